This is an optimization exercise on Yosys and OpenROAD, whose aim is small area, a short achievable clock period and few clock cycles, not a production implementation. At most, simulation tests tie the RTL to the original design; equivalence was not proved. The runs stand in the order in which they began. Some may have run side by side, so a run need not build on the results above it, and the first need not be the original design. The series may have gaps, and a smaller design here may also do less where the tests do not look. For runs 3, 4, 6, 13, 18, 20, 24 and 31, only the layout was checked, not whether the RTL still works. Power figures rest on the tool's default switching activity, not on a simulated workload.

==> flow/design.v <==
package wallace_pkg;
    localparam int WIDTH_MIN = 32'sd4;
    localparam int WIDTH_MAX = 32'sd64;
    function automatic int rows_next(input int rows);
        rows_next = (32'sd2 * (rows / 32'sd3)) + (rows % 32'sd3);
    endfunction
    function automatic int rows_at(input int rows, input int level);
        integer r, k;
        r = rows;
        for (k = 0; k < 64; k = k + 1) begin
            if (k < level) begin
                r = (2 * (r / 3)) + (r % 3);
            end
        end
        rows_at = r;
    endfunction
    function automatic int wallace_levels(input int rows);
        integer r, n, k;
        r = rows;
        n = 0;
        for (k = 0; k < 64; k = k + 1) begin
            if (r > 2) begin
                r = (2 * (r / 3)) + (r % 3);
                n = n + 1;
            end
        end
        wallace_levels = n;
    endfunction
    function automatic int latency(input int width);
        latency = wallace_levels(width) + 32'sd2;
    endfunction
endpackage
module csa_level
#(
    parameter int ROWS_IN = 3,
    parameter int W       = 16,
    localparam int ROWS_OUT = wallace_pkg::rows_next(ROWS_IN)
) (
    input  logic                  clk,
    input  logic                  rst,
    input  logic                  en_i,
    input  logic                  valid_i,
    input  logic [ROWS_IN*W-1:0]  rows_i,
    output logic                  valid_o,
    output logic [ROWS_OUT*W-1:0] rows_o
);
    localparam int GROUPS = ROWS_IN / 3;
    localparam int LEFT   = ROWS_IN % 3;
    logic [ROWS_OUT*W-1:0] rows_d;
    logic [ROWS_OUT*W-1:0] rows_q;
    logic                  valid_q;
    function automatic logic [W-1:0] carry3(input logic [W-1:0] x,
                                            input logic [W-1:0] y,
                                            input logic [W-1:0] z);
        logic [W-1:0] m;
        m = (x & y) | (x & z) | (y & z);
        carry3 = {m[W-2:0], 1'b0};
    endfunction
    always_comb begin
        rows_d = '0;
        for (int g = 0; g < GROUPS; g++) begin
            rows_d[(2*g)*W +: W]   = rows_i[(3*g)*W +: W] ^ rows_i[(3*g+1)*W +: W]
                                   ^ rows_i[(3*g+2)*W +: W];
            rows_d[(2*g+1)*W +: W] = carry3(rows_i[(3*g)*W +: W], rows_i[(3*g+1)*W +: W],
                                            rows_i[(3*g+2)*W +: W]);
        end
        for (int k = 0; k < LEFT; k++) begin
            rows_d[(2*GROUPS+k)*W +: W] = rows_i[(3*GROUPS+k)*W +: W];
        end
    end
    always_ff @(posedge clk) begin
        if (rst) begin
            valid_q <= 1'b0;
        end else if (en_i) begin
            valid_q <= valid_i;
            rows_q  <= rows_d;
        end
    end
    assign valid_o = valid_q;
    assign rows_o  = rows_q;
endmodule
module param_wallace_multiplier
#(
    parameter int WIDTH = 32
) (
    input  logic                 clk,
    input  logic                 rst,
    input  logic [WIDTH-1:0]     a,
    input  logic [WIDTH-1:0]     b,
    input  logic                 signed_mode,
    input  logic                 in_valid,
    output logic                 in_ready,
    output logic [2*WIDTH-1:0]   product,
    output logic                 out_valid,
    input  logic                 out_ready
);
    logic [192:0] r_q;
    logic [192:0] r_d;
    logic v_q;
    logic adv_s;
    logic [63:0] row_x;
    logic [63:0] row_y;
    logic pp_0_0;
    logic pp_0_1;
    logic pp_0_2;
    logic pp_0_3;
    logic pp_0_4;
    logic pp_0_5;
    logic pp_0_6;
    logic pp_0_7;
    logic pp_0_8;
    logic pp_0_9;
    logic pp_0_10;
    logic pp_0_11;
    logic pp_0_12;
    logic pp_0_13;
    logic pp_0_14;
    logic pp_0_15;
    logic pp_0_16;
    logic pp_0_17;
    logic pp_0_18;
    logic pp_0_19;
    logic pp_0_20;
    logic pp_0_21;
    logic pp_0_22;
    logic pp_0_23;
    logic pp_0_24;
    logic pp_0_25;
    logic pp_0_26;
    logic pp_0_27;
    logic pp_0_28;
    logic pp_0_29;
    logic pp_0_30;
    logic pp_0_31;
    logic pp_1_0;
    logic pp_1_1;
    logic pp_1_2;
    logic pp_1_3;
    logic pp_1_4;
    logic pp_1_5;
    logic pp_1_6;
    logic pp_1_7;
    logic pp_1_8;
    logic pp_1_9;
    logic pp_1_10;
    logic pp_1_11;
    logic pp_1_12;
    logic pp_1_13;
    logic pp_1_14;
    logic pp_1_15;
    logic pp_1_16;
    logic pp_1_17;
    logic pp_1_18;
    logic pp_1_19;
    logic pp_1_20;
    logic pp_1_21;
    logic pp_1_22;
    logic pp_1_23;
    logic pp_1_24;
    logic pp_1_25;
    logic pp_1_26;
    logic pp_1_27;
    logic pp_1_28;
    logic pp_1_29;
    logic pp_1_30;
    logic pp_1_31;
    logic pp_2_0;
    logic pp_2_1;
    logic pp_2_2;
    logic pp_2_3;
    logic pp_2_4;
    logic pp_2_5;
    logic pp_2_6;
    logic pp_2_7;
    logic pp_2_8;
    logic pp_2_9;
    logic pp_2_10;
    logic pp_2_11;
    logic pp_2_12;
    logic pp_2_13;
    logic pp_2_14;
    logic pp_2_15;
    logic pp_2_16;
    logic pp_2_17;
    logic pp_2_18;
    logic pp_2_19;
    logic pp_2_20;
    logic pp_2_21;
    logic pp_2_22;
    logic pp_2_23;
    logic pp_2_24;
    logic pp_2_25;
    logic pp_2_26;
    logic pp_2_27;
    logic pp_2_28;
    logic pp_2_29;
    logic pp_2_30;
    logic pp_2_31;
    logic pp_3_0;
    logic pp_3_1;
    logic pp_3_2;
    logic pp_3_3;
    logic pp_3_4;
    logic pp_3_5;
    logic pp_3_6;
    logic pp_3_7;
    logic pp_3_8;
    logic pp_3_9;
    logic pp_3_10;
    logic pp_3_11;
    logic pp_3_12;
    logic pp_3_13;
    logic pp_3_14;
    logic pp_3_15;
    logic pp_3_16;
    logic pp_3_17;
    logic pp_3_18;
    logic pp_3_19;
    logic pp_3_20;
    logic pp_3_21;
    logic pp_3_22;
    logic pp_3_23;
    logic pp_3_24;
    logic pp_3_25;
    logic pp_3_26;
    logic pp_3_27;
    logic pp_3_28;
    logic pp_3_29;
    logic pp_3_30;
    logic pp_3_31;
    logic pp_4_0;
    logic pp_4_1;
    logic pp_4_2;
    logic pp_4_3;
    logic pp_4_4;
    logic pp_4_5;
    logic pp_4_6;
    logic pp_4_7;
    logic pp_4_8;
    logic pp_4_9;
    logic pp_4_10;
    logic pp_4_11;
    logic pp_4_12;
    logic pp_4_13;
    logic pp_4_14;
    logic pp_4_15;
    logic pp_4_16;
    logic pp_4_17;
    logic pp_4_18;
    logic pp_4_19;
    logic pp_4_20;
    logic pp_4_21;
    logic pp_4_22;
    logic pp_4_23;
    logic pp_4_24;
    logic pp_4_25;
    logic pp_4_26;
    logic pp_4_27;
    logic pp_4_28;
    logic pp_4_29;
    logic pp_4_30;
    logic pp_4_31;
    logic pp_5_0;
    logic pp_5_1;
    logic pp_5_2;
    logic pp_5_3;
    logic pp_5_4;
    logic pp_5_5;
    logic pp_5_6;
    logic pp_5_7;
    logic pp_5_8;
    logic pp_5_9;
    logic pp_5_10;
    logic pp_5_11;
    logic pp_5_12;
    logic pp_5_13;
    logic pp_5_14;
    logic pp_5_15;
    logic pp_5_16;
    logic pp_5_17;
    logic pp_5_18;
    logic pp_5_19;
    logic pp_5_20;
    logic pp_5_21;
    logic pp_5_22;
    logic pp_5_23;
    logic pp_5_24;
    logic pp_5_25;
    logic pp_5_26;
    logic pp_5_27;
    logic pp_5_28;
    logic pp_5_29;
    logic pp_5_30;
    logic pp_5_31;
    logic pp_6_0;
    logic pp_6_1;
    logic pp_6_2;
    logic pp_6_3;
    logic pp_6_4;
    logic pp_6_5;
    logic pp_6_6;
    logic pp_6_7;
    logic pp_6_8;
    logic pp_6_9;
    logic pp_6_10;
    logic pp_6_11;
    logic pp_6_12;
    logic pp_6_13;
    logic pp_6_14;
    logic pp_6_15;
    logic pp_6_16;
    logic pp_6_17;
    logic pp_6_18;
    logic pp_6_19;
    logic pp_6_20;
    logic pp_6_21;
    logic pp_6_22;
    logic pp_6_23;
    logic pp_6_24;
    logic pp_6_25;
    logic pp_6_26;
    logic pp_6_27;
    logic pp_6_28;
    logic pp_6_29;
    logic pp_6_30;
    logic pp_6_31;
    logic pp_7_0;
    logic pp_7_1;
    logic pp_7_2;
    logic pp_7_3;
    logic pp_7_4;
    logic pp_7_5;
    logic pp_7_6;
    logic pp_7_7;
    logic pp_7_8;
    logic pp_7_9;
    logic pp_7_10;
    logic pp_7_11;
    logic pp_7_12;
    logic pp_7_13;
    logic pp_7_14;
    logic pp_7_15;
    logic pp_7_16;
    logic pp_7_17;
    logic pp_7_18;
    logic pp_7_19;
    logic pp_7_20;
    logic pp_7_21;
    logic pp_7_22;
    logic pp_7_23;
    logic pp_7_24;
    logic pp_7_25;
    logic pp_7_26;
    logic pp_7_27;
    logic pp_7_28;
    logic pp_7_29;
    logic pp_7_30;
    logic pp_7_31;
    logic pp_8_0;
    logic pp_8_1;
    logic pp_8_2;
    logic pp_8_3;
    logic pp_8_4;
    logic pp_8_5;
    logic pp_8_6;
    logic pp_8_7;
    logic pp_8_8;
    logic pp_8_9;
    logic pp_8_10;
    logic pp_8_11;
    logic pp_8_12;
    logic pp_8_13;
    logic pp_8_14;
    logic pp_8_15;
    logic pp_8_16;
    logic pp_8_17;
    logic pp_8_18;
    logic pp_8_19;
    logic pp_8_20;
    logic pp_8_21;
    logic pp_8_22;
    logic pp_8_23;
    logic pp_8_24;
    logic pp_8_25;
    logic pp_8_26;
    logic pp_8_27;
    logic pp_8_28;
    logic pp_8_29;
    logic pp_8_30;
    logic pp_8_31;
    logic pp_9_0;
    logic pp_9_1;
    logic pp_9_2;
    logic pp_9_3;
    logic pp_9_4;
    logic pp_9_5;
    logic pp_9_6;
    logic pp_9_7;
    logic pp_9_8;
    logic pp_9_9;
    logic pp_9_10;
    logic pp_9_11;
    logic pp_9_12;
    logic pp_9_13;
    logic pp_9_14;
    logic pp_9_15;
    logic pp_9_16;
    logic pp_9_17;
    logic pp_9_18;
    logic pp_9_19;
    logic pp_9_20;
    logic pp_9_21;
    logic pp_9_22;
    logic pp_9_23;
    logic pp_9_24;
    logic pp_9_25;
    logic pp_9_26;
    logic pp_9_27;
    logic pp_9_28;
    logic pp_9_29;
    logic pp_9_30;
    logic pp_9_31;
    logic pp_10_0;
    logic pp_10_1;
    logic pp_10_2;
    logic pp_10_3;
    logic pp_10_4;
    logic pp_10_5;
    logic pp_10_6;
    logic pp_10_7;
    logic pp_10_8;
    logic pp_10_9;
    logic pp_10_10;
    logic pp_10_11;
    logic pp_10_12;
    logic pp_10_13;
    logic pp_10_14;
    logic pp_10_15;
    logic pp_10_16;
    logic pp_10_17;
    logic pp_10_18;
    logic pp_10_19;
    logic pp_10_20;
    logic pp_10_21;
    logic pp_10_22;
    logic pp_10_23;
    logic pp_10_24;
    logic pp_10_25;
    logic pp_10_26;
    logic pp_10_27;
    logic pp_10_28;
    logic pp_10_29;
    logic pp_10_30;
    logic pp_10_31;
    logic pp_11_0;
    logic pp_11_1;
    logic pp_11_2;
    logic pp_11_3;
    logic pp_11_4;
    logic pp_11_5;
    logic pp_11_6;
    logic pp_11_7;
    logic pp_11_8;
    logic pp_11_9;
    logic pp_11_10;
    logic pp_11_11;
    logic pp_11_12;
    logic pp_11_13;
    logic pp_11_14;
    logic pp_11_15;
    logic pp_11_16;
    logic pp_11_17;
    logic pp_11_18;
    logic pp_11_19;
    logic pp_11_20;
    logic pp_11_21;
    logic pp_11_22;
    logic pp_11_23;
    logic pp_11_24;
    logic pp_11_25;
    logic pp_11_26;
    logic pp_11_27;
    logic pp_11_28;
    logic pp_11_29;
    logic pp_11_30;
    logic pp_11_31;
    logic pp_12_0;
    logic pp_12_1;
    logic pp_12_2;
    logic pp_12_3;
    logic pp_12_4;
    logic pp_12_5;
    logic pp_12_6;
    logic pp_12_7;
    logic pp_12_8;
    logic pp_12_9;
    logic pp_12_10;
    logic pp_12_11;
    logic pp_12_12;
    logic pp_12_13;
    logic pp_12_14;
    logic pp_12_15;
    logic pp_12_16;
    logic pp_12_17;
    logic pp_12_18;
    logic pp_12_19;
    logic pp_12_20;
    logic pp_12_21;
    logic pp_12_22;
    logic pp_12_23;
    logic pp_12_24;
    logic pp_12_25;
    logic pp_12_26;
    logic pp_12_27;
    logic pp_12_28;
    logic pp_12_29;
    logic pp_12_30;
    logic pp_12_31;
    logic pp_13_0;
    logic pp_13_1;
    logic pp_13_2;
    logic pp_13_3;
    logic pp_13_4;
    logic pp_13_5;
    logic pp_13_6;
    logic pp_13_7;
    logic pp_13_8;
    logic pp_13_9;
    logic pp_13_10;
    logic pp_13_11;
    logic pp_13_12;
    logic pp_13_13;
    logic pp_13_14;
    logic pp_13_15;
    logic pp_13_16;
    logic pp_13_17;
    logic pp_13_18;
    logic pp_13_19;
    logic pp_13_20;
    logic pp_13_21;
    logic pp_13_22;
    logic pp_13_23;
    logic pp_13_24;
    logic pp_13_25;
    logic pp_13_26;
    logic pp_13_27;
    logic pp_13_28;
    logic pp_13_29;
    logic pp_13_30;
    logic pp_13_31;
    logic pp_14_0;
    logic pp_14_1;
    logic pp_14_2;
    logic pp_14_3;
    logic pp_14_4;
    logic pp_14_5;
    logic pp_14_6;
    logic pp_14_7;
    logic pp_14_8;
    logic pp_14_9;
    logic pp_14_10;
    logic pp_14_11;
    logic pp_14_12;
    logic pp_14_13;
    logic pp_14_14;
    logic pp_14_15;
    logic pp_14_16;
    logic pp_14_17;
    logic pp_14_18;
    logic pp_14_19;
    logic pp_14_20;
    logic pp_14_21;
    logic pp_14_22;
    logic pp_14_23;
    logic pp_14_24;
    logic pp_14_25;
    logic pp_14_26;
    logic pp_14_27;
    logic pp_14_28;
    logic pp_14_29;
    logic pp_14_30;
    logic pp_14_31;
    logic pp_15_0;
    logic pp_15_1;
    logic pp_15_2;
    logic pp_15_3;
    logic pp_15_4;
    logic pp_15_5;
    logic pp_15_6;
    logic pp_15_7;
    logic pp_15_8;
    logic pp_15_9;
    logic pp_15_10;
    logic pp_15_11;
    logic pp_15_12;
    logic pp_15_13;
    logic pp_15_14;
    logic pp_15_15;
    logic pp_15_16;
    logic pp_15_17;
    logic pp_15_18;
    logic pp_15_19;
    logic pp_15_20;
    logic pp_15_21;
    logic pp_15_22;
    logic pp_15_23;
    logic pp_15_24;
    logic pp_15_25;
    logic pp_15_26;
    logic pp_15_27;
    logic pp_15_28;
    logic pp_15_29;
    logic pp_15_30;
    logic pp_15_31;
    logic pp_16_0;
    logic pp_16_1;
    logic pp_16_2;
    logic pp_16_3;
    logic pp_16_4;
    logic pp_16_5;
    logic pp_16_6;
    logic pp_16_7;
    logic pp_16_8;
    logic pp_16_9;
    logic pp_16_10;
    logic pp_16_11;
    logic pp_16_12;
    logic pp_16_13;
    logic pp_16_14;
    logic pp_16_15;
    logic pp_16_16;
    logic pp_16_17;
    logic pp_16_18;
    logic pp_16_19;
    logic pp_16_20;
    logic pp_16_21;
    logic pp_16_22;
    logic pp_16_23;
    logic pp_16_24;
    logic pp_16_25;
    logic pp_16_26;
    logic pp_16_27;
    logic pp_16_28;
    logic pp_16_29;
    logic pp_16_30;
    logic pp_16_31;
    logic pp_17_0;
    logic pp_17_1;
    logic pp_17_2;
    logic pp_17_3;
    logic pp_17_4;
    logic pp_17_5;
    logic pp_17_6;
    logic pp_17_7;
    logic pp_17_8;
    logic pp_17_9;
    logic pp_17_10;
    logic pp_17_11;
    logic pp_17_12;
    logic pp_17_13;
    logic pp_17_14;
    logic pp_17_15;
    logic pp_17_16;
    logic pp_17_17;
    logic pp_17_18;
    logic pp_17_19;
    logic pp_17_20;
    logic pp_17_21;
    logic pp_17_22;
    logic pp_17_23;
    logic pp_17_24;
    logic pp_17_25;
    logic pp_17_26;
    logic pp_17_27;
    logic pp_17_28;
    logic pp_17_29;
    logic pp_17_30;
    logic pp_17_31;
    logic pp_18_0;
    logic pp_18_1;
    logic pp_18_2;
    logic pp_18_3;
    logic pp_18_4;
    logic pp_18_5;
    logic pp_18_6;
    logic pp_18_7;
    logic pp_18_8;
    logic pp_18_9;
    logic pp_18_10;
    logic pp_18_11;
    logic pp_18_12;
    logic pp_18_13;
    logic pp_18_14;
    logic pp_18_15;
    logic pp_18_16;
    logic pp_18_17;
    logic pp_18_18;
    logic pp_18_19;
    logic pp_18_20;
    logic pp_18_21;
    logic pp_18_22;
    logic pp_18_23;
    logic pp_18_24;
    logic pp_18_25;
    logic pp_18_26;
    logic pp_18_27;
    logic pp_18_28;
    logic pp_18_29;
    logic pp_18_30;
    logic pp_18_31;
    logic pp_19_0;
    logic pp_19_1;
    logic pp_19_2;
    logic pp_19_3;
    logic pp_19_4;
    logic pp_19_5;
    logic pp_19_6;
    logic pp_19_7;
    logic pp_19_8;
    logic pp_19_9;
    logic pp_19_10;
    logic pp_19_11;
    logic pp_19_12;
    logic pp_19_13;
    logic pp_19_14;
    logic pp_19_15;
    logic pp_19_16;
    logic pp_19_17;
    logic pp_19_18;
    logic pp_19_19;
    logic pp_19_20;
    logic pp_19_21;
    logic pp_19_22;
    logic pp_19_23;
    logic pp_19_24;
    logic pp_19_25;
    logic pp_19_26;
    logic pp_19_27;
    logic pp_19_28;
    logic pp_19_29;
    logic pp_19_30;
    logic pp_19_31;
    logic pp_20_0;
    logic pp_20_1;
    logic pp_20_2;
    logic pp_20_3;
    logic pp_20_4;
    logic pp_20_5;
    logic pp_20_6;
    logic pp_20_7;
    logic pp_20_8;
    logic pp_20_9;
    logic pp_20_10;
    logic pp_20_11;
    logic pp_20_12;
    logic pp_20_13;
    logic pp_20_14;
    logic pp_20_15;
    logic pp_20_16;
    logic pp_20_17;
    logic pp_20_18;
    logic pp_20_19;
    logic pp_20_20;
    logic pp_20_21;
    logic pp_20_22;
    logic pp_20_23;
    logic pp_20_24;
    logic pp_20_25;
    logic pp_20_26;
    logic pp_20_27;
    logic pp_20_28;
    logic pp_20_29;
    logic pp_20_30;
    logic pp_20_31;
    logic pp_21_0;
    logic pp_21_1;
    logic pp_21_2;
    logic pp_21_3;
    logic pp_21_4;
    logic pp_21_5;
    logic pp_21_6;
    logic pp_21_7;
    logic pp_21_8;
    logic pp_21_9;
    logic pp_21_10;
    logic pp_21_11;
    logic pp_21_12;
    logic pp_21_13;
    logic pp_21_14;
    logic pp_21_15;
    logic pp_21_16;
    logic pp_21_17;
    logic pp_21_18;
    logic pp_21_19;
    logic pp_21_20;
    logic pp_21_21;
    logic pp_21_22;
    logic pp_21_23;
    logic pp_21_24;
    logic pp_21_25;
    logic pp_21_26;
    logic pp_21_27;
    logic pp_21_28;
    logic pp_21_29;
    logic pp_21_30;
    logic pp_21_31;
    logic pp_22_0;
    logic pp_22_1;
    logic pp_22_2;
    logic pp_22_3;
    logic pp_22_4;
    logic pp_22_5;
    logic pp_22_6;
    logic pp_22_7;
    logic pp_22_8;
    logic pp_22_9;
    logic pp_22_10;
    logic pp_22_11;
    logic pp_22_12;
    logic pp_22_13;
    logic pp_22_14;
    logic pp_22_15;
    logic pp_22_16;
    logic pp_22_17;
    logic pp_22_18;
    logic pp_22_19;
    logic pp_22_20;
    logic pp_22_21;
    logic pp_22_22;
    logic pp_22_23;
    logic pp_22_24;
    logic pp_22_25;
    logic pp_22_26;
    logic pp_22_27;
    logic pp_22_28;
    logic pp_22_29;
    logic pp_22_30;
    logic pp_22_31;
    logic pp_23_0;
    logic pp_23_1;
    logic pp_23_2;
    logic pp_23_3;
    logic pp_23_4;
    logic pp_23_5;
    logic pp_23_6;
    logic pp_23_7;
    logic pp_23_8;
    logic pp_23_9;
    logic pp_23_10;
    logic pp_23_11;
    logic pp_23_12;
    logic pp_23_13;
    logic pp_23_14;
    logic pp_23_15;
    logic pp_23_16;
    logic pp_23_17;
    logic pp_23_18;
    logic pp_23_19;
    logic pp_23_20;
    logic pp_23_21;
    logic pp_23_22;
    logic pp_23_23;
    logic pp_23_24;
    logic pp_23_25;
    logic pp_23_26;
    logic pp_23_27;
    logic pp_23_28;
    logic pp_23_29;
    logic pp_23_30;
    logic pp_23_31;
    logic pp_24_0;
    logic pp_24_1;
    logic pp_24_2;
    logic pp_24_3;
    logic pp_24_4;
    logic pp_24_5;
    logic pp_24_6;
    logic pp_24_7;
    logic pp_24_8;
    logic pp_24_9;
    logic pp_24_10;
    logic pp_24_11;
    logic pp_24_12;
    logic pp_24_13;
    logic pp_24_14;
    logic pp_24_15;
    logic pp_24_16;
    logic pp_24_17;
    logic pp_24_18;
    logic pp_24_19;
    logic pp_24_20;
    logic pp_24_21;
    logic pp_24_22;
    logic pp_24_23;
    logic pp_24_24;
    logic pp_24_25;
    logic pp_24_26;
    logic pp_24_27;
    logic pp_24_28;
    logic pp_24_29;
    logic pp_24_30;
    logic pp_24_31;
    logic pp_25_0;
    logic pp_25_1;
    logic pp_25_2;
    logic pp_25_3;
    logic pp_25_4;
    logic pp_25_5;
    logic pp_25_6;
    logic pp_25_7;
    logic pp_25_8;
    logic pp_25_9;
    logic pp_25_10;
    logic pp_25_11;
    logic pp_25_12;
    logic pp_25_13;
    logic pp_25_14;
    logic pp_25_15;
    logic pp_25_16;
    logic pp_25_17;
    logic pp_25_18;
    logic pp_25_19;
    logic pp_25_20;
    logic pp_25_21;
    logic pp_25_22;
    logic pp_25_23;
    logic pp_25_24;
    logic pp_25_25;
    logic pp_25_26;
    logic pp_25_27;
    logic pp_25_28;
    logic pp_25_29;
    logic pp_25_30;
    logic pp_25_31;
    logic pp_26_0;
    logic pp_26_1;
    logic pp_26_2;
    logic pp_26_3;
    logic pp_26_4;
    logic pp_26_5;
    logic pp_26_6;
    logic pp_26_7;
    logic pp_26_8;
    logic pp_26_9;
    logic pp_26_10;
    logic pp_26_11;
    logic pp_26_12;
    logic pp_26_13;
    logic pp_26_14;
    logic pp_26_15;
    logic pp_26_16;
    logic pp_26_17;
    logic pp_26_18;
    logic pp_26_19;
    logic pp_26_20;
    logic pp_26_21;
    logic pp_26_22;
    logic pp_26_23;
    logic pp_26_24;
    logic pp_26_25;
    logic pp_26_26;
    logic pp_26_27;
    logic pp_26_28;
    logic pp_26_29;
    logic pp_26_30;
    logic pp_26_31;
    logic pp_27_0;
    logic pp_27_1;
    logic pp_27_2;
    logic pp_27_3;
    logic pp_27_4;
    logic pp_27_5;
    logic pp_27_6;
    logic pp_27_7;
    logic pp_27_8;
    logic pp_27_9;
    logic pp_27_10;
    logic pp_27_11;
    logic pp_27_12;
    logic pp_27_13;
    logic pp_27_14;
    logic pp_27_15;
    logic pp_27_16;
    logic pp_27_17;
    logic pp_27_18;
    logic pp_27_19;
    logic pp_27_20;
    logic pp_27_21;
    logic pp_27_22;
    logic pp_27_23;
    logic pp_27_24;
    logic pp_27_25;
    logic pp_27_26;
    logic pp_27_27;
    logic pp_27_28;
    logic pp_27_29;
    logic pp_27_30;
    logic pp_27_31;
    logic pp_28_0;
    logic pp_28_1;
    logic pp_28_2;
    logic pp_28_3;
    logic pp_28_4;
    logic pp_28_5;
    logic pp_28_6;
    logic pp_28_7;
    logic pp_28_8;
    logic pp_28_9;
    logic pp_28_10;
    logic pp_28_11;
    logic pp_28_12;
    logic pp_28_13;
    logic pp_28_14;
    logic pp_28_15;
    logic pp_28_16;
    logic pp_28_17;
    logic pp_28_18;
    logic pp_28_19;
    logic pp_28_20;
    logic pp_28_21;
    logic pp_28_22;
    logic pp_28_23;
    logic pp_28_24;
    logic pp_28_25;
    logic pp_28_26;
    logic pp_28_27;
    logic pp_28_28;
    logic pp_28_29;
    logic pp_28_30;
    logic pp_28_31;
    logic pp_29_0;
    logic pp_29_1;
    logic pp_29_2;
    logic pp_29_3;
    logic pp_29_4;
    logic pp_29_5;
    logic pp_29_6;
    logic pp_29_7;
    logic pp_29_8;
    logic pp_29_9;
    logic pp_29_10;
    logic pp_29_11;
    logic pp_29_12;
    logic pp_29_13;
    logic pp_29_14;
    logic pp_29_15;
    logic pp_29_16;
    logic pp_29_17;
    logic pp_29_18;
    logic pp_29_19;
    logic pp_29_20;
    logic pp_29_21;
    logic pp_29_22;
    logic pp_29_23;
    logic pp_29_24;
    logic pp_29_25;
    logic pp_29_26;
    logic pp_29_27;
    logic pp_29_28;
    logic pp_29_29;
    logic pp_29_30;
    logic pp_29_31;
    logic pp_30_0;
    logic pp_30_1;
    logic pp_30_2;
    logic pp_30_3;
    logic pp_30_4;
    logic pp_30_5;
    logic pp_30_6;
    logic pp_30_7;
    logic pp_30_8;
    logic pp_30_9;
    logic pp_30_10;
    logic pp_30_11;
    logic pp_30_12;
    logic pp_30_13;
    logic pp_30_14;
    logic pp_30_15;
    logic pp_30_16;
    logic pp_30_17;
    logic pp_30_18;
    logic pp_30_19;
    logic pp_30_20;
    logic pp_30_21;
    logic pp_30_22;
    logic pp_30_23;
    logic pp_30_24;
    logic pp_30_25;
    logic pp_30_26;
    logic pp_30_27;
    logic pp_30_28;
    logic pp_30_29;
    logic pp_30_30;
    logic pp_30_31;
    logic pp_31_0;
    logic pp_31_1;
    logic pp_31_2;
    logic pp_31_3;
    logic pp_31_4;
    logic pp_31_5;
    logic pp_31_6;
    logic pp_31_7;
    logic pp_31_8;
    logic pp_31_9;
    logic pp_31_10;
    logic pp_31_11;
    logic pp_31_12;
    logic pp_31_13;
    logic pp_31_14;
    logic pp_31_15;
    logic pp_31_16;
    logic pp_31_17;
    logic pp_31_18;
    logic pp_31_19;
    logic pp_31_20;
    logic pp_31_21;
    logic pp_31_22;
    logic pp_31_23;
    logic pp_31_24;
    logic pp_31_25;
    logic pp_31_26;
    logic pp_31_27;
    logic pp_31_28;
    logic pp_31_29;
    logic pp_31_30;
    logic pp_31_31;
    logic m_32;
    logic m_63;
    logic s1;
    logic c2;
    logic s3;
    logic c4;
    logic s5;
    logic c6;
    logic s7;
    logic c8;
    logic s9;
    logic c10;
    logic s11;
    logic c12;
    logic s13;
    logic c14;
    logic s15;
    logic c16;
    logic s17;
    logic c18;
    logic s19;
    logic c20;
    logic s21;
    logic c22;
    logic s23;
    logic c24;
    logic s25;
    logic c26;
    logic s27;
    logic c28;
    logic s29;
    logic c30;
    logic s31;
    logic c32;
    logic s33;
    logic c34;
    logic s35;
    logic c36;
    logic s37;
    logic c38;
    logic s39;
    logic c40;
    logic s41;
    logic c42;
    logic s43;
    logic c44;
    logic s45;
    logic c46;
    logic s47;
    logic c48;
    logic s49;
    logic c50;
    logic s51;
    logic c52;
    logic s53;
    logic c54;
    logic s55;
    logic c56;
    logic s57;
    logic c58;
    logic s59;
    logic c60;
    logic s61;
    logic c62;
    logic s63;
    logic c64;
    logic s65;
    logic c66;
    logic s67;
    logic c68;
    logic s69;
    logic c70;
    logic s71;
    logic c72;
    logic s73;
    logic c74;
    logic s75;
    logic c76;
    logic s77;
    logic c78;
    logic s79;
    logic c80;
    logic s81;
    logic c82;
    logic s83;
    logic c84;
    logic s85;
    logic c86;
    logic s87;
    logic c88;
    logic s89;
    logic c90;
    logic s91;
    logic c92;
    logic s93;
    logic c94;
    logic s95;
    logic c96;
    logic s97;
    logic c98;
    logic s99;
    logic c100;
    logic s101;
    logic c102;
    logic s103;
    logic c104;
    logic s105;
    logic c106;
    logic s107;
    logic c108;
    logic s109;
    logic c110;
    logic s111;
    logic c112;
    logic s113;
    logic c114;
    logic s115;
    logic c116;
    logic s117;
    logic c118;
    logic s119;
    logic c120;
    logic s121;
    logic c122;
    logic s123;
    logic c124;
    logic s125;
    logic c126;
    logic s127;
    logic c128;
    logic s129;
    logic c130;
    logic s131;
    logic c132;
    logic s133;
    logic c134;
    logic s135;
    logic c136;
    logic s137;
    logic c138;
    logic s139;
    logic c140;
    logic s141;
    logic c142;
    logic s143;
    logic c144;
    logic s145;
    logic c146;
    logic s147;
    logic c148;
    logic s149;
    logic c150;
    logic s151;
    logic c152;
    logic s153;
    logic c154;
    logic s155;
    logic c156;
    logic s157;
    logic c158;
    logic s159;
    logic c160;
    logic s161;
    logic c162;
    logic s163;
    logic c164;
    logic s165;
    logic c166;
    logic s167;
    logic c168;
    logic s169;
    logic c170;
    logic s171;
    logic c172;
    logic s173;
    logic c174;
    logic s175;
    logic c176;
    logic s177;
    logic c178;
    logic s179;
    logic c180;
    logic s181;
    logic c182;
    logic s183;
    logic c184;
    logic s185;
    logic c186;
    logic s187;
    logic c188;
    logic s189;
    logic c190;
    logic s191;
    logic c192;
    logic s193;
    logic c194;
    logic s195;
    logic c196;
    logic s197;
    logic c198;
    logic s199;
    logic c200;
    logic s201;
    logic c202;
    logic s203;
    logic c204;
    logic s205;
    logic c206;
    logic s207;
    logic c208;
    logic s209;
    logic c210;
    logic s211;
    logic c212;
    logic s213;
    logic c214;
    logic s215;
    logic c216;
    logic s217;
    logic c218;
    logic s219;
    logic c220;
    logic s221;
    logic c222;
    logic s223;
    logic c224;
    logic s225;
    logic c226;
    logic s227;
    logic c228;
    logic s229;
    logic c230;
    logic s231;
    logic c232;
    logic s233;
    logic c234;
    logic s235;
    logic c236;
    logic s237;
    logic c238;
    logic s239;
    logic c240;
    logic s241;
    logic c242;
    logic s243;
    logic c244;
    logic s245;
    logic c246;
    logic s247;
    logic c248;
    logic s249;
    logic c250;
    logic s251;
    logic c252;
    logic s253;
    logic c254;
    logic s255;
    logic c256;
    logic s257;
    logic c258;
    logic s259;
    logic c260;
    logic s261;
    logic c262;
    logic s263;
    logic c264;
    logic s265;
    logic c266;
    logic s267;
    logic c268;
    logic s269;
    logic c270;
    logic s271;
    logic c272;
    logic s273;
    logic c274;
    logic s275;
    logic c276;
    logic s277;
    logic c278;
    logic s279;
    logic c280;
    logic s281;
    logic c282;
    logic s283;
    logic c284;
    logic s285;
    logic c286;
    logic s287;
    logic c288;
    logic s289;
    logic c290;
    logic s291;
    logic c292;
    logic s293;
    logic c294;
    logic s295;
    logic c296;
    logic s297;
    logic c298;
    logic s299;
    logic c300;
    logic s301;
    logic c302;
    logic s303;
    logic c304;
    logic s305;
    logic c306;
    logic s307;
    logic c308;
    logic s309;
    logic c310;
    logic s311;
    logic c312;
    logic s313;
    logic c314;
    logic s315;
    logic c316;
    logic s317;
    logic c318;
    logic s319;
    logic c320;
    logic s321;
    logic c322;
    logic s323;
    logic c324;
    logic s325;
    logic c326;
    logic s327;
    logic c328;
    logic s329;
    logic c330;
    logic s331;
    logic c332;
    logic s333;
    logic c334;
    logic s335;
    logic c336;
    logic s337;
    logic c338;
    logic s339;
    logic c340;
    logic s341;
    logic c342;
    logic s343;
    logic c344;
    logic s345;
    logic c346;
    logic s347;
    logic c348;
    logic s349;
    logic c350;
    logic s351;
    logic c352;
    logic s353;
    logic c354;
    logic s355;
    logic c356;
    logic s357;
    logic c358;
    logic s359;
    logic c360;
    logic s361;
    logic c362;
    logic s363;
    logic c364;
    logic s365;
    logic c366;
    logic s367;
    logic c368;
    logic s369;
    logic c370;
    logic s371;
    logic c372;
    logic s373;
    logic c374;
    logic s375;
    logic c376;
    logic s377;
    logic c378;
    logic s379;
    logic c380;
    logic s381;
    logic c382;
    logic s383;
    logic c384;
    logic s385;
    logic c386;
    logic s387;
    logic c388;
    logic s389;
    logic c390;
    logic s391;
    logic c392;
    logic s393;
    logic c394;
    logic s395;
    logic c396;
    logic s397;
    logic c398;
    logic s399;
    logic c400;
    logic s401;
    logic c402;
    logic s403;
    logic c404;
    logic s405;
    logic c406;
    logic s407;
    logic c408;
    logic s409;
    logic c410;
    logic s411;
    logic c412;
    logic s413;
    logic c414;
    logic s415;
    logic c416;
    logic s417;
    logic c418;
    logic s419;
    logic c420;
    logic s421;
    logic c422;
    logic s423;
    logic c424;
    logic s425;
    logic c426;
    logic s427;
    logic c428;
    logic s429;
    logic c430;
    logic s431;
    logic c432;
    logic s433;
    logic c434;
    logic s435;
    logic c436;
    logic s437;
    logic c438;
    logic s439;
    logic c440;
    logic s441;
    logic c442;
    logic s443;
    logic c444;
    logic s445;
    logic c446;
    logic s447;
    logic c448;
    logic s449;
    logic c450;
    logic s451;
    logic c452;
    logic s453;
    logic c454;
    logic s455;
    logic c456;
    logic s457;
    logic c458;
    logic s459;
    logic c460;
    logic s461;
    logic c462;
    logic s463;
    logic c464;
    logic s465;
    logic c466;
    logic s467;
    logic c468;
    logic s469;
    logic c470;
    logic s471;
    logic c472;
    logic s473;
    logic c474;
    logic s475;
    logic c476;
    logic s477;
    logic c478;
    logic s479;
    logic c480;
    logic s481;
    logic c482;
    logic s483;
    logic c484;
    logic s485;
    logic c486;
    logic s487;
    logic c488;
    logic s489;
    logic c490;
    logic s491;
    logic c492;
    logic s493;
    logic c494;
    logic s495;
    logic c496;
    logic s497;
    logic c498;
    logic s499;
    logic c500;
    logic s501;
    logic c502;
    logic s503;
    logic c504;
    logic s505;
    logic c506;
    logic s507;
    logic c508;
    logic s509;
    logic c510;
    logic s511;
    logic c512;
    logic s513;
    logic c514;
    logic s515;
    logic c516;
    logic s517;
    logic c518;
    logic s519;
    logic c520;
    logic s521;
    logic c522;
    logic s523;
    logic c524;
    logic s525;
    logic c526;
    logic s527;
    logic c528;
    logic s529;
    logic c530;
    logic s531;
    logic c532;
    logic s533;
    logic c534;
    logic s535;
    logic c536;
    logic s537;
    logic c538;
    logic s539;
    logic c540;
    logic s541;
    logic c542;
    logic s543;
    logic c544;
    logic s545;
    logic c546;
    logic s547;
    logic c548;
    logic s549;
    logic c550;
    logic s551;
    logic c552;
    logic s553;
    logic c554;
    logic s555;
    logic c556;
    logic s557;
    logic c558;
    logic s559;
    logic c560;
    logic s561;
    logic c562;
    logic s563;
    logic c564;
    logic s565;
    logic c566;
    logic s567;
    logic c568;
    logic s569;
    logic c570;
    logic s571;
    logic c572;
    logic s573;
    logic c574;
    logic s575;
    logic c576;
    logic s577;
    logic c578;
    logic s579;
    logic c580;
    logic s581;
    logic c582;
    logic s583;
    logic c584;
    logic s585;
    logic c586;
    logic s587;
    logic c588;
    logic s589;
    logic c590;
    logic s591;
    logic c592;
    logic s593;
    logic c594;
    logic s595;
    logic c596;
    logic s597;
    logic c598;
    logic s599;
    logic c600;
    logic s601;
    logic c602;
    logic s603;
    logic c604;
    logic s605;
    logic c606;
    logic s607;
    logic c608;
    logic s609;
    logic c610;
    logic s611;
    logic c612;
    logic s613;
    logic c614;
    logic s615;
    logic c616;
    logic s617;
    logic c618;
    logic s619;
    logic c620;
    logic s621;
    logic c622;
    logic s623;
    logic c624;
    logic s625;
    logic c626;
    logic s627;
    logic c628;
    logic s629;
    logic c630;
    logic s631;
    logic c632;
    logic s633;
    logic c634;
    logic s635;
    logic c636;
    logic s637;
    logic c638;
    logic s639;
    logic c640;
    logic s641;
    logic c642;
    logic s643;
    logic c644;
    logic s645;
    logic c646;
    logic s647;
    logic c648;
    logic s649;
    logic c650;
    logic s651;
    logic c652;
    logic s653;
    logic c654;
    logic s655;
    logic c656;
    logic s657;
    logic c658;
    logic s659;
    logic c660;
    logic s661;
    logic c662;
    logic s663;
    logic c664;
    logic s665;
    logic c666;
    logic s667;
    logic c668;
    logic s669;
    logic c670;
    logic s671;
    logic c672;
    logic s673;
    logic c674;
    logic s675;
    logic c676;
    logic s677;
    logic c678;
    logic s679;
    logic c680;
    logic s681;
    logic c682;
    logic s683;
    logic c684;
    logic s685;
    logic c686;
    logic s687;
    logic c688;
    logic s689;
    logic c690;
    logic s691;
    logic c692;
    logic s693;
    logic c694;
    logic s695;
    logic c696;
    logic s697;
    logic c698;
    logic s699;
    logic c700;
    logic s701;
    logic c702;
    logic s703;
    logic c704;
    logic s705;
    logic c706;
    logic s707;
    logic c708;
    logic s709;
    logic c710;
    logic s711;
    logic c712;
    logic s713;
    logic c714;
    logic s715;
    logic c716;
    logic s717;
    logic c718;
    logic s719;
    logic c720;
    logic s721;
    logic c722;
    logic s723;
    logic c724;
    logic s725;
    logic c726;
    logic s727;
    logic c728;
    logic s729;
    logic c730;
    logic s731;
    logic c732;
    logic s733;
    logic c734;
    logic s735;
    logic c736;
    logic s737;
    logic c738;
    logic s739;
    logic c740;
    logic s741;
    logic c742;
    logic s743;
    logic c744;
    logic s745;
    logic c746;
    logic s747;
    logic c748;
    logic s749;
    logic c750;
    logic s751;
    logic c752;
    logic s753;
    logic c754;
    logic s755;
    logic c756;
    logic s757;
    logic c758;
    logic s759;
    logic c760;
    logic s761;
    logic c762;
    logic s763;
    logic c764;
    logic s765;
    logic c766;
    logic s767;
    logic c768;
    logic s769;
    logic c770;
    logic s771;
    logic c772;
    logic s773;
    logic c774;
    logic s775;
    logic c776;
    logic s777;
    logic c778;
    logic s779;
    logic c780;
    logic s781;
    logic c782;
    logic s783;
    logic c784;
    logic s785;
    logic c786;
    logic s787;
    logic c788;
    logic s789;
    logic c790;
    logic s791;
    logic c792;
    logic s793;
    logic c794;
    logic s795;
    logic c796;
    logic s797;
    logic c798;
    logic s799;
    logic c800;
    logic s801;
    logic c802;
    logic s803;
    logic c804;
    logic s805;
    logic c806;
    logic s807;
    logic c808;
    logic s809;
    logic c810;
    logic s811;
    logic c812;
    logic s813;
    logic c814;
    logic s815;
    logic c816;
    logic s817;
    logic c818;
    logic s819;
    logic c820;
    logic s821;
    logic c822;
    logic s823;
    logic c824;
    logic s825;
    logic c826;
    logic s827;
    logic c828;
    logic s829;
    logic c830;
    logic s831;
    logic c832;
    logic s833;
    logic c834;
    logic s835;
    logic c836;
    logic s837;
    logic c838;
    logic s839;
    logic c840;
    logic s841;
    logic c842;
    logic s843;
    logic c844;
    logic s845;
    logic c846;
    logic s847;
    logic c848;
    logic s849;
    logic c850;
    logic s851;
    logic c852;
    logic s853;
    logic c854;
    logic s855;
    logic c856;
    logic s857;
    logic c858;
    logic s859;
    logic c860;
    logic s861;
    logic c862;
    logic s863;
    logic c864;
    logic s865;
    logic c866;
    logic s867;
    logic c868;
    logic s869;
    logic c870;
    logic s871;
    logic c872;
    logic s873;
    logic c874;
    logic s875;
    logic c876;
    logic s877;
    logic c878;
    logic s879;
    logic c880;
    logic s881;
    logic c882;
    logic s883;
    logic c884;
    logic s885;
    logic c886;
    logic s887;
    logic c888;
    logic s889;
    logic c890;
    logic s891;
    logic c892;
    logic s893;
    logic c894;
    logic s895;
    logic c896;
    logic s897;
    logic c898;
    logic s899;
    logic c900;
    logic s901;
    logic c902;
    logic s903;
    logic c904;
    logic s905;
    logic c906;
    logic s907;
    logic c908;
    logic s909;
    logic c910;
    logic s911;
    logic c912;
    logic s913;
    logic c914;
    logic s915;
    logic c916;
    logic s917;
    logic c918;
    logic s919;
    logic c920;
    logic s921;
    logic c922;
    logic s923;
    logic c924;
    logic s925;
    logic c926;
    logic s927;
    logic c928;
    logic s929;
    logic c930;
    logic s931;
    logic c932;
    logic s933;
    logic c934;
    logic s935;
    logic c936;
    logic s937;
    logic c938;
    logic s939;
    logic c940;
    logic s941;
    logic c942;
    logic s943;
    logic c944;
    logic s945;
    logic c946;
    logic s947;
    logic c948;
    logic s949;
    logic c950;
    logic s951;
    logic c952;
    logic s953;
    logic c954;
    logic s955;
    logic c956;
    logic s957;
    logic c958;
    logic s959;
    logic c960;
    logic s961;
    logic c962;
    logic s963;
    logic c964;
    logic s965;
    logic c966;
    logic s967;
    logic c968;
    logic s969;
    logic c970;
    logic s971;
    logic c972;
    logic s973;
    logic c974;
    logic s975;
    logic c976;
    logic s977;
    logic c978;
    logic s979;
    logic c980;
    logic s981;
    logic c982;
    logic s983;
    logic c984;
    logic s985;
    logic c986;
    logic s987;
    logic c988;
    logic s989;
    logic c990;
    logic s991;
    logic c992;
    logic s993;
    logic c994;
    logic s995;
    logic c996;
    logic s997;
    logic c998;
    logic s999;
    logic c1000;
    logic s1001;
    logic c1002;
    logic s1003;
    logic c1004;
    logic s1005;
    logic c1006;
    logic s1007;
    logic c1008;
    logic s1009;
    logic c1010;
    logic s1011;
    logic c1012;
    logic s1013;
    logic c1014;
    logic s1015;
    logic c1016;
    logic s1017;
    logic c1018;
    logic s1019;
    logic c1020;
    logic s1021;
    logic c1022;
    logic s1023;
    logic c1024;
    logic s1025;
    logic c1026;
    logic s1027;
    logic c1028;
    logic s1029;
    logic c1030;
    logic s1031;
    logic c1032;
    logic s1033;
    logic c1034;
    logic s1035;
    logic c1036;
    logic s1037;
    logic c1038;
    logic s1039;
    logic c1040;
    logic s1041;
    logic c1042;
    logic s1043;
    logic c1044;
    logic s1045;
    logic c1046;
    logic s1047;
    logic c1048;
    logic s1049;
    logic c1050;
    logic s1051;
    logic c1052;
    logic s1053;
    logic c1054;
    logic s1055;
    logic c1056;
    logic s1057;
    logic c1058;
    logic s1059;
    logic c1060;
    logic s1061;
    logic c1062;
    logic s1063;
    logic c1064;
    logic s1065;
    logic c1066;
    logic s1067;
    logic c1068;
    logic s1069;
    logic c1070;
    logic s1071;
    logic c1072;
    logic s1073;
    logic c1074;
    logic s1075;
    logic c1076;
    logic s1077;
    logic c1078;
    logic s1079;
    logic c1080;
    logic s1081;
    logic c1082;
    logic s1083;
    logic c1084;
    logic s1085;
    logic c1086;
    logic s1087;
    logic c1088;
    logic s1089;
    logic c1090;
    logic s1091;
    logic c1092;
    logic s1093;
    logic c1094;
    logic s1095;
    logic c1096;
    logic s1097;
    logic c1098;
    logic s1099;
    logic c1100;
    logic s1101;
    logic c1102;
    logic s1103;
    logic c1104;
    logic s1105;
    logic c1106;
    logic s1107;
    logic c1108;
    logic s1109;
    logic c1110;
    logic s1111;
    logic c1112;
    logic s1113;
    logic c1114;
    logic s1115;
    logic c1116;
    logic s1117;
    logic c1118;
    logic s1119;
    logic c1120;
    logic s1121;
    logic c1122;
    logic s1123;
    logic c1124;
    logic s1125;
    logic c1126;
    logic s1127;
    logic c1128;
    logic s1129;
    logic c1130;
    logic s1131;
    logic c1132;
    logic s1133;
    logic c1134;
    logic s1135;
    logic c1136;
    logic s1137;
    logic c1138;
    logic s1139;
    logic c1140;
    logic s1141;
    logic c1142;
    logic s1143;
    logic c1144;
    logic s1145;
    logic c1146;
    logic s1147;
    logic c1148;
    logic s1149;
    logic c1150;
    logic s1151;
    logic c1152;
    logic s1153;
    logic c1154;
    logic s1155;
    logic c1156;
    logic s1157;
    logic c1158;
    logic s1159;
    logic c1160;
    logic s1161;
    logic c1162;
    logic s1163;
    logic c1164;
    logic s1165;
    logic c1166;
    logic s1167;
    logic c1168;
    logic s1169;
    logic c1170;
    logic s1171;
    logic c1172;
    logic s1173;
    logic c1174;
    logic s1175;
    logic c1176;
    logic s1177;
    logic c1178;
    logic s1179;
    logic c1180;
    logic s1181;
    logic c1182;
    logic s1183;
    logic c1184;
    logic s1185;
    logic c1186;
    logic s1187;
    logic c1188;
    logic s1189;
    logic c1190;
    logic s1191;
    logic c1192;
    logic s1193;
    logic c1194;
    logic s1195;
    logic c1196;
    logic s1197;
    logic c1198;
    logic s1199;
    logic c1200;
    logic s1201;
    logic c1202;
    logic s1203;
    logic c1204;
    logic s1205;
    logic c1206;
    logic s1207;
    logic c1208;
    logic s1209;
    logic c1210;
    logic s1211;
    logic c1212;
    logic s1213;
    logic c1214;
    logic s1215;
    logic c1216;
    logic s1217;
    logic c1218;
    logic s1219;
    logic c1220;
    logic s1221;
    logic c1222;
    logic s1223;
    logic c1224;
    logic s1225;
    logic c1226;
    logic s1227;
    logic c1228;
    logic s1229;
    logic c1230;
    logic s1231;
    logic c1232;
    logic s1233;
    logic c1234;
    logic s1235;
    logic c1236;
    logic s1237;
    logic c1238;
    logic s1239;
    logic c1240;
    logic s1241;
    logic c1242;
    logic s1243;
    logic c1244;
    logic s1245;
    logic c1246;
    logic s1247;
    logic c1248;
    logic s1249;
    logic c1250;
    logic s1251;
    logic c1252;
    logic s1253;
    logic c1254;
    logic s1255;
    logic c1256;
    logic s1257;
    logic c1258;
    logic s1259;
    logic c1260;
    logic s1261;
    logic c1262;
    logic s1263;
    logic c1264;
    logic s1265;
    logic c1266;
    logic s1267;
    logic c1268;
    logic s1269;
    logic c1270;
    logic s1271;
    logic c1272;
    logic s1273;
    logic c1274;
    logic s1275;
    logic c1276;
    logic s1277;
    logic c1278;
    logic s1279;
    logic c1280;
    logic s1281;
    logic c1282;
    logic s1283;
    logic c1284;
    logic s1285;
    logic c1286;
    logic s1287;
    logic c1288;
    logic s1289;
    logic c1290;
    logic s1291;
    logic c1292;
    logic s1293;
    logic c1294;
    logic s1295;
    logic c1296;
    logic s1297;
    logic c1298;
    logic s1299;
    logic c1300;
    logic s1301;
    logic c1302;
    logic s1303;
    logic c1304;
    logic s1305;
    logic c1306;
    logic s1307;
    logic c1308;
    logic s1309;
    logic c1310;
    logic s1311;
    logic c1312;
    logic s1313;
    logic c1314;
    logic s1315;
    logic c1316;
    logic s1317;
    logic c1318;
    logic s1319;
    logic c1320;
    logic s1321;
    logic c1322;
    logic s1323;
    logic c1324;
    logic s1325;
    logic c1326;
    logic s1327;
    logic c1328;
    logic s1329;
    logic c1330;
    logic s1331;
    logic c1332;
    logic s1333;
    logic c1334;
    logic s1335;
    logic c1336;
    logic s1337;
    logic c1338;
    logic s1339;
    logic c1340;
    logic s1341;
    logic c1342;
    logic s1343;
    logic c1344;
    logic s1345;
    logic c1346;
    logic s1347;
    logic c1348;
    logic s1349;
    logic c1350;
    logic s1351;
    logic c1352;
    logic s1353;
    logic c1354;
    logic s1355;
    logic c1356;
    logic s1357;
    logic c1358;
    logic s1359;
    logic c1360;
    logic s1361;
    logic c1362;
    logic s1363;
    logic c1364;
    logic s1365;
    logic c1366;
    logic s1367;
    logic c1368;
    logic s1369;
    logic c1370;
    logic s1371;
    logic c1372;
    logic s1373;
    logic c1374;
    logic s1375;
    logic c1376;
    logic s1377;
    logic c1378;
    logic s1379;
    logic c1380;
    logic s1381;
    logic c1382;
    logic s1383;
    logic c1384;
    logic s1385;
    logic c1386;
    logic s1387;
    logic c1388;
    logic s1389;
    logic c1390;
    logic s1391;
    logic c1392;
    logic s1393;
    logic c1394;
    logic s1395;
    logic c1396;
    logic s1397;
    logic c1398;
    logic s1399;
    logic c1400;
    logic s1401;
    logic c1402;
    logic s1403;
    logic c1404;
    logic s1405;
    logic c1406;
    logic s1407;
    logic c1408;
    logic s1409;
    logic c1410;
    logic s1411;
    logic c1412;
    logic s1413;
    logic c1414;
    logic s1415;
    logic c1416;
    logic s1417;
    logic c1418;
    logic s1419;
    logic c1420;
    logic s1421;
    logic c1422;
    logic s1423;
    logic c1424;
    logic s1425;
    logic c1426;
    logic s1427;
    logic c1428;
    logic s1429;
    logic c1430;
    logic s1431;
    logic c1432;
    logic s1433;
    logic c1434;
    logic s1435;
    logic c1436;
    logic s1437;
    logic c1438;
    logic s1439;
    logic c1440;
    logic s1441;
    logic c1442;
    logic s1443;
    logic c1444;
    logic s1445;
    logic c1446;
    logic s1447;
    logic c1448;
    logic s1449;
    logic c1450;
    logic s1451;
    logic c1452;
    logic s1453;
    logic c1454;
    logic s1455;
    logic c1456;
    logic s1457;
    logic c1458;
    logic s1459;
    logic c1460;
    logic s1461;
    logic c1462;
    logic s1463;
    logic c1464;
    logic s1465;
    logic c1466;
    logic s1467;
    logic c1468;
    logic s1469;
    logic c1470;
    logic s1471;
    logic c1472;
    logic s1473;
    logic c1474;
    logic s1475;
    logic c1476;
    logic s1477;
    logic c1478;
    logic s1479;
    logic c1480;
    logic s1481;
    logic c1482;
    logic s1483;
    logic c1484;
    logic s1485;
    logic c1486;
    logic s1487;
    logic c1488;
    logic s1489;
    logic c1490;
    logic s1491;
    logic c1492;
    logic s1493;
    logic c1494;
    logic s1495;
    logic c1496;
    logic s1497;
    logic c1498;
    logic s1499;
    logic c1500;
    logic s1501;
    logic c1502;
    logic s1503;
    logic c1504;
    logic s1505;
    logic c1506;
    logic s1507;
    logic c1508;
    logic s1509;
    logic c1510;
    logic s1511;
    logic c1512;
    logic s1513;
    logic c1514;
    logic s1515;
    logic c1516;
    logic s1517;
    logic c1518;
    logic s1519;
    logic c1520;
    logic s1521;
    logic c1522;
    logic s1523;
    logic c1524;
    logic s1525;
    logic c1526;
    logic s1527;
    logic c1528;
    logic s1529;
    logic c1530;
    logic s1531;
    logic c1532;
    logic s1533;
    logic c1534;
    logic s1535;
    logic c1536;
    logic s1537;
    logic c1538;
    logic s1539;
    logic c1540;
    logic s1541;
    logic c1542;
    logic s1543;
    logic c1544;
    logic s1545;
    logic c1546;
    logic s1547;
    logic c1548;
    logic s1549;
    logic c1550;
    logic s1551;
    logic c1552;
    logic s1553;
    logic c1554;
    logic s1555;
    logic c1556;
    logic s1557;
    logic c1558;
    logic s1559;
    logic c1560;
    logic s1561;
    logic c1562;
    logic s1563;
    logic c1564;
    logic s1565;
    logic c1566;
    logic s1567;
    logic c1568;
    logic s1569;
    logic c1570;
    logic s1571;
    logic c1572;
    logic s1573;
    logic c1574;
    logic s1575;
    logic c1576;
    logic s1577;
    logic c1578;
    logic s1579;
    logic c1580;
    logic s1581;
    logic c1582;
    logic s1583;
    logic c1584;
    logic s1585;
    logic c1586;
    logic s1587;
    logic c1588;
    logic s1589;
    logic c1590;
    logic s1591;
    logic c1592;
    logic s1593;
    logic c1594;
    logic s1595;
    logic c1596;
    logic s1597;
    logic c1598;
    logic s1599;
    logic c1600;
    logic s1601;
    logic c1602;
    logic s1603;
    logic c1604;
    logic s1605;
    logic c1606;
    logic s1607;
    logic c1608;
    logic s1609;
    logic c1610;
    logic s1611;
    logic c1612;
    logic s1613;
    logic c1614;
    logic s1615;
    logic c1616;
    logic s1617;
    logic c1618;
    logic s1619;
    logic c1620;
    logic s1621;
    logic c1622;
    logic s1623;
    logic c1624;
    logic s1625;
    logic c1626;
    logic s1627;
    logic c1628;
    logic s1629;
    logic c1630;
    logic s1631;
    logic c1632;
    logic s1633;
    logic c1634;
    logic s1635;
    logic c1636;
    logic s1637;
    logic c1638;
    logic s1639;
    logic c1640;
    logic s1641;
    logic c1642;
    logic s1643;
    logic c1644;
    logic s1645;
    logic c1646;
    logic s1647;
    logic c1648;
    logic s1649;
    logic c1650;
    logic s1651;
    logic c1652;
    logic s1653;
    logic c1654;
    logic s1655;
    logic c1656;
    logic s1657;
    logic c1658;
    logic s1659;
    logic c1660;
    logic s1661;
    logic c1662;
    logic s1663;
    logic c1664;
    logic s1665;
    logic c1666;
    logic s1667;
    logic c1668;
    logic s1669;
    logic c1670;
    logic s1671;
    logic c1672;
    logic s1673;
    logic c1674;
    logic s1675;
    logic c1676;
    logic s1677;
    logic c1678;
    logic s1679;
    logic c1680;
    logic s1681;
    logic c1682;
    logic s1683;
    logic c1684;
    logic s1685;
    logic c1686;
    logic s1687;
    logic c1688;
    logic s1689;
    logic c1690;
    logic s1691;
    logic c1692;
    logic s1693;
    logic c1694;
    logic s1695;
    logic c1696;
    logic s1697;
    logic c1698;
    logic s1699;
    logic c1700;
    logic s1701;
    logic c1702;
    logic s1703;
    logic c1704;
    logic s1705;
    logic c1706;
    logic s1707;
    logic c1708;
    logic s1709;
    logic c1710;
    logic s1711;
    logic c1712;
    logic s1713;
    logic c1714;
    logic s1715;
    logic c1716;
    logic s1717;
    logic c1718;
    logic s1719;
    logic c1720;
    logic s1721;
    logic c1722;
    logic s1723;
    logic c1724;
    logic s1725;
    logic c1726;
    logic s1727;
    logic c1728;
    logic s1729;
    logic c1730;
    logic s1731;
    logic c1732;
    logic s1733;
    logic c1734;
    logic s1735;
    logic c1736;
    logic s1737;
    logic c1738;
    logic s1739;
    logic c1740;
    logic s1741;
    logic c1742;
    logic s1743;
    logic c1744;
    logic s1745;
    logic c1746;
    logic s1747;
    logic c1748;
    logic s1749;
    logic c1750;
    logic s1751;
    logic c1752;
    logic s1753;
    logic c1754;
    logic s1755;
    logic c1756;
    logic s1757;
    logic c1758;
    logic s1759;
    logic c1760;
    logic s1761;
    logic c1762;
    logic s1763;
    logic c1764;
    logic s1765;
    logic c1766;
    logic s1767;
    logic c1768;
    logic s1769;
    logic c1770;
    logic s1771;
    logic c1772;
    logic s1773;
    logic c1774;
    logic s1775;
    logic c1776;
    logic s1777;
    logic c1778;
    logic s1779;
    logic c1780;
    logic s1781;
    logic c1782;
    logic s1783;
    logic c1784;
    logic s1785;
    logic c1786;
    logic s1787;
    logic c1788;
    logic s1789;
    logic c1790;
    logic s1791;
    logic c1792;
    logic s1793;
    logic c1794;
    logic s1795;
    logic c1796;
    logic s1797;
    logic c1798;
    logic s1799;
    logic c1800;
    logic s1801;
    logic c1802;
    logic s1803;
    logic c1804;
    logic s1805;
    logic c1806;
    logic s1807;
    logic c1808;
    logic s1809;
    logic c1810;
    logic s1811;
    logic c1812;
    logic s1813;
    logic c1814;
    logic s1815;
    logic c1816;
    logic s1817;
    logic c1818;
    logic s1819;
    logic c1820;
    logic s1821;
    logic c1822;
    logic s1823;
    logic c1824;
    logic s1825;
    logic c1826;
    logic s1827;
    logic c1828;
    logic s1829;
    logic c1830;
    logic s1831;
    logic c1832;
    logic s1833;
    logic c1834;
    logic s1835;
    logic c1836;
    logic s1837;
    logic c1838;
    logic s1839;
    logic c1840;
    logic s1841;
    logic c1842;
    logic s1843;
    logic c1844;
    logic s1845;
    logic c1846;
    logic s1847;
    logic c1848;
    logic s1849;
    logic c1850;
    logic s1851;
    logic c1852;
    logic s1853;
    logic c1854;
    logic s1855;
    logic c1856;
    logic s1857;
    logic c1858;
    logic s1859;
    logic c1860;
    assign adv_s    = ~(v_q & ~out_ready);
    assign in_ready = adv_s;
    assign pp_0_0 = a[0] & b[0];
    assign pp_0_1 = a[1] & b[0];
    assign pp_0_2 = a[2] & b[0];
    assign pp_0_3 = a[3] & b[0];
    assign pp_0_4 = a[4] & b[0];
    assign pp_0_5 = a[5] & b[0];
    assign pp_0_6 = a[6] & b[0];
    assign pp_0_7 = a[7] & b[0];
    assign pp_0_8 = a[8] & b[0];
    assign pp_0_9 = a[9] & b[0];
    assign pp_0_10 = a[10] & b[0];
    assign pp_0_11 = a[11] & b[0];
    assign pp_0_12 = a[12] & b[0];
    assign pp_0_13 = a[13] & b[0];
    assign pp_0_14 = a[14] & b[0];
    assign pp_0_15 = a[15] & b[0];
    assign pp_0_16 = a[16] & b[0];
    assign pp_0_17 = a[17] & b[0];
    assign pp_0_18 = a[18] & b[0];
    assign pp_0_19 = a[19] & b[0];
    assign pp_0_20 = a[20] & b[0];
    assign pp_0_21 = a[21] & b[0];
    assign pp_0_22 = a[22] & b[0];
    assign pp_0_23 = a[23] & b[0];
    assign pp_0_24 = a[24] & b[0];
    assign pp_0_25 = a[25] & b[0];
    assign pp_0_26 = a[26] & b[0];
    assign pp_0_27 = a[27] & b[0];
    assign pp_0_28 = a[28] & b[0];
    assign pp_0_29 = a[29] & b[0];
    assign pp_0_30 = a[30] & b[0];
    assign pp_0_31 = (a[31] & b[0]) ^ signed_mode;
    assign pp_1_0 = a[0] & b[1];
    assign pp_1_1 = a[1] & b[1];
    assign pp_1_2 = a[2] & b[1];
    assign pp_1_3 = a[3] & b[1];
    assign pp_1_4 = a[4] & b[1];
    assign pp_1_5 = a[5] & b[1];
    assign pp_1_6 = a[6] & b[1];
    assign pp_1_7 = a[7] & b[1];
    assign pp_1_8 = a[8] & b[1];
    assign pp_1_9 = a[9] & b[1];
    assign pp_1_10 = a[10] & b[1];
    assign pp_1_11 = a[11] & b[1];
    assign pp_1_12 = a[12] & b[1];
    assign pp_1_13 = a[13] & b[1];
    assign pp_1_14 = a[14] & b[1];
    assign pp_1_15 = a[15] & b[1];
    assign pp_1_16 = a[16] & b[1];
    assign pp_1_17 = a[17] & b[1];
    assign pp_1_18 = a[18] & b[1];
    assign pp_1_19 = a[19] & b[1];
    assign pp_1_20 = a[20] & b[1];
    assign pp_1_21 = a[21] & b[1];
    assign pp_1_22 = a[22] & b[1];
    assign pp_1_23 = a[23] & b[1];
    assign pp_1_24 = a[24] & b[1];
    assign pp_1_25 = a[25] & b[1];
    assign pp_1_26 = a[26] & b[1];
    assign pp_1_27 = a[27] & b[1];
    assign pp_1_28 = a[28] & b[1];
    assign pp_1_29 = a[29] & b[1];
    assign pp_1_30 = a[30] & b[1];
    assign pp_1_31 = (a[31] & b[1]) ^ signed_mode;
    assign pp_2_0 = a[0] & b[2];
    assign pp_2_1 = a[1] & b[2];
    assign pp_2_2 = a[2] & b[2];
    assign pp_2_3 = a[3] & b[2];
    assign pp_2_4 = a[4] & b[2];
    assign pp_2_5 = a[5] & b[2];
    assign pp_2_6 = a[6] & b[2];
    assign pp_2_7 = a[7] & b[2];
    assign pp_2_8 = a[8] & b[2];
    assign pp_2_9 = a[9] & b[2];
    assign pp_2_10 = a[10] & b[2];
    assign pp_2_11 = a[11] & b[2];
    assign pp_2_12 = a[12] & b[2];
    assign pp_2_13 = a[13] & b[2];
    assign pp_2_14 = a[14] & b[2];
    assign pp_2_15 = a[15] & b[2];
    assign pp_2_16 = a[16] & b[2];
    assign pp_2_17 = a[17] & b[2];
    assign pp_2_18 = a[18] & b[2];
    assign pp_2_19 = a[19] & b[2];
    assign pp_2_20 = a[20] & b[2];
    assign pp_2_21 = a[21] & b[2];
    assign pp_2_22 = a[22] & b[2];
    assign pp_2_23 = a[23] & b[2];
    assign pp_2_24 = a[24] & b[2];
    assign pp_2_25 = a[25] & b[2];
    assign pp_2_26 = a[26] & b[2];
    assign pp_2_27 = a[27] & b[2];
    assign pp_2_28 = a[28] & b[2];
    assign pp_2_29 = a[29] & b[2];
    assign pp_2_30 = a[30] & b[2];
    assign pp_2_31 = (a[31] & b[2]) ^ signed_mode;
    assign pp_3_0 = a[0] & b[3];
    assign pp_3_1 = a[1] & b[3];
    assign pp_3_2 = a[2] & b[3];
    assign pp_3_3 = a[3] & b[3];
    assign pp_3_4 = a[4] & b[3];
    assign pp_3_5 = a[5] & b[3];
    assign pp_3_6 = a[6] & b[3];
    assign pp_3_7 = a[7] & b[3];
    assign pp_3_8 = a[8] & b[3];
    assign pp_3_9 = a[9] & b[3];
    assign pp_3_10 = a[10] & b[3];
    assign pp_3_11 = a[11] & b[3];
    assign pp_3_12 = a[12] & b[3];
    assign pp_3_13 = a[13] & b[3];
    assign pp_3_14 = a[14] & b[3];
    assign pp_3_15 = a[15] & b[3];
    assign pp_3_16 = a[16] & b[3];
    assign pp_3_17 = a[17] & b[3];
    assign pp_3_18 = a[18] & b[3];
    assign pp_3_19 = a[19] & b[3];
    assign pp_3_20 = a[20] & b[3];
    assign pp_3_21 = a[21] & b[3];
    assign pp_3_22 = a[22] & b[3];
    assign pp_3_23 = a[23] & b[3];
    assign pp_3_24 = a[24] & b[3];
    assign pp_3_25 = a[25] & b[3];
    assign pp_3_26 = a[26] & b[3];
    assign pp_3_27 = a[27] & b[3];
    assign pp_3_28 = a[28] & b[3];
    assign pp_3_29 = a[29] & b[3];
    assign pp_3_30 = a[30] & b[3];
    assign pp_3_31 = (a[31] & b[3]) ^ signed_mode;
    assign pp_4_0 = a[0] & b[4];
    assign pp_4_1 = a[1] & b[4];
    assign pp_4_2 = a[2] & b[4];
    assign pp_4_3 = a[3] & b[4];
    assign pp_4_4 = a[4] & b[4];
    assign pp_4_5 = a[5] & b[4];
    assign pp_4_6 = a[6] & b[4];
    assign pp_4_7 = a[7] & b[4];
    assign pp_4_8 = a[8] & b[4];
    assign pp_4_9 = a[9] & b[4];
    assign pp_4_10 = a[10] & b[4];
    assign pp_4_11 = a[11] & b[4];
    assign pp_4_12 = a[12] & b[4];
    assign pp_4_13 = a[13] & b[4];
    assign pp_4_14 = a[14] & b[4];
    assign pp_4_15 = a[15] & b[4];
    assign pp_4_16 = a[16] & b[4];
    assign pp_4_17 = a[17] & b[4];
    assign pp_4_18 = a[18] & b[4];
    assign pp_4_19 = a[19] & b[4];
    assign pp_4_20 = a[20] & b[4];
    assign pp_4_21 = a[21] & b[4];
    assign pp_4_22 = a[22] & b[4];
    assign pp_4_23 = a[23] & b[4];
    assign pp_4_24 = a[24] & b[4];
    assign pp_4_25 = a[25] & b[4];
    assign pp_4_26 = a[26] & b[4];
    assign pp_4_27 = a[27] & b[4];
    assign pp_4_28 = a[28] & b[4];
    assign pp_4_29 = a[29] & b[4];
    assign pp_4_30 = a[30] & b[4];
    assign pp_4_31 = (a[31] & b[4]) ^ signed_mode;
    assign pp_5_0 = a[0] & b[5];
    assign pp_5_1 = a[1] & b[5];
    assign pp_5_2 = a[2] & b[5];
    assign pp_5_3 = a[3] & b[5];
    assign pp_5_4 = a[4] & b[5];
    assign pp_5_5 = a[5] & b[5];
    assign pp_5_6 = a[6] & b[5];
    assign pp_5_7 = a[7] & b[5];
    assign pp_5_8 = a[8] & b[5];
    assign pp_5_9 = a[9] & b[5];
    assign pp_5_10 = a[10] & b[5];
    assign pp_5_11 = a[11] & b[5];
    assign pp_5_12 = a[12] & b[5];
    assign pp_5_13 = a[13] & b[5];
    assign pp_5_14 = a[14] & b[5];
    assign pp_5_15 = a[15] & b[5];
    assign pp_5_16 = a[16] & b[5];
    assign pp_5_17 = a[17] & b[5];
    assign pp_5_18 = a[18] & b[5];
    assign pp_5_19 = a[19] & b[5];
    assign pp_5_20 = a[20] & b[5];
    assign pp_5_21 = a[21] & b[5];
    assign pp_5_22 = a[22] & b[5];
    assign pp_5_23 = a[23] & b[5];
    assign pp_5_24 = a[24] & b[5];
    assign pp_5_25 = a[25] & b[5];
    assign pp_5_26 = a[26] & b[5];
    assign pp_5_27 = a[27] & b[5];
    assign pp_5_28 = a[28] & b[5];
    assign pp_5_29 = a[29] & b[5];
    assign pp_5_30 = a[30] & b[5];
    assign pp_5_31 = (a[31] & b[5]) ^ signed_mode;
    assign pp_6_0 = a[0] & b[6];
    assign pp_6_1 = a[1] & b[6];
    assign pp_6_2 = a[2] & b[6];
    assign pp_6_3 = a[3] & b[6];
    assign pp_6_4 = a[4] & b[6];
    assign pp_6_5 = a[5] & b[6];
    assign pp_6_6 = a[6] & b[6];
    assign pp_6_7 = a[7] & b[6];
    assign pp_6_8 = a[8] & b[6];
    assign pp_6_9 = a[9] & b[6];
    assign pp_6_10 = a[10] & b[6];
    assign pp_6_11 = a[11] & b[6];
    assign pp_6_12 = a[12] & b[6];
    assign pp_6_13 = a[13] & b[6];
    assign pp_6_14 = a[14] & b[6];
    assign pp_6_15 = a[15] & b[6];
    assign pp_6_16 = a[16] & b[6];
    assign pp_6_17 = a[17] & b[6];
    assign pp_6_18 = a[18] & b[6];
    assign pp_6_19 = a[19] & b[6];
    assign pp_6_20 = a[20] & b[6];
    assign pp_6_21 = a[21] & b[6];
    assign pp_6_22 = a[22] & b[6];
    assign pp_6_23 = a[23] & b[6];
    assign pp_6_24 = a[24] & b[6];
    assign pp_6_25 = a[25] & b[6];
    assign pp_6_26 = a[26] & b[6];
    assign pp_6_27 = a[27] & b[6];
    assign pp_6_28 = a[28] & b[6];
    assign pp_6_29 = a[29] & b[6];
    assign pp_6_30 = a[30] & b[6];
    assign pp_6_31 = (a[31] & b[6]) ^ signed_mode;
    assign pp_7_0 = a[0] & b[7];
    assign pp_7_1 = a[1] & b[7];
    assign pp_7_2 = a[2] & b[7];
    assign pp_7_3 = a[3] & b[7];
    assign pp_7_4 = a[4] & b[7];
    assign pp_7_5 = a[5] & b[7];
    assign pp_7_6 = a[6] & b[7];
    assign pp_7_7 = a[7] & b[7];
    assign pp_7_8 = a[8] & b[7];
    assign pp_7_9 = a[9] & b[7];
    assign pp_7_10 = a[10] & b[7];
    assign pp_7_11 = a[11] & b[7];
    assign pp_7_12 = a[12] & b[7];
    assign pp_7_13 = a[13] & b[7];
    assign pp_7_14 = a[14] & b[7];
    assign pp_7_15 = a[15] & b[7];
    assign pp_7_16 = a[16] & b[7];
    assign pp_7_17 = a[17] & b[7];
    assign pp_7_18 = a[18] & b[7];
    assign pp_7_19 = a[19] & b[7];
    assign pp_7_20 = a[20] & b[7];
    assign pp_7_21 = a[21] & b[7];
    assign pp_7_22 = a[22] & b[7];
    assign pp_7_23 = a[23] & b[7];
    assign pp_7_24 = a[24] & b[7];
    assign pp_7_25 = a[25] & b[7];
    assign pp_7_26 = a[26] & b[7];
    assign pp_7_27 = a[27] & b[7];
    assign pp_7_28 = a[28] & b[7];
    assign pp_7_29 = a[29] & b[7];
    assign pp_7_30 = a[30] & b[7];
    assign pp_7_31 = (a[31] & b[7]) ^ signed_mode;
    assign pp_8_0 = a[0] & b[8];
    assign pp_8_1 = a[1] & b[8];
    assign pp_8_2 = a[2] & b[8];
    assign pp_8_3 = a[3] & b[8];
    assign pp_8_4 = a[4] & b[8];
    assign pp_8_5 = a[5] & b[8];
    assign pp_8_6 = a[6] & b[8];
    assign pp_8_7 = a[7] & b[8];
    assign pp_8_8 = a[8] & b[8];
    assign pp_8_9 = a[9] & b[8];
    assign pp_8_10 = a[10] & b[8];
    assign pp_8_11 = a[11] & b[8];
    assign pp_8_12 = a[12] & b[8];
    assign pp_8_13 = a[13] & b[8];
    assign pp_8_14 = a[14] & b[8];
    assign pp_8_15 = a[15] & b[8];
    assign pp_8_16 = a[16] & b[8];
    assign pp_8_17 = a[17] & b[8];
    assign pp_8_18 = a[18] & b[8];
    assign pp_8_19 = a[19] & b[8];
    assign pp_8_20 = a[20] & b[8];
    assign pp_8_21 = a[21] & b[8];
    assign pp_8_22 = a[22] & b[8];
    assign pp_8_23 = a[23] & b[8];
    assign pp_8_24 = a[24] & b[8];
    assign pp_8_25 = a[25] & b[8];
    assign pp_8_26 = a[26] & b[8];
    assign pp_8_27 = a[27] & b[8];
    assign pp_8_28 = a[28] & b[8];
    assign pp_8_29 = a[29] & b[8];
    assign pp_8_30 = a[30] & b[8];
    assign pp_8_31 = (a[31] & b[8]) ^ signed_mode;
    assign pp_9_0 = a[0] & b[9];
    assign pp_9_1 = a[1] & b[9];
    assign pp_9_2 = a[2] & b[9];
    assign pp_9_3 = a[3] & b[9];
    assign pp_9_4 = a[4] & b[9];
    assign pp_9_5 = a[5] & b[9];
    assign pp_9_6 = a[6] & b[9];
    assign pp_9_7 = a[7] & b[9];
    assign pp_9_8 = a[8] & b[9];
    assign pp_9_9 = a[9] & b[9];
    assign pp_9_10 = a[10] & b[9];
    assign pp_9_11 = a[11] & b[9];
    assign pp_9_12 = a[12] & b[9];
    assign pp_9_13 = a[13] & b[9];
    assign pp_9_14 = a[14] & b[9];
    assign pp_9_15 = a[15] & b[9];
    assign pp_9_16 = a[16] & b[9];
    assign pp_9_17 = a[17] & b[9];
    assign pp_9_18 = a[18] & b[9];
    assign pp_9_19 = a[19] & b[9];
    assign pp_9_20 = a[20] & b[9];
    assign pp_9_21 = a[21] & b[9];
    assign pp_9_22 = a[22] & b[9];
    assign pp_9_23 = a[23] & b[9];
    assign pp_9_24 = a[24] & b[9];
    assign pp_9_25 = a[25] & b[9];
    assign pp_9_26 = a[26] & b[9];
    assign pp_9_27 = a[27] & b[9];
    assign pp_9_28 = a[28] & b[9];
    assign pp_9_29 = a[29] & b[9];
    assign pp_9_30 = a[30] & b[9];
    assign pp_9_31 = (a[31] & b[9]) ^ signed_mode;
    assign pp_10_0 = a[0] & b[10];
    assign pp_10_1 = a[1] & b[10];
    assign pp_10_2 = a[2] & b[10];
    assign pp_10_3 = a[3] & b[10];
    assign pp_10_4 = a[4] & b[10];
    assign pp_10_5 = a[5] & b[10];
    assign pp_10_6 = a[6] & b[10];
    assign pp_10_7 = a[7] & b[10];
    assign pp_10_8 = a[8] & b[10];
    assign pp_10_9 = a[9] & b[10];
    assign pp_10_10 = a[10] & b[10];
    assign pp_10_11 = a[11] & b[10];
    assign pp_10_12 = a[12] & b[10];
    assign pp_10_13 = a[13] & b[10];
    assign pp_10_14 = a[14] & b[10];
    assign pp_10_15 = a[15] & b[10];
    assign pp_10_16 = a[16] & b[10];
    assign pp_10_17 = a[17] & b[10];
    assign pp_10_18 = a[18] & b[10];
    assign pp_10_19 = a[19] & b[10];
    assign pp_10_20 = a[20] & b[10];
    assign pp_10_21 = a[21] & b[10];
    assign pp_10_22 = a[22] & b[10];
    assign pp_10_23 = a[23] & b[10];
    assign pp_10_24 = a[24] & b[10];
    assign pp_10_25 = a[25] & b[10];
    assign pp_10_26 = a[26] & b[10];
    assign pp_10_27 = a[27] & b[10];
    assign pp_10_28 = a[28] & b[10];
    assign pp_10_29 = a[29] & b[10];
    assign pp_10_30 = a[30] & b[10];
    assign pp_10_31 = (a[31] & b[10]) ^ signed_mode;
    assign pp_11_0 = a[0] & b[11];
    assign pp_11_1 = a[1] & b[11];
    assign pp_11_2 = a[2] & b[11];
    assign pp_11_3 = a[3] & b[11];
    assign pp_11_4 = a[4] & b[11];
    assign pp_11_5 = a[5] & b[11];
    assign pp_11_6 = a[6] & b[11];
    assign pp_11_7 = a[7] & b[11];
    assign pp_11_8 = a[8] & b[11];
    assign pp_11_9 = a[9] & b[11];
    assign pp_11_10 = a[10] & b[11];
    assign pp_11_11 = a[11] & b[11];
    assign pp_11_12 = a[12] & b[11];
    assign pp_11_13 = a[13] & b[11];
    assign pp_11_14 = a[14] & b[11];
    assign pp_11_15 = a[15] & b[11];
    assign pp_11_16 = a[16] & b[11];
    assign pp_11_17 = a[17] & b[11];
    assign pp_11_18 = a[18] & b[11];
    assign pp_11_19 = a[19] & b[11];
    assign pp_11_20 = a[20] & b[11];
    assign pp_11_21 = a[21] & b[11];
    assign pp_11_22 = a[22] & b[11];
    assign pp_11_23 = a[23] & b[11];
    assign pp_11_24 = a[24] & b[11];
    assign pp_11_25 = a[25] & b[11];
    assign pp_11_26 = a[26] & b[11];
    assign pp_11_27 = a[27] & b[11];
    assign pp_11_28 = a[28] & b[11];
    assign pp_11_29 = a[29] & b[11];
    assign pp_11_30 = a[30] & b[11];
    assign pp_11_31 = (a[31] & b[11]) ^ signed_mode;
    assign pp_12_0 = a[0] & b[12];
    assign pp_12_1 = a[1] & b[12];
    assign pp_12_2 = a[2] & b[12];
    assign pp_12_3 = a[3] & b[12];
    assign pp_12_4 = a[4] & b[12];
    assign pp_12_5 = a[5] & b[12];
    assign pp_12_6 = a[6] & b[12];
    assign pp_12_7 = a[7] & b[12];
    assign pp_12_8 = a[8] & b[12];
    assign pp_12_9 = a[9] & b[12];
    assign pp_12_10 = a[10] & b[12];
    assign pp_12_11 = a[11] & b[12];
    assign pp_12_12 = a[12] & b[12];
    assign pp_12_13 = a[13] & b[12];
    assign pp_12_14 = a[14] & b[12];
    assign pp_12_15 = a[15] & b[12];
    assign pp_12_16 = a[16] & b[12];
    assign pp_12_17 = a[17] & b[12];
    assign pp_12_18 = a[18] & b[12];
    assign pp_12_19 = a[19] & b[12];
    assign pp_12_20 = a[20] & b[12];
    assign pp_12_21 = a[21] & b[12];
    assign pp_12_22 = a[22] & b[12];
    assign pp_12_23 = a[23] & b[12];
    assign pp_12_24 = a[24] & b[12];
    assign pp_12_25 = a[25] & b[12];
    assign pp_12_26 = a[26] & b[12];
    assign pp_12_27 = a[27] & b[12];
    assign pp_12_28 = a[28] & b[12];
    assign pp_12_29 = a[29] & b[12];
    assign pp_12_30 = a[30] & b[12];
    assign pp_12_31 = (a[31] & b[12]) ^ signed_mode;
    assign pp_13_0 = a[0] & b[13];
    assign pp_13_1 = a[1] & b[13];
    assign pp_13_2 = a[2] & b[13];
    assign pp_13_3 = a[3] & b[13];
    assign pp_13_4 = a[4] & b[13];
    assign pp_13_5 = a[5] & b[13];
    assign pp_13_6 = a[6] & b[13];
    assign pp_13_7 = a[7] & b[13];
    assign pp_13_8 = a[8] & b[13];
    assign pp_13_9 = a[9] & b[13];
    assign pp_13_10 = a[10] & b[13];
    assign pp_13_11 = a[11] & b[13];
    assign pp_13_12 = a[12] & b[13];
    assign pp_13_13 = a[13] & b[13];
    assign pp_13_14 = a[14] & b[13];
    assign pp_13_15 = a[15] & b[13];
    assign pp_13_16 = a[16] & b[13];
    assign pp_13_17 = a[17] & b[13];
    assign pp_13_18 = a[18] & b[13];
    assign pp_13_19 = a[19] & b[13];
    assign pp_13_20 = a[20] & b[13];
    assign pp_13_21 = a[21] & b[13];
    assign pp_13_22 = a[22] & b[13];
    assign pp_13_23 = a[23] & b[13];
    assign pp_13_24 = a[24] & b[13];
    assign pp_13_25 = a[25] & b[13];
    assign pp_13_26 = a[26] & b[13];
    assign pp_13_27 = a[27] & b[13];
    assign pp_13_28 = a[28] & b[13];
    assign pp_13_29 = a[29] & b[13];
    assign pp_13_30 = a[30] & b[13];
    assign pp_13_31 = (a[31] & b[13]) ^ signed_mode;
    assign pp_14_0 = a[0] & b[14];
    assign pp_14_1 = a[1] & b[14];
    assign pp_14_2 = a[2] & b[14];
    assign pp_14_3 = a[3] & b[14];
    assign pp_14_4 = a[4] & b[14];
    assign pp_14_5 = a[5] & b[14];
    assign pp_14_6 = a[6] & b[14];
    assign pp_14_7 = a[7] & b[14];
    assign pp_14_8 = a[8] & b[14];
    assign pp_14_9 = a[9] & b[14];
    assign pp_14_10 = a[10] & b[14];
    assign pp_14_11 = a[11] & b[14];
    assign pp_14_12 = a[12] & b[14];
    assign pp_14_13 = a[13] & b[14];
    assign pp_14_14 = a[14] & b[14];
    assign pp_14_15 = a[15] & b[14];
    assign pp_14_16 = a[16] & b[14];
    assign pp_14_17 = a[17] & b[14];
    assign pp_14_18 = a[18] & b[14];
    assign pp_14_19 = a[19] & b[14];
    assign pp_14_20 = a[20] & b[14];
    assign pp_14_21 = a[21] & b[14];
    assign pp_14_22 = a[22] & b[14];
    assign pp_14_23 = a[23] & b[14];
    assign pp_14_24 = a[24] & b[14];
    assign pp_14_25 = a[25] & b[14];
    assign pp_14_26 = a[26] & b[14];
    assign pp_14_27 = a[27] & b[14];
    assign pp_14_28 = a[28] & b[14];
    assign pp_14_29 = a[29] & b[14];
    assign pp_14_30 = a[30] & b[14];
    assign pp_14_31 = (a[31] & b[14]) ^ signed_mode;
    assign pp_15_0 = a[0] & b[15];
    assign pp_15_1 = a[1] & b[15];
    assign pp_15_2 = a[2] & b[15];
    assign pp_15_3 = a[3] & b[15];
    assign pp_15_4 = a[4] & b[15];
    assign pp_15_5 = a[5] & b[15];
    assign pp_15_6 = a[6] & b[15];
    assign pp_15_7 = a[7] & b[15];
    assign pp_15_8 = a[8] & b[15];
    assign pp_15_9 = a[9] & b[15];
    assign pp_15_10 = a[10] & b[15];
    assign pp_15_11 = a[11] & b[15];
    assign pp_15_12 = a[12] & b[15];
    assign pp_15_13 = a[13] & b[15];
    assign pp_15_14 = a[14] & b[15];
    assign pp_15_15 = a[15] & b[15];
    assign pp_15_16 = a[16] & b[15];
    assign pp_15_17 = a[17] & b[15];
    assign pp_15_18 = a[18] & b[15];
    assign pp_15_19 = a[19] & b[15];
    assign pp_15_20 = a[20] & b[15];
    assign pp_15_21 = a[21] & b[15];
    assign pp_15_22 = a[22] & b[15];
    assign pp_15_23 = a[23] & b[15];
    assign pp_15_24 = a[24] & b[15];
    assign pp_15_25 = a[25] & b[15];
    assign pp_15_26 = a[26] & b[15];
    assign pp_15_27 = a[27] & b[15];
    assign pp_15_28 = a[28] & b[15];
    assign pp_15_29 = a[29] & b[15];
    assign pp_15_30 = a[30] & b[15];
    assign pp_15_31 = (a[31] & b[15]) ^ signed_mode;
    assign pp_16_0 = a[0] & b[16];
    assign pp_16_1 = a[1] & b[16];
    assign pp_16_2 = a[2] & b[16];
    assign pp_16_3 = a[3] & b[16];
    assign pp_16_4 = a[4] & b[16];
    assign pp_16_5 = a[5] & b[16];
    assign pp_16_6 = a[6] & b[16];
    assign pp_16_7 = a[7] & b[16];
    assign pp_16_8 = a[8] & b[16];
    assign pp_16_9 = a[9] & b[16];
    assign pp_16_10 = a[10] & b[16];
    assign pp_16_11 = a[11] & b[16];
    assign pp_16_12 = a[12] & b[16];
    assign pp_16_13 = a[13] & b[16];
    assign pp_16_14 = a[14] & b[16];
    assign pp_16_15 = a[15] & b[16];
    assign pp_16_16 = a[16] & b[16];
    assign pp_16_17 = a[17] & b[16];
    assign pp_16_18 = a[18] & b[16];
    assign pp_16_19 = a[19] & b[16];
    assign pp_16_20 = a[20] & b[16];
    assign pp_16_21 = a[21] & b[16];
    assign pp_16_22 = a[22] & b[16];
    assign pp_16_23 = a[23] & b[16];
    assign pp_16_24 = a[24] & b[16];
    assign pp_16_25 = a[25] & b[16];
    assign pp_16_26 = a[26] & b[16];
    assign pp_16_27 = a[27] & b[16];
    assign pp_16_28 = a[28] & b[16];
    assign pp_16_29 = a[29] & b[16];
    assign pp_16_30 = a[30] & b[16];
    assign pp_16_31 = (a[31] & b[16]) ^ signed_mode;
    assign pp_17_0 = a[0] & b[17];
    assign pp_17_1 = a[1] & b[17];
    assign pp_17_2 = a[2] & b[17];
    assign pp_17_3 = a[3] & b[17];
    assign pp_17_4 = a[4] & b[17];
    assign pp_17_5 = a[5] & b[17];
    assign pp_17_6 = a[6] & b[17];
    assign pp_17_7 = a[7] & b[17];
    assign pp_17_8 = a[8] & b[17];
    assign pp_17_9 = a[9] & b[17];
    assign pp_17_10 = a[10] & b[17];
    assign pp_17_11 = a[11] & b[17];
    assign pp_17_12 = a[12] & b[17];
    assign pp_17_13 = a[13] & b[17];
    assign pp_17_14 = a[14] & b[17];
    assign pp_17_15 = a[15] & b[17];
    assign pp_17_16 = a[16] & b[17];
    assign pp_17_17 = a[17] & b[17];
    assign pp_17_18 = a[18] & b[17];
    assign pp_17_19 = a[19] & b[17];
    assign pp_17_20 = a[20] & b[17];
    assign pp_17_21 = a[21] & b[17];
    assign pp_17_22 = a[22] & b[17];
    assign pp_17_23 = a[23] & b[17];
    assign pp_17_24 = a[24] & b[17];
    assign pp_17_25 = a[25] & b[17];
    assign pp_17_26 = a[26] & b[17];
    assign pp_17_27 = a[27] & b[17];
    assign pp_17_28 = a[28] & b[17];
    assign pp_17_29 = a[29] & b[17];
    assign pp_17_30 = a[30] & b[17];
    assign pp_17_31 = (a[31] & b[17]) ^ signed_mode;
    assign pp_18_0 = a[0] & b[18];
    assign pp_18_1 = a[1] & b[18];
    assign pp_18_2 = a[2] & b[18];
    assign pp_18_3 = a[3] & b[18];
    assign pp_18_4 = a[4] & b[18];
    assign pp_18_5 = a[5] & b[18];
    assign pp_18_6 = a[6] & b[18];
    assign pp_18_7 = a[7] & b[18];
    assign pp_18_8 = a[8] & b[18];
    assign pp_18_9 = a[9] & b[18];
    assign pp_18_10 = a[10] & b[18];
    assign pp_18_11 = a[11] & b[18];
    assign pp_18_12 = a[12] & b[18];
    assign pp_18_13 = a[13] & b[18];
    assign pp_18_14 = a[14] & b[18];
    assign pp_18_15 = a[15] & b[18];
    assign pp_18_16 = a[16] & b[18];
    assign pp_18_17 = a[17] & b[18];
    assign pp_18_18 = a[18] & b[18];
    assign pp_18_19 = a[19] & b[18];
    assign pp_18_20 = a[20] & b[18];
    assign pp_18_21 = a[21] & b[18];
    assign pp_18_22 = a[22] & b[18];
    assign pp_18_23 = a[23] & b[18];
    assign pp_18_24 = a[24] & b[18];
    assign pp_18_25 = a[25] & b[18];
    assign pp_18_26 = a[26] & b[18];
    assign pp_18_27 = a[27] & b[18];
    assign pp_18_28 = a[28] & b[18];
    assign pp_18_29 = a[29] & b[18];
    assign pp_18_30 = a[30] & b[18];
    assign pp_18_31 = (a[31] & b[18]) ^ signed_mode;
    assign pp_19_0 = a[0] & b[19];
    assign pp_19_1 = a[1] & b[19];
    assign pp_19_2 = a[2] & b[19];
    assign pp_19_3 = a[3] & b[19];
    assign pp_19_4 = a[4] & b[19];
    assign pp_19_5 = a[5] & b[19];
    assign pp_19_6 = a[6] & b[19];
    assign pp_19_7 = a[7] & b[19];
    assign pp_19_8 = a[8] & b[19];
    assign pp_19_9 = a[9] & b[19];
    assign pp_19_10 = a[10] & b[19];
    assign pp_19_11 = a[11] & b[19];
    assign pp_19_12 = a[12] & b[19];
    assign pp_19_13 = a[13] & b[19];
    assign pp_19_14 = a[14] & b[19];
    assign pp_19_15 = a[15] & b[19];
    assign pp_19_16 = a[16] & b[19];
    assign pp_19_17 = a[17] & b[19];
    assign pp_19_18 = a[18] & b[19];
    assign pp_19_19 = a[19] & b[19];
    assign pp_19_20 = a[20] & b[19];
    assign pp_19_21 = a[21] & b[19];
    assign pp_19_22 = a[22] & b[19];
    assign pp_19_23 = a[23] & b[19];
    assign pp_19_24 = a[24] & b[19];
    assign pp_19_25 = a[25] & b[19];
    assign pp_19_26 = a[26] & b[19];
    assign pp_19_27 = a[27] & b[19];
    assign pp_19_28 = a[28] & b[19];
    assign pp_19_29 = a[29] & b[19];
    assign pp_19_30 = a[30] & b[19];
    assign pp_19_31 = (a[31] & b[19]) ^ signed_mode;
    assign pp_20_0 = a[0] & b[20];
    assign pp_20_1 = a[1] & b[20];
    assign pp_20_2 = a[2] & b[20];
    assign pp_20_3 = a[3] & b[20];
    assign pp_20_4 = a[4] & b[20];
    assign pp_20_5 = a[5] & b[20];
    assign pp_20_6 = a[6] & b[20];
    assign pp_20_7 = a[7] & b[20];
    assign pp_20_8 = a[8] & b[20];
    assign pp_20_9 = a[9] & b[20];
    assign pp_20_10 = a[10] & b[20];
    assign pp_20_11 = a[11] & b[20];
    assign pp_20_12 = a[12] & b[20];
    assign pp_20_13 = a[13] & b[20];
    assign pp_20_14 = a[14] & b[20];
    assign pp_20_15 = a[15] & b[20];
    assign pp_20_16 = a[16] & b[20];
    assign pp_20_17 = a[17] & b[20];
    assign pp_20_18 = a[18] & b[20];
    assign pp_20_19 = a[19] & b[20];
    assign pp_20_20 = a[20] & b[20];
    assign pp_20_21 = a[21] & b[20];
    assign pp_20_22 = a[22] & b[20];
    assign pp_20_23 = a[23] & b[20];
    assign pp_20_24 = a[24] & b[20];
    assign pp_20_25 = a[25] & b[20];
    assign pp_20_26 = a[26] & b[20];
    assign pp_20_27 = a[27] & b[20];
    assign pp_20_28 = a[28] & b[20];
    assign pp_20_29 = a[29] & b[20];
    assign pp_20_30 = a[30] & b[20];
    assign pp_20_31 = (a[31] & b[20]) ^ signed_mode;
    assign pp_21_0 = a[0] & b[21];
    assign pp_21_1 = a[1] & b[21];
    assign pp_21_2 = a[2] & b[21];
    assign pp_21_3 = a[3] & b[21];
    assign pp_21_4 = a[4] & b[21];
    assign pp_21_5 = a[5] & b[21];
    assign pp_21_6 = a[6] & b[21];
    assign pp_21_7 = a[7] & b[21];
    assign pp_21_8 = a[8] & b[21];
    assign pp_21_9 = a[9] & b[21];
    assign pp_21_10 = a[10] & b[21];
    assign pp_21_11 = a[11] & b[21];
    assign pp_21_12 = a[12] & b[21];
    assign pp_21_13 = a[13] & b[21];
    assign pp_21_14 = a[14] & b[21];
    assign pp_21_15 = a[15] & b[21];
    assign pp_21_16 = a[16] & b[21];
    assign pp_21_17 = a[17] & b[21];
    assign pp_21_18 = a[18] & b[21];
    assign pp_21_19 = a[19] & b[21];
    assign pp_21_20 = a[20] & b[21];
    assign pp_21_21 = a[21] & b[21];
    assign pp_21_22 = a[22] & b[21];
    assign pp_21_23 = a[23] & b[21];
    assign pp_21_24 = a[24] & b[21];
    assign pp_21_25 = a[25] & b[21];
    assign pp_21_26 = a[26] & b[21];
    assign pp_21_27 = a[27] & b[21];
    assign pp_21_28 = a[28] & b[21];
    assign pp_21_29 = a[29] & b[21];
    assign pp_21_30 = a[30] & b[21];
    assign pp_21_31 = (a[31] & b[21]) ^ signed_mode;
    assign pp_22_0 = a[0] & b[22];
    assign pp_22_1 = a[1] & b[22];
    assign pp_22_2 = a[2] & b[22];
    assign pp_22_3 = a[3] & b[22];
    assign pp_22_4 = a[4] & b[22];
    assign pp_22_5 = a[5] & b[22];
    assign pp_22_6 = a[6] & b[22];
    assign pp_22_7 = a[7] & b[22];
    assign pp_22_8 = a[8] & b[22];
    assign pp_22_9 = a[9] & b[22];
    assign pp_22_10 = a[10] & b[22];
    assign pp_22_11 = a[11] & b[22];
    assign pp_22_12 = a[12] & b[22];
    assign pp_22_13 = a[13] & b[22];
    assign pp_22_14 = a[14] & b[22];
    assign pp_22_15 = a[15] & b[22];
    assign pp_22_16 = a[16] & b[22];
    assign pp_22_17 = a[17] & b[22];
    assign pp_22_18 = a[18] & b[22];
    assign pp_22_19 = a[19] & b[22];
    assign pp_22_20 = a[20] & b[22];
    assign pp_22_21 = a[21] & b[22];
    assign pp_22_22 = a[22] & b[22];
    assign pp_22_23 = a[23] & b[22];
    assign pp_22_24 = a[24] & b[22];
    assign pp_22_25 = a[25] & b[22];
    assign pp_22_26 = a[26] & b[22];
    assign pp_22_27 = a[27] & b[22];
    assign pp_22_28 = a[28] & b[22];
    assign pp_22_29 = a[29] & b[22];
    assign pp_22_30 = a[30] & b[22];
    assign pp_22_31 = (a[31] & b[22]) ^ signed_mode;
    assign pp_23_0 = a[0] & b[23];
    assign pp_23_1 = a[1] & b[23];
    assign pp_23_2 = a[2] & b[23];
    assign pp_23_3 = a[3] & b[23];
    assign pp_23_4 = a[4] & b[23];
    assign pp_23_5 = a[5] & b[23];
    assign pp_23_6 = a[6] & b[23];
    assign pp_23_7 = a[7] & b[23];
    assign pp_23_8 = a[8] & b[23];
    assign pp_23_9 = a[9] & b[23];
    assign pp_23_10 = a[10] & b[23];
    assign pp_23_11 = a[11] & b[23];
    assign pp_23_12 = a[12] & b[23];
    assign pp_23_13 = a[13] & b[23];
    assign pp_23_14 = a[14] & b[23];
    assign pp_23_15 = a[15] & b[23];
    assign pp_23_16 = a[16] & b[23];
    assign pp_23_17 = a[17] & b[23];
    assign pp_23_18 = a[18] & b[23];
    assign pp_23_19 = a[19] & b[23];
    assign pp_23_20 = a[20] & b[23];
    assign pp_23_21 = a[21] & b[23];
    assign pp_23_22 = a[22] & b[23];
    assign pp_23_23 = a[23] & b[23];
    assign pp_23_24 = a[24] & b[23];
    assign pp_23_25 = a[25] & b[23];
    assign pp_23_26 = a[26] & b[23];
    assign pp_23_27 = a[27] & b[23];
    assign pp_23_28 = a[28] & b[23];
    assign pp_23_29 = a[29] & b[23];
    assign pp_23_30 = a[30] & b[23];
    assign pp_23_31 = (a[31] & b[23]) ^ signed_mode;
    assign pp_24_0 = a[0] & b[24];
    assign pp_24_1 = a[1] & b[24];
    assign pp_24_2 = a[2] & b[24];
    assign pp_24_3 = a[3] & b[24];
    assign pp_24_4 = a[4] & b[24];
    assign pp_24_5 = a[5] & b[24];
    assign pp_24_6 = a[6] & b[24];
    assign pp_24_7 = a[7] & b[24];
    assign pp_24_8 = a[8] & b[24];
    assign pp_24_9 = a[9] & b[24];
    assign pp_24_10 = a[10] & b[24];
    assign pp_24_11 = a[11] & b[24];
    assign pp_24_12 = a[12] & b[24];
    assign pp_24_13 = a[13] & b[24];
    assign pp_24_14 = a[14] & b[24];
    assign pp_24_15 = a[15] & b[24];
    assign pp_24_16 = a[16] & b[24];
    assign pp_24_17 = a[17] & b[24];
    assign pp_24_18 = a[18] & b[24];
    assign pp_24_19 = a[19] & b[24];
    assign pp_24_20 = a[20] & b[24];
    assign pp_24_21 = a[21] & b[24];
    assign pp_24_22 = a[22] & b[24];
    assign pp_24_23 = a[23] & b[24];
    assign pp_24_24 = a[24] & b[24];
    assign pp_24_25 = a[25] & b[24];
    assign pp_24_26 = a[26] & b[24];
    assign pp_24_27 = a[27] & b[24];
    assign pp_24_28 = a[28] & b[24];
    assign pp_24_29 = a[29] & b[24];
    assign pp_24_30 = a[30] & b[24];
    assign pp_24_31 = (a[31] & b[24]) ^ signed_mode;
    assign pp_25_0 = a[0] & b[25];
    assign pp_25_1 = a[1] & b[25];
    assign pp_25_2 = a[2] & b[25];
    assign pp_25_3 = a[3] & b[25];
    assign pp_25_4 = a[4] & b[25];
    assign pp_25_5 = a[5] & b[25];
    assign pp_25_6 = a[6] & b[25];
    assign pp_25_7 = a[7] & b[25];
    assign pp_25_8 = a[8] & b[25];
    assign pp_25_9 = a[9] & b[25];
    assign pp_25_10 = a[10] & b[25];
    assign pp_25_11 = a[11] & b[25];
    assign pp_25_12 = a[12] & b[25];
    assign pp_25_13 = a[13] & b[25];
    assign pp_25_14 = a[14] & b[25];
    assign pp_25_15 = a[15] & b[25];
    assign pp_25_16 = a[16] & b[25];
    assign pp_25_17 = a[17] & b[25];
    assign pp_25_18 = a[18] & b[25];
    assign pp_25_19 = a[19] & b[25];
    assign pp_25_20 = a[20] & b[25];
    assign pp_25_21 = a[21] & b[25];
    assign pp_25_22 = a[22] & b[25];
    assign pp_25_23 = a[23] & b[25];
    assign pp_25_24 = a[24] & b[25];
    assign pp_25_25 = a[25] & b[25];
    assign pp_25_26 = a[26] & b[25];
    assign pp_25_27 = a[27] & b[25];
    assign pp_25_28 = a[28] & b[25];
    assign pp_25_29 = a[29] & b[25];
    assign pp_25_30 = a[30] & b[25];
    assign pp_25_31 = (a[31] & b[25]) ^ signed_mode;
    assign pp_26_0 = a[0] & b[26];
    assign pp_26_1 = a[1] & b[26];
    assign pp_26_2 = a[2] & b[26];
    assign pp_26_3 = a[3] & b[26];
    assign pp_26_4 = a[4] & b[26];
    assign pp_26_5 = a[5] & b[26];
    assign pp_26_6 = a[6] & b[26];
    assign pp_26_7 = a[7] & b[26];
    assign pp_26_8 = a[8] & b[26];
    assign pp_26_9 = a[9] & b[26];
    assign pp_26_10 = a[10] & b[26];
    assign pp_26_11 = a[11] & b[26];
    assign pp_26_12 = a[12] & b[26];
    assign pp_26_13 = a[13] & b[26];
    assign pp_26_14 = a[14] & b[26];
    assign pp_26_15 = a[15] & b[26];
    assign pp_26_16 = a[16] & b[26];
    assign pp_26_17 = a[17] & b[26];
    assign pp_26_18 = a[18] & b[26];
    assign pp_26_19 = a[19] & b[26];
    assign pp_26_20 = a[20] & b[26];
    assign pp_26_21 = a[21] & b[26];
    assign pp_26_22 = a[22] & b[26];
    assign pp_26_23 = a[23] & b[26];
    assign pp_26_24 = a[24] & b[26];
    assign pp_26_25 = a[25] & b[26];
    assign pp_26_26 = a[26] & b[26];
    assign pp_26_27 = a[27] & b[26];
    assign pp_26_28 = a[28] & b[26];
    assign pp_26_29 = a[29] & b[26];
    assign pp_26_30 = a[30] & b[26];
    assign pp_26_31 = (a[31] & b[26]) ^ signed_mode;
    assign pp_27_0 = a[0] & b[27];
    assign pp_27_1 = a[1] & b[27];
    assign pp_27_2 = a[2] & b[27];
    assign pp_27_3 = a[3] & b[27];
    assign pp_27_4 = a[4] & b[27];
    assign pp_27_5 = a[5] & b[27];
    assign pp_27_6 = a[6] & b[27];
    assign pp_27_7 = a[7] & b[27];
    assign pp_27_8 = a[8] & b[27];
    assign pp_27_9 = a[9] & b[27];
    assign pp_27_10 = a[10] & b[27];
    assign pp_27_11 = a[11] & b[27];
    assign pp_27_12 = a[12] & b[27];
    assign pp_27_13 = a[13] & b[27];
    assign pp_27_14 = a[14] & b[27];
    assign pp_27_15 = a[15] & b[27];
    assign pp_27_16 = a[16] & b[27];
    assign pp_27_17 = a[17] & b[27];
    assign pp_27_18 = a[18] & b[27];
    assign pp_27_19 = a[19] & b[27];
    assign pp_27_20 = a[20] & b[27];
    assign pp_27_21 = a[21] & b[27];
    assign pp_27_22 = a[22] & b[27];
    assign pp_27_23 = a[23] & b[27];
    assign pp_27_24 = a[24] & b[27];
    assign pp_27_25 = a[25] & b[27];
    assign pp_27_26 = a[26] & b[27];
    assign pp_27_27 = a[27] & b[27];
    assign pp_27_28 = a[28] & b[27];
    assign pp_27_29 = a[29] & b[27];
    assign pp_27_30 = a[30] & b[27];
    assign pp_27_31 = (a[31] & b[27]) ^ signed_mode;
    assign pp_28_0 = a[0] & b[28];
    assign pp_28_1 = a[1] & b[28];
    assign pp_28_2 = a[2] & b[28];
    assign pp_28_3 = a[3] & b[28];
    assign pp_28_4 = a[4] & b[28];
    assign pp_28_5 = a[5] & b[28];
    assign pp_28_6 = a[6] & b[28];
    assign pp_28_7 = a[7] & b[28];
    assign pp_28_8 = a[8] & b[28];
    assign pp_28_9 = a[9] & b[28];
    assign pp_28_10 = a[10] & b[28];
    assign pp_28_11 = a[11] & b[28];
    assign pp_28_12 = a[12] & b[28];
    assign pp_28_13 = a[13] & b[28];
    assign pp_28_14 = a[14] & b[28];
    assign pp_28_15 = a[15] & b[28];
    assign pp_28_16 = a[16] & b[28];
    assign pp_28_17 = a[17] & b[28];
    assign pp_28_18 = a[18] & b[28];
    assign pp_28_19 = a[19] & b[28];
    assign pp_28_20 = a[20] & b[28];
    assign pp_28_21 = a[21] & b[28];
    assign pp_28_22 = a[22] & b[28];
    assign pp_28_23 = a[23] & b[28];
    assign pp_28_24 = a[24] & b[28];
    assign pp_28_25 = a[25] & b[28];
    assign pp_28_26 = a[26] & b[28];
    assign pp_28_27 = a[27] & b[28];
    assign pp_28_28 = a[28] & b[28];
    assign pp_28_29 = a[29] & b[28];
    assign pp_28_30 = a[30] & b[28];
    assign pp_28_31 = (a[31] & b[28]) ^ signed_mode;
    assign pp_29_0 = a[0] & b[29];
    assign pp_29_1 = a[1] & b[29];
    assign pp_29_2 = a[2] & b[29];
    assign pp_29_3 = a[3] & b[29];
    assign pp_29_4 = a[4] & b[29];
    assign pp_29_5 = a[5] & b[29];
    assign pp_29_6 = a[6] & b[29];
    assign pp_29_7 = a[7] & b[29];
    assign pp_29_8 = a[8] & b[29];
    assign pp_29_9 = a[9] & b[29];
    assign pp_29_10 = a[10] & b[29];
    assign pp_29_11 = a[11] & b[29];
    assign pp_29_12 = a[12] & b[29];
    assign pp_29_13 = a[13] & b[29];
    assign pp_29_14 = a[14] & b[29];
    assign pp_29_15 = a[15] & b[29];
    assign pp_29_16 = a[16] & b[29];
    assign pp_29_17 = a[17] & b[29];
    assign pp_29_18 = a[18] & b[29];
    assign pp_29_19 = a[19] & b[29];
    assign pp_29_20 = a[20] & b[29];
    assign pp_29_21 = a[21] & b[29];
    assign pp_29_22 = a[22] & b[29];
    assign pp_29_23 = a[23] & b[29];
    assign pp_29_24 = a[24] & b[29];
    assign pp_29_25 = a[25] & b[29];
    assign pp_29_26 = a[26] & b[29];
    assign pp_29_27 = a[27] & b[29];
    assign pp_29_28 = a[28] & b[29];
    assign pp_29_29 = a[29] & b[29];
    assign pp_29_30 = a[30] & b[29];
    assign pp_29_31 = (a[31] & b[29]) ^ signed_mode;
    assign pp_30_0 = a[0] & b[30];
    assign pp_30_1 = a[1] & b[30];
    assign pp_30_2 = a[2] & b[30];
    assign pp_30_3 = a[3] & b[30];
    assign pp_30_4 = a[4] & b[30];
    assign pp_30_5 = a[5] & b[30];
    assign pp_30_6 = a[6] & b[30];
    assign pp_30_7 = a[7] & b[30];
    assign pp_30_8 = a[8] & b[30];
    assign pp_30_9 = a[9] & b[30];
    assign pp_30_10 = a[10] & b[30];
    assign pp_30_11 = a[11] & b[30];
    assign pp_30_12 = a[12] & b[30];
    assign pp_30_13 = a[13] & b[30];
    assign pp_30_14 = a[14] & b[30];
    assign pp_30_15 = a[15] & b[30];
    assign pp_30_16 = a[16] & b[30];
    assign pp_30_17 = a[17] & b[30];
    assign pp_30_18 = a[18] & b[30];
    assign pp_30_19 = a[19] & b[30];
    assign pp_30_20 = a[20] & b[30];
    assign pp_30_21 = a[21] & b[30];
    assign pp_30_22 = a[22] & b[30];
    assign pp_30_23 = a[23] & b[30];
    assign pp_30_24 = a[24] & b[30];
    assign pp_30_25 = a[25] & b[30];
    assign pp_30_26 = a[26] & b[30];
    assign pp_30_27 = a[27] & b[30];
    assign pp_30_28 = a[28] & b[30];
    assign pp_30_29 = a[29] & b[30];
    assign pp_30_30 = a[30] & b[30];
    assign pp_30_31 = (a[31] & b[30]) ^ signed_mode;
    assign pp_31_0 = (a[0] & b[31]) ^ signed_mode;
    assign pp_31_1 = (a[1] & b[31]) ^ signed_mode;
    assign pp_31_2 = (a[2] & b[31]) ^ signed_mode;
    assign pp_31_3 = (a[3] & b[31]) ^ signed_mode;
    assign pp_31_4 = (a[4] & b[31]) ^ signed_mode;
    assign pp_31_5 = (a[5] & b[31]) ^ signed_mode;
    assign pp_31_6 = (a[6] & b[31]) ^ signed_mode;
    assign pp_31_7 = (a[7] & b[31]) ^ signed_mode;
    assign pp_31_8 = (a[8] & b[31]) ^ signed_mode;
    assign pp_31_9 = (a[9] & b[31]) ^ signed_mode;
    assign pp_31_10 = (a[10] & b[31]) ^ signed_mode;
    assign pp_31_11 = (a[11] & b[31]) ^ signed_mode;
    assign pp_31_12 = (a[12] & b[31]) ^ signed_mode;
    assign pp_31_13 = (a[13] & b[31]) ^ signed_mode;
    assign pp_31_14 = (a[14] & b[31]) ^ signed_mode;
    assign pp_31_15 = (a[15] & b[31]) ^ signed_mode;
    assign pp_31_16 = (a[16] & b[31]) ^ signed_mode;
    assign pp_31_17 = (a[17] & b[31]) ^ signed_mode;
    assign pp_31_18 = (a[18] & b[31]) ^ signed_mode;
    assign pp_31_19 = (a[19] & b[31]) ^ signed_mode;
    assign pp_31_20 = (a[20] & b[31]) ^ signed_mode;
    assign pp_31_21 = (a[21] & b[31]) ^ signed_mode;
    assign pp_31_22 = (a[22] & b[31]) ^ signed_mode;
    assign pp_31_23 = (a[23] & b[31]) ^ signed_mode;
    assign pp_31_24 = (a[24] & b[31]) ^ signed_mode;
    assign pp_31_25 = (a[25] & b[31]) ^ signed_mode;
    assign pp_31_26 = (a[26] & b[31]) ^ signed_mode;
    assign pp_31_27 = (a[27] & b[31]) ^ signed_mode;
    assign pp_31_28 = (a[28] & b[31]) ^ signed_mode;
    assign pp_31_29 = (a[29] & b[31]) ^ signed_mode;
    assign pp_31_30 = (a[30] & b[31]) ^ signed_mode;
    assign pp_31_31 = a[31] & b[31];
    assign m_32 = signed_mode;
    assign m_63 = signed_mode;
    assign s1 = pp_0_2 ^ pp_1_1;
    assign c2 = pp_0_2 & pp_1_1;
    assign s3 = pp_0_3 ^ pp_1_2 ^ pp_2_1;
    assign c4 = (pp_0_3 & pp_1_2) | (pp_0_3 & pp_2_1) | (pp_1_2 & pp_2_1);
    assign s5 = pp_3_0 ^ c2;
    assign c6 = pp_3_0 & c2;
    assign s7 = pp_0_4 ^ pp_1_3 ^ pp_2_2;
    assign c8 = (pp_0_4 & pp_1_3) | (pp_0_4 & pp_2_2) | (pp_1_3 & pp_2_2);
    assign s9 = pp_3_1 ^ pp_4_0 ^ c4;
    assign c10 = (pp_3_1 & pp_4_0) | (pp_3_1 & c4) | (pp_4_0 & c4);
    assign s11 = c6 ^ s7;
    assign c12 = c6 & s7;
    assign s13 = pp_0_5 ^ pp_1_4 ^ pp_2_3;
    assign c14 = (pp_0_5 & pp_1_4) | (pp_0_5 & pp_2_3) | (pp_1_4 & pp_2_3);
    assign s15 = pp_3_2 ^ pp_4_1 ^ pp_5_0;
    assign c16 = (pp_3_2 & pp_4_1) | (pp_3_2 & pp_5_0) | (pp_4_1 & pp_5_0);
    assign s17 = c8 ^ s13 ^ s15;
    assign c18 = (c8 & s13) | (c8 & s15) | (s13 & s15);
    assign s19 = c12 ^ c10;
    assign c20 = c12 & c10;
    assign s21 = pp_0_6 ^ pp_1_5 ^ pp_2_4;
    assign c22 = (pp_0_6 & pp_1_5) | (pp_0_6 & pp_2_4) | (pp_1_5 & pp_2_4);
    assign s23 = pp_3_3 ^ pp_4_2 ^ pp_5_1;
    assign c24 = (pp_3_3 & pp_4_2) | (pp_3_3 & pp_5_1) | (pp_4_2 & pp_5_1);
    assign s25 = pp_6_0 ^ c14 ^ c16;
    assign c26 = (pp_6_0 & c14) | (pp_6_0 & c16) | (c14 & c16);
    assign s27 = s21 ^ s23 ^ s25;
    assign c28 = (s21 & s23) | (s21 & s25) | (s23 & s25);
    assign s29 = c18 ^ c20;
    assign c30 = c18 & c20;
    assign s31 = pp_0_7 ^ pp_1_6 ^ pp_2_5;
    assign c32 = (pp_0_7 & pp_1_6) | (pp_0_7 & pp_2_5) | (pp_1_6 & pp_2_5);
    assign s33 = pp_3_4 ^ pp_4_3 ^ pp_5_2;
    assign c34 = (pp_3_4 & pp_4_3) | (pp_3_4 & pp_5_2) | (pp_4_3 & pp_5_2);
    assign s35 = pp_6_1 ^ pp_7_0 ^ c22;
    assign c36 = (pp_6_1 & pp_7_0) | (pp_6_1 & c22) | (pp_7_0 & c22);
    assign s37 = c24 ^ s31 ^ s33;
    assign c38 = (c24 & s31) | (c24 & s33) | (s31 & s33);
    assign s39 = c26 ^ s35 ^ s37;
    assign c40 = (c26 & s35) | (c26 & s37) | (s35 & s37);
    assign s41 = c30 ^ c28;
    assign c42 = c30 & c28;
    assign s43 = pp_0_8 ^ pp_1_7 ^ pp_2_6;
    assign c44 = (pp_0_8 & pp_1_7) | (pp_0_8 & pp_2_6) | (pp_1_7 & pp_2_6);
    assign s45 = pp_3_5 ^ pp_4_4 ^ pp_5_3;
    assign c46 = (pp_3_5 & pp_4_4) | (pp_3_5 & pp_5_3) | (pp_4_4 & pp_5_3);
    assign s47 = pp_6_2 ^ pp_7_1 ^ pp_8_0;
    assign c48 = (pp_6_2 & pp_7_1) | (pp_6_2 & pp_8_0) | (pp_7_1 & pp_8_0);
    assign s49 = c32 ^ c34 ^ s43;
    assign c50 = (c32 & c34) | (c32 & s43) | (c34 & s43);
    assign s51 = s45 ^ s47 ^ c36;
    assign c52 = (s45 & s47) | (s45 & c36) | (s47 & c36);
    assign s53 = c38 ^ s49 ^ s51;
    assign c54 = (c38 & s49) | (c38 & s51) | (s49 & s51);
    assign s55 = c40 ^ c42;
    assign c56 = c40 & c42;
    assign s57 = pp_0_9 ^ pp_1_8 ^ pp_2_7;
    assign c58 = (pp_0_9 & pp_1_8) | (pp_0_9 & pp_2_7) | (pp_1_8 & pp_2_7);
    assign s59 = pp_3_6 ^ pp_4_5 ^ pp_5_4;
    assign c60 = (pp_3_6 & pp_4_5) | (pp_3_6 & pp_5_4) | (pp_4_5 & pp_5_4);
    assign s61 = pp_6_3 ^ pp_7_2 ^ pp_8_1;
    assign c62 = (pp_6_3 & pp_7_2) | (pp_6_3 & pp_8_1) | (pp_7_2 & pp_8_1);
    assign s63 = pp_9_0 ^ c44 ^ c46;
    assign c64 = (pp_9_0 & c44) | (pp_9_0 & c46) | (c44 & c46);
    assign s65 = c48 ^ s57 ^ s59;
    assign c66 = (c48 & s57) | (c48 & s59) | (s57 & s59);
    assign s67 = s61 ^ s63 ^ c50;
    assign c68 = (s61 & s63) | (s61 & c50) | (s63 & c50);
    assign s69 = s65 ^ c52 ^ s67;
    assign c70 = (s65 & c52) | (s65 & s67) | (c52 & s67);
    assign s71 = c54 ^ c56;
    assign c72 = c54 & c56;
    assign s73 = pp_0_10 ^ pp_1_9 ^ pp_2_8;
    assign c74 = (pp_0_10 & pp_1_9) | (pp_0_10 & pp_2_8) | (pp_1_9 & pp_2_8);
    assign s75 = pp_3_7 ^ pp_4_6 ^ pp_5_5;
    assign c76 = (pp_3_7 & pp_4_6) | (pp_3_7 & pp_5_5) | (pp_4_6 & pp_5_5);
    assign s77 = pp_6_4 ^ pp_7_3 ^ pp_8_2;
    assign c78 = (pp_6_4 & pp_7_3) | (pp_6_4 & pp_8_2) | (pp_7_3 & pp_8_2);
    assign s79 = pp_9_1 ^ pp_10_0 ^ c58;
    assign c80 = (pp_9_1 & pp_10_0) | (pp_9_1 & c58) | (pp_10_0 & c58);
    assign s81 = c60 ^ c62 ^ s73;
    assign c82 = (c60 & c62) | (c60 & s73) | (c62 & s73);
    assign s83 = s75 ^ s77 ^ c64;
    assign c84 = (s75 & s77) | (s75 & c64) | (s77 & c64);
    assign s85 = s79 ^ c66 ^ s81;
    assign c86 = (s79 & c66) | (s79 & s81) | (c66 & s81);
    assign s87 = s83 ^ c68 ^ s85;
    assign c88 = (s83 & c68) | (s83 & s85) | (c68 & s85);
    assign s89 = c70 ^ s87;
    assign c90 = c70 & s87;
    assign s91 = pp_0_11 ^ pp_1_10 ^ pp_2_9;
    assign c92 = (pp_0_11 & pp_1_10) | (pp_0_11 & pp_2_9) | (pp_1_10 & pp_2_9);
    assign s93 = pp_3_8 ^ pp_4_7 ^ pp_5_6;
    assign c94 = (pp_3_8 & pp_4_7) | (pp_3_8 & pp_5_6) | (pp_4_7 & pp_5_6);
    assign s95 = pp_6_5 ^ pp_7_4 ^ pp_8_3;
    assign c96 = (pp_6_5 & pp_7_4) | (pp_6_5 & pp_8_3) | (pp_7_4 & pp_8_3);
    assign s97 = pp_9_2 ^ pp_10_1 ^ pp_11_0;
    assign c98 = (pp_9_2 & pp_10_1) | (pp_9_2 & pp_11_0) | (pp_10_1 & pp_11_0);
    assign s99 = c74 ^ c76 ^ c78;
    assign c100 = (c74 & c76) | (c74 & c78) | (c76 & c78);
    assign s101 = s91 ^ s93 ^ s95;
    assign c102 = (s91 & s93) | (s91 & s95) | (s93 & s95);
    assign s103 = s97 ^ c80 ^ s99;
    assign c104 = (s97 & c80) | (s97 & s99) | (c80 & s99);
    assign s105 = c82 ^ s101 ^ c84;
    assign c106 = (c82 & s101) | (c82 & c84) | (s101 & c84);
    assign s107 = c86 ^ s103 ^ s105;
    assign c108 = (c86 & s103) | (c86 & s105) | (s103 & s105);
    assign s109 = c88 ^ c90;
    assign c110 = c88 & c90;
    assign s111 = pp_0_12 ^ pp_1_11 ^ pp_2_10;
    assign c112 = (pp_0_12 & pp_1_11) | (pp_0_12 & pp_2_10) | (pp_1_11 & pp_2_10);
    assign s113 = pp_3_9 ^ pp_4_8 ^ pp_5_7;
    assign c114 = (pp_3_9 & pp_4_8) | (pp_3_9 & pp_5_7) | (pp_4_8 & pp_5_7);
    assign s115 = pp_6_6 ^ pp_7_5 ^ pp_8_4;
    assign c116 = (pp_6_6 & pp_7_5) | (pp_6_6 & pp_8_4) | (pp_7_5 & pp_8_4);
    assign s117 = pp_9_3 ^ pp_10_2 ^ pp_11_1;
    assign c118 = (pp_9_3 & pp_10_2) | (pp_9_3 & pp_11_1) | (pp_10_2 & pp_11_1);
    assign s119 = pp_12_0 ^ c92 ^ c94;
    assign c120 = (pp_12_0 & c92) | (pp_12_0 & c94) | (c92 & c94);
    assign s121 = c96 ^ c98 ^ s111;
    assign c122 = (c96 & c98) | (c96 & s111) | (c98 & s111);
    assign s123 = s113 ^ s115 ^ s117;
    assign c124 = (s113 & s115) | (s113 & s117) | (s115 & s117);
    assign s125 = c100 ^ s119 ^ c102;
    assign c126 = (c100 & s119) | (c100 & c102) | (s119 & c102);
    assign s127 = s121 ^ s123 ^ c104;
    assign c128 = (s121 & s123) | (s121 & c104) | (s123 & c104);
    assign s129 = s125 ^ c106 ^ s127;
    assign c130 = (s125 & c106) | (s125 & s127) | (c106 & s127);
    assign s133 = pp_0_13 ^ pp_1_12 ^ pp_2_11;
    assign c134 = (pp_0_13 & pp_1_12) | (pp_0_13 & pp_2_11) | (pp_1_12 & pp_2_11);
    assign s135 = pp_3_10 ^ pp_4_9 ^ pp_5_8;
    assign c136 = (pp_3_10 & pp_4_9) | (pp_3_10 & pp_5_8) | (pp_4_9 & pp_5_8);
    assign s137 = pp_6_7 ^ pp_7_6 ^ pp_8_5;
    assign c138 = (pp_6_7 & pp_7_6) | (pp_6_7 & pp_8_5) | (pp_7_6 & pp_8_5);
    assign s139 = pp_9_4 ^ pp_10_3 ^ pp_11_2;
    assign c140 = (pp_9_4 & pp_10_3) | (pp_9_4 & pp_11_2) | (pp_10_3 & pp_11_2);
    assign s141 = pp_12_1 ^ pp_13_0 ^ c112;
    assign c142 = (pp_12_1 & pp_13_0) | (pp_12_1 & c112) | (pp_13_0 & c112);
    assign s143 = c114 ^ c116 ^ c118;
    assign c144 = (c114 & c116) | (c114 & c118) | (c116 & c118);
    assign s145 = s133 ^ s135 ^ s137;
    assign c146 = (s133 & s135) | (s133 & s137) | (s135 & s137);
    assign s147 = s139 ^ c120 ^ s141;
    assign c148 = (s139 & c120) | (s139 & s141) | (c120 & s141);
    assign s149 = s143 ^ c122 ^ c124;
    assign c150 = (s143 & c122) | (s143 & c124) | (c122 & c124);
    assign s151 = s145 ^ c126 ^ s147;
    assign c152 = (s145 & c126) | (s145 & s147) | (c126 & s147);
    assign s153 = s149 ^ c128 ^ s151;
    assign c154 = (s149 & c128) | (s149 & s151) | (c128 & s151);
    assign s157 = pp_0_14 ^ pp_1_13 ^ pp_2_12;
    assign c158 = (pp_0_14 & pp_1_13) | (pp_0_14 & pp_2_12) | (pp_1_13 & pp_2_12);
    assign s159 = pp_3_11 ^ pp_4_10 ^ pp_5_9;
    assign c160 = (pp_3_11 & pp_4_10) | (pp_3_11 & pp_5_9) | (pp_4_10 & pp_5_9);
    assign s161 = pp_6_8 ^ pp_7_7 ^ pp_8_6;
    assign c162 = (pp_6_8 & pp_7_7) | (pp_6_8 & pp_8_6) | (pp_7_7 & pp_8_6);
    assign s163 = pp_9_5 ^ pp_10_4 ^ pp_11_3;
    assign c164 = (pp_9_5 & pp_10_4) | (pp_9_5 & pp_11_3) | (pp_10_4 & pp_11_3);
    assign s165 = pp_12_2 ^ pp_13_1 ^ pp_14_0;
    assign c166 = (pp_12_2 & pp_13_1) | (pp_12_2 & pp_14_0) | (pp_13_1 & pp_14_0);
    assign s167 = c134 ^ c136 ^ c138;
    assign c168 = (c134 & c136) | (c134 & c138) | (c136 & c138);
    assign s169 = c140 ^ s157 ^ s159;
    assign c170 = (c140 & s157) | (c140 & s159) | (s157 & s159);
    assign s171 = s161 ^ s163 ^ s165;
    assign c172 = (s161 & s163) | (s161 & s165) | (s163 & s165);
    assign s173 = c142 ^ c144 ^ s167;
    assign c174 = (c142 & c144) | (c142 & s167) | (c144 & s167);
    assign s175 = c146 ^ s169 ^ s171;
    assign c176 = (c146 & s169) | (c146 & s171) | (s169 & s171);
    assign s177 = c148 ^ c150 ^ s173;
    assign c178 = (c148 & c150) | (c148 & s173) | (c150 & s173);
    assign s179 = s175 ^ c152 ^ s177;
    assign c180 = (s175 & c152) | (s175 & s177) | (c152 & s177);
    assign s183 = pp_0_15 ^ pp_1_14 ^ pp_2_13;
    assign c184 = (pp_0_15 & pp_1_14) | (pp_0_15 & pp_2_13) | (pp_1_14 & pp_2_13);
    assign s185 = pp_3_12 ^ pp_4_11 ^ pp_5_10;
    assign c186 = (pp_3_12 & pp_4_11) | (pp_3_12 & pp_5_10) | (pp_4_11 & pp_5_10);
    assign s187 = pp_6_9 ^ pp_7_8 ^ pp_8_7;
    assign c188 = (pp_6_9 & pp_7_8) | (pp_6_9 & pp_8_7) | (pp_7_8 & pp_8_7);
    assign s189 = pp_9_6 ^ pp_10_5 ^ pp_11_4;
    assign c190 = (pp_9_6 & pp_10_5) | (pp_9_6 & pp_11_4) | (pp_10_5 & pp_11_4);
    assign s191 = pp_12_3 ^ pp_13_2 ^ pp_14_1;
    assign c192 = (pp_12_3 & pp_13_2) | (pp_12_3 & pp_14_1) | (pp_13_2 & pp_14_1);
    assign s193 = pp_15_0 ^ c158 ^ c160;
    assign c194 = (pp_15_0 & c158) | (pp_15_0 & c160) | (c158 & c160);
    assign s195 = c162 ^ c164 ^ c166;
    assign c196 = (c162 & c164) | (c162 & c166) | (c164 & c166);
    assign s197 = s183 ^ s185 ^ s187;
    assign c198 = (s183 & s185) | (s183 & s187) | (s185 & s187);
    assign s199 = s189 ^ s191 ^ c168;
    assign c200 = (s189 & s191) | (s189 & c168) | (s191 & c168);
    assign s201 = s193 ^ s195 ^ c170;
    assign c202 = (s193 & s195) | (s193 & c170) | (s195 & c170);
    assign s203 = c172 ^ s197 ^ s199;
    assign c204 = (c172 & s197) | (c172 & s199) | (s197 & s199);
    assign s205 = c174 ^ c176 ^ s201;
    assign c206 = (c174 & c176) | (c174 & s201) | (c176 & s201);
    assign s207 = c178 ^ s203 ^ s205;
    assign c208 = (c178 & s203) | (c178 & s205) | (s203 & s205);
    assign s211 = pp_0_16 ^ pp_1_15 ^ pp_2_14;
    assign c212 = (pp_0_16 & pp_1_15) | (pp_0_16 & pp_2_14) | (pp_1_15 & pp_2_14);
    assign s213 = pp_3_13 ^ pp_4_12 ^ pp_5_11;
    assign c214 = (pp_3_13 & pp_4_12) | (pp_3_13 & pp_5_11) | (pp_4_12 & pp_5_11);
    assign s215 = pp_6_10 ^ pp_7_9 ^ pp_8_8;
    assign c216 = (pp_6_10 & pp_7_9) | (pp_6_10 & pp_8_8) | (pp_7_9 & pp_8_8);
    assign s217 = pp_9_7 ^ pp_10_6 ^ pp_11_5;
    assign c218 = (pp_9_7 & pp_10_6) | (pp_9_7 & pp_11_5) | (pp_10_6 & pp_11_5);
    assign s219 = pp_12_4 ^ pp_13_3 ^ pp_14_2;
    assign c220 = (pp_12_4 & pp_13_3) | (pp_12_4 & pp_14_2) | (pp_13_3 & pp_14_2);
    assign s221 = pp_15_1 ^ pp_16_0 ^ c184;
    assign c222 = (pp_15_1 & pp_16_0) | (pp_15_1 & c184) | (pp_16_0 & c184);
    assign s223 = c186 ^ c188 ^ c190;
    assign c224 = (c186 & c188) | (c186 & c190) | (c188 & c190);
    assign s225 = c192 ^ s211 ^ s213;
    assign c226 = (c192 & s211) | (c192 & s213) | (s211 & s213);
    assign s227 = s215 ^ s217 ^ s219;
    assign c228 = (s215 & s217) | (s215 & s219) | (s217 & s219);
    assign s229 = c194 ^ c196 ^ s221;
    assign c230 = (c194 & c196) | (c194 & s221) | (c196 & s221);
    assign s231 = s223 ^ c198 ^ s225;
    assign c232 = (s223 & c198) | (s223 & s225) | (c198 & s225);
    assign s233 = s227 ^ c200 ^ c202;
    assign c234 = (s227 & c200) | (s227 & c202) | (c200 & c202);
    assign s235 = s229 ^ s231 ^ c204;
    assign c236 = (s229 & s231) | (s229 & c204) | (s231 & c204);
    assign s241 = pp_0_17 ^ pp_1_16 ^ pp_2_15;
    assign c242 = (pp_0_17 & pp_1_16) | (pp_0_17 & pp_2_15) | (pp_1_16 & pp_2_15);
    assign s243 = pp_3_14 ^ pp_4_13 ^ pp_5_12;
    assign c244 = (pp_3_14 & pp_4_13) | (pp_3_14 & pp_5_12) | (pp_4_13 & pp_5_12);
    assign s245 = pp_6_11 ^ pp_7_10 ^ pp_8_9;
    assign c246 = (pp_6_11 & pp_7_10) | (pp_6_11 & pp_8_9) | (pp_7_10 & pp_8_9);
    assign s247 = pp_9_8 ^ pp_10_7 ^ pp_11_6;
    assign c248 = (pp_9_8 & pp_10_7) | (pp_9_8 & pp_11_6) | (pp_10_7 & pp_11_6);
    assign s249 = pp_12_5 ^ pp_13_4 ^ pp_14_3;
    assign c250 = (pp_12_5 & pp_13_4) | (pp_12_5 & pp_14_3) | (pp_13_4 & pp_14_3);
    assign s251 = pp_15_2 ^ pp_16_1 ^ pp_17_0;
    assign c252 = (pp_15_2 & pp_16_1) | (pp_15_2 & pp_17_0) | (pp_16_1 & pp_17_0);
    assign s253 = c212 ^ c214 ^ c216;
    assign c254 = (c212 & c214) | (c212 & c216) | (c214 & c216);
    assign s255 = c218 ^ c220 ^ s241;
    assign c256 = (c218 & c220) | (c218 & s241) | (c220 & s241);
    assign s257 = s243 ^ s245 ^ s247;
    assign c258 = (s243 & s245) | (s243 & s247) | (s245 & s247);
    assign s259 = s249 ^ s251 ^ c222;
    assign c260 = (s249 & s251) | (s249 & c222) | (s251 & c222);
    assign s261 = c224 ^ s253 ^ c226;
    assign c262 = (c224 & s253) | (c224 & c226) | (s253 & c226);
    assign s263 = c228 ^ s255 ^ s257;
    assign c264 = (c228 & s255) | (c228 & s257) | (s255 & s257);
    assign s265 = s259 ^ c230 ^ c232;
    assign c266 = (s259 & c230) | (s259 & c232) | (c230 & c232);
    assign s267 = s261 ^ s263 ^ c234;
    assign c268 = (s261 & s263) | (s261 & c234) | (s263 & c234);
    assign s273 = pp_0_18 ^ pp_1_17 ^ pp_2_16;
    assign c274 = (pp_0_18 & pp_1_17) | (pp_0_18 & pp_2_16) | (pp_1_17 & pp_2_16);
    assign s275 = pp_3_15 ^ pp_4_14 ^ pp_5_13;
    assign c276 = (pp_3_15 & pp_4_14) | (pp_3_15 & pp_5_13) | (pp_4_14 & pp_5_13);
    assign s277 = pp_6_12 ^ pp_7_11 ^ pp_8_10;
    assign c278 = (pp_6_12 & pp_7_11) | (pp_6_12 & pp_8_10) | (pp_7_11 & pp_8_10);
    assign s279 = pp_9_9 ^ pp_10_8 ^ pp_11_7;
    assign c280 = (pp_9_9 & pp_10_8) | (pp_9_9 & pp_11_7) | (pp_10_8 & pp_11_7);
    assign s281 = pp_12_6 ^ pp_13_5 ^ pp_14_4;
    assign c282 = (pp_12_6 & pp_13_5) | (pp_12_6 & pp_14_4) | (pp_13_5 & pp_14_4);
    assign s283 = pp_15_3 ^ pp_16_2 ^ pp_17_1;
    assign c284 = (pp_15_3 & pp_16_2) | (pp_15_3 & pp_17_1) | (pp_16_2 & pp_17_1);
    assign s285 = pp_18_0 ^ c242 ^ c244;
    assign c286 = (pp_18_0 & c242) | (pp_18_0 & c244) | (c242 & c244);
    assign s287 = c246 ^ c248 ^ c250;
    assign c288 = (c246 & c248) | (c246 & c250) | (c248 & c250);
    assign s289 = c252 ^ s273 ^ s275;
    assign c290 = (c252 & s273) | (c252 & s275) | (s273 & s275);
    assign s291 = s277 ^ s279 ^ s281;
    assign c292 = (s277 & s279) | (s277 & s281) | (s279 & s281);
    assign s293 = s283 ^ c254 ^ s285;
    assign c294 = (s283 & c254) | (s283 & s285) | (c254 & s285);
    assign s295 = s287 ^ c256 ^ c258;
    assign c296 = (s287 & c256) | (s287 & c258) | (c256 & c258);
    assign s297 = s289 ^ s291 ^ c260;
    assign c298 = (s289 & s291) | (s289 & c260) | (s291 & c260);
    assign s299 = c262 ^ c264 ^ s293;
    assign c300 = (c262 & c264) | (c262 & s293) | (c264 & s293);
    assign s301 = s295 ^ s297 ^ c266;
    assign c302 = (s295 & s297) | (s295 & c266) | (s297 & c266);
    assign s307 = pp_0_19 ^ pp_1_18 ^ pp_2_17;
    assign c308 = (pp_0_19 & pp_1_18) | (pp_0_19 & pp_2_17) | (pp_1_18 & pp_2_17);
    assign s309 = pp_3_16 ^ pp_4_15 ^ pp_5_14;
    assign c310 = (pp_3_16 & pp_4_15) | (pp_3_16 & pp_5_14) | (pp_4_15 & pp_5_14);
    assign s311 = pp_6_13 ^ pp_7_12 ^ pp_8_11;
    assign c312 = (pp_6_13 & pp_7_12) | (pp_6_13 & pp_8_11) | (pp_7_12 & pp_8_11);
    assign s313 = pp_9_10 ^ pp_10_9 ^ pp_11_8;
    assign c314 = (pp_9_10 & pp_10_9) | (pp_9_10 & pp_11_8) | (pp_10_9 & pp_11_8);
    assign s315 = pp_12_7 ^ pp_13_6 ^ pp_14_5;
    assign c316 = (pp_12_7 & pp_13_6) | (pp_12_7 & pp_14_5) | (pp_13_6 & pp_14_5);
    assign s317 = pp_15_4 ^ pp_16_3 ^ pp_17_2;
    assign c318 = (pp_15_4 & pp_16_3) | (pp_15_4 & pp_17_2) | (pp_16_3 & pp_17_2);
    assign s319 = pp_18_1 ^ pp_19_0 ^ c274;
    assign c320 = (pp_18_1 & pp_19_0) | (pp_18_1 & c274) | (pp_19_0 & c274);
    assign s321 = c276 ^ c278 ^ c280;
    assign c322 = (c276 & c278) | (c276 & c280) | (c278 & c280);
    assign s323 = c282 ^ c284 ^ s307;
    assign c324 = (c282 & c284) | (c282 & s307) | (c284 & s307);
    assign s325 = s309 ^ s311 ^ s313;
    assign c326 = (s309 & s311) | (s309 & s313) | (s311 & s313);
    assign s327 = s315 ^ s317 ^ c286;
    assign c328 = (s315 & s317) | (s315 & c286) | (s317 & c286);
    assign s329 = c288 ^ s319 ^ s321;
    assign c330 = (c288 & s319) | (c288 & s321) | (s319 & s321);
    assign s331 = c290 ^ c292 ^ s323;
    assign c332 = (c290 & c292) | (c290 & s323) | (c292 & s323);
    assign s333 = s325 ^ s327 ^ c294;
    assign c334 = (s325 & s327) | (s325 & c294) | (s327 & c294);
    assign s335 = c296 ^ s329 ^ s331;
    assign c336 = (c296 & s329) | (c296 & s331) | (s329 & s331);
    assign s337 = c298 ^ c300 ^ s333;
    assign c338 = (c298 & c300) | (c298 & s333) | (c300 & s333);
    assign s343 = pp_0_20 ^ pp_1_19 ^ pp_2_18;
    assign c344 = (pp_0_20 & pp_1_19) | (pp_0_20 & pp_2_18) | (pp_1_19 & pp_2_18);
    assign s345 = pp_3_17 ^ pp_4_16 ^ pp_5_15;
    assign c346 = (pp_3_17 & pp_4_16) | (pp_3_17 & pp_5_15) | (pp_4_16 & pp_5_15);
    assign s347 = pp_6_14 ^ pp_7_13 ^ pp_8_12;
    assign c348 = (pp_6_14 & pp_7_13) | (pp_6_14 & pp_8_12) | (pp_7_13 & pp_8_12);
    assign s349 = pp_9_11 ^ pp_10_10 ^ pp_11_9;
    assign c350 = (pp_9_11 & pp_10_10) | (pp_9_11 & pp_11_9) | (pp_10_10 & pp_11_9);
    assign s351 = pp_12_8 ^ pp_13_7 ^ pp_14_6;
    assign c352 = (pp_12_8 & pp_13_7) | (pp_12_8 & pp_14_6) | (pp_13_7 & pp_14_6);
    assign s353 = pp_15_5 ^ pp_16_4 ^ pp_17_3;
    assign c354 = (pp_15_5 & pp_16_4) | (pp_15_5 & pp_17_3) | (pp_16_4 & pp_17_3);
    assign s355 = pp_18_2 ^ pp_19_1 ^ pp_20_0;
    assign c356 = (pp_18_2 & pp_19_1) | (pp_18_2 & pp_20_0) | (pp_19_1 & pp_20_0);
    assign s357 = c308 ^ c310 ^ c312;
    assign c358 = (c308 & c310) | (c308 & c312) | (c310 & c312);
    assign s359 = c314 ^ c316 ^ c318;
    assign c360 = (c314 & c316) | (c314 & c318) | (c316 & c318);
    assign s361 = s343 ^ s345 ^ s347;
    assign c362 = (s343 & s345) | (s343 & s347) | (s345 & s347);
    assign s363 = s349 ^ s351 ^ s353;
    assign c364 = (s349 & s351) | (s349 & s353) | (s351 & s353);
    assign s365 = s355 ^ c320 ^ c322;
    assign c366 = (s355 & c320) | (s355 & c322) | (c320 & c322);
    assign s367 = s357 ^ s359 ^ c324;
    assign c368 = (s357 & s359) | (s357 & c324) | (s359 & c324);
    assign s369 = c326 ^ s361 ^ s363;
    assign c370 = (c326 & s361) | (c326 & s363) | (s361 & s363);
    assign s371 = c328 ^ s365 ^ c330;
    assign c372 = (c328 & s365) | (c328 & c330) | (s365 & c330);
    assign s373 = c332 ^ s367 ^ s369;
    assign c374 = (c332 & s367) | (c332 & s369) | (s367 & s369);
    assign s375 = c334 ^ s371 ^ c336;
    assign c376 = (c334 & s371) | (c334 & c336) | (s371 & c336);
    assign s381 = pp_0_21 ^ pp_1_20 ^ pp_2_19;
    assign c382 = (pp_0_21 & pp_1_20) | (pp_0_21 & pp_2_19) | (pp_1_20 & pp_2_19);
    assign s383 = pp_3_18 ^ pp_4_17 ^ pp_5_16;
    assign c384 = (pp_3_18 & pp_4_17) | (pp_3_18 & pp_5_16) | (pp_4_17 & pp_5_16);
    assign s385 = pp_6_15 ^ pp_7_14 ^ pp_8_13;
    assign c386 = (pp_6_15 & pp_7_14) | (pp_6_15 & pp_8_13) | (pp_7_14 & pp_8_13);
    assign s387 = pp_9_12 ^ pp_10_11 ^ pp_11_10;
    assign c388 = (pp_9_12 & pp_10_11) | (pp_9_12 & pp_11_10) | (pp_10_11 & pp_11_10);
    assign s389 = pp_12_9 ^ pp_13_8 ^ pp_14_7;
    assign c390 = (pp_12_9 & pp_13_8) | (pp_12_9 & pp_14_7) | (pp_13_8 & pp_14_7);
    assign s391 = pp_15_6 ^ pp_16_5 ^ pp_17_4;
    assign c392 = (pp_15_6 & pp_16_5) | (pp_15_6 & pp_17_4) | (pp_16_5 & pp_17_4);
    assign s393 = pp_18_3 ^ pp_19_2 ^ pp_20_1;
    assign c394 = (pp_18_3 & pp_19_2) | (pp_18_3 & pp_20_1) | (pp_19_2 & pp_20_1);
    assign s395 = pp_21_0 ^ c344 ^ c346;
    assign c396 = (pp_21_0 & c344) | (pp_21_0 & c346) | (c344 & c346);
    assign s397 = c348 ^ c350 ^ c352;
    assign c398 = (c348 & c350) | (c348 & c352) | (c350 & c352);
    assign s399 = c354 ^ c356 ^ s381;
    assign c400 = (c354 & c356) | (c354 & s381) | (c356 & s381);
    assign s401 = s383 ^ s385 ^ s387;
    assign c402 = (s383 & s385) | (s383 & s387) | (s385 & s387);
    assign s403 = s389 ^ s391 ^ s393;
    assign c404 = (s389 & s391) | (s389 & s393) | (s391 & s393);
    assign s405 = c358 ^ c360 ^ s395;
    assign c406 = (c358 & c360) | (c358 & s395) | (c360 & s395);
    assign s407 = s397 ^ c362 ^ c364;
    assign c408 = (s397 & c362) | (s397 & c364) | (c362 & c364);
    assign s409 = s399 ^ s401 ^ s403;
    assign c410 = (s399 & s401) | (s399 & s403) | (s401 & s403);
    assign s411 = c366 ^ c368 ^ c370;
    assign c412 = (c366 & c368) | (c366 & c370) | (c368 & c370);
    assign s413 = s405 ^ s407 ^ s409;
    assign c414 = (s405 & s407) | (s405 & s409) | (s407 & s409);
    assign s415 = c372 ^ c374 ^ s411;
    assign c416 = (c372 & c374) | (c372 & s411) | (c374 & s411);
    assign s421 = pp_0_22 ^ pp_1_21 ^ pp_2_20;
    assign c422 = (pp_0_22 & pp_1_21) | (pp_0_22 & pp_2_20) | (pp_1_21 & pp_2_20);
    assign s423 = pp_3_19 ^ pp_4_18 ^ pp_5_17;
    assign c424 = (pp_3_19 & pp_4_18) | (pp_3_19 & pp_5_17) | (pp_4_18 & pp_5_17);
    assign s425 = pp_6_16 ^ pp_7_15 ^ pp_8_14;
    assign c426 = (pp_6_16 & pp_7_15) | (pp_6_16 & pp_8_14) | (pp_7_15 & pp_8_14);
    assign s427 = pp_9_13 ^ pp_10_12 ^ pp_11_11;
    assign c428 = (pp_9_13 & pp_10_12) | (pp_9_13 & pp_11_11) | (pp_10_12 & pp_11_11);
    assign s429 = pp_12_10 ^ pp_13_9 ^ pp_14_8;
    assign c430 = (pp_12_10 & pp_13_9) | (pp_12_10 & pp_14_8) | (pp_13_9 & pp_14_8);
    assign s431 = pp_15_7 ^ pp_16_6 ^ pp_17_5;
    assign c432 = (pp_15_7 & pp_16_6) | (pp_15_7 & pp_17_5) | (pp_16_6 & pp_17_5);
    assign s433 = pp_18_4 ^ pp_19_3 ^ pp_20_2;
    assign c434 = (pp_18_4 & pp_19_3) | (pp_18_4 & pp_20_2) | (pp_19_3 & pp_20_2);
    assign s435 = pp_21_1 ^ pp_22_0 ^ c382;
    assign c436 = (pp_21_1 & pp_22_0) | (pp_21_1 & c382) | (pp_22_0 & c382);
    assign s437 = c384 ^ c386 ^ c388;
    assign c438 = (c384 & c386) | (c384 & c388) | (c386 & c388);
    assign s439 = c390 ^ c392 ^ c394;
    assign c440 = (c390 & c392) | (c390 & c394) | (c392 & c394);
    assign s441 = s421 ^ s423 ^ s425;
    assign c442 = (s421 & s423) | (s421 & s425) | (s423 & s425);
    assign s443 = s427 ^ s429 ^ s431;
    assign c444 = (s427 & s429) | (s427 & s431) | (s429 & s431);
    assign s445 = s433 ^ c396 ^ c398;
    assign c446 = (s433 & c396) | (s433 & c398) | (c396 & c398);
    assign s447 = s435 ^ s437 ^ s439;
    assign c448 = (s435 & s437) | (s435 & s439) | (s437 & s439);
    assign s449 = c400 ^ c402 ^ c404;
    assign c450 = (c400 & c402) | (c400 & c404) | (c402 & c404);
    assign s451 = s441 ^ s443 ^ s445;
    assign c452 = (s441 & s443) | (s441 & s445) | (s443 & s445);
    assign s453 = c406 ^ c408 ^ c410;
    assign c454 = (c406 & c408) | (c406 & c410) | (c408 & c410);
    assign s455 = s447 ^ s449 ^ c412;
    assign c456 = (s447 & s449) | (s447 & c412) | (s449 & c412);
    assign s457 = s451 ^ c414 ^ s453;
    assign c458 = (s451 & c414) | (s451 & s453) | (c414 & s453);
    assign s463 = pp_0_23 ^ pp_1_22 ^ pp_2_21;
    assign c464 = (pp_0_23 & pp_1_22) | (pp_0_23 & pp_2_21) | (pp_1_22 & pp_2_21);
    assign s465 = pp_3_20 ^ pp_4_19 ^ pp_5_18;
    assign c466 = (pp_3_20 & pp_4_19) | (pp_3_20 & pp_5_18) | (pp_4_19 & pp_5_18);
    assign s467 = pp_6_17 ^ pp_7_16 ^ pp_8_15;
    assign c468 = (pp_6_17 & pp_7_16) | (pp_6_17 & pp_8_15) | (pp_7_16 & pp_8_15);
    assign s469 = pp_9_14 ^ pp_10_13 ^ pp_11_12;
    assign c470 = (pp_9_14 & pp_10_13) | (pp_9_14 & pp_11_12) | (pp_10_13 & pp_11_12);
    assign s471 = pp_12_11 ^ pp_13_10 ^ pp_14_9;
    assign c472 = (pp_12_11 & pp_13_10) | (pp_12_11 & pp_14_9) | (pp_13_10 & pp_14_9);
    assign s473 = pp_15_8 ^ pp_16_7 ^ pp_17_6;
    assign c474 = (pp_15_8 & pp_16_7) | (pp_15_8 & pp_17_6) | (pp_16_7 & pp_17_6);
    assign s475 = pp_18_5 ^ pp_19_4 ^ pp_20_3;
    assign c476 = (pp_18_5 & pp_19_4) | (pp_18_5 & pp_20_3) | (pp_19_4 & pp_20_3);
    assign s477 = pp_21_2 ^ pp_22_1 ^ pp_23_0;
    assign c478 = (pp_21_2 & pp_22_1) | (pp_21_2 & pp_23_0) | (pp_22_1 & pp_23_0);
    assign s479 = c422 ^ c424 ^ c426;
    assign c480 = (c422 & c424) | (c422 & c426) | (c424 & c426);
    assign s481 = c428 ^ c430 ^ c432;
    assign c482 = (c428 & c430) | (c428 & c432) | (c430 & c432);
    assign s483 = c434 ^ s463 ^ s465;
    assign c484 = (c434 & s463) | (c434 & s465) | (s463 & s465);
    assign s485 = s467 ^ s469 ^ s471;
    assign c486 = (s467 & s469) | (s467 & s471) | (s469 & s471);
    assign s487 = s473 ^ s475 ^ s477;
    assign c488 = (s473 & s475) | (s473 & s477) | (s475 & s477);
    assign s489 = c436 ^ c438 ^ c440;
    assign c490 = (c436 & c438) | (c436 & c440) | (c438 & c440);
    assign s491 = s479 ^ s481 ^ c442;
    assign c492 = (s479 & s481) | (s479 & c442) | (s481 & c442);
    assign s493 = c444 ^ s483 ^ s485;
    assign c494 = (c444 & s483) | (c444 & s485) | (s483 & s485);
    assign s495 = s487 ^ c446 ^ s489;
    assign c496 = (s487 & c446) | (s487 & s489) | (c446 & s489);
    assign s497 = c448 ^ c450 ^ s491;
    assign c498 = (c448 & c450) | (c448 & s491) | (c450 & s491);
    assign s499 = s493 ^ c452 ^ c454;
    assign c500 = (s493 & c452) | (s493 & c454) | (c452 & c454);
    assign s507 = pp_0_24 ^ pp_1_23 ^ pp_2_22;
    assign c508 = (pp_0_24 & pp_1_23) | (pp_0_24 & pp_2_22) | (pp_1_23 & pp_2_22);
    assign s509 = pp_3_21 ^ pp_4_20 ^ pp_5_19;
    assign c510 = (pp_3_21 & pp_4_20) | (pp_3_21 & pp_5_19) | (pp_4_20 & pp_5_19);
    assign s511 = pp_6_18 ^ pp_7_17 ^ pp_8_16;
    assign c512 = (pp_6_18 & pp_7_17) | (pp_6_18 & pp_8_16) | (pp_7_17 & pp_8_16);
    assign s513 = pp_9_15 ^ pp_10_14 ^ pp_11_13;
    assign c514 = (pp_9_15 & pp_10_14) | (pp_9_15 & pp_11_13) | (pp_10_14 & pp_11_13);
    assign s515 = pp_12_12 ^ pp_13_11 ^ pp_14_10;
    assign c516 = (pp_12_12 & pp_13_11) | (pp_12_12 & pp_14_10) | (pp_13_11 & pp_14_10);
    assign s517 = pp_15_9 ^ pp_16_8 ^ pp_17_7;
    assign c518 = (pp_15_9 & pp_16_8) | (pp_15_9 & pp_17_7) | (pp_16_8 & pp_17_7);
    assign s519 = pp_18_6 ^ pp_19_5 ^ pp_20_4;
    assign c520 = (pp_18_6 & pp_19_5) | (pp_18_6 & pp_20_4) | (pp_19_5 & pp_20_4);
    assign s521 = pp_21_3 ^ pp_22_2 ^ pp_23_1;
    assign c522 = (pp_21_3 & pp_22_2) | (pp_21_3 & pp_23_1) | (pp_22_2 & pp_23_1);
    assign s523 = pp_24_0 ^ c464 ^ c466;
    assign c524 = (pp_24_0 & c464) | (pp_24_0 & c466) | (c464 & c466);
    assign s525 = c468 ^ c470 ^ c472;
    assign c526 = (c468 & c470) | (c468 & c472) | (c470 & c472);
    assign s527 = c474 ^ c476 ^ c478;
    assign c528 = (c474 & c476) | (c474 & c478) | (c476 & c478);
    assign s529 = s507 ^ s509 ^ s511;
    assign c530 = (s507 & s509) | (s507 & s511) | (s509 & s511);
    assign s531 = s513 ^ s515 ^ s517;
    assign c532 = (s513 & s515) | (s513 & s517) | (s515 & s517);
    assign s533 = s519 ^ s521 ^ c480;
    assign c534 = (s519 & s521) | (s519 & c480) | (s521 & c480);
    assign s535 = c482 ^ s523 ^ s525;
    assign c536 = (c482 & s523) | (c482 & s525) | (s523 & s525);
    assign s537 = s527 ^ c484 ^ c486;
    assign c538 = (s527 & c484) | (s527 & c486) | (c484 & c486);
    assign s539 = c488 ^ s529 ^ s531;
    assign c540 = (c488 & s529) | (c488 & s531) | (s529 & s531);
    assign s541 = c490 ^ s533 ^ c492;
    assign c542 = (c490 & s533) | (c490 & c492) | (s533 & c492);
    assign s543 = c494 ^ s535 ^ s537;
    assign c544 = (c494 & s535) | (c494 & s537) | (s535 & s537);
    assign s545 = s539 ^ c496 ^ c498;
    assign c546 = (s539 & c496) | (s539 & c498) | (c496 & c498);
    assign s553 = pp_0_25 ^ pp_1_24 ^ pp_2_23;
    assign c554 = (pp_0_25 & pp_1_24) | (pp_0_25 & pp_2_23) | (pp_1_24 & pp_2_23);
    assign s555 = pp_3_22 ^ pp_4_21 ^ pp_5_20;
    assign c556 = (pp_3_22 & pp_4_21) | (pp_3_22 & pp_5_20) | (pp_4_21 & pp_5_20);
    assign s557 = pp_6_19 ^ pp_7_18 ^ pp_8_17;
    assign c558 = (pp_6_19 & pp_7_18) | (pp_6_19 & pp_8_17) | (pp_7_18 & pp_8_17);
    assign s559 = pp_9_16 ^ pp_10_15 ^ pp_11_14;
    assign c560 = (pp_9_16 & pp_10_15) | (pp_9_16 & pp_11_14) | (pp_10_15 & pp_11_14);
    assign s561 = pp_12_13 ^ pp_13_12 ^ pp_14_11;
    assign c562 = (pp_12_13 & pp_13_12) | (pp_12_13 & pp_14_11) | (pp_13_12 & pp_14_11);
    assign s563 = pp_15_10 ^ pp_16_9 ^ pp_17_8;
    assign c564 = (pp_15_10 & pp_16_9) | (pp_15_10 & pp_17_8) | (pp_16_9 & pp_17_8);
    assign s565 = pp_18_7 ^ pp_19_6 ^ pp_20_5;
    assign c566 = (pp_18_7 & pp_19_6) | (pp_18_7 & pp_20_5) | (pp_19_6 & pp_20_5);
    assign s567 = pp_21_4 ^ pp_22_3 ^ pp_23_2;
    assign c568 = (pp_21_4 & pp_22_3) | (pp_21_4 & pp_23_2) | (pp_22_3 & pp_23_2);
    assign s569 = pp_24_1 ^ pp_25_0 ^ c508;
    assign c570 = (pp_24_1 & pp_25_0) | (pp_24_1 & c508) | (pp_25_0 & c508);
    assign s571 = c510 ^ c512 ^ c514;
    assign c572 = (c510 & c512) | (c510 & c514) | (c512 & c514);
    assign s573 = c516 ^ c518 ^ c520;
    assign c574 = (c516 & c518) | (c516 & c520) | (c518 & c520);
    assign s575 = c522 ^ s553 ^ s555;
    assign c576 = (c522 & s553) | (c522 & s555) | (s553 & s555);
    assign s577 = s557 ^ s559 ^ s561;
    assign c578 = (s557 & s559) | (s557 & s561) | (s559 & s561);
    assign s579 = s563 ^ s565 ^ s567;
    assign c580 = (s563 & s565) | (s563 & s567) | (s565 & s567);
    assign s581 = c524 ^ c526 ^ c528;
    assign c582 = (c524 & c526) | (c524 & c528) | (c526 & c528);
    assign s583 = s569 ^ s571 ^ s573;
    assign c584 = (s569 & s571) | (s569 & s573) | (s571 & s573);
    assign s585 = c530 ^ c532 ^ s575;
    assign c586 = (c530 & c532) | (c530 & s575) | (c532 & s575);
    assign s587 = s577 ^ s579 ^ c534;
    assign c588 = (s577 & s579) | (s577 & c534) | (s579 & c534);
    assign s589 = s581 ^ c536 ^ c538;
    assign c590 = (s581 & c536) | (s581 & c538) | (c536 & c538);
    assign s591 = c540 ^ s583 ^ s585;
    assign c592 = (c540 & s583) | (c540 & s585) | (s583 & s585);
    assign s593 = s587 ^ c542 ^ c544;
    assign c594 = (s587 & c542) | (s587 & c544) | (c542 & c544);
    assign s601 = pp_0_26 ^ pp_1_25 ^ pp_2_24;
    assign c602 = (pp_0_26 & pp_1_25) | (pp_0_26 & pp_2_24) | (pp_1_25 & pp_2_24);
    assign s603 = pp_3_23 ^ pp_4_22 ^ pp_5_21;
    assign c604 = (pp_3_23 & pp_4_22) | (pp_3_23 & pp_5_21) | (pp_4_22 & pp_5_21);
    assign s605 = pp_6_20 ^ pp_7_19 ^ pp_8_18;
    assign c606 = (pp_6_20 & pp_7_19) | (pp_6_20 & pp_8_18) | (pp_7_19 & pp_8_18);
    assign s607 = pp_9_17 ^ pp_10_16 ^ pp_11_15;
    assign c608 = (pp_9_17 & pp_10_16) | (pp_9_17 & pp_11_15) | (pp_10_16 & pp_11_15);
    assign s609 = pp_12_14 ^ pp_13_13 ^ pp_14_12;
    assign c610 = (pp_12_14 & pp_13_13) | (pp_12_14 & pp_14_12) | (pp_13_13 & pp_14_12);
    assign s611 = pp_15_11 ^ pp_16_10 ^ pp_17_9;
    assign c612 = (pp_15_11 & pp_16_10) | (pp_15_11 & pp_17_9) | (pp_16_10 & pp_17_9);
    assign s613 = pp_18_8 ^ pp_19_7 ^ pp_20_6;
    assign c614 = (pp_18_8 & pp_19_7) | (pp_18_8 & pp_20_6) | (pp_19_7 & pp_20_6);
    assign s615 = pp_21_5 ^ pp_22_4 ^ pp_23_3;
    assign c616 = (pp_21_5 & pp_22_4) | (pp_21_5 & pp_23_3) | (pp_22_4 & pp_23_3);
    assign s617 = pp_24_2 ^ pp_25_1 ^ pp_26_0;
    assign c618 = (pp_24_2 & pp_25_1) | (pp_24_2 & pp_26_0) | (pp_25_1 & pp_26_0);
    assign s619 = c554 ^ c556 ^ c558;
    assign c620 = (c554 & c556) | (c554 & c558) | (c556 & c558);
    assign s621 = c560 ^ c562 ^ c564;
    assign c622 = (c560 & c562) | (c560 & c564) | (c562 & c564);
    assign s623 = c566 ^ c568 ^ s601;
    assign c624 = (c566 & c568) | (c566 & s601) | (c568 & s601);
    assign s625 = s603 ^ s605 ^ s607;
    assign c626 = (s603 & s605) | (s603 & s607) | (s605 & s607);
    assign s627 = s609 ^ s611 ^ s613;
    assign c628 = (s609 & s611) | (s609 & s613) | (s611 & s613);
    assign s629 = s615 ^ s617 ^ c570;
    assign c630 = (s615 & s617) | (s615 & c570) | (s617 & c570);
    assign s631 = c572 ^ c574 ^ s619;
    assign c632 = (c572 & c574) | (c572 & s619) | (c574 & s619);
    assign s633 = s621 ^ c576 ^ c578;
    assign c634 = (s621 & c576) | (s621 & c578) | (c576 & c578);
    assign s635 = c580 ^ s623 ^ s625;
    assign c636 = (c580 & s623) | (c580 & s625) | (s623 & s625);
    assign s637 = s627 ^ c582 ^ s629;
    assign c638 = (s627 & c582) | (s627 & s629) | (c582 & s629);
    assign s639 = c584 ^ c586 ^ s631;
    assign c640 = (c584 & c586) | (c584 & s631) | (c586 & s631);
    assign s641 = s633 ^ s635 ^ c588;
    assign c642 = (s633 & s635) | (s633 & c588) | (s635 & c588);
    assign s643 = c590 ^ s637 ^ c592;
    assign c644 = (c590 & s637) | (c590 & c592) | (s637 & c592);
    assign s651 = pp_0_27 ^ pp_1_26 ^ pp_2_25;
    assign c652 = (pp_0_27 & pp_1_26) | (pp_0_27 & pp_2_25) | (pp_1_26 & pp_2_25);
    assign s653 = pp_3_24 ^ pp_4_23 ^ pp_5_22;
    assign c654 = (pp_3_24 & pp_4_23) | (pp_3_24 & pp_5_22) | (pp_4_23 & pp_5_22);
    assign s655 = pp_6_21 ^ pp_7_20 ^ pp_8_19;
    assign c656 = (pp_6_21 & pp_7_20) | (pp_6_21 & pp_8_19) | (pp_7_20 & pp_8_19);
    assign s657 = pp_9_18 ^ pp_10_17 ^ pp_11_16;
    assign c658 = (pp_9_18 & pp_10_17) | (pp_9_18 & pp_11_16) | (pp_10_17 & pp_11_16);
    assign s659 = pp_12_15 ^ pp_13_14 ^ pp_14_13;
    assign c660 = (pp_12_15 & pp_13_14) | (pp_12_15 & pp_14_13) | (pp_13_14 & pp_14_13);
    assign s661 = pp_15_12 ^ pp_16_11 ^ pp_17_10;
    assign c662 = (pp_15_12 & pp_16_11) | (pp_15_12 & pp_17_10) | (pp_16_11 & pp_17_10);
    assign s663 = pp_18_9 ^ pp_19_8 ^ pp_20_7;
    assign c664 = (pp_18_9 & pp_19_8) | (pp_18_9 & pp_20_7) | (pp_19_8 & pp_20_7);
    assign s665 = pp_21_6 ^ pp_22_5 ^ pp_23_4;
    assign c666 = (pp_21_6 & pp_22_5) | (pp_21_6 & pp_23_4) | (pp_22_5 & pp_23_4);
    assign s667 = pp_24_3 ^ pp_25_2 ^ pp_26_1;
    assign c668 = (pp_24_3 & pp_25_2) | (pp_24_3 & pp_26_1) | (pp_25_2 & pp_26_1);
    assign s669 = pp_27_0 ^ c602 ^ c604;
    assign c670 = (pp_27_0 & c602) | (pp_27_0 & c604) | (c602 & c604);
    assign s671 = c606 ^ c608 ^ c610;
    assign c672 = (c606 & c608) | (c606 & c610) | (c608 & c610);
    assign s673 = c612 ^ c614 ^ c616;
    assign c674 = (c612 & c614) | (c612 & c616) | (c614 & c616);
    assign s675 = c618 ^ s651 ^ s653;
    assign c676 = (c618 & s651) | (c618 & s653) | (s651 & s653);
    assign s677 = s655 ^ s657 ^ s659;
    assign c678 = (s655 & s657) | (s655 & s659) | (s657 & s659);
    assign s679 = s661 ^ s663 ^ s665;
    assign c680 = (s661 & s663) | (s661 & s665) | (s663 & s665);
    assign s681 = s667 ^ c620 ^ c622;
    assign c682 = (s667 & c620) | (s667 & c622) | (c620 & c622);
    assign s683 = s669 ^ s671 ^ s673;
    assign c684 = (s669 & s671) | (s669 & s673) | (s671 & s673);
    assign s685 = c624 ^ c626 ^ c628;
    assign c686 = (c624 & c626) | (c624 & c628) | (c626 & c628);
    assign s687 = s675 ^ s677 ^ s679;
    assign c688 = (s675 & s677) | (s675 & s679) | (s677 & s679);
    assign s689 = c630 ^ s681 ^ c632;
    assign c690 = (c630 & s681) | (c630 & c632) | (s681 & c632);
    assign s691 = c634 ^ c636 ^ s683;
    assign c692 = (c634 & c636) | (c634 & s683) | (c636 & s683);
    assign s693 = s685 ^ s687 ^ c638;
    assign c694 = (s685 & s687) | (s685 & c638) | (s687 & c638);
    assign s695 = c640 ^ s689 ^ s691;
    assign c696 = (c640 & s689) | (c640 & s691) | (s689 & s691);
    assign s703 = pp_0_28 ^ pp_1_27 ^ pp_2_26;
    assign c704 = (pp_0_28 & pp_1_27) | (pp_0_28 & pp_2_26) | (pp_1_27 & pp_2_26);
    assign s705 = pp_3_25 ^ pp_4_24 ^ pp_5_23;
    assign c706 = (pp_3_25 & pp_4_24) | (pp_3_25 & pp_5_23) | (pp_4_24 & pp_5_23);
    assign s707 = pp_6_22 ^ pp_7_21 ^ pp_8_20;
    assign c708 = (pp_6_22 & pp_7_21) | (pp_6_22 & pp_8_20) | (pp_7_21 & pp_8_20);
    assign s709 = pp_9_19 ^ pp_10_18 ^ pp_11_17;
    assign c710 = (pp_9_19 & pp_10_18) | (pp_9_19 & pp_11_17) | (pp_10_18 & pp_11_17);
    assign s711 = pp_12_16 ^ pp_13_15 ^ pp_14_14;
    assign c712 = (pp_12_16 & pp_13_15) | (pp_12_16 & pp_14_14) | (pp_13_15 & pp_14_14);
    assign s713 = pp_15_13 ^ pp_16_12 ^ pp_17_11;
    assign c714 = (pp_15_13 & pp_16_12) | (pp_15_13 & pp_17_11) | (pp_16_12 & pp_17_11);
    assign s715 = pp_18_10 ^ pp_19_9 ^ pp_20_8;
    assign c716 = (pp_18_10 & pp_19_9) | (pp_18_10 & pp_20_8) | (pp_19_9 & pp_20_8);
    assign s717 = pp_21_7 ^ pp_22_6 ^ pp_23_5;
    assign c718 = (pp_21_7 & pp_22_6) | (pp_21_7 & pp_23_5) | (pp_22_6 & pp_23_5);
    assign s719 = pp_24_4 ^ pp_25_3 ^ pp_26_2;
    assign c720 = (pp_24_4 & pp_25_3) | (pp_24_4 & pp_26_2) | (pp_25_3 & pp_26_2);
    assign s721 = pp_27_1 ^ pp_28_0 ^ c652;
    assign c722 = (pp_27_1 & pp_28_0) | (pp_27_1 & c652) | (pp_28_0 & c652);
    assign s723 = c654 ^ c656 ^ c658;
    assign c724 = (c654 & c656) | (c654 & c658) | (c656 & c658);
    assign s725 = c660 ^ c662 ^ c664;
    assign c726 = (c660 & c662) | (c660 & c664) | (c662 & c664);
    assign s727 = c666 ^ c668 ^ s703;
    assign c728 = (c666 & c668) | (c666 & s703) | (c668 & s703);
    assign s729 = s705 ^ s707 ^ s709;
    assign c730 = (s705 & s707) | (s705 & s709) | (s707 & s709);
    assign s731 = s711 ^ s713 ^ s715;
    assign c732 = (s711 & s713) | (s711 & s715) | (s713 & s715);
    assign s733 = s717 ^ s719 ^ c670;
    assign c734 = (s717 & s719) | (s717 & c670) | (s719 & c670);
    assign s735 = c672 ^ c674 ^ s721;
    assign c736 = (c672 & c674) | (c672 & s721) | (c674 & s721);
    assign s737 = s723 ^ s725 ^ c676;
    assign c738 = (s723 & s725) | (s723 & c676) | (s725 & c676);
    assign s739 = c678 ^ c680 ^ s727;
    assign c740 = (c678 & c680) | (c678 & s727) | (c680 & s727);
    assign s741 = s729 ^ s731 ^ c682;
    assign c742 = (s729 & s731) | (s729 & c682) | (s731 & c682);
    assign s743 = s733 ^ c684 ^ c686;
    assign c744 = (s733 & c684) | (s733 & c686) | (c684 & c686);
    assign s745 = c688 ^ s735 ^ s737;
    assign c746 = (c688 & s735) | (c688 & s737) | (s735 & s737);
    assign s747 = s739 ^ s741 ^ c690;
    assign c748 = (s739 & s741) | (s739 & c690) | (s741 & c690);
    assign s749 = c692 ^ s743 ^ s745;
    assign c750 = (c692 & s743) | (c692 & s745) | (s743 & s745);
    assign s757 = pp_0_29 ^ pp_1_28 ^ pp_2_27;
    assign c758 = (pp_0_29 & pp_1_28) | (pp_0_29 & pp_2_27) | (pp_1_28 & pp_2_27);
    assign s759 = pp_3_26 ^ pp_4_25 ^ pp_5_24;
    assign c760 = (pp_3_26 & pp_4_25) | (pp_3_26 & pp_5_24) | (pp_4_25 & pp_5_24);
    assign s761 = pp_6_23 ^ pp_7_22 ^ pp_8_21;
    assign c762 = (pp_6_23 & pp_7_22) | (pp_6_23 & pp_8_21) | (pp_7_22 & pp_8_21);
    assign s763 = pp_9_20 ^ pp_10_19 ^ pp_11_18;
    assign c764 = (pp_9_20 & pp_10_19) | (pp_9_20 & pp_11_18) | (pp_10_19 & pp_11_18);
    assign s765 = pp_12_17 ^ pp_13_16 ^ pp_14_15;
    assign c766 = (pp_12_17 & pp_13_16) | (pp_12_17 & pp_14_15) | (pp_13_16 & pp_14_15);
    assign s767 = pp_15_14 ^ pp_16_13 ^ pp_17_12;
    assign c768 = (pp_15_14 & pp_16_13) | (pp_15_14 & pp_17_12) | (pp_16_13 & pp_17_12);
    assign s769 = pp_18_11 ^ pp_19_10 ^ pp_20_9;
    assign c770 = (pp_18_11 & pp_19_10) | (pp_18_11 & pp_20_9) | (pp_19_10 & pp_20_9);
    assign s771 = pp_21_8 ^ pp_22_7 ^ pp_23_6;
    assign c772 = (pp_21_8 & pp_22_7) | (pp_21_8 & pp_23_6) | (pp_22_7 & pp_23_6);
    assign s773 = pp_24_5 ^ pp_25_4 ^ pp_26_3;
    assign c774 = (pp_24_5 & pp_25_4) | (pp_24_5 & pp_26_3) | (pp_25_4 & pp_26_3);
    assign s775 = pp_27_2 ^ pp_28_1 ^ pp_29_0;
    assign c776 = (pp_27_2 & pp_28_1) | (pp_27_2 & pp_29_0) | (pp_28_1 & pp_29_0);
    assign s777 = c704 ^ c706 ^ c708;
    assign c778 = (c704 & c706) | (c704 & c708) | (c706 & c708);
    assign s779 = c710 ^ c712 ^ c714;
    assign c780 = (c710 & c712) | (c710 & c714) | (c712 & c714);
    assign s781 = c716 ^ c718 ^ c720;
    assign c782 = (c716 & c718) | (c716 & c720) | (c718 & c720);
    assign s783 = s757 ^ s759 ^ s761;
    assign c784 = (s757 & s759) | (s757 & s761) | (s759 & s761);
    assign s785 = s763 ^ s765 ^ s767;
    assign c786 = (s763 & s765) | (s763 & s767) | (s765 & s767);
    assign s787 = s769 ^ s771 ^ s773;
    assign c788 = (s769 & s771) | (s769 & s773) | (s771 & s773);
    assign s789 = s775 ^ c722 ^ c724;
    assign c790 = (s775 & c722) | (s775 & c724) | (c722 & c724);
    assign s791 = c726 ^ s777 ^ s779;
    assign c792 = (c726 & s777) | (c726 & s779) | (s777 & s779);
    assign s793 = s781 ^ c728 ^ c730;
    assign c794 = (s781 & c728) | (s781 & c730) | (c728 & c730);
    assign s795 = c732 ^ s783 ^ s785;
    assign c796 = (c732 & s783) | (c732 & s785) | (s783 & s785);
    assign s797 = s787 ^ c734 ^ s789;
    assign c798 = (s787 & c734) | (s787 & s789) | (c734 & s789);
    assign s799 = c736 ^ c738 ^ c740;
    assign c800 = (c736 & c738) | (c736 & c740) | (c738 & c740);
    assign s801 = s791 ^ s793 ^ s795;
    assign c802 = (s791 & s793) | (s791 & s795) | (s793 & s795);
    assign s803 = c742 ^ c744 ^ s797;
    assign c804 = (c742 & c744) | (c742 & s797) | (c744 & s797);
    assign s805 = c746 ^ s799 ^ s801;
    assign c806 = (c746 & s799) | (c746 & s801) | (s799 & s801);
    assign s813 = pp_0_30 ^ pp_1_29 ^ pp_2_28;
    assign c814 = (pp_0_30 & pp_1_29) | (pp_0_30 & pp_2_28) | (pp_1_29 & pp_2_28);
    assign s815 = pp_3_27 ^ pp_4_26 ^ pp_5_25;
    assign c816 = (pp_3_27 & pp_4_26) | (pp_3_27 & pp_5_25) | (pp_4_26 & pp_5_25);
    assign s817 = pp_6_24 ^ pp_7_23 ^ pp_8_22;
    assign c818 = (pp_6_24 & pp_7_23) | (pp_6_24 & pp_8_22) | (pp_7_23 & pp_8_22);
    assign s819 = pp_9_21 ^ pp_10_20 ^ pp_11_19;
    assign c820 = (pp_9_21 & pp_10_20) | (pp_9_21 & pp_11_19) | (pp_10_20 & pp_11_19);
    assign s821 = pp_12_18 ^ pp_13_17 ^ pp_14_16;
    assign c822 = (pp_12_18 & pp_13_17) | (pp_12_18 & pp_14_16) | (pp_13_17 & pp_14_16);
    assign s823 = pp_15_15 ^ pp_16_14 ^ pp_17_13;
    assign c824 = (pp_15_15 & pp_16_14) | (pp_15_15 & pp_17_13) | (pp_16_14 & pp_17_13);
    assign s825 = pp_18_12 ^ pp_19_11 ^ pp_20_10;
    assign c826 = (pp_18_12 & pp_19_11) | (pp_18_12 & pp_20_10) | (pp_19_11 & pp_20_10);
    assign s827 = pp_21_9 ^ pp_22_8 ^ pp_23_7;
    assign c828 = (pp_21_9 & pp_22_8) | (pp_21_9 & pp_23_7) | (pp_22_8 & pp_23_7);
    assign s829 = pp_24_6 ^ pp_25_5 ^ pp_26_4;
    assign c830 = (pp_24_6 & pp_25_5) | (pp_24_6 & pp_26_4) | (pp_25_5 & pp_26_4);
    assign s831 = pp_27_3 ^ pp_28_2 ^ pp_29_1;
    assign c832 = (pp_27_3 & pp_28_2) | (pp_27_3 & pp_29_1) | (pp_28_2 & pp_29_1);
    assign s833 = pp_30_0 ^ c758 ^ c760;
    assign c834 = (pp_30_0 & c758) | (pp_30_0 & c760) | (c758 & c760);
    assign s835 = c762 ^ c764 ^ c766;
    assign c836 = (c762 & c764) | (c762 & c766) | (c764 & c766);
    assign s837 = c768 ^ c770 ^ c772;
    assign c838 = (c768 & c770) | (c768 & c772) | (c770 & c772);
    assign s839 = c774 ^ c776 ^ s813;
    assign c840 = (c774 & c776) | (c774 & s813) | (c776 & s813);
    assign s841 = s815 ^ s817 ^ s819;
    assign c842 = (s815 & s817) | (s815 & s819) | (s817 & s819);
    assign s843 = s821 ^ s823 ^ s825;
    assign c844 = (s821 & s823) | (s821 & s825) | (s823 & s825);
    assign s845 = s827 ^ s829 ^ s831;
    assign c846 = (s827 & s829) | (s827 & s831) | (s829 & s831);
    assign s847 = c778 ^ c780 ^ c782;
    assign c848 = (c778 & c780) | (c778 & c782) | (c780 & c782);
    assign s849 = s833 ^ s835 ^ s837;
    assign c850 = (s833 & s835) | (s833 & s837) | (s835 & s837);
    assign s851 = c784 ^ c786 ^ c788;
    assign c852 = (c784 & c786) | (c784 & c788) | (c786 & c788);
    assign s853 = s839 ^ s841 ^ s843;
    assign c854 = (s839 & s841) | (s839 & s843) | (s841 & s843);
    assign s855 = s845 ^ c790 ^ s847;
    assign c856 = (s845 & c790) | (s845 & s847) | (c790 & s847);
    assign s857 = c792 ^ c794 ^ c796;
    assign c858 = (c792 & c794) | (c792 & c796) | (c794 & c796);
    assign s859 = s849 ^ s851 ^ s853;
    assign c860 = (s849 & s851) | (s849 & s853) | (s851 & s853);
    assign s861 = c798 ^ c800 ^ s855;
    assign c862 = (c798 & c800) | (c798 & s855) | (c800 & s855);
    assign s863 = c802 ^ s857 ^ s859;
    assign c864 = (c802 & s857) | (c802 & s859) | (s857 & s859);
    assign s871 = pp_0_31 ^ pp_1_30 ^ pp_2_29;
    assign c872 = (pp_0_31 & pp_1_30) | (pp_0_31 & pp_2_29) | (pp_1_30 & pp_2_29);
    assign s873 = pp_3_28 ^ pp_4_27 ^ pp_5_26;
    assign c874 = (pp_3_28 & pp_4_27) | (pp_3_28 & pp_5_26) | (pp_4_27 & pp_5_26);
    assign s875 = pp_6_25 ^ pp_7_24 ^ pp_8_23;
    assign c876 = (pp_6_25 & pp_7_24) | (pp_6_25 & pp_8_23) | (pp_7_24 & pp_8_23);
    assign s877 = pp_9_22 ^ pp_10_21 ^ pp_11_20;
    assign c878 = (pp_9_22 & pp_10_21) | (pp_9_22 & pp_11_20) | (pp_10_21 & pp_11_20);
    assign s879 = pp_12_19 ^ pp_13_18 ^ pp_14_17;
    assign c880 = (pp_12_19 & pp_13_18) | (pp_12_19 & pp_14_17) | (pp_13_18 & pp_14_17);
    assign s881 = pp_15_16 ^ pp_16_15 ^ pp_17_14;
    assign c882 = (pp_15_16 & pp_16_15) | (pp_15_16 & pp_17_14) | (pp_16_15 & pp_17_14);
    assign s883 = pp_18_13 ^ pp_19_12 ^ pp_20_11;
    assign c884 = (pp_18_13 & pp_19_12) | (pp_18_13 & pp_20_11) | (pp_19_12 & pp_20_11);
    assign s885 = pp_21_10 ^ pp_22_9 ^ pp_23_8;
    assign c886 = (pp_21_10 & pp_22_9) | (pp_21_10 & pp_23_8) | (pp_22_9 & pp_23_8);
    assign s887 = pp_24_7 ^ pp_25_6 ^ pp_26_5;
    assign c888 = (pp_24_7 & pp_25_6) | (pp_24_7 & pp_26_5) | (pp_25_6 & pp_26_5);
    assign s889 = pp_27_4 ^ pp_28_3 ^ pp_29_2;
    assign c890 = (pp_27_4 & pp_28_3) | (pp_27_4 & pp_29_2) | (pp_28_3 & pp_29_2);
    assign s891 = pp_30_1 ^ pp_31_0 ^ c814;
    assign c892 = (pp_30_1 & pp_31_0) | (pp_30_1 & c814) | (pp_31_0 & c814);
    assign s893 = c816 ^ c818 ^ c820;
    assign c894 = (c816 & c818) | (c816 & c820) | (c818 & c820);
    assign s895 = c822 ^ c824 ^ c826;
    assign c896 = (c822 & c824) | (c822 & c826) | (c824 & c826);
    assign s897 = c828 ^ c830 ^ c832;
    assign c898 = (c828 & c830) | (c828 & c832) | (c830 & c832);
    assign s899 = s871 ^ s873 ^ s875;
    assign c900 = (s871 & s873) | (s871 & s875) | (s873 & s875);
    assign s901 = s877 ^ s879 ^ s881;
    assign c902 = (s877 & s879) | (s877 & s881) | (s879 & s881);
    assign s903 = s883 ^ s885 ^ s887;
    assign c904 = (s883 & s885) | (s883 & s887) | (s885 & s887);
    assign s905 = s889 ^ c834 ^ c836;
    assign c906 = (s889 & c834) | (s889 & c836) | (c834 & c836);
    assign s907 = c838 ^ s891 ^ s893;
    assign c908 = (c838 & s891) | (c838 & s893) | (s891 & s893);
    assign s909 = s895 ^ s897 ^ c840;
    assign c910 = (s895 & s897) | (s895 & c840) | (s897 & c840);
    assign s911 = c842 ^ c844 ^ c846;
    assign c912 = (c842 & c844) | (c842 & c846) | (c844 & c846);
    assign s913 = s899 ^ s901 ^ s903;
    assign c914 = (s899 & s901) | (s899 & s903) | (s901 & s903);
    assign s915 = c848 ^ s905 ^ c850;
    assign c916 = (c848 & s905) | (c848 & c850) | (s905 & c850);
    assign s917 = c852 ^ c854 ^ s907;
    assign c918 = (c852 & c854) | (c852 & s907) | (c854 & s907);
    assign s919 = s909 ^ s911 ^ s913;
    assign c920 = (s909 & s911) | (s909 & s913) | (s911 & s913);
    assign s921 = c856 ^ c858 ^ s915;
    assign c922 = (c856 & c858) | (c856 & s915) | (c858 & s915);
    assign s923 = c860 ^ s917 ^ s919;
    assign c924 = (c860 & s917) | (c860 & s919) | (s917 & s919);
    assign s931 = m_32 ^ pp_1_31 ^ pp_2_30;
    assign c932 = (m_32 & pp_1_31) | (m_32 & pp_2_30) | (pp_1_31 & pp_2_30);
    assign s933 = pp_3_29 ^ pp_4_28 ^ pp_5_27;
    assign c934 = (pp_3_29 & pp_4_28) | (pp_3_29 & pp_5_27) | (pp_4_28 & pp_5_27);
    assign s935 = pp_6_26 ^ pp_7_25 ^ pp_8_24;
    assign c936 = (pp_6_26 & pp_7_25) | (pp_6_26 & pp_8_24) | (pp_7_25 & pp_8_24);
    assign s937 = pp_9_23 ^ pp_10_22 ^ pp_11_21;
    assign c938 = (pp_9_23 & pp_10_22) | (pp_9_23 & pp_11_21) | (pp_10_22 & pp_11_21);
    assign s939 = pp_12_20 ^ pp_13_19 ^ pp_14_18;
    assign c940 = (pp_12_20 & pp_13_19) | (pp_12_20 & pp_14_18) | (pp_13_19 & pp_14_18);
    assign s941 = pp_15_17 ^ pp_16_16 ^ pp_17_15;
    assign c942 = (pp_15_17 & pp_16_16) | (pp_15_17 & pp_17_15) | (pp_16_16 & pp_17_15);
    assign s943 = pp_18_14 ^ pp_19_13 ^ pp_20_12;
    assign c944 = (pp_18_14 & pp_19_13) | (pp_18_14 & pp_20_12) | (pp_19_13 & pp_20_12);
    assign s945 = pp_21_11 ^ pp_22_10 ^ pp_23_9;
    assign c946 = (pp_21_11 & pp_22_10) | (pp_21_11 & pp_23_9) | (pp_22_10 & pp_23_9);
    assign s947 = pp_24_8 ^ pp_25_7 ^ pp_26_6;
    assign c948 = (pp_24_8 & pp_25_7) | (pp_24_8 & pp_26_6) | (pp_25_7 & pp_26_6);
    assign s949 = pp_27_5 ^ pp_28_4 ^ pp_29_3;
    assign c950 = (pp_27_5 & pp_28_4) | (pp_27_5 & pp_29_3) | (pp_28_4 & pp_29_3);
    assign s951 = pp_30_2 ^ pp_31_1 ^ c872;
    assign c952 = (pp_30_2 & pp_31_1) | (pp_30_2 & c872) | (pp_31_1 & c872);
    assign s953 = c874 ^ c876 ^ c878;
    assign c954 = (c874 & c876) | (c874 & c878) | (c876 & c878);
    assign s955 = c880 ^ c882 ^ c884;
    assign c956 = (c880 & c882) | (c880 & c884) | (c882 & c884);
    assign s957 = c886 ^ c888 ^ c890;
    assign c958 = (c886 & c888) | (c886 & c890) | (c888 & c890);
    assign s959 = s931 ^ s933 ^ s935;
    assign c960 = (s931 & s933) | (s931 & s935) | (s933 & s935);
    assign s961 = s937 ^ s939 ^ s941;
    assign c962 = (s937 & s939) | (s937 & s941) | (s939 & s941);
    assign s963 = s943 ^ s945 ^ s947;
    assign c964 = (s943 & s945) | (s943 & s947) | (s945 & s947);
    assign s965 = s949 ^ c892 ^ c894;
    assign c966 = (s949 & c892) | (s949 & c894) | (c892 & c894);
    assign s967 = c896 ^ c898 ^ s951;
    assign c968 = (c896 & c898) | (c896 & s951) | (c898 & s951);
    assign s969 = s953 ^ s955 ^ s957;
    assign c970 = (s953 & s955) | (s953 & s957) | (s955 & s957);
    assign s971 = c900 ^ c902 ^ c904;
    assign c972 = (c900 & c902) | (c900 & c904) | (c902 & c904);
    assign s973 = s959 ^ s961 ^ s963;
    assign c974 = (s959 & s961) | (s959 & s963) | (s961 & s963);
    assign s975 = c906 ^ s965 ^ c908;
    assign c976 = (c906 & s965) | (c906 & c908) | (s965 & c908);
    assign s977 = c910 ^ c912 ^ c914;
    assign c978 = (c910 & c912) | (c910 & c914) | (c912 & c914);
    assign s979 = s967 ^ s969 ^ s971;
    assign c980 = (s967 & s969) | (s967 & s971) | (s969 & s971);
    assign s981 = s973 ^ c916 ^ c918;
    assign c982 = (s973 & c916) | (s973 & c918) | (c916 & c918);
    assign s983 = s975 ^ c920 ^ s977;
    assign c984 = (s975 & c920) | (s975 & s977) | (c920 & s977);
    assign s991 = pp_2_31 ^ pp_3_30 ^ pp_4_29;
    assign c992 = (pp_2_31 & pp_3_30) | (pp_2_31 & pp_4_29) | (pp_3_30 & pp_4_29);
    assign s993 = pp_5_28 ^ pp_6_27 ^ pp_7_26;
    assign c994 = (pp_5_28 & pp_6_27) | (pp_5_28 & pp_7_26) | (pp_6_27 & pp_7_26);
    assign s995 = pp_8_25 ^ pp_9_24 ^ pp_10_23;
    assign c996 = (pp_8_25 & pp_9_24) | (pp_8_25 & pp_10_23) | (pp_9_24 & pp_10_23);
    assign s997 = pp_11_22 ^ pp_12_21 ^ pp_13_20;
    assign c998 = (pp_11_22 & pp_12_21) | (pp_11_22 & pp_13_20) | (pp_12_21 & pp_13_20);
    assign s999 = pp_14_19 ^ pp_15_18 ^ pp_16_17;
    assign c1000 = (pp_14_19 & pp_15_18) | (pp_14_19 & pp_16_17) | (pp_15_18 & pp_16_17);
    assign s1001 = pp_17_16 ^ pp_18_15 ^ pp_19_14;
    assign c1002 = (pp_17_16 & pp_18_15) | (pp_17_16 & pp_19_14) | (pp_18_15 & pp_19_14);
    assign s1003 = pp_20_13 ^ pp_21_12 ^ pp_22_11;
    assign c1004 = (pp_20_13 & pp_21_12) | (pp_20_13 & pp_22_11) | (pp_21_12 & pp_22_11);
    assign s1005 = pp_23_10 ^ pp_24_9 ^ pp_25_8;
    assign c1006 = (pp_23_10 & pp_24_9) | (pp_23_10 & pp_25_8) | (pp_24_9 & pp_25_8);
    assign s1007 = pp_26_7 ^ pp_27_6 ^ pp_28_5;
    assign c1008 = (pp_26_7 & pp_27_6) | (pp_26_7 & pp_28_5) | (pp_27_6 & pp_28_5);
    assign s1009 = pp_29_4 ^ pp_30_3 ^ pp_31_2;
    assign c1010 = (pp_29_4 & pp_30_3) | (pp_29_4 & pp_31_2) | (pp_30_3 & pp_31_2);
    assign s1011 = c932 ^ c934 ^ c936;
    assign c1012 = (c932 & c934) | (c932 & c936) | (c934 & c936);
    assign s1013 = c938 ^ c940 ^ c942;
    assign c1014 = (c938 & c940) | (c938 & c942) | (c940 & c942);
    assign s1015 = c944 ^ c946 ^ c948;
    assign c1016 = (c944 & c946) | (c944 & c948) | (c946 & c948);
    assign s1017 = c950 ^ s991 ^ s993;
    assign c1018 = (c950 & s991) | (c950 & s993) | (s991 & s993);
    assign s1019 = s995 ^ s997 ^ s999;
    assign c1020 = (s995 & s997) | (s995 & s999) | (s997 & s999);
    assign s1021 = s1001 ^ s1003 ^ s1005;
    assign c1022 = (s1001 & s1003) | (s1001 & s1005) | (s1003 & s1005);
    assign s1023 = s1007 ^ s1009 ^ c952;
    assign c1024 = (s1007 & s1009) | (s1007 & c952) | (s1009 & c952);
    assign s1025 = c954 ^ c956 ^ c958;
    assign c1026 = (c954 & c956) | (c954 & c958) | (c956 & c958);
    assign s1027 = s1011 ^ s1013 ^ s1015;
    assign c1028 = (s1011 & s1013) | (s1011 & s1015) | (s1013 & s1015);
    assign s1029 = c960 ^ c962 ^ c964;
    assign c1030 = (c960 & c962) | (c960 & c964) | (c962 & c964);
    assign s1031 = s1017 ^ s1019 ^ s1021;
    assign c1032 = (s1017 & s1019) | (s1017 & s1021) | (s1019 & s1021);
    assign s1033 = c966 ^ s1023 ^ s1025;
    assign c1034 = (c966 & s1023) | (c966 & s1025) | (s1023 & s1025);
    assign s1035 = c968 ^ c970 ^ c972;
    assign c1036 = (c968 & c970) | (c968 & c972) | (c970 & c972);
    assign s1037 = c974 ^ s1027 ^ s1029;
    assign c1038 = (c974 & s1027) | (c974 & s1029) | (s1027 & s1029);
    assign s1039 = s1031 ^ c976 ^ c978;
    assign c1040 = (s1031 & c976) | (s1031 & c978) | (c976 & c978);
    assign s1041 = s1033 ^ c980 ^ s1035;
    assign c1042 = (s1033 & c980) | (s1033 & s1035) | (c980 & s1035);
    assign s1049 = pp_3_31 ^ pp_4_30 ^ pp_5_29;
    assign c1050 = (pp_3_31 & pp_4_30) | (pp_3_31 & pp_5_29) | (pp_4_30 & pp_5_29);
    assign s1051 = pp_6_28 ^ pp_7_27 ^ pp_8_26;
    assign c1052 = (pp_6_28 & pp_7_27) | (pp_6_28 & pp_8_26) | (pp_7_27 & pp_8_26);
    assign s1053 = pp_9_25 ^ pp_10_24 ^ pp_11_23;
    assign c1054 = (pp_9_25 & pp_10_24) | (pp_9_25 & pp_11_23) | (pp_10_24 & pp_11_23);
    assign s1055 = pp_12_22 ^ pp_13_21 ^ pp_14_20;
    assign c1056 = (pp_12_22 & pp_13_21) | (pp_12_22 & pp_14_20) | (pp_13_21 & pp_14_20);
    assign s1057 = pp_15_19 ^ pp_16_18 ^ pp_17_17;
    assign c1058 = (pp_15_19 & pp_16_18) | (pp_15_19 & pp_17_17) | (pp_16_18 & pp_17_17);
    assign s1059 = pp_18_16 ^ pp_19_15 ^ pp_20_14;
    assign c1060 = (pp_18_16 & pp_19_15) | (pp_18_16 & pp_20_14) | (pp_19_15 & pp_20_14);
    assign s1061 = pp_21_13 ^ pp_22_12 ^ pp_23_11;
    assign c1062 = (pp_21_13 & pp_22_12) | (pp_21_13 & pp_23_11) | (pp_22_12 & pp_23_11);
    assign s1063 = pp_24_10 ^ pp_25_9 ^ pp_26_8;
    assign c1064 = (pp_24_10 & pp_25_9) | (pp_24_10 & pp_26_8) | (pp_25_9 & pp_26_8);
    assign s1065 = pp_27_7 ^ pp_28_6 ^ pp_29_5;
    assign c1066 = (pp_27_7 & pp_28_6) | (pp_27_7 & pp_29_5) | (pp_28_6 & pp_29_5);
    assign s1067 = pp_30_4 ^ pp_31_3 ^ c992;
    assign c1068 = (pp_30_4 & pp_31_3) | (pp_30_4 & c992) | (pp_31_3 & c992);
    assign s1069 = c994 ^ c996 ^ c998;
    assign c1070 = (c994 & c996) | (c994 & c998) | (c996 & c998);
    assign s1071 = c1000 ^ c1002 ^ c1004;
    assign c1072 = (c1000 & c1002) | (c1000 & c1004) | (c1002 & c1004);
    assign s1073 = c1006 ^ c1008 ^ c1010;
    assign c1074 = (c1006 & c1008) | (c1006 & c1010) | (c1008 & c1010);
    assign s1075 = s1049 ^ s1051 ^ s1053;
    assign c1076 = (s1049 & s1051) | (s1049 & s1053) | (s1051 & s1053);
    assign s1077 = s1055 ^ s1057 ^ s1059;
    assign c1078 = (s1055 & s1057) | (s1055 & s1059) | (s1057 & s1059);
    assign s1079 = s1061 ^ s1063 ^ s1065;
    assign c1080 = (s1061 & s1063) | (s1061 & s1065) | (s1063 & s1065);
    assign s1081 = c1012 ^ c1014 ^ c1016;
    assign c1082 = (c1012 & c1014) | (c1012 & c1016) | (c1014 & c1016);
    assign s1083 = s1067 ^ s1069 ^ s1071;
    assign c1084 = (s1067 & s1069) | (s1067 & s1071) | (s1069 & s1071);
    assign s1085 = s1073 ^ c1018 ^ c1020;
    assign c1086 = (s1073 & c1018) | (s1073 & c1020) | (c1018 & c1020);
    assign s1087 = c1022 ^ s1075 ^ s1077;
    assign c1088 = (c1022 & s1075) | (c1022 & s1077) | (s1075 & s1077);
    assign s1089 = s1079 ^ c1024 ^ c1026;
    assign c1090 = (s1079 & c1024) | (s1079 & c1026) | (c1024 & c1026);
    assign s1091 = s1081 ^ c1028 ^ c1030;
    assign c1092 = (s1081 & c1028) | (s1081 & c1030) | (c1028 & c1030);
    assign s1093 = c1032 ^ s1083 ^ s1085;
    assign c1094 = (c1032 & s1083) | (c1032 & s1085) | (s1083 & s1085);
    assign s1095 = s1087 ^ s1089 ^ c1034;
    assign c1096 = (s1087 & s1089) | (s1087 & c1034) | (s1089 & c1034);
    assign s1097 = c1036 ^ c1038 ^ s1091;
    assign c1098 = (c1036 & c1038) | (c1036 & s1091) | (c1038 & s1091);
    assign s1105 = pp_4_31 ^ pp_5_30 ^ pp_6_29;
    assign c1106 = (pp_4_31 & pp_5_30) | (pp_4_31 & pp_6_29) | (pp_5_30 & pp_6_29);
    assign s1107 = pp_7_28 ^ pp_8_27 ^ pp_9_26;
    assign c1108 = (pp_7_28 & pp_8_27) | (pp_7_28 & pp_9_26) | (pp_8_27 & pp_9_26);
    assign s1109 = pp_10_25 ^ pp_11_24 ^ pp_12_23;
    assign c1110 = (pp_10_25 & pp_11_24) | (pp_10_25 & pp_12_23) | (pp_11_24 & pp_12_23);
    assign s1111 = pp_13_22 ^ pp_14_21 ^ pp_15_20;
    assign c1112 = (pp_13_22 & pp_14_21) | (pp_13_22 & pp_15_20) | (pp_14_21 & pp_15_20);
    assign s1113 = pp_16_19 ^ pp_17_18 ^ pp_18_17;
    assign c1114 = (pp_16_19 & pp_17_18) | (pp_16_19 & pp_18_17) | (pp_17_18 & pp_18_17);
    assign s1115 = pp_19_16 ^ pp_20_15 ^ pp_21_14;
    assign c1116 = (pp_19_16 & pp_20_15) | (pp_19_16 & pp_21_14) | (pp_20_15 & pp_21_14);
    assign s1117 = pp_22_13 ^ pp_23_12 ^ pp_24_11;
    assign c1118 = (pp_22_13 & pp_23_12) | (pp_22_13 & pp_24_11) | (pp_23_12 & pp_24_11);
    assign s1119 = pp_25_10 ^ pp_26_9 ^ pp_27_8;
    assign c1120 = (pp_25_10 & pp_26_9) | (pp_25_10 & pp_27_8) | (pp_26_9 & pp_27_8);
    assign s1121 = pp_28_7 ^ pp_29_6 ^ pp_30_5;
    assign c1122 = (pp_28_7 & pp_29_6) | (pp_28_7 & pp_30_5) | (pp_29_6 & pp_30_5);
    assign s1123 = pp_31_4 ^ c1050 ^ c1052;
    assign c1124 = (pp_31_4 & c1050) | (pp_31_4 & c1052) | (c1050 & c1052);
    assign s1125 = c1054 ^ c1056 ^ c1058;
    assign c1126 = (c1054 & c1056) | (c1054 & c1058) | (c1056 & c1058);
    assign s1127 = c1060 ^ c1062 ^ c1064;
    assign c1128 = (c1060 & c1062) | (c1060 & c1064) | (c1062 & c1064);
    assign s1129 = c1066 ^ s1105 ^ s1107;
    assign c1130 = (c1066 & s1105) | (c1066 & s1107) | (s1105 & s1107);
    assign s1131 = s1109 ^ s1111 ^ s1113;
    assign c1132 = (s1109 & s1111) | (s1109 & s1113) | (s1111 & s1113);
    assign s1133 = s1115 ^ s1117 ^ s1119;
    assign c1134 = (s1115 & s1117) | (s1115 & s1119) | (s1117 & s1119);
    assign s1135 = s1121 ^ c1068 ^ c1070;
    assign c1136 = (s1121 & c1068) | (s1121 & c1070) | (c1068 & c1070);
    assign s1137 = c1072 ^ c1074 ^ s1123;
    assign c1138 = (c1072 & c1074) | (c1072 & s1123) | (c1074 & s1123);
    assign s1139 = s1125 ^ s1127 ^ c1076;
    assign c1140 = (s1125 & s1127) | (s1125 & c1076) | (s1127 & c1076);
    assign s1141 = c1078 ^ c1080 ^ s1129;
    assign c1142 = (c1078 & c1080) | (c1078 & s1129) | (c1080 & s1129);
    assign s1143 = s1131 ^ s1133 ^ c1082;
    assign c1144 = (s1131 & s1133) | (s1131 & c1082) | (s1133 & c1082);
    assign s1145 = s1135 ^ c1084 ^ c1086;
    assign c1146 = (s1135 & c1084) | (s1135 & c1086) | (c1084 & c1086);
    assign s1147 = c1088 ^ s1137 ^ s1139;
    assign c1148 = (c1088 & s1137) | (c1088 & s1139) | (s1137 & s1139);
    assign s1149 = s1141 ^ c1090 ^ s1143;
    assign c1150 = (s1141 & c1090) | (s1141 & s1143) | (c1090 & s1143);
    assign s1151 = c1092 ^ c1094 ^ s1145;
    assign c1152 = (c1092 & c1094) | (c1092 & s1145) | (c1094 & s1145);
    assign s1159 = pp_5_31 ^ pp_6_30 ^ pp_7_29;
    assign c1160 = (pp_5_31 & pp_6_30) | (pp_5_31 & pp_7_29) | (pp_6_30 & pp_7_29);
    assign s1161 = pp_8_28 ^ pp_9_27 ^ pp_10_26;
    assign c1162 = (pp_8_28 & pp_9_27) | (pp_8_28 & pp_10_26) | (pp_9_27 & pp_10_26);
    assign s1163 = pp_11_25 ^ pp_12_24 ^ pp_13_23;
    assign c1164 = (pp_11_25 & pp_12_24) | (pp_11_25 & pp_13_23) | (pp_12_24 & pp_13_23);
    assign s1165 = pp_14_22 ^ pp_15_21 ^ pp_16_20;
    assign c1166 = (pp_14_22 & pp_15_21) | (pp_14_22 & pp_16_20) | (pp_15_21 & pp_16_20);
    assign s1167 = pp_17_19 ^ pp_18_18 ^ pp_19_17;
    assign c1168 = (pp_17_19 & pp_18_18) | (pp_17_19 & pp_19_17) | (pp_18_18 & pp_19_17);
    assign s1169 = pp_20_16 ^ pp_21_15 ^ pp_22_14;
    assign c1170 = (pp_20_16 & pp_21_15) | (pp_20_16 & pp_22_14) | (pp_21_15 & pp_22_14);
    assign s1171 = pp_23_13 ^ pp_24_12 ^ pp_25_11;
    assign c1172 = (pp_23_13 & pp_24_12) | (pp_23_13 & pp_25_11) | (pp_24_12 & pp_25_11);
    assign s1173 = pp_26_10 ^ pp_27_9 ^ pp_28_8;
    assign c1174 = (pp_26_10 & pp_27_9) | (pp_26_10 & pp_28_8) | (pp_27_9 & pp_28_8);
    assign s1175 = pp_29_7 ^ pp_30_6 ^ pp_31_5;
    assign c1176 = (pp_29_7 & pp_30_6) | (pp_29_7 & pp_31_5) | (pp_30_6 & pp_31_5);
    assign s1177 = c1106 ^ c1108 ^ c1110;
    assign c1178 = (c1106 & c1108) | (c1106 & c1110) | (c1108 & c1110);
    assign s1179 = c1112 ^ c1114 ^ c1116;
    assign c1180 = (c1112 & c1114) | (c1112 & c1116) | (c1114 & c1116);
    assign s1181 = c1118 ^ c1120 ^ c1122;
    assign c1182 = (c1118 & c1120) | (c1118 & c1122) | (c1120 & c1122);
    assign s1183 = s1159 ^ s1161 ^ s1163;
    assign c1184 = (s1159 & s1161) | (s1159 & s1163) | (s1161 & s1163);
    assign s1185 = s1165 ^ s1167 ^ s1169;
    assign c1186 = (s1165 & s1167) | (s1165 & s1169) | (s1167 & s1169);
    assign s1187 = s1171 ^ s1173 ^ s1175;
    assign c1188 = (s1171 & s1173) | (s1171 & s1175) | (s1173 & s1175);
    assign s1189 = c1124 ^ c1126 ^ c1128;
    assign c1190 = (c1124 & c1126) | (c1124 & c1128) | (c1126 & c1128);
    assign s1191 = s1177 ^ s1179 ^ s1181;
    assign c1192 = (s1177 & s1179) | (s1177 & s1181) | (s1179 & s1181);
    assign s1193 = c1130 ^ c1132 ^ c1134;
    assign c1194 = (c1130 & c1132) | (c1130 & c1134) | (c1132 & c1134);
    assign s1195 = s1183 ^ s1185 ^ s1187;
    assign c1196 = (s1183 & s1185) | (s1183 & s1187) | (s1185 & s1187);
    assign s1197 = c1136 ^ s1189 ^ c1138;
    assign c1198 = (c1136 & s1189) | (c1136 & c1138) | (s1189 & c1138);
    assign s1199 = c1140 ^ c1142 ^ s1191;
    assign c1200 = (c1140 & c1142) | (c1140 & s1191) | (c1142 & s1191);
    assign s1201 = s1193 ^ s1195 ^ c1144;
    assign c1202 = (s1193 & s1195) | (s1193 & c1144) | (s1195 & c1144);
    assign s1203 = c1146 ^ c1148 ^ s1197;
    assign c1204 = (c1146 & c1148) | (c1146 & s1197) | (c1148 & s1197);
    assign s1211 = pp_6_31 ^ pp_7_30 ^ pp_8_29;
    assign c1212 = (pp_6_31 & pp_7_30) | (pp_6_31 & pp_8_29) | (pp_7_30 & pp_8_29);
    assign s1213 = pp_9_28 ^ pp_10_27 ^ pp_11_26;
    assign c1214 = (pp_9_28 & pp_10_27) | (pp_9_28 & pp_11_26) | (pp_10_27 & pp_11_26);
    assign s1215 = pp_12_25 ^ pp_13_24 ^ pp_14_23;
    assign c1216 = (pp_12_25 & pp_13_24) | (pp_12_25 & pp_14_23) | (pp_13_24 & pp_14_23);
    assign s1217 = pp_15_22 ^ pp_16_21 ^ pp_17_20;
    assign c1218 = (pp_15_22 & pp_16_21) | (pp_15_22 & pp_17_20) | (pp_16_21 & pp_17_20);
    assign s1219 = pp_18_19 ^ pp_19_18 ^ pp_20_17;
    assign c1220 = (pp_18_19 & pp_19_18) | (pp_18_19 & pp_20_17) | (pp_19_18 & pp_20_17);
    assign s1221 = pp_21_16 ^ pp_22_15 ^ pp_23_14;
    assign c1222 = (pp_21_16 & pp_22_15) | (pp_21_16 & pp_23_14) | (pp_22_15 & pp_23_14);
    assign s1223 = pp_24_13 ^ pp_25_12 ^ pp_26_11;
    assign c1224 = (pp_24_13 & pp_25_12) | (pp_24_13 & pp_26_11) | (pp_25_12 & pp_26_11);
    assign s1225 = pp_27_10 ^ pp_28_9 ^ pp_29_8;
    assign c1226 = (pp_27_10 & pp_28_9) | (pp_27_10 & pp_29_8) | (pp_28_9 & pp_29_8);
    assign s1227 = pp_30_7 ^ pp_31_6 ^ c1160;
    assign c1228 = (pp_30_7 & pp_31_6) | (pp_30_7 & c1160) | (pp_31_6 & c1160);
    assign s1229 = c1162 ^ c1164 ^ c1166;
    assign c1230 = (c1162 & c1164) | (c1162 & c1166) | (c1164 & c1166);
    assign s1231 = c1168 ^ c1170 ^ c1172;
    assign c1232 = (c1168 & c1170) | (c1168 & c1172) | (c1170 & c1172);
    assign s1233 = c1174 ^ c1176 ^ s1211;
    assign c1234 = (c1174 & c1176) | (c1174 & s1211) | (c1176 & s1211);
    assign s1235 = s1213 ^ s1215 ^ s1217;
    assign c1236 = (s1213 & s1215) | (s1213 & s1217) | (s1215 & s1217);
    assign s1237 = s1219 ^ s1221 ^ s1223;
    assign c1238 = (s1219 & s1221) | (s1219 & s1223) | (s1221 & s1223);
    assign s1239 = s1225 ^ c1178 ^ c1180;
    assign c1240 = (s1225 & c1178) | (s1225 & c1180) | (c1178 & c1180);
    assign s1241 = c1182 ^ s1227 ^ s1229;
    assign c1242 = (c1182 & s1227) | (c1182 & s1229) | (s1227 & s1229);
    assign s1243 = s1231 ^ c1184 ^ c1186;
    assign c1244 = (s1231 & c1184) | (s1231 & c1186) | (c1184 & c1186);
    assign s1245 = c1188 ^ s1233 ^ s1235;
    assign c1246 = (c1188 & s1233) | (c1188 & s1235) | (s1233 & s1235);
    assign s1247 = s1237 ^ c1190 ^ s1239;
    assign c1248 = (s1237 & c1190) | (s1237 & s1239) | (c1190 & s1239);
    assign s1249 = c1192 ^ c1194 ^ c1196;
    assign c1250 = (c1192 & c1194) | (c1192 & c1196) | (c1194 & c1196);
    assign s1251 = s1241 ^ s1243 ^ s1245;
    assign c1252 = (s1241 & s1243) | (s1241 & s1245) | (s1243 & s1245);
    assign s1253 = c1198 ^ c1200 ^ s1247;
    assign c1254 = (c1198 & c1200) | (c1198 & s1247) | (c1200 & s1247);
    assign s1255 = s1249 ^ s1251 ^ c1202;
    assign c1256 = (s1249 & s1251) | (s1249 & c1202) | (s1251 & c1202);
    assign s1261 = pp_7_31 ^ pp_8_30 ^ pp_9_29;
    assign c1262 = (pp_7_31 & pp_8_30) | (pp_7_31 & pp_9_29) | (pp_8_30 & pp_9_29);
    assign s1263 = pp_10_28 ^ pp_11_27 ^ pp_12_26;
    assign c1264 = (pp_10_28 & pp_11_27) | (pp_10_28 & pp_12_26) | (pp_11_27 & pp_12_26);
    assign s1265 = pp_13_25 ^ pp_14_24 ^ pp_15_23;
    assign c1266 = (pp_13_25 & pp_14_24) | (pp_13_25 & pp_15_23) | (pp_14_24 & pp_15_23);
    assign s1267 = pp_16_22 ^ pp_17_21 ^ pp_18_20;
    assign c1268 = (pp_16_22 & pp_17_21) | (pp_16_22 & pp_18_20) | (pp_17_21 & pp_18_20);
    assign s1269 = pp_19_19 ^ pp_20_18 ^ pp_21_17;
    assign c1270 = (pp_19_19 & pp_20_18) | (pp_19_19 & pp_21_17) | (pp_20_18 & pp_21_17);
    assign s1271 = pp_22_16 ^ pp_23_15 ^ pp_24_14;
    assign c1272 = (pp_22_16 & pp_23_15) | (pp_22_16 & pp_24_14) | (pp_23_15 & pp_24_14);
    assign s1273 = pp_25_13 ^ pp_26_12 ^ pp_27_11;
    assign c1274 = (pp_25_13 & pp_26_12) | (pp_25_13 & pp_27_11) | (pp_26_12 & pp_27_11);
    assign s1275 = pp_28_10 ^ pp_29_9 ^ pp_30_8;
    assign c1276 = (pp_28_10 & pp_29_9) | (pp_28_10 & pp_30_8) | (pp_29_9 & pp_30_8);
    assign s1277 = pp_31_7 ^ c1212 ^ c1214;
    assign c1278 = (pp_31_7 & c1212) | (pp_31_7 & c1214) | (c1212 & c1214);
    assign s1279 = c1216 ^ c1218 ^ c1220;
    assign c1280 = (c1216 & c1218) | (c1216 & c1220) | (c1218 & c1220);
    assign s1281 = c1222 ^ c1224 ^ c1226;
    assign c1282 = (c1222 & c1224) | (c1222 & c1226) | (c1224 & c1226);
    assign s1283 = s1261 ^ s1263 ^ s1265;
    assign c1284 = (s1261 & s1263) | (s1261 & s1265) | (s1263 & s1265);
    assign s1285 = s1267 ^ s1269 ^ s1271;
    assign c1286 = (s1267 & s1269) | (s1267 & s1271) | (s1269 & s1271);
    assign s1287 = s1273 ^ s1275 ^ c1228;
    assign c1288 = (s1273 & s1275) | (s1273 & c1228) | (s1275 & c1228);
    assign s1289 = c1230 ^ c1232 ^ s1277;
    assign c1290 = (c1230 & c1232) | (c1230 & s1277) | (c1232 & s1277);
    assign s1291 = s1279 ^ s1281 ^ c1234;
    assign c1292 = (s1279 & s1281) | (s1279 & c1234) | (s1281 & c1234);
    assign s1293 = c1236 ^ c1238 ^ s1283;
    assign c1294 = (c1236 & c1238) | (c1236 & s1283) | (c1238 & s1283);
    assign s1295 = s1285 ^ c1240 ^ s1287;
    assign c1296 = (s1285 & c1240) | (s1285 & s1287) | (c1240 & s1287);
    assign s1297 = c1242 ^ c1244 ^ c1246;
    assign c1298 = (c1242 & c1244) | (c1242 & c1246) | (c1244 & c1246);
    assign s1299 = s1289 ^ s1291 ^ s1293;
    assign c1300 = (s1289 & s1291) | (s1289 & s1293) | (s1291 & s1293);
    assign s1301 = c1248 ^ c1250 ^ s1295;
    assign c1302 = (c1248 & c1250) | (c1248 & s1295) | (c1250 & s1295);
    assign s1303 = c1252 ^ s1297 ^ s1299;
    assign c1304 = (c1252 & s1297) | (c1252 & s1299) | (s1297 & s1299);
    assign s1309 = pp_8_31 ^ pp_9_30 ^ pp_10_29;
    assign c1310 = (pp_8_31 & pp_9_30) | (pp_8_31 & pp_10_29) | (pp_9_30 & pp_10_29);
    assign s1311 = pp_11_28 ^ pp_12_27 ^ pp_13_26;
    assign c1312 = (pp_11_28 & pp_12_27) | (pp_11_28 & pp_13_26) | (pp_12_27 & pp_13_26);
    assign s1313 = pp_14_25 ^ pp_15_24 ^ pp_16_23;
    assign c1314 = (pp_14_25 & pp_15_24) | (pp_14_25 & pp_16_23) | (pp_15_24 & pp_16_23);
    assign s1315 = pp_17_22 ^ pp_18_21 ^ pp_19_20;
    assign c1316 = (pp_17_22 & pp_18_21) | (pp_17_22 & pp_19_20) | (pp_18_21 & pp_19_20);
    assign s1317 = pp_20_19 ^ pp_21_18 ^ pp_22_17;
    assign c1318 = (pp_20_19 & pp_21_18) | (pp_20_19 & pp_22_17) | (pp_21_18 & pp_22_17);
    assign s1319 = pp_23_16 ^ pp_24_15 ^ pp_25_14;
    assign c1320 = (pp_23_16 & pp_24_15) | (pp_23_16 & pp_25_14) | (pp_24_15 & pp_25_14);
    assign s1321 = pp_26_13 ^ pp_27_12 ^ pp_28_11;
    assign c1322 = (pp_26_13 & pp_27_12) | (pp_26_13 & pp_28_11) | (pp_27_12 & pp_28_11);
    assign s1323 = pp_29_10 ^ pp_30_9 ^ pp_31_8;
    assign c1324 = (pp_29_10 & pp_30_9) | (pp_29_10 & pp_31_8) | (pp_30_9 & pp_31_8);
    assign s1325 = c1262 ^ c1264 ^ c1266;
    assign c1326 = (c1262 & c1264) | (c1262 & c1266) | (c1264 & c1266);
    assign s1327 = c1268 ^ c1270 ^ c1272;
    assign c1328 = (c1268 & c1270) | (c1268 & c1272) | (c1270 & c1272);
    assign s1329 = c1274 ^ c1276 ^ s1309;
    assign c1330 = (c1274 & c1276) | (c1274 & s1309) | (c1276 & s1309);
    assign s1331 = s1311 ^ s1313 ^ s1315;
    assign c1332 = (s1311 & s1313) | (s1311 & s1315) | (s1313 & s1315);
    assign s1333 = s1317 ^ s1319 ^ s1321;
    assign c1334 = (s1317 & s1319) | (s1317 & s1321) | (s1319 & s1321);
    assign s1335 = s1323 ^ c1278 ^ c1280;
    assign c1336 = (s1323 & c1278) | (s1323 & c1280) | (c1278 & c1280);
    assign s1337 = c1282 ^ s1325 ^ s1327;
    assign c1338 = (c1282 & s1325) | (c1282 & s1327) | (s1325 & s1327);
    assign s1339 = c1284 ^ c1286 ^ s1329;
    assign c1340 = (c1284 & c1286) | (c1284 & s1329) | (c1286 & s1329);
    assign s1341 = s1331 ^ s1333 ^ c1288;
    assign c1342 = (s1331 & s1333) | (s1331 & c1288) | (s1333 & c1288);
    assign s1343 = s1335 ^ c1290 ^ c1292;
    assign c1344 = (s1335 & c1290) | (s1335 & c1292) | (c1290 & c1292);
    assign s1345 = c1294 ^ s1337 ^ s1339;
    assign c1346 = (c1294 & s1337) | (c1294 & s1339) | (s1337 & s1339);
    assign s1347 = s1341 ^ c1296 ^ c1298;
    assign c1348 = (s1341 & c1296) | (s1341 & c1298) | (c1296 & c1298);
    assign s1349 = s1343 ^ c1300 ^ s1345;
    assign c1350 = (s1343 & c1300) | (s1343 & s1345) | (c1300 & s1345);
    assign s1355 = pp_9_31 ^ pp_10_30 ^ pp_11_29;
    assign c1356 = (pp_9_31 & pp_10_30) | (pp_9_31 & pp_11_29) | (pp_10_30 & pp_11_29);
    assign s1357 = pp_12_28 ^ pp_13_27 ^ pp_14_26;
    assign c1358 = (pp_12_28 & pp_13_27) | (pp_12_28 & pp_14_26) | (pp_13_27 & pp_14_26);
    assign s1359 = pp_15_25 ^ pp_16_24 ^ pp_17_23;
    assign c1360 = (pp_15_25 & pp_16_24) | (pp_15_25 & pp_17_23) | (pp_16_24 & pp_17_23);
    assign s1361 = pp_18_22 ^ pp_19_21 ^ pp_20_20;
    assign c1362 = (pp_18_22 & pp_19_21) | (pp_18_22 & pp_20_20) | (pp_19_21 & pp_20_20);
    assign s1363 = pp_21_19 ^ pp_22_18 ^ pp_23_17;
    assign c1364 = (pp_21_19 & pp_22_18) | (pp_21_19 & pp_23_17) | (pp_22_18 & pp_23_17);
    assign s1365 = pp_24_16 ^ pp_25_15 ^ pp_26_14;
    assign c1366 = (pp_24_16 & pp_25_15) | (pp_24_16 & pp_26_14) | (pp_25_15 & pp_26_14);
    assign s1367 = pp_27_13 ^ pp_28_12 ^ pp_29_11;
    assign c1368 = (pp_27_13 & pp_28_12) | (pp_27_13 & pp_29_11) | (pp_28_12 & pp_29_11);
    assign s1369 = pp_30_10 ^ pp_31_9 ^ c1310;
    assign c1370 = (pp_30_10 & pp_31_9) | (pp_30_10 & c1310) | (pp_31_9 & c1310);
    assign s1371 = c1312 ^ c1314 ^ c1316;
    assign c1372 = (c1312 & c1314) | (c1312 & c1316) | (c1314 & c1316);
    assign s1373 = c1318 ^ c1320 ^ c1322;
    assign c1374 = (c1318 & c1320) | (c1318 & c1322) | (c1320 & c1322);
    assign s1375 = c1324 ^ s1355 ^ s1357;
    assign c1376 = (c1324 & s1355) | (c1324 & s1357) | (s1355 & s1357);
    assign s1377 = s1359 ^ s1361 ^ s1363;
    assign c1378 = (s1359 & s1361) | (s1359 & s1363) | (s1361 & s1363);
    assign s1379 = s1365 ^ s1367 ^ c1326;
    assign c1380 = (s1365 & s1367) | (s1365 & c1326) | (s1367 & c1326);
    assign s1381 = c1328 ^ s1369 ^ s1371;
    assign c1382 = (c1328 & s1369) | (c1328 & s1371) | (s1369 & s1371);
    assign s1383 = s1373 ^ c1330 ^ c1332;
    assign c1384 = (s1373 & c1330) | (s1373 & c1332) | (c1330 & c1332);
    assign s1385 = c1334 ^ s1375 ^ s1377;
    assign c1386 = (c1334 & s1375) | (c1334 & s1377) | (s1375 & s1377);
    assign s1387 = c1336 ^ s1379 ^ c1338;
    assign c1388 = (c1336 & s1379) | (c1336 & c1338) | (s1379 & c1338);
    assign s1389 = c1340 ^ s1381 ^ s1383;
    assign c1390 = (c1340 & s1381) | (c1340 & s1383) | (s1381 & s1383);
    assign s1391 = s1385 ^ c1342 ^ c1344;
    assign c1392 = (s1385 & c1342) | (s1385 & c1344) | (c1342 & c1344);
    assign s1393 = s1387 ^ c1346 ^ s1389;
    assign c1394 = (s1387 & c1346) | (s1387 & s1389) | (c1346 & s1389);
    assign s1399 = pp_10_31 ^ pp_11_30 ^ pp_12_29;
    assign c1400 = (pp_10_31 & pp_11_30) | (pp_10_31 & pp_12_29) | (pp_11_30 & pp_12_29);
    assign s1401 = pp_13_28 ^ pp_14_27 ^ pp_15_26;
    assign c1402 = (pp_13_28 & pp_14_27) | (pp_13_28 & pp_15_26) | (pp_14_27 & pp_15_26);
    assign s1403 = pp_16_25 ^ pp_17_24 ^ pp_18_23;
    assign c1404 = (pp_16_25 & pp_17_24) | (pp_16_25 & pp_18_23) | (pp_17_24 & pp_18_23);
    assign s1405 = pp_19_22 ^ pp_20_21 ^ pp_21_20;
    assign c1406 = (pp_19_22 & pp_20_21) | (pp_19_22 & pp_21_20) | (pp_20_21 & pp_21_20);
    assign s1407 = pp_22_19 ^ pp_23_18 ^ pp_24_17;
    assign c1408 = (pp_22_19 & pp_23_18) | (pp_22_19 & pp_24_17) | (pp_23_18 & pp_24_17);
    assign s1409 = pp_25_16 ^ pp_26_15 ^ pp_27_14;
    assign c1410 = (pp_25_16 & pp_26_15) | (pp_25_16 & pp_27_14) | (pp_26_15 & pp_27_14);
    assign s1411 = pp_28_13 ^ pp_29_12 ^ pp_30_11;
    assign c1412 = (pp_28_13 & pp_29_12) | (pp_28_13 & pp_30_11) | (pp_29_12 & pp_30_11);
    assign s1413 = pp_31_10 ^ c1356 ^ c1358;
    assign c1414 = (pp_31_10 & c1356) | (pp_31_10 & c1358) | (c1356 & c1358);
    assign s1415 = c1360 ^ c1362 ^ c1364;
    assign c1416 = (c1360 & c1362) | (c1360 & c1364) | (c1362 & c1364);
    assign s1417 = c1366 ^ c1368 ^ s1399;
    assign c1418 = (c1366 & c1368) | (c1366 & s1399) | (c1368 & s1399);
    assign s1419 = s1401 ^ s1403 ^ s1405;
    assign c1420 = (s1401 & s1403) | (s1401 & s1405) | (s1403 & s1405);
    assign s1421 = s1407 ^ s1409 ^ s1411;
    assign c1422 = (s1407 & s1409) | (s1407 & s1411) | (s1409 & s1411);
    assign s1423 = c1370 ^ c1372 ^ c1374;
    assign c1424 = (c1370 & c1372) | (c1370 & c1374) | (c1372 & c1374);
    assign s1425 = s1413 ^ s1415 ^ c1376;
    assign c1426 = (s1413 & s1415) | (s1413 & c1376) | (s1415 & c1376);
    assign s1427 = c1378 ^ s1417 ^ s1419;
    assign c1428 = (c1378 & s1417) | (c1378 & s1419) | (s1417 & s1419);
    assign s1429 = s1421 ^ c1380 ^ s1423;
    assign c1430 = (s1421 & c1380) | (s1421 & s1423) | (c1380 & s1423);
    assign s1431 = c1382 ^ c1384 ^ c1386;
    assign c1432 = (c1382 & c1384) | (c1382 & c1386) | (c1384 & c1386);
    assign s1433 = s1425 ^ s1427 ^ c1388;
    assign c1434 = (s1425 & s1427) | (s1425 & c1388) | (s1427 & c1388);
    assign s1435 = s1429 ^ c1390 ^ s1431;
    assign c1436 = (s1429 & c1390) | (s1429 & s1431) | (c1390 & s1431);
    assign s1441 = pp_11_31 ^ pp_12_30 ^ pp_13_29;
    assign c1442 = (pp_11_31 & pp_12_30) | (pp_11_31 & pp_13_29) | (pp_12_30 & pp_13_29);
    assign s1443 = pp_14_28 ^ pp_15_27 ^ pp_16_26;
    assign c1444 = (pp_14_28 & pp_15_27) | (pp_14_28 & pp_16_26) | (pp_15_27 & pp_16_26);
    assign s1445 = pp_17_25 ^ pp_18_24 ^ pp_19_23;
    assign c1446 = (pp_17_25 & pp_18_24) | (pp_17_25 & pp_19_23) | (pp_18_24 & pp_19_23);
    assign s1447 = pp_20_22 ^ pp_21_21 ^ pp_22_20;
    assign c1448 = (pp_20_22 & pp_21_21) | (pp_20_22 & pp_22_20) | (pp_21_21 & pp_22_20);
    assign s1449 = pp_23_19 ^ pp_24_18 ^ pp_25_17;
    assign c1450 = (pp_23_19 & pp_24_18) | (pp_23_19 & pp_25_17) | (pp_24_18 & pp_25_17);
    assign s1451 = pp_26_16 ^ pp_27_15 ^ pp_28_14;
    assign c1452 = (pp_26_16 & pp_27_15) | (pp_26_16 & pp_28_14) | (pp_27_15 & pp_28_14);
    assign s1453 = pp_29_13 ^ pp_30_12 ^ pp_31_11;
    assign c1454 = (pp_29_13 & pp_30_12) | (pp_29_13 & pp_31_11) | (pp_30_12 & pp_31_11);
    assign s1455 = c1400 ^ c1402 ^ c1404;
    assign c1456 = (c1400 & c1402) | (c1400 & c1404) | (c1402 & c1404);
    assign s1457 = c1406 ^ c1408 ^ c1410;
    assign c1458 = (c1406 & c1408) | (c1406 & c1410) | (c1408 & c1410);
    assign s1459 = c1412 ^ s1441 ^ s1443;
    assign c1460 = (c1412 & s1441) | (c1412 & s1443) | (s1441 & s1443);
    assign s1461 = s1445 ^ s1447 ^ s1449;
    assign c1462 = (s1445 & s1447) | (s1445 & s1449) | (s1447 & s1449);
    assign s1463 = s1451 ^ s1453 ^ c1414;
    assign c1464 = (s1451 & s1453) | (s1451 & c1414) | (s1453 & c1414);
    assign s1465 = c1416 ^ s1455 ^ s1457;
    assign c1466 = (c1416 & s1455) | (c1416 & s1457) | (s1455 & s1457);
    assign s1467 = c1418 ^ c1420 ^ c1422;
    assign c1468 = (c1418 & c1420) | (c1418 & c1422) | (c1420 & c1422);
    assign s1469 = s1459 ^ s1461 ^ c1424;
    assign c1470 = (s1459 & s1461) | (s1459 & c1424) | (s1461 & c1424);
    assign s1471 = s1463 ^ c1426 ^ c1428;
    assign c1472 = (s1463 & c1426) | (s1463 & c1428) | (c1426 & c1428);
    assign s1473 = s1465 ^ s1467 ^ s1469;
    assign c1474 = (s1465 & s1467) | (s1465 & s1469) | (s1467 & s1469);
    assign s1475 = c1430 ^ c1432 ^ s1471;
    assign c1476 = (c1430 & c1432) | (c1430 & s1471) | (c1432 & s1471);
    assign s1481 = pp_12_31 ^ pp_13_30 ^ pp_14_29;
    assign c1482 = (pp_12_31 & pp_13_30) | (pp_12_31 & pp_14_29) | (pp_13_30 & pp_14_29);
    assign s1483 = pp_15_28 ^ pp_16_27 ^ pp_17_26;
    assign c1484 = (pp_15_28 & pp_16_27) | (pp_15_28 & pp_17_26) | (pp_16_27 & pp_17_26);
    assign s1485 = pp_18_25 ^ pp_19_24 ^ pp_20_23;
    assign c1486 = (pp_18_25 & pp_19_24) | (pp_18_25 & pp_20_23) | (pp_19_24 & pp_20_23);
    assign s1487 = pp_21_22 ^ pp_22_21 ^ pp_23_20;
    assign c1488 = (pp_21_22 & pp_22_21) | (pp_21_22 & pp_23_20) | (pp_22_21 & pp_23_20);
    assign s1489 = pp_24_19 ^ pp_25_18 ^ pp_26_17;
    assign c1490 = (pp_24_19 & pp_25_18) | (pp_24_19 & pp_26_17) | (pp_25_18 & pp_26_17);
    assign s1491 = pp_27_16 ^ pp_28_15 ^ pp_29_14;
    assign c1492 = (pp_27_16 & pp_28_15) | (pp_27_16 & pp_29_14) | (pp_28_15 & pp_29_14);
    assign s1493 = pp_30_13 ^ pp_31_12 ^ c1442;
    assign c1494 = (pp_30_13 & pp_31_12) | (pp_30_13 & c1442) | (pp_31_12 & c1442);
    assign s1495 = c1444 ^ c1446 ^ c1448;
    assign c1496 = (c1444 & c1446) | (c1444 & c1448) | (c1446 & c1448);
    assign s1497 = c1450 ^ c1452 ^ c1454;
    assign c1498 = (c1450 & c1452) | (c1450 & c1454) | (c1452 & c1454);
    assign s1499 = s1481 ^ s1483 ^ s1485;
    assign c1500 = (s1481 & s1483) | (s1481 & s1485) | (s1483 & s1485);
    assign s1501 = s1487 ^ s1489 ^ s1491;
    assign c1502 = (s1487 & s1489) | (s1487 & s1491) | (s1489 & s1491);
    assign s1503 = c1456 ^ c1458 ^ s1493;
    assign c1504 = (c1456 & c1458) | (c1456 & s1493) | (c1458 & s1493);
    assign s1505 = s1495 ^ s1497 ^ c1460;
    assign c1506 = (s1495 & s1497) | (s1495 & c1460) | (s1497 & c1460);
    assign s1507 = c1462 ^ s1499 ^ s1501;
    assign c1508 = (c1462 & s1499) | (c1462 & s1501) | (s1499 & s1501);
    assign s1509 = c1464 ^ c1466 ^ c1468;
    assign c1510 = (c1464 & c1466) | (c1464 & c1468) | (c1466 & c1468);
    assign s1511 = s1503 ^ s1505 ^ s1507;
    assign c1512 = (s1503 & s1505) | (s1503 & s1507) | (s1505 & s1507);
    assign s1513 = c1470 ^ c1472 ^ s1509;
    assign c1514 = (c1470 & c1472) | (c1470 & s1509) | (c1472 & s1509);
    assign s1519 = pp_13_31 ^ pp_14_30 ^ pp_15_29;
    assign c1520 = (pp_13_31 & pp_14_30) | (pp_13_31 & pp_15_29) | (pp_14_30 & pp_15_29);
    assign s1521 = pp_16_28 ^ pp_17_27 ^ pp_18_26;
    assign c1522 = (pp_16_28 & pp_17_27) | (pp_16_28 & pp_18_26) | (pp_17_27 & pp_18_26);
    assign s1523 = pp_19_25 ^ pp_20_24 ^ pp_21_23;
    assign c1524 = (pp_19_25 & pp_20_24) | (pp_19_25 & pp_21_23) | (pp_20_24 & pp_21_23);
    assign s1525 = pp_22_22 ^ pp_23_21 ^ pp_24_20;
    assign c1526 = (pp_22_22 & pp_23_21) | (pp_22_22 & pp_24_20) | (pp_23_21 & pp_24_20);
    assign s1527 = pp_25_19 ^ pp_26_18 ^ pp_27_17;
    assign c1528 = (pp_25_19 & pp_26_18) | (pp_25_19 & pp_27_17) | (pp_26_18 & pp_27_17);
    assign s1529 = pp_28_16 ^ pp_29_15 ^ pp_30_14;
    assign c1530 = (pp_28_16 & pp_29_15) | (pp_28_16 & pp_30_14) | (pp_29_15 & pp_30_14);
    assign s1531 = pp_31_13 ^ c1482 ^ c1484;
    assign c1532 = (pp_31_13 & c1482) | (pp_31_13 & c1484) | (c1482 & c1484);
    assign s1533 = c1486 ^ c1488 ^ c1490;
    assign c1534 = (c1486 & c1488) | (c1486 & c1490) | (c1488 & c1490);
    assign s1535 = c1492 ^ s1519 ^ s1521;
    assign c1536 = (c1492 & s1519) | (c1492 & s1521) | (s1519 & s1521);
    assign s1537 = s1523 ^ s1525 ^ s1527;
    assign c1538 = (s1523 & s1525) | (s1523 & s1527) | (s1525 & s1527);
    assign s1539 = s1529 ^ c1494 ^ c1496;
    assign c1540 = (s1529 & c1494) | (s1529 & c1496) | (c1494 & c1496);
    assign s1541 = c1498 ^ s1531 ^ s1533;
    assign c1542 = (c1498 & s1531) | (c1498 & s1533) | (s1531 & s1533);
    assign s1543 = c1500 ^ c1502 ^ s1535;
    assign c1544 = (c1500 & c1502) | (c1500 & s1535) | (c1502 & s1535);
    assign s1545 = s1537 ^ s1539 ^ c1504;
    assign c1546 = (s1537 & s1539) | (s1537 & c1504) | (s1539 & c1504);
    assign s1547 = c1506 ^ c1508 ^ s1541;
    assign c1548 = (c1506 & c1508) | (c1506 & s1541) | (c1508 & s1541);
    assign s1549 = s1543 ^ c1510 ^ s1545;
    assign c1550 = (s1543 & c1510) | (s1543 & s1545) | (c1510 & s1545);
    assign s1555 = pp_14_31 ^ pp_15_30 ^ pp_16_29;
    assign c1556 = (pp_14_31 & pp_15_30) | (pp_14_31 & pp_16_29) | (pp_15_30 & pp_16_29);
    assign s1557 = pp_17_28 ^ pp_18_27 ^ pp_19_26;
    assign c1558 = (pp_17_28 & pp_18_27) | (pp_17_28 & pp_19_26) | (pp_18_27 & pp_19_26);
    assign s1559 = pp_20_25 ^ pp_21_24 ^ pp_22_23;
    assign c1560 = (pp_20_25 & pp_21_24) | (pp_20_25 & pp_22_23) | (pp_21_24 & pp_22_23);
    assign s1561 = pp_23_22 ^ pp_24_21 ^ pp_25_20;
    assign c1562 = (pp_23_22 & pp_24_21) | (pp_23_22 & pp_25_20) | (pp_24_21 & pp_25_20);
    assign s1563 = pp_26_19 ^ pp_27_18 ^ pp_28_17;
    assign c1564 = (pp_26_19 & pp_27_18) | (pp_26_19 & pp_28_17) | (pp_27_18 & pp_28_17);
    assign s1565 = pp_29_16 ^ pp_30_15 ^ pp_31_14;
    assign c1566 = (pp_29_16 & pp_30_15) | (pp_29_16 & pp_31_14) | (pp_30_15 & pp_31_14);
    assign s1567 = c1520 ^ c1522 ^ c1524;
    assign c1568 = (c1520 & c1522) | (c1520 & c1524) | (c1522 & c1524);
    assign s1569 = c1526 ^ c1528 ^ c1530;
    assign c1570 = (c1526 & c1528) | (c1526 & c1530) | (c1528 & c1530);
    assign s1571 = s1555 ^ s1557 ^ s1559;
    assign c1572 = (s1555 & s1557) | (s1555 & s1559) | (s1557 & s1559);
    assign s1573 = s1561 ^ s1563 ^ s1565;
    assign c1574 = (s1561 & s1563) | (s1561 & s1565) | (s1563 & s1565);
    assign s1575 = c1532 ^ c1534 ^ s1567;
    assign c1576 = (c1532 & c1534) | (c1532 & s1567) | (c1534 & s1567);
    assign s1577 = s1569 ^ c1536 ^ c1538;
    assign c1578 = (s1569 & c1536) | (s1569 & c1538) | (c1536 & c1538);
    assign s1579 = s1571 ^ s1573 ^ c1540;
    assign c1580 = (s1571 & s1573) | (s1571 & c1540) | (s1573 & c1540);
    assign s1581 = c1542 ^ c1544 ^ s1575;
    assign c1582 = (c1542 & c1544) | (c1542 & s1575) | (c1544 & s1575);
    assign s1583 = s1577 ^ s1579 ^ c1546;
    assign c1584 = (s1577 & s1579) | (s1577 & c1546) | (s1579 & c1546);
    assign s1589 = pp_15_31 ^ pp_16_30 ^ pp_17_29;
    assign c1590 = (pp_15_31 & pp_16_30) | (pp_15_31 & pp_17_29) | (pp_16_30 & pp_17_29);
    assign s1591 = pp_18_28 ^ pp_19_27 ^ pp_20_26;
    assign c1592 = (pp_18_28 & pp_19_27) | (pp_18_28 & pp_20_26) | (pp_19_27 & pp_20_26);
    assign s1593 = pp_21_25 ^ pp_22_24 ^ pp_23_23;
    assign c1594 = (pp_21_25 & pp_22_24) | (pp_21_25 & pp_23_23) | (pp_22_24 & pp_23_23);
    assign s1595 = pp_24_22 ^ pp_25_21 ^ pp_26_20;
    assign c1596 = (pp_24_22 & pp_25_21) | (pp_24_22 & pp_26_20) | (pp_25_21 & pp_26_20);
    assign s1597 = pp_27_19 ^ pp_28_18 ^ pp_29_17;
    assign c1598 = (pp_27_19 & pp_28_18) | (pp_27_19 & pp_29_17) | (pp_28_18 & pp_29_17);
    assign s1599 = pp_30_16 ^ pp_31_15 ^ c1556;
    assign c1600 = (pp_30_16 & pp_31_15) | (pp_30_16 & c1556) | (pp_31_15 & c1556);
    assign s1601 = c1558 ^ c1560 ^ c1562;
    assign c1602 = (c1558 & c1560) | (c1558 & c1562) | (c1560 & c1562);
    assign s1603 = c1564 ^ c1566 ^ s1589;
    assign c1604 = (c1564 & c1566) | (c1564 & s1589) | (c1566 & s1589);
    assign s1605 = s1591 ^ s1593 ^ s1595;
    assign c1606 = (s1591 & s1593) | (s1591 & s1595) | (s1593 & s1595);
    assign s1607 = s1597 ^ c1568 ^ c1570;
    assign c1608 = (s1597 & c1568) | (s1597 & c1570) | (c1568 & c1570);
    assign s1609 = s1599 ^ s1601 ^ c1572;
    assign c1610 = (s1599 & s1601) | (s1599 & c1572) | (s1601 & c1572);
    assign s1611 = c1574 ^ s1603 ^ s1605;
    assign c1612 = (c1574 & s1603) | (c1574 & s1605) | (s1603 & s1605);
    assign s1613 = s1607 ^ c1576 ^ c1578;
    assign c1614 = (s1607 & c1576) | (s1607 & c1578) | (c1576 & c1578);
    assign s1615 = s1609 ^ s1611 ^ c1580;
    assign c1616 = (s1609 & s1611) | (s1609 & c1580) | (s1611 & c1580);
    assign s1621 = pp_16_31 ^ pp_17_30 ^ pp_18_29;
    assign c1622 = (pp_16_31 & pp_17_30) | (pp_16_31 & pp_18_29) | (pp_17_30 & pp_18_29);
    assign s1623 = pp_19_28 ^ pp_20_27 ^ pp_21_26;
    assign c1624 = (pp_19_28 & pp_20_27) | (pp_19_28 & pp_21_26) | (pp_20_27 & pp_21_26);
    assign s1625 = pp_22_25 ^ pp_23_24 ^ pp_24_23;
    assign c1626 = (pp_22_25 & pp_23_24) | (pp_22_25 & pp_24_23) | (pp_23_24 & pp_24_23);
    assign s1627 = pp_25_22 ^ pp_26_21 ^ pp_27_20;
    assign c1628 = (pp_25_22 & pp_26_21) | (pp_25_22 & pp_27_20) | (pp_26_21 & pp_27_20);
    assign s1629 = pp_28_19 ^ pp_29_18 ^ pp_30_17;
    assign c1630 = (pp_28_19 & pp_29_18) | (pp_28_19 & pp_30_17) | (pp_29_18 & pp_30_17);
    assign s1631 = pp_31_16 ^ c1590 ^ c1592;
    assign c1632 = (pp_31_16 & c1590) | (pp_31_16 & c1592) | (c1590 & c1592);
    assign s1633 = c1594 ^ c1596 ^ c1598;
    assign c1634 = (c1594 & c1596) | (c1594 & c1598) | (c1596 & c1598);
    assign s1635 = s1621 ^ s1623 ^ s1625;
    assign c1636 = (s1621 & s1623) | (s1621 & s1625) | (s1623 & s1625);
    assign s1637 = s1627 ^ s1629 ^ c1600;
    assign c1638 = (s1627 & s1629) | (s1627 & c1600) | (s1629 & c1600);
    assign s1639 = c1602 ^ s1631 ^ s1633;
    assign c1640 = (c1602 & s1631) | (c1602 & s1633) | (s1631 & s1633);
    assign s1641 = c1604 ^ c1606 ^ s1635;
    assign c1642 = (c1604 & c1606) | (c1604 & s1635) | (c1606 & s1635);
    assign s1643 = c1608 ^ s1637 ^ c1610;
    assign c1644 = (c1608 & s1637) | (c1608 & c1610) | (s1637 & c1610);
    assign s1645 = c1612 ^ s1639 ^ s1641;
    assign c1646 = (c1612 & s1639) | (c1612 & s1641) | (s1639 & s1641);
    assign s1647 = c1614 ^ s1643 ^ s1645;
    assign c1648 = (c1614 & s1643) | (c1614 & s1645) | (s1643 & s1645);
    assign s1651 = pp_17_31 ^ pp_18_30 ^ pp_19_29;
    assign c1652 = (pp_17_31 & pp_18_30) | (pp_17_31 & pp_19_29) | (pp_18_30 & pp_19_29);
    assign s1653 = pp_20_28 ^ pp_21_27 ^ pp_22_26;
    assign c1654 = (pp_20_28 & pp_21_27) | (pp_20_28 & pp_22_26) | (pp_21_27 & pp_22_26);
    assign s1655 = pp_23_25 ^ pp_24_24 ^ pp_25_23;
    assign c1656 = (pp_23_25 & pp_24_24) | (pp_23_25 & pp_25_23) | (pp_24_24 & pp_25_23);
    assign s1657 = pp_26_22 ^ pp_27_21 ^ pp_28_20;
    assign c1658 = (pp_26_22 & pp_27_21) | (pp_26_22 & pp_28_20) | (pp_27_21 & pp_28_20);
    assign s1659 = pp_29_19 ^ pp_30_18 ^ pp_31_17;
    assign c1660 = (pp_29_19 & pp_30_18) | (pp_29_19 & pp_31_17) | (pp_30_18 & pp_31_17);
    assign s1661 = c1622 ^ c1624 ^ c1626;
    assign c1662 = (c1622 & c1624) | (c1622 & c1626) | (c1624 & c1626);
    assign s1663 = c1628 ^ c1630 ^ s1651;
    assign c1664 = (c1628 & c1630) | (c1628 & s1651) | (c1630 & s1651);
    assign s1665 = s1653 ^ s1655 ^ s1657;
    assign c1666 = (s1653 & s1655) | (s1653 & s1657) | (s1655 & s1657);
    assign s1667 = s1659 ^ c1632 ^ c1634;
    assign c1668 = (s1659 & c1632) | (s1659 & c1634) | (c1632 & c1634);
    assign s1669 = s1661 ^ c1636 ^ s1663;
    assign c1670 = (s1661 & c1636) | (s1661 & s1663) | (c1636 & s1663);
    assign s1671 = s1665 ^ c1638 ^ s1667;
    assign c1672 = (s1665 & c1638) | (s1665 & s1667) | (c1638 & s1667);
    assign s1673 = c1640 ^ c1642 ^ s1669;
    assign c1674 = (c1640 & c1642) | (c1640 & s1669) | (c1642 & s1669);
    assign s1675 = c1644 ^ s1671 ^ c1646;
    assign c1676 = (c1644 & s1671) | (c1644 & c1646) | (s1671 & c1646);
    assign s1679 = pp_18_31 ^ pp_19_30 ^ pp_20_29;
    assign c1680 = (pp_18_31 & pp_19_30) | (pp_18_31 & pp_20_29) | (pp_19_30 & pp_20_29);
    assign s1681 = pp_21_28 ^ pp_22_27 ^ pp_23_26;
    assign c1682 = (pp_21_28 & pp_22_27) | (pp_21_28 & pp_23_26) | (pp_22_27 & pp_23_26);
    assign s1683 = pp_24_25 ^ pp_25_24 ^ pp_26_23;
    assign c1684 = (pp_24_25 & pp_25_24) | (pp_24_25 & pp_26_23) | (pp_25_24 & pp_26_23);
    assign s1685 = pp_27_22 ^ pp_28_21 ^ pp_29_20;
    assign c1686 = (pp_27_22 & pp_28_21) | (pp_27_22 & pp_29_20) | (pp_28_21 & pp_29_20);
    assign s1687 = pp_30_19 ^ pp_31_18 ^ c1652;
    assign c1688 = (pp_30_19 & pp_31_18) | (pp_30_19 & c1652) | (pp_31_18 & c1652);
    assign s1689 = c1654 ^ c1656 ^ c1658;
    assign c1690 = (c1654 & c1656) | (c1654 & c1658) | (c1656 & c1658);
    assign s1691 = c1660 ^ s1679 ^ s1681;
    assign c1692 = (c1660 & s1679) | (c1660 & s1681) | (s1679 & s1681);
    assign s1693 = s1683 ^ s1685 ^ c1662;
    assign c1694 = (s1683 & s1685) | (s1683 & c1662) | (s1685 & c1662);
    assign s1695 = s1687 ^ s1689 ^ c1664;
    assign c1696 = (s1687 & s1689) | (s1687 & c1664) | (s1689 & c1664);
    assign s1697 = c1666 ^ s1691 ^ c1668;
    assign c1698 = (c1666 & s1691) | (c1666 & c1668) | (s1691 & c1668);
    assign s1699 = s1693 ^ c1670 ^ s1695;
    assign c1700 = (s1693 & c1670) | (s1693 & s1695) | (c1670 & s1695);
    assign s1701 = s1697 ^ c1672 ^ c1674;
    assign c1702 = (s1697 & c1672) | (s1697 & c1674) | (c1672 & c1674);
    assign s1705 = pp_19_31 ^ pp_20_30 ^ pp_21_29;
    assign c1706 = (pp_19_31 & pp_20_30) | (pp_19_31 & pp_21_29) | (pp_20_30 & pp_21_29);
    assign s1707 = pp_22_28 ^ pp_23_27 ^ pp_24_26;
    assign c1708 = (pp_22_28 & pp_23_27) | (pp_22_28 & pp_24_26) | (pp_23_27 & pp_24_26);
    assign s1709 = pp_25_25 ^ pp_26_24 ^ pp_27_23;
    assign c1710 = (pp_25_25 & pp_26_24) | (pp_25_25 & pp_27_23) | (pp_26_24 & pp_27_23);
    assign s1711 = pp_28_22 ^ pp_29_21 ^ pp_30_20;
    assign c1712 = (pp_28_22 & pp_29_21) | (pp_28_22 & pp_30_20) | (pp_29_21 & pp_30_20);
    assign s1713 = pp_31_19 ^ c1680 ^ c1682;
    assign c1714 = (pp_31_19 & c1680) | (pp_31_19 & c1682) | (c1680 & c1682);
    assign s1715 = c1684 ^ c1686 ^ s1705;
    assign c1716 = (c1684 & c1686) | (c1684 & s1705) | (c1686 & s1705);
    assign s1717 = s1707 ^ s1709 ^ s1711;
    assign c1718 = (s1707 & s1709) | (s1707 & s1711) | (s1709 & s1711);
    assign s1719 = c1688 ^ c1690 ^ s1713;
    assign c1720 = (c1688 & c1690) | (c1688 & s1713) | (c1690 & s1713);
    assign s1721 = c1692 ^ s1715 ^ s1717;
    assign c1722 = (c1692 & s1715) | (c1692 & s1717) | (s1715 & s1717);
    assign s1723 = c1694 ^ c1696 ^ s1719;
    assign c1724 = (c1694 & c1696) | (c1694 & s1719) | (c1696 & s1719);
    assign s1725 = s1721 ^ c1698 ^ c1700;
    assign c1726 = (s1721 & c1698) | (s1721 & c1700) | (c1698 & c1700);
    assign s1729 = pp_20_31 ^ pp_21_30 ^ pp_22_29;
    assign c1730 = (pp_20_31 & pp_21_30) | (pp_20_31 & pp_22_29) | (pp_21_30 & pp_22_29);
    assign s1731 = pp_23_28 ^ pp_24_27 ^ pp_25_26;
    assign c1732 = (pp_23_28 & pp_24_27) | (pp_23_28 & pp_25_26) | (pp_24_27 & pp_25_26);
    assign s1733 = pp_26_25 ^ pp_27_24 ^ pp_28_23;
    assign c1734 = (pp_26_25 & pp_27_24) | (pp_26_25 & pp_28_23) | (pp_27_24 & pp_28_23);
    assign s1735 = pp_29_22 ^ pp_30_21 ^ pp_31_20;
    assign c1736 = (pp_29_22 & pp_30_21) | (pp_29_22 & pp_31_20) | (pp_30_21 & pp_31_20);
    assign s1737 = c1706 ^ c1708 ^ c1710;
    assign c1738 = (c1706 & c1708) | (c1706 & c1710) | (c1708 & c1710);
    assign s1739 = c1712 ^ s1729 ^ s1731;
    assign c1740 = (c1712 & s1729) | (c1712 & s1731) | (s1729 & s1731);
    assign s1741 = s1733 ^ s1735 ^ c1714;
    assign c1742 = (s1733 & s1735) | (s1733 & c1714) | (s1735 & c1714);
    assign s1743 = s1737 ^ c1716 ^ c1718;
    assign c1744 = (s1737 & c1716) | (s1737 & c1718) | (c1716 & c1718);
    assign s1745 = s1739 ^ s1741 ^ c1720;
    assign c1746 = (s1739 & s1741) | (s1739 & c1720) | (s1741 & c1720);
    assign s1747 = c1722 ^ s1743 ^ c1724;
    assign c1748 = (c1722 & s1743) | (c1722 & c1724) | (s1743 & c1724);
    assign s1751 = pp_21_31 ^ pp_22_30 ^ pp_23_29;
    assign c1752 = (pp_21_31 & pp_22_30) | (pp_21_31 & pp_23_29) | (pp_22_30 & pp_23_29);
    assign s1753 = pp_24_28 ^ pp_25_27 ^ pp_26_26;
    assign c1754 = (pp_24_28 & pp_25_27) | (pp_24_28 & pp_26_26) | (pp_25_27 & pp_26_26);
    assign s1755 = pp_27_25 ^ pp_28_24 ^ pp_29_23;
    assign c1756 = (pp_27_25 & pp_28_24) | (pp_27_25 & pp_29_23) | (pp_28_24 & pp_29_23);
    assign s1757 = pp_30_22 ^ pp_31_21 ^ c1730;
    assign c1758 = (pp_30_22 & pp_31_21) | (pp_30_22 & c1730) | (pp_31_21 & c1730);
    assign s1759 = c1732 ^ c1734 ^ c1736;
    assign c1760 = (c1732 & c1734) | (c1732 & c1736) | (c1734 & c1736);
    assign s1761 = s1751 ^ s1753 ^ s1755;
    assign c1762 = (s1751 & s1753) | (s1751 & s1755) | (s1753 & s1755);
    assign s1763 = c1738 ^ s1757 ^ s1759;
    assign c1764 = (c1738 & s1757) | (c1738 & s1759) | (s1757 & s1759);
    assign s1765 = c1740 ^ s1761 ^ c1742;
    assign c1766 = (c1740 & s1761) | (c1740 & c1742) | (s1761 & c1742);
    assign s1767 = c1744 ^ s1763 ^ s1765;
    assign c1768 = (c1744 & s1763) | (c1744 & s1765) | (s1763 & s1765);
    assign s1771 = pp_22_31 ^ pp_23_30 ^ pp_24_29;
    assign c1772 = (pp_22_31 & pp_23_30) | (pp_22_31 & pp_24_29) | (pp_23_30 & pp_24_29);
    assign s1773 = pp_25_28 ^ pp_26_27 ^ pp_27_26;
    assign c1774 = (pp_25_28 & pp_26_27) | (pp_25_28 & pp_27_26) | (pp_26_27 & pp_27_26);
    assign s1775 = pp_28_25 ^ pp_29_24 ^ pp_30_23;
    assign c1776 = (pp_28_25 & pp_29_24) | (pp_28_25 & pp_30_23) | (pp_29_24 & pp_30_23);
    assign s1777 = pp_31_22 ^ c1752 ^ c1754;
    assign c1778 = (pp_31_22 & c1752) | (pp_31_22 & c1754) | (c1752 & c1754);
    assign s1779 = c1756 ^ s1771 ^ s1773;
    assign c1780 = (c1756 & s1771) | (c1756 & s1773) | (s1771 & s1773);
    assign s1781 = s1775 ^ c1758 ^ c1760;
    assign c1782 = (s1775 & c1758) | (s1775 & c1760) | (c1758 & c1760);
    assign s1783 = s1777 ^ c1762 ^ s1779;
    assign c1784 = (s1777 & c1762) | (s1777 & s1779) | (c1762 & s1779);
    assign s1785 = s1781 ^ c1764 ^ s1783;
    assign c1786 = (s1781 & c1764) | (s1781 & s1783) | (c1764 & s1783);
    assign s1789 = pp_23_31 ^ pp_24_30 ^ pp_25_29;
    assign c1790 = (pp_23_31 & pp_24_30) | (pp_23_31 & pp_25_29) | (pp_24_30 & pp_25_29);
    assign s1791 = pp_26_28 ^ pp_27_27 ^ pp_28_26;
    assign c1792 = (pp_26_28 & pp_27_27) | (pp_26_28 & pp_28_26) | (pp_27_27 & pp_28_26);
    assign s1793 = pp_29_25 ^ pp_30_24 ^ pp_31_23;
    assign c1794 = (pp_29_25 & pp_30_24) | (pp_29_25 & pp_31_23) | (pp_30_24 & pp_31_23);
    assign s1795 = c1772 ^ c1774 ^ c1776;
    assign c1796 = (c1772 & c1774) | (c1772 & c1776) | (c1774 & c1776);
    assign s1797 = s1789 ^ s1791 ^ s1793;
    assign c1798 = (s1789 & s1791) | (s1789 & s1793) | (s1791 & s1793);
    assign s1799 = c1778 ^ s1795 ^ c1780;
    assign c1800 = (c1778 & s1795) | (c1778 & c1780) | (s1795 & c1780);
    assign s1801 = s1797 ^ c1782 ^ c1784;
    assign c1802 = (s1797 & c1782) | (s1797 & c1784) | (c1782 & c1784);
    assign s1803 = s1799 ^ c1786 ^ s1801;
    assign c1804 = (s1799 & c1786) | (s1799 & s1801) | (c1786 & s1801);
    assign s1805 = pp_24_31 ^ pp_25_30 ^ pp_26_29;
    assign c1806 = (pp_24_31 & pp_25_30) | (pp_24_31 & pp_26_29) | (pp_25_30 & pp_26_29);
    assign s1807 = pp_27_28 ^ pp_28_27 ^ pp_29_26;
    assign c1808 = (pp_27_28 & pp_28_27) | (pp_27_28 & pp_29_26) | (pp_28_27 & pp_29_26);
    assign s1809 = pp_30_25 ^ pp_31_24 ^ c1790;
    assign c1810 = (pp_30_25 & pp_31_24) | (pp_30_25 & c1790) | (pp_31_24 & c1790);
    assign s1811 = c1792 ^ c1794 ^ s1805;
    assign c1812 = (c1792 & c1794) | (c1792 & s1805) | (c1794 & s1805);
    assign s1813 = s1807 ^ c1796 ^ s1809;
    assign c1814 = (s1807 & c1796) | (s1807 & s1809) | (c1796 & s1809);
    assign s1815 = c1798 ^ s1811 ^ c1800;
    assign c1816 = (c1798 & s1811) | (c1798 & c1800) | (s1811 & c1800);
    assign s1817 = s1813 ^ c1802 ^ s1815;
    assign c1818 = (s1813 & c1802) | (s1813 & s1815) | (c1802 & s1815);
    assign s1819 = pp_25_31 ^ pp_26_30 ^ pp_27_29;
    assign c1820 = (pp_25_31 & pp_26_30) | (pp_25_31 & pp_27_29) | (pp_26_30 & pp_27_29);
    assign s1821 = pp_28_28 ^ pp_29_27 ^ pp_30_26;
    assign c1822 = (pp_28_28 & pp_29_27) | (pp_28_28 & pp_30_26) | (pp_29_27 & pp_30_26);
    assign s1823 = pp_31_25 ^ c1806 ^ c1808;
    assign c1824 = (pp_31_25 & c1806) | (pp_31_25 & c1808) | (c1806 & c1808);
    assign s1825 = s1819 ^ s1821 ^ c1810;
    assign c1826 = (s1819 & s1821) | (s1819 & c1810) | (s1821 & c1810);
    assign s1827 = s1823 ^ c1812 ^ s1825;
    assign c1828 = (s1823 & c1812) | (s1823 & s1825) | (c1812 & s1825);
    assign s1829 = c1814 ^ c1816 ^ s1827;
    assign c1830 = (c1814 & c1816) | (c1814 & s1827) | (c1816 & s1827);
    assign s1831 = pp_26_31 ^ pp_27_30 ^ pp_28_29;
    assign c1832 = (pp_26_31 & pp_27_30) | (pp_26_31 & pp_28_29) | (pp_27_30 & pp_28_29);
    assign s1833 = pp_29_28 ^ pp_30_27 ^ pp_31_26;
    assign c1834 = (pp_29_28 & pp_30_27) | (pp_29_28 & pp_31_26) | (pp_30_27 & pp_31_26);
    assign s1835 = c1820 ^ c1822 ^ s1831;
    assign c1836 = (c1820 & c1822) | (c1820 & s1831) | (c1822 & s1831);
    assign s1837 = s1833 ^ c1824 ^ s1835;
    assign c1838 = (s1833 & c1824) | (s1833 & s1835) | (c1824 & s1835);
    assign s1839 = c1826 ^ s1837 ^ c1828;
    assign c1840 = (c1826 & s1837) | (c1826 & c1828) | (s1837 & c1828);
    assign s1841 = pp_27_31 ^ pp_28_30 ^ pp_29_29;
    assign c1842 = (pp_27_31 & pp_28_30) | (pp_27_31 & pp_29_29) | (pp_28_30 & pp_29_29);
    assign s1843 = pp_30_28 ^ pp_31_27 ^ c1832;
    assign c1844 = (pp_30_28 & pp_31_27) | (pp_30_28 & c1832) | (pp_31_27 & c1832);
    assign s1845 = c1834 ^ s1841 ^ s1843;
    assign c1846 = (c1834 & s1841) | (c1834 & s1843) | (s1841 & s1843);
    assign s1847 = c1836 ^ c1838 ^ s1845;
    assign c1848 = (c1836 & c1838) | (c1836 & s1845) | (c1838 & s1845);
    assign s1849 = pp_28_31 ^ pp_29_30 ^ pp_30_29;
    assign c1850 = (pp_28_31 & pp_29_30) | (pp_28_31 & pp_30_29) | (pp_29_30 & pp_30_29);
    assign s1851 = pp_31_28 ^ c1842 ^ s1849;
    assign c1852 = (pp_31_28 & c1842) | (pp_31_28 & s1849) | (c1842 & s1849);
    assign s1853 = c1844 ^ s1851 ^ c1846;
    assign c1854 = (c1844 & s1851) | (c1844 & c1846) | (s1851 & c1846);
    assign s1855 = pp_29_31 ^ pp_30_30 ^ pp_31_29;
    assign c1856 = (pp_29_31 & pp_30_30) | (pp_29_31 & pp_31_29) | (pp_30_30 & pp_31_29);
    assign s1857 = c1850 ^ s1855 ^ c1852;
    assign c1858 = (c1850 & s1855) | (c1850 & c1852) | (s1855 & c1852);
    assign s1859 = pp_30_31 ^ pp_31_30 ^ c1856;
    assign c1860 = (pp_30_31 & pp_31_30) | (pp_30_31 & c1856) | (pp_31_30 & c1856);
    assign r_d[0] = c108;
    assign r_d[1] = s129;
    assign r_d[2] = c130;
    assign r_d[3] = s153;
    assign r_d[4] = c154;
    assign r_d[5] = s179;
    assign r_d[6] = c180;
    assign r_d[7] = s207;
    assign r_d[8] = c206;
    assign r_d[9] = s233;
    assign r_d[10] = s235;
    assign r_d[11] = c208;
    assign r_d[12] = s265;
    assign r_d[13] = c236;
    assign r_d[14] = s267;
    assign r_d[15] = s299;
    assign r_d[16] = c268;
    assign r_d[17] = s301;
    assign r_d[18] = s335;
    assign r_d[19] = c302;
    assign r_d[20] = s337;
    assign r_d[21] = s373;
    assign r_d[22] = c338;
    assign r_d[23] = s375;
    assign r_d[24] = s413;
    assign r_d[25] = c376;
    assign r_d[26] = s415;
    assign r_d[27] = c416;
    assign r_d[28] = s455;
    assign r_d[29] = s457;
    assign r_d[30] = s495;
    assign r_d[31] = s497;
    assign r_d[32] = c456;
    assign r_d[33] = c458;
    assign r_d[34] = s499;
    assign r_d[35] = s541;
    assign r_d[36] = s543;
    assign r_d[37] = c500;
    assign r_d[38] = s545;
    assign r_d[39] = s589;
    assign r_d[40] = s591;
    assign r_d[41] = c546;
    assign r_d[42] = s593;
    assign r_d[43] = s639;
    assign r_d[44] = s641;
    assign r_d[45] = c594;
    assign r_d[46] = s643;
    assign r_d[47] = c642;
    assign r_d[48] = s693;
    assign r_d[49] = c644;
    assign r_d[50] = s695;
    assign r_d[51] = c694;
    assign r_d[52] = s747;
    assign r_d[53] = c696;
    assign r_d[54] = s749;
    assign r_d[55] = c748;
    assign r_d[56] = c750;
    assign r_d[57] = s803;
    assign r_d[58] = s805;
    assign r_d[59] = c804;
    assign r_d[60] = s861;
    assign r_d[61] = c806;
    assign r_d[62] = s863;
    assign r_d[63] = c862;
    assign r_d[64] = s921;
    assign r_d[65] = c864;
    assign r_d[66] = s923;
    assign r_d[67] = s979;
    assign r_d[68] = c922;
    assign r_d[69] = s981;
    assign r_d[70] = c924;
    assign r_d[71] = s983;
    assign r_d[72] = s1037;
    assign r_d[73] = c982;
    assign r_d[74] = c984;
    assign r_d[75] = s1039;
    assign r_d[76] = s1041;
    assign r_d[77] = s1093;
    assign r_d[78] = c1040;
    assign r_d[79] = c1042;
    assign r_d[80] = s1095;
    assign r_d[81] = s1097;
    assign r_d[82] = s1147;
    assign r_d[83] = c1096;
    assign r_d[84] = s1149;
    assign r_d[85] = c1098;
    assign r_d[86] = s1151;
    assign r_d[87] = s1199;
    assign r_d[88] = c1150;
    assign r_d[89] = s1201;
    assign r_d[90] = c1152;
    assign r_d[91] = s1203;
    assign r_d[92] = c1204;
    assign r_d[93] = s1253;
    assign r_d[94] = s1255;
    assign r_d[95] = c1254;
    assign r_d[96] = s1301;
    assign r_d[97] = s1303;
    assign r_d[98] = c1256;
    assign r_d[99] = c1302;
    assign r_d[100] = s1347;
    assign r_d[101] = c1304;
    assign r_d[102] = s1349;
    assign r_d[103] = c1348;
    assign r_d[104] = s1391;
    assign r_d[105] = c1350;
    assign r_d[106] = s1393;
    assign r_d[107] = c1392;
    assign r_d[108] = s1433;
    assign r_d[109] = c1394;
    assign r_d[110] = s1435;
    assign r_d[111] = c1434;
    assign r_d[112] = s1473;
    assign r_d[113] = c1436;
    assign r_d[114] = s1475;
    assign r_d[115] = s1511;
    assign r_d[116] = c1474;
    assign r_d[117] = c1476;
    assign r_d[118] = s1513;
    assign r_d[119] = c1512;
    assign r_d[120] = s1547;
    assign r_d[121] = c1514;
    assign r_d[122] = s1549;
    assign r_d[123] = c1548;
    assign r_d[124] = s1581;
    assign r_d[125] = c1550;
    assign r_d[126] = s1583;
    assign r_d[127] = c1582;
    assign r_d[128] = s1613;
    assign r_d[129] = c1584;
    assign r_d[130] = s1615;
    assign r_d[131] = c1616;
    assign r_d[132] = s1647;
    assign r_d[133] = s1673;
    assign r_d[134] = c1648;
    assign r_d[135] = s1675;
    assign r_d[136] = s1699;
    assign r_d[137] = c1676;
    assign r_d[138] = s1701;
    assign r_d[139] = s1723;
    assign r_d[140] = c1702;
    assign r_d[141] = s1725;
    assign r_d[142] = s1745;
    assign r_d[143] = c1726;
    assign r_d[144] = s1747;
    assign r_d[145] = c1746;
    assign r_d[146] = c1748;
    assign r_d[147] = s1767;
    assign r_d[148] = c1766;
    assign r_d[149] = s1785;
    assign r_d[150] = c1768;
    assign r_d[151] = pp_0_0;
    assign r_d[152] = pp_0_1;
    assign r_d[153] = pp_1_0;
    assign r_d[154] = pp_2_0;
    assign r_d[155] = s1;
    assign r_d[156] = s3;
    assign r_d[157] = s5;
    assign r_d[158] = s9;
    assign r_d[159] = s11;
    assign r_d[160] = s17;
    assign r_d[161] = s19;
    assign r_d[162] = s27;
    assign r_d[163] = s29;
    assign r_d[164] = s39;
    assign r_d[165] = s41;
    assign r_d[166] = s53;
    assign r_d[167] = s55;
    assign r_d[168] = s69;
    assign r_d[169] = s71;
    assign r_d[170] = c72;
    assign r_d[171] = s89;
    assign r_d[172] = s107;
    assign r_d[173] = s109;
    assign r_d[174] = c110;
    assign r_d[175] = s1803;
    assign r_d[176] = c1804;
    assign r_d[177] = s1817;
    assign r_d[178] = c1818;
    assign r_d[179] = s1829;
    assign r_d[180] = c1830;
    assign r_d[181] = s1839;
    assign r_d[182] = c1840;
    assign r_d[183] = s1847;
    assign r_d[184] = c1848;
    assign r_d[185] = s1853;
    assign r_d[186] = c1854;
    assign r_d[187] = s1857;
    assign r_d[188] = c1858;
    assign r_d[189] = s1859;
    assign r_d[190] = pp_31_31;
    assign r_d[191] = c1860;
    assign r_d[192] = m_63;
    always_ff @(posedge clk) begin
        if (rst) begin
            v_q <= 1'b0;
        end else if (adv_s) begin
            v_q <= in_valid;
        end
    end
    always_ff @(posedge clk) begin
        if (adv_s) begin
            r_q <= r_d;
        end
    end
    assign s131 = r_q[0] ^ r_q[1];
    assign c132 = r_q[0] & r_q[1];
    assign s155 = r_q[2] ^ r_q[3];
    assign c156 = r_q[2] & r_q[3];
    assign s181 = r_q[4] ^ r_q[5];
    assign c182 = r_q[4] & r_q[5];
    assign s209 = r_q[6] ^ r_q[7];
    assign c210 = r_q[6] & r_q[7];
    assign s237 = r_q[8] ^ r_q[9] ^ r_q[10];
    assign c238 = (r_q[8] & r_q[9]) | (r_q[8] & r_q[10]) | (r_q[9] & r_q[10]);
    assign s239 = r_q[11] ^ c210;
    assign c240 = r_q[11] & c210;
    assign s269 = r_q[12] ^ r_q[13] ^ r_q[14];
    assign c270 = (r_q[12] & r_q[13]) | (r_q[12] & r_q[14]) | (r_q[13] & r_q[14]);
    assign s271 = c238 ^ s269;
    assign c272 = c238 & s269;
    assign s303 = r_q[15] ^ r_q[16] ^ r_q[17];
    assign c304 = (r_q[15] & r_q[16]) | (r_q[15] & r_q[17]) | (r_q[16] & r_q[17]);
    assign s305 = c270 ^ s303;
    assign c306 = c270 & s303;
    assign s339 = r_q[18] ^ r_q[19] ^ r_q[20];
    assign c340 = (r_q[18] & r_q[19]) | (r_q[18] & r_q[20]) | (r_q[19] & r_q[20]);
    assign s341 = c304 ^ s339;
    assign c342 = c304 & s339;
    assign s377 = r_q[21] ^ r_q[22] ^ r_q[23];
    assign c378 = (r_q[21] & r_q[22]) | (r_q[21] & r_q[23]) | (r_q[22] & r_q[23]);
    assign s379 = c340 ^ s377;
    assign c380 = c340 & s377;
    assign s417 = r_q[24] ^ r_q[25] ^ r_q[26];
    assign c418 = (r_q[24] & r_q[25]) | (r_q[24] & r_q[26]) | (r_q[25] & r_q[26]);
    assign s419 = c378 ^ s417;
    assign c420 = c378 & s417;
    assign s459 = r_q[27] ^ r_q[28] ^ r_q[29];
    assign c460 = (r_q[27] & r_q[28]) | (r_q[27] & r_q[29]) | (r_q[28] & r_q[29]);
    assign s461 = c418 ^ s459;
    assign c462 = c418 & s459;
    assign s501 = r_q[30] ^ r_q[31] ^ r_q[32];
    assign c502 = (r_q[30] & r_q[31]) | (r_q[30] & r_q[32]) | (r_q[31] & r_q[32]);
    assign s503 = r_q[33] ^ r_q[34] ^ s501;
    assign c504 = (r_q[33] & r_q[34]) | (r_q[33] & s501) | (r_q[34] & s501);
    assign s505 = c460 ^ c462;
    assign c506 = c460 & c462;
    assign s547 = r_q[35] ^ r_q[36] ^ r_q[37];
    assign c548 = (r_q[35] & r_q[36]) | (r_q[35] & r_q[37]) | (r_q[36] & r_q[37]);
    assign s549 = r_q[38] ^ c502 ^ s547;
    assign c550 = (r_q[38] & c502) | (r_q[38] & s547) | (c502 & s547);
    assign s551 = c504 ^ s549;
    assign c552 = c504 & s549;
    assign s595 = r_q[39] ^ r_q[40] ^ r_q[41];
    assign c596 = (r_q[39] & r_q[40]) | (r_q[39] & r_q[41]) | (r_q[40] & r_q[41]);
    assign s597 = r_q[42] ^ c548 ^ s595;
    assign c598 = (r_q[42] & c548) | (r_q[42] & s595) | (c548 & s595);
    assign s599 = c550 ^ s597;
    assign c600 = c550 & s597;
    assign s645 = r_q[43] ^ r_q[44] ^ r_q[45];
    assign c646 = (r_q[43] & r_q[44]) | (r_q[43] & r_q[45]) | (r_q[44] & r_q[45]);
    assign s647 = r_q[46] ^ c596 ^ s645;
    assign c648 = (r_q[46] & c596) | (r_q[46] & s645) | (c596 & s645);
    assign s649 = c598 ^ s647;
    assign c650 = c598 & s647;
    assign s697 = r_q[47] ^ r_q[48] ^ r_q[49];
    assign c698 = (r_q[47] & r_q[48]) | (r_q[47] & r_q[49]) | (r_q[48] & r_q[49]);
    assign s699 = r_q[50] ^ c646 ^ s697;
    assign c700 = (r_q[50] & c646) | (r_q[50] & s697) | (c646 & s697);
    assign s701 = c648 ^ s699;
    assign c702 = c648 & s699;
    assign s751 = r_q[51] ^ r_q[52] ^ r_q[53];
    assign c752 = (r_q[51] & r_q[52]) | (r_q[51] & r_q[53]) | (r_q[52] & r_q[53]);
    assign s753 = r_q[54] ^ c698 ^ s751;
    assign c754 = (r_q[54] & c698) | (r_q[54] & s751) | (c698 & s751);
    assign s755 = c700 ^ s753;
    assign c756 = c700 & s753;
    assign s807 = r_q[55] ^ r_q[56] ^ r_q[57];
    assign c808 = (r_q[55] & r_q[56]) | (r_q[55] & r_q[57]) | (r_q[56] & r_q[57]);
    assign s809 = r_q[58] ^ c752 ^ s807;
    assign c810 = (r_q[58] & c752) | (r_q[58] & s807) | (c752 & s807);
    assign s811 = c754 ^ s809;
    assign c812 = c754 & s809;
    assign s865 = r_q[59] ^ r_q[60] ^ r_q[61];
    assign c866 = (r_q[59] & r_q[60]) | (r_q[59] & r_q[61]) | (r_q[60] & r_q[61]);
    assign s867 = r_q[62] ^ c808 ^ s865;
    assign c868 = (r_q[62] & c808) | (r_q[62] & s865) | (c808 & s865);
    assign s869 = c810 ^ s867;
    assign c870 = c810 & s867;
    assign s925 = r_q[63] ^ r_q[64] ^ r_q[65];
    assign c926 = (r_q[63] & r_q[64]) | (r_q[63] & r_q[65]) | (r_q[64] & r_q[65]);
    assign s927 = r_q[66] ^ c866 ^ s925;
    assign c928 = (r_q[66] & c866) | (r_q[66] & s925) | (c866 & s925);
    assign s929 = c868 ^ s927;
    assign c930 = c868 & s927;
    assign s985 = r_q[67] ^ r_q[68] ^ r_q[69];
    assign c986 = (r_q[67] & r_q[68]) | (r_q[67] & r_q[69]) | (r_q[68] & r_q[69]);
    assign s987 = r_q[70] ^ r_q[71] ^ c926;
    assign c988 = (r_q[70] & r_q[71]) | (r_q[70] & c926) | (r_q[71] & c926);
    assign s989 = s985 ^ c928 ^ s987;
    assign c990 = (s985 & c928) | (s985 & s987) | (c928 & s987);
    assign s1043 = r_q[72] ^ r_q[73] ^ r_q[74];
    assign c1044 = (r_q[72] & r_q[73]) | (r_q[72] & r_q[74]) | (r_q[73] & r_q[74]);
    assign s1045 = r_q[75] ^ r_q[76] ^ c986;
    assign c1046 = (r_q[75] & r_q[76]) | (r_q[75] & c986) | (r_q[76] & c986);
    assign s1047 = s1043 ^ c988 ^ s1045;
    assign c1048 = (s1043 & c988) | (s1043 & s1045) | (c988 & s1045);
    assign s1099 = r_q[77] ^ r_q[78] ^ r_q[79];
    assign c1100 = (r_q[77] & r_q[78]) | (r_q[77] & r_q[79]) | (r_q[78] & r_q[79]);
    assign s1101 = r_q[80] ^ r_q[81] ^ c1044;
    assign c1102 = (r_q[80] & r_q[81]) | (r_q[80] & c1044) | (r_q[81] & c1044);
    assign s1103 = s1099 ^ c1046 ^ s1101;
    assign c1104 = (s1099 & c1046) | (s1099 & s1101) | (c1046 & s1101);
    assign s1153 = r_q[82] ^ r_q[83] ^ r_q[84];
    assign c1154 = (r_q[82] & r_q[83]) | (r_q[82] & r_q[84]) | (r_q[83] & r_q[84]);
    assign s1155 = r_q[85] ^ r_q[86] ^ c1100;
    assign c1156 = (r_q[85] & r_q[86]) | (r_q[85] & c1100) | (r_q[86] & c1100);
    assign s1157 = s1153 ^ c1102 ^ s1155;
    assign c1158 = (s1153 & c1102) | (s1153 & s1155) | (c1102 & s1155);
    assign s1205 = r_q[87] ^ r_q[88] ^ r_q[89];
    assign c1206 = (r_q[87] & r_q[88]) | (r_q[87] & r_q[89]) | (r_q[88] & r_q[89]);
    assign s1207 = r_q[90] ^ r_q[91] ^ c1154;
    assign c1208 = (r_q[90] & r_q[91]) | (r_q[90] & c1154) | (r_q[91] & c1154);
    assign s1209 = s1205 ^ c1156 ^ s1207;
    assign c1210 = (s1205 & c1156) | (s1205 & s1207) | (c1156 & s1207);
    assign s1257 = r_q[92] ^ r_q[93] ^ c1206;
    assign c1258 = (r_q[92] & r_q[93]) | (r_q[92] & c1206) | (r_q[93] & c1206);
    assign s1259 = r_q[94] ^ c1208 ^ s1257;
    assign c1260 = (r_q[94] & c1208) | (r_q[94] & s1257) | (c1208 & s1257);
    assign s1305 = r_q[95] ^ r_q[96] ^ r_q[97];
    assign c1306 = (r_q[95] & r_q[96]) | (r_q[95] & r_q[97]) | (r_q[96] & r_q[97]);
    assign s1307 = r_q[98] ^ s1305 ^ c1258;
    assign c1308 = (r_q[98] & s1305) | (r_q[98] & c1258) | (s1305 & c1258);
    assign s1351 = r_q[99] ^ r_q[100] ^ r_q[101];
    assign c1352 = (r_q[99] & r_q[100]) | (r_q[99] & r_q[101]) | (r_q[100] & r_q[101]);
    assign s1353 = r_q[102] ^ c1306 ^ s1351;
    assign c1354 = (r_q[102] & c1306) | (r_q[102] & s1351) | (c1306 & s1351);
    assign s1395 = r_q[103] ^ r_q[104] ^ r_q[105];
    assign c1396 = (r_q[103] & r_q[104]) | (r_q[103] & r_q[105]) | (r_q[104] & r_q[105]);
    assign s1397 = r_q[106] ^ c1352 ^ s1395;
    assign c1398 = (r_q[106] & c1352) | (r_q[106] & s1395) | (c1352 & s1395);
    assign s1437 = r_q[107] ^ r_q[108] ^ r_q[109];
    assign c1438 = (r_q[107] & r_q[108]) | (r_q[107] & r_q[109]) | (r_q[108] & r_q[109]);
    assign s1439 = r_q[110] ^ c1396 ^ s1437;
    assign c1440 = (r_q[110] & c1396) | (r_q[110] & s1437) | (c1396 & s1437);
    assign s1477 = r_q[111] ^ r_q[112] ^ r_q[113];
    assign c1478 = (r_q[111] & r_q[112]) | (r_q[111] & r_q[113]) | (r_q[112] & r_q[113]);
    assign s1479 = r_q[114] ^ c1438 ^ s1477;
    assign c1480 = (r_q[114] & c1438) | (r_q[114] & s1477) | (c1438 & s1477);
    assign s1515 = r_q[115] ^ r_q[116] ^ r_q[117];
    assign c1516 = (r_q[115] & r_q[116]) | (r_q[115] & r_q[117]) | (r_q[116] & r_q[117]);
    assign s1517 = r_q[118] ^ c1478 ^ s1515;
    assign c1518 = (r_q[118] & c1478) | (r_q[118] & s1515) | (c1478 & s1515);
    assign s1551 = r_q[119] ^ r_q[120] ^ r_q[121];
    assign c1552 = (r_q[119] & r_q[120]) | (r_q[119] & r_q[121]) | (r_q[120] & r_q[121]);
    assign s1553 = r_q[122] ^ c1516 ^ s1551;
    assign c1554 = (r_q[122] & c1516) | (r_q[122] & s1551) | (c1516 & s1551);
    assign s1585 = r_q[123] ^ r_q[124] ^ r_q[125];
    assign c1586 = (r_q[123] & r_q[124]) | (r_q[123] & r_q[125]) | (r_q[124] & r_q[125]);
    assign s1587 = r_q[126] ^ c1552 ^ s1585;
    assign c1588 = (r_q[126] & c1552) | (r_q[126] & s1585) | (c1552 & s1585);
    assign s1617 = r_q[127] ^ r_q[128] ^ r_q[129];
    assign c1618 = (r_q[127] & r_q[128]) | (r_q[127] & r_q[129]) | (r_q[128] & r_q[129]);
    assign s1619 = r_q[130] ^ c1586 ^ s1617;
    assign c1620 = (r_q[130] & c1586) | (r_q[130] & s1617) | (c1586 & s1617);
    assign s1649 = r_q[131] ^ r_q[132] ^ c1618;
    assign c1650 = (r_q[131] & r_q[132]) | (r_q[131] & c1618) | (r_q[132] & c1618);
    assign s1677 = r_q[133] ^ r_q[134] ^ r_q[135];
    assign c1678 = (r_q[133] & r_q[134]) | (r_q[133] & r_q[135]) | (r_q[134] & r_q[135]);
    assign s1703 = r_q[136] ^ r_q[137] ^ r_q[138];
    assign c1704 = (r_q[136] & r_q[137]) | (r_q[136] & r_q[138]) | (r_q[137] & r_q[138]);
    assign s1727 = r_q[139] ^ r_q[140] ^ r_q[141];
    assign c1728 = (r_q[139] & r_q[140]) | (r_q[139] & r_q[141]) | (r_q[140] & r_q[141]);
    assign s1749 = r_q[142] ^ r_q[143] ^ r_q[144];
    assign c1750 = (r_q[142] & r_q[143]) | (r_q[142] & r_q[144]) | (r_q[143] & r_q[144]);
    assign s1769 = r_q[145] ^ r_q[146] ^ r_q[147];
    assign c1770 = (r_q[145] & r_q[146]) | (r_q[145] & r_q[147]) | (r_q[146] & r_q[147]);
    assign s1787 = r_q[148] ^ r_q[149] ^ r_q[150];
    assign c1788 = (r_q[148] & r_q[149]) | (r_q[148] & r_q[150]) | (r_q[149] & r_q[150]);
    assign row_x = {r_q[192], r_q[190], r_q[188], r_q[186], r_q[184], r_q[182], r_q[180], r_q[178], r_q[176], c1788, c1770, c1750, c1728, c1704, c1678, c1650, c1620, c1588, c1554, c1518, c1480, c1440, c1398, c1354, c1308, c1260, c1210, c1158, c1104, c1048, c990, c930, c870, c812, c756, c702, c650, c600, c552, c506, s503, c420, c380, c342, c306, c272, c240, s237, c182, c156, c132, r_q[174], r_q[172], r_q[170], r_q[168], r_q[166], r_q[164], r_q[162], r_q[160], r_q[158], r_q[156], r_q[154], r_q[152], r_q[151]};
    assign row_y = {1'b0, r_q[191], r_q[189], r_q[187], r_q[185], r_q[183], r_q[181], r_q[179], r_q[177], r_q[175], s1787, s1769, s1749, s1727, s1703, s1677, s1649, s1619, s1587, s1553, s1517, s1479, s1439, s1397, s1353, s1307, s1259, s1209, s1157, s1103, s1047, s989, s929, s869, s811, s755, s701, s649, s599, s551, s505, s461, s419, s379, s341, s305, s271, s239, s209, s181, s155, s131, r_q[173], r_q[171], r_q[169], r_q[167], r_q[165], r_q[163], r_q[161], r_q[159], r_q[157], r_q[155], r_q[153], 1'b0};
    assign product   = row_x + row_y;
    assign out_valid = v_q;
endmodule
==> flow/run.sh <==
#!/bin/bash
# synth_recipe.tcl (not shown) runs the flow's synth.tcl, then flattens the netlist and writes it again
# the make line also repeats each setting of config.mk as NAME=value (left out here)
make -C /OpenROAD-flow-scripts/flow DESIGN_CONFIG=/design/flow/config.mk WORK_HOME=/design/flow/orfs CLKGATE_MAP_FILE= SYNTH_SCRIPT=/design/flow/synth_recipe.tcl finish
==> flow/config.mk <==
export PLATFORM = sky130hd
export DESIGN_NAME = param_wallace_multiplier
export DESIGN_NICKNAME = param_wallace_multiplier
export VERILOG_FILES = /design/flow/design.v
export SDC_FILE = /design/flow/constraint.sdc
export NUM_CORES = 4
export LEC_CHECK = 0
export CAP_MARGIN = 20
export CORE_MARGIN = 2
export CORE_UTILIZATION = 40
export SLEW_MARGIN = 20
==> flow/constraint.sdc <==
create_clock -name core_clock -period 10.0 [get_ports {clk}]
set_input_delay 2.0000 -clock core_clock [delete_from_list [all_inputs] [get_ports {clk}]]
set_output_delay 2.0000 -clock core_clock [all_outputs]
set_load 0.01 [all_outputs]
==> metrics.cfg, run 1 <==
[route]
antenna_left=0
vias=27100
via_per_inst=5.22
dr.pass1.iters=5
drc=0
drtIter0Drc=2350
wirelength_um=125000
drt-wirelength-per-cell_um=24.1

[synth]
synth_area_per_cell_um2=9.84
ys_warn_count=1
ys.flop_type=edfxtp_1
ys_seq_area_share_pct=15.1
postSynth.asyncResetShare_pct=0
syn_area_um2=38500
synth-seq-cells=194
syn-num-nets=4969
synthDistinctLibCells=68
syn_inst=3908
synth_edf_count=193

[placed_design]
dp_hpwl_um=83100
dpl_worst_slack_ns=2.76
place.gp.congestion=0.888
io_buffers=134
post-place-cells=5153

[final_layout]
final_common_cell=inv_1
fin_nets=4968
final_cells=5186
area_growth_syn_to_layout_pct=8.24
layout-drive-gt1-share_pct=3.14
layout_common_cells=inv_1, fa_1, and2_1

[global_route]
grt_max_degree=148
grt-ovfl-total=0
grt_antenna_before_repair=14
grt_pass1_wl_um=189000
grt_usage_pct=26.3
grt_pass1_vias=29500

[floorplan]
start_util_pct=40.4
rows=113
die_area_um2=98700
core_area_um2=95200
dieWidth_um=314
die_h_um=314
num_io_pins=135

[worst_setup_path]
start_kind=flop
reg2reg_depth=2
path_class=reg2out
r2r_setup_slack_ns=7.79
crit_arrival_ns=5.76
critPathMaxFanout=10
reg2reg_to=r_q[102]$_DFFE_PN_
worstReg2RegStart=v_q$_SDFFE_PP0N_
required_ns=8.00
end_kind=output pin

[worst_hold_path]
hp-start=v_q$_SDFFE_PP0N_
hp-class=reg2reg
whs_path_depth=2
hold_end=v_q$_SDFFE_PP0N_

[clock_tree]
clock-sinks=194
cts_setup_buffers=0
cts_tree=done
cts_resized=0
cts_hold_buffers=0
clockBufferDepth=2
cts-root-buf=clkbuf_16
clkTransAtPathRegs_ns=0.08
cts_buffers=17
clk_latency_ns=0.51
htree_levels=4

[timing]
rsz0062_at_grt=no
tightest_slew_ns=1.24
hold_violations=0
skew_ns=0.00932
post-route-period-util_pct=77.6
drv_slew=0
fmax_mhz=129
worst_slack_ns=2.24
fin_setup_tns_ns=0
timing.slew.headroom_pct=16.9
setup_violations=0
post-route-min-period_ns=7.76

[outcome]
status=no timing/DRC/antenna violations

[job]
maxCapViolCount=0

[per-stage QoR]
step,instance area [um^2],utilization [%],hold WS (ns)
floorplan,38500,-,2.07
global placement,41000,43.1,1.11
detailed placement,41000,43.1,1.13
CTS,41600,43.8,1.15
global route,41600,43.8,1.20
finish,41600,43.8,1.10
[worst max-delay path by stage]
stage	cells after the start	slack [ns]	from	endpoint
4_1_cts	16	2.19	r_q[82]$_DFFE_PN_	product[62]
5_1_grt	16	1.96	r_q[82]$_DFFE_PN_	product[62]
3_3_place_gp	16	2.82	r_q[82]$_DFFE_PN_	product[62]
3_5_place_dp	16	2.76	r_q[82]$_DFFE_PN_	product[62]
6_report	16	2.24	r_q[82]$_DFFE_PN_	product[60]
2_1_floorplan	1	1.28	out_ready	in_ready
[sequential cells by signal, summed over array words and instances (netlist names)]
name and cells:
r_q 193, v_q 1
[cells in the mapped netlist (all sizes together), types with 14 or more instances]
cell type	instances	area, um^2
clkbuf	205	771
and2	732	4580
o21ai	33	169
xnor2	58	508
xor2	62	543
inv	1002	3760
edfxtp	193	5800
buf	14	78.8
nor2	35	131
nand2	338	1270
o21bai	15	113
a21o	36	272
a21oi	76	380
fa	900	18000
nand4	18	125
ha	92	1150
[worst max-delay path, stage by stage (launching register included)]
cell	delay, ns
edfxtp_1	0.40
fa_1	0.46
fa_1	0.50
inv_1	0.06
fa_1	0.53
inv_1	0.04
ha_1	0.48
nand4_2	0.22
nor4_4	0.35
nand2_1	0.13
a2111oi_2	0.26
a211oi_2	0.14
o31ai_4	0.42
a41oi_2	0.23
o21a_1	0.26
o311a_1	0.29
clkdlybuf4s50_1	0.48
[routing by layer]
layer / up-vias / GRT usage [%] / share of wire [%] / wire length, um
li1: 11200 / - / - / -
met1: 14100 / 35.2 / 40 / 50300
met2: 1382 / 42.0 / 46 / 57400
met3: 315 / 6.39 / 10 / 12600
met4: 16 / 8.85 / 3.6 / 4530
met5: - / 0 / 0.076 / 95
[layout make-up]
class,count,area [um^2]
Clock inverter,15,213
Fill cell,9188,53500
Antenna cell,1,2.50
Inverter,1002,3760
Timing Repair Buffer,199,1790
Multi-Input combinational cell,2493,28100
Clock buffer,17,425
Tap cell,1265,1580
Sequential cell,194,5820
[cells by family (layout without fill, tap and decap cells)]
logic type | count (synthesis) | after routing | share of synthesized area [%]
buffers and inverters | 1221 | 1233 | 12.0
other | 0 | 1 | 0
DFF | 194 | 194 | 15.1
and+or+nand+nor | 1162 | 1162 | 16.6
xor gates and xnor gates | 120 | 120 | 2.73
AOI/OAI and AO/OA | 219 | 219 | 3.79
adders and majority gates | 992 | 992 | 49.8
Testbench counts, summed over its fixed seeds: cycles 2,408.
Power of run 1 is not shown: default switching activity piles up to over one toggle a cycle in this logic, so the estimate is an artifact.
==> inputs of run 2 (changes only) <==
--- a/flow/config.mk
+++ b/flow/config.mk
@@ -7,2 +7,3 @@
 export LEC_CHECK = 0
+export ABC_CLOCK_PERIOD_IN_PS = 5000
 export CAP_MARGIN = 20
@@ -10,2 +11,3 @@
 export CORE_UTILIZATION = 40
+export SETUP_SLACK_MARGIN = 4.5
 export SLEW_MARGIN = 20
==> metrics.cfg, run 2 <==
[outcome]
status=no timing/DRC/antenna violations

[final_layout]
area_growth_syn_to_layout_pct=15.3
fillers=8915
largest_reg_flops=193
layout-drive-gt1-share_pct=10.7
final_cells=5292
final_common_cell=inv_1
final_core_util_pct=46.6
largest_register=r_q
finalInstanceArea_um2=44300
largest_registers=r_q: 193 flops, v_q: 1 flops
fin_nets=5069
layout_common_cells=inv_1, fa_1, and2_1

[timing]
drv_slew=0
post-route-period-util_pct=68.5
rsz0062_at_grt=yes
timing.slew.headroom_pct=33.7
whs_ns=1.05
tightest_slew_ns=0.994
fin_setup_tns_ns=0
worst_slack_ns=3.15
post-route-min-period_ns=6.85
fmax_mhz=146
setup_violations=0
hold_violations=0
skew_ns=0.00754

[worst_hold_path]
hp-class=reg2reg

[route]
drtIter0Drc=2307
antenna_left=0
drt-wirelength-per-cell_um=25.2
wirelength_um=133000
drc=0
via_per_inst=5.24
vias=27700
dr.pass1.iters=5

[synth]
ys_warn_count=1
yosys.area.top_type_share_pct=46.8
synthDistinctLibCells=68
syn_area_um2=38500
ys_seq_area_share_pct=15.1
synthTopCellsByCount=inv_1, fa_1, and2_1
postSynth.asyncResetShare_pct=0
synth-seq-cells=194
synth_area_per_cell_um2=9.84
synth_area_leader_cell=fa_1
syn-num-nets=4969
synthTopCellsByArea=fa_1, edfxtp_1, and2_1, inv_1, nand2_1
synth_edf_count=193
ys.flop_type=edfxtp_1
synth.most_common_cell=inv_1
syn_inst=3908

[placed_design]
dp_hpwl_um=82700
placedInstanceArea_um2=41100
post-place-cells=5155
io_buffers=134
place.gp.congestion=0.879
dpl_worst_slack_ns=2.85

[floorplan]
start_util_pct=40.4
core_area_um2=95200
rows=113
die_h_um=314
num_io_pins=135
dieWidth_um=314
die_area_um2=98700

[global_route]
grt_usage_pct=26.8
grt_antenna_before_repair=15
grt-ovfl-total=0
grt_pass1_wl_um=192000
grt_max_degree=59
grt_pass1_vias=29700

[worst_setup_path]
critPathMaxFanout=5
path_class=reg2out
max_stage_delay_ns=0.52
crit_chain=inv_2, fa_1, inv_1, fa_1, ha_4, ha_4, nand4_1, nor4_4, nand2_2, a2111oi_4, a211oi_4, o31ai_4, buf_12, a41oi_4, o21a_1, o311a_1, buf_2
critPathBufInv=4
end_kind=output pin
crit_arrival_ns=4.85
start_kind=flop
required_ns=8.00
critPathSlowestCell=fa_1
crit_family=adder cells

[job]
maxCapViolCount=0

[clock_tree]
clkTransAtPathRegs_ns=0.08
htree_levels=4
clk_latency_ns=0.48
clock-sinks=194
cts_tree=done
cts_buffers=17
cts-root-buf=clkbuf_16
cts_hold_buffers=0
clockBufferDepth=2

-- run 2: cell counts after synthesis --
Identical to the previous run, type by type.
-- run 2: final timing paths --
path	endpoint	depth (start not counted)	slack, ns	from
setup / recovery	product[60]	17	3.15	r_q[43]$_DFFE_PN_
hold / removal	r_q[12]$_DFFE_PN_	1	1.05	v_q$_SDFFE_PP0N_
setup reg to reg	r_q[128]$_DFFE_PN_	5	6.49	v_q$_SDFFE_PP0N_
hold reg to reg	r_q[12]$_DFFE_PN_	1	1.05	v_q$_SDFFE_PP0N_
-- run 2: layer usage --
| layer | global-route usage (%) | vias to the layer above | routed length, um |
|---|---|---|---|
| li1 | - | 11400 | - |
| met4 | 8.36 | 12 | 4260 |
| met2 | 42.5 | 1444 | 61300 |
| met1 | 36.5 | 14600 | 52900 |
| met3 | 6.48 | 258 | 14700 |
| met5 | 0 | - | 82 |
-- run 2: repair_timing --
| item | CTS | global route |
|---|---|---|
| pin swaps | 70 | 85 |
| gates resized for setup | 413 | 219 |
| setup endpoints to repair | 160 | 84 |
| cloned | 5 | 8 |
| setup buffers | 44 | 42 |
-- run 2: logic make-up after synthesis --
group	synth area share [%]
DFF	15.1
AOI/OAI and AO/OA	3.79
xor gates and xnor gates	2.73
and+or+nand+nor	16.6
adders and majority gates	49.8
buffers and inverters	12.0
-- run 2: layout make-up --
| class | instances | area (um^2) | area share (%) |
|---|---|---|---|
| inverters | 1002 | 3760 | 8.48 |
| well taps | 1265 | 1580 | 3.57 |
| repair buffers | 299 | 3230 | 7.28 |
| clock inverters | 14 | 193 | 0.434 |
| diodes | 6 | 15.0 | 0.0339 |
| flip-flops and latches | 194 | 5820 | 13.1 |
| clock buffers | 18 | 429 | 0.968 |
| multi-input cells | 2494 | 29300 | 66.1 |
Power of run 2 is left out for the same reason.
--- run 3: outline of the changes from run 2 ---
flow/design.v: 6086 -> 6048 lines; modules unchanged: 1
  param_wallace_multiplier: edited, 6005 -> 5967 lines, shown in part
==> module param_wallace_multiplier, changes in run 3, first 39 of 823 lines <==
@@ -15,4 +15,4 @@
 );
-    logic [192:0] r_q;
-    logic [192:0] r_d;
+    logic [154:0] r_q;
+    logic [154:0] r_d;
     logic v_q;
@@ -4065,2 +4065,4 @@
     assign c130 = (s125 & c106) | (s125 & s127) | (c106 & s127);
+    assign s131 = c108 ^ s129;
+    assign c132 = c108 & s129;
     assign s133 = pp_0_13 ^ pp_1_12 ^ pp_2_11;
@@ -4087,2 +4089,4 @@
     assign c154 = (s149 & c128) | (s149 & s151) | (c128 & s151);
+    assign s155 = c130 ^ s153;
+    assign c156 = c130 & s153;
     assign s157 = pp_0_14 ^ pp_1_13 ^ pp_2_12;
@@ -4111,2 +4115,4 @@
     assign c180 = (s175 & c152) | (s175 & s177) | (c152 & s177);
+    assign s181 = c154 ^ s179;
+    assign c182 = c154 & s179;
     assign s183 = pp_0_15 ^ pp_1_14 ^ pp_2_13;
@@ -4137,2 +4143,4 @@
     assign c208 = (c178 & s203) | (c178 & s205) | (s203 & s205);
+    assign s209 = c180 ^ s207;
+    assign c210 = c180 & s207;
     assign s211 = pp_0_16 ^ pp_1_15 ^ pp_2_14;
@@ -4163,2 +4171,6 @@
     assign c236 = (s229 & s231) | (s229 & c204) | (s231 & c204);
+    assign s237 = c206 ^ s233 ^ s235;
+    assign c238 = (c206 & s233) | (c206 & s235) | (s233 & s235);
+    assign s239 = c208 ^ c210;
+    assign c240 = c208 & c210;
     assign s241 = pp_0_17 ^ pp_1_16 ^ pp_2_15;
@@ -4191,2 +4203,6 @@
     assign c268 = (s261 & s263) | (s261 & c234) | (s263 & c234);
+    assign s269 = s265 ^ c236 ^ s267;
+    assign c270 = (s265 & c236) | (s265 & s267) | (c236 & s267);
+    assign s271 = c238 ^ s269;
==> metrics.cfg, run 3 <==
[route]
top_layer_used=met5
dr_wl_met3_um=15400
drc=0
wirelength_um=128000
dr.pass1.iters=5
drt-wirelength-per-cell_um=25.4
via_per_inst=5.33
wl_met1_um=49500
drtIter0Drc=2300
antenna_left=0
vias=26900
wl_met2_um=57900

[synth]
synthTopCellsByArea=fa_1, edfxtp_1, inv_1, and2_1, nand2_1
ys.flop_type=edfxtp_1
ys_warn_count=1
yosys.area.top_type_share_pct=49.8
synthTopCellsByCount=fa_1, inv_1, nand2_1
synthDistinctLibCells=53
synth_area_leader_cell=fa_1
synth_area_per_cell_um2=9.70
syn_area_um2=36200
syn-num-nets=4792
syn_inst=3731
synth.most_common_cell=fa_1
synth_edf_count=155
ys_seq_area_share_pct=12.9
synth-seq-cells=156
postSynth.asyncResetShare_pct=0

[clock_tree]
clk_latency_ns=0.50
clock-sinks=156
cts-root-buf=clkbuf_16
cts_setup_buffers=58
cts_tree=done
cts_hold_buffers=0
htree_levels=4
cts_resized=412
cts_buffers=17
clockBufferDepth=2
clkTransAtPathRegs_ns=0.07

[worst_setup_path]
start_kind=flop
crit_arrival_ns=4.48
max_stage_delay_ns=0.56
reg2reg_to=r_q[98]$_DFFE_PN_
crit_chain=fa_1, fa_1, ha_4, a21oi_4, o21ai_2, a211oi_2, o211ai_1, a31oi_2, o21ai_4, buf_12, a221o_2, a31oi_4, buf_6, o21ai_2, xor2_1, buf_2
r2r_setup_slack_ns=7.89
critPathMaxFanout=3
required_ns=8.00
worstSetupStartpoint=r_q[50]$_DFFE_PN_
end_kind=output pin
critPathSlowestCell=fa_1
worstReg2RegStart=v_q$_SDFFE_PP0N_
cp-endpoint=product[57]
path_class=reg2out
reg2reg_depth=3

[final_layout]
layout-drive-gt1-share_pct=14.2
fillers=8329
final_common_cell=inv_1
area_growth_syn_to_layout_pct=17.0
multiInputGateArea_um2=28500
largest_registers=r_q: 155 flops, v_q: 1 flops
final_cells=5047
finalInstanceArea_um2=42400
largest_register=r_q
final_core_util_pct=47.1
regArea_um2=4670
largest_reg_flops=155
fin_nets=4917
layout_common_cells=inv_1, fa_1, nand2_1

[placed_design]
place.gp.congestion=0.856
post-place-cells=4858
dpl_worst_slack_ns=2.83
placedInstanceArea_um2=38400
dp_hpwl_um=79500
io_buffers=134

[floorplan]
core_area_um2=89900
die_area_um2=92900
num_io_pins=135
rows=110
dieWidth_um=305
die_h_um=305
start_util_pct=40.3

[job]
maxCapViolCount=0

[global_route]
grt_max_degree=54
grt_antenna_before_repair=4
grt.met1_usage_pct=35.3
grt_use_met3_pct=7.73
use_met2_pct=42.9
grt_pass1_vias=29200
grt_pass1_wl_um=184000
grt.busiest_layer=met2
grt-ovfl-total=0
grt_usage_pct=27.2

[timing]
fmax_mhz=154
worst_slack_ns=3.52
post-route-min-period_ns=6.48
whs_ns=0.698
timing.slew.headroom_pct=32.7
setup_violations=0
hold_violations=0
post-route-period-util_pct=64.8
rsz0062_at_grt=yes
tightest_slew_ns=0.996
skew_ns=0.0106
drv_slew=0
fin_setup_tns_ns=0

[outcome]
status=no timing/DRC/antenna violations

[worst_hold_path]
hp-class=reg2reg

run 3: cell count changes after synthesis, sizes merged, moves of 9 or more:
cell,previous run,this run
clkbuf,205,219
and2,732,511
inv,1002,867
xor2,62,50
xnor2,58,70
buf,14,5
nand2,338,561
nand3,7,16
a21oi,76,63
edfxtp,193,155
run 3: cells by family (layout without fill, tap and decap cells):
logic type / count (synthesis) / in the layout / share of synthesized area [%]
xor gates and xnor gates: 120 / 120 / 2.90
and+or+nand+nor: 1162 / 1162 / 15.9
DFF: 156 / 156 / 12.9
buffers and inverters: 1091 / 1229 / 11.3
adders and majority gates: 992 / 992 / 53.0
other: 0 / 2 / 0
muxes: 2 / 2 / 0.0553
AOI/OAI and AO/OA: 208 / 208 / 3.92
run 3: worst min-delay path by stage:
stage / startpoint / to / depth (start not counted) / slack, ns
floorplan: v_q$_SDFFE_PP0N_ / v_q$_SDFFE_PP0N_ / 2 / 1.62
global placement: v_q$_SDFFE_PP0N_ / v_q$_SDFFE_PP0N_ / 2 / 0.70
detailed placement: v_q$_SDFFE_PP0N_ / v_q$_SDFFE_PP0N_ / 2 / 0.71
CTS: v_q$_SDFFE_PP0N_ / v_q$_SDFFE_PP0N_ / 2 / 0.72
global route: v_q$_SDFFE_PP0N_ / v_q$_SDFFE_PP0N_ / 2 / 0.75
finish: v_q$_SDFFE_PP0N_ / v_q$_SDFFE_PP0N_ / 2 / 0.70
run 3: worst max-delay path, delay by kind of cell, from the launching register on:
family,cells,cell delay (ns)
buf+inv,3,0.45
flops,1,0.39
xor+xnor,1,0.19
fa+ha+maj,3,1.29
compound gates,9,1.64
run 3: layout make-up:
| cell class | count | area share (%) |
|---|---|---|
| inverter | 867 | 7.68 |
| clock buffer | 18 | 1.01 |
| sequential | 156 | 11.0 |
| clock inverter | 14 | 0.378 |
| timing repair buffer | 330 | 9.02 |
| antenna | 2 | 0.0118 |
| tap | 1176 | 3.47 |
| multi-input combinational | 2484 | 67.4 |
Power of run 3 is not shown: the default activity estimate is doubtful for this run.
==> run 4: too many edits to list; what changed since run 3 <==
flow/design.v: 6048 -> 3666 lines; modules unchanged: 1
  param_wallace_multiplier: edited, 5967 -> 3585 lines, shown in part
==> module param_wallace_multiplier, changes in run 4, first 35 of 6353 lines <==
@@ -15,8 +15,30 @@
 );
-    logic [154:0] r_q;
-    logic [154:0] r_d;
-    logic v_q;
-    logic adv_s;
+    logic [146:0] r_q;
+    logic [146:0] r_d;
+    logic        v_q;
+    logic        adv_s;
     logic [63:0] row_x;
     logic [63:0] row_y;
+    logic [33:0] ax;
+    logic [34:0] bx;
+    logic [33:0] xa_0;
+    logic [33:0] xa_1;
+    logic [33:0] xa_2;
+    logic [33:0] xa_3;
+    logic [33:0] xa_4;
+    logic [33:0] xa_5;
+    logic [33:0] xa_6;
+    logic [33:0] xa_7;
+    logic [33:0] xa_8;
+    logic [33:0] xa_9;
+    logic [33:0] xa_10;
+    logic [33:0] xa_11;
+    logic [33:0] xa_12;
+    logic [33:0] xa_13;
+    logic [33:0] xa_14;
+    logic [33:0] xa_15;
+    logic [33:0] xa_16;
+    logic one_0;
+    logic two_0;
+    logic neg_0;
     logic pp_0_0;
removed: flow/run.sh
==> flow/flow/run.sh (new file) <==
#!/bin/bash
# Own layout flow: the standard ORFS flow, with Yosys's generic "abc -fast"
# inside "synth" skipped (SYNTH_ARGS=-noabc). That pass re-maps the
# XOR3/majority full-adder logic before ORFS's extract_fa, which then finds the
# adders in inverted form and leaves an inverter on most adder-to-adder nets.
# Everything else (registers, their names, the final ABC mapping, floorplan,
# placement, CTS, routing) is the standard flow.
set -euo pipefail
bash standard.sh SYNTH_ARGS=-noabc finish > standard_flow.log 2>&1
==> flow/standard.sh (new file) <==
#!/bin/bash
# synth_recipe.tcl (not shown) runs the flow's synth.tcl, then flattens the netlist and writes it again
# the make line also repeats each setting of config.mk as NAME=value (left out here)
make -C /OpenROAD-flow-scripts/flow DESIGN_CONFIG=/design/flow/config.mk WORK_HOME=/design/flow/orfs CLKGATE_MAP_FILE= SYNTH_SCRIPT=/design/flow/synth_recipe.tcl "${@:-finish}"
==> metrics.cfg, run 4 <==
[clock_tree]
cts_hold_buffers=0
cts-root-buf=clkbuf_16
cts_tree=done
cts_buffers=17
clockBufferDepth=2
clkTransAtPathRegs_ns=0.08
clock-sinks=148
clk_latency_ns=0.51
htree_levels=4

[final_layout]
area_growth_syn_to_layout_pct=28.3
largest_reg_flops=147
final_common_cell=xnor2_1
layout_common_cells=xnor2_1, o22ai_1, fa_1
fin_nets=3727
fillers=6218
regArea_um2=4430
layout-drive-gt1-share_pct=28.0
largest_register=r_q
largest_registers=r_q: 147 flops, v_q: 1 flops
multiInputGateArea_um2=26000

[worst_setup_path]
worstReg2RegStart=v_q$_SDFFE_PP0N_
path_class=reg2out
worstSetupStartpoint=r_q[34]$_DFFE_PN_
r2r_setup_slack_ns=8.06
required_ns=8.00
start_kind=flop
critPathMaxFanout=6
end_kind=output pin
crit_arrival_ns=4.66

[timing]
fmax_mhz=150
whs_ns=0.933
drv_slew=0
timing.slew.headroom_pct=31.7
tightest_slew_ns=1.02
hold_violations=0
post-route-period-util_pct=66.6
worst_slack_ns=3.34
setup_violations=0
skew_ns=0.0139
post-route-min-period_ns=6.66
rsz0062_at_grt=yes
fin_setup_tns_ns=0

[floorplan]
core_area_um2=71600
die_h_um=273
start_util_pct=40.5
rows=98
num_io_pins=135
die_area_um2=74700
dieWidth_um=273

[synth]
synth.most_common_cell=xnor2_1
yosys.area.top_type_share_pct=32.0
synth-simple-area-share_pct=5.47
synth-seq-cells=148
syn_area_um2=29000
syn-num-nets=3541
synth_compound_area_share_pct=17.7
muxShareOfSynthArea_pct=0.966
ys.flop_type=edfxtp_1
yosys.area_share.adder_pct=38.1
synth_edf_count=147
synthTopCellsByCount=xnor2_1, fa_1, o22ai_1
synthXorXnorAreaFrac_pct=17.7
ys_seq_area_share_pct=15.3
syn_inst=2866
synthTopCellsByArea=fa_1, edfxtp_1, xnor2_1, o22ai_1, ha_1
ys_warn_count=1
synth_comb_area_leader=adder cells
synth_area_per_cell_um2=10.1
synth_area_leader_cell=fa_1
synthDistinctLibCells=72
postSynth.asyncResetShare_pct=0

[route]
antenna_left=0
vias=26100
wirelength_um=120000
via_per_inst=6.50
drc=0
dr.pass1.iters=8
drtIter0Drc=3808
drt-wirelength-per-cell_um=29.8

[job]
maxCapViolCount=0

[global_route]
grt_max_degree=120
grt_antenna_before_repair=3
grt-ovfl-total=0
grt_pass1_vias=26200
grt_pass1_wl_um=170000
grt_usage_pct=30.9

[placed_design]
dp_hpwl_um=79300
io_buffers=134
dpl_worst_slack_ns=2.60
place.gp.congestion=0.978

[worst_hold_path]
hp-start=v_q$_SDFFE_PP0N_
hp-class=reg2reg

[outcome]
status=no timing/DRC/antenna violations

[run 4: cell families after synthesis]
logic type	after synthesis
compound gates	803
xor+xnor	587
fa+ha+maj	606
buf+inv	363
flops	148
mux	28
simple gates	331
[run 4: worst paths after layout]
path,end,depth (start not counted)
setup / recovery,product[58],15
hold / removal,r_q[107]$_DFFE_PN_,1
setup reg to reg,r_q[140]$_DFFE_PN_,3
hold reg to reg,r_q[107]$_DFFE_PN_,1
[run 4: worst max-delay path, cell delays in order, from the launching register on]
cell and delay, ns:
edfxtp_1 0.42, fa_1 0.58, fa_2 0.46, ha_4 0.33, nand2_2 0.06, o211ai_1 0.22
a21oi_2 0.13, nand4b_1 0.31, a31oi_4 0.37, buf_6 0.16, o2111ai_4 0.18, a31oi_4 0.33
buf_6 0.14, mux2i_1 0.07, a2111oi_2 0.20, buf_2 0.19
[run 4: cell type report]
cell class,count,share of cell area (%)
Multi-Input combinational cell,2362,69.9
Timing Repair Buffer,417,12.0
Sequential cell,148,11.9
Tap cell,950,3.19
Inverter,103,1.25
Clock buffer,17,1.14
Clock inverter,15,0.477
Timing Repair inverter,3,0.0807
Antenna cell,1,0.00672
[run 4: metrics by stage]
| stage | util, % | std cells | instance area [um^2] |
|---|---|---|---|
| 2_1_floorplan | - | 2866 | 29800 |
| 6_report | 52.0 | 4016 | 37200 |
| 3_3_place_gp | 43.7 | 3755 | 31300 |
| 5_1_grt | 52.0 | 4016 | 37200 |
| 3_5_place_dp | 43.7 | 3755 | 31300 |
| 4_1_cts | 49.5 | 3938 | 35400 |
[run 4: what timing repair did]
action / 4_1_cts / 5_1_grt
setup buffers: 127 / 71
setup endpoints to repair: 162 / 107
gates resized for setup: 610 / 289
pin swaps: 133 / 109
gates cloned: 24 / 6
[run 4: routing by layer]
metal / track usage [%] / wire length (um) / vias to the layer above
li1: - / - / 10600
met1: 39.8 / 44100 / 13000
met2: 46.8 / 51900 / 2038
met3: 8.65 / 15100 / 502
met4: 17.6 / 8440 / 4
met5: 0 / 26 / -
Power of run 4 is not shown: the default activity estimate is doubtful for this run.
--- run 5: outline of the changes from run 4 ---
flow/design.v: 3666 -> 3651 lines; modules unchanged: 1
  param_wallace_multiplier: edited, 3585 -> 3570 lines, shown in part
==> module param_wallace_multiplier, changes in run 5, first 40 of 541 lines <==
@@ -15,4 +15,4 @@
 );
-    logic [146:0] r_q;
-    logic [146:0] r_d;
+    logic [131:0] r_q;
+    logic [131:0] r_d;
     logic        v_q;
@@ -2566,2 +2566,4 @@
     assign c198 = (s193 & c176) | (s193 & s195) | (c176 & s195);
+    assign s199 = c178 ^ s197;
+    assign c200 = c178 & s197;
     assign s201 = pp_0_21 ^ pp_1_19 ^ pp_2_17;
@@ -2584,2 +2586,4 @@
     assign c218 = (s213 & c196) | (s213 & s215) | (c196 & s215);
+    assign s219 = c198 ^ s217;
+    assign c220 = c198 & s217;
     assign s221 = neg_11 ^ pp_0_22 ^ pp_1_20;
@@ -2604,2 +2608,4 @@
     assign c240 = (s235 & c216) | (s235 & s237) | (c216 & s237);
+    assign s241 = c218 ^ s239;
+    assign c242 = c218 & s239;
     assign s243 = pp_0_23 ^ pp_1_21 ^ pp_2_19;
@@ -2624,2 +2630,4 @@
     assign c262 = (s257 & c238) | (s257 & s259) | (c238 & s259);
+    assign s263 = c240 ^ s261;
+    assign c264 = c240 & s261;
     assign s265 = neg_12 ^ pp_0_24 ^ pp_1_22;
@@ -2646,2 +2654,4 @@
     assign c286 = (s281 & c260) | (s281 & s283) | (c260 & s283);
+    assign s287 = c262 ^ s285;
+    assign c288 = c262 & s285;
     assign s289 = pp_0_25 ^ pp_1_23 ^ pp_2_21;
@@ -2668,2 +2678,4 @@
     assign c310 = (s305 & c284) | (s305 & s307) | (c284 & s307);
+    assign s311 = c286 ^ s309;
+    assign c312 = c286 & s309;
     assign s313 = neg_13 ^ pp_0_26 ^ pp_1_24;
@@ -2692,2 +2704,4 @@
     assign c336 = (s331 & c308) | (s331 & s333) | (c308 & s333);
+    assign s337 = c310 ^ s335;
==> metrics.cfg, run 5 <==
[floorplan]
die_h_um=272
start_util_pct=40.3
dieWidth_um=272
die_area_um2=74100
rows=98
core_area_um2=71400
num_io_pins=135

[worst_setup_path]
crit_arrival_ns=6.06
r2r_setup_slack_ns=7.17
reg2reg_to=r_q[114]$_DFFE_PN_
critPathSlowestCell=fa_2
worstReg2RegStart=v_q$_SDFFE_PP0N_
max_stage_delay_ns=0.59
path_common_cell=fa_2
required_ns=10.24
crit_chain=buf_12, ha_4, nor2b_4, buf_12, buf_16, xnor2_1, o22ai_1, fa_2, fa_2, fa_2, fa_2, fa_2, ha_4
start_kind=input port
end_kind=flop
critPathBufInv=3
critPathMaxFanout=4
path_class=in2reg
reg2reg_depth=4
crit_family=adder cells

[synth]
synth_area_leader_cell=fa_1
syn-num-nets=3557
synth-simple-area-share_pct=4.98
ys_seq_area_share_pct=13.8
syn_inst=2882
ys.flop_type=edfxtp_1
ys_warn_count=1
synth_edf_count=132
muxShareOfSynthArea_pct=1.01
synthDistinctLibCells=72
yosys.area.top_type_share_pct=32.3
synth.most_common_cell=xnor2_1
synth_comb_area_leader=adder cells
synth_compound_area_share_pct=19.0
synth-seq-cells=133
synthTopCellsByCount=xnor2_1, fa_1, o22ai_1
syn_area_um2=28800
yosys.area_share.adder_pct=38.4
synthTopCellsByArea=fa_1, xnor2_1, edfxtp_1, o22ai_1, ha_1
synth_area_per_cell_um2=9.99
synthXorXnorAreaFrac_pct=17.8
postSynth.asyncResetShare_pct=0

[timing]
tightest_slew_ns=0.991
timing.slew.headroom_pct=33.9
post-route-min-period_ns=5.83
worst_slack_ns=4.17
drv_slew=0
rsz0062_at_grt=yes
fmax_mhz=172
setup_violations=0
fin_setup_tns_ns=0
post-route-period-util_pct=58.3
skew_ns=0.0190
hold_violations=0

[final_layout]
largest_registers=r_q: 132 flops, v_q: 1 flops
area_growth_syn_to_layout_pct=49.0
fillers=5462
fin_nets=3970
largest_reg_flops=132
layout-drive-gt1-share_pct=44.2
layout_common_cells=xnor2_1, o22ai_1, buf_4
largest_register=r_q
final_common_cell=xnor2_1

[pwr]
top_power_group=combinational cells
power.density_nw_per_um2=359
swShare_pct=48.0
power.net_switching_uw=7390
comb_power_share_pct=85.0
seq_power_share_pct=10.8
clkPwrFrac_pct=4.2
vdd_drop_max_uv=406
p_int_uw=8020
powerComb_uw=13100
powerSeq_uw=1660
p_leak_uw=0.0165
p_clk_uw=648

[clock_tree]
clock-sinks=133
htree_levels=4
cts_resized=1057
cts_tree=done
clockBufferDepth=2
cts_setup_buffers=293
cts_hold_buffers=0
cts_buffers=17
clkTransAtPathRegs_ns=0.08
cts-root-buf=clkbuf_16
clk_latency_ns=0.49

[route]
wirelength_um=128000
vias=27500
antenna_left=0
dr.pass1.iters=7
drc=0
via_per_inst=6.46
drtIter0Drc=3198
drt-wirelength-per-cell_um=30.1

[worst_hold_path]
hp-start=v_q$_SDFFE_PP0N_
hp-class=reg2reg
hold_end=r_q[21]$_DFFE_PN_
whs_path_depth=1

[global_route]
grt_max_degree=71
grt_usage_pct=32.7
grt_antenna_before_repair=3
grt_pass1_vias=28100
grt_pass1_wl_um=179000
grt-ovfl-total=0

[job]
maxCapViolCount=0

[placed_design]
place.gp.congestion=0.938
io_buffers=134
dp_hpwl_um=78700
dpl_worst_slack_ns=2.43

[outcome]
status=no timing/DRC/antenna violations

run 5: cell count changes in the layout (fill, tap and decap cells not counted), sizes merged, moves of 12 or more:
cell    delta
buf      +233
xor2      -35
xnor2     +34
clkbuf    -15
edfxtp    -15
a21o      +14
o21bai    +13
clkinv    +12
nor2      +12
run 5: cell type report:
class	count	area, um^2	share of cell area [%]
Timing Repair Buffer	646	7600	17.7
Sequential cell	133	3980	9.29
Antenna cell	1	2.50	0.00583
Tap cell	950	1190	2.77
Inverter	105	524	1.22
Clock inverter	15	131	0.306
Clock buffer	17	425	0.992
Multi-Input combinational cell	2383	28900	67.4
Timing Repair inverter	9	138	0.321
run 5: metrics by stage:
step                      instances  hold WS, ns  utilization, %  instance area, um^2  power [uW]
after CTS                      4141        0.758            56.1                40000       14400
after global routing           4258        0.766            60.1                42900       16500
final                          4259        0.737            60.1                42900       15400
after detailed placement       3775        0.750            45.1                32200       12600
after global placement         3775        0.745            45.1                32200       12400
after floorplan                2882         1.49               -                30900        8360
run 5: cells by family after synthesis:
kind of cell,after synthesis
buffers and inverters,374
muxes,29
adders and majority gates,606
AOI/OAI and AO/OA,839
xor gates and xnor gates,586
DFF,133
and+or+nand+nor,315
run 5: worst max path at each step:
stage / startpoint / end / slack (ns) / cells past startpoint
final: b[3] / r_q[79]$_DFFE_PN_ / 4.17 / 13
after global routing: b[7] / r_q[81]$_DFFE_PN_ / 4.16 / 14
after CTS: b[1] / r_q[81]$_DFFE_PN_ / 4.21 / 16
after detailed placement: b[3] / r_q[85]$_DFFE_PN_ / 2.43 / 15
after global placement: b[3] / r_q[85]$_DFFE_PN_ / 2.46 / 15
after floorplan: signed_mode / r_q[83]$_DFFE_PN_ / 3.75 / 16
run 5: routing by layer:
metal | GRT usage (%) | vias to the layer above | wire (um)
met5 | 0 | - | 75
met4 | 21.1 | 8 | 10800
met3 | 8.62 | 638 | 14600
met2 | 51.2 | 1976 | 57500
met1 | 39.9 | 13800 | 45400
li1 | - | 11100 | -
Testbench counts for the RTL of run 5, summed over its fixed seeds: cycles 2,408.
==> inputs of run 6 (changes only) <==
--- a/flow/design.v
+++ b/flow/design.v
@@ -1808,3 +1808,3 @@
     assign neg_0 = bx[2] & ~(bx[1] & bx[0]);
-    assign xa_0 = ax ^ {34{neg_0}};
+    assign xa_0 = ax ^ {34{bx[2]}};
     assign pp_0_0 = (one_0 & xa_0[1]) | (two_0 & xa_0[0]);
@@ -1846,3 +1846,3 @@
     assign neg_1 = bx[4] & ~(bx[3] & bx[2]);
-    assign xa_1 = ax ^ {34{neg_1}};
+    assign xa_1 = ax ^ {34{bx[4]}};
     assign pp_1_0 = (one_1 & xa_1[1]) | (two_1 & xa_1[0]);
@@ -1884,3 +1884,3 @@
     assign neg_2 = bx[6] & ~(bx[5] & bx[4]);
-    assign xa_2 = ax ^ {34{neg_2}};
+    assign xa_2 = ax ^ {34{bx[6]}};
     assign pp_2_0 = (one_2 & xa_2[1]) | (two_2 & xa_2[0]);
@@ -1922,3 +1922,3 @@
     assign neg_3 = bx[8] & ~(bx[7] & bx[6]);
-    assign xa_3 = ax ^ {34{neg_3}};
+    assign xa_3 = ax ^ {34{bx[8]}};
     assign pp_3_0 = (one_3 & xa_3[1]) | (two_3 & xa_3[0]);
@@ -1960,3 +1960,3 @@
     assign neg_4 = bx[10] & ~(bx[9] & bx[8]);
-    assign xa_4 = ax ^ {34{neg_4}};
+    assign xa_4 = ax ^ {34{bx[10]}};
     assign pp_4_0 = (one_4 & xa_4[1]) | (two_4 & xa_4[0]);
@@ -1998,3 +1998,3 @@
     assign neg_5 = bx[12] & ~(bx[11] & bx[10]);
-    assign xa_5 = ax ^ {34{neg_5}};
+    assign xa_5 = ax ^ {34{bx[12]}};
     assign pp_5_0 = (one_5 & xa_5[1]) | (two_5 & xa_5[0]);
@@ -2036,3 +2036,3 @@
     assign neg_6 = bx[14] & ~(bx[13] & bx[12]);
-    assign xa_6 = ax ^ {34{neg_6}};
+    assign xa_6 = ax ^ {34{bx[14]}};
     assign pp_6_0 = (one_6 & xa_6[1]) | (two_6 & xa_6[0]);
@@ -2074,3 +2074,3 @@
     assign neg_7 = bx[16] & ~(bx[15] & bx[14]);
-    assign xa_7 = ax ^ {34{neg_7}};
+    assign xa_7 = ax ^ {34{bx[16]}};
     assign pp_7_0 = (one_7 & xa_7[1]) | (two_7 & xa_7[0]);
@@ -2112,3 +2112,3 @@
     assign neg_8 = bx[18] & ~(bx[17] & bx[16]);
-    assign xa_8 = ax ^ {34{neg_8}};
+    assign xa_8 = ax ^ {34{bx[18]}};
     assign pp_8_0 = (one_8 & xa_8[1]) | (two_8 & xa_8[0]);
@@ -2150,3 +2150,3 @@
     assign neg_9 = bx[20] & ~(bx[19] & bx[18]);
-    assign xa_9 = ax ^ {34{neg_9}};
+    assign xa_9 = ax ^ {34{bx[20]}};
     assign pp_9_0 = (one_9 & xa_9[1]) | (two_9 & xa_9[0]);
@@ -2188,3 +2188,3 @@
     assign neg_10 = bx[22] & ~(bx[21] & bx[20]);
-    assign xa_10 = ax ^ {34{neg_10}};
+    assign xa_10 = ax ^ {34{bx[22]}};
     assign pp_10_0 = (one_10 & xa_10[1]) | (two_10 & xa_10[0]);
@@ -2226,3 +2226,3 @@
     assign neg_11 = bx[24] & ~(bx[23] & bx[22]);
-    assign xa_11 = ax ^ {34{neg_11}};
+    assign xa_11 = ax ^ {34{bx[24]}};
     assign pp_11_0 = (one_11 & xa_11[1]) | (two_11 & xa_11[0]);
@@ -2264,3 +2264,3 @@
     assign neg_12 = bx[26] & ~(bx[25] & bx[24]);
-    assign xa_12 = ax ^ {34{neg_12}};
+    assign xa_12 = ax ^ {34{bx[26]}};
     assign pp_12_0 = (one_12 & xa_12[1]) | (two_12 & xa_12[0]);
@@ -2302,3 +2302,3 @@
     assign neg_13 = bx[28] & ~(bx[27] & bx[26]);
-    assign xa_13 = ax ^ {34{neg_13}};
+    assign xa_13 = ax ^ {34{bx[28]}};
     assign pp_13_0 = (one_13 & xa_13[1]) | (two_13 & xa_13[0]);
@@ -2340,3 +2340,3 @@
     assign neg_14 = bx[30] & ~(bx[29] & bx[28]);
-    assign xa_14 = ax ^ {34{neg_14}};
+    assign xa_14 = ax ^ {34{bx[30]}};
     assign pp_14_0 = (one_14 & xa_14[1]) | (two_14 & xa_14[0]);
@@ -2378,3 +2378,3 @@
     assign neg_15 = bx[32] & ~(bx[31] & bx[30]);
-    assign xa_15 = ax ^ {34{neg_15}};
+    assign xa_15 = ax ^ {34{bx[32]}};
     assign pp_15_0 = (one_15 & xa_15[1]) | (two_15 & xa_15[0]);
@@ -2416,3 +2416,3 @@
     assign neg_16 = bx[34] & ~(bx[33] & bx[32]);
-    assign xa_16 = ax ^ {34{neg_16}};
+    assign xa_16 = ax ^ {34{bx[34]}};
     assign pp_16_0 = (one_16 & xa_16[1]) | (two_16 & xa_16[0]);
--- a/flow/config.mk
+++ b/flow/config.mk
@@ -11,3 +11,3 @@
 export CORE_UTILIZATION = 40
-export SETUP_SLACK_MARGIN = 4.5
+export SETUP_SLACK_MARGIN = 2.0
 export SLEW_MARGIN = 20
==> metrics.cfg, run 6 <==
[worst_setup_path]
cp-endpoint=r_q[85]$_DFFE_PN_
start_kind=input port
end_kind=flop
worstSetupStartpoint=b[3]
path_class=in2reg
reg2reg_depth=4
crit_arrival_ns=7.88
r2r_setup_slack_ns=7.34
critPathMaxFanout=74
worstReg2RegStart=v_q$_SDFFE_PP0N_
required_ns=10.25
reg2reg_to=r_q[114]$_DFFE_PN_

[clock_tree]
clock-sinks=133
cts-root-buf=clkbuf_16
clkTransAtPathRegs_ns=0.07
cts_hold_buffers=0
cts_resized=0
cts_tree=done
clockBufferDepth=2
cts_setup_buffers=0
cts_buffers=17
htree_levels=4
clk_latency_ns=0.50

[final_layout]
area_growth_syn_to_layout_pct=7.11
layout-drive-gt1-share_pct=7.82
largest_registers=r_q: 132 flops, v_q: 1 flops
diodes=0
fin_nets=4215
largest_register=r_q
final_core_util_pct=43.1
final_common_cell=a21oi_1
final_cells=4623
layout_common_cells=a21oi_1, fa_1, a221oi_1
largest_reg_flops=132
finalInstanceArea_um2=35300

[timing]
fmax_mhz=131
fin_setup_tns_ns=0
tightest_slew_ns=1.10
drv_slew=0
rsz0062_at_grt=no
setup_violations=0
skew_ns=0.0107
timing.slew.headroom_pct=26.1
whs_ns=1.16
hold_violations=0
post-route-period-util_pct=76.3
post-route-min-period_ns=7.63

[floorplan]
num_io_pins=135
dieWidth_um=291
start_util_pct=40.2
rows=105
die_h_um=291
core_area_um2=81800
die_area_um2=84600

[pwr]
vdd_drop_max_uv=167
power.density_nw_per_um2=346
p_leak_uw=0.0133

[synth]
syn-num-nets=4472
syn_area_um2=32900
syn_inst=3797
postSynth.asyncResetShare_pct=0
ys_seq_area_share_pct=12.1
synth.most_common_cell=a21oi_1
synth_edf_count=132
ys_warn_count=1
synth_area_leader_cell=fa_1
synthDistinctLibCells=74
synthTopCellsByCount=a21oi_1, clkbuf_1, fa_1
synth_area_per_cell_um2=8.67
yosys.area.top_type_share_pct=28.2
ys.flop_type=edfxtp_1
synthTopCellsByArea=fa_1, edfxtp_1, a221oi_1, a21oi_1, clkbuf_1
synth-seq-cells=133

[placed_design]
dp_hpwl_um=104000
placedInstanceArea_um2=34700
place.gp.congestion=0.978
post-place-cells=4591
io_buffers=134

[route]
drc=0
antenna_left=0
via_per_inst=7.20
dr.pass1.iters=10
vias=33300
drtIter0Drc=5580
drt-wirelength-per-cell_um=32.0
wirelength_um=148000

[worst_hold_path]
whs_path_depth=2
hp-class=reg2reg

[global_route]
grt_usage_pct=34.3
grt_pass1_vias=31100
grt_max_degree=75
grt-ovfl-total=0
grt_pass1_wl_um=216000
grt_antenna_before_repair=2

[job]
maxCapViolCount=0

[outcome]
status=no timing/DRC/antenna violations

run 6: worst min path at each step:
stage | from | end
after global routing | v_q$_SDFFE_PP0N_ | r_q[36]$_DFFE_PN_
after CTS | v_q$_SDFFE_PP0N_ | r_q[36]$_DFFE_PN_
after global placement | v_q$_SDFFE_PP0N_ | r_q[48]$_DFFE_PN_
final | v_q$_SDFFE_PP0N_ | r_q[36]$_DFFE_PN_
after floorplan | rst | v_q$_SDFFE_PP0N_
after detailed placement | v_q$_SDFFE_PP0N_ | r_q[47]$_DFFE_PN_
run 6: worst max-delay path, cell delays in order:
cell and delay (ns):
buf_2 0.10, buf_4 0.58, ha_2 1.02, inv_1 0.28, o221ai_1 0.25, o21ai_0 0.25
fa_1 0.64, inv_1 0.10, fa_1 0.46, fa_1 0.45, fa_1 0.43, fa_1 0.57
fa_1 0.42, ha_1 0.28
run 6: metal layers:
metal / track usage [%] / part of all wire [%]
met2: 49.3 / 42
met5: 0 / 0.039
met3: 10.9 / 14
met4: 17.5 / 5.9
met1: 46.2 / 39
run 6: cell families after synthesis:
family	after synthesis	synth area share, %
compound gates	1678	34.9
buf+inv	700	8.06
fa+ha+maj	606	33.6
simple gates	523	7.04
flops	133	12.1
xor+xnor	126	3.35
mux	31	0.950
run 6: metrics by stage:
step / worst slack (ns) / power [uW]
2_1_floorplan: 2.73 / 7490
3_3_place_gp: 2.00 / 11200
3_5_place_dp: 1.98 / 11400
4_1_cts: 2.53 / 12100
5_1_grt: 2.14 / 13200
6_report: 2.37 / 12200
run 6: area by class of cell:
cell class	instances	area, um^2
clock buffer	19	433
clock inverter	13	181
fill	7995	46600
inverter	130	488
multi-input combinational	2964	26400
sequential	133	3980
tap	1070	1340
timing repair buffer	294	2450
run 6: report_power, final:
group	switching [uW]	internal (uW)	leakage, uW
Combinational	5650	4350	0.0116
Clock	280	415	0.000300
Sequential	91.6	1440	0.00141
Total	6020	6200	0.0133
==> inputs of run 7 (changes only) <==
==> flow/design.v: back to that of run 5 <==
--- a/flow/config.mk
+++ b/flow/config.mk
@@ -11,3 +11,3 @@
 export CORE_UTILIZATION = 40
-export SETUP_SLACK_MARGIN = 2.0
+export SETUP_SLACK_MARGIN = 3.0
 export SLEW_MARGIN = 20
==> metrics.cfg, run 7 <==
[route]
antenna_left=0
drt-wirelength-per-cell_um=26.8
dr.pass1.iters=7
wirelength_um=103000
via_per_inst=6.24
drc=0
vias=24000
drtIter0Drc=2379

[placed_design]
post-place-cells=3771
place.gp.congestion=0.992
placedInstanceArea_um2=30900
dp_hpwl_um=79000
dpl_worst_slack_ns=1.94
io_buffers=134

[synth]
synthTopCellsByCount=xnor2_1, fa_1, o22ai_1
synth.most_common_cell=xnor2_1
synthTopCellsByArea=fa_1, xnor2_1, edfxtp_1, o22ai_1, ha_1
postSynth.asyncResetShare_pct=0
ys_seq_area_share_pct=13.8
synth_area_per_cell_um2=9.99
synth_edf_count=132
synth_area_leader_cell=fa_1
syn-num-nets=3557
synthDistinctLibCells=72
yosys.area.top_type_share_pct=32.3
ys_warn_count=1
syn_area_um2=28800
ys.flop_type=edfxtp_1
synth-seq-cells=133
syn_inst=2882

[final_layout]
n_all_buffers=240
multiInputGateArea_um2=23700
layout-drive-gt1-share_pct=7.57
fillers=6742
diodes=2
nFlopsAndLatches=133
final_common_cell=xnor2_1
clkCellAreaFrac_pct=1.91
regArea_um2=3980
multi_input_area_share_pct=74.0
dominant_cells=multi-input gates
largest_registers=r_q: 132 flops, v_q: 1 flops
largest_reg_flops=132
layout_common_cells=xnor2_1, fa_1, o22ai_1
multi_input_gates=2383
final_core_util_pct=44.8
clkbuf_count=18
finalInstanceArea_um2=32000
nonClkBufAreaFrac_pct=6.69
area_growth_syn_to_layout_pct=11.2
final_cells=3844
fin_nets=3555
largest_register=r_q
seq_share_pct=12.4
inv_count=105

[clock_tree]
clockBufferDepth=2
htree_levels=4
clock-sinks=133
clk_latency_ns=0.50
cts_buffers=17
cts_hold_buffers=0
cts-root-buf=clkbuf_16
clkTransAtPathRegs_ns=0.06
cts_tree=done

[global_route]
grt-ovfl-total=0
grt_pass1_wl_um=154000
grt_usage_pct=27.6
grt_pass1_vias=24900
grt_max_degree=60
grt_antenna_before_repair=3

[timing]
setup_violations=0
tightest_slew_ns=1.24
post-route-period-util_pct=68.6
rsz0062_at_grt=no
skew_ns=0.00789
worst_slack_ns=3.14
whs_ns=1.13
drv_slew=0
hold_violations=0
fmax_mhz=146
fin_setup_tns_ns=0
timing.slew.headroom_pct=16.7
post-route-min-period_ns=6.86

[worst_setup_path]
critPathMaxFanout=17
reg2reg_depth=3
worstSetupStartpoint=b[3]
end_kind=flop
required_ns=10.24
worstReg2RegStart=v_q$_SDFFE_PP0N_
path_class=in2reg
crit_arrival_ns=7.11
start_kind=input port

[floorplan]
num_io_pins=135
die_h_um=272
rows=98
tap_cells=950
dieWidth_um=272
core_area_um2=71400
start_util_pct=40.3
die_area_um2=74100

[job]
maxCapViolCount=0

[outcome]
status=no timing/DRC/antenna violations

[pwr]
p_total_uw=12500
vdd_drop_max_uv=250
p_leak_uw=0.0121
power.density_nw_per_um2=389

[worst_hold_path]
whs_path_depth=1
hp-class=reg2reg
hp-start=v_q$_SDFFE_PP0N_

run 7: changes by cell type after synthesis, moves of 45 or more:
cell / previous run / this run
clkbuf_1: 539 / 192
a22oi_1: 249 / 12
o22ai_1: 32 / 437
nand2_1: 140 / 95
xnor2_1: 72 / 526
nor2_1: 242 / 111
a21oi_1: 649 / 128
a221oi_1: 396 / 3
buf_1: 16 / 71
run 7: metal layers:
metal | wire (um) | track usage [%] | part of all wire [%]
met1 | 40200 | 35.1 | 39
met2 | 47900 | 44.5 | 47
met3 | 8810 | 4.64 | 8.6
met4 | 5910 | 15.6 | 5.7
met5 | 0 | 0 | 0
run 7: timing repair:
action                                  4_1_cts  5_1_grt
gates cloned                                  1        7
hold endpoints to repair                      0        0
pin swaps                                     0        1
setup buffers                                 2       30
gates resized for setup                       8       20
endpoints found under the setup margin       34       25
run 7: where the power goes:
part,internal (uW),switching [uW]
logic,4580,5520
registers,1530,141
clock network,413,279
run 7: logic make-up (layout without fill, tap and decap cells):
kind of cell             Yosys count  in the layout  share of synthesized area [%]
flip-flops                       133            133                           13.8
buffers and inverters            374            376                           4.90
adder cells (fa/ha/maj)          606            606                           38.4
multiplexers                      29             29                           1.01
AO/OA/AOI/OAI                    839            839                           19.0
AND/OR/NAND/NOR                  315            323                           4.98
XOR/XNOR                         586            586                           17.8
other                              0              2                              0
run 7: worst max-delay path, cell delays in order:
cell and delay, ns:
clkdlybuf4s50_1 0.57, ha_1 0.49, clkinvlp_4 0.34, buf_4 0.31, o22ai_1 0.25, fa_1 0.52, fa_1 0.43, fa_1 0.47
fa_1 0.44, fa_1 0.56, fa_1 0.41, ha_1 0.28
run 7: path summary, 6_finish.rpt:
kind | endpoint | slack (ns)
setup reg to reg | r_q[107]$_DFFE_PN_ | 7.37
hold / removal | r_q[45]$_DFFE_PN_ | 1.13
setup / recovery | r_q[79]$_DFFE_PN_ | 3.14
hold reg to reg | r_q[45]$_DFFE_PN_ | 1.13
Testbench counts for the RTL of run 7, summed over its fixed seeds: cycles 2,408.
==> inputs of run 8 (changes only) <==
--- a/flow/config.mk
+++ b/flow/config.mk
@@ -11,3 +11,3 @@
 export CORE_UTILIZATION = 40
-export SETUP_SLACK_MARGIN = 3.0
+export SETUP_SLACK_MARGIN = 3.5
 export SLEW_MARGIN = 20
==> metrics.cfg, run 8 <==
[route]
wirelength_um=106000
via_per_inst=6.27
antenna_left=0
drt-wirelength-per-cell_um=27.1
vias=24400
dr.pass1.iters=5
drc=0
drtIter0Drc=2309

[pwr]
vdd_drop_max_uv=241
p_leak_uw=0.0126
clkPwrFrac_pct=5.5
comb_power_share_pct=81.3
p_total_uw=12600
swShare_pct=47.7
p_clk_uw=687
power.density_nw_per_um2=380
powerSeq_uw=1670
powerComb_uw=10200
power.net_switching_uw=6000
seq_power_share_pct=13.3
top_power_group=combinational cells
p_int_uw=6590

[global_route]
grt_antenna_before_repair=1
grt.met1_usage_pct=34.9
grt.busiest_layer=met2
grt-ovfl-total=0
grt_pass1_wl_um=159000
grt_use_met3_pct=7.07
grt_max_degree=69
grt_pass1_vias=25400
use_met2_pct=45.6
grt_usage_pct=28.5

[synth]
muxShareOfSynthArea_pct=1.01
synthXorXnorAreaFrac_pct=17.8
ys_warn_count=1
syn_area_um2=28800
synthDistinctLibCells=72
postSynth.asyncResetShare_pct=0
syn-num-nets=3557
synth_comb_area_leader=adder cells
synth_edf_count=132
yosys.area.top_type_share_pct=32.3
ys_seq_area_share_pct=13.8
synth-seq-cells=133
synth-simple-area-share_pct=4.98
ys.flop_type=edfxtp_1
synthTopCellsByCount=xnor2_1, fa_1, o22ai_1
syn_inst=2882
synth_area_per_cell_um2=9.99
synth_compound_area_share_pct=19.0
synth.most_common_cell=xnor2_1
yosys.area_share.adder_pct=38.4
synthTopCellsByArea=fa_1, xnor2_1, edfxtp_1, o22ai_1, ha_1
synth_area_leader_cell=fa_1

[clock_tree]
cts_buffers=17
cts_tree=done
cts-root-buf=clkbuf_16
htree_levels=4
clock-sinks=133
clkTransAtPathRegs_ns=0.06
cts_hold_buffers=0
clk_latency_ns=0.49
clockBufferDepth=2

[final_layout]
regArea_um2=3980
final_core_util_pct=46.4
largest_registers=r_q: 132 flops, v_q: 1 flops
largest_register=r_q
layout_common_cells=xnor2_1, fa_1, o22ai_1
final_common_cell=xnor2_1
fillers=6699
layout-drive-gt1-share_pct=11.1
multiInputGateArea_um2=24100
finalInstanceArea_um2=33100
fin_nets=3605
area_growth_syn_to_layout_pct=15.0
final_cells=3894
largest_reg_flops=132

[placed_design]
io_buffers=134
post-place-cells=3770
dp_hpwl_um=78700
placedInstanceArea_um2=30900
place.gp.congestion=0.991
dpl_worst_slack_ns=1.88

[floorplan]
start_util_pct=40.3
core_area_um2=71400
num_io_pins=135
die_area_um2=74100
dieWidth_um=272
rows=98
die_h_um=272

[timing]
whs_ns=1.04
timing.slew.headroom_pct=19.7
skew_ns=0.00869
fin_setup_tns_ns=0
worst_slack_ns=3.56
rsz0062_at_grt=yes
hold_violations=0
setup_violations=0
tightest_slew_ns=1.19
fmax_mhz=155
post-route-min-period_ns=6.44
post-route-period-util_pct=64.4
drv_slew=0

[worst_setup_path]
end_kind=flop
crit_arrival_ns=6.68
path_class=in2reg
r2r_setup_slack_ns=7.41
path_common_cell=fa_1
start_kind=input port
worstReg2RegStart=v_q$_SDFFE_PP0N_
reg2reg_to=r_q[91]$_DFFE_PN_
critPathBufInv=2
crit_family=adder cells
reg2reg_depth=3
critPathMaxFanout=16
required_ns=10.24
max_stage_delay_ns=0.59
critPathSlowestCell=fa_1
crit_chain=clkdlybuf4s50_1, ha_1, nand2b_4, clkinv_8, xnor2_2, o22ai_1, fa_1, fa_1, fa_1, fa_1, fa_1, fa_1, ha_1

[worst_hold_path]
hp-class=reg2reg
hold_end=r_q[43]$_DFFE_PN_
whs_path_depth=1
hp-start=v_q$_SDFFE_PP0N_

[job]
maxCapViolCount=0

[outcome]
status=no timing/DRC/antenna violations

==> run 8: cell types whose count changed in the layout (fill, tap and decap cells not counted), sizes merged <==
cell | before | now
buf | 125 | 170
clkbuf | 19 | 23
clkdlybuf4s15 | 0 | 1
dlymetal6s2s | 2 | 8
diode | 2 | 1
clkdlybuf4s50 | 111 | 96
bufbuf | 0 | 1
inv | 104 | 93
nor2b | 39 | 37
clkinvlp | 3 | 18
dlygate4sd2 | 1 | 7
clkinv | 7 | 9
nor2 | 112 | 111
==> run 8: kinds of logic (layout without fill, tap and decap cells) <==
| kind of cell | Yosys count | after routing |
|---|---|---|
| AOI/OAI and AO/OA | 839 | 839 |
| xor gates and xnor gates | 586 | 586 |
| adders and majority gates | 606 | 606 |
| buffers and inverters | 374 | 430 |
| DFF | 133 | 133 |
| muxes | 29 | 29 |
| other | 0 | 1 |
| and+or+nand+nor | 315 | 320 |
==> run 8: how the worst max path moves through the flow <==
stage	depth (start not counted)	startpoint	slack, ns	to
after floorplan	16	signed_mode	3.44	r_q[83]$_DFFE_PN_
final	13	b[10]	3.56	r_q[83]$_DFFE_PN_
after global placement	13	b[25]	1.91	r_q[83]$_DFFE_PN_
after detailed placement	13	b[25]	1.88	r_q[87]$_DFFE_PN_
after CTS	12	b[23]	3.48	r_q[87]$_DFFE_PN_
after global routing	10	r_q[18]$_DFFE_PN_	3.42	product[58]
==> run 8: per-layer routing <==
layer	wire (um)	part of all wire, %	up-vias
li1	-	-	10400
met2	48800	46	1359
met1	40300	38	12400
met3	9620	9.1	350
met5	0	0	-
met4	6840	6.5	0
==> run 8: cell type report <==
type / count / area share (%)
clock buffer: 18 / 1.30
clock inverter: 14 / 0.556
tap: 950 / 3.59
multi-input combinational: 2380 / 72.7
sequential: 133 / 12.0
antenna: 1 / 0.00756
timing repair inverter: 5 / 0.0945
timing repair buffer: 288 / 8.29
inverter: 105 / 1.46
==> run 8: what timing repair did <==
item,4_1_cts,5_1_grt
cloned,11,1
gates resized for setup,82,76
setup endpoints to repair,98,42
pin swaps,3,4
setup buffers,41,38
==> inputs of run 9 (changes only) <==
--- a/flow/config.mk
+++ b/flow/config.mk
@@ -10,4 +10,4 @@
 export CORE_MARGIN = 2
-export CORE_UTILIZATION = 40
-export SETUP_SLACK_MARGIN = 3.5
+export CORE_UTILIZATION = 55
+export SETUP_SLACK_MARGIN = 4.0
 export SLEW_MARGIN = 20
==> metrics.cfg, run 9 <==
[outcome]
status=no timing/DRC/antenna violations

[synth]
syn_inst=2882
synth_edf_count=132
ys_seq_area_share_pct=13.8
yosys.area.top_type_share_pct=32.3
synth.most_common_cell=xnor2_1
ys_warn_count=1
postSynth.asyncResetShare_pct=0
syn-num-nets=3557
syn_area_um2=28800
synthDistinctLibCells=72
synthTopCellsByArea=fa_1, xnor2_1, edfxtp_1, o22ai_1, ha_1
synth_area_leader_cell=fa_1
ys.flop_type=edfxtp_1
synth_area_per_cell_um2=9.99
synthTopCellsByCount=xnor2_1, fa_1, o22ai_1
synth-seq-cells=133

[clock_tree]
cts-root-buf=clkbuf_16
cts_buffers=17
clkTransAtPathRegs_ns=0.07
htree_levels=4
cts_tree=done
clockBufferDepth=2
clock-sinks=133
cts_hold_buffers=0
clk_latency_ns=0.50

[pwr]
vdd_drop_max_uv=219
p_clk_uw=647
p_total_uw=13200
p_leak_uw=0.0138
powerSeq_uw=1710
powerComb_uw=10900
power.density_nw_per_um2=371
swShare_pct=48.1
clkPwrFrac_pct=4.9
top_power_group=combinational cells
p_int_uw=6870
seq_power_share_pct=12.9
power.net_switching_uw=6370
comb_power_share_pct=82.2

[placed_design]
dpl_worst_slack_ns=2.17
io_buffers=134
placedInstanceArea_um2=30700
place.gp.congestion=0.933
dp_hpwl_um=76600

[timing]
post-route-period-util_pct=61.5
skew_ns=0.0124
whs_ns=1.16
tightest_slew_ns=1.07
fmax_mhz=163
worst_slack_ns=3.85
timing.slew.headroom_pct=28.2
post-route-min-period_ns=6.15
setup_violations=0
fin_setup_tns_ns=0
hold_violations=0
rsz0062_at_grt=yes
drv_slew=0

[global_route]
grt_pass1_vias=25400
grt-ovfl-total=0
grt_pass1_wl_um=158000
grt_max_degree=57
grt_usage_pct=39.6
grt_antenna_before_repair=1

[final_layout]
layout-drive-gt1-share_pct=22.7
fillers=3889
diodes=0
largest_register=r_q
layout_common_cells=xnor2_1, o22ai_1, fa_1
fin_nets=3722
largest_registers=r_q: 132 flops, v_q: 1 flops
largest_reg_flops=132
finalInstanceArea_um2=35700
area_growth_syn_to_layout_pct=24.0
final_common_cell=xnor2_1

[worst_setup_path]
critPathSlowestCell=fa_2
reg2reg_to=r_q[118]$_DFFE_PN_
worstReg2RegStart=v_q$_SDFFE_PP0N_
reg2reg_depth=3
path_common_cell=fa_2
start_kind=input port
path_class=in2reg
max_stage_delay_ns=0.54
critPathMaxFanout=19
required_ns=10.24
end_kind=flop
crit_arrival_ns=6.39
r2r_setup_slack_ns=7.75
crit_chain=clkdlybuf4s50_1, ha_4, nor2_4, buf_12, xnor2_1, o22ai_1, fa_1, fa_2, fa_2, fa_2, fa_2, fa_1, ha_2

[floorplan]
die_area_um2=54200
rows=83
dieWidth_um=233
start_util_pct=55.9
core_area_um2=51500
num_io_pins=135
die_h_um=233

[worst_hold_path]
whs_path_depth=2
hp-class=reg2reg
hold_end=r_q[77]$_DFFE_PN_
hp-start=v_q$_SDFFE_PP0N_

[route]
via_per_inst=6.86
vias=25700
drt-wirelength-per-cell_um=29.4
wirelength_um=110000
dr.pass1.iters=6
antenna_left=0
drc=0
drtIter0Drc=3206

[job]
maxCapViolCount=0

run 9: worst max-delay path by stage:
stage | start | end | cells after the start
finish | b[30] | r_q[83]$_DFFE_PN_ | 13
global route | b[30] | r_q[83]$_DFFE_PN_ | 13
CTS | b[10] | r_q[83]$_DFFE_PN_ | 13
detailed placement | b[25] | r_q[83]$_DFFE_PN_ | 13
global placement | b[25] | r_q[83]$_DFFE_PN_ | 13
floorplan | signed_mode | r_q[83]$_DFFE_PN_ | 16
run 9: critical path: cells and delay by family:
kind,cells,cell delay (ns)
adder cells (fa/ha/maj),8,3.07
XOR/XNOR,1,0.12
buffers and inverters,2,0.71
AO/OA/AOI/OAI,1,0.33
AND/OR/NAND/NOR,1,0.14
run 9: kinds of logic after synthesis:
group / count (synthesis) / share of synthesized area [%]
adders and majority gates: 606 / 38.4
buffers and inverters: 374 / 4.90
and+or+nand+nor: 315 / 4.98
DFF: 133 / 13.8
xor gates and xnor gates: 586 / 17.8
AOI/OAI and AO/OA: 839 / 19.0
muxes: 29 / 1.01
run 9: per-stage QoR:
stage	cells	util, %
after floorplan	2882	-
after global placement	3500	59.7
after detailed placement	3500	59.7
after CTS	3644	65.6
after global routing	3740	69.3
final	3740	69.3
run 9: area by class of cell:
cell class	instances	area, um^2	area share [%]
flip-flops and latches	133	3980	11.2
repair inverters	6	70.1	0.196
repair buffers	403	4250	11.9
multi-input cells	2381	25500	71.4
inverters	105	492	1.38
clock inverters	15	145	0.406
well taps	680	851	2.38
clock buffers	17	425	1.19
run 9: routing by layer:
metal / wire length [um] / global-route usage (%) / up-vias / share of wire (%)
met5: 13 / 0 / - / 0.012
met4: 5610 / 17.2 / 2 / 5.1
met3: 13300 / 11.0 / 361 / 12
met2: 47700 / 58.4 / 1853 / 43
met1: 43200 / 54.6 / 12800 / 39
li1: - / - / 10600 / -
run 9: repair_timing:
| item | in CTS | in global routing |
|---|---|---|
| resized for setup | 319 | 268 |
| setup buffers | 98 | 89 |
| setup endpoints to repair | 131 | 65 |
| pin swaps | 47 | 59 |
| gates cloned | 14 | 6 |
==> inputs of run 10 (changes only) <==
--- a/flow/config.mk
+++ b/flow/config.mk
@@ -10,4 +10,4 @@
 export CORE_MARGIN = 2
-export CORE_UTILIZATION = 55
-export SETUP_SLACK_MARGIN = 4.0
+export CORE_UTILIZATION = 40
+export SETUP_SLACK_MARGIN = 3.8
 export SLEW_MARGIN = 20
==> metrics.cfg, run 10 <==
[timing]
whs_ns=1.17
drv_slew=0
fin_setup_tns_ns=0
post-route-min-period_ns=6.20
setup_violations=0
timing.slew.headroom_pct=31.5
post-route-period-util_pct=62.0
tightest_slew_ns=1.02
skew_ns=0.00752
fmax_mhz=161
hold_violations=0
rsz0062_at_grt=yes

[clock_tree]
clockBufferDepth=2
clkTransAtPathRegs_ns=0.06
cts_setup_buffers=55
cts_resized=165
cts_tree=done
cts_buffers=17
cts-root-buf=clkbuf_16
clk_latency_ns=0.49
cts_hold_buffers=0
htree_levels=4
clock-sinks=133

[final_layout]
final_common_cell=xnor2_1
area_growth_syn_to_layout_pct=19.2
largest_reg_flops=132
fillers=6502
fin_nets=3624
layout_common_cells=xnor2_1, fa_1, o22ai_1
multiInputGateArea_um2=24900
regArea_um2=3980
largest_register=r_q
layout-drive-gt1-share_pct=16.4
largest_registers=r_q: 132 flops, v_q: 1 flops

[route]
antenna_left=0
via_per_inst=6.30
vias=24600
dr.pass1.iters=6
drc=0
drtIter0Drc=2322
wirelength_um=107000
drt-wirelength-per-cell_um=27.4

[synth]
syn-num-nets=3557
synth-seq-cells=133
postSynth.asyncResetShare_pct=0
synth.most_common_cell=xnor2_1
syn_area_um2=28800
ys.flop_type=edfxtp_1
ys_seq_area_share_pct=13.8
yosys.area.top_type_share_pct=32.3
synth_compound_area_share_pct=19.0
ys_warn_count=1
synth_comb_area_leader=adder cells
synth_area_leader_cell=fa_1
synth-simple-area-share_pct=4.98
synthDistinctLibCells=72
synthXorXnorAreaFrac_pct=17.8
synth_edf_count=132
synthTopCellsByArea=fa_1, xnor2_1, edfxtp_1, o22ai_1, ha_1
muxShareOfSynthArea_pct=1.01
yosys.area_share.adder_pct=38.4
synthTopCellsByCount=xnor2_1, fa_1, o22ai_1
synth_area_per_cell_um2=9.99
syn_inst=2882

[worst_setup_path]
start_kind=input port
critPathMaxFanout=5
required_ns=10.23
path_class=in2reg
end_kind=flop
crit_arrival_ns=6.44

[pwr]
p_clk_uw=622
powerComb_uw=10500
power.net_switching_uw=6080
comb_power_share_pct=82.0
p_leak_uw=0.0131
top_power_group=combinational cells
p_int_uw=6690
seq_power_share_pct=13.1
swShare_pct=47.6
vdd_drop_max_uv=229
clkPwrFrac_pct=4.9
power.density_nw_per_um2=372
powerSeq_uw=1680

[floorplan]
dieWidth_um=272
num_io_pins=135
rows=98
start_util_pct=40.3
die_h_um=272
core_area_um2=71400
die_area_um2=74100

[global_route]
grt_usage_pct=28.6
grt_antenna_before_repair=0
grt-ovfl-total=0
grt_pass1_wl_um=160000
grt_max_degree=54
grt_pass1_vias=25900

[placed_design]
place.gp.congestion=0.970
dp_hpwl_um=78300
io_buffers=134

[worst_hold_path]
hp-class=reg2reg

[outcome]
status=no timing/DRC/antenna violations

[job]
maxCapViolCount=0

-- run 10: cell counts after synthesis --
No cell type changed its count.
-- run 10: area by class of cell --
class | count | share of cell area [%]
Timing Repair Buffer | 303 | 9.15
Inverter | 105 | 1.38
Clock buffer | 17 | 1.24
Timing Repair inverter | 5 | 0.124
Clock inverter | 15 | 0.379
Tap cell | 950 | 3.46
Multi-Input combinational cell | 2384 | 72.6
Antenna cell | 1 | 0.00729
Sequential cell | 133 | 11.6
-- run 10: routing by layer --
metal	GRT usage, %	up-vias	routed length [um]
met5	0	-	0
met4	14.0	0	6050
met3	6.92	331	10200
met2	46.9	1432	50100
met1	35.2	12500	40700
li1	-	10400	-
-- run 10: worst paths after layout --
path               startpoint  cells after the start  slack (ns)                 end
max                     b[24]                     14        3.80   r_q[85]$_DFFE_PN_
min          v_q$_SDFFE_PP0N_                      2        1.17    v_q$_SDFFE_PP0N_
max reg2reg  v_q$_SDFFE_PP0N_                      3        7.31  r_q[100]$_DFFE_PN_
min reg2reg  v_q$_SDFFE_PP0N_                      2        1.17    v_q$_SDFFE_PP0N_
-- run 10: worst max-delay path: stages --
cell	delay (ns)
clkdlybuf4s50_1	0.54
ha_4	0.16
nor2b_4	0.04
buf_12	0.14
clkbuf_16	0.17
xnor2_1	0.27
o22ai_2	0.14
fa_1	0.44
fa_1	0.40
fa_1	0.47
fa_2	0.38
fa_1	0.55
fa_1	0.41
ha_1	0.30
-- run 10: metrics by stage --
| stage | util [%] | setup WS [ns] | instances | total power (uW) | instance area [um^2] |
|---|---|---|---|---|---|
| 2_1_floorplan | - | 3.75 | 2882 | 7980 | 29200 |
| 3_3_place_gp | 43.4 | 2.06 | 3775 | 11500 | 31000 |
| 3_5_place_dp | 43.4 | 1.96 | 3775 | 11700 | 31000 |
| 4_1_cts | 46.2 | 3.72 | 3874 | 12600 | 32900 |
| 5_1_grt | 48.1 | 3.67 | 3912 | 14000 | 34300 |
| 6_report | 48.1 | 3.80 | 3913 | 12800 | 34300 |
==> inputs of run 11 (changes only) <==
--- a/flow/config.mk
+++ b/flow/config.mk
@@ -7,2 +7,3 @@
 export LEC_CHECK = 0
+export ABC_AREA = 1
 export ABC_CLOCK_PERIOD_IN_PS = 5000
@@ -11,3 +12,3 @@
 export CORE_UTILIZATION = 40
-export SETUP_SLACK_MARGIN = 3.8
+export SETUP_SLACK_MARGIN = 4.0
 export SLEW_MARGIN = 20
==> metrics.cfg, run 11 <==
[outcome]
status=no timing/DRC/antenna violations

[clock_tree]
htree_levels=4
clkTransAtPathRegs_ns=0.06
clk_latency_ns=0.43
clock-sinks=133
cts_tree=done
cts-root-buf=clkbuf_16
cts_hold_buffers=0
cts_buffers=17
clockBufferDepth=2

[worst_setup_path]
cp-endpoint=r_q[79]$_DFFE_PN_
path_class=in2reg
crit_family=adder cells
end_kind=flop
critical_path_depth=14
reg2reg_to=r_q[80]$_DFFE_PN_
start_kind=input port
critPathSlowestCell=fa_1
critPathMaxFanout=8
worstSetupStartpoint=b[20]
crit_arrival_ns=6.25
r2r_setup_slack_ns=8.33
crit_chain=dlygate4sd2_1, ha_4, nor2_4, buf_12, buf_12, xor2_1, o22ai_1, fa_2, fa_1, fa_2, fa_2, fa_2, fa_1, ha_1
critPathBufInv=3
max_stage_delay_ns=0.44
path_common_cell=fa_2
worstReg2RegStart=v_q$_SDFFE_PP0N_
required_ns=10.17
reg2reg_depth=2

[route]
dr_wl_met3_um=14600
drc=0
dr.pass1.iters=6
top_layer_used=met5
drtIter0Drc=3189
wl_met2_um=52800
antenna_left=0
vias=28000
via_per_inst=5.74
wl_met1_um=45800
drt-wirelength-per-cell_um=24.8
wirelength_um=121000

[synth]
synth_edf_count=132
ys_seq_area_share_pct=13.0
synth-seq-cells=133
synthTopCellsByCount=nand2_1, inv_1, xor2_1
ys_warn_count=1
yosys.area.top_type_share_pct=30.2
synth_area_leader_cell=fa_1
ys.flop_type=edfxtp_1
syn_area_um2=30700
synth.most_common_cell=nand2_1
postSynth.asyncResetShare_pct=0
synth_area_per_cell_um2=8.40
syn_inst=3658
synthDistinctLibCells=34
syn-num-nets=4333
synthTopCellsByArea=fa_1, xor2_1, edfxtp_1, o22ai_1, nand2_1

[floorplan]
die_area_um2=79100
start_util_pct=40.5
rows=101
num_io_pins=135
dieWidth_um=281
die_h_um=281
core_area_um2=75900

[final_layout]
layout_common_cells=nand2_1, inv_1, o22ai_1
final_cells=4883
largest_reg_flops=132
area_growth_syn_to_layout_pct=24.3
fillers=6991
largest_registers=r_q: 132 flops, v_q: 1 flops
final_common_cell=nand2_1
final_core_util_pct=50.3
largest_register=r_q
fin_nets=4514
finalInstanceArea_um2=38200
layout-drive-gt1-share_pct=17.9

[placed_design]
placedInstanceArea_um2=33000
post-place-cells=4675
dpl_worst_slack_ns=2.54
dp_hpwl_um=87800
io_buffers=134
place.gp.congestion=0.962

[global_route]
grt_antenna_before_repair=6
grt_usage_pct=30.2
grt-ovfl-total=0
grt.busiest_layer=met2
grt_pass1_wl_um=177000
grt_pass1_vias=28000
use_met2_pct=46.8
grt.met1_usage_pct=38.4
grt_use_met3_pct=8.80
grt_max_degree=61

[timing]
fin_setup_tns_ns=0
rsz0062_at_grt=yes
worst_slack_ns=3.92
fmax_mhz=164
skew_ns=0.0117
hold_violations=0
post-route-min-period_ns=6.08
post-route-period-util_pct=60.8
tightest_slew_ns=0.974
setup_violations=0
whs_ns=0.833
timing.slew.headroom_pct=35.1
drv_slew=0

[job]
maxCapViolCount=0

[worst_hold_path]
hp-class=reg2reg

[run 11: cell type report]
cell class,instances,area (um^2),area share (%)
Inverter,530,2440,6.40
Multi-Input combinational cell,2808,25900,67.9
Timing Repair Buffer,343,3920,10.3
Timing Repair inverter,6,46.3,0.121
Antenna cell,1,2.50,0.00655
Clock inverter,14,165,0.433
Sequential cell,133,3980,10.4
Tap cell,1030,1290,3.38
Clock buffer,18,429,1.12
[run 11: repair_timing]
action / CTS / global route
pin swaps: 55 / 42
hold endpoints to repair: 0 / 0
gates cloned: 26 / 6
gates resized for setup: 430 / 222
setup endpoints to repair: 89 / 47
setup buffers: 110 / 33
[run 11: kinds of logic (layout without fill, tap and decap cells)]
family | Yosys count | count (layout) | share of synthesized area [%]
AO/OA/AOI/OAI | 696 | 696 | 13.3
XOR/XNOR | 537 | 537 | 15.3
flip-flops | 133 | 133 | 13.0
buffers and inverters | 726 | 911 | 9.37
AND/OR/NAND/NOR | 960 | 969 | 13.0
other | 0 | 1 | 0
adder cells (fa/ha/maj) | 606 | 606 | 36.0
[run 11: how the worst min path moves through the flow]
stage / slack [ns] / cells after the start / endpoint / start
floorplan: 2.07 / 1 / v_q$_SDFFE_PP0N_ / rst
global placement: 0.83 / 2 / v_q$_SDFFE_PP0N_ / v_q$_SDFFE_PP0N_
detailed placement: 0.85 / 2 / v_q$_SDFFE_PP0N_ / v_q$_SDFFE_PP0N_
CTS: 0.86 / 2 / v_q$_SDFFE_PP0N_ / v_q$_SDFFE_PP0N_
global route: 0.89 / 2 / v_q$_SDFFE_PP0N_ / v_q$_SDFFE_PP0N_
finish: 0.83 / 2 / v_q$_SDFFE_PP0N_ / v_q$_SDFFE_PP0N_
[run 11: worst min-delay path: stages (launching register included)]
cell,delay [ns]
dfxtp_1,0.36
nand2_8,0.32
a21oi_1,0.11
Power of run 11 is not shown: the default activity estimate is doubtful for this run.
==> inputs of run 12 (changes only) <==
--- a/flow/config.mk
+++ b/flow/config.mk
@@ -7,4 +7,3 @@
 export LEC_CHECK = 0
-export ABC_AREA = 1
-export ABC_CLOCK_PERIOD_IN_PS = 5000
+export ABC_CLOCK_PERIOD_IN_PS = 2500
 export CAP_MARGIN = 20
==> metrics.cfg, run 12 <==
[global_route]
grt_pass1_vias=25800
grt-ovfl-total=0
grt_usage_pct=28.1
grt_pass1_wl_um=157000
grt_antenna_before_repair=1
grt_max_degree=73

[synth]
postSynth.asyncResetShare_pct=0
synth_area_per_cell_um2=9.99
synth_comb_area_leader=adder cells
yosys.area_share.adder_pct=38.4
syn-num-nets=3557
ys_seq_area_share_pct=13.8
synth.most_common_cell=xnor2_1
yosys.area.top_type_share_pct=32.3
ys_warn_count=1
synthTopCellsByCount=xnor2_1, fa_1, o22ai_1
synth_compound_area_share_pct=19.0
syn_inst=2882
synthXorXnorAreaFrac_pct=17.8
synth-seq-cells=133
synth_area_leader_cell=fa_1
synthTopCellsByArea=fa_1, xnor2_1, edfxtp_1, o22ai_1, ha_1
synthDistinctLibCells=72
synth_edf_count=132
ys.flop_type=edfxtp_1
muxShareOfSynthArea_pct=1.01
synth-simple-area-share_pct=4.98
syn_area_um2=28800

[final_layout]
final_cells=3959
fin_nets=3670
finalInstanceArea_um2=35000
layout-drive-gt1-share_pct=19.2
layout_common_cells=xnor2_1, o22ai_1, fa_1
largest_registers=r_q: 132 flops, v_q: 1 flops
largest_reg_flops=132
final_common_cell=xnor2_1
area_growth_syn_to_layout_pct=21.5
regArea_um2=3980
multiInputGateArea_um2=24900
final_core_util_pct=49.0
fillers=6477
largest_register=r_q

[timing]
fin_setup_tns_ns=0
worst_slack_ns=4.06
hold_violations=0
skew_ns=0.0109
whs_ns=0.678
drv_slew=0
rsz0062_at_grt=yes
tightest_slew_ns=0.990
post-route-period-util_pct=59.4
post-route-min-period_ns=5.94
setup_violations=0
timing.slew.headroom_pct=34.0
fmax_mhz=168

[route]
drc=0
vias=24600
wirelength_um=105000
via_per_inst=6.22
dr.pass1.iters=6
drt-wirelength-per-cell_um=26.6
antenna_left=0
drtIter0Drc=2639

[worst_setup_path]
start_kind=flop
critPathSlowestCell=clkdlybuf4s50_1
end_kind=output pin
crit_family=compound AO/OA/AOI/OAI gates
critPathBufInv=3
crit_arrival_ns=3.94
required_ns=8.00
critPathMaxFanout=5
path_class=reg2out
max_stage_delay_ns=0.57
crit_chain=ha_4, nand3_1, a211oi_4, a41oi_2, a21oi_2, buf_4, a31oi_4, buf_12, o21ai_2, a221oi_1, nand3b_1, xor2_1, clkdlybuf4s50_1

[floorplan]
dieWidth_um=272
die_h_um=272
num_io_pins=135
die_area_um2=74100
core_area_um2=71400
start_util_pct=40.3
rows=98

[placed_design]
post-place-cells=3768
io_buffers=134
dp_hpwl_um=76300
dpl_worst_slack_ns=2.13
placedInstanceArea_um2=31100
place.gp.congestion=0.958

[pwr]
comb_power_share_pct=81.9
p_int_uw=6650
power.net_switching_uw=6040
swShare_pct=47.6
seq_power_share_pct=13.1
power.density_nw_per_um2=363
p_leak_uw=0.0133
p_total_uw=12700
clkPwrFrac_pct=4.9
vdd_drop_max_uv=230

[clock_tree]
clockBufferDepth=2
clk_latency_ns=0.49
htree_levels=4
cts_buffers=17
clkTransAtPathRegs_ns=0.07
cts-root-buf=clkbuf_16
cts_tree=done
clock-sinks=133

[worst_hold_path]
hp-class=reg2reg

[job]
maxCapViolCount=0

[outcome]
status=no timing/DRC/antenna violations

==> run 12: power by group through the flow <==
stage | Combinational, uW | Clock, uW | Sequential, uW
after floorplan | 6450 | 0 | 1600
after global routing | 11600 | 662 | 1680
final | 10400 | 627 | 1670
after detailed placement | 10000 | 0 | 1670
after CTS | 10300 | 644 | 1660
after global placement | 9840 | 0 | 1660
==> run 12: layout make-up <==
cell class	instances	area share, %
Antenna cell	1	0.00715
Clock buffer	17	1.22
Clock inverter	15	0.376
Inverter	105	1.37
Multi-Input combinational cell	2383	71.3
Sequential cell	133	11.4
Tap cell	950	3.40
Timing Repair Buffer	346	10.7
Timing Repair inverter	9	0.261
==> run 12: worst paths after layout <==
kind | from | to | slack [ns] | depth (start not counted)
max | r_q[25]$_DFFE_PN_ | product[61] | 4.06 | 13
min | v_q$_SDFFE_PP0N_ | v_q$_SDFFE_PP0N_ | 0.68 | 2
max reg2reg | v_q$_SDFFE_PP0N_ | r_q[100]$_DFFE_PN_ | 8.22 | 2
min reg2reg | v_q$_SDFFE_PP0N_ | v_q$_SDFFE_PP0N_ | 0.68 | 2
==> run 12: routing by layer <==
metal | wire length (um) | track usage (%) | up-vias | part of all wire (%)
met4 | 7020 | 16.4 | 2 | 6.7
met2 | 48400 | 45.1 | 1426 | 46
met3 | 9920 | 7.40 | 356 | 9.4
met1 | 40000 | 34.2 | 12300 | 38
met5 | 61 | 0 | - | 0.058
li1 | - | - | 10500 | -
==> run 12: what timing repair did <==
| item | CTS | global route |
|---|---|---|
| endpoints found under the setup margin | 124 | 64 |
| hold buffers | 0 | 0 |
| pin swaps | 40 | 38 |
| gates resized for setup | 299 | 193 |
| setup buffers | 70 | 60 |
| gates cloned | 21 | 7 |
==> run 12: kinds of logic after synthesis <==
group | count (synthesis)
simple gates | 315
mux | 29
buf+inv | 374
fa+ha+maj | 606
xor+xnor | 586
compound gates | 839
flops | 133
==> run 13: too many edits to list; what changed since run 12 <==
flow/design.v: 3651 -> 3651 lines; modules unchanged: 1
  param_wallace_multiplier: edited, 3570 -> 3570 lines, shown in part
==> module param_wallace_multiplier, changes in run 13, first 32 of 262 lines <==
@@ -2758,4 +2758,2 @@
     assign c390 = (c360 & s385) | (c360 & s387) | (s385 & s387);
-    assign s391 = c362 ^ c364;
-    assign c392 = c362 & c364;
     assign s393 = pp_0_29 ^ pp_1_27 ^ pp_2_25;
@@ -2786,4 +2784,2 @@
     assign c418 = (s413 & c388) | (s413 & s415) | (c388 & s415);
-    assign s419 = c390 ^ s417;
-    assign c420 = c390 & s417;
     assign s421 = neg_15 ^ pp_0_30 ^ pp_1_28;
@@ -2934,4 +2930,2 @@
     assign c574 = (s569 & c540) | (s569 & s571) | (c540 & s571);
-    assign s575 = c542 ^ s573;
-    assign c576 = c542 & s573;
     assign s577 = pp_1_33 ^ pp_2_31 ^ pp_3_29;
@@ -2992,4 +2986,2 @@
     assign c634 = (c602 & s629) | (c602 & s631) | (s629 & s631);
-    assign s635 = c604 ^ s633;
-    assign c636 = c604 & s633;
     assign s637 = pp_2_33 ^ pp_3_31 ^ pp_4_29;
@@ -3046,4 +3038,2 @@
     assign c690 = (s685 & c660) | (s685 & s687) | (c660 & s687);
-    assign s691 = c662 ^ s689;
-    assign c692 = c662 & s689;
     assign s693 = pp_3_33 ^ pp_4_31 ^ pp_5_29;
@@ -3096,4 +3086,2 @@
     assign c742 = (c714 & s737) | (c714 & s739) | (s737 & s739);
-    assign s743 = c716 ^ s741;
-    assign c744 = c716 & s741;
     assign s745 = pp_4_33 ^ pp_5_31 ^ pp_6_29;
@@ -3405,91 +3393,91 @@
     assign s1053 = pp_15_33 ^ pp_16_31 ^ c1050;
--- a/flow/config.mk
+++ b/flow/config.mk
@@ -7,3 +7,3 @@
 export LEC_CHECK = 0
-export ABC_CLOCK_PERIOD_IN_PS = 2500
+export ABC_CLOCK_PERIOD_IN_PS = 5000
 export CAP_MARGIN = 20
==> metrics.cfg, run 13 <==
[floorplan]
dieWidth_um=272
core_area_um2=71200
num_io_pins=135
rows=98
die_area_um2=73800
start_util_pct=40.2
die_h_um=272

[synth]
synth.most_common_cell=xnor2_1
syn_inst=2915
synthTopCellsByArea=fa_1, xnor2_1, edfxtp_1, o22ai_1, ha_1
synthDistinctLibCells=61
syn_area_um2=28600
ys_warn_count=1
ys.flop_type=edfxtp_1
ys_seq_area_share_pct=13.9
yosys.area.top_type_share_pct=32.4
synth-seq-cells=133
syn-num-nets=3590
synthTopCellsByCount=xnor2_1, fa_1, o22ai_1
postSynth.asyncResetShare_pct=0
synth_area_leader_cell=fa_1
synth_edf_count=132
synth_area_per_cell_um2=9.83

[timing]
hold_violations=0
fmax_mhz=166
rsz0062_at_grt=yes
timing.slew.headroom_pct=34.0
setup_violations=0
tightest_slew_ns=0.989
post-route-period-util_pct=60.2
fin_setup_tns_ns=0
drv_slew=0
post-route-min-period_ns=6.02
skew_ns=0.0133

[pwr]
comb_power_share_pct=82.2
power.net_switching_uw=6120
power.density_nw_per_um2=367
p_int_uw=6680
powerSeq_uw=1660
seq_power_share_pct=13.0
p_clk_uw=626
vdd_drop_max_uv=209
swShare_pct=47.8
powerComb_uw=10500
top_power_group=combinational cells
clkPwrFrac_pct=4.9
p_leak_uw=0.0131

[final_layout]
largest_reg_flops=132
final_core_util_pct=49.0
layout-drive-gt1-share_pct=19.2
area_growth_syn_to_layout_pct=21.8
largest_register=r_q
fin_nets=3666
diodes=0
layout_common_cells=xnor2_1, o22ai_1, fa_1
final_common_cell=xnor2_1
largest_registers=r_q: 132 flops, v_q: 1 flops

[worst_setup_path]
cp-endpoint=r_q[24]$_DFFE_PN_
critPathMaxFanout=7
required_ns=10.22
worstReg2RegStart=v_q$_SDFFE_PP0N_
path_class=in2reg
reg2reg_depth=2
worstSetupStartpoint=b[10]
end_kind=flop
crit_arrival_ns=6.24
start_kind=input port
r2r_setup_slack_ns=8.07
reg2reg_to=r_q[121]$_DFFE_PN_

[clock_tree]
clock-sinks=133
clkTransAtPathRegs_ns=0.07
cts-root-buf=clkbuf_16
cts_tree=done
clockBufferDepth=2
cts_buffers=17
clk_latency_ns=0.48
htree_levels=4

[route]
wirelength_um=106000
drt-wirelength-per-cell_um=26.8
vias=24800
dr.pass1.iters=6
drtIter0Drc=2225
drc=0
via_per_inst=6.28
antenna_left=0

[job]
maxCapViolCount=0

[global_route]
grt_antenna_before_repair=0
grt_usage_pct=28.3
grt_max_degree=57
grt-ovfl-total=0
grt_pass1_wl_um=158000
grt_pass1_vias=26100

[placed_design]
place.gp.congestion=0.990
dp_hpwl_um=76500
io_buffers=134

[worst_hold_path]
hold_end=v_q$_SDFFE_PP0N_
hp-class=reg2reg
whs_path_depth=2
hp-start=v_q$_SDFFE_PP0N_

[outcome]
status=no timing/DRC/antenna violations

[run 13: cell types whose count changed in the layout (fill, tap and decap cells not counted), sizes merged, moves of 18 or more]
cell | before | now
xor2 | 60 | 95
a21o | 45 | 27
nand2 | 95 | 128
a22o | 28 | 0
mux2i | 29 | 1
o21ai | 60 | 104
buf | 221 | 175
[run 13: critical path: stages]
cell             delay (ns)
clkdlybuf4s50_1        0.50
ha_1                   0.16
nand2b_4               0.17
clkinv_4               0.13
clkbuf_16              0.23
xnor2_2                0.20
o22ai_1                0.14
fa_1                   0.42
fa_2                   0.39
fa_1                   0.47
fa_1                   0.46
fa_1                   0.56
fa_1                   0.41
[run 13: metal layers]
layer | part of all wire (%) | vias to the layer above | global-route usage, %
li1 | - | 10500 | -
met2 | 47 | 1493 | 46.5
met5 | 0 | - | 0
met3 | 9.4 | 389 | 6.57
met4 | 6.9 | 0 | 17.4
met1 | 37 | 12500 | 33.7
[run 13: cell type report]
cell class	instances	area, um^2
fill	6368	36300
clock inverter	13	134
clock buffer	18	429
tap	950	1190
inverter	114	495
multi-input combinational	2418	25300
sequential	133	3980
timing repair buffer	305	3380
timing repair inverter	2	16.3
[run 13: what timing repair did]
item / CTS / global route
pin swaps: 25 / 44
setup buffers: 63 / 22
cloned: 19 / 6
endpoints found under the setup margin: 130 / 74
resized for setup: 258 / 250
endpoints found under the hold margin: 0 / 0
hold buffers: 0 / 0
[run 13: metrics by stage]
stage	worst slack [ns]	total power [uW]	instance area, um^2	hold WS [ns]	std cells
after floorplan	3.97	7810	29000	2.07	2915
after global placement	1.98	11300	30800	0.893	3812
after detailed placement	2.00	11500	30800	0.920	3812
after CTS	3.92	12500	33400	0.929	3925
after global routing	3.89	14000	34900	0.969	3953
final	3.98	12800	34900	0.907	3953
[run 13: cells by family after synthesis]
logic type	after synthesis	synth area share (%)
xor gates and xnor gates	623	19.0
muxes	1	0.0349
adders and majority gates	606	38.6
DFF	133	13.9
and+or+nand+nor	342	5.44
AOI/OAI and AO/OA	835	18.0
buffers and inverters	375	4.96
==> inputs of run 14 (changes only) <==
==> flow/design.v: back to that of run 5 <==
==> metrics.cfg, run 14 <==
[outcome]
status=no timing/DRC/antenna violations

[pwr]
powerSeq_uw=1670
p_clk_uw=627
top_power_group=combinational cells
p_leak_uw=0.0133
comb_power_share_pct=81.9
power.density_nw_per_um2=363
power.net_switching_uw=6040
clkPwrFrac_pct=4.9
vdd_drop_max_uv=230
seq_power_share_pct=13.1
swShare_pct=47.6
powerComb_uw=10400
p_int_uw=6650

[final_layout]
largest_registers=r_q: 132 flops, v_q: 1 flops
area_growth_syn_to_layout_pct=21.5
multiInputGateArea_um2=24900
layout_common_cells=xnor2_1, o22ai_1, fa_1
layout-drive-gt1-share_pct=19.2
regArea_um2=3980
fillers=6477
final_common_cell=xnor2_1
fin_nets=3670
largest_reg_flops=132
largest_register=r_q

[global_route]
grt_use_met3_pct=7.40
grt_usage_pct=28.1
grt_pass1_vias=25800
grt-ovfl-total=0
grt.met1_usage_pct=34.2
grt_max_degree=73
grt_pass1_wl_um=157000
grt.busiest_layer=met2
use_met2_pct=45.1
grt_antenna_before_repair=1

[synth]
synthTopCellsByArea=fa_1, xnor2_1, edfxtp_1, o22ai_1, ha_1
postSynth.asyncResetShare_pct=0
syn_area_um2=28800
yosys.area.top_type_share_pct=32.3
synthDistinctLibCells=72
synth_area_leader_cell=fa_1
synth-seq-cells=133
syn-num-nets=3557
syn_inst=2882
ys.flop_type=edfxtp_1
synth_edf_count=132
synthTopCellsByCount=xnor2_1, fa_1, o22ai_1
synth.most_common_cell=xnor2_1
ys_warn_count=1
ys_seq_area_share_pct=13.8
synth_area_per_cell_um2=9.99

[clock_tree]
clockBufferDepth=2
cts_tree=done
htree_levels=4
clock-sinks=133
cts_buffers=17
clk_latency_ns=0.49
cts-root-buf=clkbuf_16
clkTransAtPathRegs_ns=0.07

[route]
antenna_left=0
wl_met1_um=40000
dr_wl_met3_um=9920
drc=0
vias=24600
wl_met2_um=48400
drt-wirelength-per-cell_um=26.6
drtIter0Drc=2639
via_per_inst=6.22
top_layer_used=met5
wirelength_um=105000
dr.pass1.iters=6

[floorplan]
start_util_pct=40.3
die_area_um2=74100
num_io_pins=135
die_h_um=272
core_area_um2=71400
dieWidth_um=272
rows=98

[worst_setup_path]
critPathMaxFanout=5
max_stage_delay_ns=0.57
path_class=reg2out
worstReg2RegStart=v_q$_SDFFE_PP0N_
end_kind=output pin
cp-endpoint=product[61]
required_ns=8.00
worstSetupStartpoint=r_q[25]$_DFFE_PN_
start_kind=flop
crit_arrival_ns=3.94
crit_chain=ha_4, nand3_1, a211oi_4, a41oi_2, a21oi_2, buf_4, a31oi_4, buf_12, o21ai_2, a221oi_1, nand3b_1, xor2_1, clkdlybuf4s50_1
critPathSlowestCell=clkdlybuf4s50_1
reg2reg_depth=2
r2r_setup_slack_ns=8.22
critical_path_depth=13
crit_family=compound AO/OA/AOI/OAI gates
critPathBufInv=3
reg2reg_to=r_q[100]$_DFFE_PN_

[timing]
fin_setup_tns_ns=0
worst_slack_ns=4.06
setup_violations=0
post-route-min-period_ns=5.94
hold_violations=0
tightest_slew_ns=0.990
post-route-period-util_pct=59.4
rsz0062_at_grt=yes
skew_ns=0.0109
drv_slew=0
timing.slew.headroom_pct=34.0
fmax_mhz=168

[worst_hold_path]
hp-start=v_q$_SDFFE_PP0N_
hold_end=v_q$_SDFFE_PP0N_
hp-class=reg2reg
whs_path_depth=2

[placed_design]
dp_hpwl_um=76300
io_buffers=134
dpl_worst_slack_ns=2.13
place.gp.congestion=0.958

[job]
maxCapViolCount=0

run 14: cell types whose count changed in the layout (fill, tap and decap cells not counted), moves of 17 or more:
cell | before | now
a21o_1 | 27 | 44
a22o_1 | 0 | 28
buf_6 | 13 | 33
clkdlybuf4s50_1 | 83 | 66
fa_1 | 363 | 384
fa_2 | 101 | 80
mux2i_1 | 1 | 29
nand2_1 | 126 | 93
o21ai_0 | 90 | 53
xnor2_1 | 452 | 488
xnor2_2 | 67 | 36
xor2_1 | 92 | 56
run 14: cell type report:
| cell class | count | share of cell area, % |
|---|---|---|
| Tap cell | 950 | 3.40 |
| Antenna cell | 1 | 0.00715 |
| Timing Repair inverter | 9 | 0.261 |
| Timing Repair Buffer | 346 | 10.7 |
| Inverter | 105 | 1.37 |
| Multi-Input combinational cell | 2383 | 71.3 |
| Clock inverter | 15 | 0.376 |
| Sequential cell | 133 | 11.4 |
| Clock buffer | 17 | 1.22 |
run 14: cell families after synthesis:
logic type,count (synthesis),share of synthesized area (%)
adders and majority gates,606,38.4
xor gates and xnor gates,586,17.8
AOI/OAI and AO/OA,839,19.0
and+or+nand+nor,315,4.98
muxes,29,1.01
buffers and inverters,374,4.90
DFF,133,13.8
run 14: repair_timing:
item / in CTS / in global routing
gates resized for setup: 299 / 193
setup endpoints to repair: 124 / 64
setup buffers: 70 / 60
hold buffers: 0 / 0
cloned: 21 / 7
pin swaps: 40 / 38
run 14: per-stage QoR:
step / utilization [%] / hold WS (ns) / instances / power [uW] / instance area, um^2
after CTS: 47.1 / 0.722 / 3891 / 12600 / 33600
final: 49.0 / 0.678 / 3959 / 12700 / 35000
after floorplan: - / 2.07 / 2882 / 8040 / 29400
after detailed placement: 43.5 / 0.715 / 3768 / 11700 / 31100
after global routing: 49.0 / 0.730 / 3958 / 13900 / 35000
after global placement: 43.5 / 0.684 / 3768 / 11500 / 31100
run 14: worst reg2reg max path, delay by kind of cell, from the launching register on:
kind / cells / cell delay (ns)
flops: 1 / 0.34
buf+inv: 1 / 0.77
simple gates: 1 / 0.20
Testbench counts for the RTL of run 14, summed over its fixed seeds: cycles 2,408.
==> inputs of run 15 (changes only) <==
--- a/flow/flow/run.sh
+++ b/flow/flow/run.sh
@@ -8,2 +8,2 @@
 set -euo pipefail
-bash standard.sh SYNTH_ARGS=-noabc finish > standard_flow.log 2>&1
+bash standard.sh SYNTH_ARGS=-noabc SYNTH_OPERATIONS_ARGS=-nordff finish > standard_flow.log 2>&1
==> metrics.cfg, run 15 <==
[outcome]
status=no timing/DRC/antenna violations

[route]
wl_met1_um=38700
wirelength_um=99000
top_layer_used=met5
wl_met2_um=44100
vias=22700
drc=0
drtIter0Drc=2523
via_per_inst=6.16
dr_wl_met3_um=10900
drt-wirelength-per-cell_um=26.9
antenna_left=0
dr.pass1.iters=6

[synth]
synthTopCellsByCount=fa_1, xnor2_1, o22ai_1
yosys.area.top_type_share_pct=36.1
syn-num-nets=3316
synthTopCellsByArea=fa_1, xnor2_1, edfxtp_1, o22ai_1, ha_1
synthDistinctLibCells=53
ys.flop_type=edfxtp_1
synth-seq-cells=133
syn_inst=2611
syn_area_um2=27500
ys_warn_count=1
ys_seq_area_share_pct=14.5
synth_area_leader_cell=fa_1
synth.most_common_cell=fa_1
synth_area_per_cell_um2=10.5
synth_edf_count=132
postSynth.asyncResetShare_pct=0

[pwr]
power.density_nw_per_um2=337
comb_power_share_pct=79.6
vdd_drop_max_uv=248
seq_power_share_pct=14.9
power.net_switching_uw=5270
p_total_uw=11600
p_int_uw=6300
p_leak_uw=0.0133
clkPwrFrac_pct=5.5
swShare_pct=45.5

[timing]
post-route-min-period_ns=6.22
drv_slew=0
rsz0062_at_grt=yes
timing.slew.headroom_pct=35.4
post-route-period-util_pct=62.2
fin_setup_tns_ns=0
whs_ns=0.788
hold_violations=0
setup_violations=0
tightest_slew_ns=0.969
skew_ns=0.0136
fmax_mhz=161
worst_slack_ns=3.78

[clock_tree]
clkTransAtPathRegs_ns=0.07
clockBufferDepth=2
clk_latency_ns=0.52
cts_hold_buffers=0
cts_tree=done
clock-sinks=133
cts-root-buf=clkbuf_16
htree_levels=4
cts_buffers=17

[worst_hold_path]
hp-class=reg2reg

[worst_setup_path]
critPathSlowestCell=fa_2
crit_family=adder cells
critPathMaxFanout=4
path_common_cell=fa_2
path_class=reg2out
required_ns=8.00
critPathBufInv=3
crit_chain=fa_2, ha_4, and4_4, nand4_1, buf_6, nor2_4, buf_12, a221oi_4, o311a_4, a31o_4, a31oi_4, fa_2, xnor2_2, xnor2_1, buf_2
start_kind=flop
crit_arrival_ns=4.22
end_kind=output pin
max_stage_delay_ns=0.70

[final_layout]
largest_register=r_q
final_cells=3683
fin_nets=3494
diodes=0
final_core_util_pct=50.2
layout-drive-gt1-share_pct=23.6
area_growth_syn_to_layout_pct=24.8
layout_common_cells=xnor2_1, o22ai_1, fa_1
largest_reg_flops=132
largest_registers=r_q: 132 flops, v_q: 1 flops
finalInstanceArea_um2=34300
final_common_cell=xnor2_1

[global_route]
grt_usage_pct=27.9
grt-ovfl-total=0
grt_antenna_before_repair=3
grt.met1_usage_pct=36.3
grt.busiest_layer=met2
grt_pass1_wl_um=147000
use_met2_pct=42.3
grt_use_met3_pct=7.92
grt_max_degree=64
grt_pass1_vias=23700

[floorplan]
start_util_pct=40.2
die_area_um2=70800
num_io_pins=135
die_h_um=266
dieWidth_um=266
core_area_um2=68300
rows=96

[placed_design]
io_buffers=134
place.gp.congestion=0.978
post-place-cells=3465
dpl_worst_slack_ns=2.20
placedInstanceArea_um2=29800
dp_hpwl_um=70300

[job]
maxCapViolCount=0

run 15: cell types whose count changed after synthesis, sizes merged, moves of 27 or more:
cell	previous run	this run
nor2	111	72
fa	464	495
a22o	28	1
mux2i	29	1
xnor2	526	478
xor2	60	115
a21oi	131	75
run 15: timing repair:
action | in CTS | in global routing
pin swaps | 48 | 66
resized for setup | 324 | 279
setup buffers | 108 | 55
cloned | 17 | 7
endpoints found under the setup margin | 138 | 76
run 15: final timing paths:
| kind | from | to | slack (ns) | cells after the start |
|---|---|---|---|---|
| hold / removal | v_q$_SDFFE_PP0N_ | v_q$_SDFFE_PP0N_ | 0.79 | 2 |
| setup / recovery | r_q[6]$_DFFE_PN_ | product[63] | 3.78 | 15 |
| setup reg to reg | v_q$_SDFFE_PP0N_ | r_q[78]$_DFFE_PN_ | 8.02 | 3 |
| hold reg to reg | v_q$_SDFFE_PP0N_ | v_q$_SDFFE_PP0N_ | 0.79 | 2 |
run 15: final cells by class:
type / count / area (um^2)
clock buffers: 17 / 425
clock inverters: 14 / 128
fillers: 5965 / 34000
inverters: 99 / 532
multi-input cells: 2143 / 24000
flip-flops and latches: 133 / 3980
well taps: 882 / 1100
repair buffers: 385 / 3970
repair inverters: 10 / 126
run 15: cell families (layout without fill, tap and decap cells):
| family | after synthesis | in the layout | share of synthesized area [%] |
|---|---|---|---|
| AOI/OAI and AO/OA | 687 | 687 | 15.8 |
| adders and majority gates | 636 | 636 | 42.5 |
| xor gates and xnor gates | 593 | 593 | 18.9 |
| buffers and inverters | 340 | 525 | 4.70 |
| and+or+nand+nor | 221 | 226 | 3.60 |
| DFF | 133 | 133 | 14.5 |
| muxes | 1 | 1 | 0.0364 |
run 15: power by group through the flow:
stage	Combinational, uW	Sequential [uW]	Clock [uW]
detailed placement	8770	1720	0
finish	9210	1720	642
floorplan	5580	1660	0
global route	10400	1750	671
CTS	9070	1720	658
global placement	8600	1710	0
==> inputs of run 16 (changes only) <==
--- a/flow/flow/run.sh
+++ b/flow/flow/run.sh
@@ -8,2 +8,2 @@
 set -euo pipefail
-bash standard.sh SYNTH_ARGS=-noabc SYNTH_OPERATIONS_ARGS=-nordff finish > standard_flow.log 2>&1
+bash standard.sh SYNTH_ARGS=-noabc finish > standard_flow.log 2>&1
--- a/flow/config.mk
+++ b/flow/config.mk
@@ -11,3 +11,3 @@
 export CORE_UTILIZATION = 40
-export SETUP_SLACK_MARGIN = 4.0
+export SETUP_SLACK_MARGIN = 4.15
 export SLEW_MARGIN = 20
==> metrics.cfg, run 16 <==
[synth]
synth_edf_count=132
synthDistinctLibCells=72
yosys.area.top_type_share_pct=32.3
ys_warn_count=1
synth-seq-cells=133
synth_area_leader_cell=fa_1
ys.flop_type=edfxtp_1
synth_area_per_cell_um2=9.99
syn_inst=2882
synthTopCellsByCount=xnor2_1, fa_1, o22ai_1
syn-num-nets=3557
postSynth.asyncResetShare_pct=0
ys_seq_area_share_pct=13.8
syn_area_um2=28800
synthTopCellsByArea=fa_1, xnor2_1, edfxtp_1, o22ai_1, ha_1
synth.most_common_cell=xnor2_1

[worst_setup_path]
crit_arrival_ns=6.17
reg2reg_to=r_q[116]$_DFFE_PN_
required_ns=10.25
critPathMaxFanout=14
worstReg2RegStart=v_q$_SDFFE_PP0N_
start_kind=input port
reg2reg_depth=3
r2r_setup_slack_ns=8.01
path_class=in2reg
end_kind=flop

[global_route]
grt_pass1_wl_um=163000
grt_pass1_vias=26500
grt_usage_pct=29.3
grt_antenna_before_repair=2
grt-ovfl-total=0
grt_max_degree=51

[final_layout]
largest_registers=r_q: 132 flops, v_q: 1 flops
area_growth_syn_to_layout_pct=29.0
layout-drive-gt1-share_pct=26.7
final_common_cell=xnor2_1
final_cells=4029
final_core_util_pct=52.1
finalInstanceArea_um2=37200
largest_register=r_q
largest_reg_flops=132
layout_common_cells=xnor2_1, o22ai_1, fa_1
diodes=0
fin_nets=3743

[placed_design]
dpl_worst_slack_ns=2.03
place.gp.congestion=0.920
placedInstanceArea_um2=31400
dp_hpwl_um=76500
post-place-cells=3772
io_buffers=134

[route]
antenna_left=0
dr.pass1.iters=6
drt-wirelength-per-cell_um=27.4
wirelength_um=110000
vias=25400
drc=0
via_per_inst=6.30
drtIter0Drc=2722

[floorplan]
num_io_pins=135
dieWidth_um=272
die_h_um=272
rows=98
core_area_um2=71400
start_util_pct=40.3
die_area_um2=74100

[pwr]
clkPwrFrac_pct=4.6
swShare_pct=48.1
power.density_nw_per_um2=372
powerComb_uw=11500
comb_power_share_pct=83.5
p_clk_uw=636
p_int_uw=7160
p_leak_uw=0.0141
power.net_switching_uw=6640
top_power_group=combinational cells
powerSeq_uw=1640
seq_power_share_pct=11.9
p_total_uw=13800
vdd_drop_max_uv=282

[timing]
drv_slew=0
setup_violations=0
skew_ns=0.0103
tightest_slew_ns=0.970
timing.slew.headroom_pct=35.4
post-route-period-util_pct=59.3
worst_slack_ns=4.07
whs_ns=0.737
fin_setup_tns_ns=0
rsz0062_at_grt=yes
post-route-min-period_ns=5.93
hold_violations=0
fmax_mhz=169

[clock_tree]
clk_latency_ns=0.49
clockBufferDepth=2
cts-root-buf=clkbuf_16
cts_hold_buffers=0
cts_resized=466
cts_setup_buffers=128
cts_buffers=17
htree_levels=4
cts_tree=done
clkTransAtPathRegs_ns=0.06
clock-sinks=133

[worst_hold_path]
hp-class=reg2reg
hp-start=v_q$_SDFFE_PP0N_
hold_end=v_q$_SDFFE_PP0N_
whs_path_depth=2

[outcome]
status=no timing/DRC/antenna violations

[job]
maxCapViolCount=0

-- run 16: cell count changes after synthesis, sizes merged, moves of 27 or more --
cell / previous run / this run
a21oi: 75 / 131
xor2: 115 / 60
xnor2: 478 / 526
nor2: 72 / 111
fa: 495 / 464
mux2i: 1 / 29
a22o: 1 / 28
-- run 16: layer usage --
layer  routed length (um)  part of all wire, %  GRT usage (%)
met5                    0                    0              0
met4                 6870                  6.2           15.9
met3                11500                   10           7.56
met2                50300                   46           46.5
met1                41600                   38           36.5
-- run 16: logic make-up after synthesis --
group / after synthesis / synth area share (%)
AO/OA/AOI/OAI: 839 / 19.0
XOR/XNOR: 586 / 17.8
adder cells (fa/ha/maj): 606 / 38.4
buffers and inverters: 374 / 4.90
flip-flops: 133 / 13.8
multiplexers: 29 / 1.01
AND/OR/NAND/NOR: 315 / 4.98
-- run 16: worst max-delay path, stage by stage --
cell,delay (ns)
buf_2,0.19
buf_12,0.18
ha_4,0.13
nand2b_4,0.20
inv_16,0.07
xnor2_1,0.26
o22ai_1,0.18
fa_2,0.42
fa_1,0.53
fa_2,0.41
fa_2,0.36
fa_1,0.47
fa_1,0.50
ha_2,0.26
-- run 16: area by class of cell --
type                    instances  area (um^2)
clock buffers                  18          429
clock inverters                12          130
fillers                      6195        34200
inverters                     105          519
multi-input cells            2380        26000
flip-flops and latches        133         3980
well taps                     950         1190
repair buffers                420         4750
repair inverters               11          153
-- run 16: worst max path at each step --
| stage | to | startpoint | cells after the start | slack (ns) |
|---|---|---|---|---|
| floorplan | r_q[83]$_DFFE_PN_ | signed_mode | 16 | 3.71 |
| global placement | r_q[99]$_DFFE_PN_ | b[27] | 12 | 2.14 |
| detailed placement | r_q[99]$_DFFE_PN_ | b[27] | 12 | 2.03 |
| CTS | product[55] | r_q[26]$_DFFE_PN_ | 15 | 3.97 |
| global route | r_q[87]$_DFFE_PN_ | a[30] | 13 | 4.02 |
| finish | r_q[81]$_DFFE_PN_ | b[1] | 14 | 4.07 |
==> inputs of run 17 (changes only) <==
--- a/flow/config.mk
+++ b/flow/config.mk
@@ -11,3 +11,4 @@
 export CORE_UTILIZATION = 40
-export SETUP_SLACK_MARGIN = 4.15
+export PLACE_DENSITY = 0.75
+export SETUP_SLACK_MARGIN = 4.0
 export SLEW_MARGIN = 20
==> metrics.cfg, run 17 <==
[synth]
synth_edf_count=132
synth_comb_area_leader=adder cells
ys_warn_count=1
synth_compound_area_share_pct=19.0
synthTopCellsByArea=fa_1, xnor2_1, edfxtp_1, o22ai_1, ha_1
synth.most_common_cell=xnor2_1
syn_area_um2=28800
synthTopCellsByCount=xnor2_1, fa_1, o22ai_1
synth-seq-cells=133
synth-simple-area-share_pct=4.98
muxShareOfSynthArea_pct=1.01
yosys.area_share.adder_pct=38.4
synth_area_per_cell_um2=9.99
synthXorXnorAreaFrac_pct=17.8
postSynth.asyncResetShare_pct=0
ys.flop_type=edfxtp_1
synth_area_leader_cell=fa_1
syn-num-nets=3557
ys_seq_area_share_pct=13.8
syn_inst=2882
yosys.area.top_type_share_pct=32.3
synthDistinctLibCells=72

[final_layout]
layout-drive-gt1-share_pct=17.9
area_growth_syn_to_layout_pct=19.7
multiInputGateArea_um2=24900
final_cells=3929
finalInstanceArea_um2=34500
regArea_um2=3980
largest_register=r_q
fillers=6306
largest_registers=r_q: 132 flops, v_q: 1 flops
fin_nets=3640
largest_reg_flops=132
final_common_cell=xnor2_1
layout_common_cells=xnor2_1, o22ai_1, fa_1
final_core_util_pct=48.3

[worst_setup_path]
path_class=in2reg
critPathSlowestCell=fa_2
required_ns=10.24
path_common_cell=fa_2
critPathMaxFanout=23
crit_arrival_ns=6.30
crit_chain=clkdlybuf4s15_2, buf_12, ha_4, nand2b_4, inv_16, xnor2_1, o22ai_1, fa_2, fa_2, fa_2, fa_2, fa_2, fa_1, ha_2
max_stage_delay_ns=0.61
start_kind=input port
end_kind=flop

[global_route]
grt_pass1_vias=25400
grt_max_degree=79
grt.met1_usage_pct=32.5
grt-ovfl-total=0
use_met2_pct=41.2
grt_use_met3_pct=7.58
grt.busiest_layer=met2
grt_usage_pct=26.6
grt_pass1_wl_um=150000
grt_antenna_before_repair=0

[route]
drc=0
top_layer_used=met4
wl_met1_um=35900
wl_met2_um=45000
drtIter0Drc=3505
via_per_inst=6.36
dr_wl_met3_um=12000
antenna_left=0
dr.pass1.iters=6
wirelength_um=100000
drt-wirelength-per-cell_um=25.5
vias=25000

[floorplan]
core_area_um2=71400
num_io_pins=135
die_h_um=272
rows=98
dieWidth_um=272
start_util_pct=40.3
die_area_um2=74100

[placed_design]
place.gp.congestion=0.976
placedInstanceArea_um2=31100
dp_hpwl_um=71300
post-place-cells=3767
dpl_worst_slack_ns=2.22
io_buffers=134

[timing]
tightest_slew_ns=1.02
fmax_mhz=165
rsz0062_at_grt=yes
post-route-min-period_ns=6.06
fin_setup_tns_ns=0
hold_violations=0
skew_ns=0.0110
whs_ns=0.948
drv_slew=0
worst_slack_ns=3.94
timing.slew.headroom_pct=31.1
setup_violations=0
post-route-period-util_pct=60.6

[clock_tree]
cts-root-buf=clkbuf_16
clk_latency_ns=0.48
htree_levels=4
cts_tree=done
clkTransAtPathRegs_ns=0.06
clockBufferDepth=2
clock-sinks=133
cts_buffers=17

[pwr]
power.density_nw_per_um2=369
p_leak_uw=0.0129
p_total_uw=12700
vdd_drop_max_uv=230

[worst_hold_path]
hp-class=reg2reg

[outcome]
status=no timing/DRC/antenna violations

[job]
maxCapViolCount=0

run 17: cell counts after synthesis:
No cell type changed its count.
run 17: where the power goes:
part | switching (uW) | internal [uW] | total, uW
clock | 272 | 366 | 639
combinational | 5650 | 4790 | 10400
sequential | 118 | 1530 | 1640
run 17: cell families after synthesis:
family          count (synthesis)
buf+inv                       374
mux                            29
xor+xnor                      586
flops                         133
fa+ha+maj                     606
simple gates                  315
compound gates                839
run 17: layout make-up:
| cell class | instances | area share, % |
|---|---|---|
| Antenna cell | 1 | 0.00726 |
| Inverter | 105 | 1.42 |
| Tap cell | 950 | 3.45 |
| Multi-Input combinational cell | 2386 | 72.3 |
| Sequential cell | 133 | 11.6 |
| Timing Repair Buffer | 307 | 9.29 |
| Clock inverter | 15 | 0.450 |
| Timing Repair inverter | 15 | 0.338 |
| Clock buffer | 17 | 1.23 |
run 17: timing repair:
| action | CTS | global route |
|---|---|---|
| hold buffers | 0 | 0 |
| setup endpoints to repair | 124 | 55 |
| pin swaps | 34 | 40 |
| endpoints found under the hold margin | 0 | 0 |
| setup buffers | 61 | 36 |
| resized for setup | 243 | 192 |
| cloned | 28 | 3 |
run 17: worst paths after layout:
| kind | from | end | slack (ns) | depth (start not counted) |
|---|---|---|---|---|
| setup / recovery | b[1] | r_q[83]$_DFFE_PN_ | 3.94 | 14 |
| hold / removal | v_q$_SDFFE_PP0N_ | r_q[46]$_DFFE_PN_ | 0.95 | 1 |
| setup reg to reg | v_q$_SDFFE_PP0N_ | r_q[103]$_DFFE_PN_ | 8.09 | 3 |
| hold reg to reg | v_q$_SDFFE_PP0N_ | r_q[46]$_DFFE_PN_ | 0.95 | 1 |
run 17: critical path: cells and delay by family:
| family | cells | cell delay, ns |
|---|---|---|
| buffers and inverters | 3 | 0.49 |
| AOI/OAI and AO/OA | 1 | 0.18 |
| xor gates and xnor gates | 1 | 0.24 |
| adders and majority gates | 8 | 3.19 |
| and+or+nand+nor | 1 | 0.18 |
## Run 18: large edit since run 17, in outline
flow/design.v: 3651 -> 3647 lines; modules unchanged: 1
  param_wallace_multiplier: edited, 3570 -> 3566 lines, shown in part
==> module param_wallace_multiplier, changes in run 18, first 34 of 330 lines <==
@@ -15,4 +15,4 @@
 );
-    logic [131:0] r_q;
-    logic [131:0] r_d;
+    logic [127:0] r_q;
+    logic [127:0] r_d;
     logic        v_q;
@@ -2816,2 +2816,4 @@
     assign c448 = (s443 & c416) | (s443 & s445) | (c416 & s445);
+    assign s449 = c418 ^ s447;
+    assign c450 = c418 & s447;
     assign s451 = pp_0_31 ^ pp_1_29 ^ pp_2_27;
@@ -2844,2 +2846,4 @@
     assign c478 = (s473 & c446) | (s473 & s475) | (c446 & s475);
+    assign s479 = c448 ^ s477;
+    assign c480 = c448 & s477;
     assign s481 = neg_16 ^ pp_0_32 ^ pp_1_30;
@@ -2874,2 +2878,4 @@
     assign c510 = (s505 & c476) | (s505 & s507) | (c476 & s507);
+    assign s511 = c478 ^ s509;
+    assign c512 = c478 & s509;
     assign s513 = 1'b1 ^ pp_0_33 ^ pp_1_31;
@@ -2964,2 +2970,4 @@
     assign c604 = (c570 & s599) | (c570 & s601) | (s599 & s601);
+    assign s605 = c572 ^ s603 ^ c574;
+    assign c606 = (c572 & s603) | (c572 & c574) | (s603 & c574);
     assign s607 = 1'b1 ^ pp_2_32 ^ pp_3_30;
@@ -3020,2 +3028,4 @@
     assign c662 = (c630 & s657) | (c630 & c632) | (s657 & c632);
+    assign s663 = s659 ^ c634 ^ s661;
+    assign c664 = (s659 & c634) | (s659 & s661) | (c634 & s661);
     assign s665 = 1'b1 ^ pp_3_32 ^ pp_4_30;
@@ -3072,2 +3082,4 @@
     assign c716 = (c686 & s711) | (c686 & s713) | (s711 & s713);
--- a/flow/config.mk
+++ b/flow/config.mk
@@ -11,3 +11,2 @@
 export CORE_UTILIZATION = 40
-export PLACE_DENSITY = 0.75
 export SETUP_SLACK_MARGIN = 4.0
==> metrics.cfg, run 18 <==
[synth]
synthTopCellsByArea=fa_1, xnor2_1, edfxtp_1, o22ai_1, ha_1
synth_area_per_cell_um2=9.90
synth.most_common_cell=xnor2_1
synth_comb_area_leader=adder cells
ys_seq_area_share_pct=13.5
postSynth.asyncResetShare_pct=0
syn_inst=2892
yosys.area.top_type_share_pct=32.4
ys.flop_type=edfxtp_1
synthXorXnorAreaFrac_pct=18.0
synthDistinctLibCells=64
synth_edf_count=128
muxShareOfSynthArea_pct=0.979
ys_warn_count=1
yosys.area_share.adder_pct=38.6
syn_area_um2=28600
synth-seq-cells=129
synth_compound_area_share_pct=18.7
syn-num-nets=3567
synth-simple-area-share_pct=5.21
synth_area_leader_cell=fa_1
synthTopCellsByCount=xnor2_1, fa_1, o22ai_1

[timing]
drv_slew=0
skew_ns=0.00795
setup_violations=0
timing.slew.headroom_pct=28.6
tightest_slew_ns=1.06
hold_violations=0
rsz0062_at_grt=yes
fmax_mhz=163
fin_setup_tns_ns=0
post-route-period-util_pct=61.2
post-route-min-period_ns=6.12
whs_ns=1.15

[clock_tree]
cts_buffers=17
htree_levels=4
cts_tree=done
clockBufferDepth=2
clock-sinks=129
clkTransAtPathRegs_ns=0.06
cts-root-buf=clkbuf_16
clk_latency_ns=0.43

[final_layout]
regArea_um2=3860
area_growth_syn_to_layout_pct=29.5
largest_reg_flops=128
fillers=6163
layout-drive-gt1-share_pct=27.5
multiInputGateArea_um2=26200
final_core_util_pct=52.1
fin_nets=3757
finalInstanceArea_um2=37100
largest_registers=r_q: 128 flops, v_q: 1 flops
final_common_cell=xnor2_1
layout_common_cells=xnor2_1, o22ai_1, fa_1
largest_register=r_q

[worst_setup_path]
crit_arrival_ns=6.28
critPathMaxFanout=12
path_class=in2reg
start_kind=input port
worstReg2RegStart=v_q$_SDFFE_PP0N_
critPathSlowestCell=fa_2
max_stage_delay_ns=0.57
required_ns=10.16
end_kind=flop
r2r_setup_slack_ns=7.81
crit_chain=clkdlybuf4s18_2, buf_6, xnor2_1, o22ai_1, fa_2, fa_2, fa_2, fa_2, fa_2, fa_2, fa_2
path_common_cell=fa_2
worstSetupStartpoint=a[16]

[floorplan]
core_area_um2=71100
dieWidth_um=272
die_area_um2=73700
rows=98
num_io_pins=135
start_util_pct=40.3
die_h_um=272

[placed_design]
placedInstanceArea_um2=31100
io_buffers=134
dp_hpwl_um=79000
place.gp.congestion=0.961

[global_route]
grt_usage_pct=29.7
grt-ovfl-total=0
grt_antenna_before_repair=2
grt_max_degree=70
grt_pass1_vias=26000
grt_pass1_wl_um=164000

[route]
drc=0
wirelength_um=113000
drt-wirelength-per-cell_um=27.9
drtIter0Drc=3027
via_per_inst=6.30
vias=25500
antenna_left=0
dr.pass1.iters=6

[outcome]
status=no timing/DRC/antenna violations

[job]
maxCapViolCount=0

[worst_hold_path]
hp-start=v_q$_SDFFE_PP0N_
hp-class=reg2reg

## run 18: layout make-up
type | count | area share, %
clock buffer | 20 | 1.18
antenna | 1 | 0.00675
tap | 950 | 3.21
multi-input combinational | 2391 | 70.8
clock inverter | 12 | 0.314
sequential | 129 | 10.4
timing repair inverter | 9 | 0.230
timing repair buffer | 421 | 12.4
inverter | 113 | 1.44
## run 18: repair_timing
| action | 4_1_cts | 5_1_grt |
|---|---|---|
| gates resized for setup | 498 | 268 |
| setup buffers | 127 | 79 |
| hold buffers | 0 | 0 |
| endpoints found under the setup margin | 108 | 71 |
| pin swaps | 100 | 96 |
| gates cloned | 25 | 2 |
## run 18: worst max-delay path, delay by kind of cell
family | cells | cell delay, ns
compound gates | 1 | 0.24
buf+inv | 2 | 0.83
xor+xnor | 1 | 0.14
fa+ha+maj | 7 | 3.04
## run 18: final timing paths
path | end | cells past startpoint
max | r_q[75]$_DFFE_PN_ | 11
max reg2reg | r_q[26]$_DFFE_PN_ | 2
min reg2reg | v_q$_SDFFE_PP0N_ | 2
min | v_q$_SDFFE_PP0N_ | 2
## run 18: cells by family (layout without fill, tap and decap cells)
group	count (synthesis)	count (layout)
buffers and inverters	380	575
XOR/XNOR	588	588
other	0	1
multiplexers	28	28
AO/OA/AOI/OAI	833	834
adder cells (fa/ha/maj)	606	606
AND/OR/NAND/NOR	328	335
flip-flops	129	129
## run 18: through the flow
stage	cells	setup WS, ns
after floorplan	2892	3.68
after global placement	3780	2.19
after detailed placement	3780	2.12
after CTS	3964	3.84
after global routing	4046	3.90
final	4046	3.88
## run 18: metal layers
layer / GRT usage, % / wire length (um)
met5: 0 / 13
met4: 15.2 / 7140
met3: 9.44 / 14600
met2: 44.1 / 47900
met1: 38.7 / 43200
Power of run 18 is not shown: the default activity estimate is doubtful for this run.
==> inputs of run 19 (changes only) <==
==> flow/design.v: back to that of run 5 <==
--- a/flow/config.mk
+++ b/flow/config.mk
@@ -8,3 +8,3 @@
 export ABC_CLOCK_PERIOD_IN_PS = 5000
-export CAP_MARGIN = 20
+export CAP_MARGIN = 0
 export CORE_MARGIN = 2
@@ -12,2 +12,2 @@
 export SETUP_SLACK_MARGIN = 4.0
-export SLEW_MARGIN = 20
+export SLEW_MARGIN = 0
==> metrics.cfg, run 19 <==
[final_layout]
n_all_buffers=346
nonClkBufAreaFrac_pct=10.7
final_core_util_pct=49.0
clkCellAreaFrac_pct=1.59
final_cells=3959
dominant_cells=multi-input gates
largest_registers=r_q: 132 flops, v_q: 1 flops
regArea_um2=3980
diodes=1
seq_share_pct=11.4
multiInputGateArea_um2=24900
layout-drive-gt1-share_pct=19.2
clkbuf_count=17
multi_input_area_share_pct=71.3
fin_nets=3670
layout_common_cells=xnor2_1, o22ai_1, fa_1
fillers=6477
area_growth_syn_to_layout_pct=21.5
inv_count=114
final_common_cell=xnor2_1
largest_register=r_q
largest_reg_flops=132
multi_input_gates=2383
nFlopsAndLatches=133

[worst_setup_path]
critPathSlowestCell=clkdlybuf4s50_1
max_stage_delay_ns=0.57
crit_chain=ha_4, nand3_1, a211oi_4, a41oi_2, a21oi_2, buf_4, a31oi_4, buf_12, o21ai_2, a221oi_1, nand3b_1, xor2_1, clkdlybuf4s50_1
critPathMaxFanout=5
crit_family=compound AO/OA/AOI/OAI gates
path_class=reg2out
start_kind=flop
crit_arrival_ns=3.94
end_kind=output pin
required_ns=8.00
critPathBufInv=3

[global_route]
grt_max_degree=73
grt_pass1_wl_um=157000
grt_pass1_vias=25800
grt_antenna_before_repair=1
grt_usage_pct=28.1
grt-ovfl-total=0

[floorplan]
tap_cells=950
rows=98
die_area_um2=74100
die_h_um=272
dieWidth_um=272
core_area_um2=71400
start_util_pct=40.3
num_io_pins=135

[timing]
rsz0062_at_grt=yes
worst_slack_ns=4.06
post-route-min-period_ns=5.94
fin_setup_tns_ns=0
hold_violations=0
setup_violations=0
post-route-period-util_pct=59.4
tightest_slew_ns=0.990
timing.slew.headroom_pct=34.0
fmax_mhz=168
skew_ns=0.0109
drv_slew=0

[placed_design]
dpl_worst_slack_ns=2.13
post-place-cells=3768
io_buffers=134
dp_hpwl_um=76300
place.gp.congestion=0.958

[synth]
yosys.area.top_type_share_pct=32.3
syn_inst=2882
synth_area_per_cell_um2=9.99
syn_area_um2=28800
ys_seq_area_share_pct=13.8
synth.most_common_cell=xnor2_1
ys.flop_type=edfxtp_1
synth_edf_count=132
syn-num-nets=3557
ys_warn_count=1
postSynth.asyncResetShare_pct=0
synthTopCellsByCount=xnor2_1, fa_1, o22ai_1
synth_area_leader_cell=fa_1
synth-seq-cells=133
synthTopCellsByArea=fa_1, xnor2_1, edfxtp_1, o22ai_1, ha_1
synthDistinctLibCells=72

[clock_tree]
cts_tree=done
clkTransAtPathRegs_ns=0.07
clock-sinks=133
cts_hold_buffers=0
cts_setup_buffers=70
clk_latency_ns=0.49
cts_buffers=17
cts_resized=299
clockBufferDepth=2
cts-root-buf=clkbuf_16
htree_levels=4

[pwr]
p_leak_uw=0.0133
p_total_uw=12700
power.density_nw_per_um2=363
vdd_drop_max_uv=230

[route]
via_per_inst=6.22
dr.pass1.iters=6
wirelength_um=105000
vias=24600
drc=0
drt-wirelength-per-cell_um=26.6
drtIter0Drc=2639
antenna_left=0

[worst_hold_path]
hp-class=reg2reg

[job]
maxCapViolCount=0

[outcome]
status=no timing/DRC/antenna violations

-- run 19: changes by cell type after synthesis, moves of 5 or more --
cell / previous run / this run
a21oi_1: 137 / 128
clkbuf_1: 185 / 192
buf_1: 78 / 71
a21boi_0: 6 / 0
inv_1: 109 / 101
xnor2_1: 521 / 526
a21o_1: 29 / 44
nor2_1: 116 / 111
and3_1: 8 / 3
xor2_1: 67 / 60
-- run 19: power breakdown --
| group | internal, uW | total [uW] | switching [uW] |
|---|---|---|---|
| Sequential | 1530 | 1670 | 140 |
| Combinational | 4780 | 10400 | 5610 |
| Clock | 341 | 627 | 286 |
| Total | 6650 | 12700 | 6040 |
-- run 19: logic make-up (layout without fill, tap and decap cells) --
family | after synthesis | count (layout) | synth area share, %
AOI/OAI and AO/OA | 839 | 840 | 19.0
adders and majority gates | 606 | 606 | 38.4
xor gates and xnor gates | 586 | 586 | 17.8
buffers and inverters | 374 | 492 | 4.90
and+or+nand+nor | 315 | 322 | 4.98
DFF | 133 | 133 | 13.8
muxes | 29 | 29 | 1.01
other | 0 | 1 | 0
-- run 19: final timing paths --
| kind | startpoint | end | slack [ns] | depth (start not counted) |
|---|---|---|---|---|
| worst max-delay path | r_q[25]$_DFFE_PN_ | product[61] | 4.06 | 13 |
| worst min-delay path | v_q$_SDFFE_PP0N_ | v_q$_SDFFE_PP0N_ | 0.68 | 2 |
| worst max register to register | v_q$_SDFFE_PP0N_ | r_q[100]$_DFFE_PN_ | 8.22 | 2 |
| worst min register to register | v_q$_SDFFE_PP0N_ | v_q$_SDFFE_PP0N_ | 0.68 | 2 |
-- run 19: routing by layer --
layer	vias to the layer above	track usage [%]	wire length [um]	share of wire, %
met5	-	0	61	0.058
met4	2	16.4	7020	6.7
met3	356	7.40	9920	9.4
met2	1426	45.1	48400	46
met1	12300	34.2	40000	38
li1	10500	-	-	-
-- run 19: metrics by stage --
step,hold WS (ns),instance area [um^2]
finish,0.678,35000
global route,0.730,35000
CTS,0.722,33600
detailed placement,0.715,31100
global placement,0.684,31100
floorplan,2.07,29400
Testbench counts for the RTL of run 19, summed over its fixed seeds: cycles 2,408.
==> inputs of run 20 (changes only) <==
--- a/flow/design.v
+++ b/flow/design.v
@@ -96,8 +96,12 @@
 );
-    logic [131:0] r_q;
-    logic [131:0] r_d;
+    logic [115:0] r_q;
+    logic [115:0] r_d;
     logic        v_q;
     logic        adv_s;
-    logic [63:0] row_x;
-    logic [63:0] row_y;
+    logic [45:0] row_x;
+    logic [45:0] row_y;
+    logic [17:0] lo_x;
+    logic [17:0] lo_y;
+    logic [18:0] lo_s;
+    logic [46:0] hi_s;
     logic [33:0] ax;
@@ -3486,2 +3490,5 @@
     assign s1053 = pp_15_33 ^ pp_16_31 ^ c1050;
+    assign lo_x = {c128, c112, c98, c84, s81, c60, c50, s47, s37, c24, s21, s15, s9, s5, c2, pp_1_0, pp_0_1, pp_0_0};
+    assign lo_y = {s143, s127, s111, s97, s83, s71, s59, s49, s39, s31, s23, s17, s11, s7, s3, s1, 1'b0, neg_0};
+    assign lo_s = {1'b0, lo_x} + {1'b0, lo_y};
     assign r_d[0] = c418;
@@ -3507,113 +3514,97 @@
     assign r_d[20] = c742;
-    assign r_d[21] = pp_0_0;
-    assign r_d[22] = neg_0;
-    assign r_d[23] = pp_0_1;
-    assign r_d[24] = pp_1_0;
-    assign r_d[25] = s1;
-    assign r_d[26] = c2;
-    assign r_d[27] = s3;
-    assign r_d[28] = s5;
-    assign r_d[29] = s7;
-    assign r_d[30] = s9;
-    assign r_d[31] = s11;
-    assign r_d[32] = s15;
-    assign r_d[33] = s17;
-    assign r_d[34] = s21;
-    assign r_d[35] = s23;
-    assign r_d[36] = c24;
-    assign r_d[37] = s31;
-    assign r_d[38] = s37;
-    assign r_d[39] = s39;
-    assign r_d[40] = s47;
-    assign r_d[41] = s49;
-    assign r_d[42] = c50;
-    assign r_d[43] = s59;
-    assign r_d[44] = c60;
-    assign r_d[45] = s71;
-    assign r_d[46] = s81;
-    assign r_d[47] = s83;
-    assign r_d[48] = c84;
-    assign r_d[49] = s97;
-    assign r_d[50] = c98;
-    assign r_d[51] = s111;
-    assign r_d[52] = c112;
-    assign r_d[53] = s127;
-    assign r_d[54] = c128;
-    assign r_d[55] = s143;
-    assign r_d[56] = c144;
-    assign r_d[57] = s161;
-    assign r_d[58] = s177;
-    assign r_d[59] = s179;
-    assign r_d[60] = c180;
-    assign r_d[61] = s199;
-    assign r_d[62] = c200;
-    assign r_d[63] = s219;
-    assign r_d[64] = c220;
-    assign r_d[65] = s241;
-    assign r_d[66] = c242;
-    assign r_d[67] = s263;
-    assign r_d[68] = c264;
-    assign r_d[69] = s287;
-    assign r_d[70] = c288;
-    assign r_d[71] = s311;
-    assign r_d[72] = c312;
-    assign r_d[73] = s337;
-    assign r_d[74] = c338;
-    assign r_d[75] = s363;
-    assign r_d[76] = s389;
-    assign r_d[77] = s391;
-    assign r_d[78] = c392;
-    assign r_d[79] = s419;
-    assign r_d[80] = c420;
-    assign r_d[81] = s575;
-    assign r_d[82] = c576;
-    assign r_d[83] = s635;
-    assign r_d[84] = c636;
-    assign r_d[85] = s691;
-    assign r_d[86] = c692;
-    assign r_d[87] = s743;
-    assign r_d[88] = c744;
-    assign r_d[89] = s791;
-    assign r_d[90] = c792;
-    assign r_d[91] = s813;
-    assign r_d[92] = c814;
-    assign r_d[93] = s835;
-    assign r_d[94] = c836;
-    assign r_d[95] = s855;
-    assign r_d[96] = c856;
-    assign r_d[97] = s875;
-    assign r_d[98] = c876;
-    assign r_d[99] = s893;
-    assign r_d[100] = c894;
-    assign r_d[101] = s911;
-    assign r_d[102] = c912;
-    assign r_d[103] = s927;
-    assign r_d[104] = c928;
-    assign r_d[105] = s943;
-    assign r_d[106] = c944;
-    assign r_d[107] = s957;
-    assign r_d[108] = c958;
-    assign r_d[109] = s971;
-    assign r_d[110] = c972;
-    assign r_d[111] = s983;
-    assign r_d[112] = c984;
-    assign r_d[113] = s995;
-    assign r_d[114] = c996;
-    assign r_d[115] = s1005;
-    assign r_d[116] = c1006;
-    assign r_d[117] = s1015;
-    assign r_d[118] = c1016;
-    assign r_d[119] = s1023;
-    assign r_d[120] = c1024;
-    assign r_d[121] = s1031;
-    assign r_d[122] = c1032;
-    assign r_d[123] = s1037;
-    assign r_d[124] = c1038;
-    assign r_d[125] = s1043;
-    assign r_d[126] = c1044;
-    assign r_d[127] = s1047;
-    assign r_d[128] = c1048;
-    assign r_d[129] = s1051;
-    assign r_d[130] = c1052;
-    assign r_d[131] = s1053;
+    assign r_d[21] = lo_s[0];
+    assign r_d[22] = lo_s[1];
+    assign r_d[23] = lo_s[2];
+    assign r_d[24] = lo_s[3];
+    assign r_d[25] = lo_s[4];
+    assign r_d[26] = lo_s[5];
+    assign r_d[27] = lo_s[6];
+    assign r_d[28] = lo_s[7];
+    assign r_d[29] = lo_s[8];
+    assign r_d[30] = lo_s[9];
+    assign r_d[31] = lo_s[10];
+    assign r_d[32] = lo_s[11];
+    assign r_d[33] = lo_s[12];
+    assign r_d[34] = lo_s[13];
+    assign r_d[35] = lo_s[14];
+    assign r_d[36] = lo_s[15];
+    assign r_d[37] = lo_s[16];
+    assign r_d[38] = lo_s[17];
+    assign r_d[39] = lo_s[18];
+    assign r_d[40] = c144;
+    assign r_d[41] = s161;
+    assign r_d[42] = s177;
+    assign r_d[43] = s179;
+    assign r_d[44] = c180;
+    assign r_d[45] = s199;
+    assign r_d[46] = c200;
+    assign r_d[47] = s219;
+    assign r_d[48] = c220;
+    assign r_d[49] = s241;
+    assign r_d[50] = c242;
+    assign r_d[51] = s263;
+    assign r_d[52] = c264;
+    assign r_d[53] = s287;
+    assign r_d[54] = c288;
+    assign r_d[55] = s311;
+    assign r_d[56] = c312;
+    assign r_d[57] = s337;
+    assign r_d[58] = c338;
+    assign r_d[59] = s363;
+    assign r_d[60] = s389;
+    assign r_d[61] = s391;
+    assign r_d[62] = c392;
+    assign r_d[63] = s419;
+    assign r_d[64] = c420;
+    assign r_d[65] = s575;
+    assign r_d[66] = c576;
+    assign r_d[67] = s635;
+    assign r_d[68] = c636;
+    assign r_d[69] = s691;
+    assign r_d[70] = c692;
+    assign r_d[71] = s743;
+    assign r_d[72] = c744;
+    assign r_d[73] = s791;
+    assign r_d[74] = c792;
+    assign r_d[75] = s813;
+    assign r_d[76] = c814;
+    assign r_d[77] = s835;
+    assign r_d[78] = c836;
+    assign r_d[79] = s855;
+    assign r_d[80] = c856;
+    assign r_d[81] = s875;
+    assign r_d[82] = c876;
+    assign r_d[83] = s893;
+    assign r_d[84] = c894;
+    assign r_d[85] = s911;
+    assign r_d[86] = c912;
+    assign r_d[87] = s927;
+    assign r_d[88] = c928;
+    assign r_d[89] = s943;
+    assign r_d[90] = c944;
+    assign r_d[91] = s957;
+    assign r_d[92] = c958;
+    assign r_d[93] = s971;
+    assign r_d[94] = c972;
+    assign r_d[95] = s983;
+    assign r_d[96] = c984;
+    assign r_d[97] = s995;
+    assign r_d[98] = c996;
+    assign r_d[99] = s1005;
+    assign r_d[100] = c1006;
+    assign r_d[101] = s1015;
+    assign r_d[102] = c1016;
+    assign r_d[103] = s1023;
+    assign r_d[104] = c1024;
+    assign r_d[105] = s1031;
+    assign r_d[106] = c1032;
+    assign r_d[107] = s1037;
+    assign r_d[108] = c1038;
+    assign r_d[109] = s1043;
+    assign r_d[110] = c1044;
+    assign r_d[111] = s1047;
+    assign r_d[112] = c1048;
+    assign r_d[113] = s1051;
+    assign r_d[114] = c1052;
+    assign r_d[115] = s1053;
     always_ff @(posedge clk) begin
@@ -3646,5 +3637,6 @@
     assign c768 = (r_q[18] & r_q[19]) | (r_q[18] & r_q[20]) | (r_q[19] & r_q[20]);
-    assign row_x = {r_q[130], r_q[128], r_q[126], r_q[124], r_q[122], r_q[120], r_q[118], r_q[116], r_q[114], r_q[112], r_q[110], r_q[108], r_q[106], r_q[104], r_q[102], r_q[100], r_q[98], r_q[96], r_q[94], r_q[92], r_q[90], c768, r_q[88], c718, r_q[86], c664, r_q[84], c606, r_q[82], c544, c512, c480, c450, r_q[80], r_q[78], r_q[76], r_q[74], r_q[72], r_q[70], r_q[68], r_q[66], r_q[64], r_q[62], r_q[60], r_q[58], r_q[56], r_q[54], r_q[52], r_q[50], r_q[48], r_q[46], r_q[44], r_q[42], r_q[40], r_q[38], r_q[36], r_q[34], r_q[32], r_q[30], r_q[28], r_q[26], r_q[24], r_q[23], r_q[21]};
-    assign row_y = {r_q[131], r_q[129], r_q[127], r_q[125], r_q[123], r_q[121], r_q[119], r_q[117], r_q[115], r_q[113], r_q[111], r_q[109], r_q[107], r_q[105], r_q[103], r_q[101], r_q[99], r_q[97], r_q[95], r_q[93], r_q[91], r_q[89], s767, r_q[87], s717, r_q[85], s663, r_q[83], s605, r_q[81], s543, s511, s479, s449, r_q[79], r_q[77], r_q[75], r_q[73], r_q[71], r_q[69], r_q[67], r_q[65], r_q[63], r_q[61], r_q[59], r_q[57], r_q[55], r_q[53], r_q[51], r_q[49], r_q[47], r_q[45], r_q[43], r_q[41], r_q[39], r_q[37], r_q[35], r_q[33], r_q[31], r_q[29], r_q[27], r_q[25], 1'b0, r_q[22]};
-    assign product   = row_x + row_y;
+    assign row_x = {r_q[114], r_q[112], r_q[110], r_q[108], r_q[106], r_q[104], r_q[102], r_q[100], r_q[98], r_q[96], r_q[94], r_q[92], r_q[90], r_q[88], r_q[86], r_q[84], r_q[82], r_q[80], r_q[78], r_q[76], r_q[74], c768, r_q[72], c718, r_q[70], c664, r_q[68], c606, r_q[66], c544, c512, c480, c450, r_q[64], r_q[62], r_q[60], r_q[58], r_q[56], r_q[54], r_q[52], r_q[50], r_q[48], r_q[46], r_q[44], r_q[42], r_q[40]};
+    assign row_y = {r_q[115], r_q[113], r_q[111], r_q[109], r_q[107], r_q[105], r_q[103], r_q[101], r_q[99], r_q[97], r_q[95], r_q[93], r_q[91], r_q[89], r_q[87], r_q[85], r_q[83], r_q[81], r_q[79], r_q[77], r_q[75], r_q[73], s767, r_q[71], s717, r_q[69], s663, r_q[67], s605, r_q[65], s543, s511, s479, s449, r_q[63], r_q[61], r_q[59], r_q[57], r_q[55], r_q[53], r_q[51], r_q[49], r_q[47], r_q[45], r_q[43], r_q[41]};
+    assign hi_s = {row_x, 1'b1} + {row_y, r_q[39]};
+    assign product   = {hi_s[46:1], r_q[38], r_q[37], r_q[36], r_q[35], r_q[34], r_q[33], r_q[32], r_q[31], r_q[30], r_q[29], r_q[28], r_q[27], r_q[26], r_q[25], r_q[24], r_q[23], r_q[22], r_q[21]};
     assign out_valid = v_q;
--- a/flow/config.mk
+++ b/flow/config.mk
@@ -8,3 +8,3 @@
 export ABC_CLOCK_PERIOD_IN_PS = 5000
-export CAP_MARGIN = 0
+export CAP_MARGIN = 20
 export CORE_MARGIN = 2
@@ -12,2 +12,2 @@
 export SETUP_SLACK_MARGIN = 4.0
-export SLEW_MARGIN = 0
+export SLEW_MARGIN = 20
==> metrics.cfg, run 20 <==
[clock_tree]
cts_tree=done
cts_hold_buffers=0
cts_setup_buffers=75
clkTransAtPathRegs_ns=0.06
htree_levels=4
clk_latency_ns=0.48
cts_resized=287
cts_buffers=17
clockBufferDepth=2
clock-sinks=117
cts-root-buf=clkbuf_16

[synth]
synthXorXnorAreaFrac_pct=18.3
synthDistinctLibCells=57
synth_comb_area_leader=adder cells
postSynth.asyncResetShare_pct=0
synth_compound_area_share_pct=18.3
ys.flop_type=edfxtp_1
yosys.area.top_type_share_pct=33.3
syn_inst=2815
yosys.area_share.adder_pct=39.7
muxShareOfSynthArea_pct=1.04
synth-simple-area-share_pct=4.94
ys_seq_area_share_pct=12.5
synth.most_common_cell=xnor2_1
syn_area_um2=27900
synth_area_per_cell_um2=9.93
synthTopCellsByArea=fa_1, xnor2_1, edfxtp_1, o22ai_1, ha_1
ys_warn_count=1
synth_area_leader_cell=fa_1
syn-num-nets=3491
synthTopCellsByCount=xnor2_1, fa_1, o22ai_1
synth_edf_count=116
synth-seq-cells=117

[final_layout]
area_growth_syn_to_layout_pct=26.3
fin_nets=3673
fillers=6039
final_cells=3941
largest_registers=r_q: 116 flops, v_q: 1 flops
final_common_cell=xnor2_1
diodes=0
final_core_util_pct=51.3
layout-drive-gt1-share_pct=23.1
largest_register=r_q
finalInstanceArea_um2=35300
layout_common_cells=xnor2_1, o22ai_1, fa_1
largest_reg_flops=116

[route]
via_per_inst=6.39
drtIter0Drc=2839
dr.pass1.iters=6
vias=25200
antenna_left=0
drc=0
wirelength_um=110000
drt-wirelength-per-cell_um=27.8

[worst_setup_path]
required_ns=10.23
cp-endpoint=r_q[63]$_DFFE_PN_
critPathSlowestCell=fa_1
end_kind=flop
worstReg2RegStart=v_q$_SDFFE_PP0N_
start_kind=input port
critPathMaxFanout=8
reg2reg_to=r_q[67]$_DFFE_PN_
crit_chain=clkbuf_4, ha_4, nand2b_4, inv_16, buf_4, xnor2_1, o22ai_1, fa_2, fa_2, fa_2, fa_2, fa_1, fa_1, ha_1
max_stage_delay_ns=0.55
reg2reg_depth=2
crit_arrival_ns=6.21
path_common_cell=fa_2
r2r_setup_slack_ns=8.27
worstSetupStartpoint=b[1]
crit_family=adder cells
critical_path_depth=14
path_class=in2reg
critPathBufInv=3

[outcome]
status=no timing/DRC/antenna violations

[pwr]
p_total_uw=13400
vdd_drop_max_uv=260
swShare_pct=47.2
seq_power_share_pct=11.7
comb_power_share_pct=83.2
p_leak_uw=0.0135
power.net_switching_uw=6310
p_int_uw=7050
clkPwrFrac_pct=5.1
power.density_nw_per_um2=378

[worst_hold_path]
hp-class=reg2reg

[placed_design]
dpl_worst_slack_ns=2.26
io_buffers=134
post-place-cells=3681
placedInstanceArea_um2=30500
place.gp.congestion=0.962
dp_hpwl_um=74600

[timing]
setup_violations=0
tightest_slew_ns=0.916
post-route-period-util_pct=59.8
drv_slew=0
timing.slew.headroom_pct=38.9
rsz0062_at_grt=yes
worst_slack_ns=4.02
whs_ns=0.805
skew_ns=0.00919
hold_violations=0
fmax_mhz=167
post-route-min-period_ns=5.98
fin_setup_tns_ns=0

[floorplan]
die_area_um2=72000
rows=96
start_util_pct=40.6
core_area_um2=68800
num_io_pins=135
die_h_um=268
dieWidth_um=268

[global_route]
grt_antenna_before_repair=3
grt_max_degree=59
grt-ovfl-total=0
grt_pass1_wl_um=156000
grt_usage_pct=29.4
grt_pass1_vias=25500

[job]
maxCapViolCount=0

-- run 20: cell families (layout without fill, tap and decap cells) --
logic type,count (synthesis),in the layout
compound gates,806,807
fa+ha+maj,607,607
xor+xnor,585,585
buf+inv,369,558
simple gates,302,307
flops,117,117
mux,29,29
-- run 20: area by class of cell --
type                            count  area [um^2]  area share, %
Clock buffer                       17          425           1.20
Clock inverter                     15          193          0.546
Inverter                          101          542           1.53
Multi-Input combinational cell   2335        25000           70.8
Sequential cell                   117         3500           9.92
Tap cell                          931         1160           3.30
Timing Repair Buffer              407         4260           12.1
Timing Repair inverter             18          213          0.602
-- run 20: how the worst min path moves through the flow --
stage	from	to	slack (ns)	cells past startpoint
3_5_place_dp	v_q$_SDFFE_PP0N_	v_q$_SDFFE_PP0N_	0.83	2
6_report	v_q$_SDFFE_PP0N_	v_q$_SDFFE_PP0N_	0.80	2
4_1_cts	v_q$_SDFFE_PP0N_	v_q$_SDFFE_PP0N_	0.84	2
3_3_place_gp	v_q$_SDFFE_PP0N_	v_q$_SDFFE_PP0N_	0.79	2
2_1_floorplan	v_q$_SDFFE_PP0N_	v_q$_SDFFE_PP0N_	1.95	2
5_1_grt	v_q$_SDFFE_PP0N_	v_q$_SDFFE_PP0N_	0.88	2
-- run 20: power by group through the flow --
stage	logic [uW]	clock network [uW]	registers [uW]
6_report	11100	685	1560
5_1_grt	12300	722	1580
4_1_cts	10800	710	1560
3_5_place_dp	10400	0	1570
3_3_place_gp	10200	0	1570
2_1_floorplan	6830	0	1540
-- run 20: worst register-to-register path, stage by stage, from the launching register on --
cell and delay [ns]:
dfxtp_1 0.33, nand2b_4 0.30, buf_4 0.68
-- run 20: routing by layer --
layer  global-route usage [%]  share of wire, %  wire length (um)
met1                     36.4                37             40500
met2                     46.1                45             49700
met3                     8.44                12             12600
met4                     16.3               6.3              6930
met5                        0             0.032                35
==> inputs of run 21 (changes only) <==
--- a/flow/design.v
+++ b/flow/design.v
@@ -96,12 +96,12 @@
 );
-    logic [115:0] r_q;
-    logic [115:0] r_d;
+    logic [121:0] r_q;
+    logic [121:0] r_d;
     logic        v_q;
     logic        adv_s;
-    logic [45:0] row_x;
-    logic [45:0] row_y;
-    logic [17:0] lo_x;
-    logic [17:0] lo_y;
-    logic [18:0] lo_s;
-    logic [46:0] hi_s;
+    logic [51:0] row_x;
+    logic [51:0] row_y;
+    logic [11:0] lo_x;
+    logic [11:0] lo_y;
+    logic [12:0] lo_s;
+    logic [52:0] hi_s;
     logic [33:0] ax;
@@ -3490,4 +3490,4 @@
     assign s1053 = pp_15_33 ^ pp_16_31 ^ c1050;
-    assign lo_x = {c128, c112, c98, c84, s81, c60, c50, s47, s37, c24, s21, s15, s9, s5, c2, pp_1_0, pp_0_1, pp_0_0};
-    assign lo_y = {s143, s127, s111, s97, s83, s71, s59, s49, s39, s31, s23, s17, s11, s7, s3, s1, 1'b0, neg_0};
+    assign lo_x = {c50, s47, s37, c24, s21, s15, s9, s5, c2, pp_1_0, pp_0_1, pp_0_0};
+    assign lo_y = {s59, s49, s39, s31, s23, s17, s11, s7, s3, s1, 1'b0, neg_0};
     assign lo_s = {1'b0, lo_x} + {1'b0, lo_y};
@@ -3527,84 +3527,90 @@
     assign r_d[33] = lo_s[12];
-    assign r_d[34] = lo_s[13];
-    assign r_d[35] = lo_s[14];
-    assign r_d[36] = lo_s[15];
-    assign r_d[37] = lo_s[16];
-    assign r_d[38] = lo_s[17];
-    assign r_d[39] = lo_s[18];
-    assign r_d[40] = c144;
-    assign r_d[41] = s161;
-    assign r_d[42] = s177;
-    assign r_d[43] = s179;
-    assign r_d[44] = c180;
-    assign r_d[45] = s199;
-    assign r_d[46] = c200;
-    assign r_d[47] = s219;
-    assign r_d[48] = c220;
-    assign r_d[49] = s241;
-    assign r_d[50] = c242;
-    assign r_d[51] = s263;
-    assign r_d[52] = c264;
-    assign r_d[53] = s287;
-    assign r_d[54] = c288;
-    assign r_d[55] = s311;
-    assign r_d[56] = c312;
-    assign r_d[57] = s337;
-    assign r_d[58] = c338;
-    assign r_d[59] = s363;
-    assign r_d[60] = s389;
-    assign r_d[61] = s391;
-    assign r_d[62] = c392;
-    assign r_d[63] = s419;
-    assign r_d[64] = c420;
-    assign r_d[65] = s575;
-    assign r_d[66] = c576;
-    assign r_d[67] = s635;
-    assign r_d[68] = c636;
-    assign r_d[69] = s691;
-    assign r_d[70] = c692;
-    assign r_d[71] = s743;
-    assign r_d[72] = c744;
-    assign r_d[73] = s791;
-    assign r_d[74] = c792;
-    assign r_d[75] = s813;
-    assign r_d[76] = c814;
-    assign r_d[77] = s835;
-    assign r_d[78] = c836;
-    assign r_d[79] = s855;
-    assign r_d[80] = c856;
-    assign r_d[81] = s875;
-    assign r_d[82] = c876;
-    assign r_d[83] = s893;
-    assign r_d[84] = c894;
-    assign r_d[85] = s911;
-    assign r_d[86] = c912;
-    assign r_d[87] = s927;
-    assign r_d[88] = c928;
-    assign r_d[89] = s943;
-    assign r_d[90] = c944;
-    assign r_d[91] = s957;
-    assign r_d[92] = c958;
-    assign r_d[93] = s971;
-    assign r_d[94] = c972;
-    assign r_d[95] = s983;
-    assign r_d[96] = c984;
-    assign r_d[97] = s995;
-    assign r_d[98] = c996;
-    assign r_d[99] = s1005;
-    assign r_d[100] = c1006;
-    assign r_d[101] = s1015;
-    assign r_d[102] = c1016;
-    assign r_d[103] = s1023;
-    assign r_d[104] = c1024;
-    assign r_d[105] = s1031;
-    assign r_d[106] = c1032;
-    assign r_d[107] = s1037;
-    assign r_d[108] = c1038;
-    assign r_d[109] = s1043;
-    assign r_d[110] = c1044;
-    assign r_d[111] = s1047;
-    assign r_d[112] = c1048;
-    assign r_d[113] = s1051;
-    assign r_d[114] = c1052;
-    assign r_d[115] = s1053;
+    assign r_d[34] = c60;
+    assign r_d[35] = s71;
+    assign r_d[36] = s81;
+    assign r_d[37] = s83;
+    assign r_d[38] = c84;
+    assign r_d[39] = s97;
+    assign r_d[40] = c98;
+    assign r_d[41] = s111;
+    assign r_d[42] = c112;
+    assign r_d[43] = s127;
+    assign r_d[44] = c128;
+    assign r_d[45] = s143;
+    assign r_d[46] = c144;
+    assign r_d[47] = s161;
+    assign r_d[48] = s177;
+    assign r_d[49] = s179;
+    assign r_d[50] = c180;
+    assign r_d[51] = s199;
+    assign r_d[52] = c200;
+    assign r_d[53] = s219;
+    assign r_d[54] = c220;
+    assign r_d[55] = s241;
+    assign r_d[56] = c242;
+    assign r_d[57] = s263;
+    assign r_d[58] = c264;
+    assign r_d[59] = s287;
+    assign r_d[60] = c288;
+    assign r_d[61] = s311;
+    assign r_d[62] = c312;
+    assign r_d[63] = s337;
+    assign r_d[64] = c338;
+    assign r_d[65] = s363;
+    assign r_d[66] = s389;
+    assign r_d[67] = s391;
+    assign r_d[68] = c392;
+    assign r_d[69] = s419;
+    assign r_d[70] = c420;
+    assign r_d[71] = s575;
+    assign r_d[72] = c576;
+    assign r_d[73] = s635;
+    assign r_d[74] = c636;
+    assign r_d[75] = s691;
+    assign r_d[76] = c692;
+    assign r_d[77] = s743;
+    assign r_d[78] = c744;
+    assign r_d[79] = s791;
+    assign r_d[80] = c792;
+    assign r_d[81] = s813;
+    assign r_d[82] = c814;
+    assign r_d[83] = s835;
+    assign r_d[84] = c836;
+    assign r_d[85] = s855;
+    assign r_d[86] = c856;
+    assign r_d[87] = s875;
+    assign r_d[88] = c876;
+    assign r_d[89] = s893;
+    assign r_d[90] = c894;
+    assign r_d[91] = s911;
+    assign r_d[92] = c912;
+    assign r_d[93] = s927;
+    assign r_d[94] = c928;
+    assign r_d[95] = s943;
+    assign r_d[96] = c944;
+    assign r_d[97] = s957;
+    assign r_d[98] = c958;
+    assign r_d[99] = s971;
+    assign r_d[100] = c972;
+    assign r_d[101] = s983;
+    assign r_d[102] = c984;
+    assign r_d[103] = s995;
+    assign r_d[104] = c996;
+    assign r_d[105] = s1005;
+    assign r_d[106] = c1006;
+    assign r_d[107] = s1015;
+    assign r_d[108] = c1016;
+    assign r_d[109] = s1023;
+    assign r_d[110] = c1024;
+    assign r_d[111] = s1031;
+    assign r_d[112] = c1032;
+    assign r_d[113] = s1037;
+    assign r_d[114] = c1038;
+    assign r_d[115] = s1043;
+    assign r_d[116] = c1044;
+    assign r_d[117] = s1047;
+    assign r_d[118] = c1048;
+    assign r_d[119] = s1051;
+    assign r_d[120] = c1052;
+    assign r_d[121] = s1053;
     always_ff @(posedge clk) begin
@@ -3637,6 +3643,6 @@
     assign c768 = (r_q[18] & r_q[19]) | (r_q[18] & r_q[20]) | (r_q[19] & r_q[20]);
-    assign row_x = {r_q[114], r_q[112], r_q[110], r_q[108], r_q[106], r_q[104], r_q[102], r_q[100], r_q[98], r_q[96], r_q[94], r_q[92], r_q[90], r_q[88], r_q[86], r_q[84], r_q[82], r_q[80], r_q[78], r_q[76], r_q[74], c768, r_q[72], c718, r_q[70], c664, r_q[68], c606, r_q[66], c544, c512, c480, c450, r_q[64], r_q[62], r_q[60], r_q[58], r_q[56], r_q[54], r_q[52], r_q[50], r_q[48], r_q[46], r_q[44], r_q[42], r_q[40]};
-    assign row_y = {r_q[115], r_q[113], r_q[111], r_q[109], r_q[107], r_q[105], r_q[103], r_q[101], r_q[99], r_q[97], r_q[95], r_q[93], r_q[91], r_q[89], r_q[87], r_q[85], r_q[83], r_q[81], r_q[79], r_q[77], r_q[75], r_q[73], s767, r_q[71], s717, r_q[69], s663, r_q[67], s605, r_q[65], s543, s511, s479, s449, r_q[63], r_q[61], r_q[59], r_q[57], r_q[55], r_q[53], r_q[51], r_q[49], r_q[47], r_q[45], r_q[43], r_q[41]};
-    assign hi_s = {row_x, 1'b1} + {row_y, r_q[39]};
-    assign product   = {hi_s[46:1], r_q[38], r_q[37], r_q[36], r_q[35], r_q[34], r_q[33], r_q[32], r_q[31], r_q[30], r_q[29], r_q[28], r_q[27], r_q[26], r_q[25], r_q[24], r_q[23], r_q[22], r_q[21]};
+    assign row_x = {r_q[120], r_q[118], r_q[116], r_q[114], r_q[112], r_q[110], r_q[108], r_q[106], r_q[104], r_q[102], r_q[100], r_q[98], r_q[96], r_q[94], r_q[92], r_q[90], r_q[88], r_q[86], r_q[84], r_q[82], r_q[80], c768, r_q[78], c718, r_q[76], c664, r_q[74], c606, r_q[72], c544, c512, c480, c450, r_q[70], r_q[68], r_q[66], r_q[64], r_q[62], r_q[60], r_q[58], r_q[56], r_q[54], r_q[52], r_q[50], r_q[48], r_q[46], r_q[44], r_q[42], r_q[40], r_q[38], r_q[36], r_q[34]};
+    assign row_y = {r_q[121], r_q[119], r_q[117], r_q[115], r_q[113], r_q[111], r_q[109], r_q[107], r_q[105], r_q[103], r_q[101], r_q[99], r_q[97], r_q[95], r_q[93], r_q[91], r_q[89], r_q[87], r_q[85], r_q[83], r_q[81], r_q[79], s767, r_q[77], s717, r_q[75], s663, r_q[73], s605, r_q[71], s543, s511, s479, s449, r_q[69], r_q[67], r_q[65], r_q[63], r_q[61], r_q[59], r_q[57], r_q[55], r_q[53], r_q[51], r_q[49], r_q[47], r_q[45], r_q[43], r_q[41], r_q[39], r_q[37], r_q[35]};
+    assign hi_s = {row_x, 1'b1} + {row_y, r_q[33]};
+    assign product   = {hi_s[52:1], r_q[32], r_q[31], r_q[30], r_q[29], r_q[28], r_q[27], r_q[26], r_q[25], r_q[24], r_q[23], r_q[22], r_q[21]};
     assign out_valid = v_q;
==> metrics.cfg, run 21 <==
[route]
drc=0
drt-wirelength-per-cell_um=26.2
antenna_left=0
wirelength_um=101000
drtIter0Drc=2420
via_per_inst=6.15
vias=23700
dr.pass1.iters=6

[final_layout]
finalInstanceArea_um2=34300
final_core_util_pct=49.1
final_common_cell=xnor2_1
fin_nets=3578
largest_reg_flops=122
layout-drive-gt1-share_pct=21.6
largest_registers=r_q: 122 flops, v_q: 1 flops
area_growth_syn_to_layout_pct=21.6
largest_register=r_q
layout_common_cells=xnor2_1, o22ai_1, fa_1
fillers=6373

[floorplan]
start_util_pct=40.4
core_area_um2=69900
die_h_um=270
num_io_pins=135
die_area_um2=72700
rows=97
dieWidth_um=270

[synth]
synthXorXnorAreaFrac_pct=18.2
syn_inst=2804
synthDistinctLibCells=73
muxShareOfSynthArea_pct=1.17
ys_seq_area_share_pct=13.0
synth-simple-area-share_pct=4.50
yosys.area.top_type_share_pct=33.0
synth_edf_count=122
synthTopCellsByArea=fa_1, xnor2_1, edfxtp_1, o22ai_1, ha_1
synth_comb_area_leader=adder cells
postSynth.asyncResetShare_pct=0
synthTopCellsByCount=xnor2_1, fa_1, o22ai_1
synth_compound_area_share_pct=18.5
synth_area_per_cell_um2=10.1
synth_area_leader_cell=fa_1
synth-seq-cells=123
ys_warn_count=1
ys.flop_type=edfxtp_1
yosys.area_share.adder_pct=39.3
syn-num-nets=3480
synth.most_common_cell=xnor2_1
syn_area_um2=28200

[pwr]
power.density_nw_per_um2=379
swShare_pct=47.6
comb_power_share_pct=83.0
p_int_uw=6830
clkPwrFrac_pct=4.9
seq_power_share_pct=12.1
power.net_switching_uw=6200
vdd_drop_max_uv=260
p_leak_uw=0.0132

[timing]
drv_slew=0
post-route-period-util_pct=60.0
setup_violations=0
post-route-min-period_ns=6.00
fmax_mhz=167
skew_ns=0.0131
hold_violations=0
fin_setup_tns_ns=0
timing.slew.headroom_pct=36.5
rsz0062_at_grt=yes
tightest_slew_ns=0.953

[placed_design]
placedInstanceArea_um2=30400
io_buffers=134
place.gp.congestion=0.923
dp_hpwl_um=74100

[global_route]
grt_pass1_wl_um=151000
grt_antenna_before_repair=1
grt_pass1_vias=25000
grt-ovfl-total=0
grt_max_degree=55
grt_usage_pct=27.3

[clock_tree]
cts_buffers=17
clock-sinks=123
htree_levels=4
clk_latency_ns=0.48
cts_tree=done
cts-root-buf=clkbuf_16
cts_hold_buffers=0
clkTransAtPathRegs_ns=0.07
clockBufferDepth=2

[worst_setup_path]
max_stage_delay_ns=0.57
critPathMaxFanout=7
critPathSlowestCell=fa_1
required_ns=10.23
critPathBufInv=3
path_class=in2reg
crit_chain=clkdlybuf4s18_2, ha_4, nand2b_4, buf_12, clkinv_4, xnor2_2, o22ai_2, fa_1, fa_2, fa_2, fa_2, fa_1, fa_1, ha_1
crit_arrival_ns=6.23
crit_family=adder cells
start_kind=input port
end_kind=flop

[worst_hold_path]
hp-class=reg2reg

[outcome]
status=no timing/DRC/antenna violations

[job]
maxCapViolCount=0

==> run 21: path summary, 6_finish.rpt <==
path | from | to | slack (ns) | depth (start not counted)
worst max-delay path | b[7] | r_q[69]$_DFFE_PN_ | 4.00 | 14
worst min register to register | v_q$_SDFFE_PP0N_ | r_q[114]$_DFFE_PN_ | 0.97 | 1
worst max register to register | v_q$_SDFFE_PP0N_ | r_q[29]$_DFFE_PN_ | 7.62 | 3
worst min-delay path | v_q$_SDFFE_PP0N_ | r_q[114]$_DFFE_PN_ | 0.97 | 1
==> run 21: power groups by stage <==
stage / logic (uW) / clock network [uW] / registers [uW]
2_1_floorplan: 6370 / 0 / 1560
3_3_place_gp: 10100 / 0 / 1590
3_5_place_dp: 10300 / 0 / 1590
4_1_cts: 10600 / 661 / 1580
5_1_grt: 11900 / 673 / 1610
6_report: 10800 / 638 / 1580
==> run 21: what timing repair did <==
item / in CTS / in global routing
cloned: 17 / 3
setup endpoints to repair: 119 / 55
resized for setup: 270 / 261
setup buffers: 78 / 42
pin swaps: 24 / 68
==> run 21: layout make-up <==
cell class	count	area, um^2	share of cell area, %
multi-input combinational	2309	24900	72.5
sequential	123	3680	10.7
timing repair buffer	336	3430	9.99
tap	940	1180	3.42
inverter	107	492	1.43
clock buffer	17	425	1.24
clock inverter	15	165	0.481
timing repair inverter	8	77.6	0.226
antenna	1	2.50	0.00729
==> run 21: stage by stage <==
stage | hold slack (ns) | power [uW] | instances | worst slack, ns
3_5_place_dp | 0.980 | 11900 | 3683 | 2.23
2_1_floorplan | 2.01 | 7930 | 2804 | 3.82
6_report | 0.968 | 13000 | 3856 | 4.00
4_1_cts | 0.997 | 12800 | 3810 | 3.85
5_1_grt | 1.05 | 14100 | 3855 | 3.87
3_3_place_gp | 0.964 | 11700 | 3683 | 2.26
==> run 21: per-layer routing <==
metal / global-route usage, % / share of wire [%] / up-vias
met5: 0 / 0 / -
met4: 14.1 / 5.7 / 0
met3: 5.65 / 8.3 / 304
met2: 45.4 / 48 / 1347
met1: 33.5 / 38 / 11900
li1: - / - / 10100
Testbench counts for the RTL of run 21, summed over its fixed seeds: cycles 2,408.
==> inputs of run 22 (changes only) <==
--- a/flow/config.mk
+++ b/flow/config.mk
@@ -11,2 +11,3 @@
 export CORE_UTILIZATION = 40
+export GPL_ROUTABILITY_DRIVEN = 0
 export SETUP_SLACK_MARGIN = 4.0
==> metrics.cfg, run 22 <==
[clock_tree]
cts_tree=done
cts_hold_buffers=0
cts_setup_buffers=62
cts_resized=268
clkTransAtPathRegs_ns=0.07
clock-sinks=123
cts_buffers=17
cts-root-buf=clkbuf_16
clk_latency_ns=0.51
clockBufferDepth=2
htree_levels=4

[pwr]
swShare_pct=46.8
p_leak_uw=0.0132
p_clk_uw=707
powerComb_uw=10300
clkPwrFrac_pct=5.6
vdd_drop_max_uv=206
powerSeq_uw=1620
power.density_nw_per_um2=365
p_int_uw=6710
top_power_group=combinational cells
seq_power_share_pct=12.8
comb_power_share_pct=81.6
power.net_switching_uw=5900

[final_layout]
final_common_cell=xnor2_1
finalInstanceArea_um2=34500
layout-drive-gt1-share_pct=20.7
largest_registers=r_q: 122 flops, v_q: 1 flops
final_core_util_pct=49.4
fillers=6294
fin_nets=3590
diodes=0
layout_common_cells=xnor2_1, o22ai_1, fa_1
area_growth_syn_to_layout_pct=22.3
largest_register=r_q
largest_reg_flops=122

[job]
maxCapViolCount=0

[route]
drt-wirelength-per-cell_um=26.1
drc=0
via_per_inst=6.23
vias=24100
wirelength_um=101000
drtIter0Drc=2569
antenna_left=0
dr.pass1.iters=6

[floorplan]
rows=97
dieWidth_um=270
start_util_pct=40.4
die_area_um2=72700
die_h_um=270
core_area_um2=69900
num_io_pins=135

[synth]
ys_warn_count=1
postSynth.asyncResetShare_pct=0
synthDistinctLibCells=73
syn_area_um2=28200
synth_area_leader_cell=fa_1
synthTopCellsByArea=fa_1, xnor2_1, edfxtp_1, o22ai_1, ha_1
synth-seq-cells=123
yosys.area.top_type_share_pct=33.0
synth_area_per_cell_um2=10.1
synthTopCellsByCount=xnor2_1, fa_1, o22ai_1
synth_edf_count=122
synth.most_common_cell=xnor2_1
syn-num-nets=3480
syn_inst=2804
ys.flop_type=edfxtp_1
ys_seq_area_share_pct=13.0

[timing]
hold_violations=0
drv_slew=0
fmax_mhz=166
rsz0062_at_grt=yes
post-route-period-util_pct=60.3
worst_slack_ns=3.97
tightest_slew_ns=0.981
setup_violations=0
timing.slew.headroom_pct=34.6
post-route-min-period_ns=6.03
skew_ns=0.0164
fin_setup_tns_ns=0

[worst_setup_path]
end_kind=flop
critPathMaxFanout=10
required_ns=10.24
critPathSlowestCell=fa_1
crit_family=adder cells
path_class=in2reg
max_stage_delay_ns=0.72
critPathBufInv=2
crit_arrival_ns=6.26
crit_chain=clkdlybuf4s15_2, buf_4, xnor2_1, o22ai_1, fa_1, fa_1, fa_1, fa_1, fa_1, fa_1
start_kind=input port
path_common_cell=fa_1

[global_route]
grt_pass1_vias=24900
grt_pass1_wl_um=151000
grt-ovfl-total=0
grt_antenna_before_repair=0
grt_usage_pct=27.3
grt_max_degree=68

[placed_design]
dp_hpwl_um=73200
placedInstanceArea_um2=30500
io_buffers=134
dpl_worst_slack_ns=2.04

[outcome]
status=no timing/DRC/antenna violations

[worst_hold_path]
hp-class=reg2reg

-- run 22: cell counts after synthesis --
Identical to the previous run, type by type.
-- run 22: area by class of cell --
class | instances | area (um^2) | area share [%]
clock buffer | 17 | 425 | 1.23
clock inverter | 15 | 210 | 0.609
inverter | 107 | 528 | 1.53
multi-input combinational | 2309 | 24700 | 71.6
sequential | 123 | 3680 | 10.7
tap | 940 | 1180 | 3.41
timing repair buffer | 343 | 3670 | 10.6
timing repair inverter | 13 | 120 | 0.348
-- run 22: final timing paths --
kind / slack, ns / depth (start not counted) / endpoint / from
worst max-delay path: 3.97 / 10 / r_q[3]$_DFFE_PN_ / a[27]
worst min register to register: 0.60 / 1 / r_q[98]$_DFFE_PN_ / v_q$_SDFFE_PP0N_
worst max register to register: 7.58 / 3 / r_q[29]$_DFFE_PN_ / v_q$_SDFFE_PP0N_
worst min-delay path: 0.60 / 1 / r_q[98]$_DFFE_PN_ / v_q$_SDFFE_PP0N_
-- run 22: per-layer routing --
metal	share of wire, %	GRT usage, %	vias up
met3	8.7	5.14	345
li1	-	-	10200
met5	0	0	-
met1	38	33.7	12100
met2	47	44.6	1479
met4	6.5	15.9	0
-- run 22: cells by family (layout without fill, tap and decap cells) --
family                   count (synthesis)  count (layout)  synth area share, %
buffers and inverters                  379             495                 5.33
flip-flops                             123             123                 13.0
AO/OA/AOI/OAI                          801             801                 18.5
XOR/XNOR                               588             588                 18.2
AND/OR/NAND/NOR                        273             280                 4.50
multiplexers                            33              33                 1.17
adder cells (fa/ha/maj)                607             607                 39.3
-- run 22: stage by stage --
| stage | total power [uW] | hold slack [ns] | cells |
|---|---|---|---|
| 6_report | 12600 | 0.596 | 3867 |
| 5_1_grt | 13800 | 0.626 | 3867 |
| 4_1_cts | 12400 | 0.607 | 3801 |
| 3_5_place_dp | 11400 | 0.597 | 3683 |
| 3_3_place_gp | 11200 | 0.599 | 3683 |
| 2_1_floorplan | 7930 | 2.01 | 2804 |
==> inputs of run 23 (changes only) <==
--- a/flow/flow/run.sh
+++ b/flow/flow/run.sh
@@ -8,2 +8,2 @@
 set -euo pipefail
-bash standard.sh SYNTH_ARGS=-noabc finish > standard_flow.log 2>&1
+bash standard.sh SYNTH_ARGS=-noabc SETUP_MOVE_SEQUENCE=unbuffer,sizeup,swap finish > standard_flow.log 2>&1
--- a/flow/config.mk
+++ b/flow/config.mk
@@ -11,3 +11,2 @@
 export CORE_UTILIZATION = 40
-export GPL_ROUTABILITY_DRIVEN = 0
 export SETUP_SLACK_MARGIN = 4.0
==> metrics.cfg, run 23 <==
[synth]
synthTopCellsByCount=xnor2_1, fa_1, o22ai_1
synthDistinctLibCells=73
ys_seq_area_share_pct=13.0
synth-seq-cells=123
ys.flop_type=edfxtp_1
synth.most_common_cell=xnor2_1
syn-num-nets=3480
synth_area_per_cell_um2=10.1
syn_inst=2804
synth_edf_count=122
yosys.area.top_type_share_pct=33.0
syn_area_um2=28200
postSynth.asyncResetShare_pct=0
synth_area_leader_cell=fa_1
synthTopCellsByArea=fa_1, xnor2_1, edfxtp_1, o22ai_1, ha_1
ys_warn_count=1

[floorplan]
die_h_um=270
rows=97
dieWidth_um=270
die_area_um2=72700
num_io_pins=135
start_util_pct=40.4
core_area_um2=69900

[timing]
whs_ns=0.976
skew_ns=0.0104
post-route-min-period_ns=6.40
fmax_mhz=156
post-route-period-util_pct=64.0
fin_setup_tns_ns=0
setup_violations=0
hold_violations=0
timing.slew.headroom_pct=24.3
rsz0062_at_grt=yes
drv_slew=0
tightest_slew_ns=1.13

[clock_tree]
cts_setup_buffers=0
clock-sinks=123
cts_tree=done
cts_hold_buffers=0
clk_latency_ns=0.48
cts_buffers=17
clockBufferDepth=2
cts-root-buf=clkbuf_16
clkTransAtPathRegs_ns=0.06
htree_levels=4

[worst_setup_path]
crit_family=adder cells
critPathBufInv=2
critPathMaxFanout=28
required_ns=10.23
worstReg2RegStart=v_q$_SDFFE_PP0N_
max_stage_delay_ns=0.85
path_class=in2reg
reg2reg_depth=3
critPathSlowestCell=nor2b_4
crit_arrival_ns=6.63
start_kind=input port
r2r_setup_slack_ns=7.63
end_kind=flop
critical_path_depth=13
crit_chain=buf_12, ha_4, nor2b_4, buf_12, xnor2_4, o22ai_2, fa_1, fa_2, fa_2, fa_2, fa_1, fa_1, ha_1
worstSetupStartpoint=b[11]

[global_route]
grt_usage_pct=26.0
grt_antenna_before_repair=0
grt_pass1_vias=24000
grt-ovfl-total=0
grt_pass1_wl_um=145000
grt_max_degree=55

[final_layout]
final_common_cell=xnor2_1
largest_registers=r_q: 122 flops, v_q: 1 flops
area_growth_syn_to_layout_pct=15.8
fin_nets=3439
layout_common_cells=xnor2_1, o22ai_1, fa_1
fillers=6509
layout-drive-gt1-share_pct=16.5
largest_register=r_q
largest_reg_flops=122
diodes=0

[route]
drc=0
vias=22600
antenna_left=0
dr.pass1.iters=5
drt-wirelength-per-cell_um=25.4
via_per_inst=6.09
wirelength_um=94300
drtIter0Drc=2145

[job]
maxCapViolCount=0

[placed_design]
place.gp.congestion=0.923
dp_hpwl_um=74100
io_buffers=134

[worst_hold_path]
hp-class=reg2reg
whs_path_depth=1
hp-start=v_q$_SDFFE_PP0N_

[outcome]
status=no timing/DRC/antenna violations

## run 23: cell count changes in the layout (fill, tap and decap cells not counted), moves of 7 or more
cell,change
ha_4,-7
clkbuf_2,-12
buf_4,-70
fa_2,+27
buf_8,-9
buf_12,-18
buf_6,-18
ha_1,+7
fa_1,-27
xnor2_2,-12
xnor2_4,+9
## run 23: path summary, 6_finish.rpt
path,end
setup / recovery,r_q[69]$_DFFE_PN_
hold / removal,r_q[118]$_DFFE_PN_
setup reg to reg,r_q[29]$_DFFE_PN_
hold reg to reg,r_q[118]$_DFFE_PN_
## run 23: through the flow
stage | setup WS [ns] | utilization (%) | cell area, um^2 | instances
finish | 3.60 | 46.8 | 32700 | 3716
global route | 3.48 | 46.8 | 32700 | 3716
CTS | 3.63 | 46.2 | 32300 | 3715
detailed placement | 2.23 | 43.5 | 30400 | 3683
global placement | 2.26 | 43.5 | 30400 | 3683
floorplan | 3.82 | - | 28800 | 2804
## run 23: what timing repair did
item	CTS	global route
endpoints found under the setup margin	119	74
pin swaps	63	28
gates resized for setup	347	85
## run 23: worst reg2reg max path, cell delays in order, from the launching register on
cell and delay, ns:
dfxtp_1 0.33, nand2b_4 0.40, buf_4 0.52, buf_4 0.65
## run 23: cell type report
cell class                      instances  area, um^2  share of cell area [%]
Clock buffer                           17         425                    1.30
Multi-Input combinational cell       2302       24700                    75.4
Clock inverter                         15         165                   0.505
Sequential cell                       123        3680                    11.3
Inverter                              107         520                    1.59
Tap cell                              940        1180                    3.60
Timing Repair Buffer                  212        2070                    6.34
## run 23: routing by layer
metal / part of all wire, % / GRT usage, % / wire length (um)
met1: 39 / 32.2 / 36800
met2: 49 / 44.2 / 46100
met3: 6.7 / 4.29 / 6340
met4: 5.3 / 12.7 / 5000
met5: 0 / 0 / 0
## run 23: cell families after synthesis
group                      Yosys count  share of synthesized area, %
buffers and inverters              379                          5.33
adders and majority gates          607                          39.3
AOI/OAI and AO/OA                  801                          18.5
and+or+nand+nor                    273                          4.50
xor gates and xnor gates           588                          18.2
muxes                               33                          1.17
DFF                                123                          13.0
Power of run 23 is not shown: the default activity estimate is doubtful for this run.
==> inputs of run 24 (changes only) <==
--- a/flow/design.v
+++ b/flow/design.v
@@ -96,12 +96,12 @@
 );
-    logic [121:0] r_q;
-    logic [121:0] r_d;
+    logic [125:0] r_q;
+    logic [125:0] r_d;
     logic        v_q;
     logic        adv_s;
-    logic [51:0] row_x;
-    logic [51:0] row_y;
-    logic [11:0] lo_x;
-    logic [11:0] lo_y;
-    logic [12:0] lo_s;
-    logic [52:0] hi_s;
+    logic [55:0] row_x;
+    logic [55:0] row_y;
+    logic [7:0] lo_x;
+    logic [7:0] lo_y;
+    logic [8:0] lo_s;
+    logic [56:0] hi_s;
     logic [33:0] ax;
@@ -3490,4 +3490,4 @@
     assign s1053 = pp_15_33 ^ pp_16_31 ^ c1050;
-    assign lo_x = {c50, s47, s37, c24, s21, s15, s9, s5, c2, pp_1_0, pp_0_1, pp_0_0};
-    assign lo_y = {s59, s49, s39, s31, s23, s17, s11, s7, s3, s1, 1'b0, neg_0};
+    assign lo_x = {s21, s15, s9, s5, c2, pp_1_0, pp_0_1, pp_0_0};
+    assign lo_y = {s23, s17, s11, s7, s3, s1, 1'b0, neg_0};
     assign lo_s = {1'b0, lo_x} + {1'b0, lo_y};
@@ -3523,94 +3523,98 @@
     assign r_d[29] = lo_s[8];
-    assign r_d[30] = lo_s[9];
-    assign r_d[31] = lo_s[10];
-    assign r_d[32] = lo_s[11];
-    assign r_d[33] = lo_s[12];
-    assign r_d[34] = c60;
-    assign r_d[35] = s71;
-    assign r_d[36] = s81;
-    assign r_d[37] = s83;
-    assign r_d[38] = c84;
-    assign r_d[39] = s97;
-    assign r_d[40] = c98;
-    assign r_d[41] = s111;
-    assign r_d[42] = c112;
-    assign r_d[43] = s127;
-    assign r_d[44] = c128;
-    assign r_d[45] = s143;
-    assign r_d[46] = c144;
-    assign r_d[47] = s161;
-    assign r_d[48] = s177;
-    assign r_d[49] = s179;
-    assign r_d[50] = c180;
-    assign r_d[51] = s199;
-    assign r_d[52] = c200;
-    assign r_d[53] = s219;
-    assign r_d[54] = c220;
-    assign r_d[55] = s241;
-    assign r_d[56] = c242;
-    assign r_d[57] = s263;
-    assign r_d[58] = c264;
-    assign r_d[59] = s287;
-    assign r_d[60] = c288;
-    assign r_d[61] = s311;
-    assign r_d[62] = c312;
-    assign r_d[63] = s337;
-    assign r_d[64] = c338;
-    assign r_d[65] = s363;
-    assign r_d[66] = s389;
-    assign r_d[67] = s391;
-    assign r_d[68] = c392;
-    assign r_d[69] = s419;
-    assign r_d[70] = c420;
-    assign r_d[71] = s575;
-    assign r_d[72] = c576;
-    assign r_d[73] = s635;
-    assign r_d[74] = c636;
-    assign r_d[75] = s691;
-    assign r_d[76] = c692;
-    assign r_d[77] = s743;
-    assign r_d[78] = c744;
-    assign r_d[79] = s791;
-    assign r_d[80] = c792;
-    assign r_d[81] = s813;
-    assign r_d[82] = c814;
-    assign r_d[83] = s835;
-    assign r_d[84] = c836;
-    assign r_d[85] = s855;
-    assign r_d[86] = c856;
-    assign r_d[87] = s875;
-    assign r_d[88] = c876;
-    assign r_d[89] = s893;
-    assign r_d[90] = c894;
-    assign r_d[91] = s911;
-    assign r_d[92] = c912;
-    assign r_d[93] = s927;
-    assign r_d[94] = c928;
-    assign r_d[95] = s943;
-    assign r_d[96] = c944;
-    assign r_d[97] = s957;
-    assign r_d[98] = c958;
-    assign r_d[99] = s971;
-    assign r_d[100] = c972;
-    assign r_d[101] = s983;
-    assign r_d[102] = c984;
-    assign r_d[103] = s995;
-    assign r_d[104] = c996;
-    assign r_d[105] = s1005;
-    assign r_d[106] = c1006;
-    assign r_d[107] = s1015;
-    assign r_d[108] = c1016;
-    assign r_d[109] = s1023;
-    assign r_d[110] = c1024;
-    assign r_d[111] = s1031;
-    assign r_d[112] = c1032;
-    assign r_d[113] = s1037;
-    assign r_d[114] = c1038;
-    assign r_d[115] = s1043;
-    assign r_d[116] = c1044;
-    assign r_d[117] = s1047;
-    assign r_d[118] = c1048;
-    assign r_d[119] = s1051;
-    assign r_d[120] = c1052;
-    assign r_d[121] = s1053;
+    assign r_d[30] = c24;
+    assign r_d[31] = s31;
+    assign r_d[32] = s37;
+    assign r_d[33] = s39;
+    assign r_d[34] = s47;
+    assign r_d[35] = s49;
+    assign r_d[36] = c50;
+    assign r_d[37] = s59;
+    assign r_d[38] = c60;
+    assign r_d[39] = s71;
+    assign r_d[40] = s81;
+    assign r_d[41] = s83;
+    assign r_d[42] = c84;
+    assign r_d[43] = s97;
+    assign r_d[44] = c98;
+    assign r_d[45] = s111;
+    assign r_d[46] = c112;
+    assign r_d[47] = s127;
+    assign r_d[48] = c128;
+    assign r_d[49] = s143;
+    assign r_d[50] = c144;
+    assign r_d[51] = s161;
+    assign r_d[52] = s177;
+    assign r_d[53] = s179;
+    assign r_d[54] = c180;
+    assign r_d[55] = s199;
+    assign r_d[56] = c200;
+    assign r_d[57] = s219;
+    assign r_d[58] = c220;
+    assign r_d[59] = s241;
+    assign r_d[60] = c242;
+    assign r_d[61] = s263;
+    assign r_d[62] = c264;
+    assign r_d[63] = s287;
+    assign r_d[64] = c288;
+    assign r_d[65] = s311;
+    assign r_d[66] = c312;
+    assign r_d[67] = s337;
+    assign r_d[68] = c338;
+    assign r_d[69] = s363;
+    assign r_d[70] = s389;
+    assign r_d[71] = s391;
+    assign r_d[72] = c392;
+    assign r_d[73] = s419;
+    assign r_d[74] = c420;
+    assign r_d[75] = s575;
+    assign r_d[76] = c576;
+    assign r_d[77] = s635;
+    assign r_d[78] = c636;
+    assign r_d[79] = s691;
+    assign r_d[80] = c692;
+    assign r_d[81] = s743;
+    assign r_d[82] = c744;
+    assign r_d[83] = s791;
+    assign r_d[84] = c792;
+    assign r_d[85] = s813;
+    assign r_d[86] = c814;
+    assign r_d[87] = s835;
+    assign r_d[88] = c836;
+    assign r_d[89] = s855;
+    assign r_d[90] = c856;
+    assign r_d[91] = s875;
+    assign r_d[92] = c876;
+    assign r_d[93] = s893;
+    assign r_d[94] = c894;
+    assign r_d[95] = s911;
+    assign r_d[96] = c912;
+    assign r_d[97] = s927;
+    assign r_d[98] = c928;
+    assign r_d[99] = s943;
+    assign r_d[100] = c944;
+    assign r_d[101] = s957;
+    assign r_d[102] = c958;
+    assign r_d[103] = s971;
+    assign r_d[104] = c972;
+    assign r_d[105] = s983;
+    assign r_d[106] = c984;
+    assign r_d[107] = s995;
+    assign r_d[108] = c996;
+    assign r_d[109] = s1005;
+    assign r_d[110] = c1006;
+    assign r_d[111] = s1015;
+    assign r_d[112] = c1016;
+    assign r_d[113] = s1023;
+    assign r_d[114] = c1024;
+    assign r_d[115] = s1031;
+    assign r_d[116] = c1032;
+    assign r_d[117] = s1037;
+    assign r_d[118] = c1038;
+    assign r_d[119] = s1043;
+    assign r_d[120] = c1044;
+    assign r_d[121] = s1047;
+    assign r_d[122] = c1048;
+    assign r_d[123] = s1051;
+    assign r_d[124] = c1052;
+    assign r_d[125] = s1053;
     always_ff @(posedge clk) begin
@@ -3643,6 +3647,6 @@
     assign c768 = (r_q[18] & r_q[19]) | (r_q[18] & r_q[20]) | (r_q[19] & r_q[20]);
-    assign row_x = {r_q[120], r_q[118], r_q[116], r_q[114], r_q[112], r_q[110], r_q[108], r_q[106], r_q[104], r_q[102], r_q[100], r_q[98], r_q[96], r_q[94], r_q[92], r_q[90], r_q[88], r_q[86], r_q[84], r_q[82], r_q[80], c768, r_q[78], c718, r_q[76], c664, r_q[74], c606, r_q[72], c544, c512, c480, c450, r_q[70], r_q[68], r_q[66], r_q[64], r_q[62], r_q[60], r_q[58], r_q[56], r_q[54], r_q[52], r_q[50], r_q[48], r_q[46], r_q[44], r_q[42], r_q[40], r_q[38], r_q[36], r_q[34]};
-    assign row_y = {r_q[121], r_q[119], r_q[117], r_q[115], r_q[113], r_q[111], r_q[109], r_q[107], r_q[105], r_q[103], r_q[101], r_q[99], r_q[97], r_q[95], r_q[93], r_q[91], r_q[89], r_q[87], r_q[85], r_q[83], r_q[81], r_q[79], s767, r_q[77], s717, r_q[75], s663, r_q[73], s605, r_q[71], s543, s511, s479, s449, r_q[69], r_q[67], r_q[65], r_q[63], r_q[61], r_q[59], r_q[57], r_q[55], r_q[53], r_q[51], r_q[49], r_q[47], r_q[45], r_q[43], r_q[41], r_q[39], r_q[37], r_q[35]};
-    assign hi_s = {row_x, 1'b1} + {row_y, r_q[33]};
-    assign product   = {hi_s[52:1], r_q[32], r_q[31], r_q[30], r_q[29], r_q[28], r_q[27], r_q[26], r_q[25], r_q[24], r_q[23], r_q[22], r_q[21]};
+    assign row_x = {r_q[124], r_q[122], r_q[120], r_q[118], r_q[116], r_q[114], r_q[112], r_q[110], r_q[108], r_q[106], r_q[104], r_q[102], r_q[100], r_q[98], r_q[96], r_q[94], r_q[92], r_q[90], r_q[88], r_q[86], r_q[84], c768, r_q[82], c718, r_q[80], c664, r_q[78], c606, r_q[76], c544, c512, c480, c450, r_q[74], r_q[72], r_q[70], r_q[68], r_q[66], r_q[64], r_q[62], r_q[60], r_q[58], r_q[56], r_q[54], r_q[52], r_q[50], r_q[48], r_q[46], r_q[44], r_q[42], r_q[40], r_q[38], r_q[36], r_q[34], r_q[32], r_q[30]};
+    assign row_y = {r_q[125], r_q[123], r_q[121], r_q[119], r_q[117], r_q[115], r_q[113], r_q[111], r_q[109], r_q[107], r_q[105], r_q[103], r_q[101], r_q[99], r_q[97], r_q[95], r_q[93], r_q[91], r_q[89], r_q[87], r_q[85], r_q[83], s767, r_q[81], s717, r_q[79], s663, r_q[77], s605, r_q[75], s543, s511, s479, s449, r_q[73], r_q[71], r_q[69], r_q[67], r_q[65], r_q[63], r_q[61], r_q[59], r_q[57], r_q[55], r_q[53], r_q[51], r_q[49], r_q[47], r_q[45], r_q[43], r_q[41], r_q[39], r_q[37], r_q[35], r_q[33], r_q[31]};
+    assign hi_s = {row_x, 1'b1} + {row_y, r_q[29]};
+    assign product   = {hi_s[56:1], r_q[28], r_q[27], r_q[26], r_q[25], r_q[24], r_q[23], r_q[22], r_q[21]};
     assign out_valid = v_q;
--- a/flow/flow/run.sh
+++ b/flow/flow/run.sh
@@ -8,2 +8,2 @@
 set -euo pipefail
-bash standard.sh SYNTH_ARGS=-noabc SETUP_MOVE_SEQUENCE=unbuffer,sizeup,swap finish > standard_flow.log 2>&1
+bash standard.sh SYNTH_ARGS=-noabc finish > standard_flow.log 2>&1
==> metrics.cfg, run 24 <==
[job]
maxCapViolCount=0

[timing]
tightest_slew_ns=1.19
drv_slew=0
skew_ns=0.00858
setup_violations=0
post-route-min-period_ns=6.07
timing.slew.headroom_pct=19.7
post-route-period-util_pct=60.7
fmax_mhz=165
hold_violations=0
rsz0062_at_grt=yes
fin_setup_tns_ns=0

[final_layout]
layout-drive-gt1-share_pct=21.6
largest_registers=r_q: 126 flops, v_q: 1 flops
final_common_cell=xnor2_1
largest_register=r_q
finalInstanceArea_um2=35000
area_growth_syn_to_layout_pct=23.8
regArea_um2=3800
largest_reg_flops=126
layout_common_cells=xnor2_1, o22ai_1, fa_1
fillers=6216
multiInputGateArea_um2=24900
fin_nets=3598

[route]
drt-wirelength-per-cell_um=28.4
wl_met2_um=48000
drc=0
drtIter0Drc=3181
vias=24600
via_per_inst=6.33
wirelength_um=110000
dr_wl_met3_um=14000
antenna_left=0
top_layer_used=met5
dr.pass1.iters=6
wl_met1_um=43000

[global_route]
grt-ovfl-total=0
grt_pass1_wl_um=160000
grt_max_degree=70
grt_antenna_before_repair=10
grt.met1_usage_pct=38.6
grt_use_met3_pct=9.89
grt.busiest_layer=met2
grt_usage_pct=29.5
grt_pass1_vias=25000
use_met2_pct=44.5

[worst_setup_path]
end_kind=flop
required_ns=10.20
critPathMaxFanout=11
critPathBufInv=5
critPathSlowestCell=fa_1
path_common_cell=fa_1
max_stage_delay_ns=0.56
start_kind=input port
crit_chain=buf_4, ha_4, nor2b_4, buf_12, buf_4, buf_12, buf_16, xnor2_2, o22ai_1, fa_2, fa_1, fa_1, fa_1, fa_1, fa_1
path_class=in2reg
crit_family=adder cells
crit_arrival_ns=6.26

[worst_hold_path]
hp-class=reg2reg

[pwr]
p_total_uw=12800
power.density_nw_per_um2=366
p_leak_uw=0.0133
vdd_drop_max_uv=226

[synth]
synth.most_common_cell=xnor2_1
ys.flop_type=edfxtp_1
synth_area_leader_cell=fa_1
yosys.area.top_type_share_pct=33.0
synthTopCellsByArea=fa_1, xnor2_1, edfxtp_1, o22ai_1, ha_1
ys_seq_area_share_pct=13.5
synth_edf_count=126
synthTopCellsByCount=xnor2_1, fa_1, o22ai_1
postSynth.asyncResetShare_pct=0
syn_area_um2=28200
ys_warn_count=1
syn-num-nets=3482
syn_inst=2806
synthDistinctLibCells=68
synth_area_per_cell_um2=10.1
synth-seq-cells=127

[clock_tree]
htree_levels=4
clkTransAtPathRegs_ns=0.06
clockBufferDepth=2
cts_buffers=17
cts_tree=done
cts-root-buf=clkbuf_16
clock-sinks=127
clk_latency_ns=0.46

[floorplan]
core_area_um2=70000
start_util_pct=40.3
die_area_um2=72800
rows=97
num_io_pins=135
die_h_um=270
dieWidth_um=270

[placed_design]
dp_hpwl_um=79800
place.gp.congestion=1.01
io_buffers=134
placedInstanceArea_um2=30500

[outcome]
status=no timing/DRC/antenna violations

run 24: changes by cell type after synthesis, sizes merged, moves of 6 or more:
cell | previous run | this run
a21oi | 111 | 103
nand3 | 15 | 21
buf | 100 | 83
a211oi | 11 | 4
clkbuf | 172 | 191
o21bai | 13 | 6
a21o | 27 | 37
xor2 | 84 | 91
inv | 102 | 92
run 24: final timing paths:
kind,start,endpoint,slack [ns],cells past startpoint
worst min-delay path,v_q$_SDFFE_PP0N_,v_q$_SDFFE_PP0N_,0.73,2
worst max register to register,v_q$_SDFFE_PP0N_,r_q[34]$_DFFE_PN_,8.23,2
worst min register to register,v_q$_SDFFE_PP0N_,v_q$_SDFFE_PP0N_,0.73,2
worst max-delay path,b[7],r_q[3]$_DFFE_PN_,3.93,15
run 24: power by group:
| part | internal, uW | total [uW] | switching (uW) |
|---|---|---|---|
| registers | 1500 | 1610 | 110 |
| logic | 4940 | 10500 | 5610 |
| clock network | 369 | 634 | 264 |
run 24: through the flow:
step	hold WS [ns]	setup WS, ns	util (%)	instances
finish	0.730	3.93	49.9	3879
global route	0.794	3.93	49.9	3876
CTS	0.751	3.96	47.9	3821
detailed placement	0.739	2.41	43.5	3676
global placement	0.725	2.48	43.5	3676
floorplan	2.05	3.92	-	2806
run 24: kinds of logic after synthesis:
logic type                 after synthesis  synth area share, %
muxes                                   31                 1.10
and+or+nand+nor                        292                 4.85
AOI/OAI and AO/OA                      788                 18.0
adders and majority gates              607                 39.2
buffers and inverters                  370                 5.05
DFF                                    127                 13.5
xor gates and xnor gates               591                 18.3
run 24: what timing repair did:
item,4_1_cts,5_1_grt
cloned,27,7
setup endpoints to repair,119,62
resized for setup,325,251
hold buffers,0,0
setup buffers,86,47
hold endpoints to repair,0,0
pin swaps,39,59
run 24: layout make-up:
class	instances	area share, %
clock inverter	14	0.469
timing repair buffer	354	11.3
multi-input combinational	2318	71.3
sequential	127	10.9
timing repair inverter	8	0.182
clock buffer	18	1.23
antenna	4	0.0286
tap	940	3.36
inverter	96	1.28
==> inputs of run 25 (changes only) <==
==> flow/design.v: back to that of run 21 <==
--- a/flow/flow/run.sh
+++ b/flow/flow/run.sh
@@ -8,2 +8,2 @@
 set -euo pipefail
-bash standard.sh SYNTH_ARGS=-noabc finish > standard_flow.log 2>&1
+bash standard.sh SYNTH_ARGS=-noabc SETUP_MOVE_SEQUENCE=unbuffer,sizeup,swap,buffer finish > standard_flow.log 2>&1
==> metrics.cfg, run 25 <==
[outcome]
status=no timing/DRC/antenna violations

[synth]
muxShareOfSynthArea_pct=1.17
synth.most_common_cell=xnor2_1
yosys.area.top_type_share_pct=33.0
synthTopCellsByCount=xnor2_1, fa_1, o22ai_1
yosys.area_share.adder_pct=39.3
synthDistinctLibCells=73
synthTopCellsByArea=fa_1, xnor2_1, edfxtp_1, o22ai_1, ha_1
synth_area_leader_cell=fa_1
syn_area_um2=28200
ys.flop_type=edfxtp_1
syn_inst=2804
synth_edf_count=122
synth-simple-area-share_pct=4.50
ys_seq_area_share_pct=13.0
synth_compound_area_share_pct=18.5
synth_area_per_cell_um2=10.1
syn-num-nets=3480
synth-seq-cells=123
ys_warn_count=1
postSynth.asyncResetShare_pct=0
synthXorXnorAreaFrac_pct=18.2
synth_comb_area_leader=adder cells

[worst_setup_path]
crit_family=adder cells
critPathMaxFanout=28
path_class=in2reg
max_stage_delay_ns=0.84
cp-endpoint=r_q[69]$_DFFE_PN_
required_ns=10.24
critPathBufInv=2
reg2reg_depth=3
worstSetupStartpoint=b[11]
crit_chain=buf_12, ha_4, nor2b_4, buf_8, xnor2_4, o22ai_2, fa_1, fa_2, fa_2, fa_2, fa_1, fa_1, ha_2
start_kind=input port
critical_path_depth=13
crit_arrival_ns=6.61
critPathSlowestCell=nor2b_4
reg2reg_to=r_q[29]$_DFFE_PN_
r2r_setup_slack_ns=7.62
worstReg2RegStart=v_q$_SDFFE_PP0N_
end_kind=flop

[global_route]
grt_usage_pct=26.4
grt_pass1_wl_um=147000
grt_pass1_vias=24400
grt-ovfl-total=0
grt_antenna_before_repair=0
grt_max_degree=55

[route]
vias=23100
wirelength_um=96000
drc=0
dr.pass1.iters=8
drtIter0Drc=2016
drt-wirelength-per-cell_um=25.3
via_per_inst=6.10
antenna_left=0

[placed_design]
place.gp.congestion=0.923
dp_hpwl_um=74100
io_buffers=134

[worst_hold_path]
whs_path_depth=1
hp-class=reg2reg

[clock_tree]
cts_hold_buffers=0
cts-root-buf=clkbuf_16
clkTransAtPathRegs_ns=0.07
clk_latency_ns=0.48
clockBufferDepth=2
cts_tree=done
cts_buffers=17
htree_levels=4
clock-sinks=123

[timing]
rsz0062_at_grt=yes
skew_ns=0.0133
fin_setup_tns_ns=0
post-route-min-period_ns=6.37
setup_violations=0
whs_ns=0.984
timing.slew.headroom_pct=25.0
hold_violations=0
post-route-period-util_pct=63.7
tightest_slew_ns=1.12
fmax_mhz=157
drv_slew=0

[floorplan]
rows=97
start_util_pct=40.4
die_area_um2=72700
core_area_um2=69900
dieWidth_um=270
num_io_pins=135
die_h_um=270

[final_layout]
layout-drive-gt1-share_pct=21.7
multiInputGateArea_um2=25000
largest_registers=r_q: 122 flops, v_q: 1 flops
regArea_um2=3680
fin_nets=3512
final_common_cell=xnor2_1
area_growth_syn_to_layout_pct=19.4
largest_reg_flops=122
largest_register=r_q
layout_common_cells=xnor2_1, o22ai_1, fa_1
diodes=0
fillers=6403

[job]
maxCapViolCount=0

==> run 25: cell types whose count changed in the layout (fill, tap and decap cells not counted), sizes merged, moves of 7 or more <==
cell           previous run  this run
nor2b                    33        24
clkinvlp                 18        10
inv                      85       100
clkdlybuf4s50            75        84
xor2                     91        84
a21o                     37        27
a211oi                    4        11
o21bai                    6        13
buf                     222       174
clkbuf                   47        20
==> run 25: repair_timing <==
action | CTS | global route
setup buffers | 49 | 24
pin swaps | 110 | 70
resized for setup | 374 | 150
setup endpoints to repair | 119 | 88
==> run 25: metrics by stage <==
step | setup WS, ns | instance area (um^2) | instances | utilization (%)
floorplan | 3.82 | 28800 | 2804 | -
global placement | 2.26 | 30400 | 3683 | 43.5
finish | 3.63 | 33700 | 3789 | 48.2
detailed placement | 2.23 | 30400 | 3683 | 43.5
global route | 3.51 | 33700 | 3789 | 48.2
CTS | 3.66 | 32800 | 3764 | 46.9
==> run 25: layer usage <==
layer	wire (um)	track usage [%]
met1	37300	32.4
met2	46800	44.7
met3	6360	4.30
met4	5590	13.6
met5	0	0
==> run 25: worst min-delay path by stage <==
stage                           startpoint                 end  slack [ns]
after global placement    v_q$_SDFFE_PP0N_  r_q[119]$_DFFE_PN_        0.96
after detailed placement  v_q$_SDFFE_PP0N_  r_q[118]$_DFFE_PN_        0.98
after CTS                 v_q$_SDFFE_PP0N_  r_q[108]$_DFFE_PN_         1.0
after floorplan           v_q$_SDFFE_PP0N_    v_q$_SDFFE_PP0N_        2.01
final                     v_q$_SDFFE_PP0N_  r_q[118]$_DFFE_PN_        0.98
after global routing      v_q$_SDFFE_PP0N_  r_q[110]$_DFFE_PN_        1.05
==> run 25: final cells by class <==
| cell class | instances | area share (%) |
|---|---|---|
| Timing Repair Buffer | 285 | 8.16 |
| Inverter | 107 | 1.51 |
| Multi-Input combinational cell | 2302 | 74.2 |
| Sequential cell | 123 | 10.9 |
| Clock buffer | 17 | 1.26 |
| Clock inverter | 15 | 0.490 |
| Tap cell | 940 | 3.49 |
Testbench counts for the RTL of run 25, summed over its fixed seeds: cycles 2,408.
Power of run 25 is not shown: the default activity estimate is doubtful for this run.
==> inputs of run 26 (changes only) <==
--- a/flow/flow/run.sh
+++ b/flow/flow/run.sh
@@ -8,2 +8,2 @@
 set -euo pipefail
-bash standard.sh SYNTH_ARGS=-noabc SETUP_MOVE_SEQUENCE=unbuffer,sizeup,swap,buffer finish > standard_flow.log 2>&1
+bash standard.sh SYNTH_ARGS=-noabc SETUP_MOVE_SEQUENCE=unbuffer,sizeup,swap finish > standard_flow.log 2>&1
--- a/flow/config.mk
+++ b/flow/config.mk
@@ -11,3 +11,3 @@
 export CORE_UTILIZATION = 40
-export SETUP_SLACK_MARGIN = 4.0
+export SETUP_SLACK_MARGIN = 4.5
 export SLEW_MARGIN = 20
==> metrics.cfg, run 26 <==
[final_layout]
fillers=6149
largest_reg_flops=122
final_common_cell=xnor2_1
layout_common_cells=xnor2_1, o22ai_1, fa_2
largest_register=r_q
regArea_um2=3680
largest_registers=r_q: 122 flops, v_q: 1 flops
multiInputGateArea_um2=27600
area_growth_syn_to_layout_pct=26.5
fin_nets=3445
layout-drive-gt1-share_pct=31.9

[synth]
postSynth.asyncResetShare_pct=0
synthDistinctLibCells=73
ys_seq_area_share_pct=13.0
ys.flop_type=edfxtp_1
syn_inst=2804
synth_area_per_cell_um2=10.1
synthTopCellsByArea=fa_1, xnor2_1, edfxtp_1, o22ai_1, ha_1
synth.most_common_cell=xnor2_1
syn-num-nets=3480
yosys.area.top_type_share_pct=33.0
synth-seq-cells=123
synth_edf_count=122
synth_area_leader_cell=fa_1
synthTopCellsByCount=xnor2_1, fa_1, o22ai_1
ys_warn_count=1
syn_area_um2=28200

[global_route]
grt_pass1_wl_um=152000
grt_max_degree=53
grt_pass1_vias=24500
grt_antenna_before_repair=1
grt-ovfl-total=0
grt_usage_pct=27.6

[outcome]
status=no timing/DRC/antenna violations

[timing]
fin_setup_tns_ns=0
hold_violations=0
rsz0062_at_grt=yes
drv_slew=0
fmax_mhz=161
setup_violations=0
timing.slew.headroom_pct=34.1
tightest_slew_ns=0.978
whs_ns=0.848
skew_ns=0.0119
post-route-min-period_ns=6.22
post-route-period-util_pct=62.2

[worst_setup_path]
start_kind=input port
end_kind=flop
required_ns=10.24
critPathMaxFanout=22
critPathBufInv=2
crit_family=adder cells
max_stage_delay_ns=0.66
critPathSlowestCell=nor2b_4
crit_arrival_ns=6.46
path_class=in2reg
path_common_cell=fa_2
crit_chain=buf_12, ha_4, nor2b_4, buf_12, xnor2_4, o22ai_2, fa_2, fa_1, fa_2, fa_2, fa_1, fa_2, ha_4

[placed_design]
dp_hpwl_um=78600
io_buffers=134
place.gp.congestion=0.983

[clock_tree]
clkTransAtPathRegs_ns=0.07
clk_latency_ns=0.48
cts_hold_buffers=0
cts_buffers=17
clock-sinks=123
cts_tree=done
htree_levels=4
clockBufferDepth=2
cts-root-buf=clkbuf_16

[route]
dr.pass1.iters=6
drt-wirelength-per-cell_um=27.1
vias=23100
wirelength_um=101000
drtIter0Drc=2094
via_per_inst=6.22
drc=0
antenna_left=0

[floorplan]
num_io_pins=135
core_area_um2=69900
start_util_pct=40.4
die_h_um=270
rows=97
die_area_um2=72700
dieWidth_um=270

[worst_hold_path]
hp-class=reg2reg

[job]
maxCapViolCount=0

run 26: cell counts after synthesis:
Identical to the previous run, type by type.
run 26: cells by family after synthesis:
kind of cell	Yosys count	synth area share, %
compound gates	801	18.5
mux	33	1.17
buf+inv	379	5.33
fa+ha+maj	607	39.3
simple gates	273	4.50
xor+xnor	588	18.2
flops	123	13.0
run 26: layer usage:
layer / global-route usage (%) / vias up / part of all wire (%)
li1: - / 9885 / -
met1: 35.6 / 11900 / 40
met2: 45.7 / 1159 / 48
met3: 4.62 / 245 / 7.6
met4: 12.0 / 0 / 4.7
met5: 0 / - / 0
run 26: worst paths after layout:
path / start / end / slack [ns] / cells past startpoint
max: b[15] / r_q[71]$_DFFE_PN_ / 3.78 / 13
min: v_q$_SDFFE_PP0N_ / v_q$_SDFFE_PP0N_ / 0.85 / 2
max reg2reg: v_q$_SDFFE_PP0N_ / r_q[26]$_DFFE_PN_ / 8.20 / 2
min reg2reg: v_q$_SDFFE_PP0N_ / v_q$_SDFFE_PP0N_ / 0.85 / 2
run 26: per-stage QoR:
| step | cell area, um^2 | setup WS (ns) | util, % | std cells |
|---|---|---|---|---|
| after floorplan | 30600 | 3.88 | - | 2804 |
| after global routing | 35700 | 3.72 | 51.1 | 3723 |
| after CTS | 34400 | 3.77 | 49.3 | 3721 |
| final | 35700 | 3.78 | 51.1 | 3723 |
| after detailed placement | 31800 | 2.45 | 45.6 | 3689 |
| after global placement | 31800 | 2.53 | 45.6 | 3689 |
run 26: worst register-to-register path, stage by stage (launching register included):
cell	delay, ns
dfxtp_1	0.33
nand2b_4	0.35
buf_4	0.66
run 26: area by class of cell:
cell class	instances	share of cell area [%]
multi-input cells	2302	77.1
flip-flops and latches	123	10.3
repair buffers	218	5.91
well taps	940	3.29
inverters	107	1.62
clock buffers	19	1.21
clock inverters	13	0.539
diodes	1	0.00700
run 26: what timing repair did:
action                                  in CTS  in global routing
endpoints found under the setup margin     146                112
setup buffers                                0                  0
gates resized for setup                    606                276
pin swaps                                  169                123
Power of run 26 is not shown: the default activity estimate is doubtful for this run.
==> inputs of run 27 (changes only) <==
--- a/flow/flow/run.sh
+++ b/flow/flow/run.sh
@@ -8,2 +8,2 @@
 set -euo pipefail
-bash standard.sh SYNTH_ARGS=-noabc SETUP_MOVE_SEQUENCE=unbuffer,sizeup,swap finish > standard_flow.log 2>&1
+bash standard.sh SYNTH_ARGS=-noabc finish > standard_flow.log 2>&1
--- a/flow/config.mk
+++ b/flow/config.mk
@@ -11,3 +11,3 @@
 export CORE_UTILIZATION = 40
-export SETUP_SLACK_MARGIN = 4.5
+export SETUP_SLACK_MARGIN = 3.9
 export SLEW_MARGIN = 20
==> metrics.cfg, run 27 <==
[clock_tree]
clk_latency_ns=0.49
cts-root-buf=clkbuf_16
cts_hold_buffers=0
cts_setup_buffers=82
cts_buffers=17
clockBufferDepth=2
clkTransAtPathRegs_ns=0.06
cts_resized=264
clock-sinks=123
htree_levels=4
cts_tree=done

[synth]
synth_area_leader_cell=fa_1
synth-seq-cells=123
syn_area_um2=28200
ys.flop_type=edfxtp_1
synth.most_common_cell=xnor2_1
synthDistinctLibCells=73
syn_inst=2804
synthTopCellsByCount=xnor2_1, fa_1, o22ai_1
yosys.area.top_type_share_pct=33.0
postSynth.asyncResetShare_pct=0
synthTopCellsByArea=fa_1, xnor2_1, edfxtp_1, o22ai_1, ha_1
ys_seq_area_share_pct=13.0
synth_area_per_cell_um2=10.1
syn-num-nets=3480
ys_warn_count=1
synth_edf_count=122

[floorplan]
rows=97
die_area_um2=72700
core_area_um2=69900
dieWidth_um=270
die_h_um=270
start_util_pct=40.4
num_io_pins=135

[final_layout]
finalInstanceArea_um2=33700
largest_registers=r_q: 122 flops, v_q: 1 flops
layout-drive-gt1-share_pct=17.0
area_growth_syn_to_layout_pct=19.4
fillers=6435
final_common_cell=xnor2_1
layout_common_cells=xnor2_1, o22ai_1, fa_1
largest_reg_flops=122
largest_register=r_q
fin_nets=3571

[worst_setup_path]
worstSetupStartpoint=r_q[8]$_DFFE_PN_
reg2reg_to=r_q[96]$_DFFE_PN_
max_stage_delay_ns=0.56
critPathBufInv=2
critPathSlowestCell=clkdlybuf4s50_1
start_kind=flop
required_ns=8.00
crit_arrival_ns=4.12
worstReg2RegStart=v_q$_SDFFE_PP0N_
r2r_setup_slack_ns=7.75
reg2reg_depth=3
path_class=reg2out
crit_family=compound AO/OA/AOI/OAI gates
end_kind=output pin
crit_chain=fa_1, ha_4, nand3_1, nor4_4, a21bo_2, a21oi_4, buf_12, o311a_1, o21ai_1, xor2_1, clkdlybuf4s50_1
critPathMaxFanout=4

[timing]
tightest_slew_ns=0.897
post-route-min-period_ns=6.12
timing.slew.headroom_pct=40.2
hold_violations=0
worst_slack_ns=3.88
fmax_mhz=163
fin_setup_tns_ns=0
skew_ns=0.0116
rsz0062_at_grt=yes
setup_violations=0
drv_slew=0
post-route-period-util_pct=61.2
whs_ns=1.00

[global_route]
grt-ovfl-total=0
grt_antenna_before_repair=5
grt_usage_pct=28.4
grt_pass1_wl_um=156000
grt_max_degree=65
grt_pass1_vias=25000

[placed_design]
dpl_worst_slack_ns=1.91
place.gp.congestion=0.951
placedInstanceArea_um2=30400
io_buffers=134
dp_hpwl_um=75400

[route]
via_per_inst=6.25
antenna_left=0
drt-wirelength-per-cell_um=26.9
dr.pass1.iters=6
drc=0
wirelength_um=104000
drtIter0Drc=2953
vias=24100

[pwr]
vdd_drop_max_uv=213
power.density_nw_per_um2=372
p_leak_uw=0.0128

[worst_hold_path]
hp-class=reg2reg
whs_path_depth=3
hold_end=v_q$_SDFFE_PP0N_
hp-start=v_q$_SDFFE_PP0N_

[outcome]
status=no timing/DRC/antenna violations

[job]
maxCapViolCount=0

==> run 27: logic make-up (layout without fill, tap and decap cells) <==
family	Yosys count	after routing	share of synthesized area, %
AOI/OAI and AO/OA	801	801	18.5
xor gates and xnor gates	588	588	18.2
adders and majority gates	607	607	39.3
buffers and inverters	379	480	5.33
DFF	123	123	13.0
muxes	33	33	1.17
other	0	6	0
and+or+nand+nor	273	276	4.50
==> run 27: worst max-delay path by stage <==
stage	end	slack, ns	depth (start not counted)
finish	product[62]	3.88	11
global route	product[51]	3.79	11
CTS	r_q[73]$_DFFE_PN_	3.84	13
detailed placement	r_q[69]$_DFFE_PN_	1.91	14
global placement	r_q[69]$_DFFE_PN_	1.90	14
floorplan	r_q[73]$_DFFE_PN_	3.71	15
==> run 27: per-layer routing <==
layer / wire [um] / vias up / track usage (%) / part of all wire (%)
met1: 39300 / 12000 / 36.2 / 38
met3: 11400 / 340 / 7.71 / 11
li1: - / 10100 / - / -
met5: 0 / - / 0 / 0
met2: 46000 / 1651 / 43.2 / 44
met4: 6880 / 0 / 16.5 / 6.6
==> run 27: layout make-up <==
type / count / area [um^2] / area share (%)
tap: 940 / 1180 / 3.49
antenna: 6 / 15.0 / 0.0445
clock inverter: 9 / 100 / 0.297
timing repair buffer: 329 / 3440 / 10.2
multi-input combinational: 2305 / 24200 / 71.9
inverter: 107 / 509 / 1.51
sequential: 123 / 3680 / 10.9
timing repair inverter: 12 / 86.3 / 0.256
clock buffer: 23 / 458 / 1.36
==> run 27: through the flow <==
stage	power (uW)	std cells	utilization [%]
final	12500	3854	48.2
after global routing	13700	3853	48.2
after CTS	12500	3821	47.2
after detailed placement	11300	3685	43.5
after global placement	11200	3685	43.5
after floorplan	7890	2804	-
==> run 27: report_power, final <==
group	internal, uW	total [uW]	switching [uW]
Clock	368	616	247
Sequential	1490	1590	103
Combinational	4770	10300	5550
Total	6630	12500	5900
==> run 27: tightest hold or removal path, stage by stage, from the launching register on <==
cell and delay, ns:
dfxtp_1 0.37, nand2b_4 0.06, buf_4 0.31, a21oi_1 0.22
==> inputs of run 28 (changes only) <==
--- a/flow/config.mk
+++ b/flow/config.mk
@@ -11,3 +11,3 @@
 export CORE_UTILIZATION = 40
-export SETUP_SLACK_MARGIN = 3.9
+export SETUP_SLACK_MARGIN = 4.05
 export SLEW_MARGIN = 20
==> metrics.cfg, run 28 <==
[floorplan]
die_h_um=270
start_util_pct=40.4
dieWidth_um=270
die_area_um2=72700
core_area_um2=69900
num_io_pins=135
rows=97

[synth]
synthXorXnorAreaFrac_pct=18.2
synth-simple-area-share_pct=4.50
synth_compound_area_share_pct=18.5
synthTopCellsByCount=xnor2_1, fa_1, o22ai_1
synth.most_common_cell=xnor2_1
ys_warn_count=1
synthDistinctLibCells=73
yosys.area_share.adder_pct=39.3
syn-num-nets=3480
syn_inst=2804
synth_area_per_cell_um2=10.1
muxShareOfSynthArea_pct=1.17
synth_area_leader_cell=fa_1
synth-seq-cells=123
synth_comb_area_leader=adder cells
synth_edf_count=122
synthTopCellsByArea=fa_1, xnor2_1, edfxtp_1, o22ai_1, ha_1
ys_seq_area_share_pct=13.0
postSynth.asyncResetShare_pct=0
ys.flop_type=edfxtp_1
yosys.area.top_type_share_pct=33.0
syn_area_um2=28200

[global_route]
grt_antenna_before_repair=3
grt.met1_usage_pct=33.6
grt_use_met3_pct=5.98
grt.busiest_layer=met2
grt_max_degree=62
use_met2_pct=46.4
grt_usage_pct=27.7
grt-ovfl-total=0
grt_pass1_vias=25100
grt_pass1_wl_um=153000

[timing]
fmax_mhz=168
setup_violations=0
rsz0062_at_grt=yes
hold_violations=0
post-route-min-period_ns=5.96
drv_slew=0
fin_setup_tns_ns=0
timing.slew.headroom_pct=28.3
post-route-period-util_pct=59.6
skew_ns=0.0109
whs_ns=0.856
tightest_slew_ns=1.06

[clock_tree]
cts-root-buf=clkbuf_16
clkTransAtPathRegs_ns=0.07
cts_buffers=17
htree_levels=4
cts_tree=done
clock-sinks=123
clockBufferDepth=2
clk_latency_ns=0.50

[pwr]
vdd_drop_max_uv=257
p_leak_uw=0.0133
power.density_nw_per_um2=367

[final_layout]
final_common_cell=xnor2_1
largest_reg_flops=122
layout_common_cells=xnor2_1, o22ai_1, fa_1
fillers=6320
regArea_um2=3680
largest_register=r_q
layout-drive-gt1-share_pct=21.5
fin_nets=3614
area_growth_syn_to_layout_pct=23.6
multiInputGateArea_um2=24700
largest_registers=r_q: 122 flops, v_q: 1 flops

[worst_setup_path]
crit_arrival_ns=3.96
end_kind=output pin
max_stage_delay_ns=0.57
required_ns=8.00
critPathSlowestCell=clkdlybuf4s50_1
crit_chain=fa_1, ha_2, nand2_1, o21bai_4, nor2_1, a21oi_2, nand4_1, nand2_4, a22oi_2, o21ai_2, xnor2_1, clkdlybuf4s50_1
critPathBufInv=1
critPathMaxFanout=6
start_kind=flop
crit_family=adder cells
path_class=reg2out

[route]
drc=0
drtIter0Drc=2102
drt-wirelength-per-cell_um=26.2
antenna_left=0
wirelength_um=102000
via_per_inst=6.10
vias=23700
dr.pass1.iters=6

[job]
maxCapViolCount=0

[placed_design]
io_buffers=134
place.gp.congestion=0.927
dp_hpwl_um=75700

[outcome]
status=no timing/DRC/antenna violations

[worst_hold_path]
hp-class=reg2reg

run 28: cell counts after synthesis:
Identical to the previous run, type by type.
run 28: worst register-to-register path, delay by kind of cell (launching register included):
family	cells	cell delay (ns)
and+or+nand+nor	1	0.36
DFF	1	0.33
buffers and inverters	1	0.72
run 28: routing by layer:
layer  routed length, um  share of wire [%]
met5                  30              0.029
met4                6100                6.0
met3                8200                8.1
met2               49000                 48
met1               38400                 38
run 28: worst paths after layout:
| kind | start | end | slack [ns] | depth (start not counted) |
|---|---|---|---|---|
| hold reg to reg | v_q$_SDFFE_PP0N_ | v_q$_SDFFE_PP0N_ | 0.86 | 2 |
| setup reg to reg | v_q$_SDFFE_PP0N_ | r_q[98]$_DFFE_PN_ | 8.09 | 2 |
| hold / removal | v_q$_SDFFE_PP0N_ | v_q$_SDFFE_PP0N_ | 0.86 | 2 |
| setup / recovery | r_q[12]$_DFFE_PN_ | product[63] | 4.04 | 12 |
run 28: per-stage QoR:
stage	setup WS (ns)	total power [uW]	utilization, %	cell area [um^2]	instances
after floorplan	3.84	7960	-	29000	2804
after global placement	2.22	11300	43.8	30600	3689
after detailed placement	2.22	11400	43.8	30600	3689
after CTS	3.83	12600	47.9	33500	3825
after global routing	3.87	14000	49.9	34900	3891
final	4.04	12800	49.9	34900	3892
run 28: final cells by class:
type / instances / area share [%]
timing repair inverter: 10 / 0.233
antenna: 1 / 0.00717
clock inverter: 14 / 0.559
clock buffer: 18 / 1.26
inverter: 107 / 1.46
multi-input combinational: 2306 / 70.9
sequential: 123 / 10.6
timing repair buffer: 373 / 11.7
tap: 940 / 3.37
run 28: timing repair:
item / 4_1_cts / 5_1_grt
pin swaps: 30 / 65
resized for setup: 322 / 201
endpoints found under the setup margin: 127 / 64
hold buffers: 0 / 0
gates cloned: 20 / 4
setup buffers: 84 / 62
run 28: where the power goes:
part	internal, uW	switching [uW]
Combinational	4940	5610
Clock	423	270
Sequential	1480	102
==> inputs of run 29 (changes only) <==
--- a/flow/config.mk
+++ b/flow/config.mk
@@ -11,3 +11,5 @@
 export CORE_UTILIZATION = 40
-export SETUP_SLACK_MARGIN = 4.05
+export CTS_BUF_LIST = sky130_fd_sc_hd__clkbuf_8
+export CTS_CLUSTER_SIZE = 30
+export SETUP_SLACK_MARGIN = 4.0
 export SLEW_MARGIN = 20
==> metrics.cfg, run 29 <==
[final_layout]
regArea_um2=3680
largest_register=r_q
layout-drive-gt1-share_pct=19.0
multiInputGateArea_um2=24500
fin_nets=3568
final_common_cell=xnor2_1
area_growth_syn_to_layout_pct=19.0
fillers=6441
largest_reg_flops=122
layout_common_cells=xnor2_1, o22ai_1, fa_1
largest_registers=r_q: 122 flops, v_q: 1 flops

[timing]
drv_slew=0
fin_setup_tns_ns=0
rsz0062_at_grt=yes
hold_violations=0
post-route-period-util_pct=60.7
setup_violations=0
fmax_mhz=165
tightest_slew_ns=0.921
post-route-min-period_ns=6.07
timing.slew.headroom_pct=38.6
skew_ns=0.0198

[synth]
synth_edf_count=122
syn-num-nets=3480
yosys.area.top_type_share_pct=33.0
synth-seq-cells=123
synthTopCellsByCount=xnor2_1, fa_1, o22ai_1
synthDistinctLibCells=73
synth_area_leader_cell=fa_1
ys_seq_area_share_pct=13.0
syn_area_um2=28200
synth_area_per_cell_um2=10.1
ys.flop_type=edfxtp_1
synth.most_common_cell=xnor2_1
syn_inst=2804
synthTopCellsByArea=fa_1, xnor2_1, edfxtp_1, o22ai_1, ha_1
ys_warn_count=1
postSynth.asyncResetShare_pct=0

[route]
vias=23600
antenna_left=0
dr.pass1.iters=8
drt-wirelength-per-cell_um=26.0
via_per_inst=6.14
wirelength_um=99900
drc=0
drtIter0Drc=2409

[worst_setup_path]
critPathSlowestCell=ha_4
reg2reg_to=r_q[29]$_DFFE_PN_
max_stage_delay_ns=0.57
start_kind=input port
crit_arrival_ns=6.36
end_kind=flop
reg2reg_depth=3
worstReg2RegStart=v_q$_SDFFE_PP0N_
critPathMaxFanout=32
r2r_setup_slack_ns=7.61
crit_chain=clkdlybuf4s18_2, and2_1, ha_4, nor2_1, fa_1, fa_1, fa_2, fa_2, fa_1, fa_1, ha_1
worstSetupStartpoint=signed_mode
path_class=in2reg
required_ns=10.30
cp-endpoint=r_q[73]$_DFFE_PN_
path_common_cell=fa_1

[clock_tree]
cts_tree=done
htree_levels=4
cts-root-buf=clkbuf_8
cts_hold_buffers=0
cts_buffers=17
clk_latency_ns=0.55
clockBufferDepth=2
clock-sinks=123
clkTransAtPathRegs_ns=0.10

[worst_hold_path]
hp-start=v_q$_SDFFE_PP0N_
hold_end=r_q[108]$_DFFE_PN_
whs_path_depth=1
hp-class=reg2reg

[floorplan]
rows=97
start_util_pct=40.4
core_area_um2=69900
dieWidth_um=270
die_area_um2=72700
num_io_pins=135
die_h_um=270

[global_route]
grt_pass1_wl_um=151000
grt_max_degree=55
grt-ovfl-total=0
grt_usage_pct=27.2
grt_pass1_vias=24900
grt_antenna_before_repair=2

[job]
maxCapViolCount=0

[placed_design]
place.gp.congestion=0.923
dp_hpwl_um=74100
io_buffers=134

[outcome]
status=no timing/DRC/antenna violations

[run 29: timing repair]
| item | in CTS | in global routing |
|---|---|---|
| setup buffers | 80 | 29 |
| resized for setup | 245 | 160 |
| endpoints found under the setup margin | 121 | 58 |
| gates cloned | 15 | 6 |
| pin swaps | 21 | 33 |
[run 29: final cells by class]
cell class	instances	share of cell area [%]
multi-input combinational	2309	73.0
sequential	123	11.0
timing repair buffer	326	9.68
tap	940	3.50
inverter	107	1.46
clock buffer	17	0.697
clock inverter	15	0.492
timing repair inverter	8	0.238
antenna	1	0.00745
[run 29: metal layers]
layer  up-vias  routed length [um]  share of wire (%)  track usage (%)
li1      10100                   -                  -                -
met4         6                5790                5.8             14.2
met1     11800               37900                 38             33.4
met3       306                8260                8.3             5.02
met2      1376               47900                 48             45.5
met5         -                  40              0.040                0
[run 29: stage by stage]
stage | setup slack, ns | std cells | hold slack [ns] | utilization [%] | area [um^2]
2_1_floorplan | 3.82 | 2804 | 2.01 | - | 28800
3_3_place_gp | 2.26 | 3683 | 0.964 | 43.5 | 30400
3_5_place_dp | 2.23 | 3683 | 0.980 | 43.5 | 30400
4_1_cts | 3.96 | 3810 | 1.00 | 46.7 | 32600
5_1_grt | 3.89 | 3845 | 1.06 | 48.0 | 33600
6_report | 3.93 | 3846 | 0.980 | 48.1 | 33600
[run 29: logic make-up (layout without fill, tap and decap cells)]
| group | count (synthesis) | after routing | share of synthesized area [%] |
|---|---|---|---|
| DFF | 123 | 123 | 13.0 |
| AOI/OAI and AO/OA | 801 | 801 | 18.5 |
| and+or+nand+nor | 273 | 280 | 4.50 |
| adders and majority gates | 607 | 607 | 39.3 |
| buffers and inverters | 379 | 473 | 5.33 |
| xor gates and xnor gates | 588 | 588 | 18.2 |
| other | 0 | 1 | 0 |
| muxes | 33 | 33 | 1.17 |
[run 29: critical path: cells and delay by family]
family                     cells  cell delay, ns
buffers and inverters          1            0.40
and+or+nand+nor                2            0.44
adders and majority gates      8            3.51
Power of run 29 is not shown: the default activity estimate is doubtful for this run.
==> inputs of run 30 (changes only) <==
--- a/flow/config.mk
+++ b/flow/config.mk
@@ -11,4 +11,3 @@
 export CORE_UTILIZATION = 40
-export CTS_BUF_LIST = sky130_fd_sc_hd__clkbuf_8
-export CTS_CLUSTER_SIZE = 30
+export CTS_BUF_LIST = sky130_fd_sc_hd__clkbuf_4 sky130_fd_sc_hd__clkbuf_8
 export SETUP_SLACK_MARGIN = 4.0
==> metrics.cfg, run 30 <==
[outcome]
status=no timing/DRC/antenna violations

[worst_setup_path]
max_stage_delay_ns=0.57
end_kind=flop
reg2reg_depth=3
reg2reg_to=r_q[29]$_DFFE_PN_
critPathBufInv=1
required_ns=10.30
path_class=in2reg
start_kind=input port
crit_arrival_ns=6.36
crit_chain=clkdlybuf4s18_2, and2_1, ha_4, nor2_1, fa_1, fa_1, fa_2, fa_2, fa_1, fa_1, ha_1
r2r_setup_slack_ns=7.61
worstReg2RegStart=v_q$_SDFFE_PP0N_
critPathMaxFanout=32
path_common_cell=fa_1
critPathSlowestCell=ha_4
crit_family=adder cells
critical_path_depth=11

[timing]
timing.slew.headroom_pct=38.6
post-route-min-period_ns=6.07
setup_violations=0
tightest_slew_ns=0.921
rsz0062_at_grt=yes
skew_ns=0.0198
fin_setup_tns_ns=0
fmax_mhz=165
drv_slew=0
post-route-period-util_pct=60.7
hold_violations=0

[route]
drt-wirelength-per-cell_um=26.0
drc=0
dr.pass1.iters=8
via_per_inst=6.14
drtIter0Drc=2409
vias=23600
antenna_left=0
wirelength_um=99900

[final_layout]
final_common_cell=xnor2_1
largest_registers=r_q: 122 flops, v_q: 1 flops
area_growth_syn_to_layout_pct=19.0
largest_register=r_q
layout_common_cells=xnor2_1, o22ai_1, fa_1
fin_nets=3568
final_cells=3846
layout-drive-gt1-share_pct=19.0
largest_reg_flops=122

[synth]
ys.flop_type=edfxtp_1
synth_area_per_cell_um2=10.1
synthDistinctLibCells=73
synthTopCellsByCount=xnor2_1, fa_1, o22ai_1
synth.most_common_cell=xnor2_1
ys_warn_count=1
synth_edf_count=122
postSynth.asyncResetShare_pct=0
synth_area_leader_cell=fa_1
yosys.area.top_type_share_pct=33.0
syn-num-nets=3480
syn_inst=2804
synth-seq-cells=123
ys_seq_area_share_pct=13.0
synthTopCellsByArea=fa_1, xnor2_1, edfxtp_1, o22ai_1, ha_1
syn_area_um2=28200

[global_route]
grt-ovfl-total=0
grt_antenna_before_repair=2
grt_pass1_wl_um=151000
grt_max_degree=55
grt_pass1_vias=24900
grt_usage_pct=27.2

[clock_tree]
clock-sinks=123
clockBufferDepth=2
clk_latency_ns=0.55
htree_levels=4
clkTransAtPathRegs_ns=0.10
cts_tree=done
cts-root-buf=clkbuf_8
cts_buffers=17
cts_hold_buffers=0

[floorplan]
num_io_pins=135
die_area_um2=72700
start_util_pct=40.4
die_h_um=270
dieWidth_um=270
core_area_um2=69900
rows=97

[placed_design]
io_buffers=134
dp_hpwl_um=74100
place.gp.congestion=0.923
post-place-cells=3683

[worst_hold_path]
hold_end=r_q[108]$_DFFE_PN_
hp-start=v_q$_SDFFE_PP0N_
hp-class=reg2reg
whs_path_depth=1

[job]
maxCapViolCount=0

run 30: what timing repair did:
item / in CTS / in global routing
endpoints found under the hold margin: 0 / 0
pin swaps: 21 / 33
endpoints found under the setup margin: 121 / 58
cloned: 15 / 6
gates resized for setup: 245 / 160
setup buffers: 80 / 29
run 30: how the worst max path moves through the flow:
stage | startpoint | slack [ns] | endpoint
2_1_floorplan | signed_mode | 3.82 | r_q[73]$_DFFE_PN_
3_3_place_gp | b[9] | 2.26 | r_q[73]$_DFFE_PN_
3_5_place_dp | b[9] | 2.23 | r_q[73]$_DFFE_PN_
4_1_cts | b[30] | 3.96 | r_q[73]$_DFFE_PN_
5_1_grt | b[28] | 3.89 | r_q[73]$_DFFE_PN_
6_report | signed_mode | 3.93 | r_q[73]$_DFFE_PN_
run 30: final cells by class:
type	count	area (um^2)
antenna	1	2.50
clock buffer	17	234
clock inverter	15	165
fill	6441	36300
inverter	107	492
multi-input combinational	2309	24500
sequential	123	3680
tap	940	1180
timing repair buffer	326	3250
timing repair inverter	8	80.1
run 30: cells by family (layout without fill, tap and decap cells):
logic type      after synthesis  in the layout  synth area share (%)
simple gates                273            280                  4.50
mux                          33             33                  1.17
fa+ha+maj                   607            607                  39.3
compound gates              801            801                  18.5
buf+inv                     379            473                  5.33
flops                       123            123                  13.0
xor+xnor                    588            588                  18.2
other cells                   0              1                     0
run 30: per-layer routing:
metal	track usage (%)	routed length [um]	up-vias	share of wire [%]
met2	45.5	47900	1376	48
met4	14.2	5790	6	5.8
met3	5.02	8260	306	8.3
met1	33.4	37900	11800	38
met5	0	40	-	0.040
li1	-	-	10100	-
run 30: through the flow:
stage | setup WS (ns) | utilization (%) | area [um^2] | hold WS [ns]
5_1_grt | 3.89 | 48.0 | 33600 | 1.06
2_1_floorplan | 3.82 | - | 28800 | 2.01
3_5_place_dp | 2.23 | 43.5 | 30400 | 0.980
6_report | 3.93 | 48.1 | 33600 | 0.980
4_1_cts | 3.96 | 46.7 | 32600 | 1.00
3_3_place_gp | 2.26 | 43.5 | 30400 | 0.964
Power of run 30 is not shown: the default activity estimate is doubtful for this run.
--- run 31: outline of the changes from run 30 ---
flow/design.v: 3649 -> 3662 lines; modules unchanged: 1
  param_wallace_multiplier: edited, 3568 -> 3581 lines, shown in part
==> module param_wallace_multiplier, changes in run 31, first 36 of 425 lines <==
@@ -15,4 +15,4 @@
 );
-    logic [121:0] r_q;
-    logic [121:0] r_d;
+    logic [134:0] r_q;
+    logic [134:0] r_d;
     logic        v_q;
@@ -2760,6 +2760,2 @@
     assign c388 = (s381 & s383) | (s381 & c358) | (s383 & c358);
-    assign s389 = c360 ^ s385 ^ s387;
-    assign c390 = (c360 & s385) | (c360 & s387) | (s385 & s387);
-    assign s391 = c362 ^ c364;
-    assign c392 = c362 & c364;
     assign s393 = pp_0_29 ^ pp_1_27 ^ pp_2_25;
@@ -2788,6 +2784,2 @@
     assign c416 = (s409 & s411) | (s409 & c386) | (s411 & c386);
-    assign s417 = s413 ^ c388 ^ s415;
-    assign c418 = (s413 & c388) | (s413 & s415) | (c388 & s415);
-    assign s419 = c390 ^ s417;
-    assign c420 = c390 & s417;
     assign s421 = neg_15 ^ pp_0_30 ^ pp_1_28;
@@ -2818,4 +2810,2 @@
     assign c446 = (s439 & s441) | (s439 & c414) | (s441 & c414);
-    assign s447 = s443 ^ c416 ^ s445;
-    assign c448 = (s443 & c416) | (s443 & s445) | (c416 & s445);
     assign s451 = pp_0_31 ^ pp_1_29 ^ pp_2_27;
@@ -2846,4 +2836,2 @@
     assign c476 = (s469 & s471) | (s469 & c444) | (s471 & c444);
-    assign s477 = s473 ^ c446 ^ s475;
-    assign c478 = (s473 & c446) | (s473 & s475) | (c446 & s475);
     assign s481 = neg_16 ^ pp_0_32 ^ pp_1_30;
@@ -2876,4 +2864,2 @@
     assign c508 = (s501 & s503) | (s501 & c474) | (s503 & c474);
-    assign s509 = s505 ^ c476 ^ s507;
-    assign c510 = (s505 & c476) | (s505 & s507) | (c476 & s507);
     assign s513 = 1'b1 ^ pp_0_33 ^ pp_1_31;
==> metrics.cfg, run 31 <==
[final_layout]
largest_registers=r_q: 135 flops, v_q: 1 flops
clkbuf_count=19
multiInputGateArea_um2=24300
finalInstanceArea_um2=33400
layout-drive-gt1-share_pct=15.8
inv_count=107
nonClkBufAreaFrac_pct=8.47
dominant_cells=multi-input gates
regArea_um2=4070
layout_common_cells=xnor2_1, fa_1, o22ai_1
seq_share_pct=12.2
fillers=6417
diodes=2
multi_input_area_share_pct=72.9
final_core_util_pct=47.5
final_common_cell=xnor2_1
area_growth_syn_to_layout_pct=17.3
fin_nets=3538
multi_input_gates=2305
largest_reg_flops=135
n_all_buffers=295
final_cells=3816
clkCellAreaFrac_pct=1.41
largest_register=r_q
nFlopsAndLatches=136

[worst_setup_path]
end_kind=output pin
critPathMaxFanout=9
crit_arrival_ns=4.15
start_kind=flop
path_class=reg2out
required_ns=8.00

[synth]
synth_edf_count=135
synthTopCellsByArea=fa_1, xnor2_1, edfxtp_1, o22ai_1, ha_1
postSynth.asyncResetShare_pct=0
syn-num-nets=3485
synth-seq-cells=136
ys_seq_area_share_pct=14.3
yosys.area.top_type_share_pct=32.7
synthTopCellsByCount=xnor2_1, fa_1, o22ai_1
syn_inst=2809
synth_area_per_cell_um2=10.1
ys.flop_type=edfxtp_1
synthDistinctLibCells=64
ys_warn_count=1
syn_area_um2=28500
synth_area_leader_cell=fa_1
synth.most_common_cell=xnor2_1

[route]
wirelength_um=98400
top_layer_used=met5
vias=23600
dr_wl_met3_um=8530
via_per_inst=6.18
drc=0
antenna_left=0
drtIter0Drc=2455
wl_met2_um=46200
wl_met1_um=38500
dr.pass1.iters=5
drt-wirelength-per-cell_um=25.8

[global_route]
grt-ovfl-total=0
grt_max_degree=59
grt_antenna_before_repair=7
grt_pass1_wl_um=149000
grt.met1_usage_pct=33.6
grt.busiest_layer=met2
grt_pass1_vias=24700
use_met2_pct=43.4
grt_usage_pct=26.5
grt_use_met3_pct=5.47

[placed_design]
io_buffers=134
placedInstanceArea_um2=30700
post-place-cells=3702
dp_hpwl_um=75300
dpl_worst_slack_ns=2.03
place.gp.congestion=0.924

[timing]
whs_ns=0.916
timing.slew.headroom_pct=36.5
post-route-min-period_ns=6.15
post-route-period-util_pct=61.5
skew_ns=0.0159
fin_setup_tns_ns=0
worst_slack_ns=3.85
setup_violations=0
fmax_mhz=163
hold_violations=0
rsz0062_at_grt=yes
tightest_slew_ns=0.953
drv_slew=0

[floorplan]
die_h_um=271
tap_cells=940
die_area_um2=73300
core_area_um2=70300
rows=97
dieWidth_um=271
num_io_pins=135
start_util_pct=40.5

[clock_tree]
htree_levels=4
cts_buffers=17
cts-root-buf=clkbuf_8
clockBufferDepth=2
clock-sinks=136
cts_tree=done
clk_latency_ns=0.58
clkTransAtPathRegs_ns=0.08
cts_hold_buffers=0

[job]
maxCapViolCount=0

[worst_hold_path]
hp-class=reg2reg

[outcome]
status=no timing/DRC/antenna violations

run 31: cell count changes in the layout (fill, tap and decap cells not counted), moves of 7 or more:
cell	previous run	this run
o21ai_1	12	4
edfxtp_1	122	135
xor2_1	83	72
buf_12	25	18
buf_4	133	116
fa_2	68	22
o22ai_2	37	17
xnor2_1	449	459
clkdlybuf4s50_1	71	82
o22ai_1	398	419
nor2_1	94	86
fa_1	397	443
run 31: final timing paths:
path                           from            endpoint  slack, ns  depth (start not counted)
setup / recovery  r_q[14]$_DFFE_PN_         product[61]       3.85                         14
setup reg to reg   v_q$_SDFFE_PP0N_  r_q[133]$_DFFE_PN_       8.11                          2
hold / removal     v_q$_SDFFE_PP0N_    v_q$_SDFFE_PP0N_       0.92                          2
hold reg to reg    v_q$_SDFFE_PP0N_    v_q$_SDFFE_PP0N_       0.92                          2
run 31: logic make-up (layout without fill, tap and decap cells):
| group | after synthesis | in the layout | synth area share [%] |
|---|---|---|---|
| mux | 31 | 31 | 1.09 |
| other cells | 0 | 2 | 0 |
| flops | 136 | 136 | 14.3 |
| simple gates | 277 | 281 | 4.57 |
| fa+ha+maj | 607 | 607 | 38.9 |
| xor+xnor | 588 | 588 | 18.1 |
| buf+inv | 372 | 433 | 5.06 |
| compound gates | 798 | 798 | 17.9 |
run 31: worst max-delay path, stage by stage (launching register included):
cell and delay, ns:
edfxtp_1 0.41, fa_2 0.58, ha_1 0.25, ha_4 0.27, a21oi_1 0.25, o21ai_1 0.14
o221a_2 0.32, o21ai_4 0.27, a211oi_4 0.15, buf_4 0.16, o21ai_2 0.11, nand2_1 0.12
a221oi_2 0.26, xnor2_1 0.15, clkbuf_2 0.15
run 31: what timing repair did:
action | CTS | global route
resized for setup | 253 | 175
setup buffers | 32 | 39
cloned | 7 | 3
setup endpoints to repair | 144 | 60
pin swaps | 39 | 49
Power of run 31 is not shown: the default activity estimate is doubtful for this run.
==> inputs of run 32 (changes only) <==
==> flow/design.v: back to that of run 21 <==
--- a/flow/config.mk
+++ b/flow/config.mk
@@ -12,3 +12,3 @@
 export CTS_BUF_LIST = sky130_fd_sc_hd__clkbuf_4 sky130_fd_sc_hd__clkbuf_8
-export SETUP_SLACK_MARGIN = 4.0
+export SETUP_SLACK_MARGIN = 3.9
 export SLEW_MARGIN = 20
==> metrics.cfg, run 32 <==
[route]
vias=24000
drtIter0Drc=2941
drt-wirelength-per-cell_um=26.8
via_per_inst=6.22
dr.pass1.iters=7
drc=0
wirelength_um=104000
antenna_left=0

[clock_tree]
clkTransAtPathRegs_ns=0.08
cts_tree=done
cts_hold_buffers=0
clockBufferDepth=2
cts_buffers=17
clock-sinks=123
htree_levels=4
cts-root-buf=clkbuf_8
clk_latency_ns=0.57

[timing]
skew_ns=0.0169
post-route-min-period_ns=6.11
fin_setup_tns_ns=0
hold_violations=0
worst_slack_ns=3.89
timing.slew.headroom_pct=29.6
setup_violations=0
tightest_slew_ns=1.04
fmax_mhz=164
rsz0062_at_grt=yes
drv_slew=0
post-route-period-util_pct=61.1

[synth]
synth.most_common_cell=xnor2_1
postSynth.asyncResetShare_pct=0
syn-num-nets=3480
syn_area_um2=28200
synth-seq-cells=123
syn_inst=2804
ys_warn_count=1
yosys.area.top_type_share_pct=33.0
synthTopCellsByArea=fa_1, xnor2_1, edfxtp_1, o22ai_1, ha_1
synth_edf_count=122
synth_area_per_cell_um2=10.1
synthDistinctLibCells=73
ys.flop_type=edfxtp_1
ys_seq_area_share_pct=13.0
synth_area_leader_cell=fa_1
synthTopCellsByCount=xnor2_1, fa_1, o22ai_1

[global_route]
grt_max_degree=65
grt.met1_usage_pct=36.3
grt_use_met3_pct=7.32
grt_pass1_vias=24900
grt_pass1_wl_um=155000
grt_antenna_before_repair=8
grt.busiest_layer=met2
use_met2_pct=43.2
grt_usage_pct=28.2
grt-ovfl-total=0

[placed_design]
dpl_worst_slack_ns=1.91
place.gp.congestion=0.951
io_buffers=134
dp_hpwl_um=75400

[pwr]
power.net_switching_uw=5920
swShare_pct=47.4
vdd_drop_max_uv=203
comb_power_share_pct=83.6
powerSeq_uw=1590
top_power_group=combinational cells
powerComb_uw=10400
seq_power_share_pct=12.7
p_leak_uw=0.0127
clkPwrFrac_pct=3.7
p_clk_uw=466
power.density_nw_per_um2=374
p_int_uw=6580

[worst_setup_path]
reg2reg_to=r_q[95]$_DFFE_PN_
critPathSlowestCell=fa_1
critPathMaxFanout=16
r2r_setup_slack_ns=7.75
critPathBufInv=3
end_kind=flop
crit_arrival_ns=6.43
crit_chain=dlygate4sd2_1, ha_4, nand2b_4, clkinv_8, buf_6, xnor2_2, o22ai_1, fa_1, fa_1, fa_1, fa_1, fa_2, fa_1, ha_1
path_common_cell=fa_1
start_kind=input port
path_class=in2reg
max_stage_delay_ns=0.56
reg2reg_depth=3
worstSetupStartpoint=b[10]
worstReg2RegStart=v_q$_SDFFE_PP0N_
required_ns=10.32
crit_family=adder cells

[worst_hold_path]
hp-class=reg2reg
whs_path_depth=3
hold_end=v_q$_SDFFE_PP0N_
hp-start=v_q$_SDFFE_PP0N_

[job]
maxCapViolCount=0

[floorplan]
die_area_um2=72700
rows=97
num_io_pins=135
start_util_pct=40.4
die_h_um=270
dieWidth_um=270
core_area_um2=69900

[final_layout]
final_core_util_pct=47.8
final_common_cell=xnor2_1
area_growth_syn_to_layout_pct=18.2
fin_nets=3581
fillers=6451
largest_reg_flops=122
layout_common_cells=xnor2_1, fa_1, o22ai_1
largest_register=r_q
largest_registers=r_q: 122 flops, v_q: 1 flops
layout-drive-gt1-share_pct=16.2

[outcome]
status=no timing/DRC/antenna violations

==> run 32: worst max-delay path by stage <==
stage,to,slack (ns),cells past startpoint
global route,r_q[69]$_DFFE_PN_,3.79,12
global placement,r_q[69]$_DFFE_PN_,1.90,14
detailed placement,r_q[69]$_DFFE_PN_,1.91,14
finish,r_q[69]$_DFFE_PN_,3.89,14
CTS,r_q[69]$_DFFE_PN_,3.76,14
floorplan,r_q[73]$_DFFE_PN_,3.71,15
==> run 32: final cells by class <==
cell class | instances | area, um^2 | share of cell area (%)
timing repair buffer | 339 | 3430 | 10.3
clock buffer | 23 | 285 | 0.854
clock inverter | 9 | 100 | 0.300
tap | 940 | 1180 | 3.52
inverter | 107 | 517 | 1.55
multi-input combinational | 2305 | 24100 | 72.2
timing repair inverter | 12 | 86.3 | 0.259
sequential | 123 | 3680 | 11.0
antenna | 8 | 20.0 | 0.0600
==> run 32: metrics by stage <==
step	hold WS (ns)	std cells	total power, uW	instance area (um^2)
after floorplan	2.01	2804	7890	28600
after global placement	1.04	3685	11200	30400
after detailed placement	1.05	3685	11300	30400
after CTS	1.07	3815	12400	32600
after global routing	1.14	3866	13700	33400
final	1.01	3866	12500	33400
==> run 32: cells by family (layout without fill, tap and decap cells) <==
| family | Yosys count | after routing | share of synthesized area (%) |
|---|---|---|---|
| compound gates | 801 | 801 | 18.5 |
| xor+xnor | 588 | 588 | 18.2 |
| fa+ha+maj | 607 | 607 | 39.3 |
| buf+inv | 379 | 490 | 5.33 |
| flops | 123 | 123 | 13.0 |
| mux | 33 | 33 | 1.17 |
| other cells | 0 | 8 | 0 |
| simple gates | 273 | 276 | 4.50 |
==> run 32: what timing repair did <==
action | in CTS | in global routing
pin swaps | 19 | 24
setup buffers | 77 | 40
cloned | 21 | 3
setup endpoints to repair | 122 | 50
gates resized for setup | 227 | 112
==> run 32: per-layer routing <==
layer / share of wire [%] / up-vias
li1: - / 10200
met1: 38 / 12000
met4: 5.8 / 4
met3: 11 / 319
met2: 45 / 1570
met5: 0.15 / -
Testbench counts for the RTL of run 32, summed over its fixed seeds: cycles 2,408.

## static timing again, ports no longer ideal
How much do the figures lean on ideal ports? The routed layouts below were timed once more, with nothing changed but the port constraints. Step 1 sets driving cells, clkbuf_16 on the clock port and buf_2 on the other inputs (assumed; they add their load-dependent delay and slew). Step 2 also shifts input and output timing later by t, the mid clock arrival at the registers, as if the neighbouring blocks saw the same clock. Three values: no drivers, after step 1, after step 2; two values: the first two.
run	t, ns	slack for setup (ns)	latest minus earliest clock arrival (ns)	worst data-port slew with drivers (ns)
run 1	0.579	2.240 / 2.171 / 2.751	0.014 / 0.013	0.07
run 2	0.552	3.147 / 3.074 / 3.625	0.014 / 0.013	0.07
run 3	0.560	3.518 / 3.451 / 3.964	0.020 / 0.019	0.14
run 4	0.577	3.341 / 3.277 / 3.854	0.024 / 0.024	0.07
run 5	0.552	4.175 / 4.179 / 3.627	0.033 / 0.034	0.07
run 6	0.563	2.372 / 2.414 / 1.851	0.017 / 0.018	0.07
run 7	0.556	3.136 / 3.174 / 2.618	0.011 / 0.012	0.07
run 8	0.554	3.562 / 3.552 / 3.033	0.011 / 0.011	0.08
run 9	0.557	3.853 / 3.896 / 3.339	0.020 / 0.020	0.07
run 10	0.548	3.797 / 3.828 / 3.280	0.011 / 0.011	0.07
run 11	0.478	3.915 / 3.953 / 3.474	0.015 / 0.015	0.11
run 12	0.559	4.059 / 3.992 / 3.546	0.019 / 0.019	0.07
run 13	0.546	3.982 / 4.017 / 3.477	0.015 / 0.015	0.06
run 14	0.559	4.059 / 3.992 / 3.546	0.019 / 0.019	0.07
run 15	0.562	3.782 / 3.722 / 3.428	0.025 / 0.026	0.09
run 16	0.558	4.073 / 4.065 / 3.559	0.020 / 0.020	0.08
run 17	0.542	3.939 / 3.984 / 3.442	0.011 / 0.012	0.11
run 18	0.479	3.882 / 3.911 / 3.432	0.014 / 0.014	0.07
run 19	0.559	4.059 / 3.992 / 3.546	0.019 / 0.019	0.07
run 20	0.545	4.019 / 3.963 / 3.500	0.018 / 0.018	0.10
run 21	0.538	3.997 / 3.932 / 3.489	0.017 / 0.017	0.06
run 22	0.567	3.973 / 3.949 / 3.448	0.023 / 0.023	0.06
run 23	0.540	3.599 / 3.607 / 3.067	0.016 / 0.016	0.07
run 24	0.524	3.935 / 3.968 / 3.444	0.016 / 0.016	0.10
run 25	0.541	3.634 / 3.643 / 3.102	0.016 / 0.016	0.07
run 26	0.546	3.775 / 3.794 / 3.248	0.016 / 0.017	0.07
run 27	0.553	3.882 / 3.818 / 3.344	0.011 / 0.012	0.09
run 28	0.556	4.043 / 3.983 / 3.537	0.021 / 0.021	0.06
run 29	0.603	3.932 / 3.972 / 3.368	0.023 / 0.023	0.06
run 30	0.603	3.932 / 3.972 / 3.368	0.023 / 0.023	0.06
run 31	0.621	3.853 / 3.796 / 3.378	0.028 / 0.029	0.11
run 32	0.621	3.892 / 3.867 / 3.245	0.023 / 0.023	0.09
After both steps every run listed still meets setup and hold. For run 32, which loses most, drivers alone change the setup slack by -0.025 ns; drivers and shift together by -0.647 ns.
